From an optimization exercise on the open Yosys and OpenROAD flow, aimed at small area; shortcuts taken in it are not production practice. Where RTL was checked, it was by simulation tests only, not by an equivalence proof against the original. The runs stand in the order in which they began. Some may have run side by side, so a run need not build on the results above it, and the first need not be the original design. The series may have gaps, and a smaller design here may also do less where the tests do not look. Function not checked in runs 4 to 7, 11 to 18, 28 and 32: the RTL went through the layout flow alone.

--- design/flow/config.mk ---
export PLATFORM = sky130hd
export DESIGN_NAME = video_ctrl
export DESIGN_NICKNAME = video_ctrl
export VERILOG_FILES = /design/flow/design.v
export SDC_FILE = /design/flow/constraint.sdc
export NUM_CORES = 4
export LEC_CHECK = 0
export CAP_MARGIN = 20
export CORE_MARGIN = 2
export CORE_UTILIZATION = 40
export SLEW_MARGIN = 20
--- design/flow/constraint.sdc ---
create_clock -name core_clock -period 5.0 [get_ports {clk}]
set_input_delay 1.0000 -clock core_clock [delete_from_list [all_inputs] [get_ports {clk}]]
set_output_delay 1.0000 -clock core_clock [all_outputs]
set_load 0.01 [all_outputs]
--- design/flow/run.sh ---
#!/bin/bash
# synth_recipe.tcl (not shown) runs the flow's synth.tcl, then flattens the netlist and writes it again
# the make line also repeats each setting of config.mk as NAME=value (left out here)
make -C /OpenROAD-flow-scripts/flow DESIGN_CONFIG=/design/flow/config.mk WORK_HOME=/design/flow/orfs CLKGATE_MAP_FILE= SYNTH_SCRIPT=/design/flow/synth_recipe.tcl finish
--- design/flow/design.v ---
package vid_pkg;
    typedef enum logic [2:0] {
        cmd_idle      = 3'b000,
        cmd_write     = 3'b001,
        cmd_read_req  = 3'b010,
        cmd_read_data = 3'b011,
        cmd_addr      = 3'b100
    } cmd_t;
    localparam logic [31:0] addr_ctrl    = 32'h0000_0000;
    localparam logic [31:0] addr_h1      = 32'h0000_0028;  
    localparam logic [31:0] addr_h2      = 32'h0000_0030;  
    localparam logic [31:0] addr_v1      = 32'h0000_0038;  
    localparam logic [31:0] addr_v2      = 32'h0000_0040;  
    localparam logic [31:0] addr_base    = 32'h0000_0048;
    localparam logic [31:0] addr_lineinc = 32'h0000_0050;
    localparam int count_w      = 13;
    localparam int div_w        = 6;   
    localparam int ctrl_en_bit  = 3;
    localparam int ctrl_div_lsb = 4;   
    localparam int fifo_depth  = 16;
    localparam int fifo_aw     = $clog2(fifo_depth);
    localparam int fifo_thresh = 12;
    typedef struct packed {
        logic [7:0] red;
        logic [7:0] green;
        logic [7:0] blue;
    } pixel_t;
    typedef struct packed {
        logic [5:0]         spare;
        logic [count_w-1:0] hi;
        logic [count_w-1:0] lo;
    } span_t;
    typedef struct packed {
        logic [7:0] spare;
        pixel_t     pix;
    } pix_word_t;
    typedef union packed {
        span_t     span;
        pix_word_t pixel;
    } bus_word_u;
endpackage
`timescale 1ns/1ps
module bus_decode (
    input  logic               clk,
    input  logic               reset_n,
    input  vid_pkg::cmd_t               cmd_in,
    input  logic [31:0]        addr_data_in,
    output logic               en,
    output logic [vid_pkg::div_w-1:0]   pix_div,
    output logic [vid_pkg::count_w-1:0] h_size,
    output logic [vid_pkg::count_w-1:0] h_end,
    output logic [vid_pkg::count_w-1:0] hs_start,
    output logic [vid_pkg::count_w-1:0] hs_end,
    output logic [vid_pkg::count_w-1:0] v_size,
    output logic [vid_pkg::count_w-1:0] v_end,
    output logic [vid_pkg::count_w-1:0] vs_start,
    output logic [vid_pkg::count_w-1:0] vs_end,
    output logic [31:0]        base_addr,
    output logic [31:0]        line_inc,
    output logic               rd_valid,
    output vid_pkg::pixel_t             rd_pixel
);
    logic [31:0] reg_addr;   
    logic        addr_seen;
    vid_pkg::bus_word_u   word;
    assign word = addr_data_in;
    always_ff @(posedge clk or negedge reset_n) begin
        if (!reset_n) begin
            reg_addr  <= '0;
            addr_seen <= 1'b0;
        end else if (cmd_in == vid_pkg::cmd_addr) begin
            reg_addr  <= addr_data_in;
            addr_seen <= 1'b1;
        end
    end
    always_ff @(posedge clk or negedge reset_n) begin
        if (!reset_n) begin
            en        <= 1'b0;
            pix_div   <= '0;
            h_size    <= '0;
            h_end     <= '0;
            hs_start  <= '0;
            hs_end    <= '0;
            v_size    <= '0;
            v_end     <= '0;
            vs_start  <= '0;
            vs_end    <= '0;
            base_addr <= '0;
            line_inc  <= '0;
        end else if (cmd_in == vid_pkg::cmd_write) begin
            case (reg_addr)
                vid_pkg::addr_ctrl: begin
                    en      <= addr_data_in[vid_pkg::ctrl_en_bit];
                    pix_div <= addr_data_in[vid_pkg::ctrl_div_lsb +: vid_pkg::div_w];
                end
                vid_pkg::addr_h1: begin
                    h_size <= word.span.hi;
                    h_end  <= word.span.lo;
                end
                vid_pkg::addr_h2: begin
                    hs_start <= word.span.hi;
                    hs_end   <= word.span.lo;
                end
                vid_pkg::addr_v1: begin
                    v_size <= word.span.hi;
                    v_end  <= word.span.lo;
                end
                vid_pkg::addr_v2: begin
                    vs_start <= word.span.hi;
                    vs_end   <= word.span.lo;
                end
                vid_pkg::addr_base:    base_addr <= addr_data_in;
                vid_pkg::addr_lineinc: line_inc  <= addr_data_in;
                default: begin
                end
            endcase
        end
    end
    assign rd_valid = (cmd_in == vid_pkg::cmd_read_data);
    assign rd_pixel = word.pixel.pix;
endmodule
`timescale 1ns/1ps
module scan_timing (
    input  logic               clk,
    input  logic               reset_n,
    input  logic               en,
    input  logic [vid_pkg::div_w-1:0]   pix_div,
    input  logic [vid_pkg::count_w-1:0] h_size,
    input  logic [vid_pkg::count_w-1:0] h_end,
    input  logic [vid_pkg::count_w-1:0] hs_start,
    input  logic [vid_pkg::count_w-1:0] hs_end,
    input  logic [vid_pkg::count_w-1:0] v_size,
    input  logic [vid_pkg::count_w-1:0] v_end,
    input  logic [vid_pkg::count_w-1:0] vs_start,
    input  logic [vid_pkg::count_w-1:0] vs_end,
    input  logic               above_thresh,
    output logic               pix_tick,
    output logic               visible,
    output logic               hsync_i,
    output logic               vsync_i,
    output logic               hblank_i,
    output logic               vblank_i
);
    logic [vid_pkg::div_w-1:0]   div_cnt;
    logic               running;   
    logic [vid_pkg::count_w-1:0] h_cnt;
    logic [vid_pkg::count_w-1:0] v_cnt;
    assign pix_tick = running && (div_cnt == pix_div);
    always_ff @(posedge clk or negedge reset_n) begin
        if (!reset_n) begin
            div_cnt <= '0;
            running <= 1'b0;
            h_cnt   <= '0;
            v_cnt   <= '0;
        end else if (!en) begin
            div_cnt <= '0;
            running <= 1'b0;
            h_cnt   <= '0;
            v_cnt   <= '0;
        end else if (!running) begin
            running <= above_thresh;
        end else if (pix_tick) begin
            div_cnt <= '0;
            if (h_cnt == h_end) begin
                h_cnt <= '0;
                if (v_cnt == v_end) begin
                    v_cnt <= '0;  
                end else begin
                    v_cnt <= v_cnt + 1'b1;
                end
            end else begin
                h_cnt <= h_cnt + 1'b1;
            end
        end else begin
            div_cnt <= div_cnt + 1'b1;
        end
    end
    assign hsync_i  = (h_cnt >= hs_start) && (h_cnt < hs_end);
    assign vsync_i  = (v_cnt >= vs_start) && (v_cnt < vs_end);
    assign hblank_i = (h_cnt >= h_size);
    assign vblank_i = (v_cnt >= v_size);
    assign visible  = !hblank_i && !vblank_i;
endmodule
`timescale 1ns/1ps
module fetch_engine (
    input  logic               clk,
    input  logic               reset_n,
    input  logic               en,
    input  logic [31:0]        base_addr,
    input  logic [31:0]        line_inc,
    input  logic [vid_pkg::count_w-1:0] h_size,
    input  logic [vid_pkg::count_w-1:0] v_size,
    input  logic               above_thresh,
    input  logic               rd_valid,
    output logic               req,
    output logic [31:0]        req_addr
);
    logic [vid_pkg::count_w-1:0] word_cnt;
    logic [vid_pkg::count_w-1:0] line_cnt;
    logic [31:0]        line_start;
    logic [31:0]        next_addr;
    logic               outstanding;  
    logic               issue;
    assign issue = en && !outstanding && !above_thresh;
    always_ff @(posedge clk or negedge reset_n) begin
        if (!reset_n) begin
            outstanding <= 1'b0;
        end else if (issue) begin
            outstanding <= 1'b1;
        end else if (rd_valid) begin
            outstanding <= 1'b0;
        end
    end
    always_ff @(posedge clk or negedge reset_n) begin
        if (!reset_n) begin
            req        <= 1'b0;
            req_addr   <= '0;
            word_cnt   <= '0;
            line_cnt   <= '0;
            line_start <= '0;
            next_addr  <= '0;
        end else if (!en) begin
            req        <= 1'b0;
            word_cnt   <= '0;
            line_cnt   <= '0;
            line_start <= base_addr;
            next_addr  <= base_addr;
        end else begin
            req <= issue;
            if (issue) begin
                req_addr <= next_addr;
                if (word_cnt == h_size - 1'b1) begin
                    word_cnt <= '0;
                    if (line_cnt == v_size - 1'b1) begin
                        line_cnt   <= '0;  
                        line_start <= base_addr;
                        next_addr  <= base_addr;
                    end else begin
                        line_cnt   <= line_cnt + 1'b1;
                        line_start <= line_start + line_inc;
                        next_addr  <= line_start + line_inc;
                    end
                end else begin
                    word_cnt  <= word_cnt + 1'b1;
                    next_addr <= next_addr + 32'd4;
                end
            end
        end
    end
endmodule
`timescale 1ns/1ps
module pixel_fifo (
    input  logic   clk,
    input  logic   reset_n,
    input  logic   en,
    input  logic   rd_valid,
    input  vid_pkg::pixel_t rd_pixel,
    input  logic   pop,
    output vid_pkg::pixel_t head,
    output logic   full,
    output logic   empty,
    output logic   above_thresh,
    output logic   underflow
);
    logic [23:0]        mem [vid_pkg::fifo_depth];  
    logic [vid_pkg::fifo_aw:0]   wr_ptr;   
    logic [vid_pkg::fifo_aw:0]   rd_ptr;
    logic [vid_pkg::fifo_aw:0]   fill;
    logic               wr_en;
    logic               rd_en;
    assign wr_en = en && rd_valid && !full;
    assign rd_en = en && pop && !empty;
    always_ff @(posedge clk or negedge reset_n) begin
        if (!reset_n) begin
            wr_ptr <= '0;
            rd_ptr <= '0;
        end else if (!en) begin
            wr_ptr <= '0;  
            rd_ptr <= '0;
        end else begin
            if (wr_en) begin
                wr_ptr <= wr_ptr + 1'b1;
            end
            if (rd_en) begin
                rd_ptr <= rd_ptr + 1'b1;
            end
        end
    end
    always_ff @(posedge clk) begin
        if (wr_en) begin
            mem[wr_ptr[vid_pkg::fifo_aw-1:0]] <= rd_pixel;
        end
    end
    assign head = mem[rd_ptr[vid_pkg::fifo_aw-1:0]];
    assign fill         = wr_ptr - rd_ptr;
    assign empty        = (wr_ptr == rd_ptr);
    assign full         = (wr_ptr[vid_pkg::fifo_aw] != rd_ptr[vid_pkg::fifo_aw])
                          && (wr_ptr[vid_pkg::fifo_aw-1:0] == rd_ptr[vid_pkg::fifo_aw-1:0]);
    assign above_thresh = (fill >= vid_pkg::fifo_thresh);
    always_ff @(posedge clk or negedge reset_n) begin
        if (!reset_n) begin
            underflow <= 1'b0;
        end else if (!en) begin
            underflow <= 1'b0;
        end else if (pop && empty) begin
            underflow <= 1'b1;  
        end
    end
endmodule
`timescale 1ns/1ps
module pixel_out (
    input  logic       clk,
    input  logic       reset_n,
    input  logic       pix_tick,
    input  logic       visible,
    input  logic       hsync_i,
    input  logic       vsync_i,
    input  logic       hblank_i,
    input  logic       vblank_i,
    input  vid_pkg::pixel_t     head,
    input  logic       empty,
    input  logic       underflow,
    output logic       pop,
    output logic       hsync,
    output logic       vsync,
    output logic       hblank,
    output logic       vblank,
    output logic [7:0] red,
    output logic [7:0] green,
    output logic [7:0] blue,
    output logic       underrun
);
    assign pop = pix_tick && visible;
    always_ff @(posedge clk or negedge reset_n) begin
        if (!reset_n) begin
            hsync  <= 1'b0;
            vsync  <= 1'b0;
            hblank <= 1'b0;
            vblank <= 1'b0;
            red    <= '0;
            green  <= '0;
            blue   <= '0;
        end else if (pix_tick) begin
            hsync  <= hsync_i;
            vsync  <= vsync_i;
            hblank <= hblank_i;
            vblank <= vblank_i;
            if (visible && !empty) begin
                red   <= head.red;
                green <= head.green;
                blue  <= head.blue;
            end else begin
                red   <= '0;  
                green <= '0;
                blue  <= '0;
            end
        end
    end
    always_ff @(posedge clk or negedge reset_n) begin
        if (!reset_n) begin
            underrun <= 1'b0;
        end else begin
            underrun <= underflow;
        end
    end
endmodule
`timescale 1ns/1ps
module video_ctrl (
    input  logic        clk,
    input  logic        reset_n,
    input  vid_pkg::cmd_t        cmd_in,
    input  logic [31:0] addr_data_in,
    output logic        req,
    output logic [31:0] req_addr,
    output logic        hsync,
    output logic        vsync,
    output logic        hblank,
    output logic        vblank,
    output logic [7:0]  red,
    output logic [7:0]  green,
    output logic [7:0]  blue,
    output logic        underrun
);
    logic               en;
    logic [vid_pkg::div_w-1:0]   pix_div;
    logic [vid_pkg::count_w-1:0] h_size;
    logic [vid_pkg::count_w-1:0] h_end;
    logic [vid_pkg::count_w-1:0] hs_start;
    logic [vid_pkg::count_w-1:0] hs_end;
    logic [vid_pkg::count_w-1:0] v_size;
    logic [vid_pkg::count_w-1:0] v_end;
    logic [vid_pkg::count_w-1:0] vs_start;
    logic [vid_pkg::count_w-1:0] vs_end;
    logic [31:0]        base_addr;
    logic [31:0]        line_inc;
    logic               rd_valid;
    vid_pkg::pixel_t             rd_pixel;
    vid_pkg::pixel_t             head;
    logic               empty;
    logic               above_thresh;
    logic               underflow;
    logic               pix_tick;
    logic               visible;
    logic               hsync_i;
    logic               vsync_i;
    logic               hblank_i;
    logic               vblank_i;
    logic               pop;
    bus_decode bus_decode_inst (
        .clk          (clk),
        .reset_n      (reset_n),
        .cmd_in       (cmd_in),
        .addr_data_in (addr_data_in),
        .en           (en),
        .pix_div      (pix_div),
        .h_size       (h_size),
        .h_end        (h_end),
        .hs_start     (hs_start),
        .hs_end       (hs_end),
        .v_size       (v_size),
        .v_end        (v_end),
        .vs_start     (vs_start),
        .vs_end       (vs_end),
        .base_addr    (base_addr),
        .line_inc     (line_inc),
        .rd_valid     (rd_valid),
        .rd_pixel     (rd_pixel)
    );
    scan_timing scan_timing_inst (
        .clk          (clk),
        .reset_n      (reset_n),
        .en           (en),
        .pix_div      (pix_div),
        .h_size       (h_size),
        .h_end        (h_end),
        .hs_start     (hs_start),
        .hs_end       (hs_end),
        .v_size       (v_size),
        .v_end        (v_end),
        .vs_start     (vs_start),
        .vs_end       (vs_end),
        .above_thresh (above_thresh),
        .pix_tick     (pix_tick),
        .visible      (visible),
        .hsync_i      (hsync_i),
        .vsync_i      (vsync_i),
        .hblank_i     (hblank_i),
        .vblank_i     (vblank_i)
    );
    fetch_engine fetch_engine_inst (
        .clk          (clk),
        .reset_n      (reset_n),
        .en           (en),
        .base_addr    (base_addr),
        .line_inc     (line_inc),
        .h_size       (h_size),
        .v_size       (v_size),
        .above_thresh (above_thresh),
        .rd_valid     (rd_valid),
        .req          (req),
        .req_addr     (req_addr)
    );
    pixel_fifo pixel_fifo_inst (
        .clk          (clk),
        .reset_n      (reset_n),
        .en           (en),
        .rd_valid     (rd_valid),
        .rd_pixel     (rd_pixel),
        .pop          (pop),
        .head         (head),
        .full         (),
        .empty        (empty),
        .above_thresh (above_thresh),
        .underflow    (underflow)
    );
    pixel_out pixel_out_inst (
        .clk       (clk),
        .reset_n   (reset_n),
        .pix_tick  (pix_tick),
        .visible   (visible),
        .hsync_i   (hsync_i),
        .vsync_i   (vsync_i),
        .hblank_i  (hblank_i),
        .vblank_i  (vblank_i),
        .head      (head),
        .empty     (empty),
        .underflow (underflow),
        .pop       (pop),
        .hsync     (hsync),
        .vsync     (vsync),
        .hblank    (hblank),
        .vblank    (vblank),
        .red       (red),
        .green     (green),
        .blue      (blue),
        .underrun  (underrun)
    );
endmodule
==> impl_metrics.env, run 1 <==
export IMPL_status="timing/DRC/antenna clean"
export IMPL_num_rows=111
export IMPL_grtUsageTotal_pct=21.6
export IMPL_drc=0
export IMPL_cts_max_path_buffers=3
export IMPL_place_area_um2=39700
export IMPL_layout_min_cycle_time_ps=4190
export IMPL_area_growth_pct=15.0
export IMPL_worstReg2RegStart="bus_decode_inst.h_size[0]$_DFFE_PN0P_"
export IMPL_rsz0062_at_grt="false"
export IMPL_final_util_pct=46.4
export IMPL_synth_seq_cells=788
export IMPL_cts_buffers_inserted=86
export IMPL_regArea_um2=21600
export IMPL_syn_area_um2=37100
export IMPL_cpPeakStageDelay_ps=590
export IMPL_critical_path_top_delay_family="simple AND/OR/NAND/NOR gates"
export IMPL_synthCells=2823
export IMPL_vias_per_cell=5.75
export IMPL_required_ps=5560
export IMPL_synth_top_area_share_pct=31.1
export IMPL_start_util_pct=40.4
export IMPL_synthMostInstantiatedCell="dfrtp_1"
export IMPL_vias=24566
export IMPL_path_buf_inv=2
export IMPL_final_max_slew_viol_count=0
export IMPL_routed_top_layer="met4"
export IMPL_setup_tns_ps=0
export IMPL_yosys_warnings=5
export IMPL_fin_crit_sh_pct=83.9
export IMPL_cts_reportedPaths_clkPinSlew_ps=60
export IMPL_cts_hold_buf=0
export IMPL_synthTopCellsByArea="edfxtp_1 (31%), dfrtp_1 (27%), mux4_2 (7.3%)"
export IMPL_worstSetupStartpointType="flip-flop"
export IMPL_clock_skew_ps=39.4
export IMPL_fin_area_um2=42600
export IMPL_antenna_found_initial=6
export IMPL_endpoint_kind="flip-flop"
export IMPL_wl_per_cell_um=23.9
export IMPL_grt_max_degree=101
export IMPL_yosys_most_used_dff="dfrtp_1"
export IMPL_setup_worst_path_start="bus_decode_inst.h_size[0]$_DFFE_PN0P_"
export IMPL_crit_chain="inv_1 > ha_1 > or3b_2 > nor4_2 > xnor2_1 > nor3b_2 > o2111ai_2 > buf_4 > nand2b_4 > or4b_1 > a21oi_1"
export IMPL_dp_slack_ps=914
export IMPL_maxCapViolations=0
export IMPL_grt_pass1_vias=24873
export IMPL_cts_resized=0
export IMPL_cts_tree="built"
export IMPL_grt_overflow=0
export IMPL_fillCellCount=8075
export IMPL_cp_max_fo=14
export IMPL_yosysUniqueCellTypes=83
export IMPL_place_gp_congestion=0.910
export IMPL_boundaryPins=99
export IMPL_dieArea_um2=95100
export IMPL_ys_top_cells_by_count="dfrtp_1 (404), edfxtp_1 (384), nand2_1 (252)"
export IMPL_ys_seq_area_share_pct=58.4
export IMPL_hold_viol=0
export IMPL_fmax_mhz=238
export IMPL_setup_viol=0
export IMPL_drt_total_wl_mm=102
export IMPL_wl_met1_mm=44.1
export IMPL_hold_path_class="input port to asynchronous set/reset pin"
export IMPL_reg2reg_depth=11
export IMPL_critPathSlowestCell="o2111ai_2"
export IMPL_detail_route_antenna_nets=0
export IMPL_port_buffers=98
export IMPL_dp_hpwl_mm=64.9
export IMPL_final_nets=3118
export IMPL_post_cts_buffers=0
export IMPL_path_depth=11
export IMPL_clk_latency_ps=660
export IMPL_synth_edf_count=384
export IMPL_fin_ws_ps=807
export IMPL_syn_avg_cell_area_um2=13.1
export IMPL_async_reset_ff_share_pct=51.3
export IMPL_drtIter0Drc=1944
export IMPL_multi_input_comb_area_um2=14400
export IMPL_drtPass1Iterations=7
export IMPL_met3_length_mm=6.53
export IMPL_drive_gt1_share_pct=19.3
export IMPL_dr_wl_met2_mm=48.5
export IMPL_path_class="flip-flop to flip-flop"
export IMPL_yosysTopAreaCell="edfxtp_1"
export IMPL_coreArea_um2=91800
export IMPL_root_buffer="clkbuf_16"
export IMPL_htreeDepth=3
export IMPL_die_y_um=308
export IMPL_syn_nets=2985
export IMPL_tightestPinTransition_ps=1090
export IMPL_numClockSinks=788
export IMPL_die_width_um=308
export IMPL_critPathArrivalTime_ps=4750
export IMPL_slew_headroom_pct=27.5
export IMPL_grt_pass1_wl_mm=155
-- metrics by stage --
step,hold WS (ps),instances
floorplan,354,2823
global placement,463,4111
detailed placement,467,4111
CTS,425,4270
global route,467,4270
finish,398,4272
-- cell usage in the layout (no fill, tap or decap), types with 42 or more instances in the layout --
master,Yosys,final
dfrtp_1,404,401
edfxtp_1,384,384
nand2_1,252,252
mux2_2,215,215
o21ai_0,141,141
inv_1,135,134
ha_1,124,124
mux4_2,120,120
nor2_1,111,111
a21oi_1,99,99
clkdlybuf4s50_1,0,89
clkbuf_16,0,87
nand3_1,70,70
buf_4,1,70
xnor2_1,68,68
xor2_1,57,57
nand4_1,42,42
-- layer usage --
metal,up-vias,global-route usage [%]
met5,-,0
met4,0,6.33
met3,171,2.87
met2,903,35.3
met1,12631,30.0
li1,10861,-
-- cell type report --
type,instances,area share [%]
multi-input cells,1770,33.9
clock buffers,115,5.68
diodes,2,0.0117
well taps,1243,3.65
flip-flops and latches,788,50.8
repair buffers,174,3.73
inverters,136,1.20
clock inverters,44,1.05
-- path summary, 6_finish.rpt --
path | to | slack, ps
worst max register to register | fetch_engine_inst.line_cnt[5]$_DFFE_PN0P_ | 810
worst min register to register | fetch_engine_inst.req_addr[1]$_DFFE_PN0P_ | 480
max in group asynchronous | bus_decode_inst.reg_addr[1]$_DFFE_PN0N_ | 3450
worst min-delay path | bus_decode_inst.hs_start[5]$_DFFE_PN0P_ | 400
min in group core_clock | fetch_engine_inst.req_addr[1]$_DFFE_PN0P_ | 480
worst max-delay path | fetch_engine_inst.line_cnt[5]$_DFFE_PN0P_ | 810
-- cell families (layout without fill, tap and decap cells) --
group           count (synthesis)  after routing  synth area share [%]
fa+ha+maj                     126            126                  4.27
flops                         788            788                  58.4
other cells                     0              2                     0
xor+xnor                      125            125                  2.95
buf+inv                       265            469                  2.76
mux                           343            343                  14.0
simple gates                  699            699                  9.38
compound gates                477            477                  8.21
-- registers in the layout (all words and copies together), names as in the netlist, 6 cells and up --
register / cells
pixel_out_inst.red: 8
bus_decode_inst.line_inc: 32
fetch_engine_inst.next_addr: 32
bus_decode_inst.h_end: 13
scan_timing_inst.h_cnt: 13
bus_decode_inst.h_size: 13
bus_decode_inst.vs_start: 13
scan_timing_inst.v_cnt: 13
fetch_engine_inst.line_cnt: 13
fetch_engine_inst.word_cnt: 13
scan_timing_inst.div_cnt: 6
fetch_engine_inst.line_start: 32
pixel_out_inst.blue: 8
fetch_engine_inst.req_addr: 32
bus_decode_inst.v_size: 13
bus_decode_inst.reg_addr: 32
bus_decode_inst.v_end: 13
pixel_fifo_inst.mem: 384
pixel_out_inst.green: 8
bus_decode_inst.hs_end: 13
bus_decode_inst.hs_start: 13
bus_decode_inst.base_addr: 32
bus_decode_inst.pix_div: 6
bus_decode_inst.vs_end: 13
Power of run 1 is not shown: the default activity estimate is doubtful for this run.
==> inputs of run 2 (changes only) <==
--- a/design/flow/design.v
+++ b/design/flow/design.v
@@ -17,7 +17,7 @@
     localparam int div_w        = 6;   
     localparam int ctrl_en_bit  = 3;
     localparam int ctrl_div_lsb = 4;   
-    localparam int fifo_depth  = 16;
+    localparam int fifo_depth  = 12;  
     localparam int fifo_aw     = $clog2(fifo_depth);
     localparam int fifo_thresh = 12;
     typedef struct packed {
@@ -60,17 +60,35 @@
     output logic               rd_valid,
     output vid_pkg::pixel_t             rd_pixel
 );
-    logic [31:0] reg_addr;   
-    logic        addr_seen;
+    localparam logic [2:0] sel_ctrl = 3'd0;
+    localparam logic [2:0] sel_h1   = 3'd1;
+    localparam logic [2:0] sel_h2   = 3'd2;
+    localparam logic [2:0] sel_v1   = 3'd3;
+    localparam logic [2:0] sel_v2   = 3'd4;
+    localparam logic [2:0] sel_base = 3'd5;
+    localparam logic [2:0] sel_linc = 3'd6;
+    localparam logic [2:0] sel_none = 3'd7;
+    logic [2:0] reg_sel;
+    logic [2:0] addr_sel;
     vid_pkg::bus_word_u   word;
     assign word = addr_data_in;
+    always_comb begin
+        case (addr_data_in)
+            vid_pkg::addr_ctrl:    addr_sel = sel_ctrl;
+            vid_pkg::addr_h1:      addr_sel = sel_h1;
+            vid_pkg::addr_h2:      addr_sel = sel_h2;
+            vid_pkg::addr_v1:      addr_sel = sel_v1;
+            vid_pkg::addr_v2:      addr_sel = sel_v2;
+            vid_pkg::addr_base:    addr_sel = sel_base;
+            vid_pkg::addr_lineinc: addr_sel = sel_linc;
+            default:               addr_sel = sel_none;
+        endcase
+    end
     always_ff @(posedge clk or negedge reset_n) begin
         if (!reset_n) begin
-            reg_addr  <= '0;
-            addr_seen <= 1'b0;
+            reg_sel <= sel_ctrl;
         end else if (cmd_in == vid_pkg::cmd_addr) begin
-            reg_addr  <= addr_data_in;
-            addr_seen <= 1'b1;
+            reg_sel <= addr_sel;
         end
     end
     always_ff @(posedge clk or negedge reset_n) begin
@@ -88,29 +106,29 @@
             base_addr <= '0;
             line_inc  <= '0;
         end else if (cmd_in == vid_pkg::cmd_write) begin
-            case (reg_addr)
-                vid_pkg::addr_ctrl: begin
+            case (reg_sel)
+                sel_ctrl: begin
                     en      <= addr_data_in[vid_pkg::ctrl_en_bit];
                     pix_div <= addr_data_in[vid_pkg::ctrl_div_lsb +: vid_pkg::div_w];
                 end
-                vid_pkg::addr_h1: begin
+                sel_h1: begin
                     h_size <= word.span.hi;
                     h_end  <= word.span.lo;
                 end
-                vid_pkg::addr_h2: begin
+                sel_h2: begin
                     hs_start <= word.span.hi;
                     hs_end   <= word.span.lo;
                 end
-                vid_pkg::addr_v1: begin
+                sel_v1: begin
                     v_size <= word.span.hi;
                     v_end  <= word.span.lo;
                 end
-                vid_pkg::addr_v2: begin
+                sel_v2: begin
                     vs_start <= word.span.hi;
                     vs_end   <= word.span.lo;
                 end
-                vid_pkg::addr_base:    base_addr <= addr_data_in;
-                vid_pkg::addr_lineinc: line_inc  <= addr_data_in;
+                sel_base: base_addr <= addr_data_in;
+                sel_linc: line_inc  <= addr_data_in;
                 default: begin
                 end
             endcase
@@ -148,17 +166,19 @@
     assign pix_tick = running && (div_cnt == pix_div);
     always_ff @(posedge clk or negedge reset_n) begin
         if (!reset_n) begin
-            div_cnt <= '0;
             running <= 1'b0;
-            h_cnt   <= '0;
-            v_cnt   <= '0;
         end else if (!en) begin
-            div_cnt <= '0;
             running <= 1'b0;
+        end else if (!running) begin
+            running <= above_thresh;
+        end
+    end
+    always_ff @(posedge clk) begin
+        if (!en) begin
+            div_cnt <= '0;
             h_cnt   <= '0;
             v_cnt   <= '0;
         end else if (!running) begin
-            running <= above_thresh;
         end else if (pix_tick) begin
             div_cnt <= '0;
             if (h_cnt == h_end) begin
@@ -198,10 +218,12 @@
     logic [vid_pkg::count_w-1:0] word_cnt;
     logic [vid_pkg::count_w-1:0] line_cnt;
     logic [31:0]        line_start;
+    logic               at_line_start;  
     logic [31:0]        next_addr;
     logic               outstanding;  
     logic               issue;
-    assign issue = en && !outstanding && !above_thresh;
+    assign issue     = en && !outstanding && !above_thresh;
+    assign next_addr = at_line_start ? line_start : req_addr + 32'd4;
     always_ff @(posedge clk or negedge reset_n) begin
         if (!reset_n) begin
             outstanding <= 1'b0;
@@ -213,37 +235,35 @@
     end
     always_ff @(posedge clk or negedge reset_n) begin
         if (!reset_n) begin
-            req        <= 1'b0;
-            req_addr   <= '0;
-            word_cnt   <= '0;
-            line_cnt   <= '0;
-            line_start <= '0;
-            next_addr  <= '0;
-        end else if (!en) begin
-            req        <= 1'b0;
-            word_cnt   <= '0;
-            line_cnt   <= '0;
-            line_start <= base_addr;
-            next_addr  <= base_addr;
+            req      <= 1'b0;
+            req_addr <= '0;
         end else begin
             req <= issue;
             if (issue) begin
                 req_addr <= next_addr;
-                if (word_cnt == h_size - 1'b1) begin
-                    word_cnt <= '0;
-                    if (line_cnt == v_size - 1'b1) begin
-                        line_cnt   <= '0;  
-                        line_start <= base_addr;
-                        next_addr  <= base_addr;
-                    end else begin
-                        line_cnt   <= line_cnt + 1'b1;
-                        line_start <= line_start + line_inc;
-                        next_addr  <= line_start + line_inc;
-                    end
+            end
+        end
+    end
+    always_ff @(posedge clk) begin
+        if (!en) begin
+            word_cnt      <= '0;
+            line_cnt      <= '0;
+            line_start    <= base_addr;
+            at_line_start <= 1'b1;
+        end else if (issue) begin
+            if (word_cnt == h_size - 1'b1) begin
+                word_cnt      <= '0;
+                at_line_start <= 1'b1;
+                if (line_cnt == v_size - 1'b1) begin
+                    line_cnt   <= '0;  
+                    line_start <= base_addr;
                 end else begin
-                    word_cnt  <= word_cnt + 1'b1;
-                    next_addr <= next_addr + 32'd4;
+                    line_cnt   <= line_cnt + 1'b1;
+                    line_start <= line_start + line_inc;
                 end
+            end else begin
+                word_cnt      <= word_cnt + 1'b1;
+                at_line_start <= 1'b0;
             end
         end
     end
@@ -262,41 +282,51 @@
     output logic   above_thresh,
     output logic   underflow
 );
-    logic [23:0]        mem [vid_pkg::fifo_depth];  
-    logic [vid_pkg::fifo_aw:0]   wr_ptr;   
-    logic [vid_pkg::fifo_aw:0]   rd_ptr;
-    logic [vid_pkg::fifo_aw:0]   fill;
-    logic               wr_en;
-    logic               rd_en;
-    assign wr_en = en && rd_valid && !full;
-    assign rd_en = en && pop && !empty;
-    always_ff @(posedge clk or negedge reset_n) begin
-        if (!reset_n) begin
-            wr_ptr <= '0;
-            rd_ptr <= '0;
-        end else if (!en) begin
-            wr_ptr <= '0;  
-            rd_ptr <= '0;
+    localparam int depth = vid_pkg::fifo_thresh;
+    logic [23:0]      mem [depth];
+    logic [depth-1:0] wr_ptr;   
+    logic [depth-1:0] rd_ptr;   
+    logic             wr_wrap;
+    logic             rd_wrap;
+    logic             same;
+    logic             wr_en;
+    logic             rd_en;
+    assign wr_en = en && rd_valid;
+    assign rd_en = pop && !empty;  
+    always_ff @(posedge clk) begin
+        if (!en) begin
+            wr_ptr  <= depth'(1);
+            rd_ptr  <= depth'(1);
+            wr_wrap <= 1'b0;
+            rd_wrap <= 1'b0;
         end else begin
             if (wr_en) begin
-                wr_ptr <= wr_ptr + 1'b1;
+                wr_ptr <= {wr_ptr[depth-2:0], wr_ptr[depth-1]};
+                if (wr_ptr[depth-1]) wr_wrap <= !wr_wrap;
             end
             if (rd_en) begin
-                rd_ptr <= rd_ptr + 1'b1;
+                rd_ptr <= {rd_ptr[depth-2:0], rd_ptr[depth-1]};
+                if (rd_ptr[depth-1]) rd_wrap <= !rd_wrap;
             end
         end
     end
     always_ff @(posedge clk) begin
-        if (wr_en) begin
-            mem[wr_ptr[vid_pkg::fifo_aw-1:0]] <= rd_pixel;
+        for (int i = 0; i < depth; i++) begin
+            if (wr_en && wr_ptr[i]) begin
+                mem[i] <= rd_pixel;
+            end
+        end
+    end
+    always_comb begin
+        head = '0;
+        for (int i = 0; i < depth; i++) begin
+            head = head | ({24{rd_ptr[i]}} & mem[i]);
         end
     end
-    assign head = mem[rd_ptr[vid_pkg::fifo_aw-1:0]];
-    assign fill         = wr_ptr - rd_ptr;
-    assign empty        = (wr_ptr == rd_ptr);
-    assign full         = (wr_ptr[vid_pkg::fifo_aw] != rd_ptr[vid_pkg::fifo_aw])
-                          && (wr_ptr[vid_pkg::fifo_aw-1:0] == rd_ptr[vid_pkg::fifo_aw-1:0]);
-    assign above_thresh = (fill >= vid_pkg::fifo_thresh);
+    assign same         = |(wr_ptr & rd_ptr);
+    assign empty        = same && (wr_wrap == rd_wrap);
+    assign full         = same && (wr_wrap != rd_wrap);
+    assign above_thresh = full;
     always_ff @(posedge clk or negedge reset_n) begin
         if (!reset_n) begin
             underflow <= 1'b0;
==> impl_metrics.env, run 2 <==
export IMPL_worstSetupStartpointType="flip-flop"
export IMPL_whs_ps=379
export IMPL_ys_seq_area_share_pct=59.2
export IMPL_final_nets=2735
export IMPL_die_width_um=275
export IMPL_ys_top_cells_by_count="edfxtp_1 (320), dfrtp_1 (243), nand2_1 (209)"
export IMPL_setup_viol=0
export IMPL_met3_usage_pct=3.17
export IMPL_drt_total_wl_mm=84.2
export IMPL_syn_nets=2599
export IMPL_grt_use_met2_pct=36.1
export IMPL_port_buffers=98
export IMPL_final_max_slew_viol_count=0
export IMPL_boundaryPins=99
export IMPL_endpoint_kind="flip-flop"
export IMPL_grt_pass1_wl_mm=127
export IMPL_grtUsageTotal_pct=22.4
export IMPL_area_growth_pct=16.0
export IMPL_worstReg2RegStart="bus_decode_inst.v_size[0]$_DFFE_PN0P_"
export IMPL_reg2reg_depth=10
export IMPL_synthTopCellsByArea="edfxtp_1 (33%), dfrtp_1 (21%), mux2_2 (6.3%)"
export IMPL_cts_resized=0
export IMPL_syn_avg_cell_area_um2=12.0
export IMPL_crit_end="fetch_engine_inst.line_start[13]$_DFFE_PP_"
export IMPL_yosysTopAreaCell="edfxtp_1"
export IMPL_maxCapViolations=0
export IMPL_clock_skew_ps=25.9
export IMPL_grt_overflow=0
export IMPL_yosys_most_used_dff="edfxtp_1"
export IMPL_place_gp_congestion=0.897
export IMPL_wl_per_cell_um=23.4
export IMPL_hold_viol=0
export IMPL_reg2reg_to="fetch_engine_inst.line_start[13]$_DFFE_PP_"
export IMPL_slew_headroom_pct=28.3
export IMPL_grt_busiest_layer="met2"
export IMPL_clk_latency_ps=630
export IMPL_setup_worst_path_start="bus_decode_inst.v_size[0]$_DFFE_PN0P_"
export IMPL_tightestPinTransition_ps=1070
export IMPL_start_util_pct=40.3
export IMPL_num_rows=99
export IMPL_met1_usage_pct=31.4
export IMPL_dieArea_um2=75600
export IMPL_antenna_found_initial=5
export IMPL_path_class="flip-flop to flip-flop"
export IMPL_fmax_mhz=257
export IMPL_cpPeakStageDelay_ps=650
export IMPL_async_reset_ff_share_pct=37.5
export IMPL_synthMostInstantiatedCell="edfxtp_1"
export IMPL_synth_top_area_share_pct=32.7
export IMPL_critPathSlowestCell="nand2b_2"
export IMPL_final_cell_mix="edfxtp_1 (320), dfrtp_1 (243), nand2_1 (208), mux2_2 (164), a22oi_1 (161)"
export IMPL_place_inst=3469
export IMPL_cp_max_fo=37
export IMPL_final_common_cell="edfxtp_1"
export IMPL_die_y_um=275
export IMPL_status="timing/DRC/antenna clean"
export IMPL_vias=20466
export IMPL_dp_hpwl_mm=54.6
export IMPL_cts_buffers_inserted=70
export IMPL_grt_max_degree=86
export IMPL_yosys_warnings=6
export IMPL_htreeDepth=3
export IMPL_crit_chain="inv_1 > ha_1 > nor4b_2 > nand2_1 > or4_1 > a2111oi_0 > o211a_1 > nand2b_2 > buf_4 > o21ai_0"
export IMPL_rsz0062_at_grt="false"
export IMPL_largest_reg_flops=288
export IMPL_grt_pass1_vias=20429
export IMPL_detail_route_antenna_nets=0
export IMPL_critPathArrivalTime_ps=4250
export IMPL_setup_tns_ps=0
export IMPL_hold_path_class="input port to asynchronous set/reset pin"
export IMPL_root_buffer="clkbuf_16"
export IMPL_coreArea_um2=72800
export IMPL_syn_area_um2=29400
export IMPL_cts_max_path_buffers=3
export IMPL_cts_reportedPaths_clkPinSlew_ps=60
export IMPL_synth_edf_count=320
export IMPL_required_ps=5360
export IMPL_vias_per_cell=5.69
export IMPL_drtIter0Drc=1999
export IMPL_yosysUniqueCellTypes=67
export IMPL_stdcell_count=3600
export IMPL_layout_min_cycle_time_ps=3900
export IMPL_drc=0
export IMPL_fin_crit_sh_pct=78.0
export IMPL_r2r_slack_ps=1100
export IMPL_synth_seq_cells=648
export IMPL_drive_gt1_share_pct=14.0
export IMPL_cts_hold_buf=0
export IMPL_cts_tree="built"
export IMPL_numClockSinks=648
export IMPL_synthCells=2446
export IMPL_drtPass1Iterations=5
export IMPL_post_cts_buffers=0
-- run 2: cell types whose count changed after synthesis, moves of 43 or more --
cell,change
a22oi_1,+145
dfrtp_1,-161
dfxtp_1,+85
edfxtp_1,-64
mux2_2,-51
mux4_2,-120
nand2_1,-43
-- run 2: cell type report --
type	instances	area (um^2)
tap	959	1200
clock inverter	39	465
fill	6495	38700
multi-input combinational	1587	11200
clock buffer	91	1890
timing repair buffer	172	1580
inverter	103	387
sequential	648	17400
antenna	1	2.50
-- run 2: worst max-delay path, delay by kind of cell, from the launching register on --
kind	cells	cell delay, ps
DFF	1	440
AOI/OAI and AO/OA	3	940
adders and majority gates	1	270
and+or+nand+nor	4	1510
buffers and inverters	2	430
-- run 2: how the worst min path moves through the flow --
stage / from / to / slack (ps) / cells past startpoint
floorplan: pixel_fifo_inst.underflow$_DFFE_PN0P_ / pixel_out_inst.underrun$_DFF_PN0_ / 350 / 0
CTS: reset_n / fetch_engine_inst.req_addr[25]$_DFFE_PN0P_ / 400 / 1
global placement: pixel_fifo_inst.wr_ptr[1]$_SDFFE_PN0P_ / pixel_fifo_inst.wr_ptr[1]$_SDFFE_PN0P_ / 450 / 1
global route: reset_n / fetch_engine_inst.req_addr[25]$_DFFE_PN0P_ / 440 / 1
finish: reset_n / fetch_engine_inst.req_addr[25]$_DFFE_PN0P_ / 380 / 1
detailed placement: pixel_fifo_inst.wr_ptr[1]$_SDFFE_PN0P_ / pixel_fifo_inst.wr_ptr[1]$_SDFFE_PN0P_ / 460 / 1
-- run 2: logic make-up after synthesis --
kind of cell,Yosys count,synth area share (%)
multiplexers,185,7.00
AO/OA/AOI/OAI,528,11.7
buffers and inverters,211,2.77
flip-flops,648,59.2
XOR/XNOR,140,4.17
adder cells (fa/ha/maj),116,4.97
AND/OR/NAND/NOR,618,10.2
-- run 2: per-layer routing --
layer  share of wire [%]  vias to the layer above
met5                   0                        -
met1                  45                    10345
met2                  47                      694
met4                 2.6                        0
met3                 6.1                      125
li1                    -                     9302
-- run 2: per-stage QoR --
stage | utilization (%) | instance area, um^2 | setup slack (ps)
2_1_floorplan | - | 29400 | 1890
3_3_place_gp | 43.6 | 31700 | 1210
3_5_place_dp | 43.6 | 31700 | 1200
4_1_cts | 46.8 | 34100 | 1140
5_1_grt | 46.8 | 34100 | 837
6_report | 46.8 | 34100 | 1100
Power of run 2 is not shown: the default activity estimate is doubtful for this run.
==> inputs of run 3 (changes only) <==
--- a/design/flow/config.mk
+++ b/design/flow/config.mk
@@ -8,4 +8,5 @@
 export CAP_MARGIN = 20
 export CORE_MARGIN = 2
 export CORE_UTILIZATION = 40
+export CTS_BUF_LIST = sky130_fd_sc_hd__clkbuf_4
 export SLEW_MARGIN = 20
==> impl_metrics.env, run 3 <==
export IMPL_status="timing/DRC/antenna clean"
export IMPL_synthCells=2446
export IMPL_grt_pass1_vias=21305
export IMPL_yosys_most_used_dff="edfxtp_1"
export IMPL_r2r_slack_ps=1110
export IMPL_required_ps=5740
export IMPL_worstReg2RegStart="bus_decode_inst.v_size[0]$_DFFE_PN0P_"
export IMPL_grt_pass1_wl_mm=129
export IMPL_grtUsageTotal_pct=22.9
export IMPL_root_buffer="clkbuf_4"
export IMPL_cts_reportedPaths_clkPinSlew_ps=60
export IMPL_place_inst=3469
export IMPL_cts_hold_buf=1
export IMPL_coreArea_um2=72800
export IMPL_synth_seq_cells=648
export IMPL_area_growth_pct=15.9
export IMPL_cp_max_fo=37
export IMPL_yosysUniqueCellTypes=67
export IMPL_post_cts_buffers=0
export IMPL_cts_buffers_inserted=165
export IMPL_final_nets=2831
export IMPL_ys_top_cells_by_count="edfxtp_1 (320), dfrtp_1 (243), nand2_1 (209)"
export IMPL_setup_viol=0
export IMPL_dieArea_um2=75600
export IMPL_met1_usage_pct=31.0
export IMPL_setup_tns_ps=0
export IMPL_tightestPinTransition_ps=1030
export IMPL_port_buffers=98
export IMPL_cts_max_path_buffers=3
export IMPL_layout_min_cycle_time_ps=3890
export IMPL_syn_area_um2=29400
export IMPL_drc=0
export IMPL_endpoint_kind="flip-flop"
export IMPL_final_util_pct=46.7
export IMPL_fin_crit_sh_pct=77.7
export IMPL_reg2reg_depth=10
export IMPL_htreeDepth=4
export IMPL_numClockSinks=648
export IMPL_boundaryPins=99
export IMPL_final_common_cell="edfxtp_1"
export IMPL_regArea_um2=17400
export IMPL_stdcell_count=3785
export IMPL_critPathArrivalTime_ps=4620
export IMPL_reg2reg_to="fetch_engine_inst.line_start[21]$_DFFE_PP_"
export IMPL_grt_use_met2_pct=36.6
export IMPL_start_util_pct=40.3
export IMPL_num_rows=99
export IMPL_clk_latency_ps=1060
export IMPL_hold_end="pixel_out_inst.underrun$_DFF_PN0_"
export IMPL_dp_hpwl_mm=54.6
export IMPL_die_y_um=275
export IMPL_antenna_found_initial=5
export IMPL_holdPathStages=0
export IMPL_drtIter0Drc=1988
export IMPL_synthTopCellsByArea="edfxtp_1 (33%), dfrtp_1 (21%), mux2_2 (6.3%)"
export IMPL_hp_start="pixel_fifo_inst.underflow$_DFFE_PN0P_"
export IMPL_die_width_um=275
export IMPL_yosys_warnings=6
export IMPL_hold_viol=0
export IMPL_place_gp_congestion=0.897
export IMPL_place_area_um2=31700
export IMPL_grt_busiest_layer="met2"
export IMPL_drtPass1Iterations=6
export IMPL_synth_edf_count=320
export IMPL_syn_avg_cell_area_um2=12.0
export IMPL_drt_total_wl_mm=85.1
export IMPL_path_class="flip-flop to flip-flop"
export IMPL_rsz0062_at_grt="false"
export IMPL_final_max_slew_viol_count=0
export IMPL_drive_gt1_share_pct=19.1
export IMPL_synth_top_area_share_pct=32.7
export IMPL_wl_per_cell_um=22.5
export IMPL_synthMostInstantiatedCell="edfxtp_1"
export IMPL_cts_tree="built"
export IMPL_ys_seq_area_share_pct=59.2
export IMPL_syn_nets=2599
export IMPL_yosysTopAreaCell="edfxtp_1"
export IMPL_grt_overflow=0
export IMPL_final_cell_mix="edfxtp_1 (320), clkbuf_4 (255), dfrtp_1 (243), nand2_1 (208), mux2_2 (164)"
export IMPL_clock_skew_ps=84.2
export IMPL_cts_resized=0
export IMPL_fin_area_um2=34000
export IMPL_async_reset_ff_share_pct=37.5
export IMPL_vias_per_cell=5.58
export IMPL_maxCapViolations=0
export IMPL_met3_usage_pct=4.58
export IMPL_worstSetupStartpointType="flip-flop"
export IMPL_slew_headroom_pct=31.2
export IMPL_hold_path_class="flip-flop to flip-flop"
export IMPL_detail_route_antenna_nets=0
export IMPL_fmax_mhz=257
export IMPL_vias=21133
export IMPL_largest_reg_flops=288
export IMPL_fillCellCount=6649
export IMPL_multi_input_comb_area_um2=11200
export IMPL_grt_max_degree=86
-- run 3: cell count changes in the layout (fill, tap and decap cells not counted), sizes merged --
cell	delta
bufinv	-3
clkbuf	+164
clkinv	+17
clkinvlp	-6
diode	+5
dlygate4sd3	+1
inv	+7
-- run 3: layout make-up --
type	instances	area share, %
well taps	959	3.52
clock inverters	54	1.08
inverters	103	1.14
multi-input cells	1587	32.9
clock buffers	255	5.62
repair buffers	173	4.66
flip-flops and latches	648	51.1
diodes	6	0.0441
-- run 3: worst max-delay path, stage by stage, from the launching register on --
cell	delay, ps
dfrtp_1	450
inv_1	110
ha_1	280
nor4b_2	350
nand2_1	110
or4_1	400
a2111oi_0	480
o211a_1	320
nand2b_2	650
buf_4	330
o21ai_0	120
-- run 3: kinds of logic (layout without fill, tap and decap cells) --
kind of cell    Yosys count  in the layout  synth area share (%)
flops                   648            648                  59.2
simple gates            618            618                  10.2
compound gates          528            528                  11.7
buf+inv                 211            585                  2.77
mux                     185            185                  7.00
xor+xnor                140            140                  4.17
fa+ha+maj               116            116                  4.97
other cells               0              6                     0
-- run 3: stage by stage --
| step | setup slack, ps | hold slack (ps) |
|---|---|---|
| finish | 1110 | 460 |
| CTS | 1170 | 465 |
| global placement | 1210 | 450 |
| global route | 831 | 468 |
| detailed placement | 1200 | 461 |
| floorplan | 1890 | 354 |
-- run 3: worst max path at each step --
stage | start | end | cells past startpoint
2_1_floorplan | bus_decode_inst.h_size[4]$_DFFE_PN0P_ | fetch_engine_inst.line_start[0]$_DFFE_PP_ | 8
3_3_place_gp | scan_timing_inst.div_cnt[0]$_SDFFE_PN0P_ | scan_timing_inst.v_cnt[9]$_SDFFE_PN0P_ | 7
3_5_place_dp | bus_decode_inst.v_size[0]$_DFFE_PN0P_ | fetch_engine_inst.line_start[21]$_DFFE_PP_ | 10
4_1_cts | bus_decode_inst.v_size[0]$_DFFE_PN0P_ | fetch_engine_inst.line_start[21]$_DFFE_PP_ | 10
5_1_grt | bus_decode_inst.v_size[0]$_DFFE_PN0P_ | fetch_engine_inst.line_start[23]$_DFFE_PP_ | 10
6_report | bus_decode_inst.v_size[0]$_DFFE_PN0P_ | fetch_engine_inst.line_start[21]$_DFFE_PP_ | 10
-- run 3: layer usage --
metal  routed length (um)  part of all wire (%)
met3                 6080                   7.1
met2                39700                    47
met4                 2410                   2.8
met5                    0                     0
met1                36900                    43
Power of run 3 is not shown: the default activity estimate is doubtful for this run.
==> inputs of run 4 (changes only) <==
--- a/design/flow/design.v
+++ b/design/flow/design.v
@@ -38,6 +38,15 @@
         span_t     span;
         pix_word_t pixel;
     } bus_word_u;
+    function automatic logic count_ge(input logic [count_w-1:0] a,
+                                      input logic [count_w-1:0] b);
+        logic r;
+        r = 1'b1;
+        for (int i = 0; i < count_w; i++) begin
+            r = (a[i] & ~b[i]) | (a[i] & r) | (~b[i] & r);
+        end
+        count_ge = r;
+    endfunction
 endpackage
 `timescale 1ns/1ps
 module bus_decode (
@@ -195,10 +204,10 @@
             div_cnt <= div_cnt + 1'b1;
         end
     end
-    assign hsync_i  = (h_cnt >= hs_start) && (h_cnt < hs_end);
-    assign vsync_i  = (v_cnt >= vs_start) && (v_cnt < vs_end);
-    assign hblank_i = (h_cnt >= h_size);
-    assign vblank_i = (v_cnt >= v_size);
+    assign hsync_i  = vid_pkg::count_ge(h_cnt, hs_start) && !vid_pkg::count_ge(h_cnt, hs_end);
+    assign vsync_i  = vid_pkg::count_ge(v_cnt, vs_start) && !vid_pkg::count_ge(v_cnt, vs_end);
+    assign hblank_i = vid_pkg::count_ge(h_cnt, h_size);
+    assign vblank_i = vid_pkg::count_ge(v_cnt, v_size);
     assign visible  = !hblank_i && !vblank_i;
 endmodule
 `timescale 1ns/1ps
@@ -219,11 +228,19 @@
     logic [vid_pkg::count_w-1:0] line_cnt;
     logic [31:0]        line_start;
     logic               at_line_start;  
-    logic [31:0]        next_addr;
+    logic [vid_pkg::count_w-1:0] word_nxt;
+    logic [vid_pkg::count_w-1:0] line_nxt;
+    logic               word_last;
+    logic               line_last;
+    logic [29:0]        addr_inc;
     logic               outstanding;  
     logic               issue;
     assign issue     = en && !outstanding && !above_thresh;
-    assign next_addr = at_line_start ? line_start : req_addr + 32'd4;
+    assign word_nxt  = word_cnt + 1'b1;
+    assign line_nxt  = line_cnt + 1'b1;
+    assign word_last = (word_nxt == h_size);  
+    assign line_last = (line_nxt == v_size);
+    assign addr_inc  = req_addr[31:2] + 30'(issue);
     always_ff @(posedge clk or negedge reset_n) begin
         if (!reset_n) begin
             outstanding <= 1'b0;
@@ -239,8 +256,10 @@
             req_addr <= '0;
         end else begin
             req <= issue;
-            if (issue) begin
-                req_addr <= next_addr;
+            if (issue && at_line_start) begin
+                req_addr <= line_start;
+            end else begin
+                req_addr <= {addr_inc, req_addr[1:0]};
             end
         end
     end
@@ -251,18 +270,18 @@
             line_start    <= base_addr;
             at_line_start <= 1'b1;
         end else if (issue) begin
-            if (word_cnt == h_size - 1'b1) begin
+            if (word_last) begin
                 word_cnt      <= '0;
                 at_line_start <= 1'b1;
-                if (line_cnt == v_size - 1'b1) begin
+                if (line_last) begin
                     line_cnt   <= '0;  
                     line_start <= base_addr;
                 end else begin
-                    line_cnt   <= line_cnt + 1'b1;
+                    line_cnt   <= line_nxt;
                     line_start <= line_start + line_inc;
                 end
             end else begin
-                word_cnt      <= word_cnt + 1'b1;
+                word_cnt      <= word_nxt;
                 at_line_start <= 1'b0;
             end
         end
@@ -284,35 +303,47 @@
 );
     localparam int depth = vid_pkg::fifo_thresh;
     logic [23:0]      mem [depth];
-    logic [depth-1:0] wr_ptr;   
-    logic [depth-1:0] rd_ptr;   
+    logic [5:0]       wr_j;     
+    logic [5:0]       rd_j;
+    logic [depth-1:0] wr_sel;
+    logic [depth-1:0] rd_sel;
     logic             wr_wrap;
     logic             rd_wrap;
     logic             same;
     logic             wr_en;
     logic             rd_en;
+    function automatic logic [11:0] jdec(input logic [5:0] j);
+        logic [11:0] d;
+        d[0] = !j[0] && !j[5];
+        for (int k = 1; k < 6; k++) d[k] = j[k-1] && !j[k];
+        d[6] = j[5] && j[0];
+        for (int k = 7; k < 12; k++) d[k] = !j[k-7] && j[k-6];
+        jdec = d;
+    endfunction
+    assign wr_sel = jdec(wr_j);
+    assign rd_sel = jdec(rd_j);
     assign wr_en = en && rd_valid;
     assign rd_en = pop && !empty;  
     always_ff @(posedge clk) begin
         if (!en) begin
-            wr_ptr  <= depth'(1);
-            rd_ptr  <= depth'(1);
+            wr_j    <= '0;
+            rd_j    <= '0;
             wr_wrap <= 1'b0;
             rd_wrap <= 1'b0;
         end else begin
             if (wr_en) begin
-                wr_ptr <= {wr_ptr[depth-2:0], wr_ptr[depth-1]};
-                if (wr_ptr[depth-1]) wr_wrap <= !wr_wrap;
+                wr_j <= {wr_j[4:0], !wr_j[5]};
+                if (wr_sel[depth-1]) wr_wrap <= !wr_wrap;
             end
             if (rd_en) begin
-                rd_ptr <= {rd_ptr[depth-2:0], rd_ptr[depth-1]};
-                if (rd_ptr[depth-1]) rd_wrap <= !rd_wrap;
+                rd_j <= {rd_j[4:0], !rd_j[5]};
+                if (rd_sel[depth-1]) rd_wrap <= !rd_wrap;
             end
         end
     end
     always_ff @(posedge clk) begin
         for (int i = 0; i < depth; i++) begin
-            if (wr_en && wr_ptr[i]) begin
+            if (wr_en && wr_sel[i]) begin
                 mem[i] <= rd_pixel;
             end
         end
@@ -320,10 +351,10 @@
     always_comb begin
         head = '0;
         for (int i = 0; i < depth; i++) begin
-            head = head | ({24{rd_ptr[i]}} & mem[i]);
+            head = head | ({24{rd_sel[i]}} & mem[i]);
         end
     end
-    assign same         = |(wr_ptr & rd_ptr);
+    assign same         = (wr_j == rd_j);
     assign empty        = same && (wr_wrap == rd_wrap);
     assign full         = same && (wr_wrap != rd_wrap);
     assign above_thresh = full;
--- a/design/flow/config.mk
+++ b/design/flow/config.mk
@@ -7,6 +7,8 @@
 export LEC_CHECK = 0
 export CAP_MARGIN = 20
 export CORE_MARGIN = 2
-export CORE_UTILIZATION = 40
-export CTS_BUF_LIST = sky130_fd_sc_hd__clkbuf_4
+export CORE_UTILIZATION = 60
+export CTS_BUF_LIST = sky130_fd_sc_hd__clkbuf_16
+export CTS_CLUSTER_DIAMETER = 80
+export CTS_CLUSTER_SIZE = 30
 export SLEW_MARGIN = 20
==> impl_metrics.env, run 4 <==
export IMPL_reg2reg_to="fetch_engine_inst.line_cnt[9]$_SDFFE_PN0P_"
export IMPL_endpoint_kind="flip-flop"
export IMPL_htreeDepth=1
export IMPL_ys_seq_area_share_pct=61.1
export IMPL_synth_top_area_share_pct=34.2
export IMPL_area_growth_pct=10.6
export IMPL_grt_max_degree=114
export IMPL_worstReg2RegStart="fetch_engine_inst.word_cnt[0]$_SDFFE_PN0P_"
export IMPL_required_ps=5540
export IMPL_synthCells=2250
export IMPL_syn_avg_cell_area_um2=12.5
export IMPL_path_class="flip-flop to flip-flop"
export IMPL_whs_ps=448
export IMPL_cts_hold_buf=0
export IMPL_final_max_slew_viol_count=0
export IMPL_clk_latency_ps=630
export IMPL_largest_reg_flops=288
export IMPL_die_y_um=220
export IMPL_drtPass1Iterations=5
export IMPL_async_reset_ff_share_pct=38.2
export IMPL_synth_edf_count=320
export IMPL_setup_viol=0
export IMPL_grtUsageTotal_pct=30.5
export IMPL_dp_hpwl_mm=46.9
export IMPL_port_buffers=98
export IMPL_cts_reportedPaths_clkPinSlew_ps=110
export IMPL_yosys_warnings=6
export IMPL_wl_per_cell_um=24.7
export IMPL_final_cell_mix="edfxtp_1 (320), dfrtp_1 (243), mux2_2 (163), nand2_1 (145), nor2_1 (128)"
export IMPL_reg2reg_depth=10
export IMPL_synthMostInstantiatedCell="edfxtp_1"
export IMPL_yosysUniqueCellTypes=81
export IMPL_critPathArrivalTime_ps=4310
export IMPL_root_buffer="clkbuf_16"
export IMPL_maxCapViolations=0
export IMPL_vias_per_cell=6.33
export IMPL_rsz0062_at_grt="false"
export IMPL_coreArea_um2=46400
export IMPL_place_gp_congestion=0.876
export IMPL_hold_viol=0
export IMPL_final_common_cell="edfxtp_1"
export IMPL_antenna_found_initial=0
export IMPL_drive_gt1_share_pct=13.9
export IMPL_yosys_most_used_dff="edfxtp_1"
export IMPL_slew_headroom_pct=28.2
export IMPL_n_antenna_cell=0
export IMPL_clock_skew_ps=24.8
export IMPL_numClockSinks=636
export IMPL_drc=0
export IMPL_cts_buffers_inserted=31
export IMPL_tightestPinTransition_ps=1060
export IMPL_grt_pass1_wl_mm=111
export IMPL_drtIter0Drc=1790
export IMPL_fin_area_um2=31100
export IMPL_grt_pass1_vias=18422
export IMPL_fin_crit_sh_pct=75.4
export IMPL_place_area_um2=30100
export IMPL_dieArea_um2=48500
export IMPL_place_inst=2924
export IMPL_setup_tns_ps=0
export IMPL_final_nets=2426
export IMPL_drt_total_wl_mm=73.6
export IMPL_yosysTopAreaCell="edfxtp_1"
export IMPL_syn_area_um2=28100
export IMPL_stdcell_count=2981
export IMPL_hold_path_class="input port to asynchronous set/reset pin"
export IMPL_synth_seq_cells=636
export IMPL_syn_nets=2326
export IMPL_vias=18873
export IMPL_die_width_um=220
export IMPL_grt_overflow=0
export IMPL_start_util_pct=60.6
export IMPL_fmax_mhz=265
export IMPL_cts_tree="built"
export IMPL_synthTopCellsByArea="edfxtp_1 (34%), dfrtp_1 (22%), mux2_2 (6.5%)"
export IMPL_worstSetupStartpointType="flip-flop"
export IMPL_detail_route_antenna_nets=0
export IMPL_layout_min_cycle_time_ps=3770
export IMPL_boundaryPins=99
export IMPL_cts_resized=0
export IMPL_ys_top_cells_by_count="edfxtp_1 (320), dfrtp_1 (243), mux2_2 (163)"
export IMPL_status="timing/DRC/antenna clean"
export IMPL_post_cts_buffers=0
export IMPL_cts_max_path_buffers=3
export IMPL_r2r_slack_ps=1230
export IMPL_num_rows=79
export IMPL_cp_max_fo=18
==> run 4: cell count changes in the layout (fill, tap and decap cells not counted), moves of 31 or more <==
| cell | previous run | this run |
|---|---|---|
| ha_1 | 115 | 38 |
| nand4_1 | 65 | 30 |
| clkbuf_16 | 0 | 31 |
| a22o_1 | 0 | 90 |
| a221oi_1 | 3 | 72 |
| a22oi_1 | 161 | 12 |
| clkbuf_4 | 255 | 0 |
| nand2_1 | 208 | 145 |
| xnor2_1 | 64 | 97 |
==> run 4: routing by layer <==
metal	vias to the layer above	wire [um]	GRT usage [%]
li1	8587	-	-
met1	9553	31800	42.5
met2	626	35300	50.8
met3	107	4270	3.84
met4	0	2150	8.48
met5	-	0	0
==> run 4: critical path, stage by stage, from the launching register on <==
cell	delay [ps]
dfxtp_1	510
ha_1	330
nor3b_1	210
o21a_1	150
o22ai_1	60
or4_4	570
nor4_4	200
nand3_2	480
or2_1	530
or4_1	450
a21oi_1	160
==> run 4: per-stage QoR <==
stage | utilization, % | worst slack (ps)
4_1_cts | 67.0 | 1290
3_5_place_dp | 64.9 | 1280
5_1_grt | 67.0 | 999
2_1_floorplan | - | 1300
6_report | 67.0 | 1230
3_3_place_gp | 64.9 | 1320
==> run 4: cell type report <==
cell class	instances	area [um^2]
Fill cell	3490	15300
Tap cell	607	759
Multi-Input combinational cell	1444	10400
Timing Repair Buffer	167	1510
Clock inverter	26	225
Clock buffer	31	776
Inverter	70	263
Sequential cell	636	17200
==> run 4: worst max-delay path by stage <==
stage / startpoint / end / cells past startpoint
6_report: fetch_engine_inst.word_cnt[0]$_SDFFE_PN0P_ / fetch_engine_inst.line_cnt[9]$_SDFFE_PN0P_ / 10
5_1_grt: fetch_engine_inst.word_cnt[0]$_SDFFE_PN0P_ / fetch_engine_inst.line_cnt[5]$_SDFFE_PN0P_ / 10
4_1_cts: fetch_engine_inst.word_cnt[0]$_SDFFE_PN0P_ / fetch_engine_inst.line_cnt[9]$_SDFFE_PN0P_ / 10
3_5_place_dp: cmd_in[1] / pixel_fifo_inst.mem[9][14]$_DFFE_PP_ / 6
3_3_place_gp: cmd_in[1] / pixel_fifo_inst.mem[9][0]$_DFFE_PP_ / 6
2_1_floorplan: cmd_in[0] / pixel_fifo_inst.mem[11][0]$_DFFE_PP_ / 4
==> run 4: kinds of logic (layout without fill, tap and decap cells) <==
group,count (synthesis),in the layout,share of synthesized area (%)
fa+ha+maj,61,61,2.57
xor+xnor,156,156,4.87
simple gates,559,559,9.96
mux,175,175,6.97
compound gates,493,493,12.2
buf+inv,170,294,2.32
flops,636,636,61.1
Power of run 4 is not shown: the default activity estimate is doubtful for this run.
==> inputs of run 5 (changes only) <==
--- a/design/flow/config.mk
+++ b/design/flow/config.mk
@@ -7,8 +7,8 @@
 export LEC_CHECK = 0
 export CAP_MARGIN = 20
 export CORE_MARGIN = 2
-export CORE_UTILIZATION = 60
+export CORE_UTILIZATION = 40
 export CTS_BUF_LIST = sky130_fd_sc_hd__clkbuf_16
-export CTS_CLUSTER_DIAMETER = 80
+export CTS_CLUSTER_DIAMETER = 60
 export CTS_CLUSTER_SIZE = 30
 export SLEW_MARGIN = 20
==> impl_metrics.env, run 5 <==
export IMPL_largest_reg_flops=288
export IMPL_antenna_found_initial=6
export IMPL_drt_total_wl_mm=78.0
export IMPL_crit_chain="ha_1 > nand3_1 > nor4b_1 > nand3_1 > xnor2_1 > nand3_1 > o41ai_2 > buf_12 > nor3b_1 > a211oi_1 > nand3_1"
export IMPL_cpPeakStageDelay_ps=580
export IMPL_detail_route_antenna_nets=0
export IMPL_dieArea_um2=72300
export IMPL_clock_skew_ps=57.3
export IMPL_rsz0062_at_grt="false"
export IMPL_syn_avg_cell_area_um2=12.5
export IMPL_die_width_um=269
export IMPL_path_buf_inv=1
export IMPL_critical_path_top_delay_family="simple AND/OR/NAND/NOR gates"
export IMPL_ys_top_cells_by_count="edfxtp_1 (320), dfrtp_1 (243), mux2_2 (163)"
export IMPL_cts_max_path_buffers=3
export IMPL_worstReg2RegStart="fetch_engine_inst.line_cnt[0]$_SDFFE_PN0P_"
export IMPL_grt_pass1_vias=18769
export IMPL_grt_max_degree=101
export IMPL_place_gp_congestion=0.855
export IMPL_root_buffer="clkbuf_16"
export IMPL_drc=0
export IMPL_fmax_mhz=278
export IMPL_met3_usage_pct=3.36
export IMPL_cts_hold_buf=0
export IMPL_met1_usage_pct=30.6
export IMPL_coreArea_um2=69800
export IMPL_drtIter0Drc=1899
export IMPL_dp_slack_ps=1290
export IMPL_cts_reportedPaths_clkPinSlew_ps=90
export IMPL_cp_max_fo=65
export IMPL_crit_path_frequent_cell="nand3_1"
export IMPL_ys_seq_area_share_pct=61.1
export IMPL_yosys_warnings=6
export IMPL_reg2reg_to="fetch_engine_inst.line_start[29]$_DFFE_PP_"
export IMPL_yosysUniqueCellTypes=81
export IMPL_final_cell_mix="edfxtp_1 (320), dfrtp_1 (243), mux2_2 (163), nand2_1 (145), nor2_1 (128)"
export IMPL_syn_area_um2=28100
export IMPL_tightestPinTransition_ps=986
export IMPL_start_util_pct=40.2
export IMPL_n_antenna_cell=0
export IMPL_dp_hpwl_mm=49.0
export IMPL_hold_path_class="input port to asynchronous set/reset pin"
export IMPL_endpoint_kind="flip-flop"
export IMPL_wl_per_cell_um=23.3
export IMPL_reg2reg_depth=11
export IMPL_critPathSlowestCell="nor4b_1"
export IMPL_setup_worst_path_start="fetch_engine_inst.line_cnt[0]$_SDFFE_PN0P_"
export IMPL_maxCapViolations=0
export IMPL_numClockSinks=636
export IMPL_setup_tns_ps=0
export IMPL_grtUsageTotal_pct=21.7
export IMPL_grt_busiest_layer="met2"
export IMPL_final_max_slew_viol_count=0
export IMPL_cts_tree="built"
export IMPL_num_rows=97
export IMPL_critPathArrivalTime_ps=3950
export IMPL_synthCells=2250
export IMPL_post_cts_buffers=0
export IMPL_async_reset_ff_share_pct=38.2
export IMPL_hold_viol=0
export IMPL_clk_latency_ps=650
export IMPL_grt_pass1_wl_mm=118
export IMPL_boundaryPins=99
export IMPL_synth_seq_cells=636
export IMPL_fin_ws_ps=1400
export IMPL_status="timing/DRC/antenna clean"
export IMPL_fin_crit_sh_pct=72.0
export IMPL_r2r_slack_ps=1400
export IMPL_vias_per_cell=5.65
export IMPL_yosysTopAreaCell="edfxtp_1"
export IMPL_slew_headroom_pct=33.4
export IMPL_path_class="flip-flop to flip-flop"
export IMPL_fillCellCount=6221
export IMPL_synth_top_area_share_pct=34.2
export IMPL_grt_use_met2_pct=35.4
export IMPL_cts_resized=0
export IMPL_synth_edf_count=320
export IMPL_htreeDepth=2
export IMPL_cts_buffers_inserted=48
export IMPL_area_growth_pct=15.1
export IMPL_synthTopCellsByArea="edfxtp_1 (34%), dfrtp_1 (22%), mux2_2 (6.5%)"
export IMPL_yosys_most_used_dff="edfxtp_1"
export IMPL_die_y_um=269
export IMPL_vias=18883
export IMPL_required_ps=5340
export IMPL_layout_min_cycle_time_ps=3600
export IMPL_final_common_cell="edfxtp_1"
export IMPL_grt_overflow=0
export IMPL_setup_viol=0
export IMPL_synthMostInstantiatedCell="edfxtp_1"
export IMPL_syn_nets=2326
export IMPL_final_nets=2440
export IMPL_worstSetupStartpointType="flip-flop"
export IMPL_drtPass1Iterations=6
export IMPL_drive_gt1_share_pct=15.2
export IMPL_port_buffers=98
## run 5: cell counts after synthesis
Identical to the previous run, type by type.
## run 5: layout make-up
class / count / area, um^2 / area share [%]
Clock buffer: 48 / 1200 / 3.72
Clock inverter: 42 / 627 / 1.94
Inverter: 70 / 263 / 0.813
Multi-Input combinational cell: 1444 / 10400 / 32.2
Sequential cell: 636 / 17200 / 53.1
Tap cell: 940 / 1180 / 3.64
Timing Repair Buffer: 164 / 1510 / 4.66
## run 5: metal layers
layer | vias up | routed length [um]
met3 | 96 | 4580
met4 | 2 | 1440
li1 | 8658 | -
met2 | 588 | 36200
met1 | 9539 | 35700
met5 | - | 9
## run 5: worst max-delay path by stage
stage,slack [ps],cells after the start,to
CTS,1420,10,fetch_engine_inst.line_cnt[9]$_SDFFE_PN0P_
global placement,1270,6,bus_decode_inst.reg_sel[2]$_DFFE_PN0N_
global route,1110,10,fetch_engine_inst.line_cnt[5]$_SDFFE_PN0P_
finish,1400,11,fetch_engine_inst.line_start[29]$_DFFE_PP_
detailed placement,1290,6,bus_decode_inst.reg_sel[2]$_DFFE_PN0N_
floorplan,1300,4,pixel_fifo_inst.mem[11][0]$_DFFE_PP_
## run 5: cell families after synthesis
group | after synthesis | synth area share (%)
compound gates | 493 | 12.2
xor+xnor | 156 | 4.87
fa+ha+maj | 61 | 2.57
buf+inv | 170 | 2.32
flops | 636 | 61.1
mux | 175 | 6.97
simple gates | 559 | 9.96
## run 5: metrics by stage
stage	cell area [um^2]	instances	utilization (%)	hold slack, ps
CTS	32300	3344	46.3	384
finish	32300	3344	46.3	377
detailed placement	30500	3254	43.7	476
floorplan	28100	2250	-	354
global placement	30500	3254	43.7	456
global route	32300	3344	46.3	415
Power of run 5 is not shown: the default activity estimate is doubtful for this run.
==> inputs of run 6 (changes only) <==
==> design/flow/flow/run.sh (new file) <==
#!/bin/bash
# Standard ORFS layout with three changes: an area-oriented ABC mapping script,
# the smallest buffer on the I/O ports, and a clock tree with larger sink
# clusters and no dummy loads.
set -euo pipefail
S=$PWD/scripts_mod
rm -rf "$S"
cp -r "$FLOW_HOME/scripts" "$S"
cp flow/abc.script "$S/abc_speed.script"
bash standard.sh SCRIPTS_DIR="$S" \
  "BUFFER_PORTS_ARGS=-buffer_cell sky130_fd_sc_hd__buf_1" \
  "CTS_ARGS=-sink_clustering_enable -repair_clock_nets -dont_use_dummy_load -buf_list sky130_fd_sc_hd__clkbuf_16 -sink_clustering_size 30 -sink_clustering_max_diameter 80" \
  finish > standard.log 2>&1
==> design/flow/flow/abc.script (new file) <==
strash
ifraig
scorr
dc2
strash
dch -f
map -D 4500
topo
==> design/flow/standard.sh (new file) <==
#!/bin/bash
# synth_recipe.tcl (not shown) runs the flow's synth.tcl, then flattens the netlist and writes it again
# the make line also repeats each setting of config.mk as NAME=value (left out here)
make -C /OpenROAD-flow-scripts/flow DESIGN_CONFIG=/design/flow/config.mk WORK_HOME=/design/flow/orfs CLKGATE_MAP_FILE= SYNTH_SCRIPT=/design/flow/synth_recipe.tcl "${@:-finish}"
==> design/flow/config.mk (replaced) <==
export PLATFORM = sky130hd
export DESIGN_NAME = video_ctrl
export DESIGN_NICKNAME = video_ctrl
export VERILOG_FILES = /design/flow/design.v
export SDC_FILE = /design/flow/constraint.sdc
export NUM_CORES = 4
export LEC_CHECK = 0
export CAP_MARGIN = 20
export CORE_MARGIN = 2
export CORE_UTILIZATION = 60
export SLEW_MARGIN = 20
removed: design/flow/run.sh
==> impl_metrics.env, run 6 <==
export IMPL_worstReg2RegStart="fetch_engine_inst.line_start[0]$_DFFE_PP_"
export IMPL_hold_viol=0
export IMPL_maxCapViolations=0
export IMPL_syn_nets=2449
export IMPL_boundaryPins=99
export IMPL_drtPass1Iterations=5
export IMPL_grtUsageTotal_pct=30.9
export IMPL_drt_total_wl_mm=69.5
export IMPL_cts_max_path_buffers=3
export IMPL_numClockSinks=636
export IMPL_critical_path_top_delay_family="compound AO/OA/AOI/OAI gates"
export IMPL_cts_buffers_inserted=31
export IMPL_critPathArrivalTime_ps=5180
export IMPL_grt_use_met2_pct=52.4
export IMPL_synthTopCellsByArea="edfxtp_1 (36%), dfrtp_1 (23%), dfxtp_1 (5.5%)"
export IMPL_die_y_um=214
export IMPL_grt_pass1_wl_mm=106
export IMPL_detail_route_antenna_nets=0
export IMPL_final_cell_mix="edfxtp_1 (320), nand2_1 (306), dfrtp_1 (243), nor2_1 (239), clkinv_1 (205)"
export IMPL_synthMostInstantiatedCell="edfxtp_1"
export IMPL_ys_seq_area_share_pct=65.0
export IMPL_vias=19302
export IMPL_worstSetupStartpointType="flip-flop"
export IMPL_synth_compound_area_share_pct=15.8
export IMPL_final_nets=2665
export IMPL_grt_busiest_layer="met2"
export IMPL_area_growth_pct=10.9
export IMPL_hold_path_class="flip-flop to flip-flop"
export IMPL_synth_top_area_share_pct=36.4
export IMPL_port_buffers=98
export IMPL_syn_area_um2=26400
export IMPL_fin_ws_ps=162
export IMPL_rsz0062_at_grt="true"
export IMPL_n_antenna_cell=0
export IMPL_path_depth=32
export IMPL_synth_seq_cells=636
export IMPL_yosysUniqueCellTypes=41
export IMPL_root_buffer="clkbuf_16"
export IMPL_synth_comb_area_leader="compound AO/OA/AOI/OAI gates"
export IMPL_tightestPinTransition_ps=1060
export IMPL_final_util_pct=67.7
export IMPL_path_buf_inv=5
export IMPL_synthCells=2373
export IMPL_drc=0
export IMPL_cts_reportedPaths_clkPinSlew_ps=110
export IMPL_endpoint_kind="flip-flop"
export IMPL_coreArea_um2=43300
export IMPL_setup_tns_ps=0
export IMPL_vias_per_cell=6.09
export IMPL_clk_latency_ps=630
export IMPL_yosysTopAreaCell="edfxtp_1"
export IMPL_status="timing/DRC/antenna clean"
export IMPL_wl_per_cell_um=21.9
export IMPL_synth_edf_count=320
export IMPL_syn_avg_cell_area_um2=11.1
export IMPL_grt_overflow=0
export IMPL_dp_hpwl_mm=45.7
export IMPL_reg2reg_depth=32
export IMPL_start_util_pct=61.0
export IMPL_yosys_warnings=6
export IMPL_drtIter0Drc=1795
export IMPL_async_reset_ff_share_pct=38.2
export IMPL_holdPathStages=0
export IMPL_final_common_cell="edfxtp_1"
export IMPL_met3_usage_pct=3.34
export IMPL_synth_xor_area_share_pct=2.49
export IMPL_crit_end="fetch_engine_inst.line_start[28]$_DFFE_PP_"
export IMPL_cp_max_fo=3
export IMPL_dieArea_um2=45700
export IMPL_cts_tree="built"
export IMPL_required_ps=5350
export IMPL_final_max_slew_viol_count=0
export IMPL_slew_headroom_pct=29.0
export IMPL_synth_mux_area_share_pct=0.171
export IMPL_setup_viol=0
export IMPL_setup_worst_path_start="fetch_engine_inst.line_start[0]$_DFFE_PP_"
export IMPL_dp_slack_ps=-108
export IMPL_met1_usage_pct=42.8
export IMPL_critPathSlowestCell="edfxtp_1"
export IMPL_fin_crit_sh_pct=96.8
export IMPL_layout_min_cycle_time_ps=4840
export IMPL_num_rows=76
export IMPL_antenna_found_initial=1
export IMPL_grt_max_degree=96
export IMPL_largest_reg_flops=288
export IMPL_fmax_mhz=207
export IMPL_reg2reg_to="fetch_engine_inst.line_start[28]$_DFFE_PP_"
export IMPL_place_gp_congestion=0.897
export IMPL_htreeDepth=1
export IMPL_synth_adder_area_share_pct=1.88
export IMPL_ys_top_cells_by_count="edfxtp_1 (320), nand2_1 (306), nor2_1 (256)"
export IMPL_path_class="flip-flop to flip-flop"
export IMPL_r2r_slack_ps=160
export IMPL_grt_pass1_vias=18406
export IMPL_drive_gt1_share_pct=7.50
export IMPL_clock_skew_ps=63.8
export IMPL_yosys_area_share_simple_pct=11.7
export IMPL_cpPeakStageDelay_ps=400
export IMPL_die_width_um=214
export IMPL_yosys_most_used_dff="edfxtp_1"
[run 6: changes by cell type after synthesis, sizes merged, moves of 78 or more]
cell / delta
clkinv: +208
nand2: +160
clkbuf: -90
a21oi: +78
a22oi: +162
mux2: -161
nor2: +117
o21ai: +88
a22o: -90
[run 6: how the worst min path moves through the flow]
stage	startpoint	end	slack, ps
detailed placement	pixel_fifo_inst.underflow$_DFFE_PN0P_	pixel_out_inst.underrun$_DFF_PN0_	390
global route	pixel_fifo_inst.underflow$_DFFE_PN0P_	pixel_out_inst.underrun$_DFF_PN0_	440
finish	pixel_fifo_inst.underflow$_DFFE_PN0P_	pixel_out_inst.underrun$_DFF_PN0_	420
CTS	pixel_fifo_inst.underflow$_DFFE_PN0P_	pixel_out_inst.underrun$_DFF_PN0_	420
global placement	pixel_fifo_inst.underflow$_DFFE_PN0P_	pixel_out_inst.underrun$_DFF_PN0_	370
floorplan	pixel_fifo_inst.underflow$_DFFE_PN0P_	pixel_out_inst.underrun$_DFF_PN0_	350
[run 6: timing repair]
action                                  CTS  global route
endpoints found under the setup margin    4            11
setup buffers                             0             8
resized for setup                         3            34
hold buffers                              0             0
pin swaps                                 0            18
[run 6: per-layer routing]
metal / wire length (um) / vias to the layer above
li1: - / 9060
met1: 29200 / 9515
met2: 34100 / 627
met3: 4340 / 100
met4: 1800 / 0
met5: 0 / -
[run 6: stage by stage]
stage / hold slack (ps) / instances / instance area [um^2]
after detailed placement: 387 / 3132 / 28300
after global routing: 436 / 3172 / 29300
after floorplan: 354 / 2373 / 26400
after CTS: 421 / 3163 / 29100
final: 417 / 3172 / 29300
after global placement: 372 / 3132 / 28300
[run 6: cell families (layout without fill, tap and decap cells)]
logic type,Yosys count,after routing
fa+ha+maj,39,39
buf+inv,210,424
xor+xnor,75,75
simple gates,736,736
flops,636,636
mux,4,4
compound gates,673,673
[run 6: final cells by class]
class | count | area [um^2]
sequential | 636 | 17200
fill | 3369 | 14000
multi-input combinational | 1527 | 8750
timing repair buffer | 183 | 1080
inverter | 210 | 792
clock buffer | 31 | 776
tap | 585 | 732
Power of run 6 is not shown: the default activity estimate is doubtful for this run.
==> inputs of run 7 (changes only) <==
==> design/flow/flow/abc.script (replaced) <==
strash
ifraig
scorr
dc2
strash
dch -f
map -D 4500
topo
buffer -c
upsize -c
dnsize -c
==> impl_metrics.env, run 7 <==
export IMPL_yosysTopAreaCell="edfxtp_1"
export IMPL_final_max_slew_viol_count=0
export IMPL_worstSetupStartpointType="flip-flop"
export IMPL_fin_crit_sh_pct=96.4
export IMPL_final_cell_mix="edfxtp_1 (320), nand2_1 (306), dfrtp_1 (243), nor2_1 (238), inv_1 (200)"
export IMPL_drtPass1Iterations=5
export IMPL_cpPeakStageDelay_ps=410
export IMPL_yosysUniqueCellTypes=56
export IMPL_grt_pass1_vias=18957
export IMPL_vias_per_cell=6.05
export IMPL_antenna_found_initial=0
export IMPL_setup_viol=0
export IMPL_final_common_cell="edfxtp_1"
export IMPL_syn_nets=2536
export IMPL_maxCapViolations=0
export IMPL_numClockSinks=636
export IMPL_area_growth_pct=8.81
export IMPL_status="timing/DRC/antenna clean"
export IMPL_vias=19139
export IMPL_critical_path_top_delay_family="compound AO/OA/AOI/OAI gates"
export IMPL_ys_top_cells_by_count="edfxtp_1 (320), nand2_1 (306), nor2_1 (255)"
export IMPL_die_y_um=215
export IMPL_reg2reg_depth=31
export IMPL_drtIter0Drc=1816
export IMPL_synth_edf_count=320
export IMPL_cts_buffers_inserted=35
export IMPL_root_buffer="clkbuf_16"
export IMPL_final_util_pct=66.1
export IMPL_cts_hold_buf=0
export IMPL_cts_max_path_buffers=3
export IMPL_dp_hpwl_mm=44.7
export IMPL_path_class="flip-flop to flip-flop"
export IMPL_fmax_mhz=207
export IMPL_detail_route_antenna_nets=0
export IMPL_yosys_warnings=6
export IMPL_rsz0062_at_grt="true"
export IMPL_clk_latency_ps=580
export IMPL_async_reset_ff_share_pct=38.2
export IMPL_worstReg2RegStart="fetch_engine_inst.line_start[0]$_DFFE_PP_"
export IMPL_htreeDepth=2
export IMPL_ys_seq_area_share_pct=64.0
export IMPL_grtUsageTotal_pct=30.3
export IMPL_required_ps=5290
export IMPL_port_buffers=98
export IMPL_dieArea_um2=46400
export IMPL_syn_area_um2=26800
export IMPL_synthTopCellsByArea="edfxtp_1 (36%), dfrtp_1 (23%), dfxtp_1 (5.5%)"
export IMPL_slew_headroom_pct=29.2
export IMPL_die_width_um=215
export IMPL_critPathSlowestCell="edfxtp_1"
export IMPL_drive_gt1_share_pct=6.62
export IMPL_yosys_most_used_dff="edfxtp_1"
export IMPL_num_rows=77
export IMPL_tightestPinTransition_ps=1060
export IMPL_cts_tree="built"
export IMPL_path_buf_inv=4
export IMPL_layout_min_cycle_time_ps=4820
export IMPL_synthCells=2460
export IMPL_coreArea_um2=44100
export IMPL_start_util_pct=60.8
export IMPL_n_antenna_cell=0
export IMPL_hold_viol=0
export IMPL_r2r_slack_ps=180
export IMPL_synthMostInstantiatedCell="edfxtp_1"
export IMPL_reg2reg_to="fetch_engine_inst.line_start[28]$_DFFE_PP_"
export IMPL_endpoint_kind="flip-flop"
export IMPL_clock_skew_ps=53.1
export IMPL_cts_reportedPaths_clkPinSlew_ps=100
export IMPL_cp_max_fo=3
export IMPL_boundaryPins=99
export IMPL_synth_top_area_share_pct=35.8
export IMPL_critPathArrivalTime_ps=5100
export IMPL_wl_per_cell_um=22.1
export IMPL_synth_seq_cells=636
export IMPL_grt_pass1_wl_mm=108
export IMPL_place_gp_congestion=0.866
export IMPL_grt_overflow=0
export IMPL_final_nets=2647
export IMPL_drt_total_wl_mm=69.8
export IMPL_grt_max_degree=173
export IMPL_hold_path_class="input port to asynchronous set/reset pin"
export IMPL_largest_reg_flops=288
export IMPL_syn_avg_cell_area_um2=10.9
export IMPL_drc=0
run 7: worst max-delay path by stage:
stage | depth (start not counted) | start | endpoint
after floorplan | 31 | fetch_engine_inst.line_start[0]$_DFFE_PP_ | fetch_engine_inst.line_start[28]$_DFFE_PP_
after global placement | 31 | fetch_engine_inst.line_start[0]$_DFFE_PP_ | fetch_engine_inst.line_start[28]$_DFFE_PP_
after detailed placement | 31 | fetch_engine_inst.line_start[0]$_DFFE_PP_ | fetch_engine_inst.line_start[28]$_DFFE_PP_
after CTS | 31 | fetch_engine_inst.line_start[0]$_DFFE_PP_ | fetch_engine_inst.line_start[28]$_DFFE_PP_
after global routing | 31 | fetch_engine_inst.line_start[0]$_DFFE_PP_ | fetch_engine_inst.line_start[28]$_DFFE_PP_
final | 31 | fetch_engine_inst.line_start[0]$_DFFE_PP_ | fetch_engine_inst.line_start[28]$_DFFE_PP_
run 7: metrics by stage:
stage	instance area (um^2)	setup TNS (ps)	instances	worst slack, ps	hold slack (ps)
floorplan	26800	0	2460	922	354
detailed placement	28200	0	3116	409	365
CTS	29000	0	3151	366	312
global placement	28200	0	3116	543	361
finish	29200	0	3161	180	327
global route	29200	-140	3161	-116	315
run 7: kinds of logic (layout without fill, tap and decap cells):
family / count (synthesis) / after routing / synth area share, %
mux: 4 / 4 / 0.168
compound gates: 673 / 673 / 15.9
buf+inv: 297 / 406 / 4.16
xor+xnor: 75 / 75 / 2.45
simple gates: 736 / 736 / 11.5
flops: 636 / 636 / 64.0
fa+ha+maj: 39 / 39 / 1.85
run 7: final cells by class:
| class | instances | area, um^2 |
|---|---|---|
| Multi-Input combinational cell | 1527 | 8740 |
| Inverter | 210 | 788 |
| Clock buffer | 35 | 876 |
| Tap cell | 592 | 741 |
| Fill cell | 3545 | 15000 |
| Timing Repair Buffer | 161 | 870 |
| Sequential cell | 636 | 17200 |
run 7: metal layers:
metal	GRT usage, %	share of wire (%)	vias to the layer above
li1	-	-	8984
met1	39.2	41	9457
met2	53.7	51	598
met3	4.72	5.6	100
met4	7.77	2.3	0
met5	0	0	-
run 7: repair_timing:
| action | in CTS | in global routing |
|---|---|---|
| resized for setup | 0 | 11 |
| endpoints found under the setup margin | 0 | 2 |
| setup buffers | 0 | 10 |
| hold endpoints to repair | 0 | 0 |
Power of run 7 is not shown: the default activity estimate is doubtful for this run.
==> inputs of run 8 (changes only) <==
--- a/design/flow/design.v
+++ b/design/flow/design.v
@@ -80,7 +80,6 @@
     logic [2:0] reg_sel;
     logic [2:0] addr_sel;
     vid_pkg::bus_word_u   word;
-    assign word = addr_data_in;
     always_comb begin
         case (addr_data_in)
             vid_pkg::addr_ctrl:    addr_sel = sel_ctrl;
@@ -100,51 +99,58 @@
             reg_sel <= addr_sel;
         end
     end
+    logic        clr;
+    logic        wr;
+    logic [31:0] wdata;
+    always_ff @(posedge clk or negedge reset_n) begin
+        if (!reset_n) begin
+            clr <= 1'b1;
+        end else begin
+            clr <= 1'b0;
+        end
+    end
+    assign wr    = (cmd_in == vid_pkg::cmd_write);
+    assign wdata = addr_data_in & {32{!clr}};
+    assign word  = wdata;
     always_ff @(posedge clk or negedge reset_n) begin
         if (!reset_n) begin
             en        <= 1'b0;
-            pix_div   <= '0;
-            h_size    <= '0;
-            h_end     <= '0;
-            hs_start  <= '0;
-            hs_end    <= '0;
-            v_size    <= '0;
-            v_end     <= '0;
-            vs_start  <= '0;
-            vs_end    <= '0;
             base_addr <= '0;
-            line_inc  <= '0;
-        end else if (cmd_in == vid_pkg::cmd_write) begin
-            case (reg_sel)
-                sel_ctrl: begin
-                    en      <= addr_data_in[vid_pkg::ctrl_en_bit];
-                    pix_div <= addr_data_in[vid_pkg::ctrl_div_lsb +: vid_pkg::div_w];
-                end
-                sel_h1: begin
-                    h_size <= word.span.hi;
-                    h_end  <= word.span.lo;
-                end
-                sel_h2: begin
-                    hs_start <= word.span.hi;
-                    hs_end   <= word.span.lo;
-                end
-                sel_v1: begin
-                    v_size <= word.span.hi;
-                    v_end  <= word.span.lo;
-                end
-                sel_v2: begin
-                    vs_start <= word.span.hi;
-                    vs_end   <= word.span.lo;
-                end
-                sel_base: base_addr <= addr_data_in;
-                sel_linc: line_inc  <= addr_data_in;
-                default: begin
-                end
-            endcase
+        end else if (wr) begin
+            if (reg_sel == sel_ctrl) begin
+                en <= addr_data_in[vid_pkg::ctrl_en_bit];
+            end
+            if (reg_sel == sel_base) begin
+                base_addr <= addr_data_in;
+            end
+        end
+    end
+    always_ff @(posedge clk) begin
+        if (wr && reg_sel == sel_ctrl) begin
+            pix_div <= addr_data_in[vid_pkg::ctrl_div_lsb +: vid_pkg::div_w];
+        end
+        if ((wr && reg_sel == sel_h1) || clr) begin
+            h_size <= word.span.hi;
+            h_end  <= word.span.lo;
+        end
+        if ((wr && reg_sel == sel_h2) || clr) begin
+            hs_start <= word.span.hi;
+            hs_end   <= word.span.lo;
+        end
+        if ((wr && reg_sel == sel_v1) || clr) begin
+            v_size <= word.span.hi;
+            v_end  <= word.span.lo;
+        end
+        if ((wr && reg_sel == sel_v2) || clr) begin
+            vs_start <= word.span.hi;
+            vs_end   <= word.span.lo;
+        end
+        if ((wr && reg_sel == sel_linc) || clr) begin
+            line_inc <= wdata;
         end
     end
     assign rd_valid = (cmd_in == vid_pkg::cmd_read_data);
-    assign rd_pixel = word.pixel.pix;
+    assign rd_pixel = addr_data_in[23:0];
 endmodule
 `timescale 1ns/1ps
 module scan_timing (
--- a/design/flow/flow/run.sh
+++ b/design/flow/flow/run.sh
@@ -9,5 +9,5 @@
 cp flow/abc.script "$S/abc_speed.script"
 bash standard.sh SCRIPTS_DIR="$S" \
   "BUFFER_PORTS_ARGS=-buffer_cell sky130_fd_sc_hd__buf_1" \
-  "CTS_ARGS=-sink_clustering_enable -repair_clock_nets -dont_use_dummy_load -buf_list sky130_fd_sc_hd__clkbuf_16 -sink_clustering_size 30 -sink_clustering_max_diameter 80" \
+  "CTS_ARGS=-sink_clustering_enable -repair_clock_nets -dont_use_dummy_load -buf_list sky130_fd_sc_hd__clkbuf_16 -sink_clustering_size 45 -sink_clustering_max_diameter 60" \
   finish > standard.log 2>&1
--- a/design/flow/config.mk
+++ b/design/flow/config.mk
@@ -7,5 +7,5 @@
 export LEC_CHECK = 0
 export CAP_MARGIN = 20
 export CORE_MARGIN = 2
-export CORE_UTILIZATION = 60
+export CORE_UTILIZATION = 70
 export SLEW_MARGIN = 20
==> impl_metrics.env, run 8 <==
export IMPL_status="timing/DRC/antenna clean"
export IMPL_setup_viol=0
export IMPL_syn_nets=2247
export IMPL_yosys_most_used_dff="edfxtp_1"
export IMPL_layout_min_cycle_time_ps=4700
export IMPL_fillCellCount=2420
export IMPL_synthCells=2171
export IMPL_place_area_um2=27800
export IMPL_area_growth_pct=8.87
export IMPL_whs_ps=385
export IMPL_cts_max_path_buffers=3
export IMPL_synth_top_area_share_pct=52.4
export IMPL_place_inst=2764
export IMPL_antenna_found_initial=1
export IMPL_die_y_um=198
export IMPL_detail_route_antenna_nets=0
export IMPL_n_antenna_cell=0
export IMPL_stdcell_count=2807
export IMPL_final_nets=2374
export IMPL_num_rows=71
export IMPL_ys_seq_area_share_pct=67.6
export IMPL_fmax_mhz=213
export IMPL_coreArea_um2=37500
export IMPL_port_buffers=98
export IMPL_critical_path_top_delay_family="compound AO/OA/AOI/OAI gates"
export IMPL_die_width_um=198
export IMPL_grt_max_degree=55
export IMPL_yosysUniqueCellTypes=60
export IMPL_syn_area_um2=26500
export IMPL_critPathSlowestCell="edfxtp_1"
export IMPL_ys_top_cells_by_count="edfxtp_1 (462), nor2_1 (226), nand2_1 (211)"
export IMPL_vias_per_cell=6.55
export IMPL_critPathArrivalTime_ps=4980
export IMPL_cpPeakStageDelay_ps=400
export IMPL_drtPass1Iterations=5
export IMPL_required_ps=5290
export IMPL_hold_viol=0
export IMPL_wl_per_cell_um=23.6
export IMPL_endpoint_kind="flip-flop"
export IMPL_dieArea_um2=39400
export IMPL_path_class="flip-flop to flip-flop"
export IMPL_dp_hpwl_mm=43.4
export IMPL_vias=18380
export IMPL_maxCapViolations=0
export IMPL_cts_buffers_inserted=38
export IMPL_final_cell_mix="edfxtp_1 (462), nor2_1 (214), nand2_1 (211), inv_1 (182), a21oi_1 (115)"
export IMPL_worstSetupStartpointType="flip-flop"
export IMPL_fin_area_um2=28800
export IMPL_boundaryPins=99
export IMPL_final_max_slew_viol_count=0
export IMPL_numClockSinks=637
export IMPL_cp_max_fo=2
export IMPL_htreeDepth=2
export IMPL_grt_pass1_vias=17655
export IMPL_yosys_warnings=6
export IMPL_clock_skew_ps=51.6
export IMPL_async_reset_ff_share_pct=16.0
export IMPL_grt_overflow=0
export IMPL_yosysTopAreaCell="edfxtp_1"
export IMPL_start_util_pct=70.6
export IMPL_synthTopCellsByArea="edfxtp_1 (52%), dfrtp_1 (9.5%), dfxtp_1 (5.5%)"
export IMPL_drt_total_wl_mm=66.2
export IMPL_grtUsageTotal_pct=34.2
export IMPL_slew_headroom_pct=26.0
export IMPL_largest_reg_flops=288
export IMPL_drive_gt1_share_pct=7.53
export IMPL_synthMostInstantiatedCell="edfxtp_1"
export IMPL_synth_seq_cells=637
export IMPL_synth_edf_count=462
export IMPL_place_gp_congestion=0.897
export IMPL_dp_slack_ps=183
export IMPL_drtIter0Drc=1910
export IMPL_path_buf_inv=3
export IMPL_drc=0
export IMPL_crit_path_frequent_cell="nor2_1"
export IMPL_root_buffer="clkbuf_16"
export IMPL_cts_tree="built"
export IMPL_grt_pass1_wl_mm=99.8
export IMPL_tightestPinTransition_ps=1110
export IMPL_hold_path_class="flip-flop to flip-flop"
export IMPL_clk_latency_ps=590
export IMPL_syn_avg_cell_area_um2=12.2
export IMPL_fin_ws_ps=305
export IMPL_cts_reportedPaths_clkPinSlew_ps=80
export IMPL_final_common_cell="edfxtp_1"
export IMPL_fin_crit_sh_pct=93.9
==> run 8: metal layers <==
metal  share of wire (%)  routed length (um)  vias to the layer above  GRT usage (%)
li1                    -                   -                     8240              -
met3                 8.6                5690                      177           4.02
met2                  48               31900                      965           56.3
met5               0.017                  11                        -              0
met1                  39               25700                     8996           46.3
met4                 4.4                2930                        2           16.3
==> run 8: logic make-up (layout without fill, tap and decap cells) <==
family | count (synthesis) | after routing | synth area share (%)
simple gates | 629 | 629 | 10.4
flops | 637 | 637 | 67.6
fa+ha+maj | 39 | 39 | 1.87
compound gates | 522 | 522 | 13.7
xor+xnor | 82 | 82 | 2.71
buf+inv | 261 | 386 | 3.70
other cells | 1 | 1 | 0.0142
==> run 8: worst register-to-register path: cells and delay by family, from the launching register on <==
family                   cells  cell delay [ps]
AO/OA/AOI/OAI               14             2080
XOR/XNOR                     1              180
adder cells (fa/ha/maj)      2              450
buffers and inverters        3              200
flip-flops                   1              400
AND/OR/NAND/NOR             13             1120
==> run 8: cell type report <==
class                           count  area [um^2]  share of cell area [%]
Multi-Input combinational cell   1273         7780                    27.0
Timing Repair Buffer              153          822                    2.85
Inverter                          195          732                    2.54
Sequential cell                   637        17900                    62.1
Clock buffer                       38          951                    3.30
Tap cell                          511          639                    2.22
==> run 8: timing repair <==
action | 4_1_cts | 5_1_grt
hold buffers | 0 | 0
endpoints found under the setup margin | 0 | 6
gates resized for setup | 0 | 10
setup buffers | 0 | 5
endpoints found under the hold margin | 0 | 0
==> run 8: worst paths after layout <==
path,startpoint,endpoint,slack (ps),cells past startpoint
worst max-delay path,fetch_engine_inst.line_start[0]$_DFFE_PP_,fetch_engine_inst.line_start[30]$_DFFE_PP_,300,33
worst min-delay path,pixel_fifo_inst.underflow$_DFFE_PN0P_,pixel_out_inst.underrun$_DFF_PN0_,390,0
worst max register to register,fetch_engine_inst.line_start[0]$_DFFE_PP_,fetch_engine_inst.line_start[30]$_DFFE_PP_,300,33
worst min register to register,pixel_fifo_inst.underflow$_DFFE_PN0P_,pixel_out_inst.underrun$_DFF_PN0_,390,0
max in group asynchronous,reset_n,scan_timing_inst.running$_DFF_PN0_,3470,2
min in group asynchronous,reset_n,fetch_engine_inst.req_addr[1]$_DFFE_PN0P_,560,1
==> run 8: per-stage QoR <==
| step | util [%] | TNS (ps) |
|---|---|---|
| final | 76.9 | 0 |
| after global routing | 76.9 | -30.3 |
| after detailed placement | 74.1 | 0 |
| after floorplan | - | 0 |
| after CTS | 76.7 | 0 |
| after global placement | 74.1 | 0 |
Power of run 8 is not shown: the default activity estimate is doubtful for this run.
==> inputs of run 9 (changes only) <==
--- a/design/flow/flow/run.sh
+++ b/design/flow/flow/run.sh
@@ -9,5 +9,5 @@
 cp flow/abc.script "$S/abc_speed.script"
 bash standard.sh SCRIPTS_DIR="$S" \
   "BUFFER_PORTS_ARGS=-buffer_cell sky130_fd_sc_hd__buf_1" \
-  "CTS_ARGS=-sink_clustering_enable -repair_clock_nets -dont_use_dummy_load -buf_list sky130_fd_sc_hd__clkbuf_16 -sink_clustering_size 45 -sink_clustering_max_diameter 60" \
+  "CTS_ARGS=-sink_clustering_enable -repair_clock_nets -dont_use_dummy_load -buf_list sky130_fd_sc_hd__clkbuf_8 -sink_clustering_size 20 -sink_clustering_max_diameter 50" \
   finish > standard.log 2>&1
--- a/design/flow/config.mk
+++ b/design/flow/config.mk
@@ -7,5 +7,5 @@
 export LEC_CHECK = 0
 export CAP_MARGIN = 20
 export CORE_MARGIN = 2
-export CORE_UTILIZATION = 70
+export CORE_UTILIZATION = 60
 export SLEW_MARGIN = 20
==> impl_metrics.env, run 9 <==
export IMPL_async_reset_ff_share_pct=16.0
export IMPL_setup_viol=0
export IMPL_met1_usage_pct=41.0
export IMPL_layout_min_cycle_time_ps=4690
export IMPL_cp_max_fo=2
export IMPL_yosysTopAreaCell="edfxtp_1"
export IMPL_coreArea_um2=43300
export IMPL_cpPeakStageDelay_ps=400
export IMPL_htreeDepth=2
export IMPL_worstSetupStartpointType="flip-flop"
export IMPL_fmax_mhz=213
export IMPL_maxCapViolations=0
export IMPL_fillCellCount=3339
export IMPL_drt_total_wl_mm=66.9
export IMPL_syn_nets=2247
export IMPL_stdcell_count=2893
export IMPL_vias=17737
export IMPL_final_common_cell="edfxtp_1"
export IMPL_n_antenna_cell=0
export IMPL_antenna_found_initial=0
export IMPL_yosysUniqueCellTypes=60
export IMPL_largest_reg_flops=288
export IMPL_num_rows=76
export IMPL_wl_per_cell_um=23.1
export IMPL_hold_path_class="input port to asynchronous set/reset pin"
export IMPL_drtIter0Drc=1842
export IMPL_die_width_um=214
export IMPL_syn_area_um2=26500
export IMPL_yosys_warnings=6
export IMPL_die_y_um=214
export IMPL_dp_slack_ps=303
export IMPL_grt_busiest_layer="met2"
export IMPL_hold_viol=0
export IMPL_ys_seq_area_share_pct=67.6
export IMPL_slew_headroom_pct=30.2
export IMPL_boundaryPins=99
export IMPL_dieArea_um2=45800
export IMPL_tightestPinTransition_ps=1050
export IMPL_required_ps=5380
export IMPL_start_util_pct=61.2
export IMPL_yosys_most_used_dff="edfxtp_1"
export IMPL_synth_top_area_share_pct=52.4
export IMPL_place_gp_congestion=0.927
export IMPL_final_util_pct=66.2
export IMPL_detail_route_antenna_nets=0
export IMPL_area_growth_pct=8.22
export IMPL_vias_per_cell=6.13
export IMPL_cts_reportedPaths_clkPinSlew_ps=110
export IMPL_clock_skew_ps=71.7
export IMPL_synth_seq_cells=637
export IMPL_drc=0
export IMPL_fin_ws_ps=311
export IMPL_drtPass1Iterations=5
export IMPL_synthTopCellsByArea="edfxtp_1 (52%), dfrtp_1 (9.5%), dfxtp_1 (5.5%)"
export IMPL_ys_top_cells_by_count="edfxtp_1 (462), nor2_1 (226), nand2_1 (211)"
export IMPL_synthMostInstantiatedCell="edfxtp_1"
export IMPL_cts_max_path_buffers=3
export IMPL_status="timing/DRC/antenna clean"
export IMPL_critPathSlowestCell="edfxtp_1"
export IMPL_crit_path_frequent_cell="nor2_1"
export IMPL_grt_use_met2_pct=47.4
export IMPL_port_buffers=98
export IMPL_final_nets=2386
export IMPL_met3_usage_pct=3.50
export IMPL_path_class="flip-flop to flip-flop"
export IMPL_fin_crit_sh_pct=93.8
export IMPL_reg2reg_depth=33
export IMPL_numClockSinks=637
export IMPL_syn_avg_cell_area_um2=12.2
export IMPL_grt_pass1_wl_mm=102
export IMPL_root_buffer="clkbuf_8"
export IMPL_cts_tree="built"
export IMPL_grt_pass1_vias=17273
export IMPL_grt_max_degree=53
export IMPL_place_inst=2836
export IMPL_endpoint_kind="flip-flop"
export IMPL_cts_buffers_inserted=48
export IMPL_drive_gt1_share_pct=8.06
export IMPL_critPathArrivalTime_ps=5070
export IMPL_dp_hpwl_mm=43.2
export IMPL_synth_edf_count=462
export IMPL_grt_overflow=0
export IMPL_final_cell_mix="edfxtp_1 (462), nor2_1 (212), nand2_1 (211), inv_1 (182), a21oi_1 (115)"
export IMPL_final_max_slew_viol_count=0
export IMPL_clk_latency_ps=680
export IMPL_grtUsageTotal_pct=29.2
export IMPL_synthCells=2171
==> run 9: repair_timing <==
action / 4_1_cts / 5_1_grt
setup buffers: 0 / 7
hold buffers: 0 / 0
gates resized for setup: 0 / 9
setup endpoints to repair: 0 / 5
==> run 9: critical path: cells and delay by family (launching register included) <==
family | cells | cell delay (ps)
adders and majority gates | 2 | 440
buffers and inverters | 3 | 210
and+or+nand+nor | 13 | 1100
xor gates and xnor gates | 1 | 180
DFF | 1 | 400
AOI/OAI and AO/OA | 14 | 2070
==> run 9: final timing paths <==
kind | from | to | slack (ps)
setup / recovery | fetch_engine_inst.line_start[0]$_DFFE_PP_ | fetch_engine_inst.line_start[30]$_DFFE_PP_ | 310
hold / removal | reset_n | pixel_out_inst.hsync$_DFFE_PN0P_ | 340
setup reg to reg | fetch_engine_inst.line_start[0]$_DFFE_PP_ | fetch_engine_inst.line_start[30]$_DFFE_PP_ | 310
hold reg to reg | pixel_fifo_inst.underflow$_DFFE_PN0P_ | pixel_out_inst.underrun$_DFF_PN0_ | 400
max in group asynchronous | reset_n | pixel_out_inst.blue[3]$_DFFE_PN0P_ | 3470
min in group core_clock | pixel_fifo_inst.underflow$_DFFE_PN0P_ | pixel_out_inst.underrun$_DFF_PN0_ | 400
==> run 9: stage by stage <==
stage | area [um^2] | hold slack (ps) | TNS (ps)
after floorplan | 26500 | 354 | 0
after global placement | 27900 | 362 | 0
after detailed placement | 27900 | 377 | 0
after CTS | 28500 | 317 | 0
after global routing | 28600 | 366 | -25.1
final | 28600 | 345 | 0
==> run 9: final cells by class <==
| cell class | count | area [um^2] | share of cell area [%] |
|---|---|---|---|
| Clock buffer | 48 | 661 | 2.31 |
| Inverter | 195 | 732 | 2.56 |
| Sequential cell | 637 | 17900 | 62.5 |
| Tap cell | 585 | 732 | 2.56 |
| Multi-Input combinational cell | 1273 | 7790 | 27.2 |
| Timing Repair Buffer | 155 | 845 | 2.95 |
==> run 9: logic make-up after synthesis <==
logic type / count (synthesis) / synth area share, %
flip-flops: 637 / 67.6
AND/OR/NAND/NOR: 629 / 10.4
AO/OA/AOI/OAI: 522 / 13.7
adder cells (fa/ha/maj): 39 / 1.87
other: 1 / 0.0142
XOR/XNOR: 82 / 2.71
buffers and inverters: 261 / 3.70
==> run 9: routing by layer <==
metal / up-vias / routed length (um) / share of wire, %
li1: 8243 / - / -
met1: 8636 / 28000 / 42
met2: 722 / 31700 / 47
met3: 136 / 4970 / 7.4
met4: 0 / 2210 / 3.3
met5: - / 0 / 0
Power of run 9 is not shown: the default activity estimate is doubtful for this run.
==> inputs of run 10 (changes only) <==
--- a/design/flow/config.mk
+++ b/design/flow/config.mk
@@ -5,7 +5,7 @@
 export SDC_FILE = /design/flow/constraint.sdc
 export NUM_CORES = 4
 export LEC_CHECK = 0
-export CAP_MARGIN = 20
+export CAP_MARGIN = 0
 export CORE_MARGIN = 2
 export CORE_UTILIZATION = 60
-export SLEW_MARGIN = 20
+export SLEW_MARGIN = 0
==> impl_metrics.env, run 10 <==
export IMPL_cts_buffers_inserted=48
export IMPL_synth_seq_cells=637
export IMPL_crit_path_frequent_cell="nor2_1"
export IMPL_final_util_pct=66.1
export IMPL_largest_reg_flops=288
export IMPL_required_ps=5380
export IMPL_syn_avg_cell_area_um2=12.2
export IMPL_boundaryPins=99
export IMPL_reg2reg_to="fetch_engine_inst.line_start[30]$_DFFE_PP_"
export IMPL_hold_viol=0
export IMPL_cts_reportedPaths_clkPinSlew_ps=110
export IMPL_yosysUniqueCellTypes=60
export IMPL_synth_edf_count=462
export IMPL_yosys_most_used_dff="edfxtp_1"
export IMPL_yosysTopAreaCell="edfxtp_1"
export IMPL_ys_seq_area_share_pct=67.6
export IMPL_coreArea_um2=43300
export IMPL_place_gp_congestion=0.927
export IMPL_status="timing/DRC/antenna clean"
export IMPL_dieArea_um2=45800
export IMPL_detail_route_antenna_nets=0
export IMPL_fillCellCount=3343
export IMPL_vias_per_cell=6.12
export IMPL_cpPeakStageDelay_ps=410
export IMPL_tightestPinTransition_ps=1110
export IMPL_syn_area_um2=26500
export IMPL_grt_max_degree=53
export IMPL_antenna_found_initial=0
export IMPL_fmax_mhz=213
export IMPL_grt_pass1_wl_mm=102
export IMPL_clk_latency_ps=680
export IMPL_final_max_slew_viol_count=0
export IMPL_area_growth_pct=8.05
export IMPL_numClockSinks=637
export IMPL_dp_slack_ps=303
export IMPL_endpoint_kind="flip-flop"
export IMPL_root_buffer="clkbuf_8"
export IMPL_port_buffers=98
export IMPL_synthCells=2171
export IMPL_async_reset_ff_share_pct=16.0
export IMPL_drtIter0Drc=1814
export IMPL_fin_crit_sh_pct=93.9
export IMPL_die_width_um=214
export IMPL_synth_top_area_share_pct=52.4
export IMPL_fin_ws_ps=305
export IMPL_ys_top_cells_by_count="edfxtp_1 (462), nor2_1 (226), nand2_1 (211)"
export IMPL_die_y_um=214
export IMPL_slew_headroom_pct=25.6
export IMPL_worstSetupStartpointType="flip-flop"
export IMPL_vias=17685
export IMPL_drt_total_wl_mm=66.8
export IMPL_yosys_warnings=6
export IMPL_cp_max_fo=2
export IMPL_start_util_pct=61.2
export IMPL_drtPass1Iterations=7
export IMPL_grtUsageTotal_pct=29.2
export IMPL_worstReg2RegStart="fetch_engine_inst.line_start[0]$_DFFE_PP_"
export IMPL_wl_per_cell_um=23.1
export IMPL_dp_hpwl_mm=43.2
export IMPL_cts_max_path_buffers=3
export IMPL_final_nets=2384
export IMPL_clock_skew_ps=73.3
export IMPL_synthMostInstantiatedCell="edfxtp_1"
export IMPL_setup_viol=0
export IMPL_hold_path_class="input port to asynchronous set/reset pin"
export IMPL_cts_tree="built"
export IMPL_synthTopCellsByArea="edfxtp_1 (52%), dfrtp_1 (9.5%), dfxtp_1 (5.5%)"
export IMPL_critPathSlowestCell="edfxtp_1"
export IMPL_reg2reg_depth=33
export IMPL_htreeDepth=2
export IMPL_drc=0
export IMPL_grt_pass1_vias=17273
export IMPL_maxCapViolations=0
export IMPL_grt_overflow=0
export IMPL_final_common_cell="edfxtp_1"
export IMPL_layout_min_cycle_time_ps=4690
export IMPL_drive_gt1_share_pct=7.98
export IMPL_num_rows=76
export IMPL_path_class="flip-flop to flip-flop"
export IMPL_r2r_slack_ps=310
export IMPL_n_antenna_cell=0
export IMPL_final_cell_mix="edfxtp_1 (462), nor2_1 (212), nand2_1 (211), inv_1 (182), a21oi_1 (115)"
export IMPL_critPathArrivalTime_ps=5070
export IMPL_syn_nets=2247
-- run 10: final cells by class --
class	count	area (um^2)	area share [%]
Sequential cell	637	17900	62.6
Multi-Input combinational cell	1273	7790	27.2
Inverter	195	732	2.56
Timing Repair Buffer	153	797	2.79
Tap cell	585	732	2.56
Clock buffer	48	661	2.31
-- run 10: worst max-delay path by stage --
stage	cells past startpoint	startpoint	to	slack, ps
global route	33	fetch_engine_inst.line_start[0]$_DFFE_PP_	fetch_engine_inst.line_start[30]$_DFFE_PP_	-30
detailed placement	33	fetch_engine_inst.line_start[0]$_DFFE_PP_	fetch_engine_inst.line_start[30]$_DFFE_PP_	300
CTS	33	fetch_engine_inst.line_start[0]$_DFFE_PP_	fetch_engine_inst.line_start[30]$_DFFE_PP_	240
floorplan	33	fetch_engine_inst.line_start[0]$_DFFE_PP_	fetch_engine_inst.line_start[30]$_DFFE_PP_	760
global placement	33	fetch_engine_inst.line_start[0]$_DFFE_PP_	fetch_engine_inst.line_start[30]$_DFFE_PP_	450
finish	33	fetch_engine_inst.line_start[0]$_DFFE_PP_	fetch_engine_inst.line_start[30]$_DFFE_PP_	310
-- run 10: what timing repair did --
item	CTS	global route
hold buffers	0	0
setup endpoints to repair	0	5
gates resized for setup	0	9
setup buffers	0	7
-- run 10: cell families (layout without fill, tap and decap cells) --
kind of cell / Yosys count / after routing / synth area share [%]
buffers and inverters: 261 / 396 / 3.70
XOR/XNOR: 82 / 82 / 2.71
AND/OR/NAND/NOR: 629 / 629 / 10.4
flip-flops: 637 / 637 / 67.6
adder cells (fa/ha/maj): 39 / 39 / 1.87
AO/OA/AOI/OAI: 522 / 522 / 13.7
other: 1 / 1 / 0.0142
-- run 10: per-stage QoR --
stage,cells,TNS [ps],hold WS [ps],instance area (um^2)
floorplan,2171,0,354,26500
CTS,2884,0,317,28500
global route,2891,-29.3,366,28600
global placement,2836,0,362,27900
detailed placement,2836,0,377,27900
finish,2891,0,344,28600
-- run 10: layer usage --
metal  GRT usage, %  vias to the layer above  routed length, um
met5              0                        -                  0
met1           41.0                     8615              28200
li1               -                     8242                  -
met3           3.50                      135               4920
met2           47.4                      693              31500
met4           11.3                        0               2230
-- run 10: critical path: cells and delay by family (launching register included) --
kind / cells / cell delay, ps
compound gates: 14 / 2070
xor+xnor: 1 / 180
fa+ha+maj: 2 / 440
buf+inv: 3 / 210
flops: 1 / 410
simple gates: 13 / 1100
Power of run 10 is not shown: the default activity estimate is doubtful for this run.
==> inputs of run 11 (changes only) <==
--- a/design/flow/design.v
+++ b/design/flow/design.v
@@ -301,6 +301,7 @@
     input  logic   rd_valid,
     input  vid_pkg::pixel_t rd_pixel,
     input  logic   pop,
+    input  logic   show,     
     output vid_pkg::pixel_t head,
     output logic   full,
     output logic   empty,
@@ -357,7 +358,7 @@
     always_comb begin
         head = '0;
         for (int i = 0; i < depth; i++) begin
-            head = head | ({24{rd_sel[i]}} & mem[i]);
+            head = head | ({24{rd_sel[i] && show}} & mem[i]);
         end
     end
     assign same         = (wr_j == rd_j);
@@ -388,6 +389,7 @@
     input  logic       empty,
     input  logic       underflow,
     output logic       pop,
+    output logic       show,
     output logic       hsync,
     output logic       vsync,
     output logic       hblank,
@@ -397,7 +399,8 @@
     output logic [7:0] blue,
     output logic       underrun
 );
-    assign pop = pix_tick && visible;
+    assign pop  = pix_tick && visible;
+    assign show = visible && !empty;
     always_ff @(posedge clk or negedge reset_n) begin
         if (!reset_n) begin
             hsync  <= 1'b0;
@@ -412,15 +415,9 @@
             vsync  <= vsync_i;
             hblank <= hblank_i;
             vblank <= vblank_i;
-            if (visible && !empty) begin
-                red   <= head.red;
-                green <= head.green;
-                blue  <= head.blue;
-            end else begin
-                red   <= '0;  
-                green <= '0;
-                blue  <= '0;
-            end
+            red   <= head.red;
+            green <= head.green;
+            blue  <= head.blue;
         end
     end
     always_ff @(posedge clk or negedge reset_n) begin
@@ -473,6 +470,7 @@
     logic               hblank_i;
     logic               vblank_i;
     logic               pop;
+    logic               show;
     bus_decode bus_decode_inst (
         .clk          (clk),
         .reset_n      (reset_n),
@@ -534,6 +532,7 @@
         .rd_valid     (rd_valid),
         .rd_pixel     (rd_pixel),
         .pop          (pop),
+        .show         (show),
         .head         (head),
         .full         (),
         .empty        (empty),
@@ -553,6 +552,7 @@
         .empty     (empty),
         .underflow (underflow),
         .pop       (pop),
+        .show      (show),
         .hsync     (hsync),
         .vsync     (vsync),
         .hblank    (hblank),
==> design/flow/flow/abc.script (replaced) <==
strash
ifraig
scorr
dc2
strash
dch -f
map -D 4500
topo
upsize -c
dnsize -c
==> impl_metrics.env, run 11 <==
export IMPL_hold_viol=0
export IMPL_final_cell_mix="edfxtp_1 (462), nor2_1 (232), nand2_1 (219), clkinv_1 (212), a21oi_1 (133)"
export IMPL_fin_crit_sh_pct=90.0
export IMPL_setup_tns_ps=0
export IMPL_yosys_most_used_dff="edfxtp_1"
export IMPL_syn_avg_cell_area_um2=12.3
export IMPL_port_buffers=98
export IMPL_fmax_mhz=222
export IMPL_htreeDepth=2
export IMPL_clk_latency_ps=710
export IMPL_path_class="flip-flop to flip-flop"
export IMPL_clock_skew_ps=74.6
export IMPL_synthTopCellsByArea="edfxtp_1 (52%), dfrtp_1 (9.6%), dfxtp_1 (5.5%)"
export IMPL_worstReg2RegStart="bus_decode_inst.line_inc[0]$_DFFE_PP_"
export IMPL_cts_reportedPaths_clkPinSlew_ps=110
export IMPL_area_growth_pct=8.91
export IMPL_endpoint_kind="flip-flop"
export IMPL_grt_pass1_wl_mm=103
export IMPL_place_gp_congestion=0.833
export IMPL_dp_slack_ps=256
export IMPL_r2r_slack_ps=500
export IMPL_setup_viol=0
export IMPL_root_buffer="clkbuf_8"
export IMPL_boundaryPins=99
export IMPL_vias=18128
export IMPL_vias_per_cell=6.17
export IMPL_synthMostInstantiatedCell="edfxtp_1"
export IMPL_yosysUniqueCellTypes=65
export IMPL_yosysTopAreaCell="edfxtp_1"
export IMPL_ys_seq_area_share_pct=67.7
export IMPL_yosys_warnings=6
export IMPL_die_width_um=214
export IMPL_grt_pass1_vias=17269
export IMPL_numClockSinks=637
export IMPL_cts_tree="built"
export IMPL_cts_max_path_buffers=3
export IMPL_drtIter0Drc=1789
export IMPL_n_antenna_cell=0
export IMPL_detail_route_antenna_nets=0
export IMPL_critPathArrivalTime_ps=4900
export IMPL_synthCells=2153
export IMPL_hold_path_class="input port to asynchronous set/reset pin"
export IMPL_drtPass1Iterations=6
export IMPL_layout_min_cycle_time_ps=4500
export IMPL_synth_edf_count=462
export IMPL_final_nets=2431
export IMPL_fin_ws_ps=498
export IMPL_cp_max_fo=2
export IMPL_largest_reg_flops=288
export IMPL_rsz0062_at_grt="false"
export IMPL_syn_area_um2=26400
export IMPL_drt_total_wl_mm=69.4
export IMPL_tightestPinTransition_ps=1250
export IMPL_syn_nets=2229
export IMPL_die_y_um=214
export IMPL_ys_top_cells_by_count="edfxtp_1 (462), nor2_1 (234), nand2_1 (219)"
export IMPL_drive_gt1_share_pct=8.24
export IMPL_place_area_um2=28000
export IMPL_cts_hold_buf=0
export IMPL_cts_buffers_inserted=53
export IMPL_drc=0
export IMPL_num_rows=76
export IMPL_critPathSlowestCell="edfxtp_1"
export IMPL_async_reset_ff_share_pct=16.0
export IMPL_slew_headroom_pct=16.4
export IMPL_grt_overflow=0
export IMPL_final_max_slew_viol_count=0
export IMPL_reg2reg_depth=33
export IMPL_synth_top_area_share_pct=52.5
export IMPL_fin_area_um2=28800
export IMPL_grtUsageTotal_pct=30.8
export IMPL_antenna_found_initial=2
export IMPL_reg2reg_to="fetch_engine_inst.line_start[30]$_DFFE_PP_"
export IMPL_maxCapViolations=0
export IMPL_status="timing/DRC/antenna clean"
export IMPL_crit_path_frequent_cell="a31oi_4"
export IMPL_dp_hpwl_mm=44.4
export IMPL_start_util_pct=61.1
export IMPL_cpPeakStageDelay_ps=400
export IMPL_worstSetupStartpointType="flip-flop"
export IMPL_required_ps=5400
export IMPL_dieArea_um2=45700
export IMPL_synth_seq_cells=637
export IMPL_wl_per_cell_um=23.6
export IMPL_final_common_cell="edfxtp_1"
export IMPL_grt_max_degree=53
export IMPL_coreArea_um2=43300
==> run 11: how the worst max path moves through the flow <==
stage,start,endpoint,slack (ps),cells after the start
floorplan,pixel_fifo_inst.wr_j[1]$_SDFFE_PN0P_,fetch_engine_inst.req_addr[30]$_DFF_PN0_,820,26
global placement,pixel_fifo_inst.wr_j[1]$_SDFFE_PN0P_,fetch_engine_inst.req_addr[30]$_DFF_PN0_,350,26
detailed placement,pixel_fifo_inst.wr_j[1]$_SDFFE_PN0P_,fetch_engine_inst.req_addr[30]$_DFF_PN0_,260,26
CTS,pixel_fifo_inst.wr_j[1]$_SDFFE_PN0P_,fetch_engine_inst.req_addr[30]$_DFF_PN0_,280,26
global route,pixel_fifo_inst.wr_j[2]$_SDFFE_PN0P_,fetch_engine_inst.req_addr[30]$_DFF_PN0_,50,26
finish,bus_decode_inst.line_inc[0]$_DFFE_PP_,fetch_engine_inst.line_start[30]$_DFFE_PP_,500,33
==> run 11: critical path: cells and delay by family (launching register included) <==
kind	cells	cell delay, ps
buf+inv	6	400
xor+xnor	1	180
fa+ha+maj	2	460
flops	1	400
simple gates	9	680
compound gates	15	2080
==> run 11: kinds of logic (layout without fill, tap and decap cells) <==
kind of cell	count (synthesis)	in the layout	synth area share, %
AO/OA/AOI/OAI	544	544	14.1
other	1	1	0.0142
AND/OR/NAND/NOR	628	628	10.6
multiplexers	1	1	0.0379
buffers and inverters	231	431	3.34
adder cells (fa/ha/maj)	39	39	1.87
XOR/XNOR	72	72	2.39
flip-flops	637	637	67.7
==> run 11: what timing repair did <==
item | 4_1_cts | 5_1_grt
gates resized for setup | 0 | 4
endpoints found under the setup margin | 0 | 3
setup buffers | 0 | 0
==> run 11: cell type report <==
type	count	area (um^2)
sequential	637	17900
tap	585	732
fill	3305	14500
timing repair buffer	147	777
multi-input combinational	1285	7770
inverter	231	883
clock buffer	53	729
==> run 11: metal layers <==
metal	GRT usage [%]	up-vias	share of wire [%]
met2	49.8	702	47
met1	42.4	8980	41
met3	5.51	109	8.0
met4	11.0	2	3.4
met5	0	-	0.019
li1	-	8335	-
==> run 11: stage by stage <==
step                      cells  hold WS, ps  utilization [%]
after floorplan            2153          354                -
after detailed placement   2885          376             64.8
final                      2938          389             66.5
after global placement     2885          365             64.8
after global routing       2938          390             66.5
after CTS                  2938          371             66.5
Power of run 11 is not shown: the default activity estimate is doubtful for this run.
==> inputs of run 12 (changes only) <==
==> design/flow/flow/abc.script (replaced) <==
strash
ifraig
scorr
dc2
strash
&get -n
&deepsyn -T 60
&put
dch -f
map -D 4500
topo
buffer -c
upsize -c
dnsize -c
==> impl_metrics.env, run 12 <==
export IMPL_status="failed layout checks"
export IMPL_failed_checks="setup timing"
export IMPL_final_nets=2408
export IMPL_path_class="flip-flop to flip-flop"
export IMPL_async_reset_ff_share_pct=16.0
export IMPL_boundaryPins=99
export IMPL_place_gp_congestion=0.911
export IMPL_met1_usage_pct=42.5
export IMPL_root_buffer="clkbuf_8"
export IMPL_cpPeakStageDelay_ps=400
export IMPL_critPathArrivalTime_ps=5490
export IMPL_drive_gt1_share_pct=10.9
export IMPL_grt_use_met2_pct=48.2
export IMPL_drt_total_wl_mm=67.9
export IMPL_yosys_most_used_dff="edfxtp_1"
export IMPL_worstSetupStartpointType="flip-flop"
export IMPL_die_width_um=213
export IMPL_cts_tree="built"
export IMPL_cts_buffers_inserted=51
export IMPL_fmax_mhz=195
export IMPL_die_y_um=213
export IMPL_slew_headroom_pct=16.7
export IMPL_endpoint_kind="flip-flop"
export IMPL_vias_per_cell=6.13
export IMPL_area_growth_pct=9.51
export IMPL_final_common_cell="edfxtp_1"
export IMPL_start_util_pct=60.8
export IMPL_clock_skew_ps=64.7
export IMPL_synthMostInstantiatedCell="edfxtp_1"
export IMPL_syn_avg_cell_area_um2=12.1
export IMPL_reg2reg_depth=46
export IMPL_crit_path_frequent_cell="nand2_1"
export IMPL_antenna_found_initial=5
export IMPL_path_depth=46
export IMPL_layout_min_cycle_time_ps=5130
export IMPL_maxCapViolations=0
export IMPL_synth_seq_cells=637
export IMPL_grt_pass1_wl_mm=101
export IMPL_detail_route_antenna_nets=0
export IMPL_wl_per_cell_um=23.3
export IMPL_critPathSlowestCell="edfxtp_1"
export IMPL_yosys_warnings=6
export IMPL_htreeDepth=2
export IMPL_drc=0
export IMPL_syn_nets=2240
export IMPL_path_buf_inv=1
export IMPL_ys_top_cells_by_count="edfxtp_1 (462), nand2_1 (225), nor2_1 (225)"
export IMPL_synthTopCellsByArea="edfxtp_1 (53%), dfrtp_1 (9.6%), dfxtp_1 (5.6%)"
export IMPL_fin_ws_ps=-128
export IMPL_final_max_slew_viol_count=0
export IMPL_syn_area_um2=26200
export IMPL_tightestPinTransition_ps=1240
export IMPL_yosysUniqueCellTypes=59
export IMPL_setup_viol=2
export IMPL_grt_max_degree=65
export IMPL_place_area_um2=27800
export IMPL_yosysTopAreaCell="edfxtp_1"
export IMPL_synthCells=2164
export IMPL_drtIter0Drc=1763
export IMPL_dieArea_um2=45300
export IMPL_cp_max_fo=2
export IMPL_vias=17889
export IMPL_coreArea_um2=43100
export IMPL_numClockSinks=637
export IMPL_drtPass1Iterations=5
export IMPL_met3_usage_pct=4.35
export IMPL_grtUsageTotal_pct=30.2
export IMPL_largest_reg_flops=288
export IMPL_port_buffers=98
export IMPL_num_rows=76
export IMPL_fillCellCount=3287
export IMPL_grt_pass1_vias=17054
export IMPL_grt_overflow=0
export IMPL_hold_path_class="input port to asynchronous set/reset pin"
export IMPL_clk_latency_ps=690
export IMPL_required_ps=5370
export IMPL_hold_viol=0
export IMPL_fin_area_um2=28700
export IMPL_grt_busiest_layer="met2"
export IMPL_fin_crit_sh_pct=103
export IMPL_synth_edf_count=462
export IMPL_ys_seq_area_share_pct=68.3
export IMPL_synth_top_area_share_pct=53.0
export IMPL_critical_path_top_delay_family="compound AO/OA/AOI/OAI gates"
export IMPL_cts_hold_buf=0
export IMPL_rsz0062_at_grt="true"
export IMPL_final_cell_mix="edfxtp_1 (462), nand2_1 (218), inv_1 (207), nor2_1 (206), a21oi_1 (103)"
export IMPL_cts_max_path_buffers=3
export IMPL_dp_hpwl_mm=43.2
export IMPL_cts_reportedPaths_clkPinSlew_ps=80
## run 12: changes by cell type after synthesis, moves of 22 or more
cell | before | now
inv_1 | 1 | 208
clkbuf_1 | 0 | 57
a21oi_1 | 133 | 109
o22ai_1 | 45 | 75
xor2_1 | 52 | 21
a221o_1 | 1 | 23
clkinv_1 | 213 | 9
## run 12: what timing repair did
action                     in CTS  in global routing
setup buffers                   3                 13
gates resized for setup         9                 25
hold endpoints to repair        0                  0
pin swaps                       1                  5
setup endpoints to repair       3                  8
## run 12: area by class of cell
cell class | instances | area [um^2] | share of cell area, %
Clock buffer | 51 | 702 | 2.45
Inverter | 230 | 881 | 3.07
Sequential cell | 637 | 17900 | 62.4
Multi-Input combinational cell | 1234 | 7450 | 26.0
Antenna cell | 3 | 7.51 | 0.0262
Timing Repair Buffer | 178 | 1030 | 3.58
Tap cell | 585 | 732 | 2.55
## run 12: cell families after synthesis
family / count (synthesis) / share of synthesized area, %
simple gates: 589 / 9.38
other cells: 1 / 0.0143
xor+xnor: 35 / 1.17
fa+ha+maj: 39 / 1.89
compound gates: 570 / 15.0
flops: 637 / 68.3
buf+inv: 293 / 4.27
## run 12: layer usage
metal  share of wire (%)  routed length, um
met1                  42              28600
met2                  47              31700
met3                 7.5               5060
met4                 3.6               2450
met5               0.040                 27
## run 12: worst paths after layout
kind | start | end | slack (ps)
worst max register to register | fetch_engine_inst.line_start[0]$_DFFE_PP_ | fetch_engine_inst.line_start[30]$_DFFE_PP_ | -130
min in group core_clock | pixel_fifo_inst.underflow$_DFFE_PN0P_ | pixel_out_inst.underrun$_DFF_PN0_ | 420
worst min register to register | pixel_fifo_inst.underflow$_DFFE_PN0P_ | pixel_out_inst.underrun$_DFF_PN0_ | 420
max in group asynchronous | reset_n | bus_decode_inst.base_addr[6]$_DFFE_PN0P_ | 3610
worst min-delay path | reset_n | fetch_engine_inst.req$_DFF_PN0_ | 250
worst max-delay path | fetch_engine_inst.line_start[0]$_DFFE_PP_ | fetch_engine_inst.line_start[30]$_DFFE_PP_ | -130
## run 12: stage by stage
step / cells / setup WS, ps / setup TNS (ps) / util, % / hold WS, ps
6_report: 2918 / -128 / -213 / 66.6 / 249
5_1_grt: 2915 / -644 / -2020 / 66.6 / 238
4_1_cts: 2902 / -60.3 / -73.1 / 66.2 / 219
3_5_place_dp: 2848 / -201 / -261 / 64.4 / 392
3_3_place_gp: 2848 / -73.0 / -73.0 / 64.4 / 405
2_1_floorplan: 2164 / 357 / 0 / - / 354
## run 12: worst register-to-register path: cells and delay by family (launching register included)
family / cells / cell delay (ps)
AND/OR/NAND/NOR: 26 / 1930
buffers and inverters: 1 / 60
adder cells (fa/ha/maj): 2 / 400
AO/OA/AOI/OAI: 16 / 1930
XOR/XNOR: 1 / 160
flip-flops: 1 / 400
Power of run 12 is not shown: the default activity estimate is doubtful for this run.
==> inputs of run 13 (changes only) <==
--- a/design/flow/flow/run.sh
+++ b/design/flow/flow/run.sh
@@ -9,5 +9,5 @@
 cp flow/abc.script "$S/abc_speed.script"
 bash standard.sh SCRIPTS_DIR="$S" \
   "BUFFER_PORTS_ARGS=-buffer_cell sky130_fd_sc_hd__buf_1" \
-  "CTS_ARGS=-sink_clustering_enable -repair_clock_nets -dont_use_dummy_load -buf_list sky130_fd_sc_hd__clkbuf_8 -sink_clustering_size 20 -sink_clustering_max_diameter 50" \
+  "CTS_ARGS=-sink_clustering_enable -repair_clock_nets -dont_use_dummy_load -buf_list sky130_fd_sc_hd__clkbuf_8 -sink_clustering_size 16 -sink_clustering_max_diameter 40" \
   finish > standard.log 2>&1
==> design/flow/flow/abc.script (replaced) <==
strash
ifraig
scorr
dc2
strash
dch -f
map -D 4500
topo
buffer -c
upsize -c
dnsize -c
==> impl_metrics.env, run 13 <==
export IMPL_status="timing/DRC/antenna clean"
export IMPL_start_util_pct=61.1
export IMPL_vias=18189
export IMPL_place_inst=2892
export IMPL_yosys_warnings=6
export IMPL_fin_area_um2=29100
export IMPL_final_cell_mix="edfxtp_1 (462), nor2_1 (233), nand2_1 (220), inv_1 (211), a21oi_1 (133)"
export IMPL_synthTopCellsByArea="edfxtp_1 (52%), dfrtp_1 (9.5%), dfxtp_1 (5.5%)"
export IMPL_syn_nets=2294
export IMPL_endpoint_kind="flip-flop"
export IMPL_drive_gt1_share_pct=9.03
export IMPL_grtUsageTotal_pct=30.5
export IMPL_boundaryPins=99
export IMPL_grt_max_degree=59
export IMPL_yosysUniqueCellTypes=61
export IMPL_hold_viol=0
export IMPL_grt_pass1_wl_mm=106
export IMPL_worstSetupStartpointType="flip-flop"
export IMPL_largest_reg_flops=288
export IMPL_syn_area_um2=26500
export IMPL_cp_max_fo=3
export IMPL_fmax_mhz=224
export IMPL_area_growth_pct=10.0
export IMPL_clock_skew_ps=74.7
export IMPL_yosysTopAreaCell="edfxtp_1"
export IMPL_maxCapViolations=0
export IMPL_htreeDepth=3
export IMPL_tightestPinTransition_ps=1170
export IMPL_stdcell_count=2977
export IMPL_layout_min_cycle_time_ps=4470
export IMPL_cts_hold_buf=0
export IMPL_crit_path_frequent_cell="o21ai_1"
export IMPL_drtIter0Drc=1856
export IMPL_grt_overflow=0
export IMPL_cts_max_path_buffers=3
export IMPL_required_ps=5340
export IMPL_final_common_cell="edfxtp_1"
export IMPL_wl_per_cell_um=23.4
export IMPL_clk_latency_ps=700
export IMPL_grt_pass1_vias=17977
export IMPL_drc=0
export IMPL_port_buffers=98
export IMPL_critPathArrivalTime_ps=4810
export IMPL_synthCells=2218
export IMPL_num_rows=76
export IMPL_numClockSinks=637
export IMPL_critPathSlowestCell="edfxtp_1"
export IMPL_post_cts_buffers=0
export IMPL_dp_hpwl_mm=44.1
export IMPL_cts_buffers_inserted=85
export IMPL_yosys_most_used_dff="edfxtp_1"
export IMPL_cpPeakStageDelay_ps=410
export IMPL_synthMostInstantiatedCell="edfxtp_1"
export IMPL_synth_edf_count=462
export IMPL_drt_total_wl_mm=69.6
export IMPL_detail_route_antenna_nets=0
export IMPL_cts_resized=0
export IMPL_path_class="flip-flop to flip-flop"
export IMPL_die_y_um=214
export IMPL_syn_avg_cell_area_um2=11.9
export IMPL_fillCellCount=3273
export IMPL_ys_seq_area_share_pct=67.5
export IMPL_dieArea_um2=45800
export IMPL_die_width_um=214
export IMPL_place_area_um2=28000
export IMPL_synth_top_area_share_pct=52.4
export IMPL_hold_path_class="flip-flop to flip-flop"
export IMPL_ys_top_cells_by_count="edfxtp_1 (462), nor2_1 (238), nand2_1 (220)"
export IMPL_setup_viol=0
export IMPL_n_antenna_cell=0
export IMPL_final_max_slew_viol_count=0
export IMPL_root_buffer="clkbuf_8"
export IMPL_cts_reportedPaths_clkPinSlew_ps=90
export IMPL_final_nets=2470
export IMPL_cts_tree="built"
export IMPL_slew_headroom_pct=21.4
export IMPL_fin_crit_sh_pct=89.4
export IMPL_place_gp_congestion=0.885
export IMPL_synth_seq_cells=637
export IMPL_vias_per_cell=6.11
export IMPL_coreArea_um2=43400
export IMPL_async_reset_ff_share_pct=16.0
export IMPL_drtPass1Iterations=6
export IMPL_antenna_found_initial=0
## run 13: cell type report
type	count	area, um^2	area share (%)
well taps	585	732	2.51
inverters	231	867	2.97
repair buffers	154	830	2.85
flip-flops and latches	637	17900	61.4
multi-input cells	1285	7660	26.3
clock buffers	85	1170	4.01
## run 13: path summary, 6_finish.rpt
check | from | end | slack [ps] | depth (start not counted)
max in group asynchronous | reset_n | bus_decode_inst.en$_DFFE_PN0P_ | 3320 | 2
min reg2reg | pixel_fifo_inst.underflow$_DFFE_PN0P_ | pixel_out_inst.underrun$_DFF_PN0_ | 450 | 0
min in group asynchronous | reset_n | fetch_engine_inst.req$_DFF_PN0_ | 580 | 1
max | fetch_engine_inst.line_start[2]$_DFFE_PP_ | fetch_engine_inst.line_start[29]$_DFFE_PP_ | 530 | 28
max reg2reg | fetch_engine_inst.line_start[2]$_DFFE_PP_ | fetch_engine_inst.line_start[29]$_DFFE_PP_ | 530 | 28
min | pixel_fifo_inst.underflow$_DFFE_PN0P_ | pixel_out_inst.underrun$_DFF_PN0_ | 450 | 0
## run 13: critical path, delay by kind of cell, from the launching register on
family	cells	cell delay, ps
AO/OA/AOI/OAI	14	2150
XOR/XNOR	1	160
adder cells (fa/ha/maj)	1	340
buffers and inverters	4	300
flip-flops	1	410
AND/OR/NAND/NOR	8	790
## run 13: cell families (layout without fill, tap and decap cells)
kind of cell | Yosys count | after routing | synth area share (%)
AO/OA/AOI/OAI | 544 | 544 | 13.8
AND/OR/NAND/NOR | 628 | 628 | 10.1
buffers and inverters | 296 | 470 | 4.23
XOR/XNOR | 72 | 72 | 2.38
multiplexers | 1 | 1 | 0.0378
flip-flops | 637 | 637 | 67.5
other | 1 | 1 | 0.0142
adder cells (fa/ha/maj) | 39 | 39 | 1.87
## run 13: metal layers
metal | GRT usage (%) | vias to the layer above | share of wire (%)
li1 | - | 8390 | -
met1 | 41.2 | 8887 | 42
met2 | 50.0 | 769 | 48
met3 | 5.22 | 143 | 7.3
met4 | 11.7 | 0 | 3.2
met5 | 0 | - | 0
## run 13: per-stage QoR
step           setup slack (ps)  utilization [%]  setup TNS [ps]  hold slack, ps
2_1_floorplan               904                -               0             354
3_3_place_gp                599             64.5               0             415
3_5_place_dp                417             64.5               0             434
4_1_cts                     433             67.2               0             459
5_1_grt                   -23.2             67.2           -23.2             442
6_report                    531             67.2               0             447
Power of run 13 is not shown: the default activity estimate is doubtful for this run.
==> inputs of run 14 (changes only) <==
--- a/design/flow/flow/run.sh
+++ b/design/flow/flow/run.sh
@@ -9,5 +9,5 @@
 cp flow/abc.script "$S/abc_speed.script"
 bash standard.sh SCRIPTS_DIR="$S" \
   "BUFFER_PORTS_ARGS=-buffer_cell sky130_fd_sc_hd__buf_1" \
-  "CTS_ARGS=-sink_clustering_enable -repair_clock_nets -dont_use_dummy_load -buf_list sky130_fd_sc_hd__clkbuf_8 -sink_clustering_size 16 -sink_clustering_max_diameter 40" \
+  "CTS_ARGS=-sink_clustering_enable -repair_clock_nets -dont_use_dummy_load -buf_list sky130_fd_sc_hd__clkbuf_8 -sink_clustering_size 20 -sink_clustering_max_diameter 50" \
   finish > standard.log 2>&1
--- a/design/flow/config.mk
+++ b/design/flow/config.mk
@@ -8,4 +8,6 @@
 export CAP_MARGIN = 0
 export CORE_MARGIN = 2
 export CORE_UTILIZATION = 60
+export GPL_ROUTABILITY_DRIVEN = 0
+export GPL_TIMING_DRIVEN = 0
 export SLEW_MARGIN = 0
==> impl_metrics.env, run 14 <==
export IMPL_regArea_um2=17900
export IMPL_yosys_most_used_dff="edfxtp_1"
export IMPL_final_max_slew_viol_count=0
export IMPL_grt_overflow=0
export IMPL_fmax_mhz=215
export IMPL_final_common_cell="edfxtp_1"
export IMPL_yosysTopAreaCell="edfxtp_1"
export IMPL_antenna_found_initial=2
export IMPL_grt_max_degree=34
export IMPL_die_y_um=214
export IMPL_synth_edf_count=462
export IMPL_syn_avg_cell_area_um2=11.9
export IMPL_start_util_pct=61.1
export IMPL_ys_top_cells_by_count="edfxtp_1 (462), nor2_1 (238), nand2_1 (220)"
export IMPL_synth_seq_cells=637
export IMPL_multi_input_comb_area_um2=7720
export IMPL_numClockSinks=637
export IMPL_syn_area_um2=26500
export IMPL_critPathArrivalTime_ps=5040
export IMPL_worstReg2RegStart="fetch_engine_inst.line_start[0]$_DFFE_PP_"
export IMPL_coreArea_um2=43400
export IMPL_final_cell_mix="edfxtp_1 (462), nor2_1 (233), nand2_1 (220), inv_1 (209), a21oi_1 (132)"
export IMPL_cp_max_fo=2
export IMPL_clk_latency_ps=700
export IMPL_cts_tree="built"
export IMPL_required_ps=5390
export IMPL_port_buffers=98
export IMPL_drtIter0Drc=1964
export IMPL_drt_total_wl_mm=73.3
export IMPL_vias=18572
export IMPL_area_growth_pct=9.93
export IMPL_largest_reg_flops=288
export IMPL_place_area_um2=28300
export IMPL_cts_buffers_inserted=50
export IMPL_rsz0062_at_grt="false"
export IMPL_yosys_warnings=6
export IMPL_dieArea_um2=45800
export IMPL_grt_pass1_wl_mm=109
export IMPL_reg2reg_depth=33
export IMPL_tightestPinTransition_ps=1340
export IMPL_yosysUniqueCellTypes=61
export IMPL_fin_ws_ps=350
export IMPL_maxCapViolations=0
export IMPL_final_nets=2491
export IMPL_boundaryPins=99
export IMPL_syn_nets=2294
export IMPL_r2r_slack_ps=350
export IMPL_setup_tns_ps=0
export IMPL_crit_path_frequent_cell="a31oi_4"
export IMPL_fin_crit_sh_pct=93.0
export IMPL_layout_min_cycle_time_ps=4650
export IMPL_fillCellCount=3300
export IMPL_die_width_um=214
export IMPL_setup_worst_path_start="fetch_engine_inst.line_start[0]$_DFFE_PP_"
export IMPL_root_buffer="clkbuf_8"
export IMPL_wl_per_cell_um=24.4
export IMPL_fin_area_um2=29100
export IMPL_ys_seq_area_share_pct=67.5
export IMPL_synthCells=2218
export IMPL_slew_headroom_pct=10.8
export IMPL_vias_per_cell=6.19
export IMPL_cts_reportedPaths_clkPinSlew_ps=110
export IMPL_cpPeakStageDelay_ps=430
export IMPL_cts_max_path_buffers=3
export IMPL_synthTopCellsByArea="edfxtp_1 (52%), dfrtp_1 (9.5%), dfxtp_1 (5.5%)"
export IMPL_hold_viol=0
export IMPL_synth_top_area_share_pct=52.4
export IMPL_clock_skew_ps=67.8
export IMPL_hold_path_class="input port to asynchronous set/reset pin"
export IMPL_grt_pass1_vias=18216
export IMPL_critPathSlowestCell="edfxtp_1"
export IMPL_cts_hold_buf=0
export IMPL_detail_route_antenna_nets=0
export IMPL_worstSetupStartpointType="flip-flop"
export IMPL_path_class="flip-flop to flip-flop"
export IMPL_status="timing/DRC/antenna clean"
export IMPL_async_reset_ff_share_pct=16.0
export IMPL_setup_viol=0
export IMPL_htreeDepth=2
export IMPL_dp_hpwl_mm=50.9
export IMPL_drive_gt1_share_pct=8.62
export IMPL_dp_slack_ps=-181
export IMPL_drc=0
export IMPL_endpoint_kind="flip-flop"
export IMPL_num_rows=76
export IMPL_grtUsageTotal_pct=31.9
export IMPL_drtPass1Iterations=8
export IMPL_synthMostInstantiatedCell="edfxtp_1"
export IMPL_reg2reg_to="fetch_engine_inst.line_start[30]$_DFFE_PP_"
## run 14: how the worst max path moves through the flow
stage                                                       to  cells after the start
floorplan           fetch_engine_inst.line_start[30]$_DFFE_PP_                     33
global placement            pixel_out_inst.blue[2]$_DFFE_PN0P_                      1
detailed placement           pixel_out_inst.red[0]$_DFFE_PN0P_                     20
CTS                   fetch_engine_inst.req_addr[30]$_DFF_PN0_                     26
global route                 pixel_out_inst.red[5]$_DFFE_PN0P_                     24
finish              fetch_engine_inst.line_start[30]$_DFFE_PP_                     33
## run 14: logic make-up (layout without fill, tap and decap cells)
logic type	Yosys count	count (layout)	synth area share, %
and+or+nand+nor	628	628	10.1
AOI/OAI and AO/OA	544	544	13.8
other	1	2	0.0142
adders and majority gates	39	39	1.87
DFF	637	637	67.5
xor gates and xnor gates	72	72	2.38
muxes	1	1	0.0378
buffers and inverters	296	491	4.23
## run 14: final cells by class
cell class	instances	share of cell area [%]
diodes	1	0.00859
plain buffers	64	0.928
clock buffers	50	2.36
inverters	231	2.98
multi-input cells	1285	26.5
flip-flops and latches	637	61.4
well taps	585	2.51
repair buffers	146	3.27
## run 14: per-layer routing
layer	routed length [um]	share of wire, %	global-route usage, %
met1	29300	40	43.2
met2	34600	47	52.2
met3	6060	8.3	5.13
met4	3340	4.6	12.7
met5	14	0.019	0
## run 14: worst max-delay path, delay by kind of cell, from the launching register on
| kind | cells | cell delay [ps] |
|---|---|---|
| AO/OA/AOI/OAI | 15 | 2180 |
| adder cells (fa/ha/maj) | 2 | 440 |
| XOR/XNOR | 1 | 200 |
| AND/OR/NAND/NOR | 9 | 670 |
| buffers and inverters | 6 | 410 |
| flip-flops | 1 | 430 |
## run 14: per-stage QoR
stage                     instances  hold WS [ps]  util, %
after floorplan                2218           354        -
after global placement         2901           367     63.6
after detailed placement       2946           373     65.2
after CTS                      2995           310     66.8
after global routing           2998           323     67.2
final                          2999           338     67.2
## run 14: timing repair
item,4_1_cts,5_1_grt
endpoints found under the setup margin,7,31
setup buffers,0,3
resized for setup,2,74
pin swaps,0,4
Power of run 14 is not shown: the default activity estimate is doubtful for this run.
==> inputs of run 15 (changes only) <==
--- a/design/flow/flow/run.sh
+++ b/design/flow/flow/run.sh
@@ -9,5 +9,5 @@
 cp flow/abc.script "$S/abc_speed.script"
 bash standard.sh SCRIPTS_DIR="$S" \
   "BUFFER_PORTS_ARGS=-buffer_cell sky130_fd_sc_hd__buf_1" \
-  "CTS_ARGS=-sink_clustering_enable -repair_clock_nets -dont_use_dummy_load -buf_list sky130_fd_sc_hd__clkbuf_8 -sink_clustering_size 20 -sink_clustering_max_diameter 50" \
+  "CTS_ARGS=-sink_clustering_enable -repair_clock_nets -dont_use_dummy_load -buf_list sky130_fd_sc_hd__clkbuf_8 -sink_clustering_size 20 -sink_clustering_max_diameter 40" \
   finish > standard.log 2>&1
--- a/design/flow/config.mk
+++ b/design/flow/config.mk
@@ -8,6 +8,5 @@
 export CAP_MARGIN = 0
 export CORE_MARGIN = 2
 export CORE_UTILIZATION = 60
-export GPL_ROUTABILITY_DRIVEN = 0
-export GPL_TIMING_DRIVEN = 0
+export PLACE_DENSITY = 0.85
 export SLEW_MARGIN = 0
==> impl_metrics.env, run 15 <==
export IMPL_grt_pass1_wl_mm=104
export IMPL_yosys_warnings=6
export IMPL_endpoint_kind="flip-flop"
export IMPL_critPathArrivalTime_ps=5020
export IMPL_cts_max_path_buffers=3
export IMPL_worstSetupStartpointType="flip-flop"
export IMPL_htreeDepth=3
export IMPL_hold_viol=0
export IMPL_cts_buffers_inserted=75
export IMPL_fillCellCount=3011
export IMPL_final_max_slew_viol_count=0
export IMPL_layout_min_cycle_time_ps=4640
export IMPL_synthTopCellsByArea="edfxtp_1 (52%), dfrtp_1 (9.5%), dfxtp_1 (5.5%)"
export IMPL_area_growth_pct=9.43
export IMPL_ys_top_cells_by_count="edfxtp_1 (462), nor2_1 (238), nand2_1 (220)"
export IMPL_num_rows=76
export IMPL_final_cell_mix="edfxtp_1 (462), nor2_1 (233), nand2_1 (220), inv_1 (210), a21oi_1 (133)"
export IMPL_crit_path_frequent_cell="o21ai_1"
export IMPL_maxCapViolations=0
export IMPL_vias_per_cell=6.44
export IMPL_critPathSlowestCell="edfxtp_1"
export IMPL_boundaryPins=99
export IMPL_n_antenna_cell=0
export IMPL_dp_hpwl_mm=44.2
export IMPL_dieArea_um2=45800
export IMPL_clock_skew_ps=95.7
export IMPL_cts_reportedPaths_clkPinSlew_ps=70
export IMPL_syn_area_um2=26500
export IMPL_cpPeakStageDelay_ps=410
export IMPL_port_buffers=98
export IMPL_syn_avg_cell_area_um2=11.9
export IMPL_synth_top_area_share_pct=52.4
export IMPL_synthCells=2218
export IMPL_final_nets=2459
export IMPL_grt_max_degree=65
export IMPL_synth_edf_count=462
export IMPL_met1_usage_pct=37.5
export IMPL_coreArea_um2=43400
export IMPL_syn_nets=2294
export IMPL_tightestPinTransition_ps=1270
export IMPL_detail_route_antenna_nets=0
export IMPL_synth_seq_cells=637
export IMPL_grtUsageTotal_pct=29.5
export IMPL_yosys_most_used_dff="edfxtp_1"
export IMPL_cp_max_fo=3
export IMPL_slew_headroom_pct=15.0
export IMPL_drtIter0Drc=2585
export IMPL_hold_path_class="flip-flop to flip-flop"
export IMPL_drc=0
export IMPL_async_reset_ff_share_pct=16.0
export IMPL_grt_pass1_vias=18929
export IMPL_synthMostInstantiatedCell="edfxtp_1"
export IMPL_met3_usage_pct=6.50
export IMPL_place_gp_congestion=0.898
export IMPL_yosysUniqueCellTypes=61
export IMPL_grt_use_met2_pct=47.8
export IMPL_drive_gt1_share_pct=8.61
export IMPL_cts_tree="built"
export IMPL_start_util_pct=61.1
export IMPL_multi_input_comb_area_um2=7660
export IMPL_cts_hold_buf=0
export IMPL_drtPass1Iterations=6
export IMPL_clk_latency_ps=700
export IMPL_die_y_um=214
export IMPL_root_buffer="clkbuf_8"
export IMPL_final_common_cell="edfxtp_1"
export IMPL_wl_per_cell_um=23.1
export IMPL_regArea_um2=17900
export IMPL_setup_viol=0
export IMPL_ys_seq_area_share_pct=67.5
export IMPL_required_ps=5380
export IMPL_path_class="flip-flop to flip-flop"
export IMPL_vias=19108
export IMPL_fin_area_um2=29000
export IMPL_setup_tns_ps=0
export IMPL_fin_crit_sh_pct=92.8
export IMPL_fmax_mhz=215
export IMPL_yosysTopAreaCell="edfxtp_1"
export IMPL_status="timing/DRC/antenna clean"
export IMPL_die_width_um=214
export IMPL_grt_overflow=0
export IMPL_drt_total_wl_mm=68.5
export IMPL_place_area_um2=27900
export IMPL_antenna_found_initial=4
export IMPL_grt_busiest_layer="met2"
export IMPL_largest_reg_flops=288
export IMPL_numClockSinks=637
-- run 15: layout make-up --
type / instances / area share (%)
Clock buffer: 75 / 3.56
Timing Repair Buffer: 153 / 2.79
Multi-Input combinational cell: 1285 / 26.4
Sequential cell: 637 / 61.7
Inverter: 231 / 3.00
Tap cell: 585 / 2.52
-- run 15: worst paths after layout --
check,cells after the start,slack [ps],endpoint,start
max,29,360,fetch_engine_inst.line_start[31]$_DFFE_PP_,bus_decode_inst.line_inc[1]$_DFFE_PP_
min in group asynchronous,1,490,pixel_out_inst.blue[2]$_DFFE_PN0P_,reset_n
max reg2reg,29,360,fetch_engine_inst.line_start[31]$_DFFE_PP_,bus_decode_inst.line_inc[1]$_DFFE_PP_
min,0,390,pixel_out_inst.underrun$_DFF_PN0_,pixel_fifo_inst.underflow$_DFFE_PN0P_
min reg2reg,0,390,pixel_out_inst.underrun$_DFF_PN0_,pixel_fifo_inst.underflow$_DFFE_PN0P_
max in group asynchronous,2,3440,bus_decode_inst.base_addr[16]$_DFFE_PN0P_,reset_n
-- run 15: logic make-up after synthesis --
kind of cell | count (synthesis) | synth area share (%)
flops | 637 | 67.5
simple gates | 628 | 10.1
compound gates | 544 | 13.8
buf+inv | 296 | 4.23
xor+xnor | 72 | 2.38
fa+ha+maj | 39 | 1.87
other cells | 1 | 0.0142
mux | 1 | 0.0378
-- run 15: stage by stage --
stage | hold slack [ps] | std cells | worst slack (ps) | util [%]
after floorplan | 354 | 2218 | 904 | -
after global placement | 373 | 2889 | 636 | 64.4
after detailed placement | 383 | 2889 | 440 | 64.4
after CTS | 398 | 2964 | 384 | 66.8
after global routing | 409 | 2966 | -57.8 | 66.9
final | 395 | 2966 | 360 | 66.9
-- run 15: metal layers --
metal  wire length, um  part of all wire, %
met1             24500                   36
met2             32100                   47
met3              8050                   12
met4              3830                  5.6
met5                27                0.039
-- run 15: critical path, delay by kind of cell (launching register included) --
| family | cells | cell delay [ps] |
|---|---|---|
| AND/OR/NAND/NOR | 10 | 960 |
| XOR/XNOR | 1 | 160 |
| AO/OA/AOI/OAI | 14 | 2310 |
| adder cells (fa/ha/maj) | 1 | 320 |
| flip-flops | 1 | 410 |
| buffers and inverters | 3 | 220 |
-- run 15: what timing repair did --
item | CTS | global route
endpoints found under the hold margin | 0 | 0
setup buffers | 0 | 2
setup endpoints to repair | 0 | 5
gates resized for setup | 0 | 6
Power of run 15 is not shown: the default activity estimate is doubtful for this run.
==> inputs of run 16 (changes only) <==
--- a/design/flow/config.mk
+++ b/design/flow/config.mk
@@ -7,6 +7,5 @@
 export LEC_CHECK = 0
 export CAP_MARGIN = 0
 export CORE_MARGIN = 2
-export CORE_UTILIZATION = 60
-export PLACE_DENSITY = 0.85
+export CORE_UTILIZATION = 70
 export SLEW_MARGIN = 0
==> impl_metrics.env, run 16 <==
export IMPL_critPathSlowestCell="edfxtp_1"
export IMPL_hold_path_class="input port to asynchronous set/reset pin"
export IMPL_synthMostInstantiatedCell="edfxtp_1"
export IMPL_setup_viol=0
export IMPL_wl_per_cell_um=23.2
export IMPL_cts_reportedPaths_clkPinSlew_ps=100
export IMPL_grt_pass1_vias=18016
export IMPL_crit_path_frequent_cell="a31oi_4"
export IMPL_critical_path_top_delay_family="compound AO/OA/AOI/OAI gates"
export IMPL_htreeDepth=3
export IMPL_synth_seq_cells=637
export IMPL_cts_resized=0
export IMPL_status="timing/DRC/antenna clean"
export IMPL_synth_top_area_share_pct=52.4
export IMPL_synth_edf_count=462
export IMPL_maxCapViolations=0
export IMPL_vias=18564
export IMPL_num_rows=71
export IMPL_ys_seq_area_share_pct=67.5
export IMPL_die_width_um=199
export IMPL_yosys_most_used_dff="edfxtp_1"
export IMPL_cp_max_fo=2
export IMPL_fillCellCount=2402
export IMPL_synthTopCellsByArea="edfxtp_1 (52%), dfrtp_1 (9.5%), dfxtp_1 (5.5%)"
export IMPL_numClockSinks=637
export IMPL_yosysTopAreaCell="edfxtp_1"
export IMPL_hold_viol=0
export IMPL_yosys_warnings=6
export IMPL_detail_route_antenna_nets=0
export IMPL_final_nets=2461
export IMPL_cts_hold_buf=0
export IMPL_vias_per_cell=6.41
export IMPL_clock_skew_ps=59.4
export IMPL_drc=0
export IMPL_dieArea_um2=39400
export IMPL_r2r_slack_ps=360
export IMPL_post_cts_buffers=0
export IMPL_syn_area_um2=26500
export IMPL_layout_min_cycle_time_ps=4640
export IMPL_area_growth_pct=9.04
export IMPL_ys_top_cells_by_count="edfxtp_1 (462), nor2_1 (238), nand2_1 (220)"
export IMPL_final_common_cell="edfxtp_1"
export IMPL_port_buffers=98
export IMPL_grt_pass1_wl_mm=101
export IMPL_cts_buffers_inserted=72
export IMPL_die_y_um=199
export IMPL_drive_gt1_share_pct=8.77
export IMPL_endpoint_kind="flip-flop"
export IMPL_rsz0062_at_grt="false"
export IMPL_synthCells=2218
export IMPL_slew_headroom_pct=25.4
export IMPL_start_util_pct=70.7
export IMPL_reg2reg_depth=33
export IMPL_root_buffer="clkbuf_8"
export IMPL_grtUsageTotal_pct=34.8
export IMPL_coreArea_um2=37500
export IMPL_antenna_found_initial=2
export IMPL_required_ps=5320
export IMPL_syn_avg_cell_area_um2=11.9
export IMPL_cpPeakStageDelay_ps=410
export IMPL_cts_tree="built"
export IMPL_whs_ps=391
export IMPL_reg2reg_to="fetch_engine_inst.line_start[30]$_DFFE_PP_"
export IMPL_setup_tns_ps=0
export IMPL_place_gp_congestion=0.943
export IMPL_syn_nets=2294
export IMPL_cts_max_path_buffers=3
export IMPL_drtPass1Iterations=6
export IMPL_clk_latency_ps=640
export IMPL_worstSetupStartpointType="flip-flop"
export IMPL_worstReg2RegStart="fetch_engine_inst.line_start[0]$_DFFE_PP_"
export IMPL_fmax_mhz=216
export IMPL_async_reset_ff_share_pct=16.0
export IMPL_dp_hpwl_mm=43.5
export IMPL_largest_reg_flops=288
export IMPL_drt_total_wl_mm=67.3
export IMPL_final_cell_mix="edfxtp_1 (462), nor2_1 (232), nand2_1 (220), inv_1 (211), a21oi_1 (133)"
export IMPL_drtIter0Drc=1854
export IMPL_final_max_slew_viol_count=0
export IMPL_tightestPinTransition_ps=1120
export IMPL_boundaryPins=99
export IMPL_grt_max_degree=49
export IMPL_critPathArrivalTime_ps=4960
export IMPL_path_buf_inv=6
export IMPL_path_class="flip-flop to flip-flop"
export IMPL_fin_crit_sh_pct=92.7
export IMPL_yosysUniqueCellTypes=61
export IMPL_grt_overflow=0
[run 16: cell counts after synthesis]
No cell type changed its count.
[run 16: worst reg2reg max path: cells and delay by family (launching register included)]
kind | cells | cell delay, ps
fa+ha+maj | 2 | 450
flops | 1 | 410
buf+inv | 6 | 440
simple gates | 9 | 690
compound gates | 15 | 2140
xor+xnor | 1 | 210
[run 16: cell type report]
cell class | instances | area (um^2) | area share (%)
sequential | 637 | 17900 | 61.9
multi-input combinational | 1285 | 7650 | 26.5
timing repair buffer | 158 | 847 | 2.93
antenna | 1 | 2.50 | 0.00866
inverter | 231 | 867 | 3.00
tap | 511 | 639 | 2.21
clock buffer | 72 | 991 | 3.43
[run 16: worst max-delay path by stage]
| stage | start | end | slack (ps) | depth (start not counted) |
|---|---|---|---|---|
| 5_1_grt | fetch_engine_inst.line_start[0]$_DFFE_PP_ | fetch_engine_inst.line_start[30]$_DFFE_PP_ | 2 | 33 |
| 2_1_floorplan | fetch_engine_inst.line_start[0]$_DFFE_PP_ | fetch_engine_inst.line_start[30]$_DFFE_PP_ | 900 | 33 |
| 3_5_place_dp | pixel_fifo_inst.wr_j[5]$_SDFFE_PN0P_ | fetch_engine_inst.req_addr[30]$_DFF_PN0_ | 430 | 26 |
| 3_3_place_gp | pixel_fifo_inst.wr_j[5]$_SDFFE_PN0P_ | fetch_engine_inst.req_addr[30]$_DFF_PN0_ | 650 | 26 |
| 6_report | fetch_engine_inst.line_start[0]$_DFFE_PP_ | fetch_engine_inst.line_start[30]$_DFFE_PP_ | 360 | 33 |
| 4_1_cts | pixel_fifo_inst.wr_j[5]$_SDFFE_PN0P_ | fetch_engine_inst.req_addr[30]$_DFF_PN0_ | 340 | 26 |
[run 16: cells by family (layout without fill, tap and decap cells)]
family | after synthesis | count (layout) | synth area share, %
muxes | 1 | 1 | 0.0378
DFF | 637 | 637 | 67.5
other | 1 | 2 | 0.0142
xor gates and xnor gates | 72 | 72 | 2.38
and+or+nand+nor | 628 | 628 | 10.1
buffers and inverters | 296 | 461 | 4.23
adders and majority gates | 39 | 39 | 1.87
AOI/OAI and AO/OA | 544 | 544 | 13.8
[run 16: metrics by stage]
step,instance area [um^2],utilization [%],setup slack [ps],instances
3_3_place_gp,27900,74.3,650,2822
6_report,28900,77.1,363,2895
4_1_cts,28900,77.0,341,2894
2_1_floorplan,26500,-,904,2218
3_5_place_dp,27900,74.3,425,2822
5_1_grt,28900,77.1,2.27,2894
[run 16: metal layers]
metal  track usage [%]  up-vias  part of all wire, %
li1                  -     8374                    -
met4              17.6        0                  4.9
met1              46.7     8910                   39
met2              55.5     1069                   47
met3              6.14      211                  9.6
met5                 0        -                    0
Power of run 16 is not shown: the default activity estimate is doubtful for this run.
==> inputs of run 17 (changes only) <==
--- a/design/flow/flow/run.sh
+++ b/design/flow/flow/run.sh
@@ -9,5 +9,5 @@
 cp flow/abc.script "$S/abc_speed.script"
 bash standard.sh SCRIPTS_DIR="$S" \
   "BUFFER_PORTS_ARGS=-buffer_cell sky130_fd_sc_hd__buf_1" \
-  "CTS_ARGS=-sink_clustering_enable -repair_clock_nets -dont_use_dummy_load -buf_list sky130_fd_sc_hd__clkbuf_8 -sink_clustering_size 20 -sink_clustering_max_diameter 40" \
+  "CTS_ARGS=-sink_clustering_enable -repair_clock_nets -dont_use_dummy_load -buf_list sky130_fd_sc_hd__clkbuf_8 -sink_clustering_size 18 -sink_clustering_max_diameter 50" \
   finish > standard.log 2>&1
--- a/design/flow/config.mk
+++ b/design/flow/config.mk
@@ -7,5 +7,5 @@
 export LEC_CHECK = 0
 export CAP_MARGIN = 0
 export CORE_MARGIN = 2
-export CORE_UTILIZATION = 70
+export CORE_UTILIZATION = 60
 export SLEW_MARGIN = 0
==> impl_metrics.env, run 17 <==
export IMPL_yosysTopAreaCell="edfxtp_1"
export IMPL_synth_comb_area_leader="compound AO/OA/AOI/OAI gates"
export IMPL_fillCellCount=3326
export IMPL_syn_avg_cell_area_um2=11.9
export IMPL_boundaryPins=99
export IMPL_detail_route_antenna_nets=0
export IMPL_cts_resized=0
export IMPL_drtIter0Drc=1933
export IMPL_setup_tns_ps=0
export IMPL_hold_end="pixel_out_inst.underrun$_DFF_PN0_"
export IMPL_post_cts_buffers=0
export IMPL_cpPeakStageDelay_ps=410
export IMPL_cts_max_path_buffers=3
export IMPL_grtUsageTotal_pct=30.1
export IMPL_synth_xor_area_share_pct=2.38
export IMPL_synth_adder_area_share_pct=1.87
export IMPL_crit_path_frequent_cell="a31oi_4"
export IMPL_start_util_pct=61.1
export IMPL_path_class="flip-flop to flip-flop"
export IMPL_slew_headroom_pct=21.2
export IMPL_yosys_area_share_simple_pct=10.1
export IMPL_synth_seq_cells=637
export IMPL_syn_nets=2294
export IMPL_syn_area_um2=26500
export IMPL_yosys_warnings=6
export IMPL_largest_reg_flops=288
export IMPL_wl_per_cell_um=23.4
export IMPL_vias_per_cell=6.12
export IMPL_die_y_um=214
export IMPL_root_buffer="clkbuf_8"
export IMPL_cts_tree="built"
export IMPL_stdcell_count=2946
export IMPL_drc=0
export IMPL_final_common_cell="edfxtp_1"
export IMPL_required_ps=5370
export IMPL_grt_max_degree=59
export IMPL_place_gp_congestion=0.885
export IMPL_cts_hold_buf=0
export IMPL_synth_compound_area_share_pct=13.8
export IMPL_clock_skew_ps=67.6
export IMPL_num_rows=76
export IMPL_grt_pass1_vias=17632
export IMPL_vias=18017
export IMPL_numClockSinks=637
export IMPL_worstSetupStartpointType="flip-flop"
export IMPL_synthMostInstantiatedCell="edfxtp_1"
export IMPL_port_buffers=98
export IMPL_rsz0062_at_grt="true"
export IMPL_ys_top_cells_by_count="edfxtp_1 (462), nor2_1 (238), nand2_1 (220)"
export IMPL_final_nets=2438
export IMPL_drive_gt1_share_pct=7.88
export IMPL_htreeDepth=2
export IMPL_endpoint_kind="flip-flop"
export IMPL_place_area_um2=28000
export IMPL_reg2reg_to="fetch_engine_inst.line_start[30]$_DFFE_PP_"
export IMPL_clk_latency_ps=690
export IMPL_tightestPinTransition_ps=1180
export IMPL_synth_edf_count=462
export IMPL_critPathSlowestCell="edfxtp_1"
export IMPL_drtPass1Iterations=6
export IMPL_hp_start="pixel_fifo_inst.underflow$_DFFE_PN0P_"
export IMPL_layout_min_cycle_time_ps=4480
export IMPL_dp_slack_ps=417
export IMPL_grt_pass1_wl_mm=105
export IMPL_cp_max_fo=2
export IMPL_dieArea_um2=45800
export IMPL_fin_crit_sh_pct=89.6
export IMPL_final_max_slew_viol_count=0
export IMPL_fin_ws_ps=521
export IMPL_critPathArrivalTime_ps=4850
export IMPL_die_width_um=214
export IMPL_yosys_most_used_dff="edfxtp_1"
export IMPL_worstReg2RegStart="fetch_engine_inst.line_start[0]$_DFFE_PP_"
export IMPL_maxCapViolations=0
export IMPL_cts_buffers_inserted=53
export IMPL_hold_path_class="flip-flop to flip-flop"
export IMPL_synthCells=2218
export IMPL_coreArea_um2=43400
export IMPL_setup_viol=0
export IMPL_drt_total_wl_mm=68.9
export IMPL_yosysUniqueCellTypes=61
export IMPL_hold_viol=0
export IMPL_area_growth_pct=8.41
export IMPL_dp_hpwl_mm=44.1
export IMPL_fmax_mhz=223
export IMPL_grt_overflow=0
export IMPL_synth_mux_area_share_pct=0.0378
export IMPL_place_inst=2892
export IMPL_ys_seq_area_share_pct=67.5
export IMPL_antenna_found_initial=0
export IMPL_async_reset_ff_share_pct=16.0
export IMPL_fin_area_um2=28700
export IMPL_holdPathStages=0
export IMPL_status="timing/DRC/antenna clean"
export IMPL_final_cell_mix="edfxtp_1 (462), nor2_1 (232), nand2_1 (220), inv_1 (211), a21oi_1 (133)"
export IMPL_cts_reportedPaths_clkPinSlew_ps=110
export IMPL_r2r_slack_ps=520
export IMPL_reg2reg_depth=33
export IMPL_synthTopCellsByArea="edfxtp_1 (52%), dfrtp_1 (9.5%), dfxtp_1 (5.5%)"
export IMPL_synth_top_area_share_pct=52.4
run 17: worst max path at each step:
stage,endpoint,cells past startpoint,start,slack (ps)
6_report,fetch_engine_inst.line_start[30]$_DFFE_PP_,33,fetch_engine_inst.line_start[0]$_DFFE_PP_,520
5_1_grt,pixel_out_inst.green[4]$_DFFE_PN0P_,24,scan_timing_inst.h_cnt[0]$_SDFFE_PN0P_,-30
4_1_cts,pixel_out_inst.green[4]$_DFFE_PN0P_,24,scan_timing_inst.h_cnt[0]$_SDFFE_PN0P_,380
3_5_place_dp,pixel_out_inst.green[0]$_DFFE_PN0P_,24,scan_timing_inst.h_cnt[1]$_SDFFE_PN0P_,420
3_3_place_gp,pixel_out_inst.green[4]$_DFFE_PN0P_,24,scan_timing_inst.h_cnt[1]$_SDFFE_PN0P_,600
2_1_floorplan,fetch_engine_inst.line_start[30]$_DFFE_PP_,33,fetch_engine_inst.line_start[0]$_DFFE_PP_,900
run 17: critical path: cells and delay by family (launching register included):
family,cells,cell delay (ps)
AND/OR/NAND/NOR,9,640
AO/OA/AOI/OAI,15,2090
adder cells (fa/ha/maj),2,440
buffers and inverters,6,410
flip-flops,1,410
XOR/XNOR,1,190
run 17: cell families after synthesis:
group           Yosys count
flops                   637
compound gates          544
xor+xnor                 72
mux                       1
other cells               1
buf+inv                 296
simple gates            628
fa+ha+maj                39
run 17: layout make-up:
type,instances,area [um^2],share of cell area [%]
sequential,637,17900,62.3
multi-input combinational,1285,7670,26.7
inverter,231,867,3.02
timing repair buffer,154,830,2.89
tap,585,732,2.55
clock buffer,53,729,2.54
antenna,1,2.50,0.00871
run 17: metal layers:
| metal | vias to the layer above | part of all wire [%] | track usage, % |
|---|---|---|---|
| met5 | - | 0 | 0 |
| met4 | 0 | 3.4 | 10.7 |
| met3 | 150 | 7.5 | 4.01 |
| met2 | 752 | 48 | 49.8 |
| met1 | 8792 | 41 | 41.5 |
| li1 | 8323 | - | - |
run 17: stage by stage:
step	hold slack, ps	util (%)
3_5_place_dp	434	64.5
2_1_floorplan	354	-
3_3_place_gp	415	64.5
4_1_cts	451	66.2
5_1_grt	444	66.2
6_report	457	66.2
Power of run 17 is not shown: the default activity estimate is doubtful for this run.
==> inputs of run 18 (changes only) <==
--- a/design/flow/flow/run.sh
+++ b/design/flow/flow/run.sh
@@ -9,5 +9,5 @@
 cp flow/abc.script "$S/abc_speed.script"
 bash standard.sh SCRIPTS_DIR="$S" \
   "BUFFER_PORTS_ARGS=-buffer_cell sky130_fd_sc_hd__buf_1" \
-  "CTS_ARGS=-sink_clustering_enable -repair_clock_nets -dont_use_dummy_load -buf_list sky130_fd_sc_hd__clkbuf_8 -sink_clustering_size 18 -sink_clustering_max_diameter 50" \
+  "CTS_ARGS=-sink_clustering_enable -repair_clock_nets -dont_use_dummy_load -buf_list {sky130_fd_sc_hd__clkbuf_8 sky130_fd_sc_hd__clkbuf_16} -sink_clustering_size 20 -sink_clustering_max_diameter 50" \
   finish > standard.log 2>&1
==> impl_metrics.env, run 18 <==
export IMPL_dp_hpwl_mm=44.1
export IMPL_critPathArrivalTime_ps=4850
export IMPL_setup_tns_ps=0
export IMPL_multi_input_comb_area_um2=7670
export IMPL_cp_max_fo=3
export IMPL_antenna_found_initial=0
export IMPL_syn_nets=2294
export IMPL_path_buf_inv=4
export IMPL_synth_adder_area_share_pct=1.87
export IMPL_ys_seq_area_share_pct=67.5
export IMPL_grt_overflow=0
export IMPL_cts_resized=0
export IMPL_drtPass1Iterations=6
export IMPL_drt_total_wl_mm=69.5
export IMPL_slew_headroom_pct=20.0
export IMPL_coreArea_um2=43400
export IMPL_cts_max_path_buffers=3
export IMPL_grt_pass1_wl_mm=105
export IMPL_fin_crit_sh_pct=91.0
export IMPL_cts_hold_buf=0
export IMPL_grt_max_degree=59
export IMPL_die_y_um=214
export IMPL_dieArea_um2=45800
export IMPL_vias_per_cell=6.14
export IMPL_async_reset_ff_share_pct=16.0
export IMPL_synth_edf_count=462
export IMPL_regArea_um2=17900
export IMPL_syn_avg_cell_area_um2=11.9
export IMPL_synth_mux_area_share_pct=0.0378
export IMPL_maxCapViolations=0
export IMPL_post_cts_buffers=0
export IMPL_final_max_slew_viol_count=0
export IMPL_drtIter0Drc=1876
export IMPL_synth_comb_area_leader="compound AO/OA/AOI/OAI gates"
export IMPL_hold_viol=0
export IMPL_whs_ps=451
export IMPL_clk_latency_ps=620
export IMPL_numClockSinks=637
export IMPL_endpoint_kind="flip-flop"
export IMPL_worstSetupStartpointType="flip-flop"
export IMPL_synthCells=2218
export IMPL_clock_skew_ps=57.1
export IMPL_synthMostInstantiatedCell="edfxtp_1"
export IMPL_yosysUniqueCellTypes=61
export IMPL_hold_path_class="flip-flop to flip-flop"
export IMPL_yosysTopAreaCell="edfxtp_1"
export IMPL_yosys_most_used_dff="edfxtp_1"
export IMPL_yosys_area_share_simple_pct=10.1
export IMPL_crit_path_frequent_cell="o21ai_1"
export IMPL_cts_tree="built"
export IMPL_final_nets=2437
export IMPL_htreeDepth=2
export IMPL_detail_route_antenna_nets=0
export IMPL_area_growth_pct=10.6
export IMPL_grtUsageTotal_pct=30.2
export IMPL_fmax_mhz=220
export IMPL_synth_top_area_share_pct=52.4
export IMPL_cts_buffers_inserted=52
export IMPL_status="timing/DRC/antenna clean"
export IMPL_grt_pass1_vias=17680
export IMPL_n_antenna_cell=0
export IMPL_cpPeakStageDelay_ps=420
export IMPL_cts_reportedPaths_clkPinSlew_ps=70
export IMPL_setup_viol=0
export IMPL_final_cell_mix="edfxtp_1 (462), nor2_1 (232), nand2_1 (220), inv_1 (211), a21oi_1 (133)"
export IMPL_final_common_cell="edfxtp_1"
export IMPL_vias=18067
export IMPL_critPathSlowestCell="edfxtp_1"
export IMPL_boundaryPins=99
export IMPL_synth_xor_area_share_pct=2.38
export IMPL_yosys_warnings=6
export IMPL_fillCellCount=3232
export IMPL_port_buffers=98
export IMPL_tightestPinTransition_ps=1200
export IMPL_layout_min_cycle_time_ps=4550
export IMPL_required_ps=5300
export IMPL_wl_per_cell_um=23.6
export IMPL_die_width_um=214
export IMPL_place_gp_congestion=0.885
export IMPL_synthTopCellsByArea="edfxtp_1 (52%), dfrtp_1 (9.5%), dfxtp_1 (5.5%)"
export IMPL_syn_area_um2=26500
export IMPL_ys_top_cells_by_count="edfxtp_1 (462), nor2_1 (238), nand2_1 (220)"
export IMPL_synth_compound_area_share_pct=13.8
export IMPL_num_rows=76
export IMPL_start_util_pct=61.1
export IMPL_synth_seq_cells=637
export IMPL_root_buffer="clkbuf_16"
export IMPL_final_util_pct=67.5
export IMPL_drive_gt1_share_pct=7.84
export IMPL_largest_reg_flops=288
export IMPL_critical_path_top_delay_family="compound AO/OA/AOI/OAI gates"
export IMPL_drc=0
export IMPL_path_class="flip-flop to flip-flop"
-- run 18: final cells by class --
cell class / count / share of cell area [%]
Tap cell: 585 / 2.50
Inverter: 231 / 2.96
Clock buffer: 52 / 4.44
Timing Repair Buffer: 154 / 2.83
Multi-Input combinational cell: 1285 / 26.2
Sequential cell: 637 / 61.1
-- run 18: cells by family (layout without fill, tap and decap cells) --
family	count (synthesis)	count (layout)
mux	1	1
flops	637	637
xor+xnor	72	72
compound gates	544	544
buf+inv	296	437
simple gates	628	628
fa+ha+maj	39	39
other cells	1	1
-- run 18: worst paths after layout --
path | startpoint | endpoint | slack (ps) | cells after the start
max | fetch_engine_inst.line_start[2]$_DFFE_PP_ | fetch_engine_inst.line_start[29]$_DFFE_PP_ | 450 | 28
min | pixel_fifo_inst.underflow$_DFFE_PN0P_ | pixel_out_inst.underrun$_DFF_PN0_ | 450 | 0
max reg2reg | fetch_engine_inst.line_start[2]$_DFFE_PP_ | fetch_engine_inst.line_start[29]$_DFFE_PP_ | 450 | 28
min reg2reg | pixel_fifo_inst.underflow$_DFFE_PN0P_ | pixel_out_inst.underrun$_DFF_PN0_ | 450 | 0
max in group asynchronous | reset_n | bus_decode_inst.base_addr[10]$_DFFE_PN0P_ | 3290 | 2
min in group asynchronous | reset_n | pixel_out_inst.hsync$_DFFE_PN0P_ | 620 | 1
-- run 18: metrics by stage --
stage,instances,area (um^2),setup WS [ps]
6_report,2944,29300,452
5_1_grt,2944,29300,-1.83
4_1_cts,2944,29300,392
3_5_place_dp,2892,28000,417
3_3_place_gp,2892,28000,599
2_1_floorplan,2218,26500,904
-- run 18: layer usage --
| metal | vias up | GRT usage, % | wire [um] |
|---|---|---|---|
| met5 | - | 0 | 0 |
| met4 | 0 | 10.3 | 2130 |
| met3 | 135 | 4.07 | 5050 |
| met2 | 746 | 50.4 | 33700 |
| met1 | 8848 | 41.3 | 28600 |
| li1 | 8338 | - | - |
Power of run 18 is not shown: the default activity estimate is doubtful for this run.
==> inputs of run 19 (changes only) <==
--- a/design/flow/design.v
+++ b/design/flow/design.v
@@ -189,11 +189,10 @@
         end
     end
     always_ff @(posedge clk) begin
-        if (!en) begin
+        if (!en || !running) begin
             div_cnt <= '0;
             h_cnt   <= '0;
             v_cnt   <= '0;
-        end else if (!running) begin
         end else if (pix_tick) begin
             div_cnt <= '0;
             if (h_cnt == h_end) begin
@@ -355,11 +354,14 @@
             end
         end
     end
+    logic [11:0] rs;
+    logic [23:0] grp [4];
+    assign rs = rd_sel & {12{show}};
     always_comb begin
-        head = '0;
-        for (int i = 0; i < depth; i++) begin
-            head = head | ({24{rd_sel[i] && show}} & mem[i]);
+        for (int g = 0; g < 4; g++) begin
+            grp[g] = ({24{rs[3*g]}} & mem[3*g]) | ({24{rs[3*g+1]}} & mem[3*g+1]) | ({24{rs[3*g+2]}} & mem[3*g+2]);
         end
+        head = grp[0] | grp[1] | grp[2] | grp[3];
     end
     assign same         = (wr_j == rd_j);
     assign empty        = same && (wr_wrap == rd_wrap);
==> design/flow/flow/run.sh (replaced) <==
#!/bin/bash
# Standard ORFS layout with three changes: an area-oriented ABC mapping script,
# the smallest buffer on the I/O ports, and a clock tree with larger sink
# clusters and no dummy loads.
set -euo pipefail
S=$PWD/scripts_mod
rm -rf "$S"
cp -r "$FLOW_HOME/scripts" "$S"
cp flow/abc.script "$S/abc_speed.script"
bash standard.sh SCRIPTS_DIR="$S" \
  "BUFFER_PORTS_ARGS=-buffer_cell sky130_fd_sc_hd__buf_1" \
  "CTS_ARGS=-sink_clustering_enable -repair_clock_nets -dont_use_dummy_load -buf_list sky130_fd_sc_hd__clkbuf_8 -sink_clustering_size 16 -sink_clustering_max_diameter 100" \
  finish > standard.log 2>&1
--- a/design/flow/config.mk
+++ b/design/flow/config.mk
@@ -5,7 +5,7 @@
 export SDC_FILE = /design/flow/constraint.sdc
 export NUM_CORES = 4
 export LEC_CHECK = 0
-export CAP_MARGIN = 0
+export CAP_MARGIN = 20
 export CORE_MARGIN = 2
 export CORE_UTILIZATION = 60
-export SLEW_MARGIN = 0
+export SLEW_MARGIN = 20
==> impl_metrics.env, run 19 <==
export IMPL_async_reset_ff_share_pct=16.0
export IMPL_largest_reg_flops=288
export IMPL_clock_skew_ps=51.7
export IMPL_reg2reg_to="fetch_engine_inst.req_addr[30]$_DFF_PN0_"
export IMPL_cp_max_fo=6
export IMPL_setup_viol=0
export IMPL_cts_max_path_buffers=3
export IMPL_maxCapViolations=0
export IMPL_numClockSinks=637
export IMPL_ys_top_cells_by_count="edfxtp_1 (462), nor2_1 (249), inv_1 (209)"
export IMPL_fillCellCount=3280
export IMPL_dp_slack_ps=212
export IMPL_grt_max_degree=50
export IMPL_critPathSlowestCell="dfxtp_1"
export IMPL_cts_buffers_inserted=45
export IMPL_synth_top_area_share_pct=52.4
export IMPL_place_gp_congestion=0.856
export IMPL_status="timing/DRC/antenna clean"
export IMPL_synthCells=2209
export IMPL_grt_pass1_wl_mm=104
export IMPL_fmax_mhz=223
export IMPL_cpPeakStageDelay_ps=480
export IMPL_tightestPinTransition_ps=1090
export IMPL_yosysTopAreaCell="edfxtp_1"
export IMPL_drt_total_wl_mm=68.1
export IMPL_root_buffer="clkbuf_8"
export IMPL_detail_route_antenna_nets=0
export IMPL_dp_hpwl_mm=43.9
export IMPL_critPathArrivalTime_ps=5050
export IMPL_fin_ws_ps=520
export IMPL_endpoint_kind="flip-flop"
export IMPL_synth_edf_count=462
export IMPL_n_antenna_cell=0
export IMPL_synth_seq_cells=637
export IMPL_boundaryPins=99
export IMPL_worstSetupStartpointType="flip-flop"
export IMPL_path_class="flip-flop to flip-flop"
export IMPL_vias_per_cell=6.14
export IMPL_dieArea_um2=45800
export IMPL_final_common_cell="edfxtp_1"
export IMPL_reg2reg_depth=26
export IMPL_grtUsageTotal_pct=29.9
export IMPL_cts_reportedPaths_clkPinSlew_ps=100
export IMPL_multi_input_comb_area_um2=7620
export IMPL_yosys_warnings=7
export IMPL_cts_tree="built"
export IMPL_syn_area_um2=26500
export IMPL_drtPass1Iterations=6
export IMPL_final_nets=2423
export IMPL_final_max_slew_viol_count=0
export IMPL_grt_overflow=0
export IMPL_fin_crit_sh_pct=89.6
export IMPL_cts_hold_buf=0
export IMPL_whs_ps=329
export IMPL_r2r_slack_ps=520
export IMPL_antenna_found_initial=2
export IMPL_final_util_pct=66.1
export IMPL_synthTopCellsByArea="edfxtp_1 (52%), dfrtp_1 (9.5%), dfxtp_1 (5.5%)"
export IMPL_path_depth=26
export IMPL_area_growth_pct=8.05
export IMPL_synthMostInstantiatedCell="edfxtp_1"
export IMPL_crit_end="fetch_engine_inst.req_addr[30]$_DFF_PN0_"
export IMPL_yosys_most_used_dff="edfxtp_1"
export IMPL_vias=17982
export IMPL_ys_seq_area_share_pct=67.6
export IMPL_worstReg2RegStart="pixel_fifo_inst.rd_j[5]$_SDFFE_PN0P_"
export IMPL_crit_path_frequent_cell="nand2_1"
export IMPL_syn_avg_cell_area_um2=12.0
export IMPL_regArea_um2=17900
export IMPL_layout_min_cycle_time_ps=4480
export IMPL_final_cell_mix="edfxtp_1 (462), nor2_1 (241), inv_1 (208), nand2_1 (188), a21oi_1 (142)"
export IMPL_hold_viol=0
export IMPL_required_ps=5570
export IMPL_drc=0
export IMPL_coreArea_um2=43300
export IMPL_syn_nets=2285
export IMPL_die_width_um=214
export IMPL_clk_latency_ps=680
export IMPL_hold_path_class="input port to asynchronous set/reset pin"
export IMPL_wl_per_cell_um=23.2
export IMPL_critical_path_top_delay_family="simple AND/OR/NAND/NOR gates"
export IMPL_start_util_pct=61.2
export IMPL_port_buffers=98
export IMPL_grt_pass1_vias=17283
export IMPL_drive_gt1_share_pct=8.74
export IMPL_yosysUniqueCellTypes=69
export IMPL_drtIter0Drc=1733
export IMPL_htreeDepth=2
export IMPL_setup_worst_path_start="pixel_fifo_inst.rd_j[5]$_SDFFE_PN0P_"
export IMPL_num_rows=76
export IMPL_path_buf_inv=2
export IMPL_slew_headroom_pct=27.5
export IMPL_die_y_um=214
run 19: changes by cell type in the layout (fill, tap and decap cells not counted), moves of 9 or more:
cell	previous run	this run
clkbuf_16	52	0
clkbuf_8	0	45
o21ai_0	100	62
o21ai_1	5	38
nand2_1	220	188
inv_2	10	34
a221oi_1	51	72
a22oi_1	90	70
a21oi_1	133	142
nor2_1	232	241
run 19: layout make-up:
class                           count  share of cell area [%]
Multi-Input combinational cell   1262                    26.6
Clock buffer                       45                    2.17
Tap cell                          585                    2.56
Timing Repair Buffer              151                    2.82
Inverter                          250                    3.28
Sequential cell                   637                    62.5
run 19: worst register-to-register path, stage by stage (launching register included):
cell	delay, ps
dfxtp_1	480
xor2_1	190
a221oi_1	70
o221ai_1	90
a2111oi_0	150
nand2_1	130
nand3_1	240
inv_2	140
ha_1	190
ha_1	210
nand4_1	140
nor2_1	170
nand2_1	70
nor2_1	150
nand3_1	200
nor4_4	260
nand2_1	160
nor4_4	200
nand3_1	120
inv_2	80
nand2_1	50
nor2_1	150
nand4_1	190
nor3_2	200
nand2_1	90
xor2_1	140
a21oi_1	120
run 19: cells by family after synthesis:
group / share of synthesized area (%)
compound gates: 14.3
xor+xnor: 2.28
fa+ha+maj: 1.87
buf+inv: 4.40
flops: 67.6
other cells: 0.0142
simple gates: 9.53
run 19: repair_timing:
action | 4_1_cts | 5_1_grt
setup buffers | 0 | 0
endpoints found under the setup margin | 0 | 5
gates resized for setup | 0 | 7
run 19: stage by stage:
| step | std cells | area (um^2) | TNS, ps |
|---|---|---|---|
| final | 2930 | 28600 | 0 |
| after global routing | 2930 | 28600 | -42.9 |
| after CTS | 2930 | 28600 | 0 |
| after detailed placement | 2885 | 27900 | 0 |
| after global placement | 2884 | 27900 | 0 |
| after floorplan | 2209 | 26500 | 0 |
run 19: how the worst min path moves through the flow:
stage / startpoint / endpoint / slack (ps) / cells past startpoint
detailed placement: pixel_fifo_inst.underflow$_DFFE_PN0P_ / pixel_out_inst.underrun$_DFF_PN0_ / 400 / 0
floorplan: pixel_fifo_inst.underflow$_DFFE_PN0P_ / pixel_out_inst.underrun$_DFF_PN0_ / 350 / 0
global placement: pixel_fifo_inst.underflow$_DFFE_PN0P_ / pixel_out_inst.underrun$_DFF_PN0_ / 360 / 0
CTS: reset_n / fetch_engine_inst.req$_DFF_PN0_ / 320 / 1
global route: reset_n / fetch_engine_inst.req_addr[21]$_DFF_PN0_ / 360 / 1
finish: reset_n / fetch_engine_inst.req$_DFF_PN0_ / 330 / 1
run 19: per-layer routing:
layer  GRT usage [%]  vias to the layer above  share of wire, %
met5               0                        -             0.037
met4            9.86                        4               3.0
met3            3.62                      134               7.0
met2            47.6                      737                47
met1            43.3                     8806                43
li1                -                     8301                 -
Power of run 19 is not shown: the default activity estimate is doubtful for this run.
==> inputs of run 20 (changes only) <==
--- a/design/flow/config.mk
+++ b/design/flow/config.mk
@@ -5,7 +5,7 @@
 export SDC_FILE = /design/flow/constraint.sdc
 export NUM_CORES = 4
 export LEC_CHECK = 0
-export CAP_MARGIN = 20
+export CAP_MARGIN = 0
 export CORE_MARGIN = 2
 export CORE_UTILIZATION = 60
-export SLEW_MARGIN = 20
+export SLEW_MARGIN = 0
==> impl_metrics.env, run 20 <==
export IMPL_status="timing/DRC/antenna clean"
export IMPL_area_growth_pct=7.99
export IMPL_final_max_slew_viol_count=0
export IMPL_setup_tns_ps=0
export IMPL_cts_reportedPaths_clkPinSlew_ps=100
export IMPL_dp_hpwl_mm=43.7
export IMPL_stdcell_count=2929
export IMPL_syn_avg_cell_area_um2=12.0
export IMPL_fin_area_um2=28600
export IMPL_vias=18049
export IMPL_yosysUniqueCellTypes=69
export IMPL_cts_buffers_inserted=45
export IMPL_drive_gt1_share_pct=8.79
export IMPL_synthTopCellsByArea="edfxtp_1 (52%), dfrtp_1 (9.5%), dfxtp_1 (5.5%)"
export IMPL_fillCellCount=3279
export IMPL_hold_path_class="input port to asynchronous set/reset pin"
export IMPL_place_inst=2884
export IMPL_boundaryPins=99
export IMPL_root_buffer="clkbuf_8"
export IMPL_grt_max_degree=65
export IMPL_largest_reg_flops=288
export IMPL_cts_tree="built"
export IMPL_grtUsageTotal_pct=29.9
export IMPL_cts_max_path_buffers=3
export IMPL_grt_pass1_vias=17399
export IMPL_syn_nets=2285
export IMPL_coreArea_um2=43300
export IMPL_endpoint_kind="flip-flop"
export IMPL_r2r_slack_ps=510
export IMPL_fin_crit_sh_pct=89.8
export IMPL_tightestPinTransition_ps=1210
export IMPL_required_ps=5560
export IMPL_synth_seq_cells=637
export IMPL_clock_skew_ps=33.6
export IMPL_synthCells=2209
export IMPL_port_buffers=98
export IMPL_slew_headroom_pct=18.9
export IMPL_cts_hold_buf=0
export IMPL_detail_route_antenna_nets=0
export IMPL_die_y_um=214
export IMPL_drt_total_wl_mm=68.3
export IMPL_ys_top_cells_by_count="edfxtp_1 (462), nor2_1 (249), inv_1 (209)"
export IMPL_place_area_um2=27900
export IMPL_start_util_pct=61.2
export IMPL_drtIter0Drc=1775
export IMPL_rsz0062_at_grt="false"
export IMPL_setup_viol=0
export IMPL_path_class="flip-flop to flip-flop"
export IMPL_syn_area_um2=26500
export IMPL_numClockSinks=637
export IMPL_maxCapViolations=0
export IMPL_synthMostInstantiatedCell="edfxtp_1"
export IMPL_yosys_most_used_dff="edfxtp_1"
export IMPL_place_gp_congestion=0.856
export IMPL_cts_resized=0
export IMPL_drtPass1Iterations=5
export IMPL_grt_pass1_wl_mm=104
export IMPL_n_antenna_cell=0
export IMPL_drc=0
export IMPL_antenna_found_initial=2
export IMPL_cp_max_fo=6
export IMPL_yosysTopAreaCell="edfxtp_1"
export IMPL_final_cell_mix="edfxtp_1 (462), nor2_1 (241), inv_1 (208), nand2_1 (188), a21oi_1 (142)"
export IMPL_fmax_mhz=223
export IMPL_post_cts_buffers=0
export IMPL_die_width_um=214
export IMPL_dieArea_um2=45800
export IMPL_final_common_cell="edfxtp_1"
export IMPL_yosys_warnings=7
export IMPL_synth_edf_count=462
export IMPL_synth_top_area_share_pct=52.4
export IMPL_final_nets=2422
export IMPL_clk_latency_ps=660
export IMPL_critPathArrivalTime_ps=5060
export IMPL_layout_min_cycle_time_ps=4490
export IMPL_worstSetupStartpointType="flip-flop"
export IMPL_final_util_pct=66.1
export IMPL_async_reset_ff_share_pct=16.0
export IMPL_num_rows=76
export IMPL_vias_per_cell=6.16
export IMPL_hold_viol=0
export IMPL_htreeDepth=2
export IMPL_ys_seq_area_share_pct=67.6
export IMPL_reg2reg_depth=25
export IMPL_wl_per_cell_um=23.3
export IMPL_grt_overflow=0
==> run 20: cell count changes in the layout (fill, tap and decap cells not counted) <==
cell	delta
dfxtp_2	+2
dfxtp_1	-2
buf_12	-1
==> run 20: kinds of logic after synthesis <==
logic type	after synthesis	share of synthesized area (%)
other	1	0.0142
buffers and inverters	310	4.40
AO/OA/AOI/OAI	557	14.3
XOR/XNOR	69	2.28
flip-flops	637	67.6
AND/OR/NAND/NOR	596	9.53
adder cells (fa/ha/maj)	39	1.87
==> run 20: per-layer routing <==
metal | up-vias | global-route usage (%) | wire, um | share of wire [%]
li1 | 8316 | - | - | -
met4 | 4 | 9.56 | 1940 | 2.8
met3 | 137 | 3.76 | 5100 | 7.5
met2 | 769 | 48.4 | 32300 | 47
met1 | 8823 | 42.8 | 28900 | 42
met5 | - | 0 | 23 | 0.034
==> run 20: critical path: stages (launching register included) <==
cell and delay [ps]:
dfxtp_1 480, inv_1 140, o221ai_1 210, a2111oi_0 160
nand2_1 130, nand3_1 240, inv_2 130, ha_1 190
ha_1 210, nand4_1 130, nor2_1 170, nand2_1 70
nor2_1 150, nand3_1 200, nor4_4 250, nand2_1 160
nor4_4 200, nand3_1 130, inv_2 80, nand2_1 50
nor2_1 150, nand4_1 200, nor3_2 200, nand2_1 90
xor2_1 140, a21oi_1 120
==> run 20: cell type report <==
class                           instances  area, um^2  area share, %
Sequential cell                       637       17900           62.6
Multi-Input combinational cell       1262        7620           26.7
Inverter                              250         938           3.28
Timing Repair Buffer                  150         787           2.75
Tap cell                              585         732           2.56
Clock buffer                           45         619           2.17
==> run 20: through the flow <==
stage	hold WS (ps)	worst slack, ps
3_5_place_dp	394	194
2_1_floorplan	354	907
4_1_cts	310	139
6_report	341	508
3_3_place_gp	360	352
5_1_grt	353	6.42
==> run 20: final timing paths <==
kind,startpoint,end
worst max-delay path,pixel_fifo_inst.rd_j[0]$_SDFFE_PN0P_,fetch_engine_inst.req_addr[30]$_DFF_PN0_
worst min-delay path,reset_n,fetch_engine_inst.req$_DFF_PN0_
worst max register to register,pixel_fifo_inst.rd_j[0]$_SDFFE_PN0P_,fetch_engine_inst.req_addr[30]$_DFF_PN0_
worst min register to register,pixel_fifo_inst.underflow$_DFFE_PN0P_,pixel_out_inst.underrun$_DFF_PN0_
max in group asynchronous,reset_n,pixel_out_inst.red[4]$_DFFE_PN0P_
min in group core_clock,pixel_fifo_inst.underflow$_DFFE_PN0P_,pixel_out_inst.underrun$_DFF_PN0_
Power of run 20 is not shown: the default activity estimate is doubtful for this run.
==> inputs of run 21 (changes only) <==
==> design/flow/flow/abc.script (replaced) <==
strash
ifraig
scorr
dc2
resub -K 6
rewrite -z
resub -K 8
refactor -z
resub -K 10
rewrite -z
dc2
strash
dch -f
map -D 4500
topo
buffer -c
upsize -c
dnsize -c
==> impl_metrics.env, run 21 <==
export IMPL_drive_gt1_share_pct=9.30
export IMPL_met3_usage_pct=4.22
export IMPL_start_util_pct=61.0
export IMPL_path_class="flip-flop to flip-flop"
export IMPL_numClockSinks=637
export IMPL_yosys_most_used_dff="edfxtp_1"
export IMPL_maxCapViolations=0
export IMPL_required_ps=5350
export IMPL_num_rows=76
export IMPL_drtPass1Iterations=6
export IMPL_n_antenna_cell=0
export IMPL_tightestPinTransition_ps=1170
export IMPL_critPathSlowestCell="edfxtp_1"
export IMPL_hold_path_class="input port to asynchronous set/reset pin"
export IMPL_r2r_slack_ps=-50
export IMPL_fin_ws_ps=-54.7
export IMPL_boundaryPins=99
export IMPL_rsz0062_at_grt="true"
export IMPL_synthMostInstantiatedCell="edfxtp_1"
export IMPL_yosysTopAreaCell="edfxtp_1"
export IMPL_cp_max_fo=3
export IMPL_critical_path_top_delay_family="compound AO/OA/AOI/OAI gates"
export IMPL_coreArea_um2=43200
export IMPL_setup_viol=1
export IMPL_final_cell_mix="edfxtp_1 (462), nand2_1 (247), nor2_1 (227), inv_1 (216), a21oi_1 (119)"
export IMPL_crit_path_frequent_cell="a21oi_2"
export IMPL_reg2reg_depth=38
export IMPL_grt_overflow=0
export IMPL_yosys_warnings=7
export IMPL_failed_checks="setup timing"
export IMPL_syn_area_um2=26300
export IMPL_antenna_found_initial=1
export IMPL_ys_seq_area_share_pct=67.9
export IMPL_final_util_pct=66.4
export IMPL_grt_pass1_wl_mm=102
export IMPL_grt_pass1_vias=17391
export IMPL_drc=0
export IMPL_dp_hpwl_mm=43.0
export IMPL_drtIter0Drc=2013
export IMPL_die_width_um=213
export IMPL_endpoint_kind="flip-flop"
export IMPL_cts_buffers_inserted=45
export IMPL_worstSetupStartpointType="flip-flop"
export IMPL_reg2reg_to="fetch_engine_inst.line_start[30]$_DFFE_PP_"
export IMPL_synthTopCellsByArea="edfxtp_1 (53%), dfrtp_1 (9.6%), dfxtp_1 (5.6%)"
export IMPL_cts_tree="built"
export IMPL_synth_edf_count=462
export IMPL_place_gp_congestion=0.849
export IMPL_grt_use_met2_pct=48.9
export IMPL_detail_route_antenna_nets=0
export IMPL_port_buffers=98
export IMPL_vias=18126
export IMPL_setup_tns_ps=-54.7
export IMPL_dieArea_um2=45600
export IMPL_grt_max_degree=68
export IMPL_cts_reportedPaths_clkPinSlew_ps=100
export IMPL_root_buffer="clkbuf_8"
export IMPL_clock_skew_ps=82.6
export IMPL_wl_per_cell_um=22.9
export IMPL_path_buf_inv=5
export IMPL_synthCells=2223
export IMPL_ys_top_cells_by_count="edfxtp_1 (462), nor2_1 (256), nand2_1 (250)"
export IMPL_largest_reg_flops=288
export IMPL_fmax_mhz=198
export IMPL_grtUsageTotal_pct=30.3
export IMPL_syn_nets=2299
export IMPL_syn_avg_cell_area_um2=11.8
export IMPL_final_common_cell="edfxtp_1"
export IMPL_htreeDepth=2
export IMPL_met1_usage_pct=42.2
export IMPL_cts_max_path_buffers=3
export IMPL_final_max_slew_viol_count=0
export IMPL_fin_crit_sh_pct=101
export IMPL_yosysUniqueCellTypes=63
export IMPL_grt_busiest_layer="met2"
export IMPL_layout_min_cycle_time_ps=5050
export IMPL_status="failed layout checks"
export IMPL_clk_latency_ps=690
export IMPL_async_reset_ff_share_pct=16.0
export IMPL_vias_per_cell=6.12
export IMPL_cpPeakStageDelay_ps=390
export IMPL_area_growth_pct=8.81
export IMPL_critPathArrivalTime_ps=5400
export IMPL_synth_seq_cells=637
export IMPL_worstReg2RegStart="bus_decode_inst.line_inc[0]$_DFFE_PP_"
export IMPL_hold_viol=0
export IMPL_final_nets=2454
export IMPL_die_y_um=213
export IMPL_slew_headroom_pct=21.5
export IMPL_drt_total_wl_mm=67.9
export IMPL_synth_top_area_share_pct=52.7
-- run 21: changes by cell type in the layout (fill, tap and decap cells not counted), moves of 21 or more --
| cell | previous run | this run |
|---|---|---|
| nand2_1 | 188 | 247 |
| o21ai_1 | 38 | 6 |
| o21ai_0 | 62 | 103 |
| inv_2 | 34 | 8 |
| a21oi_1 | 142 | 119 |
| nor2_2 | 8 | 29 |
-- run 21: worst max-delay path by stage --
stage,start,to,slack (ps),depth (start not counted)
4_1_cts,bus_decode_inst.line_inc[0]$_DFFE_PP_,fetch_engine_inst.line_start[30]$_DFFE_PP_,20,38
3_5_place_dp,fetch_engine_inst.line_start[0]$_DFFE_PP_,fetch_engine_inst.line_start[30]$_DFFE_PP_,10,38
5_1_grt,fetch_engine_inst.line_start[0]$_DFFE_PP_,fetch_engine_inst.line_start[30]$_DFFE_PP_,-410,38
3_3_place_gp,fetch_engine_inst.line_start[0]$_DFFE_PP_,fetch_engine_inst.line_start[30]$_DFFE_PP_,150,38
2_1_floorplan,fetch_engine_inst.line_start[0]$_DFFE_PP_,fetch_engine_inst.line_start[30]$_DFFE_PP_,590,38
6_report,bus_decode_inst.line_inc[0]$_DFFE_PP_,fetch_engine_inst.line_start[30]$_DFFE_PP_,-50,38
-- run 21: cells by family after synthesis --
logic type,after synthesis,share of synthesized area (%)
simple gates,645,10.2
flops,637,67.9
compound gates,556,14.1
buf+inv,299,4.26
xor+xnor,45,1.50
fa+ha+maj,40,1.92
other cells,1,0.0142
-- run 21: per-layer routing --
metal / routed length [um] / up-vias
met5: 13 / -
met3: 4870 / 157
met4: 2490 / 2
met2: 31700 / 748
li1: - / 8355
met1: 28800 / 8864
-- run 21: area by class of cell --
class	count	area, um^2
sequential	637	17900
timing repair buffer	169	930
clock buffer	45	619
tap	585	732
inverter	238	893
multi-input combinational	1287	7580
fill	3298	14500
-- run 21: metrics by stage --
step	cell area, um^2	hold slack (ps)	worst slack (ps)	cells
after floorplan	26300	354	586	2223
after global placement	27800	369	146	2898
after detailed placement	27800	380	13.8	2898
after CTS	28500	122	23.3	2952
after global routing	28600	135	-408	2961
final	28600	153	-54.7	2961
-- run 21: what timing repair did --
| action | 4_1_cts | 5_1_grt |
|---|---|---|
| setup endpoints to repair | 1 | 9 |
| hold buffers | 0 | 0 |
| hold endpoints to repair | 0 | 0 |
| gates resized for setup | 5 | 34 |
| setup buffers | 9 | 9 |
| pin swaps | 7 | 18 |
Power of run 21 is not shown: the default activity estimate is doubtful for this run.
==> inputs of run 22 (changes only) <==
==> design/flow/flow/abc.script (replaced) <==
strash
ifraig
scorr
dc2
strash
dch -f
&get -n
&nf -p -F 8 -A 4 -D 4500
&put
topo
buffer -c
upsize -c
dnsize -c
==> impl_metrics.env, run 22 <==
export IMPL_cts_resized=0
export IMPL_cts_hold_buf=0
export IMPL_yosys_most_used_dff="edfxtp_1"
export IMPL_r2r_slack_ps=390
export IMPL_final_nets=2124
export IMPL_worstReg2RegStart="pixel_fifo_inst.wr_j[5]$_SDFFE_PN0P_"
export IMPL_final_max_slew_viol_count=0
export IMPL_cts_max_path_buffers=3
export IMPL_wl_per_cell_um=25.4
export IMPL_die_width_um=213
export IMPL_crit_chain="inv_1 > o22ai_1 > nor4_1 > nand2_1 > nor2_1 > or3_4 > inv_2 > ha_1 > ha_1 > and4_1 > nand4_1 > nor2b_1 > and3_1 > and3_1 > and3_1 > and3_1 > and3_1 > and3_1 > and3_1 > and3_1 > nand4_1 > xor2_1 > a21oi_1"
export IMPL_fin_crit_sh_pct=92.2
export IMPL_drtPass1Iterations=6
export IMPL_path_depth=23
export IMPL_hold_viol=0
export IMPL_synthCells=1916
export IMPL_grt_pass1_wl_mm=98.6
export IMPL_reg2reg_depth=23
export IMPL_start_util_pct=60.8
export IMPL_boundaryPins=99
export IMPL_synth_seq_cells=637
export IMPL_critical_path_top_delay_family="simple AND/OR/NAND/NOR gates"
export IMPL_dp_hpwl_mm=42.2
export IMPL_port_buffers=98
export IMPL_root_buffer="clkbuf_8"
export IMPL_synth_edf_count=462
export IMPL_cp_max_fo=6
export IMPL_crit_path_frequent_cell="and3_1"
export IMPL_vias_per_cell=6.40
export IMPL_path_buf_inv=2
export IMPL_fillCellCount=3180
export IMPL_cts_tree="built"
export IMPL_grt_max_degree=52
export IMPL_syn_area_um2=26200
export IMPL_fmax_mhz=217
export IMPL_place_gp_congestion=0.895
export IMPL_slew_headroom_pct=21.2
export IMPL_status="timing/DRC/antenna clean"
export IMPL_ys_seq_area_share_pct=68.3
export IMPL_cpPeakStageDelay_ps=390
export IMPL_yosysUniqueCellTypes=74
export IMPL_async_reset_ff_share_pct=16.0
export IMPL_crit_end="fetch_engine_inst.req_addr[30]$_DFF_PN0_"
export IMPL_coreArea_um2=43100
export IMPL_num_rows=76
export IMPL_rsz0062_at_grt="false"
export IMPL_layout_min_cycle_time_ps=4610
export IMPL_worstSetupStartpointType="flip-flop"
export IMPL_path_class="flip-flop to flip-flop"
export IMPL_synthTopCellsByArea="edfxtp_1 (53%), dfrtp_1 (9.7%), dfxtp_1 (5.6%)"
export IMPL_setup_viol=0
export IMPL_maxCapViolations=0
export IMPL_syn_nets=1992
export IMPL_dieArea_um2=45300
export IMPL_final_cell_mix="edfxtp_1 (462), nor2_1 (117), a21oi_1 (112), dfrtp_1 (101), buf_1 (97)"
export IMPL_fin_area_um2=28200
export IMPL_htreeDepth=2
export IMPL_critPathArrivalTime_ps=5090
export IMPL_syn_avg_cell_area_um2=13.7
export IMPL_setup_tns_ps=0
export IMPL_grt_overflow=0
export IMPL_grtUsageTotal_pct=29.9
export IMPL_area_growth_pct=7.69
export IMPL_grt_pass1_vias=16162
export IMPL_vias=16848
export IMPL_drtIter0Drc=1787
export IMPL_critPathSlowestCell="dfxtp_1"
export IMPL_tightestPinTransition_ps=1180
export IMPL_place_area_um2=27500
export IMPL_clk_latency_ps=670
export IMPL_hold_path_class="flip-flop to flip-flop"
export IMPL_cts_buffers_inserted=45
export IMPL_antenna_found_initial=2
export IMPL_synthMostInstantiatedCell="edfxtp_1"
export IMPL_setup_worst_path_start="pixel_fifo_inst.wr_j[5]$_SDFFE_PN0P_"
export IMPL_largest_reg_flops=288
export IMPL_ys_top_cells_by_count="edfxtp_1 (462), nor2_1 (140), a21oi_1 (113)"
export IMPL_reg2reg_to="fetch_engine_inst.req_addr[30]$_DFF_PN0_"
export IMPL_final_common_cell="edfxtp_1"
export IMPL_yosysTopAreaCell="edfxtp_1"
export IMPL_numClockSinks=637
export IMPL_yosys_warnings=7
export IMPL_required_ps=5480
export IMPL_clock_skew_ps=51.0
export IMPL_die_y_um=213
export IMPL_drc=0
export IMPL_detail_route_antenna_nets=0
export IMPL_drt_total_wl_mm=66.8
export IMPL_synth_top_area_share_pct=53.0
export IMPL_post_cts_buffers=0
export IMPL_cts_reportedPaths_clkPinSlew_ps=100
export IMPL_endpoint_kind="flip-flop"
export IMPL_drive_gt1_share_pct=10.7
-- run 22: routing by layer --
layer	global-route usage [%]	vias up	wire length (um)
met3	5.10	130	5330
li1	-	7646	-
met1	41.1	8392	27500
met5	0	-	13
met2	48.2	678	31800
met4	11.2	2	2250
-- run 22: how the worst min path moves through the flow --
stage,cells past startpoint,to,slack [ps],from
5_1_grt,0,pixel_out_inst.underrun$_DFF_PN0_,410,pixel_fifo_inst.underflow$_DFFE_PN0P_
2_1_floorplan,0,pixel_out_inst.underrun$_DFF_PN0_,350,pixel_fifo_inst.underflow$_DFFE_PN0P_
6_report,0,pixel_out_inst.underrun$_DFF_PN0_,400,pixel_fifo_inst.underflow$_DFFE_PN0P_
3_5_place_dp,0,pixel_out_inst.underrun$_DFF_PN0_,410,pixel_fifo_inst.underflow$_DFFE_PN0P_
4_1_cts,0,pixel_out_inst.underrun$_DFF_PN0_,410,pixel_fifo_inst.underflow$_DFFE_PN0P_
3_3_place_gp,0,pixel_out_inst.underrun$_DFF_PN0_,400,pixel_fifo_inst.underflow$_DFFE_PN0P_
-- run 22: area by class of cell --
class / instances / area, um^2 / area share (%)
flip-flops and latches: 637 / 17900 / 63.5
diodes: 2 / 5.00 / 0.0178
repair buffers: 148 / 759 / 2.69
inverters: 65 / 250 / 0.888
well taps: 585 / 732 / 2.60
clock buffers: 45 / 619 / 2.20
multi-input cells: 1151 / 7940 / 28.2
-- run 22: stage by stage --
stage | setup slack [ps] | hold WS (ps) | instances | util [%]
6_report | 391 | 403 | 2633 | 65.4
3_3_place_gp | 400 | 402 | 2586 | 63.9
4_1_cts | 258 | 413 | 2631 | 65.3
5_1_grt | 0.699 | 411 | 2631 | 65.4
3_5_place_dp | 307 | 408 | 2586 | 63.9
2_1_floorplan | 803 | 354 | 1916 | -
-- run 22: kinds of logic after synthesis --
logic type               after synthesis  synth area share (%)
flip-flops                           637                  68.3
XOR/XNOR                              83                  2.78
multiplexers                          39                  1.66
other                                  1                0.0143
AND/OR/NAND/NOR                      445                  8.34
adder cells (fa/ha/maj)               41                  1.97
buffers and inverters                128                  1.88
AO/OA/AOI/OAI                        542                  15.0
Power of run 22 is not shown: the default activity estimate is doubtful for this run.
==> inputs of run 23 (changes only) <==
==> design/flow/flow/abc.script (replaced) <==
strash
ifraig
scorr
dc2
strash
dch -f
&get -n
&nf -p -F 8 -A 4 -R 1000
&put
topo
buffer -c
upsize -c
dnsize -c
==> impl_metrics.env, run 23 <==
export IMPL_ys_top_cells_by_count="edfxtp_1 (462), nor2_1 (141), a21oi_1 (112)"
export IMPL_fin_ws_ps=330
export IMPL_drc=0
export IMPL_final_common_cell="edfxtp_1"
export IMPL_dieArea_um2=45200
export IMPL_path_class="flip-flop to flip-flop"
export IMPL_status="timing/DRC/antenna clean"
export IMPL_fin_crit_sh_pct=93.4
export IMPL_syn_avg_cell_area_um2=13.6
export IMPL_port_buffers=98
export IMPL_fillCellCount=3237
export IMPL_syn_area_um2=26100
export IMPL_critPathSlowestCell="edfxtp_1"
export IMPL_place_gp_congestion=0.865
export IMPL_hold_path_class="input port to asynchronous set/reset pin"
export IMPL_path_buf_inv=2
export IMPL_clk_latency_ps=660
export IMPL_whs_ps=388
export IMPL_largest_reg_flops=288
export IMPL_boundaryPins=99
export IMPL_start_util_pct=60.8
export IMPL_numClockSinks=637
export IMPL_syn_nets=1992
export IMPL_crit_path_frequent_cell="a21oi_1"
export IMPL_coreArea_um2=43000
export IMPL_async_reset_ff_share_pct=16.0
export IMPL_die_y_um=213
export IMPL_final_cell_mix="edfxtp_1 (462), nor2_1 (118), a21oi_1 (112), dfrtp_1 (101), buf_1 (97)"
export IMPL_critPathArrivalTime_ps=5040
export IMPL_htreeDepth=2
export IMPL_die_width_um=213
export IMPL_synth_xor_area_share_pct=2.78
export IMPL_synth_seq_cells=637
export IMPL_vias_per_cell=6.41
export IMPL_cts_buffers_inserted=45
export IMPL_yosysUniqueCellTypes=69
export IMPL_endpoint_kind="flip-flop"
export IMPL_slew_headroom_pct=4.92
export IMPL_fin_area_um2=28300
export IMPL_cts_reportedPaths_clkPinSlew_ps=110
export IMPL_required_ps=5370
export IMPL_tightestPinTransition_ps=1420
export IMPL_synth_edf_count=462
export IMPL_synthTopCellsByArea="edfxtp_1 (53%), dfrtp_1 (9.7%), dfxtp_1 (5.6%)"
export IMPL_final_util_pct=65.8
export IMPL_yosysTopAreaCell="edfxtp_1"
export IMPL_synth_mux_area_share_pct=1.66
export IMPL_cp_max_fo=4
export IMPL_area_growth_pct=8.24
export IMPL_cts_max_path_buffers=3
export IMPL_maxCapViolations=0
export IMPL_drtPass1Iterations=5
export IMPL_drtIter0Drc=1759
export IMPL_yosys_warnings=7
export IMPL_synth_top_area_share_pct=53.1
export IMPL_grt_overflow=0
export IMPL_cpPeakStageDelay_ps=430
export IMPL_critical_path_top_delay_family="compound AO/OA/AOI/OAI gates"
export IMPL_fmax_mhz=214
export IMPL_grtUsageTotal_pct=30.0
export IMPL_dp_hpwl_mm=43.2
export IMPL_synth_comb_area_leader="compound AO/OA/AOI/OAI gates"
export IMPL_layout_min_cycle_time_ps=4670
export IMPL_yosys_most_used_dff="edfxtp_1"
export IMPL_ys_seq_area_share_pct=68.5
export IMPL_cts_tree="built"
export IMPL_num_rows=76
export IMPL_clock_skew_ps=30.1
export IMPL_place_area_um2=27500
export IMPL_setup_viol=0
export IMPL_drt_total_wl_mm=67.3
export IMPL_synthCells=1916
export IMPL_n_antenna_cell=0
export IMPL_antenna_found_initial=0
export IMPL_worstSetupStartpointType="flip-flop"
export IMPL_root_buffer="clkbuf_8"
export IMPL_yosys_area_share_simple_pct=8.43
export IMPL_wl_per_cell_um=25.5
export IMPL_drive_gt1_share_pct=10.6
export IMPL_hold_viol=0
export IMPL_final_nets=2131
export IMPL_grt_max_degree=39
export IMPL_synthMostInstantiatedCell="edfxtp_1"
export IMPL_dp_slack_ps=19.5
export IMPL_detail_route_antenna_nets=0
export IMPL_grt_pass1_wl_mm=98.8
export IMPL_synth_compound_area_share_pct=14.8
export IMPL_grt_pass1_vias=16093
export IMPL_final_max_slew_viol_count=0
export IMPL_synth_adder_area_share_pct=1.97
export IMPL_vias=16915
## run 23: cell count changes after synthesis, sizes merged, moves of 2 or more
cell | previous run | this run
clkbuf | 54 | 59
a2111oi | 0 | 2
buf | 9 | 4
o31a | 2 | 0
nor3 | 39 | 41
## run 23: logic make-up after synthesis
| family | after synthesis |
|---|---|
| adders and majority gates | 41 |
| AOI/OAI and AO/OA | 539 |
| DFF | 637 |
| buffers and inverters | 128 |
| and+or+nand+nor | 448 |
| other | 1 |
| muxes | 39 |
| xor gates and xnor gates | 83 |
## run 23: cell type report
| class | instances | area [um^2] | area share, % |
|---|---|---|---|
| clock buffers | 45 | 619 | 2.19 |
| inverters | 65 | 248 | 0.877 |
| multi-input cells | 1151 | 7920 | 28.0 |
| flip-flops and latches | 637 | 17900 | 63.3 |
| well taps | 585 | 732 | 2.59 |
| repair buffers | 155 | 850 | 3.01 |
## run 23: per-layer routing
metal | vias to the layer above | part of all wire, % | track usage, %
met1 | 8433 | 42 | 42.0
met2 | 673 | 47 | 47.7
met4 | 0 | 4.3 | 12.7
met3 | 149 | 6.9 | 4.09
li1 | 7660 | - | -
met5 | - | 0 | 0
## run 23: stage by stage
stage,setup TNS (ps),std cells
floorplan,0,1916
global placement,0,2586
detailed placement,0,2586
CTS,0,2631
global route,-52.4,2638
finish,0,2638
## run 23: worst paths after layout
| path | startpoint | to | slack, ps | depth (start not counted) |
|---|---|---|---|---|
| worst max-delay path | fetch_engine_inst.line_start[0]$_DFFE_PP_ | fetch_engine_inst.line_start[28]$_DFFE_PP_ | 330 | 27 |
| worst min-delay path | reset_n | pixel_out_inst.vsync$_DFFE_PN0P_ | 390 | 1 |
| worst max register to register | fetch_engine_inst.line_start[0]$_DFFE_PP_ | fetch_engine_inst.line_start[28]$_DFFE_PP_ | 330 | 27 |
| worst min register to register | pixel_fifo_inst.underflow$_DFFE_PN0P_ | pixel_out_inst.underrun$_DFF_PN0_ | 390 | 0 |
| max in group asynchronous | reset_n | pixel_out_inst.blue[3]$_DFFE_PN0P_ | 3620 | 2 |
| min in group core_clock | pixel_fifo_inst.underflow$_DFFE_PN0P_ | pixel_out_inst.underrun$_DFF_PN0_ | 390 | 0 |
## run 23: timing repair
action / in CTS / in global routing
resized for setup: 0 / 18
gates cloned: 0 / 0
hold buffers: 0 / 0
endpoints found under the hold margin: 0 / 0
setup buffers: 0 / 7
setup endpoints to repair: 1 / 11
pin swaps: 1 / 20
Power of run 23 is not shown: the default activity estimate is doubtful for this run.
==> inputs of run 24 (changes only) <==
==> design/flow/flow/abc.script (replaced) <==
strash
ifraig
scorr
dc2
strash
dch -f
&get -n
&nf -p -F 8 -A 4 -D 4500
&put
topo
==> impl_metrics.env, run 24 <==
export IMPL_vias=16974
export IMPL_worstReg2RegStart="pixel_fifo_inst.rd_j[3]$_SDFFE_PN0P_"
export IMPL_cts_buffers_inserted=45
export IMPL_final_common_cell="edfxtp_1"
export IMPL_yosysUniqueCellTypes=55
export IMPL_critPathSlowestCell="dfxtp_1"
export IMPL_drive_gt1_share_pct=6.83
export IMPL_slew_headroom_pct=8.62
export IMPL_root_buffer="clkbuf_8"
export IMPL_reg2reg_depth=22
export IMPL_grt_pass1_wl_mm=98.0
export IMPL_synth_edf_count=462
export IMPL_cts_reportedPaths_clkPinSlew_ps=100
export IMPL_cts_tree="built"
export IMPL_drtPass1Iterations=5
export IMPL_die_width_um=211
export IMPL_hold_path_class="input port to asynchronous set/reset pin"
export IMPL_layout_min_cycle_time_ps=4620
export IMPL_synthMostInstantiatedCell="edfxtp_1"
export IMPL_dp_slack_ps=-25.4
export IMPL_hold_viol=0
export IMPL_die_y_um=211
export IMPL_crit_chain="xor2_1 > nor4_1 > nand2_1 > nor2_1 > or3_4 > clkinv_1 > ha_1 > ha_1 > and4_1 > nand4_1 > nor2b_1 > and3_1 > and3_1 > and3_1 > and3_1 > and3_1 > and3_1 > and3_1 > and3_1 > nand4_1 > xor2_1 > a21oi_1"
export IMPL_coreArea_um2=42100
export IMPL_place_gp_congestion=0.888
export IMPL_detail_route_antenna_nets=0
export IMPL_antenna_found_initial=4
export IMPL_worstSetupStartpointType="flip-flop"
export IMPL_wl_per_cell_um=25.5
export IMPL_num_rows=75
export IMPL_grtUsageTotal_pct=29.9
export IMPL_syn_area_um2=25800
export IMPL_final_nets=2128
export IMPL_grt_pass1_vias=16185
export IMPL_async_reset_ff_share_pct=16.0
export IMPL_yosys_most_used_dff="edfxtp_1"
export IMPL_numClockSinks=637
export IMPL_largest_reg_flops=288
export IMPL_clock_skew_ps=64.6
export IMPL_rsz0062_at_grt="true"
export IMPL_grt_max_degree=60
export IMPL_syn_nets=1929
export IMPL_critical_path_top_delay_family="simple AND/OR/NAND/NOR gates"
export IMPL_status="timing/DRC/antenna clean"
export IMPL_cp_max_fo=6
export IMPL_vias_per_cell=6.56
export IMPL_drc=0
export IMPL_boundaryPins=99
export IMPL_synthTopCellsByArea="edfxtp_1 (54%), dfrtp_1 (9.8%), dfxtp_1 (5.7%)"
export IMPL_fmax_mhz=216
export IMPL_syn_avg_cell_area_um2=13.9
export IMPL_final_util_pct=66.6
export IMPL_fin_ws_ps=375
export IMPL_endpoint_kind="flip-flop"
export IMPL_reg2reg_to="fetch_engine_inst.req_addr[30]$_DFF_PN0_"
export IMPL_clk_latency_ps=690
export IMPL_cts_hold_buf=0
export IMPL_htreeDepth=2
export IMPL_start_util_pct=61.2
export IMPL_path_buf_inv=1
export IMPL_path_class="flip-flop to flip-flop"
export IMPL_dieArea_um2=44600
export IMPL_setup_viol=0
export IMPL_port_buffers=98
export IMPL_crit_path_frequent_cell="and3_1"
export IMPL_critPathArrivalTime_ps=5090
export IMPL_cts_max_path_buffers=3
export IMPL_synthCells=1853
export IMPL_final_max_slew_viol_count=0
export IMPL_final_cell_mix="edfxtp_1 (462), nor2_1 (119), a21oi_1 (114), dfrtp_1 (101), buf_1 (97)"
export IMPL_n_antenna_cell=0
export IMPL_drtIter0Drc=1859
export IMPL_fin_crit_sh_pct=92.5
export IMPL_required_ps=5470
export IMPL_area_growth_pct=8.82
export IMPL_yosys_warnings=7
export IMPL_ys_top_cells_by_count="edfxtp_1 (462), nor2_1 (141), a21oi_1 (120)"
export IMPL_setup_worst_path_start="pixel_fifo_inst.rd_j[3]$_SDFFE_PN0P_"
export IMPL_drt_total_wl_mm=66.0
export IMPL_tightestPinTransition_ps=1370
export IMPL_maxCapViolations=0
export IMPL_synth_top_area_share_pct=53.8
export IMPL_yosysTopAreaCell="edfxtp_1"
export IMPL_grt_overflow=0
export IMPL_r2r_slack_ps=380
export IMPL_ys_seq_area_share_pct=69.4
export IMPL_fillCellCount=3150
export IMPL_dp_hpwl_mm=41.5
export IMPL_cpPeakStageDelay_ps=540
export IMPL_synth_seq_cells=637
-- run 24: cell count changes after synthesis, moves of 10 or more --
cell      before  now
inv_1         56    0
mux2_1         0   35
clkbuf_1      59    0
o21ai_0       46   56
clkinv_1       4   65
mux2_2        35    0
-- run 24: logic make-up (layout without fill, tap and decap cells) --
family | Yosys count | count (layout) | synth area share, %
multiplexers | 39 | 39 | 1.68
other | 1 | 1 | 0.0145
AND/OR/NAND/NOR | 445 | 445 | 8.44
flip-flops | 637 | 637 | 69.4
adder cells (fa/ha/maj) | 41 | 41 | 2.00
buffers and inverters | 65 | 262 | 0.947
XOR/XNOR | 83 | 83 | 2.82
AO/OA/AOI/OAI | 542 | 542 | 14.7
-- run 24: area by class of cell --
class	count	area (um^2)	area share, %
sequential	637	17900	63.8
multi-input combinational	1151	7820	27.9
timing repair buffer	152	802	2.86
tap	539	674	2.40
clock buffer	45	619	2.21
inverter	65	244	0.870
-- run 24: repair_timing --
item	in CTS	in global routing
pin swaps	0	6
endpoints found under the setup margin	1	16
setup buffers	0	1
cloned	0	0
resized for setup	1	17
-- run 24: worst max path at each step --
stage                                            endpoint  slack [ps]  depth (start not counted)
3_5_place_dp   fetch_engine_inst.line_start[30]$_DFFE_PP_         -30                         26
6_report         fetch_engine_inst.req_addr[30]$_DFF_PN0_         380                         22
2_1_floorplan  fetch_engine_inst.line_start[30]$_DFFE_PP_         220                         26
5_1_grt                 pixel_out_inst.red[7]$_DFFE_PN0P_         -10                         18
4_1_cts        fetch_engine_inst.line_start[29]$_DFFE_PP_          10                         24
3_3_place_gp   fetch_engine_inst.line_start[30]$_DFFE_PP_         130                         26
-- run 24: metrics by stage --
step	setup TNS [ps]	cell area [um^2]	hold WS [ps]	std cells
2_1_floorplan	0	25800	354	1853
3_3_place_gp	0	27400	413	2543
3_5_place_dp	-25.4	27400	422	2543
4_1_cts	0	28000	433	2588
5_1_grt	-27.4	28000	454	2589
6_report	0	28000	441	2589
-- run 24: worst reg2reg max path, stage by stage (launching register included) --
cell and delay (ps):
dfxtp_1 540, xor2_1 120, nor4_1 350, nand2_1 90
nor2_1 160, or3_4 190, clkinv_1 110, ha_1 220
ha_1 220, and4_1 230, nand4_1 140, nor2b_1 70
and3_1 200, and3_1 210, and3_1 210, and3_1 210
and3_1 210, and3_1 210, and3_1 210, and3_1 220
nand4_1 110, xor2_1 150, a21oi_1 80
-- run 24: metal layers --
layer,up-vias,GRT usage [%],share of wire (%)
met4,2,8.09,2.2
met2,692,46.7,47
met1,8530,43.9,43
li1,7643,-,-
met5,-,0,0.024
met3,107,5.13,8.1
Power of run 24 is not shown: the default activity estimate is doubtful for this run.
==> inputs of run 25 (changes only) <==
--- a/design/flow/flow/run.sh
+++ b/design/flow/flow/run.sh
@@ -1,5 +1,5 @@
 #!/bin/bash
-# Standard ORFS layout with three changes: an area-oriented ABC mapping script,
+# Standard ORFS layout with three changes: an area-oriented ABC mapping script
 # the smallest buffer on the I/O ports, and a clock tree with larger sink
 # clusters and no dummy loads.
 set -euo pipefail
==> impl_metrics.env, run 25 <==
export IMPL_num_rows=75
export IMPL_tightestPinTransition_ps=1370
export IMPL_reg2reg_depth=22
export IMPL_yosys_most_used_dff="edfxtp_1"
export IMPL_clock_skew_ps=64.6
export IMPL_drive_gt1_share_pct=6.83
export IMPL_start_util_pct=61.2
export IMPL_ys_seq_area_share_pct=69.4
export IMPL_yosysTopAreaCell="edfxtp_1"
export IMPL_syn_avg_cell_area_um2=13.9
export IMPL_maxCapViolations=0
export IMPL_n_antenna_cell=0
export IMPL_async_reset_ff_share_pct=16.0
export IMPL_drt_total_wl_mm=66.0
export IMPL_ys_top_cells_by_count="edfxtp_1 (462), nor2_1 (141), a21oi_1 (120)"
export IMPL_syn_area_um2=25800
export IMPL_required_ps=5470
export IMPL_yosys_warnings=7
export IMPL_slew_headroom_pct=8.62
export IMPL_boundaryPins=99
export IMPL_worstSetupStartpointType="flip-flop"
export IMPL_place_gp_congestion=0.888
export IMPL_vias=16974
export IMPL_drc=0
export IMPL_drtIter0Drc=1859
export IMPL_die_y_um=211
export IMPL_path_class="flip-flop to flip-flop"
export IMPL_reg2reg_to="fetch_engine_inst.req_addr[30]$_DFF_PN0_"
export IMPL_clk_latency_ps=690
export IMPL_htreeDepth=2
export IMPL_cp_max_fo=6
export IMPL_worstReg2RegStart="pixel_fifo_inst.rd_j[3]$_SDFFE_PN0P_"
export IMPL_largest_reg_flops=288
export IMPL_antenna_found_initial=4
export IMPL_vias_per_cell=6.56
export IMPL_cts_tree="built"
export IMPL_root_buffer="clkbuf_8"
export IMPL_area_growth_pct=8.82
export IMPL_synthMostInstantiatedCell="edfxtp_1"
export IMPL_detail_route_antenna_nets=0
export IMPL_r2r_slack_ps=380
export IMPL_synth_seq_cells=637
export IMPL_syn_nets=1929
export IMPL_synthCells=1853
export IMPL_grt_pass1_wl_mm=98.0
export IMPL_grt_pass1_vias=16185
export IMPL_status="timing/DRC/antenna clean"
export IMPL_dp_hpwl_mm=41.5
export IMPL_critPathArrivalTime_ps=5090
export IMPL_hold_path_class="input port to asynchronous set/reset pin"
export IMPL_cts_buffers_inserted=45
export IMPL_grt_max_degree=60
export IMPL_fin_area_um2=28000
export IMPL_cts_max_path_buffers=3
export IMPL_die_width_um=211
export IMPL_endpoint_kind="flip-flop"
export IMPL_hold_viol=0
export IMPL_cts_reportedPaths_clkPinSlew_ps=100
export IMPL_numClockSinks=637
export IMPL_fin_crit_sh_pct=92.5
export IMPL_wl_per_cell_um=25.5
export IMPL_final_util_pct=66.6
export IMPL_drtPass1Iterations=5
export IMPL_rsz0062_at_grt="true"
export IMPL_fmax_mhz=216
export IMPL_final_nets=2128
export IMPL_dieArea_um2=44600
export IMPL_grt_overflow=0
export IMPL_synthTopCellsByArea="edfxtp_1 (54%), dfrtp_1 (9.8%), dfxtp_1 (5.7%)"
export IMPL_port_buffers=98
export IMPL_fillCellCount=3150
export IMPL_setup_viol=0
export IMPL_final_common_cell="edfxtp_1"
export IMPL_synth_top_area_share_pct=53.8
export IMPL_yosysUniqueCellTypes=55
export IMPL_layout_min_cycle_time_ps=4620
export IMPL_final_cell_mix="edfxtp_1 (462), nor2_1 (119), a21oi_1 (114), dfrtp_1 (101), buf_1 (97)"
export IMPL_final_max_slew_viol_count=0
export IMPL_coreArea_um2=42100
export IMPL_place_area_um2=27400
export IMPL_grtUsageTotal_pct=29.9
export IMPL_synth_edf_count=462
[run 25: cell counts after synthesis]
No cell type changed its count.
[run 25: kinds of logic (layout without fill, tap and decap cells)]
group / Yosys count / after routing / share of synthesized area (%)
multiplexers: 39 / 39 / 1.68
AO/OA/AOI/OAI: 542 / 542 / 14.7
XOR/XNOR: 83 / 83 / 2.82
other: 1 / 1 / 0.0145
flip-flops: 637 / 637 / 69.4
AND/OR/NAND/NOR: 445 / 445 / 8.44
adder cells (fa/ha/maj): 41 / 41 / 2.00
buffers and inverters: 65 / 262 / 0.947
[run 25: layout make-up]
class | count | area, um^2 | area share (%)
clock buffers | 45 | 619 | 2.21
inverters | 65 | 244 | 0.870
multi-input cells | 1151 | 7820 | 27.9
flip-flops and latches | 637 | 17900 | 63.8
well taps | 539 | 674 | 2.40
repair buffers | 152 | 802 | 2.86
[run 25: critical path, stage by stage, from the launching register on]
cell      delay (ps)
dfxtp_1          540
xor2_1           120
nor4_1           350
nand2_1           90
nor2_1           160
or3_4            190
clkinv_1         110
ha_1             220
ha_1             220
and4_1           230
nand4_1          140
nor2b_1           70
and3_1           200
and3_1           210
and3_1           210
and3_1           210
and3_1           210
and3_1           210
and3_1           210
and3_1           220
nand4_1          110
xor2_1           150
a21oi_1           80
[run 25: worst max path at each step]
stage | startpoint | end | slack (ps) | depth (start not counted)
floorplan | fetch_engine_inst.line_start[0]$_DFFE_PP_ | fetch_engine_inst.line_start[30]$_DFFE_PP_ | 220 | 26
finish | pixel_fifo_inst.rd_j[3]$_SDFFE_PN0P_ | fetch_engine_inst.req_addr[30]$_DFF_PN0_ | 380 | 22
detailed placement | fetch_engine_inst.line_start[0]$_DFFE_PP_ | fetch_engine_inst.line_start[30]$_DFFE_PP_ | -30 | 26
global route | scan_timing_inst.v_cnt[2]$_SDFFE_PP0P_ | pixel_out_inst.red[7]$_DFFE_PN0P_ | -10 | 18
global placement | fetch_engine_inst.line_start[0]$_DFFE_PP_ | fetch_engine_inst.line_start[30]$_DFFE_PP_ | 130 | 26
CTS | bus_decode_inst.line_inc[1]$_DFFE_PP_ | fetch_engine_inst.line_start[29]$_DFFE_PP_ | 10 | 24
[run 25: what timing repair did]
action                     in CTS  in global routing
setup buffers                   0                  1
hold buffers                    0                  0
setup endpoints to repair       1                 16
pin swaps                       0                  6
gates resized for setup         1                 17
[run 25: per-stage QoR]
step	TNS, ps	worst slack, ps	cells	hold WS, ps
3_3_place_gp	0	126	2543	413
4_1_cts	0	11.5	2588	433
3_5_place_dp	-25.4	-25.4	2543	422
5_1_grt	-27.4	-12.6	2589	454
6_report	0	375	2589	441
2_1_floorplan	0	222	1853	354
[run 25: per-layer routing]
metal / up-vias / global-route usage [%] / wire length, um
li1: 7643 / - / -
met1: 8530 / 43.9 / 28400
met2: 692 / 46.7 / 30700
met3: 107 / 5.13 / 5370
met4: 2 / 8.09 / 1450
met5: - / 0 / 16
Power of run 25 is not shown: the default activity estimate is doubtful for this run.
==> inputs of run 26 (changes only) <==
==> design/flow/design.v: back to that of run 8 <==
==> impl_metrics.env, run 26 <==
export IMPL_yosysUniqueCellTypes=59
export IMPL_holdPathStages=0
export IMPL_async_reset_ff_share_pct=16.0
export IMPL_endpoint_kind="flip-flop"
export IMPL_setup_viol=0
export IMPL_clock_skew_ps=49.7
export IMPL_cpPeakStageDelay_ps=440
export IMPL_die_width_um=212
export IMPL_coreArea_um2=42900
export IMPL_vias_per_cell=6.44
export IMPL_vias=16785
export IMPL_drt_total_wl_mm=64.7
export IMPL_drive_gt1_share_pct=6.83
export IMPL_wl_per_cell_um=24.8
export IMPL_tightestPinTransition_ps=1210
export IMPL_worstReg2RegStart="pixel_fifo_inst.rd_j[0]$_SDFFE_PN0P_"
export IMPL_synthMostInstantiatedCell="edfxtp_1"
export IMPL_final_common_cell="edfxtp_1"
export IMPL_final_cell_mix="edfxtp_1 (462), dfrtp_1 (101), a21oi_1 (99), nand2_1 (97), buf_1 (97)"
export IMPL_numClockSinks=637
export IMPL_synth_seq_cells=637
export IMPL_critPathSlowestCell="dfxtp_2"
export IMPL_yosysTopAreaCell="edfxtp_1"
export IMPL_port_buffers=98
export IMPL_met3_usage_pct=3.92
export IMPL_cts_tree="built"
export IMPL_reg2reg_to="fetch_engine_inst.req_addr[30]$_DFF_PN0_"
export IMPL_cts_reportedPaths_clkPinSlew_ps=100
export IMPL_clk_latency_ps=670
export IMPL_start_util_pct=60.4
export IMPL_boundaryPins=99
export IMPL_final_max_slew_viol_count=0
export IMPL_final_nets=2099
export IMPL_ys_seq_area_share_pct=69.1
export IMPL_worstSetupStartpointType="flip-flop"
export IMPL_slew_headroom_pct=18.8
export IMPL_r2r_slack_ps=390
export IMPL_syn_area_um2=25900
export IMPL_cts_hold_buf=0
export IMPL_grt_busiest_layer="met2"
export IMPL_root_buffer="clkbuf_8"
export IMPL_num_rows=76
export IMPL_place_gp_congestion=0.861
export IMPL_critPathArrivalTime_ps=5110
export IMPL_drtIter0Drc=1734
export IMPL_critical_path_top_delay_family="simple AND/OR/NAND/NOR gates"
export IMPL_hp_start="pixel_fifo_inst.underflow$_DFFE_PN0P_"
export IMPL_setup_tns_ps=0
export IMPL_yosys_most_used_dff="edfxtp_1"
export IMPL_largest_reg_flops=288
export IMPL_required_ps=5500
export IMPL_yosys_warnings=6
export IMPL_grt_use_met2_pct=46.5
export IMPL_drtPass1Iterations=7
export IMPL_syn_avg_cell_area_um2=14.1
export IMPL_detail_route_antenna_nets=0
export IMPL_hold_path_class="flip-flop to flip-flop"
export IMPL_maxCapViolations=0
export IMPL_grt_pass1_wl_mm=96.9
export IMPL_dp_hpwl_mm=40.4
export IMPL_drc=0
export IMPL_synth_top_area_share_pct=53.6
export IMPL_layout_min_cycle_time_ps=4610
export IMPL_synthCells=1832
export IMPL_cts_buffers_inserted=45
export IMPL_dieArea_um2=44800
export IMPL_fmax_mhz=217
export IMPL_grt_max_degree=47
export IMPL_status="timing/DRC/antenna clean"
export IMPL_path_buf_inv=1
export IMPL_hold_end="pixel_out_inst.underrun$_DFF_PN0_"
export IMPL_die_y_um=212
export IMPL_htreeDepth=2
export IMPL_path_class="flip-flop to flip-flop"
export IMPL_met1_usage_pct=42.8
export IMPL_crit_path_frequent_cell="and3_1"
export IMPL_synthTopCellsByArea="edfxtp_1 (54%), dfrtp_1 (9.8%), dfxtp_1 (5.6%)"
export IMPL_area_growth_pct=8.72
export IMPL_cp_max_fo=7
export IMPL_grt_overflow=0
export IMPL_antenna_found_initial=3
export IMPL_hold_viol=0
export IMPL_reg2reg_depth=22
export IMPL_synth_edf_count=462
export IMPL_cts_max_path_buffers=3
export IMPL_crit_chain="xnor2_1 > nand4_1 > nor4_2 > or3b_4 > clkinv_1 > ha_1 > ha_1 > and4_1 > nand4_1 > nor2b_2 > and3_1 > and3_1 > and3_1 > and3_1 > and3_1 > and3_1 > and3_1 > and3_1 > nor2b_1 > nand2_1 > xor2_1 > a21oi_1"
export IMPL_fin_crit_sh_pct=92.2
export IMPL_grt_pass1_vias=16122
export IMPL_syn_nets=1908
export IMPL_ys_top_cells_by_count="edfxtp_1 (462), dfrtp_1 (101), a21oi_1 (100)"
export IMPL_grtUsageTotal_pct=29.3
-- run 26: cell count changes after synthesis, moves of 9 or more --
cell      before  now
a22o_1        63   78
nor2b_1       41   79
a21o_1        29   14
nand4_1       15   41
o22ai_1       39   29
mux2_1        35   46
o21bai_1       9    0
a31oi_1       32   12
a22oi_1       43   78
nor2_1       141   77
a221oi_1      83   62
o221ai_1       2   13
a21oi_1      120  100
-- run 26: through the flow --
stage          hold WS (ps)  std cells  cell area (um^2)  util [%]  setup slack (ps)
6_report                406       2607             28200      65.7               391
2_1_floorplan           354       1832             25900         -               422
4_1_cts                 414       2604             28100      65.5              92.6
5_1_grt                 427       2606             28200      65.7             -7.74
3_3_place_gp            382       2559             27500      64.0               221
3_5_place_dp            389       2559             27500      64.0               149
-- run 26: routing by layer --
| metal | share of wire, % | vias up | wire length (um) |
|---|---|---|---|
| li1 | - | 7556 | - |
| met1 | 43 | 8483 | 27600 |
| met2 | 47 | 647 | 30400 |
| met3 | 8.0 | 97 | 5180 |
| met4 | 2.5 | 2 | 1610 |
| met5 | 0.025 | - | 16 |
-- run 26: timing repair --
action                     CTS  global route
setup endpoints to repair    0             9
resized for setup            0            28
setup buffers                0             2
-- run 26: worst register-to-register path, stage by stage (launching register included) --
cell and delay [ps]:
dfxtp_2 440, xnor2_1 140, nand4_1 160, nor4_2 340
or3b_4 250, clkinv_1 90, ha_1 210, ha_1 220
and4_1 240, nand4_1 160, nor2b_2 60, and3_1 200
and3_1 210, and3_1 200, and3_1 210, and3_1 210
and3_1 210, and3_1 210, and3_1 210, nor2b_1 150
nand2_1 80, xor2_1 160, a21oi_1 80
-- run 26: layout make-up --
cell class	instances	area [um^2]
multi-input combinational	1126	7910
sequential	637	17900
tap	585	732
antenna	1	2.50
inverter	69	259
timing repair buffer	144	729
fill	3200	14700
clock buffer	45	619
-- run 26: cell families (layout without fill, tap and decap cells) --
logic type                 Yosys count  after routing  synth area share (%)
adders and majority gates           41             41                  1.99
buffers and inverters               69            258                  1.00
and+or+nand+nor                    434            434                  8.72
xor gates and xnor gates            91             91                  3.08
AOI/OAI and AO/OA                  506            506                  13.9
DFF                                637            637                  69.1
muxes                               53             53                  2.27
other                                1              2                0.0145
-- run 26: how the worst max path moves through the flow --
stage                                         startpoint                                    endpoint  slack (ps)  cells after the start
2_1_floorplan       pixel_fifo_inst.rd_j[2]$_SDFFE_PN0P_    fetch_engine_inst.req_addr[30]$_DFF_PN0_         420                     22
3_3_place_gp        pixel_fifo_inst.rd_j[3]$_SDFFE_PN0P_    fetch_engine_inst.req_addr[30]$_DFF_PN0_         220                     22
3_5_place_dp        pixel_fifo_inst.rd_j[5]$_SDFFE_PN0P_    fetch_engine_inst.req_addr[30]$_DFF_PN0_         150                     22
4_1_cts             pixel_fifo_inst.rd_j[0]$_SDFFE_PN0P_    fetch_engine_inst.req_addr[30]$_DFF_PN0_          90                     22
5_1_grt        fetch_engine_inst.line_start[1]$_DFFE_PP_  fetch_engine_inst.line_start[31]$_DFFE_PP_          -8                     21
6_report            pixel_fifo_inst.rd_j[0]$_SDFFE_PN0P_    fetch_engine_inst.req_addr[30]$_DFF_PN0_         390                     22
Power of run 26 is not shown: the default activity estimate is doubtful for this run.
==> inputs of run 27 (changes only) <==
==> design/flow/design.v: back to that of run 19 <==
--- a/design/flow/config.mk
+++ b/design/flow/config.mk
@@ -7,5 +7,5 @@
 export LEC_CHECK = 0
 export CAP_MARGIN = 0
 export CORE_MARGIN = 2
-export CORE_UTILIZATION = 60
+export CORE_UTILIZATION = 65
 export SLEW_MARGIN = 0
==> impl_metrics.env, run 27 <==
export IMPL_status="timing/DRC/antenna clean"
export IMPL_grt_overflow=0
export IMPL_die_y_um=203
export IMPL_die_width_um=203
export IMPL_hold_end="pixel_out_inst.underrun$_DFF_PN0_"
export IMPL_yosys_warnings=7
export IMPL_slew_headroom_pct=23.5
export IMPL_cts_buffers_inserted=45
export IMPL_root_buffer="clkbuf_8"
export IMPL_final_common_cell="edfxtp_1"
export IMPL_synthCells=1853
export IMPL_critPathSlowestCell="or3_4"
export IMPL_dieArea_um2=41300
export IMPL_yosysUniqueCellTypes=55
export IMPL_fin_area_um2=28000
export IMPL_synthMostInstantiatedCell="edfxtp_1"
export IMPL_critical_path_top_delay_family="simple AND/OR/NAND/NOR gates"
export IMPL_setup_tns_ps=0
export IMPL_vias_per_cell=6.63
export IMPL_clock_skew_ps=62.4
export IMPL_cts_max_path_buffers=3
export IMPL_grt_busiest_layer="met2"
export IMPL_start_util_pct=66.2
export IMPL_met3_usage_pct=5.98
export IMPL_tightestPinTransition_ps=1150
export IMPL_largest_reg_flops=288
export IMPL_reg2reg_depth=24
export IMPL_syn_nets=1929
export IMPL_holdPathStages=0
export IMPL_final_max_slew_viol_count=0
export IMPL_syn_avg_cell_area_um2=13.9
export IMPL_crit_path_frequent_cell="and3_1"
export IMPL_boundaryPins=99
export IMPL_drive_gt1_share_pct=6.93
export IMPL_antenna_found_initial=2
export IMPL_final_cell_mix="edfxtp_1 (462), nor2_1 (118), a21oi_1 (115), dfrtp_1 (101), buf_1 (97)"
export IMPL_worstSetupStartpointType="flip-flop"
export IMPL_cp_max_fo=5
export IMPL_hold_viol=0
export IMPL_cts_tree="built"
export IMPL_endpoint_kind="flip-flop"
export IMPL_cpPeakStageDelay_ps=380
export IMPL_fmax_mhz=216
export IMPL_synth_top_area_share_pct=53.8
export IMPL_ys_seq_area_share_pct=69.4
export IMPL_critPathArrivalTime_ps=5200
export IMPL_cts_hold_buf=0
export IMPL_detail_route_antenna_nets=0
export IMPL_syn_area_um2=25800
export IMPL_hold_path_class="flip-flop to flip-flop"
export IMPL_required_ps=5560
export IMPL_grt_max_degree=42
export IMPL_setup_viol=0
export IMPL_htreeDepth=2
export IMPL_hp_start="pixel_fifo_inst.underflow$_DFFE_PN0P_"
export IMPL_place_inst=2517
export IMPL_final_util_pct=72.0
export IMPL_grtUsageTotal_pct=31.5
export IMPL_reg2reg_to="fetch_engine_inst.req_addr[30]$_DFF_PN0_"
export IMPL_ys_top_cells_by_count="edfxtp_1 (462), nor2_1 (141), a21oi_1 (120)"
export IMPL_stdcell_count=2570
export IMPL_num_rows=72
export IMPL_synth_edf_count=462
export IMPL_crit_chain="clkinv_1 > buf_4 > o22ai_1 > nor4_1 > nand2_1 > nor2_1 > or3_4 > inv_2 > ha_1 > ha_1 > and4_1 > nand4_1 > nor2b_1 > and3_1 > and3_1 > and3_1 > and3_1 > and3_1 > and3_1 > and3_1 > and3_1 > nand4_1 > xor2_1 > a21oi_1"
export IMPL_cts_reportedPaths_clkPinSlew_ps=110
export IMPL_met1_usage_pct=45.8
export IMPL_coreArea_um2=38900
export IMPL_grt_pass1_vias=16284
export IMPL_maxCapViolations=0
export IMPL_r2r_slack_ps=360
export IMPL_layout_min_cycle_time_ps=4640
export IMPL_path_buf_inv=3
export IMPL_path_class="flip-flop to flip-flop"
export IMPL_final_nets=2126
export IMPL_area_growth_pct=8.76
export IMPL_fillCellCount=2726
export IMPL_vias=17030
export IMPL_yosysTopAreaCell="edfxtp_1"
export IMPL_place_area_um2=27300
export IMPL_place_gp_congestion=0.896
export IMPL_numClockSinks=637
export IMPL_port_buffers=98
export IMPL_wl_per_cell_um=25.0
export IMPL_clk_latency_ps=680
export IMPL_drtPass1Iterations=6
export IMPL_worstReg2RegStart="pixel_fifo_inst.wr_j[5]$_SDFFE_PN0P_"
export IMPL_grt_use_met2_pct=48.9
export IMPL_drtIter0Drc=1814
export IMPL_fin_crit_sh_pct=92.8
export IMPL_grt_pass1_wl_mm=96.8
export IMPL_yosys_most_used_dff="edfxtp_1"
export IMPL_synth_seq_cells=637
export IMPL_synthTopCellsByArea="edfxtp_1 (54%), dfrtp_1 (9.8%), dfxtp_1 (5.7%)"
export IMPL_dp_hpwl_mm=40.5
export IMPL_async_reset_ff_share_pct=16.0
export IMPL_drc=0
export IMPL_drt_total_wl_mm=64.3
-- run 27: repair_timing --
action	4_1_cts	5_1_grt
setup endpoints to repair	1	19
gates resized for setup	1	21
endpoints found under the hold margin	0	0
pin swaps	0	4
setup buffers	0	4
-- run 27: worst max path at each step --
stage                                         startpoint                                         end  slack, ps  depth (start not counted)
2_1_floorplan  fetch_engine_inst.line_start[0]$_DFFE_PP_  fetch_engine_inst.line_start[30]$_DFFE_PP_        220                         26
3_3_place_gp   fetch_engine_inst.line_start[0]$_DFFE_PP_  fetch_engine_inst.line_start[30]$_DFFE_PP_        160                         26
3_5_place_dp   fetch_engine_inst.line_start[0]$_DFFE_PP_  fetch_engine_inst.line_start[30]$_DFFE_PP_          3                         26
4_1_cts            bus_decode_inst.line_inc[1]$_DFFE_PP_  fetch_engine_inst.line_start[31]$_DFFE_PP_         60                         24
5_1_grt        fetch_engine_inst.line_start[0]$_DFFE_PP_  fetch_engine_inst.line_start[30]$_DFFE_PP_        -30                         26
6_report            pixel_fifo_inst.wr_j[5]$_SDFFE_PN0P_    fetch_engine_inst.req_addr[30]$_DFF_PN0_        360                         24
-- run 27: per-layer routing --
metal,vias up,wire [um]
met3,100,5630
li1,7644,-
met4,2,1610
met5,-,13
met1,8560,27000
met2,724,30100
-- run 27: final cells by class --
cell class / count / area (um^2) / share of cell area, %
well taps: 518 / 648 / 2.31
clock buffers: 45 / 619 / 2.21
inverters: 65 / 244 / 0.870
flip-flops and latches: 637 / 17900 / 63.8
diodes: 4 / 10.0 / 0.0357
multi-input cells: 1151 / 7840 / 28.0
repair buffers: 150 / 787 / 2.81
-- run 27: worst register-to-register path, stage by stage (launching register included) --
cell      delay, ps
dfxtp_2         370
clkinv_1         80
buf_4           160
o22ai_1         160
nor4_1           80
nand2_1          80
nor2_1           50
or3_4           380
inv_2           130
ha_1            180
ha_1            200
and4_1          270
nand4_1         170
nor2b_1         200
and3_1          210
and3_1          200
and3_1          200
and3_1          200
and3_1          200
and3_1          200
and3_1          200
and3_1          220
nand4_1         120
xor2_1          160
a21oi_1         140
-- run 27: per-stage QoR --
stage / worst slack (ps) / hold WS, ps
after global routing: -26.1 / 414
after global placement: 164 / 370
after floorplan: 222 / 354
final: 360 / 400
after detailed placement: 3.48 / 371
after CTS: 62.1 / 379
-- run 27: cell families (layout without fill, tap and decap cells) --
logic type      count (synthesis)  count (layout)  share of synthesized area [%]
buf+inv                        65             260                          0.947
mux                            39              39                           1.68
flops                         637             637                           69.4
simple gates                  445             445                           8.44
compound gates                542             542                           14.7
other cells                     1               5                         0.0145
fa+ha+maj                      41              41                           2.00
xor+xnor                       83              83                           2.82
Power of run 27 is not shown: the default activity estimate is doubtful for this run.
==> inputs of run 28 (changes only) <==
--- a/design/flow/design.v
+++ b/design/flow/design.v
@@ -69,29 +69,18 @@
     output logic               rd_valid,
     output vid_pkg::pixel_t             rd_pixel
 );
-    localparam logic [2:0] sel_ctrl = 3'd0;
-    localparam logic [2:0] sel_h1   = 3'd1;
-    localparam logic [2:0] sel_h2   = 3'd2;
-    localparam logic [2:0] sel_v1   = 3'd3;
-    localparam logic [2:0] sel_v2   = 3'd4;
-    localparam logic [2:0] sel_base = 3'd5;
-    localparam logic [2:0] sel_linc = 3'd6;
-    localparam logic [2:0] sel_none = 3'd7;
-    logic [2:0] reg_sel;
-    logic [2:0] addr_sel;
+    localparam logic [3:0] sel_ctrl = 4'h0;
+    localparam logic [3:0] sel_h1   = 4'h5;
+    localparam logic [3:0] sel_h2   = 4'h6;
+    localparam logic [3:0] sel_v1   = 4'h7;
+    localparam logic [3:0] sel_v2   = 4'h8;
+    localparam logic [3:0] sel_base = 4'h9;
+    localparam logic [3:0] sel_linc = 4'ha;
+    localparam logic [3:0] sel_none = 4'hf;
+    logic [3:0] reg_sel;
+    logic [3:0] addr_sel;
     vid_pkg::bus_word_u   word;
-    always_comb begin
-        case (addr_data_in)
-            vid_pkg::addr_ctrl:    addr_sel = sel_ctrl;
-            vid_pkg::addr_h1:      addr_sel = sel_h1;
-            vid_pkg::addr_h2:      addr_sel = sel_h2;
-            vid_pkg::addr_v1:      addr_sel = sel_v1;
-            vid_pkg::addr_v2:      addr_sel = sel_v2;
-            vid_pkg::addr_base:    addr_sel = sel_base;
-            vid_pkg::addr_lineinc: addr_sel = sel_linc;
-            default:               addr_sel = sel_none;
-        endcase
-    end
+    assign addr_sel = (addr_data_in[31:7] == '0 && addr_data_in[2:0] == '0) ? addr_data_in[6:3] : sel_none;
     always_ff @(posedge clk or negedge reset_n) begin
         if (!reset_n) begin
             reg_sel <= sel_ctrl;
@@ -241,10 +230,10 @@
     logic               outstanding;  
     logic               issue;
     assign issue     = en && !outstanding && !above_thresh;
-    assign word_nxt  = word_cnt + 1'b1;
+    assign word_nxt  = word_cnt + 1'b1;  
     assign line_nxt  = line_cnt + 1'b1;
-    assign word_last = (word_nxt == h_size);  
-    assign line_last = (line_nxt == v_size);
+    assign word_last = (word_cnt == h_size);
+    assign line_last = (line_cnt == v_size);  
     assign addr_inc  = req_addr[31:2] + 30'(issue);
     always_ff @(posedge clk or negedge reset_n) begin
         if (!reset_n) begin
@@ -270,16 +259,16 @@
     end
     always_ff @(posedge clk) begin
         if (!en) begin
-            word_cnt      <= '0;
-            line_cnt      <= '0;
+            word_cnt      <= 13'd1;
+            line_cnt      <= 13'd1;
             line_start    <= base_addr;
             at_line_start <= 1'b1;
         end else if (issue) begin
             if (word_last) begin
-                word_cnt      <= '0;
+                word_cnt      <= 13'd1;
                 at_line_start <= 1'b1;
                 if (line_last) begin
-                    line_cnt   <= '0;  
+                    line_cnt   <= 13'd1;  
                     line_start <= base_addr;
                 end else begin
                     line_cnt   <= line_nxt;
--- a/design/flow/config.mk
+++ b/design/flow/config.mk
@@ -7,5 +7,5 @@
 export LEC_CHECK = 0
 export CAP_MARGIN = 0
 export CORE_MARGIN = 2
-export CORE_UTILIZATION = 65
+export CORE_UTILIZATION = 60
 export SLEW_MARGIN = 0
==> impl_metrics.env, run 28 <==
export IMPL_hp_start="pixel_fifo_inst.underflow$_DFFE_PN0P_"
export IMPL_ys_top_cells_by_count="edfxtp_1 (462), a21oi_1 (110), dfrtp_1 (102)"
export IMPL_dp_hpwl_mm=40.0
export IMPL_stdcell_count=2548
export IMPL_drtPass1Iterations=7
export IMPL_final_cell_mix="edfxtp_1 (462), a21oi_1 (109), dfrtp_1 (102), buf_1 (97), nor2_1 (89)"
export IMPL_htreeDepth=2
export IMPL_endpoint_kind="flip-flop"
export IMPL_port_buffers=98
export IMPL_vias=16764
export IMPL_final_max_slew_viol_count=0
export IMPL_path_buf_inv=1
export IMPL_synthCells=1798
export IMPL_worstReg2RegStart="pixel_fifo_inst.wr_j[3]$_SDFFE_PN0P_"
export IMPL_largest_reg_flops=288
export IMPL_synthMostInstantiatedCell="edfxtp_1"
export IMPL_final_common_cell="edfxtp_1"
export IMPL_hold_viol=0
export IMPL_hold_path_class="flip-flop to flip-flop"
export IMPL_drive_gt1_share_pct=7.91
export IMPL_critical_path_top_delay_family="simple AND/OR/NAND/NOR gates"
export IMPL_detail_route_antenna_nets=0
export IMPL_grt_overflow=0
export IMPL_cts_tree="built"
export IMPL_grt_pass1_wl_mm=97.9
export IMPL_numClockSinks=638
export IMPL_yosysTopAreaCell="edfxtp_1"
export IMPL_final_util_pct=66.9
export IMPL_place_gp_congestion=0.890
export IMPL_regArea_um2=17900
export IMPL_antenna_found_initial=2
export IMPL_die_width_um=210
export IMPL_path_depth=22
export IMPL_clk_latency_ps=680
export IMPL_boundaryPins=99
export IMPL_maxCapViolations=0
export IMPL_root_buffer="clkbuf_8"
export IMPL_status="timing/DRC/antenna clean"
export IMPL_crit_path_frequent_cell="and3_1"
export IMPL_n_antenna_cell=0
export IMPL_drtIter0Drc=1640
export IMPL_drt_total_wl_mm=64.8
export IMPL_ys_seq_area_share_pct=70.1
export IMPL_cts_hold_buf=0
export IMPL_yosys_warnings=7
export IMPL_slew_headroom_pct=21.9
export IMPL_crit_chain="xnor2_1 > o221ai_1 > or4_1 > nor2_2 > nor3b_2 > buf_4 > ha_1 > ha_1 > and4_1 > nand4_1 > nor2b_1 > and3_1 > and3_1 > and3_1 > and3_1 > and3_1 > and3_1 > and3_1 > and3_1 > nand4_1 > xor2_1 > a21oi_1"
export IMPL_vias_per_cell=6.58
export IMPL_layout_min_cycle_time_ps=4680
export IMPL_start_util_pct=60.9
export IMPL_setup_viol=0
export IMPL_required_ps=5530
export IMPL_place_inst=2501
export IMPL_drc=0
export IMPL_reg2reg_depth=22
export IMPL_cp_max_fo=5
export IMPL_synth_edf_count=462
export IMPL_area_growth_pct=9.89
export IMPL_wl_per_cell_um=25.4
export IMPL_synth_top_area_share_pct=54.3
export IMPL_syn_avg_cell_area_um2=14.2
export IMPL_num_rows=75
export IMPL_clock_skew_ps=80.3
export IMPL_async_reset_ff_share_pct=16.1
export IMPL_worstSetupStartpointType="flip-flop"
export IMPL_critPathSlowestCell="or4_1"
export IMPL_cpPeakStageDelay_ps=570
export IMPL_final_nets=2087
export IMPL_synthTopCellsByArea="edfxtp_1 (54%), dfrtp_1 (10%), dfxtp_1 (5.7%)"
export IMPL_yosysUniqueCellTypes=60
export IMPL_cts_reportedPaths_clkPinSlew_ps=110
export IMPL_rsz0062_at_grt="false"
export IMPL_tightestPinTransition_ps=1170
export IMPL_cts_max_path_buffers=3
export IMPL_multi_input_comb_area_um2=7520
export IMPL_grt_max_degree=58
export IMPL_synth_seq_cells=638
export IMPL_cts_buffers_inserted=45
export IMPL_critPathArrivalTime_ps=5210
export IMPL_fillCellCount=3095
export IMPL_setup_worst_path_start="pixel_fifo_inst.wr_j[3]$_SDFFE_PN0P_"
export IMPL_syn_area_um2=25500
export IMPL_holdPathStages=0
export IMPL_grtUsageTotal_pct=29.8
export IMPL_path_class="flip-flop to flip-flop"
export IMPL_die_y_um=210
export IMPL_fmax_mhz=214
export IMPL_yosys_most_used_dff="edfxtp_1"
export IMPL_dieArea_um2=44200
export IMPL_coreArea_um2=41900
export IMPL_grt_pass1_vias=16326
export IMPL_fin_crit_sh_pct=93.7
export IMPL_syn_nets=1874
export IMPL_setup_tns_ps=0
==> run 28: worst paths after layout <==
path                                                                  to  slack, ps
worst max-delay path            fetch_engine_inst.req_addr[30]$_DFF_PN0_        320
worst min-delay path                   pixel_out_inst.underrun$_DFF_PN0_        450
worst max register to register  fetch_engine_inst.req_addr[30]$_DFF_PN0_        320
worst min register to register         pixel_out_inst.underrun$_DFF_PN0_        450
max in group asynchronous        fetch_engine_inst.req_addr[6]$_DFF_PN0_       3390
min in group asynchronous       bus_decode_inst.base_addr[5]$_DFFE_PN0P_        540
==> run 28: what timing repair did <==
action                                  in CTS  in global routing
endpoints found under the setup margin       1                 10
resized for setup                            1                 17
setup buffers                                0                  2
pin swaps                                    0                  6
==> run 28: final cells by class <==
| cell class | instances | share of cell area, % |
|---|---|---|
| clock buffers | 45 | 2.21 |
| inverters | 81 | 1.08 |
| repair buffers | 166 | 3.68 |
| multi-input cells | 1079 | 26.8 |
| flip-flops and latches | 638 | 63.8 |
| well taps | 539 | 2.40 |
==> run 28: kinds of logic (layout without fill, tap and decap cells) <==
kind of cell / Yosys count / in the layout / share of synthesized area, %
AO/OA/AOI/OAI: 546 / 546 / 15.1
multiplexers: 42 / 42 / 1.84
flip-flops: 638 / 638 / 70.1
buffers and inverters: 81 / 292 / 1.19
adder cells (fa/ha/maj): 42 / 42 / 2.06
AND/OR/NAND/NOR: 395 / 395 / 7.82
other: 1 / 1 / 0.0147
XOR/XNOR: 53 / 53 / 1.82
==> run 28: through the flow <==
stage	hold slack, ps	worst slack [ps]	cell area, um^2
after global routing	463	1.67	28100
final	451	317	28100
after detailed placement	398	99.6	27400
after CTS	464	108	28000
after floorplan	354	63.4	25600
after global placement	403	311	27400
==> run 28: metal layers <==
layer | global-route usage [%] | routed length [um] | part of all wire [%]
met1 | 39.9 | 26100 | 40
met2 | 50.5 | 31800 | 49
met3 | 4.72 | 5040 | 7.8
met4 | 9.66 | 1880 | 2.9
met5 | 0 | 0 | 0
Power of run 28 is not shown: the default activity estimate is doubtful for this run.
==> inputs of run 29 (changes only) <==
==> design/flow/design.v: back to that of run 19 <==
--- a/design/flow/flow/run.sh
+++ b/design/flow/flow/run.sh
@@ -10,4 +10,4 @@
 bash standard.sh SCRIPTS_DIR="$S" \
   "BUFFER_PORTS_ARGS=-buffer_cell sky130_fd_sc_hd__buf_1" \
   "CTS_ARGS=-sink_clustering_enable -repair_clock_nets -dont_use_dummy_load -buf_list sky130_fd_sc_hd__clkbuf_8 -sink_clustering_size 16 -sink_clustering_max_diameter 100" \
-  finish > standard.log 2>&1
+  RECOVER_POWER=100 finish > standard.log 2>&1
==> impl_metrics.env, run 29 <==
export IMPL_vias_per_cell=6.51
export IMPL_hp_start="pixel_fifo_inst.underflow$_DFFE_PN0P_"
export IMPL_cts_reportedPaths_clkPinSlew_ps=100
export IMPL_place_gp_congestion=0.888
export IMPL_hold_viol=0
export IMPL_num_rows=75
export IMPL_yosys_warnings=7
export IMPL_start_util_pct=61.2
export IMPL_grt_overflow=0
export IMPL_antenna_found_initial=4
export IMPL_drt_total_wl_mm=65.8
export IMPL_root_buffer="clkbuf_8"
export IMPL_path_class="flip-flop to flip-flop"
export IMPL_worstSetupStartpointType="flip-flop"
export IMPL_whs_ps=444
export IMPL_cts_hold_buf=0
export IMPL_cp_max_fo=4
export IMPL_rsz0062_at_grt="true"
export IMPL_area_growth_pct=8.23
export IMPL_worstReg2RegStart="fetch_engine_inst.line_start[0]$_DFFE_PP_"
export IMPL_boundaryPins=99
export IMPL_r2r_slack_ps=370
export IMPL_detail_route_antenna_nets=0
export IMPL_cts_tree="built"
export IMPL_clock_skew_ps=67.7
export IMPL_dr_wl_met2_mm=30.5
export IMPL_clk_latency_ps=690
export IMPL_status="failed layout checks"
export IMPL_yosysUniqueCellTypes=55
export IMPL_grtUsageTotal_pct=29.9
export IMPL_tightestPinTransition_ps=3350
export IMPL_reg2reg_depth=26
export IMPL_endpoint_kind="flip-flop"
export IMPL_wl_met1_mm=28.3
export IMPL_synth_edf_count=462
export IMPL_dieArea_um2=44600
export IMPL_async_reset_ff_share_pct=16.0
export IMPL_syn_nets=1929
export IMPL_reg2reg_to="fetch_engine_inst.line_start[28]$_DFFE_PP_"
export IMPL_yosys_most_used_dff="edfxtp_1"
export IMPL_synth_seq_cells=637
export IMPL_maxCapViolations=11
export IMPL_n_antenna_cell=0
export IMPL_cts_max_path_buffers=3
export IMPL_hold_path_class="flip-flop to flip-flop"
export IMPL_cts_buffers_inserted=45
export IMPL_final_cell_mix="edfxtp_1 (462), nor2_1 (122), a21oi_1 (114), dfrtp_1 (101), nand2_1 (93)"
export IMPL_grt_pass1_vias=16185
export IMPL_drtIter0Drc=1840
export IMPL_synthCells=1853
export IMPL_critPathArrivalTime_ps=4960
export IMPL_required_ps=5330
export IMPL_grt_max_degree=60
export IMPL_final_nets=2128
export IMPL_holdPathStages=0
export IMPL_drc=0
export IMPL_ys_seq_area_share_pct=69.4
export IMPL_port_buffers=98
export IMPL_dp_hpwl_mm=41.5
export IMPL_synthMostInstantiatedCell="edfxtp_1"
export IMPL_synthTopCellsByArea="edfxtp_1 (54%), dfrtp_1 (9.8%), dfxtp_1 (5.7%)"
export IMPL_hold_end="pixel_out_inst.underrun$_DFF_PN0_"
export IMPL_die_y_um=211
export IMPL_final_max_slew_viol_count=289
export IMPL_final_common_cell="edfxtp_1"
export IMPL_htreeDepth=2
export IMPL_largest_reg_flops=288
export IMPL_layout_min_cycle_time_ps=4630
export IMPL_drtPass1Iterations=6
export IMPL_grt_pass1_wl_mm=98.0
export IMPL_regArea_um2=17900
export IMPL_yosysTopAreaCell="edfxtp_1"
export IMPL_syn_area_um2=25800
export IMPL_vias=16863
export IMPL_synth_top_area_share_pct=53.8
export IMPL_fillCellCount=3187
export IMPL_numClockSinks=637
export IMPL_slew_headroom_pct=-123
export IMPL_multi_input_comb_area_um2=7790
export IMPL_syn_avg_cell_area_um2=13.9
export IMPL_coreArea_um2=42100
export IMPL_die_width_um=211
export IMPL_fin_crit_sh_pct=92.5
export IMPL_drive_gt1_share_pct=5.27
export IMPL_routed_top_layer="met5"
export IMPL_met3_length_mm=5.53
export IMPL_setup_viol=0
export IMPL_ys_top_cells_by_count="edfxtp_1 (462), nor2_1 (141), a21oi_1 (120)"
export IMPL_failed_checks="capacitance limit, slew limit"
export IMPL_wl_per_cell_um=25.4
export IMPL_fmax_mhz=216
==> run 29: cell types whose count changed in the layout (fill, tap and decap cells not counted), moves of 10 or more <==
cell and change:
clkbuf_1 +46, buf_4 -40, a22oi_1 +35, nor2_1 +33, nand2_1 +22, buf_1 -20
xor2_1 +18, clkinv_1 -17, o221ai_1 -17, and3_1 -16, xnor2_1 +12, buf_12 -10
clkbuf_2 +10
==> run 29: critical path, cell delays in order (launching register included) <==
cell and delay (ps):
edfxtp_1 360, ha_1 170, clkinv_1 90, fa_1 460
clkinv_1 60, a21oi_1 70, o21ai_2 150, a21oi_1 90
o21ai_1 160, a21oi_1 90, o21bai_1 160, a21oi_1 90
o21bai_1 160, a21oi_1 90, o21bai_1 170, a21oi_1 90
o21bai_1 180, a21o_1 150, a21oi_1 90, o21a_1 220
o21ai_1 180, a31oi_1 170, o21ai_2 220, a31oi_2 160
o21ai_0 260, xnor2_1 150, a21oi_1 80
==> run 29: cell type report <==
type	instances	share of cell area (%)
clock buffer	45	2.22
inverter	65	0.875
multi-input combinational	1151	27.9
sequential	637	64.1
tap	539	2.42
timing repair buffer	152	2.44
==> run 29: per-layer routing <==
layer,track usage (%),up-vias
met1,43.9,8443
met3,5.13,107
met4,8.09,2
met2,46.7,669
li1,-,7642
met5,0,-
==> run 29: cells by family after synthesis <==
group / count (synthesis) / share of synthesized area, %
DFF: 637 / 69.4
AOI/OAI and AO/OA: 542 / 14.7
and+or+nand+nor: 445 / 8.44
xor gates and xnor gates: 83 / 2.82
buffers and inverters: 65 / 0.947
adders and majority gates: 41 / 2.00
muxes: 39 / 1.68
other: 1 / 0.0145
==> run 29: worst max-delay path by stage <==
stage / from / to / slack [ps] / depth (start not counted)
final: fetch_engine_inst.line_start[0]$_DFFE_PP_ / fetch_engine_inst.line_start[28]$_DFFE_PP_ / 370 / 26
after CTS: bus_decode_inst.line_inc[1]$_DFFE_PP_ / fetch_engine_inst.line_start[29]$_DFFE_PP_ / 10 / 24
after floorplan: fetch_engine_inst.line_start[0]$_DFFE_PP_ / fetch_engine_inst.line_start[30]$_DFFE_PP_ / 220 / 26
after global placement: fetch_engine_inst.line_start[0]$_DFFE_PP_ / fetch_engine_inst.line_start[30]$_DFFE_PP_ / 130 / 26
after global routing: fetch_engine_inst.line_start[0]$_DFFE_PP_ / fetch_engine_inst.line_start[28]$_DFFE_PP_ / -40 / 26
after detailed placement: fetch_engine_inst.line_start[0]$_DFFE_PP_ / fetch_engine_inst.line_start[30]$_DFFE_PP_ / -30 / 26
==> run 29: what timing repair did <==
action,in CTS,in global routing
endpoints found under the hold margin,0,0
cloned,0,0
resized for setup,1,17
setup endpoints to repair,1,16
setup buffers,0,1
pin swaps,0,6
==> run 29: per-stage QoR <==
| step | utilization, % | cell area (um^2) | TNS [ps] | cells | setup slack [ps] |
|---|---|---|---|---|---|
| finish | 66.2 | 27900 | 0 | 2589 | 374 |
| global placement | 64.9 | 27400 | 0 | 2543 | 126 |
| detailed placement | 64.9 | 27400 | -25.4 | 2543 | -25.4 |
| CTS | 66.4 | 28000 | 0 | 2588 | 11.5 |
| floorplan | - | 25800 | 0 | 1853 | 222 |
| global route | 66.2 | 27900 | -105 | 2589 | -39.2 |
Power of run 29 is not shown: the default activity estimate is doubtful for this run.
==> inputs of run 30 (changes only) <==
--- a/design/flow/flow/run.sh
+++ b/design/flow/flow/run.sh
@@ -7,6 +7,7 @@
 rm -rf "$S"
 cp -r "$FLOW_HOME/scripts" "$S"
 cp flow/abc.script "$S/abc_speed.script"
+python3 flow/grt_patch.py "$S/global_route.tcl"
 bash standard.sh SCRIPTS_DIR="$S" \
   "BUFFER_PORTS_ARGS=-buffer_cell sky130_fd_sc_hd__buf_1" \
   "CTS_ARGS=-sink_clustering_enable -repair_clock_nets -dont_use_dummy_load -buf_list sky130_fd_sc_hd__clkbuf_8 -sink_clustering_size 16 -sink_clustering_max_diameter 100" \
==> design/flow/flow/grt_patch.py (new file) <==
import sys
p = sys.argv[1]
s = open(p).read()
old = "  recover_power_helper\n"
new = """  recover_power_helper
  if { $::env(RECOVER_POWER) != 0 } {
    # Downsizing can leave slew or capacitance violations: repair them
    repair_design_helper
    log_cmd detailed_placement
  }
"""
assert s.count(old) == 1
open(p, 'w').write(s.replace(old, new))
==> impl_metrics.env, run 30 <==
export IMPL_fin_area_um2=27900
export IMPL_start_util_pct=61.2
export IMPL_fin_crit_sh_pct=92.7
export IMPL_cts_tree="built"
export IMPL_place_area_um2=27400
export IMPL_drtPass1Iterations=5
export IMPL_port_buffers=98
export IMPL_boundaryPins=99
export IMPL_required_ps=5330
export IMPL_cts_buffers_inserted=45
export IMPL_num_rows=75
export IMPL_critPathSlowestCell="fa_1"
export IMPL_area_growth_pct=8.38
export IMPL_worstSetupStartpointType="flip-flop"
export IMPL_largest_reg_flops=288
export IMPL_tightestPinTransition_ps=1380
export IMPL_clk_latency_ps=690
export IMPL_fin_ws_ps=363
export IMPL_wl_per_cell_um=25.4
export IMPL_maxCapViolations=0
export IMPL_ys_seq_area_share_pct=69.4
export IMPL_status="timing/DRC/antenna clean"
export IMPL_layout_min_cycle_time_ps=4640
export IMPL_synth_top_area_share_pct=53.8
export IMPL_synthCells=1853
export IMPL_drtIter0Drc=1800
export IMPL_final_max_slew_viol_count=0
export IMPL_n_antenna_cell=0
export IMPL_final_nets=2129
export IMPL_detail_route_antenna_nets=0
export IMPL_grtUsageTotal_pct=29.9
export IMPL_ys_top_cells_by_count="edfxtp_1 (462), nor2_1 (141), a21oi_1 (120)"
export IMPL_yosysTopAreaCell="edfxtp_1"
export IMPL_syn_area_um2=25800
export IMPL_slew_headroom_pct=7.84
export IMPL_synthTopCellsByArea="edfxtp_1 (54%), dfrtp_1 (9.8%), dfxtp_1 (5.7%)"
export IMPL_grt_pass1_vias=16185
export IMPL_synth_edf_count=462
export IMPL_grt_max_degree=60
export IMPL_path_class="flip-flop to flip-flop"
export IMPL_coreArea_um2=42100
export IMPL_htreeDepth=2
export IMPL_antenna_found_initial=4
export IMPL_hold_path_class="input port to asynchronous set/reset pin"
export IMPL_rsz0062_at_grt="true"
export IMPL_dp_hpwl_mm=41.5
export IMPL_critical_path_top_delay_family="compound AO/OA/AOI/OAI gates"
export IMPL_cpPeakStageDelay_ps=460
export IMPL_synth_seq_cells=637
export IMPL_grt_pass1_wl_mm=98.0
export IMPL_final_common_cell="edfxtp_1"
export IMPL_crit_path_frequent_cell="a21oi_1"
export IMPL_syn_avg_cell_area_um2=13.9
export IMPL_die_width_um=211
export IMPL_vias_per_cell=6.52
export IMPL_root_buffer="clkbuf_8"
export IMPL_clock_skew_ps=73.3
export IMPL_numClockSinks=637
export IMPL_endpoint_kind="flip-flop"
export IMPL_fillCellCount=3178
export IMPL_cts_reportedPaths_clkPinSlew_ps=100
export IMPL_fmax_mhz=216
export IMPL_syn_nets=1929
export IMPL_drt_total_wl_mm=65.7
export IMPL_cts_hold_buf=0
export IMPL_cp_max_fo=4
export IMPL_die_y_um=211
export IMPL_drc=0
export IMPL_path_buf_inv=2
export IMPL_drive_gt1_share_pct=5.85
export IMPL_hold_viol=0
export IMPL_dp_slack_ps=-25.4
export IMPL_setup_viol=0
export IMPL_final_cell_mix="edfxtp_1 (462), nor2_1 (122), a21oi_1 (114), dfrtp_1 (101), nand2_1 (93)"
export IMPL_place_gp_congestion=0.888
export IMPL_grt_overflow=0
export IMPL_async_reset_ff_share_pct=16.0
export IMPL_yosys_warnings=7
export IMPL_critPathArrivalTime_ps=4970
export IMPL_setup_tns_ps=0
export IMPL_dieArea_um2=44600
export IMPL_synthMostInstantiatedCell="edfxtp_1"
export IMPL_yosys_most_used_dff="edfxtp_1"
export IMPL_yosysUniqueCellTypes=55
export IMPL_cts_max_path_buffers=3
export IMPL_vias=16895
==> run 30: path summary, 6_finish.rpt <==
kind	from	to	slack, ps	depth (start not counted)
max	fetch_engine_inst.line_start[0]$_DFFE_PP_	fetch_engine_inst.line_start[28]$_DFFE_PP_	360	26
min	reset_n	pixel_out_inst.blue[4]$_DFFE_PN0P_	430	1
max reg2reg	fetch_engine_inst.line_start[0]$_DFFE_PP_	fetch_engine_inst.line_start[28]$_DFFE_PP_	360	26
min reg2reg	pixel_fifo_inst.underflow$_DFFE_PN0P_	pixel_out_inst.underrun$_DFF_PN0_	450	0
max in group asynchronous	reset_n	pixel_out_inst.red[7]$_DFFE_PN0P_	3190	2
min in group core_clock	pixel_fifo_inst.underflow$_DFFE_PN0P_	pixel_out_inst.underrun$_DFF_PN0_	450	0
==> run 30: repair_timing <==
item                                    in CTS  in global routing
endpoints found under the setup margin       1                 16
setup buffers                                0                  1
pin swaps                                    0                  6
resized for setup                            1                 17
==> run 30: layer usage <==
layer	track usage [%]	wire length, um
met1	43.9	27600
met2	46.7	30500
met3	5.13	6120
met4	8.09	1430
met5	0	16
==> run 30: logic make-up (layout without fill, tap and decap cells) <==
logic type | after synthesis | count (layout) | synth area share [%]
AO/OA/AOI/OAI | 542 | 542 | 14.7
XOR/XNOR | 83 | 83 | 2.82
adder cells (fa/ha/maj) | 41 | 41 | 2.00
buffers and inverters | 65 | 263 | 0.947
flip-flops | 637 | 637 | 69.4
multiplexers | 39 | 39 | 1.68
other | 1 | 1 | 0.0145
AND/OR/NAND/NOR | 445 | 445 | 8.44
==> run 30: final cells by class <==
class / instances / area, um^2 / area share, %
inverter: 65 / 244 / 0.873
tap: 539 / 674 / 2.41
sequential: 637 / 17900 / 64.0
multi-input combinational: 1151 / 7800 / 27.9
clock buffer: 45 / 619 / 2.22
timing repair buffer: 153 / 708 / 2.54
==> run 30: metrics by stage <==
step / instances / util, % / hold WS (ps)
after floorplan: 1853 / - / 354
after global placement: 2543 / 64.9 / 413
after detailed placement: 2543 / 64.9 / 422
after CTS: 2588 / 66.4 / 433
after global routing: 2590 / 66.3 / 454
final: 2590 / 66.3 / 430
Power of run 30 is not shown: the default activity estimate is doubtful for this run.
==> inputs of run 31 (changes only) <==
--- a/design/flow/flow/run.sh
+++ b/design/flow/flow/run.sh
@@ -1,7 +1,12 @@
 #!/bin/bash
-# Standard ORFS layout with three changes: an area-oriented ABC mapping script
-# the smallest buffer on the I/O ports, and a clock tree with larger sink
-# clusters and no dummy loads.
+# Standard ORFS layout (standard.sh) with these changes:
+# - an area-oriented ABC mapping script (flow/abc.script) in place of the speed one,
+# - the smallest buffer (buf_1) on the I/O ports,
+# - a clock tree of clkbuf_8 with larger sink clusters and no dummy loads,
+# - power (area) recovery after global routing, followed by a design repair
+#   pass so that the downsizing leaves no slew or capacitance violations.
+# All tool output goes to standard.log here; ORFS also keeps its per-step logs
+# under orfs/logs.
 set -euo pipefail
 S=$PWD/scripts_mod
 rm -rf "$S"
==> impl_metrics.env, run 31 <==
export IMPL_status="timing/DRC/antenna clean"
export IMPL_layout_min_cycle_time_ps=4640
export IMPL_grtUsageTotal_pct=29.9
export IMPL_slew_headroom_pct=7.84
export IMPL_grt_overflow=0
export IMPL_r2r_slack_ps=360
export IMPL_drtIter0Drc=1800
export IMPL_crit_path_frequent_cell="a21oi_1"
export IMPL_ys_seq_area_share_pct=69.4
export IMPL_hold_path_class="input port to asynchronous set/reset pin"
export IMPL_drive_gt1_share_pct=5.85
export IMPL_grt_pass1_vias=16185
export IMPL_detail_route_antenna_nets=0
export IMPL_final_common_cell="edfxtp_1"
export IMPL_drt_total_wl_mm=65.7
export IMPL_reg2reg_to="fetch_engine_inst.line_start[28]$_DFFE_PP_"
export IMPL_setup_worst_path_start="fetch_engine_inst.line_start[0]$_DFFE_PP_"
export IMPL_critical_path_top_delay_family="compound AO/OA/AOI/OAI gates"
export IMPL_dp_hpwl_mm=41.5
export IMPL_yosysUniqueCellTypes=55
export IMPL_async_reset_ff_share_pct=16.0
export IMPL_final_cell_mix="edfxtp_1 (462), nor2_1 (122), a21oi_1 (114), dfrtp_1 (101), nand2_1 (93)"
export IMPL_area_growth_pct=8.38
export IMPL_syn_nets=1929
export IMPL_die_width_um=211
export IMPL_synth_seq_cells=637
export IMPL_num_rows=75
export IMPL_stdcell_count=2590
export IMPL_die_y_um=211
export IMPL_critPathArrivalTime_ps=4970
export IMPL_final_max_slew_viol_count=0
export IMPL_endpoint_kind="flip-flop"
export IMPL_cts_hold_buf=0
export IMPL_drtPass1Iterations=5
export IMPL_cts_max_path_buffers=3
export IMPL_rsz0062_at_grt="true"
export IMPL_required_ps=5330
export IMPL_cts_reportedPaths_clkPinSlew_ps=100
export IMPL_synthCells=1853
export IMPL_maxCapViolations=0
export IMPL_yosys_warnings=7
export IMPL_setup_tns_ps=0
export IMPL_drc=0
export IMPL_cpPeakStageDelay_ps=460
export IMPL_synth_edf_count=462
export IMPL_vias_per_cell=6.52
export IMPL_coreArea_um2=42100
export IMPL_final_nets=2129
export IMPL_dieArea_um2=44600
export IMPL_critPathSlowestCell="fa_1"
export IMPL_synth_top_area_share_pct=53.8
export IMPL_wl_per_cell_um=25.4
export IMPL_fin_crit_sh_pct=92.7
export IMPL_tightestPinTransition_ps=1380
export IMPL_synthMostInstantiatedCell="edfxtp_1"
export IMPL_htreeDepth=2
export IMPL_cts_buffers_inserted=45
export IMPL_path_buf_inv=2
export IMPL_grt_pass1_wl_mm=98.0
export IMPL_place_gp_congestion=0.888
export IMPL_dp_slack_ps=-25.4
export IMPL_fin_ws_ps=363
export IMPL_place_inst=2543
export IMPL_syn_avg_cell_area_um2=13.9
export IMPL_fin_area_um2=27900
export IMPL_cp_max_fo=4
export IMPL_n_antenna_cell=0
export IMPL_cts_tree="built"
export IMPL_clk_latency_ps=690
export IMPL_numClockSinks=637
export IMPL_yosys_most_used_dff="edfxtp_1"
export IMPL_syn_area_um2=25800
export IMPL_synthTopCellsByArea="edfxtp_1 (54%), dfrtp_1 (9.8%), dfxtp_1 (5.7%)"
export IMPL_reg2reg_depth=26
export IMPL_vias=16895
export IMPL_port_buffers=98
export IMPL_start_util_pct=61.2
export IMPL_largest_reg_flops=288
export IMPL_setup_viol=0
export IMPL_crit_end="fetch_engine_inst.line_start[28]$_DFFE_PP_"
export IMPL_place_area_um2=27400
export IMPL_fmax_mhz=216
export IMPL_yosysTopAreaCell="edfxtp_1"
export IMPL_worstReg2RegStart="fetch_engine_inst.line_start[0]$_DFFE_PP_"
export IMPL_boundaryPins=99
export IMPL_antenna_found_initial=4
export IMPL_hold_viol=0
export IMPL_worstSetupStartpointType="flip-flop"
export IMPL_clock_skew_ps=73.3
export IMPL_ys_top_cells_by_count="edfxtp_1 (462), nor2_1 (141), a21oi_1 (120)"
export IMPL_path_class="flip-flop to flip-flop"
export IMPL_path_depth=26
export IMPL_root_buffer="clkbuf_8"
export IMPL_grt_max_degree=60
==> run 31: logic make-up after synthesis <==
group | after synthesis | share of synthesized area [%]
xor gates and xnor gates | 83 | 2.82
and+or+nand+nor | 445 | 8.44
muxes | 39 | 1.68
DFF | 637 | 69.4
adders and majority gates | 41 | 2.00
AOI/OAI and AO/OA | 542 | 14.7
other | 1 | 0.0145
buffers and inverters | 65 | 0.947
==> run 31: area by class of cell <==
cell class	instances	area (um^2)
clock buffer	45	619
fill	3178	14200
inverter	65	244
multi-input combinational	1151	7800
sequential	637	17900
tap	539	674
timing repair buffer	153	708
==> run 31: per-stage QoR <==
| step | hold slack (ps) | util (%) |
|---|---|---|
| after floorplan | 354 | - |
| after global placement | 413 | 64.9 |
| after detailed placement | 422 | 64.9 |
| after CTS | 433 | 66.4 |
| after global routing | 454 | 66.3 |
| final | 430 | 66.3 |
==> run 31: how the worst min path moves through the flow <==
stage	startpoint	endpoint	slack (ps)	cells past startpoint
final	reset_n	pixel_out_inst.blue[4]$_DFFE_PN0P_	430	1
after global routing	pixel_fifo_inst.underflow$_DFFE_PN0P_	pixel_out_inst.underrun$_DFF_PN0_	450	0
after CTS	reset_n	pixel_out_inst.blue[4]$_DFFE_PN0P_	430	1
after detailed placement	pixel_fifo_inst.underflow$_DFFE_PN0P_	pixel_out_inst.underrun$_DFF_PN0_	420	0
after global placement	pixel_fifo_inst.underflow$_DFFE_PN0P_	pixel_out_inst.underrun$_DFF_PN0_	410	0
after floorplan	pixel_fifo_inst.underflow$_DFFE_PN0P_	pixel_out_inst.underrun$_DFF_PN0_	350	0
==> run 31: metal layers <==
| metal | global-route usage (%) | vias up | part of all wire (%) |
|---|---|---|---|
| met3 | 5.13 | 98 | 9.3 |
| met1 | 43.9 | 8374 | 42 |
| met4 | 8.09 | 2 | 2.2 |
| met2 | 46.7 | 766 | 46 |
| met5 | 0 | - | 0.024 |
| li1 | - | 7655 | - |
==> run 31: what timing repair did <==
| item | 4_1_cts | 5_1_grt |
|---|---|---|
| setup buffers | 0 | 1 |
| hold endpoints to repair | 0 | 0 |
| pin swaps | 0 | 6 |
| endpoints found under the setup margin | 1 | 16 |
| gates resized for setup | 1 | 17 |
Power of run 31 is not shown: the default activity estimate is doubtful for this run.
==> inputs of run 32 (changes only) <==
==> design/flow/design.v: back to that of run 28 <==
==> impl_metrics.env, run 32 <==
export IMPL_status="timing/DRC/antenna clean"
export IMPL_htreeDepth=2
export IMPL_endpoint_kind="flip-flop"
export IMPL_die_y_um=210
export IMPL_final_max_slew_viol_count=0
export IMPL_cts_reportedPaths_clkPinSlew_ps=110
export IMPL_slew_headroom_pct=14.5
export IMPL_hold_viol=0
export IMPL_fin_ws_ps=280
export IMPL_critPathArrivalTime_ps=5250
export IMPL_regArea_um2=17900
export IMPL_cts_max_path_buffers=3
export IMPL_fmax_mhz=212
export IMPL_ys_top_cells_by_count="edfxtp_1 (462), a21oi_1 (110), dfrtp_1 (102)"
export IMPL_cts_buffers_inserted=45
export IMPL_fillCellCount=3117
export IMPL_yosysTopAreaCell="edfxtp_1"
export IMPL_final_nets=2094
export IMPL_dp_slack_ps=99.6
export IMPL_clk_latency_ps=690
export IMPL_ys_seq_area_share_pct=70.1
export IMPL_cp_max_fo=5
export IMPL_setup_tns_ps=0
export IMPL_num_rows=75
export IMPL_final_common_cell="edfxtp_1"
export IMPL_syn_area_um2=25500
export IMPL_n_antenna_cell=0
export IMPL_dp_hpwl_mm=40.0
export IMPL_port_buffers=98
export IMPL_required_ps=5530
export IMPL_worstSetupStartpointType="flip-flop"
export IMPL_tightestPinTransition_ps=1280
export IMPL_drive_gt1_share_pct=6.55
export IMPL_start_util_pct=60.9
export IMPL_crit_path_frequent_cell="and3_1"
export IMPL_critPathSlowestCell="or4_1"
export IMPL_fin_crit_sh_pct=94.4
export IMPL_area_growth_pct=9.74
export IMPL_synthTopCellsByArea="edfxtp_1 (54%), dfrtp_1 (10%), dfxtp_1 (5.7%)"
export IMPL_crit_chain="xnor2_1 > o221ai_1 > or4_1 > nor2_2 > nor3b_2 > buf_4 > ha_1 > ha_1 > and4_1 > nand4_1 > nor2b_1 > and3_1 > and3_1 > and3_1 > and3_1 > and3_1 > and3_1 > and3_1 > and3_1 > nand4_1 > xor2_1 > a21oi_1"
export IMPL_synth_top_area_share_pct=54.3
export IMPL_drt_total_wl_mm=64.8
export IMPL_yosysUniqueCellTypes=60
export IMPL_yosys_most_used_dff="edfxtp_1"
export IMPL_dieArea_um2=44200
export IMPL_synth_edf_count=462
export IMPL_yosys_warnings=7
export IMPL_final_cell_mix="edfxtp_1 (462), a21oi_1 (109), dfrtp_1 (102), nor2_1 (91), buf_1 (87)"
export IMPL_grt_overflow=0
export IMPL_antenna_found_initial=2
export IMPL_clock_skew_ps=85.0
export IMPL_path_class="flip-flop to flip-flop"
export IMPL_boundaryPins=99
export IMPL_vias_per_cell=6.56
export IMPL_syn_nets=1874
export IMPL_synthMostInstantiatedCell="edfxtp_1"
export IMPL_grtUsageTotal_pct=29.8
export IMPL_drc=0
export IMPL_synth_seq_cells=638
export IMPL_cpPeakStageDelay_ps=570
export IMPL_setup_worst_path_start="pixel_fifo_inst.wr_j[3]$_SDFFE_PN0P_"
export IMPL_hold_path_class="input port to asynchronous set/reset pin"
export IMPL_place_gp_congestion=0.890
export IMPL_grt_pass1_vias=16326
export IMPL_multi_input_comb_area_um2=7480
export IMPL_largest_reg_flops=288
export IMPL_async_reset_ff_share_pct=16.1
export IMPL_layout_min_cycle_time_ps=4720
export IMPL_worstReg2RegStart="pixel_fifo_inst.wr_j[3]$_SDFFE_PN0P_"
export IMPL_cts_hold_buf=0
export IMPL_grt_max_degree=58
export IMPL_cts_tree="built"
export IMPL_detail_route_antenna_nets=0
export IMPL_syn_avg_cell_area_um2=14.2
export IMPL_maxCapViolations=0
export IMPL_setup_viol=0
export IMPL_numClockSinks=638
export IMPL_grt_pass1_wl_mm=97.9
export IMPL_drtPass1Iterations=6
export IMPL_drtIter0Drc=1688
export IMPL_coreArea_um2=41900
export IMPL_vias=16764
export IMPL_root_buffer="clkbuf_8"
export IMPL_synthCells=1798
export IMPL_wl_per_cell_um=25.4
export IMPL_die_width_um=210
run 32: through the flow:
step | utilization (%) | cells | hold WS (ps) | area, um^2
CTS | 66.8 | 2546 | 464 | 28000
detailed placement | 65.3 | 2501 | 398 | 27400
global placement | 65.3 | 2501 | 403 | 27400
global route | 66.8 | 2555 | 306 | 28000
floorplan | - | 1798 | 354 | 25600
finish | 66.8 | 2555 | 307 | 28000
run 32: logic make-up after synthesis:
family | Yosys count | synth area share, %
xor gates and xnor gates | 53 | 1.82
and+or+nand+nor | 395 | 7.82
buffers and inverters | 81 | 1.19
AOI/OAI and AO/OA | 546 | 15.1
adders and majority gates | 42 | 2.06
other | 1 | 0.0147
DFF | 638 | 70.1
muxes | 42 | 1.84
run 32: repair_timing:
item	CTS	global route
pin swaps	0	6
endpoints found under the hold margin	0	0
cloned	0	0
resized for setup	1	17
endpoints found under the setup margin	1	10
setup buffers	0	2
run 32: final timing paths:
path                       cells after the start                                        to  slack, ps
min                                            1  fetch_engine_inst.req_addr[20]$_DFF_PN0_        310
min reg2reg                                    0         pixel_out_inst.underrun$_DFF_PN0_        450
max in group asynchronous                      3   fetch_engine_inst.req_addr[6]$_DFF_PN0_       3240
max reg2reg                                   22  fetch_engine_inst.req_addr[30]$_DFF_PN0_        280
min in group core_clock                        0         pixel_out_inst.underrun$_DFF_PN0_        450
max                                           22  fetch_engine_inst.req_addr[30]$_DFF_PN0_        280
run 32: area by class of cell:
class                      instances  share of cell area (%)
tap                              539                    2.41
timing repair buffer             173                    3.70
inverter                          81                    1.08
sequential                       638                    63.9
clock buffer                      45                    2.21
multi-input combinational       1079                    26.7
run 32: per-layer routing:
layer	share of wire, %	vias up	global-route usage, %
met4	2.7	2	9.66
met1	40	8407	39.9
li1	-	7572	-
met5	0.012	-	0
met2	49	675	50.5
met3	7.8	108	4.72
run 32: critical path: cells and delay by family, from the launching register on:
kind	cells	cell delay, ps
AOI/OAI and AO/OA	2	220
adders and majority gates	2	410
buffers and inverters	1	150
xor gates and xnor gates	2	310
DFF	1	460
and+or+nand+nor	15	3030
Power of run 32 is not shown: the default activity estimate is doubtful for this run.
==> inputs of run 33 (changes only) <==
==> design/flow/design.v: back to that of run 19 <==
--- a/design/flow/flow/run.sh
+++ b/design/flow/flow/run.sh
@@ -13,6 +13,7 @@
 cp -r "$FLOW_HOME/scripts" "$S"
 cp flow/abc.script "$S/abc_speed.script"
 python3 flow/grt_patch.py "$S/global_route.tcl"
+python3 flow/rsz_patch.py "$S/resize.tcl"
 bash standard.sh SCRIPTS_DIR="$S" \
   "BUFFER_PORTS_ARGS=-buffer_cell sky130_fd_sc_hd__buf_1" \
   "CTS_ARGS=-sink_clustering_enable -repair_clock_nets -dont_use_dummy_load -buf_list sky130_fd_sc_hd__clkbuf_8 -sink_clustering_size 16 -sink_clustering_max_diameter 100" \
==> design/flow/flow/rsz_patch.py (new file) <==
import sys
p = sys.argv[1]
s = open(p).read()
old = "repair_design_helper\n"
new = """repair_design_helper
if { $::env(RECOVER_POWER) != 0 } {
  # Downsize gates that timing does not need, then repair slew and capacitance
  recover_power_helper
  repair_design_helper
}
"""
assert s.count(old) == 1
open(p, 'w').write(s.replace(old, new))
==> impl_metrics.env, run 33 <==
export IMPL_drtPass1Iterations=5
export IMPL_drt_total_wl_mm=66.1
export IMPL_final_nets=2132
export IMPL_ys_seq_area_share_pct=69.4
export IMPL_required_ps=5350
export IMPL_cp_max_fo=4
export IMPL_synth_mux_area_share_pct=1.68
export IMPL_grt_overflow=0
export IMPL_synth_compound_area_share_pct=14.7
export IMPL_hold_viol=0
export IMPL_synth_xor_area_share_pct=2.82
export IMPL_fmax_mhz=217
export IMPL_syn_avg_cell_area_um2=13.9
export IMPL_grt_pass1_vias=16189
export IMPL_synth_edf_count=462
export IMPL_setup_viol=0
export IMPL_multi_input_comb_area_um2=7810
export IMPL_drive_gt1_share_pct=5.74
export IMPL_cts_max_path_buffers=3
export IMPL_die_y_um=211
export IMPL_antenna_found_initial=4
export IMPL_synth_top_area_share_pct=53.8
export IMPL_endpoint_kind="flip-flop"
export IMPL_synthTopCellsByArea="edfxtp_1 (54%), dfrtp_1 (9.8%), dfxtp_1 (5.7%)"
export IMPL_ys_top_cells_by_count="edfxtp_1 (462), nor2_1 (141), a21oi_1 (120)"
export IMPL_port_buffers=98
export IMPL_async_reset_ff_share_pct=16.0
export IMPL_detail_route_antenna_nets=0
export IMPL_cts_tree="built"
export IMPL_yosys_area_share_simple_pct=8.44
export IMPL_die_width_um=211
export IMPL_num_rows=75
export IMPL_drtIter0Drc=1768
export IMPL_hold_path_class="flip-flop to flip-flop"
export IMPL_slew_headroom_pct=-1.27
export IMPL_final_common_cell="edfxtp_1"
export IMPL_boundaryPins=99
export IMPL_cts_reportedPaths_clkPinSlew_ps=100
export IMPL_path_class="flip-flop to flip-flop"
export IMPL_dp_hpwl_mm=41.6
export IMPL_drc=0
export IMPL_area_growth_pct=8.42
export IMPL_synthMostInstantiatedCell="edfxtp_1"
export IMPL_maxCapViolations=1
export IMPL_failed_checks="capacitance limit, slew limit"
export IMPL_largest_reg_flops=288
export IMPL_yosysTopAreaCell="edfxtp_1"
export IMPL_wl_per_cell_um=25.4
export IMPL_vias_per_cell=6.53
export IMPL_status="failed layout checks"
export IMPL_grt_max_degree=60
export IMPL_final_cell_mix="edfxtp_1 (462), nor2_1 (122), a21oi_1 (115), dfrtp_1 (101), nand2_1 (93)"
export IMPL_synthCells=1853
export IMPL_coreArea_um2=42100
export IMPL_synth_comb_area_leader="compound AO/OA/AOI/OAI gates"
export IMPL_syn_nets=1929
export IMPL_htreeDepth=2
export IMPL_fillCellCount=3128
export IMPL_yosys_most_used_dff="edfxtp_1"
export IMPL_yosysUniqueCellTypes=55
export IMPL_crit_path_frequent_cell="a21oi_2"
export IMPL_place_gp_congestion=0.888
export IMPL_clk_latency_ps=660
export IMPL_dp_slack_ps=-38.5
export IMPL_tightestPinTransition_ps=1520
export IMPL_syn_area_um2=25800
export IMPL_numClockSinks=637
export IMPL_final_max_slew_viol_count=8
export IMPL_layout_min_cycle_time_ps=4620
export IMPL_vias=16963
export IMPL_root_buffer="clkbuf_8"
export IMPL_start_util_pct=61.2
export IMPL_synth_adder_area_share_pct=2.00
export IMPL_clock_skew_ps=45.1
export IMPL_regArea_um2=17900
export IMPL_synth_seq_cells=637
export IMPL_cpPeakStageDelay_ps=410
export IMPL_worstSetupStartpointType="flip-flop"
export IMPL_grt_pass1_wl_mm=98.3
export IMPL_critPathSlowestCell="edfxtp_1"
export IMPL_fin_ws_ps=383
export IMPL_fin_crit_sh_pct=92.3
export IMPL_critPathArrivalTime_ps=4960
export IMPL_dieArea_um2=44600
export IMPL_yosys_warnings=7
export IMPL_crit_chain="ha_1 > a21o_1 > a21oi_1 > o21ai_0 > a21oi_2 > o21ai_0 > a21oi_2 > o21bai_1 > a21oi_1 > o21bai_1 > a21oi_2 > o21bai_1 > a21oi_2 > o21bai_1 > a21o_1 > a21o_1 > a21oi_2 > o31a_1 > o31a_1 > nor2_1 > a211oi_2 > o21ai_0 > xnor2_1 > a21oi_1"
export IMPL_cts_buffers_inserted=45
export IMPL_grtUsageTotal_pct=29.9
[run 33: metal layers]
metal | track usage [%] | share of wire [%]
met5 | 0 | 0.018
met4 | 8.21 | 2.1
met3 | 4.53 | 8.8
met2 | 46.4 | 46
met1 | 44.6 | 43
[run 33: metrics by stage]
stage / std cells / hold WS [ps] / util (%) / area [um^2] / setup TNS, ps
floorplan: 1853 / 354 / - / 25800 / 0
detailed placement: 2546 / 407 / 64.7 / 27300 / -38.5
global placement: 2543 / 413 / 64.9 / 27400 / 0
finish: 2596 / 447 / 66.3 / 27900 / 0
CTS: 2591 / 353 / 66.2 / 27900 / 0
global route: 2593 / 452 / 66.3 / 27900 / -19.6
[run 33: cells by family (layout without fill, tap and decap cells)]
family,count (synthesis),in the layout
AO/OA/AOI/OAI,542,542
XOR/XNOR,83,83
adder cells (fa/ha/maj),41,41
buffers and inverters,65,266
flip-flops,637,637
multiplexers,39,39
other,1,4
AND/OR/NAND/NOR,445,445
[run 33: worst max-delay path: cells and delay by family, from the launching register on]
family	cells	cell delay, ps
compound gates	21	3360
xor+xnor	1	150
fa+ha+maj	1	310
flops	1	410
simple gates	1	70
[run 33: worst paths after layout]
path	start	endpoint	slack (ps)	cells after the start
setup / recovery	bus_decode_inst.line_inc[1]$_DFFE_PP_	fetch_engine_inst.line_start[29]$_DFFE_PP_	380	24
max in group asynchronous	reset_n	bus_decode_inst.base_addr[22]$_DFFE_PN0P_	3220	3
hold / removal	pixel_fifo_inst.underflow$_DFFE_PN0P_	pixel_out_inst.underrun$_DFF_PN0_	450	0
min in group asynchronous	reset_n	pixel_out_inst.red[4]$_DFFE_PN0P_	570	2
setup reg to reg	bus_decode_inst.line_inc[1]$_DFFE_PP_	fetch_engine_inst.line_start[29]$_DFFE_PP_	380	24
hold reg to reg	pixel_fifo_inst.underflow$_DFFE_PN0P_	pixel_out_inst.underrun$_DFF_PN0_	450	0
[run 33: timing repair]
action / CTS / global route
gates resized for setup: 1 / 24
endpoints found under the setup margin: 2 / 27
hold buffers: 0 / 0
pin swaps: 0 / 9
setup buffers: 0 / 2
hold endpoints to repair: 0 / 0
[run 33: cell type report]
cell class	instances	share of cell area [%]
antenna	3	0.0269
clock buffer	45	2.22
inverter	65	0.873
multi-input combinational	1151	28.0
sequential	637	64.0
tap	539	2.41
timing repair buffer	156	2.51
Power of run 33 is not shown: the default activity estimate is doubtful for this run.
==> inputs of run 34 (changes only) <==
--- a/design/flow/flow/run.sh
+++ b/design/flow/flow/run.sh
@@ -13,7 +13,6 @@
 cp -r "$FLOW_HOME/scripts" "$S"
 cp flow/abc.script "$S/abc_speed.script"
 python3 flow/grt_patch.py "$S/global_route.tcl"
-python3 flow/rsz_patch.py "$S/resize.tcl"
 bash standard.sh SCRIPTS_DIR="$S" \
   "BUFFER_PORTS_ARGS=-buffer_cell sky130_fd_sc_hd__buf_1" \
   "CTS_ARGS=-sink_clustering_enable -repair_clock_nets -dont_use_dummy_load -buf_list sky130_fd_sc_hd__clkbuf_8 -sink_clustering_size 16 -sink_clustering_max_diameter 100" \
--- a/design/flow/config.mk
+++ b/design/flow/config.mk
@@ -7,5 +7,5 @@
 export LEC_CHECK = 0
 export CAP_MARGIN = 0
 export CORE_MARGIN = 2
-export CORE_UTILIZATION = 60
+export CORE_UTILIZATION = 65
 export SLEW_MARGIN = 0
removed: design/flow/flow/rsz_patch.py
==> impl_metrics.env, run 34 <==
export IMPL_ys_top_cells_by_count="edfxtp_1 (462), nor2_1 (141), a21oi_1 (120)"
export IMPL_maxCapViolations=0
export IMPL_required_ps=5560
export IMPL_setup_viol=0
export IMPL_coreArea_um2=38900
export IMPL_final_cell_mix="edfxtp_1 (462), nor2_1 (121), a21oi_1 (115), dfrtp_1 (101), nand2_1 (93)"
export IMPL_fin_ws_ps=351
export IMPL_endpoint_kind="flip-flop"
export IMPL_synthTopCellsByArea="edfxtp_1 (54%), dfrtp_1 (9.8%), dfxtp_1 (5.7%)"
export IMPL_boundaryPins=99
export IMPL_grt_pass1_wl_mm=96.8
export IMPL_vias=16968
export IMPL_grt_max_degree=42
export IMPL_cts_hold_buf=0
export IMPL_synthMostInstantiatedCell="edfxtp_1"
export IMPL_fillCellCount=2749
export IMPL_htreeDepth=2
export IMPL_yosysTopAreaCell="edfxtp_1"
export IMPL_critPathSlowestCell="or3_4"
export IMPL_synth_seq_cells=637
export IMPL_vias_per_cell=6.60
export IMPL_status="timing/DRC/antenna clean"
export IMPL_cp_max_fo=5
export IMPL_place_gp_congestion=0.896
export IMPL_detail_route_antenna_nets=0
export IMPL_final_util_pct=71.8
export IMPL_dp_slack_ps=3.48
export IMPL_slew_headroom_pct=17.6
export IMPL_clock_skew_ps=66.2
export IMPL_stdcell_count=2569
export IMPL_fmax_mhz=215
export IMPL_start_util_pct=66.2
export IMPL_antenna_found_initial=2
export IMPL_layout_min_cycle_time_ps=4650
export IMPL_yosys_warnings=7
export IMPL_cts_tree="built"
export IMPL_cpPeakStageDelay_ps=380
export IMPL_numClockSinks=637
export IMPL_hold_path_class="input port to asynchronous set/reset pin"
export IMPL_clk_latency_ps=680
export IMPL_die_width_um=203
export IMPL_crit_path_frequent_cell="and3_1"
export IMPL_wl_per_cell_um=25.0
export IMPL_area_growth_pct=8.47
export IMPL_setup_tns_ps=0
export IMPL_r2r_slack_ps=350
export IMPL_syn_nets=1929
export IMPL_root_buffer="clkbuf_8"
export IMPL_async_reset_ff_share_pct=16.0
export IMPL_syn_area_um2=25800
export IMPL_die_y_um=203
export IMPL_port_buffers=98
export IMPL_synth_edf_count=462
export IMPL_grt_overflow=0
export IMPL_place_inst=2517
export IMPL_worstSetupStartpointType="flip-flop"
export IMPL_ys_seq_area_share_pct=69.4
export IMPL_n_antenna_cell=0
export IMPL_drc=0
export IMPL_synthCells=1853
export IMPL_cts_max_path_buffers=3
export IMPL_largest_reg_flops=288
export IMPL_drtPass1Iterations=6
export IMPL_drive_gt1_share_pct=6.29
export IMPL_final_common_cell="edfxtp_1"
export IMPL_synth_top_area_share_pct=53.8
export IMPL_yosys_most_used_dff="edfxtp_1"
export IMPL_final_max_slew_viol_count=0
export IMPL_tightestPinTransition_ps=1230
export IMPL_hold_viol=0
export IMPL_drtIter0Drc=1845
export IMPL_dp_hpwl_mm=40.5
export IMPL_cts_reportedPaths_clkPinSlew_ps=110
export IMPL_crit_chain="clkinv_1 > buf_4 > o22ai_1 > nor4_1 > nand2_1 > nor2_1 > or3_4 > inv_2 > ha_1 > ha_1 > and4_1 > nand4_1 > nor2b_1 > and3_1 > and3_1 > and3_1 > and3_1 > and3_1 > and3_1 > and3_1 > and3_1 > nand4_1 > xor2_1 > a21oi_1"
export IMPL_dieArea_um2=41300
export IMPL_grtUsageTotal_pct=31.5
export IMPL_syn_avg_cell_area_um2=13.9
export IMPL_num_rows=72
export IMPL_critPathArrivalTime_ps=5210
export IMPL_yosysUniqueCellTypes=55
export IMPL_final_nets=2129
export IMPL_drt_total_wl_mm=64.3
export IMPL_grt_pass1_vias=16284
export IMPL_path_class="flip-flop to flip-flop"
export IMPL_cts_buffers_inserted=45
export IMPL_fin_crit_sh_pct=93.0
run 34: per-layer routing:
metal / part of all wire [%] / track usage, %
met2: 46 / 48.9
met4: 2.5 / 10.1
met3: 9.4 / 5.98
met5: 0.020 / 0
met1: 42 / 45.8
run 34: cell families after synthesis:
kind of cell	synth area share, %
simple gates	8.44
buf+inv	0.947
xor+xnor	2.82
flops	69.4
fa+ha+maj	2.00
mux	1.68
compound gates	14.7
other cells	0.0145
run 34: critical path, delay by kind of cell (launching register included):
family,cells,cell delay (ps)
compound gates,2,300
xor+xnor,1,160
fa+ha+maj,2,380
buf+inv,3,370
flops,1,370
simple gates,16,2990
run 34: path summary, 6_finish.rpt:
kind	start	end	cells after the start
hold / removal	reset_n	pixel_out_inst.blue[2]$_DFFE_PN0P_	1
min in group core_clock	pixel_fifo_inst.underflow$_DFFE_PN0P_	pixel_out_inst.underrun$_DFF_PN0_	0
hold reg to reg	pixel_fifo_inst.underflow$_DFFE_PN0P_	pixel_out_inst.underrun$_DFF_PN0_	0
setup / recovery	pixel_fifo_inst.wr_j[5]$_SDFFE_PN0P_	fetch_engine_inst.req_addr[30]$_DFF_PN0_	24
setup reg to reg	pixel_fifo_inst.wr_j[5]$_SDFFE_PN0P_	fetch_engine_inst.req_addr[30]$_DFF_PN0_	24
max in group asynchronous	reset_n	fetch_engine_inst.req_addr[31]$_DFF_PN0_	3
run 34: final cells by class:
| class | instances | area [um^2] | share of cell area (%) |
|---|---|---|---|
| sequential | 637 | 17900 | 64.0 |
| multi-input combinational | 1151 | 7820 | 28.0 |
| timing repair buffer | 153 | 734 | 2.63 |
| tap | 518 | 648 | 2.32 |
| clock buffer | 45 | 619 | 2.22 |
| inverter | 65 | 244 | 0.873 |
run 34: what timing repair did:
action | 4_1_cts | 5_1_grt
setup endpoints to repair | 1 | 19
gates cloned | 0 | 0
setup buffers | 0 | 4
resized for setup | 1 | 21
pin swaps | 0 | 4
hold endpoints to repair | 0 | 0
run 34: stage by stage:
stage	cell area (um^2)	hold WS (ps)
CTS	27900	379
global placement	27300	370
global route	28000	312
floorplan	25800	354
finish	28000	320
detailed placement	27300	371
Power of run 34 is not shown: the default activity estimate is doubtful for this run.

-- re-timing with driven ports --
Ports are ideal in the flow. The routed layouts listed here were re-timed in OpenROAD. Step 1 assumes that a clkbuf_16 drives the clock port and a buf_2 every other input. Step 2 moves the port delays by t, midway between the first and last clock arrival at a register: inputs arrive t later, outputs are due t later. That takes back most of the time a late clock gives input paths. Three values: no drivers, after step 1, after step 2; two values: the first two.
run	t, ns	setup slack, ns	worst hold slack (ns)	worst setup path at the end	slew at the worst register clock pin (ns)
run 1	0.699	0.807 / 0.807 / 0.807	0.398 / 0.392 / 0.476	register to register	0.06 / 0.06
run 2	0.680	1.102 / 1.102 / 1.102	0.379 / 0.366 / 0.475	register to register	0.07 / 0.07
run 3	1.077	1.115 / 1.115 / 1.115	0.460 / 0.460 / 0.460	register to register	0.08 / 0.08
run 4	0.673	1.231 / 1.231 / 1.180	0.448 / 0.437 / 0.453	input to register	0.11 / 0.11
run 5	0.683	1.400 / 1.400 / 1.376	0.377 / 0.376 / 0.487	input to register	0.11 / 0.11
run 6	0.663	0.162 / 0.162 / 0.162	0.417 / 0.395 / 0.417	register to register	0.11 / 0.11
run 7	0.617	0.180 / 0.180 / 0.180	0.327 / 0.302 / 0.399	register to register	0.11 / 0.11
run 8	0.631	0.305 / 0.305 / 0.305	0.385 / 0.385 / 0.385	register to register	0.11 / 0.11
run 9	0.695	0.311 / 0.311 / 0.311	0.345 / 0.320 / 0.397	register to register	0.12 / 0.12
run 10	0.694	0.305 / 0.305 / 0.305	0.344 / 0.318 / 0.397	register to register	0.12 / 0.12
run 11	0.725	0.498 / 0.498 / 0.498	0.389 / 0.358 / 0.394	register to register	0.12 / 0.12
run 12	0.709	-0.128 / -0.128 / -0.128	0.249 / 0.222 / 0.420	register to register	0.12 / 0.12
run 13	0.709	0.531 / 0.531 / 0.531	0.447 / 0.447 / 0.447	register to register	0.09 / 0.09
run 14	0.723	0.350 / 0.350 / 0.350	0.338 / 0.303 / 0.395	register to register	0.12 / 0.12
run 15	0.695	0.360 / 0.360 / 0.360	0.395 / 0.395 / 0.395	register to register	0.11 / 0.11
run 16	0.678	0.363 / 0.363 / 0.363	0.391 / 0.360 / 0.449	register to register	0.10 / 0.10
run 17	0.718	0.521 / 0.521 / 0.521	0.457 / 0.457 / 0.457	register to register	0.11 / 0.11
run 18	0.656	0.452 / 0.452 / 0.452	0.451 / 0.451 / 0.451	register to register	0.08 / 0.08
run 19	0.708	0.520 / 0.520 / 0.520	0.329 / 0.341 / 0.429	register to register	0.11 / 0.11
run 20	0.696	0.508 / 0.508 / 0.508	0.341 / 0.355 / 0.405	register to register	0.11 / 0.11
run 21	0.708	-0.055 / -0.055 / -0.055	0.153 / 0.126 / 0.399	register to register	0.11 / 0.11
run 22	0.709	0.391 / 0.391 / 0.391	0.403 / 0.403 / 0.403	register to register	0.11 / 0.11
run 23	0.697	0.330 / 0.330 / 0.330	0.388 / 0.357 / 0.395	register to register	0.11 / 0.11
run 24	0.707	0.375 / 0.375 / 0.375	0.441 / 0.423 / 0.443	register to register	0.11 / 0.11
run 25	0.707	0.375 / 0.375 / 0.375	0.441 / 0.423 / 0.443	register to register	0.11 / 0.11
run 26	0.702	0.391 / 0.391 / 0.391	0.406 / 0.404 / 0.406	register to register	0.11 / 0.11
run 27	0.702	0.360 / 0.360 / 0.360	0.400 / 0.389 / 0.400	register to register	0.11 / 0.11
run 28	0.698	0.317 / 0.317 / 0.317	0.451 / 0.451 / 0.451	register to register	0.12 / 0.12
run 29	0.708	0.374 / 0.374 / 0.374	0.444 / 0.444 / 0.444	register to register	0.11 / 0.11
run 30	0.708	0.363 / 0.363 / 0.363	0.430 / 0.413 / 0.450	register to register	0.11 / 0.11
run 31	0.708	0.363 / 0.363 / 0.363	0.430 / 0.413 / 0.450	register to register	0.11 / 0.11
run 32	0.703	0.280 / 0.280 / 0.280	0.307 / 0.279 / 0.450	register to register	0.12 / 0.12
run 33	0.684	0.383 / 0.383 / 0.383	0.447 / 0.447 / 0.447	register to register	0.11 / 0.11
run 34	0.701	0.351 / 0.351 / 0.351	0.320 / 0.285 / 0.398	register to register	0.11 / 0.11
For run 4, which loses most, drivers alone change the setup slack by 0.000 ns; drivers and shift together by -0.051 ns.
